This design comes from an exercise in tuning for small area, a short achievable clock period and few clock cycles per item on the open sky130 flow, not from production work.
Where RTL was checked, it was by simulation tests only, not by an equivalence proof against the original.
Runs are listed by start time; runs that overlapped did not see each other's results, and the first one shown may already differ from the original design.
Not every run is shown, and edits may drop behaviour that the tests do not exercise.
For runs 4, 8, 9, 11 to 15, 24, 25, 30 and 31, only the layout was checked, not whether the RTL still works.
Power figures rest on the tool's default switching activity, not on a simulated workload.

===== config.mk =====
export PLATFORM = sky130hd
export DESIGN_NAME = mmu_bounds_guard
export DESIGN_NICKNAME = mmu_bounds_guard
export VERILOG_FILES = /design/flow/design.v
export SDC_FILE = /design/flow/constraint.sdc
export NUM_CORES = 4
export LEC_CHECK = 0
export CAP_MARGIN = 20
export CORE_MARGIN = 2
export CORE_UTILIZATION = 40
export SLEW_MARGIN = 20

===== constraint.sdc =====
create_clock -name core_clock -period 5.5 [get_ports {clk}]
set_input_delay 1.1000 -clock core_clock [delete_from_list [all_inputs] [get_ports {clk}]]
set_output_delay 1.1000 -clock core_clock [all_outputs]
set_load 0.01 [all_outputs]

===== design.v =====
package mmu_bounds_guard_pkg;
  localparam int ADDR_W_DEF = 26;
  localparam int SEL_W_DEF  = 4;
  localparam int NSEG_DEF   = 11;
  typedef enum logic [1:0] {
    IDLE  = 2'd0,
    CHECK = 2'd1,
    FWD   = 2'd2,
    FAULT = 2'd3
  } state_e;
  function automatic logic in_range(input logic [31:0] a,
                                    input logic [31:0] lo,
                                    input logic [31:0] hi);
    in_range = (a >= lo) && (a <= hi);
  endfunction
endpackage
module mmu_bounds_table
#(
  parameter int SEL_W = mmu_bounds_guard_pkg::SEL_W_DEF,
  parameter int NSEG  = mmu_bounds_guard_pkg::NSEG_DEF
) (
  input  logic             clk,
  input  logic             rst,
  input  logic             we,
  input  logic [SEL_W-1:0] sel,
  input  logic [31:0]      lower,
  input  logic [31:0]      upper,
  input  logic [SEL_W-1:0] rd_sel,
  output logic [SEL_W-1:0] active_sel,
  output logic             rd_valid,
  output logic [31:0]      rd_lower,
  output logic [31:0]      rd_upper
);
  logic [31:0]      lower_q [NSEG];
  logic [31:0]      upper_q [NSEG];
  logic [SEL_W-1:0] active_sel_q;
  logic             wr_ok;
  assign wr_ok = 32'(sel) < NSEG;
  always_ff @(posedge clk or posedge rst) begin
    if (rst) begin
      for (int i = 0; i < NSEG; i++) begin
        lower_q[i] <= '0;
        upper_q[i] <= '0;
      end
      active_sel_q <= '0;
    end else if (we) begin
      active_sel_q <= sel;
      if (wr_ok) begin
        lower_q[sel] <= lower;
        upper_q[sel] <= upper;
      end
    end
  end
  assign active_sel = active_sel_q;
  assign rd_valid   = 32'(rd_sel) < NSEG;
  assign rd_lower   = rd_valid ? lower_q[rd_sel] : '0;
  assign rd_upper   = rd_valid ? upper_q[rd_sel] : '0;
endmodule
module mmu_bounds_guard
#(
  parameter int ADDR_W = mmu_bounds_guard_pkg::ADDR_W_DEF,
  parameter int SEL_W  = mmu_bounds_guard_pkg::SEL_W_DEF,
  parameter int NSEG   = mmu_bounds_guard_pkg::NSEG_DEF
) (
  input  logic              clk,
  input  logic              rst,
  input  logic              we,
  input  logic [SEL_W-1:0]  sel,
  input  logic [31:0]       lower,
  input  logic [31:0]       upper,
  input  logic              req_valid,
  output logic              req_ready,
  input  logic [ADDR_W-1:0] req_addr,
  input  logic              req_wr,
  output logic              mem_valid,
  input  logic              mem_ready,
  output logic [ADDR_W-1:0] mem_addr,
  output logic              mem_wr,
  output logic              exc,
  output logic [ADDR_W-1:0] exc_addr,
  output logic [SEL_W-1:0]  exc_sel,
  input  logic              exc_ack
);
  mmu_bounds_guard_pkg::state_e            state_q;
  logic [ADDR_W-1:0] addr_q;
  logic              wr_q;
  logic [SEL_W-1:0]  sel_q;
  logic              req_ready_q;
  logic              mem_valid_q;
  logic [ADDR_W-1:0] mem_addr_q;
  logic              mem_wr_q;
  logic              exc_q;
  logic [ADDR_W-1:0] exc_addr_q;
  logic [SEL_W-1:0]  exc_sel_q;
  logic [SEL_W-1:0]  active_sel;
  logic              rd_valid;
  logic [31:0]       rd_lower;
  logic [31:0]       rd_upper;
  logic              pass_d;
  mmu_bounds_table #(
    .SEL_W (SEL_W),
    .NSEG  (NSEG)
  ) u_table (
    .clk        (clk),
    .rst        (rst),
    .we         (we),
    .sel        (sel),
    .lower      (lower),
    .upper      (upper),
    .rd_sel     (sel_q),
    .active_sel (active_sel),
    .rd_valid   (rd_valid),
    .rd_lower   (rd_lower),
    .rd_upper   (rd_upper)
  );
  assign pass_d = rd_valid && mmu_bounds_guard_pkg::in_range(32'(addr_q), rd_lower, rd_upper);
  always_ff @(posedge clk or posedge rst) begin
    if (rst) begin
      state_q     <= mmu_bounds_guard_pkg::IDLE;
      addr_q      <= '0;
      wr_q        <= 1'b0;
      sel_q       <= '0;
      req_ready_q <= 1'b1;
      mem_valid_q <= 1'b0;
      mem_addr_q  <= '0;
      mem_wr_q    <= 1'b0;
      exc_q       <= 1'b0;
      exc_addr_q  <= '0;
      exc_sel_q   <= '0;
    end else begin
      case (state_q)
        mmu_bounds_guard_pkg::IDLE: begin
          if (req_valid) begin
            addr_q      <= req_addr;
            wr_q        <= req_wr;
            sel_q       <= active_sel;
            req_ready_q <= 1'b0;
            state_q     <= mmu_bounds_guard_pkg::CHECK;
          end
        end
        mmu_bounds_guard_pkg::CHECK: begin
          if (pass_d) begin
            mem_valid_q <= 1'b1;
            mem_addr_q  <= addr_q;
            mem_wr_q    <= wr_q;
            state_q     <= mmu_bounds_guard_pkg::FWD;
          end else begin
            exc_q      <= 1'b1;
            exc_addr_q <= addr_q;
            exc_sel_q  <= sel_q;
            state_q    <= mmu_bounds_guard_pkg::FAULT;
          end
        end
        mmu_bounds_guard_pkg::FWD: begin
          if (mem_ready) begin
            mem_valid_q <= 1'b0;
            req_ready_q <= 1'b1;
            state_q     <= mmu_bounds_guard_pkg::IDLE;
          end
        end
        mmu_bounds_guard_pkg::FAULT: begin
          if (exc_ack) begin
            exc_q       <= 1'b0;
            req_ready_q <= 1'b1;
            state_q     <= mmu_bounds_guard_pkg::IDLE;
          end
        end
        default: begin
          state_q     <= mmu_bounds_guard_pkg::IDLE;
          req_ready_q <= 1'b1;
        end
      endcase
    end
  end
  assign req_ready = req_ready_q;
  assign mem_valid = mem_valid_q;
  assign mem_addr  = mem_addr_q;
  assign mem_wr    = mem_wr_q;
  assign exc       = exc_q;
  assign exc_addr  = exc_addr_q;
  assign exc_sel   = exc_sel_q;
endmodule

===== run.sh =====
#!/bin/bash
# synth_recipe.tcl (not shown) runs the flow's synth.tcl, then flattens the netlist and writes it again
# the make line also repeats each setting of config.mk as NAME=value (left out here)
make -C /OpenROAD-flow-scripts/flow DESIGN_CONFIG=/design/flow/config.mk WORK_HOME=/design/flow/orfs CLKGATE_MAP_FILE= SYNTH_SCRIPT=/design/flow/synth_recipe.tcl finish

==> results by group, run 1 <==
Clock tree
  • Post_cts resized: 0
  • CTS Buffer Depth: 3
  • H-Tree Depth: 3
  • Setup bufs post-CTS: 0
  • Hold Buf Count CTS: 0
  • CTS Buf Count: 84
  • CTS tree: done
  • Clock Pin Slew Worst Setup and Hold Paths: 60 ps
  • Clock Sinks: 801
  • CTS root buf: clkbuf_16
  • Clk Latency, worst-skew pair: 650 ps

STA
  • Worst Hold Slack: 499 ps
  • Final Worst Setup Slack: 446 ps
  • Slew HR: 32.5%
  • # setup viols final: 0
  • RSZ-0062 raised after global routing: no
  • Clock Skew: 26.8 ps
  • Min Clock Period, post-route: 5050 ps
  • Achievable Freq: 198 MHz
  • Final Slew Violations: 0
  • Final hold violation count: 0
  • Final period util: 91.9%
  • Pin slew with the least headroom to its limit: 1010 ps

Cells and area
  • Multi-input gate area: 14400 µm²
  • Commonest non-fill, non-tap cell in the layout: dfrtp_1
  • Final Core Density: 47.5%
  • Register area: 20000 µm²
  • Fill cells: 7572
  • Final net count: 2822
  • Synthesis-to-layout area growth: 17.3%
  • Share of layout cells above drive strength 1: 37.9%
  • Most frequent cells in the layout: dfrtp_1 (800), mux2_2 (768), clkdlybuf4s50_1 (160)

Worst setup path
  • Crit-path cells: nor4bb_4 > buf_4 > a22o_1 > a221oi_1 > nand3_1 > o221ai_1 > ha_1 > nand4_1 > nor4_1 > a21boi_0 > o31ai_1 > and3_1 > o211ai_2 > or3_1 > buf_12 > mux2_2
  • Biggest cell delay along the critical path: 700 ps
  • Worst setup EP type: flip-flop
  • Critical Path Stages: 16
  • Reg-to-reg startpoint: sel_q[3]
  • Crit path capture: mem_addr_q[21]
  • Worst Setup SP: sel_q[3]
  • Cell family with most CP delay: simple AND/OR/NAND/NOR gates
  • CP startpoint kind: flip-flop
  • Worst EP arrival: 5570 ps
  • Worst path slowest cell: dfrtp_1
  • Worst-path maximum fanout: 28
  • Required time worst endpoint: 6010 ps
  • FF-to-FF End: mem_addr_q[21]
  • Reg2reg path depth: 16
  • CP Buf/Inv Count: 2
  • CP Class: reg -> reg
  • FF-to-FF setup slack: 450 ps

Die
  • Std-Cell Core Area: 87000 µm²
  • Row count: 108
  • Die Ht: 301 µm
  • Die width: 301 µm
  • Initial Util: 40.5%
  • Die ar.: 90600 µm²
  • IO Count: 161

Power and ir drop
  • Pleak: 17.7 nW
  • Pwr Density: 517 nW/µm²
  • Max VDD drop: 310 µV

Logic synthesis
  • Post-synthesis cell type count: 68
  • Synth Warn #: 4
  • Predominant post-synthesis flop cell: dfrtp_1
  • Synthesized flop and latch total: 801
  • Post-synth EDFFs: 0
  • Synthesized area: 35300 µm²
  • Cells after synthesis: 2588
  • Mean post-synth cell area: 13.6 µm²
  • Syn nets: 2741
  • Sequential fraction of the synthesis area: 56.8%
  • Async SR Flop Fraction: 100%

Outcome
  • Status: timing/DRC/antenna clean

Detailed routing
  • Drt via density: 5.86
  • DR iter-0 viols: 1674
  • Met1 wire length: 44100 µm
  • Uppermost routed layer: met5
  • Drt drc: 0
  • DR WL met3: 6630 µm
  • Routed Antenna Nets: 0
  • Total wire length: 101000 µm
  • Routed len/inst: 26.0 µm
  • Routed wl met2: 47800 µm
  • Drt pass-1 iters: 6
  • Via Count: 22.8k

Place
  • Gpl congestion: 0.774
  • Worst slack, placed: 524 ps
  • DP HPWL: 61500 µm
  • Port bufs: 160

GRT
  • Initial antenna violation count: 8
  • Largest net degree at the start of global routing: 159
  • Global-route wire length before repair: 154000 µm
  • Global-route usage over all layers: 22.5%
  • Vias in the first global route: 23.9k
  • Total grt overflow: 0

Run
  • Max cap viols: 0

Min path
  • Min-Delay Path Class: reg -> reg
==> cell usage after synthesis (6+ instances only) <==
cell type	instances	area share, %
nand2b_1	8	0.14
dfrtp_1	800	57
ha_1	52	1.8
and3_1	6	0.11
a22o_1	38	0.94
mux2_1	6	0.19
nand3_1	104	1.5
nand4_1	12	0.21
nor2b_1	6	0.11
a221oi_1	37	0.92
clkbuf_1	193	2.1
nor2_1	23	0.24
a21oi_1	25	0.35
buf_2	13	0.18
nand2_1	118	1.3
inv_1	7	0.074
o21ai_0	35	0.50
o221ai_1	53	1.3
a222oi_1	18	0.51
a22oi_1	119	2.5
mux2_4	19	0.81
mux2_2	768	25
buf_1	17	0.18
==> power by group <==
| part | leakage, nW | internal [mW] | switching (mW) |
|---|---|---|---|
| Sequential | 9.80 | 7.44 | 1.16 |
| Clock | 1.48 | 3.73 | 2.42 |
| Combinational | 6.45 | 3.20 | 3.43 |
| Total | 17.7 | 14.4 | 7.01 |
==> per-layer routing <==
layer | GRT usage, % | vias to the layer above
li1 | - | 9790
met1 | 30.2 | 12127
met2 | 36.6 | 713
met3 | 4.59 | 185
met4 | 7.23 | 14
met5 | 0 | -
==> sequential cells by signal, indices dropped and copies added, names as in the netlist, 2 cells and up <==
signal and count:
sel_q 4, addr_q 26, u_table.lower_q 352, u_table.active_sel_q 4, state_q 2, exc_addr_q 26
u_table.upper_q 352, exc_sel_q 4, mem_addr_q 26
==> per-stage QoR <==
step | setup TNS, ps | std cells | total power [mW] | area (µm²)
2_1_floorplan | -5278580 | 2588 | 12.6 | 35300
3_3_place_gp | 0 | 3737 | 15.0 | 38300
3_5_place_dp | 0 | 3738 | 15.3 | 38300
4_1_cts | 0 | 3893 | 21.5 | 41400
5_1_grt | 0 | 3894 | 22.5 | 41400
6_report | 0 | 3895 | 21.4 | 41400
==> worst min path at each step <==
stage | slack, ps | end | start | cells past startpoint
floorplan | 450 | sel_q[1] | u_table.active_sel_q[1] | 2
global placement | 470 | exc_addr_q[19] | exc_addr_q[19] | 1
detailed placement | 490 | u_table.lower_q[1][28] | u_table.lower_q[1][28] | 1
CTS | 500 | u_table.lower_q[1][28] | u_table.lower_q[1][28] | 1
global route | 510 | u_table.upper_q[4][31] | u_table.upper_q[4][31] | 1
finish | 500 | u_table.lower_q[1][28] | u_table.lower_q[1][28] | 1
==> cell families after synthesis <==
logic type | share of synthesized area, %
adders and majority gates | 1.84
AOI/OAI and AO/OA | 8.38
and+or+nand+nor | 4.59
DFF | 56.8
buffers and inverters | 2.80
muxes | 25.6
==> cell type report <==
class                   count  share of cell area (%)
clock inverters            37                    1.24
repair buffers            228                    5.88
multi-input cells        1547                    34.8
diodes                      2                  0.0121
inverters                   7                  0.0726
well taps                1155                    3.49
clock buffers             118                    6.10
flip-flops and latches    801                    48.4
Testbench counts, summed over its fixed seeds: cycles 48,000, items 16,000.
==> run 2, diff against run 1 <==
==> design.v (replaced) <==
package mmu_bounds_guard_pkg;
  localparam int ADDR_W_DEF = 26;
  localparam int SEL_W_DEF  = 4;
  localparam int NSEG_DEF   = 11;
endpackage
module mmu_bounds_table
#(
  parameter int ADDR_W = mmu_bounds_guard_pkg::ADDR_W_DEF,
  parameter int SEL_W  = mmu_bounds_guard_pkg::SEL_W_DEF,
  parameter int NSEG   = mmu_bounds_guard_pkg::NSEG_DEF
) (
  input  logic              clk,
  input  logic              rst,
  input  logic              we,
  input  logic [SEL_W-1:0]  sel,
  input  logic [31:0]       lower,
  input  logic [31:0]       upper,
  output logic [SEL_W-1:0]  active_sel,
  output logic              dead,
  output logic              fresh,
  output logic [ADDR_W-1:0] lo,
  output logic [ADDR_W-1:0] hi,
  output logic              hi_big
);
  logic [SEL_W-1:0]  act_q;
  logic              dead_q;
  logic              fresh_q;
  logic [ADDR_W-1:0] lo_q;
  logic [ADDR_W-1:0] hi_q;
  logic              hi_big_q;
  always_ff @(posedge clk or posedge rst) begin
    if (rst) begin
      act_q   <= '0;
      dead_q  <= 1'b1;
      fresh_q <= 1'b1;
    end else if (we) begin
      act_q   <= sel;
      dead_q  <= (32'(sel) >= NSEG) || (lower[31:ADDR_W] != '0);
      fresh_q <= 1'b0;
    end
  end
  always_ff @(posedge clk) begin
    if (we) begin
      lo_q     <= lower[ADDR_W-1:0];
      hi_q     <= upper[ADDR_W-1:0];
      hi_big_q <= upper[31:ADDR_W] != '0;
    end
  end
  assign active_sel = act_q;
  assign dead       = dead_q;
  assign fresh      = fresh_q;
  assign lo         = lo_q;
  assign hi         = hi_q;
  assign hi_big     = hi_big_q;
endmodule
module mmu_bounds_guard
#(
  parameter int ADDR_W = mmu_bounds_guard_pkg::ADDR_W_DEF,
  parameter int SEL_W  = mmu_bounds_guard_pkg::SEL_W_DEF,
  parameter int NSEG   = mmu_bounds_guard_pkg::NSEG_DEF
) (
  input  logic              clk,
  input  logic              rst,
  input  logic              we,
  input  logic [SEL_W-1:0]  sel,
  input  logic [31:0]       lower,
  input  logic [31:0]       upper,
  input  logic              req_valid,
  output logic              req_ready,
  input  logic [ADDR_W-1:0] req_addr,
  input  logic              req_wr,
  output logic              mem_valid,
  input  logic              mem_ready,
  output logic [ADDR_W-1:0] mem_addr,
  output logic              mem_wr,
  output logic              exc,
  output logic [ADDR_W-1:0] exc_addr,
  output logic [SEL_W-1:0]  exc_sel,
  input  logic              exc_ack
);
  logic [SEL_W-1:0]  act;
  logic              dead;
  logic              fresh;
  logic [ADDR_W-1:0] lo;
  logic [ADDR_W-1:0] hi;
  logic              hi_big;
  mmu_bounds_table #(
    .ADDR_W (ADDR_W),
    .SEL_W  (SEL_W),
    .NSEG   (NSEG)
  ) u_table (
    .clk        (clk),
    .rst        (rst),
    .we         (we),
    .sel        (sel),
    .lower      (lower),
    .upper      (upper),
    .active_sel (act),
    .dead       (dead),
    .fresh      (fresh),
    .lo         (lo),
    .hi         (hi),
    .hi_big     (hi_big)
  );
  logic same;
  logic act_ok;
  logic pass_cur;
  logic pass_new;
  logic pass;
  assign same   = we && (sel == act);
  assign act_ok = 32'(act) < NSEG;
  assign pass_cur = (fresh && (req_addr == '0)) ||
                    (!dead && (req_addr >= lo) && (hi_big || (req_addr <= hi)));
  assign pass_new = act_ok && (lower[31:ADDR_W] == '0) &&
                    (req_addr >= lower[ADDR_W-1:0]) &&
                    ((upper[31:ADDR_W] != '0) || (req_addr <= upper[ADDR_W-1:0]));
  assign pass     = same ? pass_new : pass_cur;
  logic              mv_q;
  logic              ex_q;
  logic [ADDR_W-1:0] addr_q;
  logic              wr_q;
  logic [SEL_W-1:0]  sel_q;
  logic              free;
  assign free = !((mv_q && !mem_ready) || (ex_q && !exc_ack));
  always_ff @(posedge clk or posedge rst) begin
    if (rst) begin
      mv_q <= 1'b0;
      ex_q <= 1'b0;
    end else if (free) begin
      mv_q <= req_valid && pass;
      ex_q <= req_valid && !pass;
    end
  end
  always_ff @(posedge clk) begin
    if (free) begin
      addr_q <= req_addr;
      wr_q   <= req_wr;
      sel_q  <= act;
    end
  end
  assign req_ready = free;
  assign mem_valid = mv_q;
  assign mem_addr  = addr_q;
  assign mem_wr    = wr_q;
  assign exc       = ex_q;
  assign exc_addr  = addr_q;
  assign exc_sel   = sel_q;
endmodule
==> results by group, run 2 <==
Outcome
  • Status: timing/DRC/antenna clean

Die
  • Std-Cell Core Area: 14000 µm² (-84%)
  • Row count: 43 (-60%)
  • Die width: 124 µm (-59%)
  • Initial Util: 41.3% (+0.79 points)
  • IO Count: 161 (unchanged)
  • Die ar.: 15400 µm² (-83%)
  • Die Ht: 124 µm (-59%)

Logic synthesis
  • Post-synthesis cell type count: 41 (-40%)
  • Post-synthesis compound-gate area fraction: 10.4% (+2.0 points)
  • XOR/XNOR share of the synthesized area: 0.606% (+0.61 points)
  • Syn nets: 732 (-73%)
  • Sequential fraction of the synthesis area: 47.1% (-9.7 points)
  • Post-synth top cells: inv_1 (106), ha_1 (104), edfxtp_1 (84), a21oi_1 (39), buf_4 (26)
  • Largest family of logic cells by synthesized area: adder cells
  • Post-synth EDFFs: 84 (+84)
  • Synthesized flop and latch total: 92 (-89%)
  • Most frequent cell after synthesis: inv_1
  • Post-synthesis mux area share: 0.584% (-25 points)
  • Synth area leader: edfxtp_1
  • Predominant post-synthesis flop cell: edfxtp_1
  • Async SR Flop Fraction: 8.70% (-91 points)
  • Cells after synthesis: 527 (-80%)
  • Adder-Cell Fraction of Synth Area: 22.5% (+21 points)
  • Synth Warn #: 2 (-2)
  • Mean post-synth cell area: 11.0 µm² (-20%)
  • Synth top area share: 43.6% (-13 points)
  • Synthesized area: 5780 µm² (-84%)
  • Dominant cells by area after synthesis: edfxtp_1 (44%), ha_1 (23%), inv_1 (6.9%), a21oi_1 (3.4%), buf_4 (3.4%)
  • Simple-gate share of the synthesized area: 8.44% (+3.9 points)

Power and ir drop
  • Max VDD drop: 150 µV (-51%)
  • Pwr Density: 263 nW/µm² (-49%)
  • Pleak: 3.44 nW (-81%)

GRT
  • Initial antenna violation count: 0 (-8)
  • Total grt overflow: 0 (unchanged)
  • Global-route usage over all layers: 19.1% (-3.4 points)
  • Vias in the first global route: 4495 (-81%)
  • Global-route wire length before repair: 22900 µm (-85%)
  • Largest net degree at the start of global routing: 62 (-61%)

Detailed routing
  • Routed len/inst: 17.0 µm (-35%)
  • Total wire length: 14600 µm (-86%)
  • Via Count: 4349 (-81%)
  • Routed Antenna Nets: 0 (unchanged)
  • Drt via density: 5.07 (-14%)
  • DR iter-0 viols: 201 (-88%)
  • Drt drc: 0 (unchanged)
  • Drt pass-1 iters: 4 (-2)

Place
  • Gpl congestion: 0.818 (+5.8%)
  • Port bufs: 160 (unchanged)
  • Worst slack, placed: 1680 ps (+1150 ps)
  • DP HPWL: 11400 µm (-82%)
  • Dpl cells: 842 (-77%)

STA
  • Pin slew with the least headroom to its limit: 824 ps (-186 ps)
  • # setup viols final: 0 (unchanged)
  • Final period util: 63.4% (-29 points)
  • Achievable Freq: 287 MHz (+45%)
  • Clock Skew: 3.36 ps (-23.5 ps)
  • Final setup TNS: 0 ps (unchanged)
  • Slew HR: 45.1% (+13 points)
  • Worst Hold Slack: 488 ps (-11.5 ps)
  • Final Slew Violations: 0 (unchanged)
  • Min Clock Period, post-route: 3490 ps (-1570 ps)
  • Final hold violation count: 0 (unchanged)
  • Final Worst Setup Slack: 2010 ps (+1570 ps)
  • RSZ-0062 raised after global routing: no

Clock tree
  • CTS root buf: clkbuf_16
  • CTS Buffer Depth: 2 (-1)
  • Hold Buf Count CTS: 0 (unchanged)
  • H-Tree Depth: 3 (unchanged)
  • Clock Sinks: 92 (-89%)
  • CTS Buf Count: 9 (-89%)
  • Clk Latency, worst-skew pair: 350 ps (-300 ps)
  • Clock Pin Slew Worst Setup and Hold Paths: 60 ps (about the same)
  • Post_cts resized: 0 (unchanged)
  • Setup bufs post-CTS: 0 (unchanged)
  • CTS tree: done

Cells and area
  • Diode count: 0 (-2)
  • Final Core Density: 55.7% (+8.1 points)
  • Final net count: 878 (-69%)
  • Share of layout cells above drive strength 1: 4.13% (-34 points)
  • Commonest non-fill, non-tap cell in the layout: clkdlybuf4s50_1
  • Most frequent cells in the layout: clkdlybuf4s50_1 (159), inv_1 (106), ha_1 (104)
  • Biggest regs: addr_q x26, u_table.hi_q x26, u_table.lo_q x26
  • Final Non-Filler Cells: 858 (-78%)
  • Synthesis-to-layout area growth: 34.6%

Worst setup path
  • Worst setup EP type: flip-flop
  • CP Class: in -> reg
  • Required time worst endpoint: 5710 ps (-300 ps)
  • Worst EP arrival: 3700 ps (-1870 ps)
  • Worst-path maximum fanout: 6 (-79%)
  • CP startpoint kind: input port

Min path
  • Min-Delay Path Class: reg -> reg

Run
  • Max cap viols: 0 (unchanged)
==> run 2: cell types whose count changed after synthesis, moves of 36 or more <==
cell / delta
dfrtp_1: -794
mux2_2: -765
clkbuf_1: -192
a22oi_1: -119
inv_1: +99
nand2_1: -95
nand3_1: -92
edfxtp_1: +84
o221ai_1: -53
ha_1: +52
a22o_1: -38
a221oi_1: -36
==> run 2: kinds of logic after synthesis <==
family                     Yosys count
buffers and inverters              133
adders and majority gates          104
AOI/OAI and AO/OA                   97
and+or+nand+nor                     94
DFF                                 92
xor gates and xnor gates             4
muxes                                3
==> run 2: path summary, 6_finish.rpt <==
kind,slack [ps],startpoint,cells after the start,to
min in group asynchronous,1020,rst,2,u_table.act_q[2]
worst min-delay path,490,u_table.fresh_q,1,u_table.fresh_q
worst min register to register,490,u_table.fresh_q,1,u_table.fresh_q
worst max-delay path,2010,req_addr[7],9,ex_q
worst max register to register,3250,u_table.hi_q[15],10,ex_q
max in group asynchronous,4190,rst,2,u_table.fresh_q
==> run 2: cell type report <==
cell class                 count  area, µm²
fill                        1240       6200
tap                          180        225
clock inverter                 7        139
sequential                    92       2730
clock buffer                   9        225
inverter                     106        398
multi-input combinational    302       2460
timing repair buffer         162       1610
==> run 2: through the flow <==
stage	total power [mW]	area [µm²]
after floorplan	1.08	5780
after global placement	1.30	7420
after detailed placement	1.31	7420
after CTS	2.07	7780
after global routing	2.14	7780
final	2.05	7780
==> run 2: power by group <==
| group | internal (mW) | switching, mW | leakage, nW |
|---|---|---|---|
| Sequential | 0.833 | 0.0219 | 0.930 |
| Clock | 0.488 | 0.267 | 0.169 |
| Combinational | 0.224 | 0.211 | 2.34 |
==> run 2: per-layer routing <==
layer / up-vias / global-route usage [%] / part of all wire [%]
li1: 2163 / - / -
met1: 2058 / 23.2 / 43
met2: 114 / 34.4 / 51
met3: 14 / 3.01 / 4.2
met4: 0 / 6.41 / 1.5
met5: - / 0 / 0
==> run 2: critical path, cell delays in order <==
cell,delay (ps)
clkdlybuf4s50_1,610
ha_1,300
a211oi_1,280
nor2_1,80
o41ai_1,480
a311oi_1,180
a41o_1,250
a311oi_1,300
o22ai_1,130
Testbench counts for the RTL of run 2, summed over its fixed seeds: cycles 16,008, items 16,000.
==> run 3, diff against run 2 <==
--- a/design.v
+++ b/design.v
@@ -122,4 +122,11 @@
   logic [SEL_W-1:0]  sel_q;
-  logic              free;
-  assign free = !((mv_q && !mem_ready) || (ex_q && !exc_ack));
+  logic              sk_v;
+  logic              sk_pass;
+  logic [ADDR_W-1:0] sk_addr;
+  logic              sk_wr;
+  logic [SEL_W-1:0]  sk_sel;
+  logic              out_free;
+  logic              acc;
+  assign out_free = !((mv_q && !mem_ready) || (ex_q && !exc_ack));
+  assign acc      = req_valid && !sk_v;
   always_ff @(posedge clk or posedge rst) begin
@@ -128,5 +135,9 @@
       ex_q <= 1'b0;
-    end else if (free) begin
-      mv_q <= req_valid && pass;
-      ex_q <= req_valid && !pass;
+      sk_v <= 1'b0;
+    end else if (out_free) begin
+      mv_q <= sk_v ? sk_pass  : (acc && pass);
+      ex_q <= sk_v ? !sk_pass : (acc && !pass);
+      sk_v <= 1'b0;
+    end else if (acc) begin
+      sk_v <= 1'b1;
     end
@@ -134,9 +145,15 @@
   always_ff @(posedge clk) begin
-    if (free) begin
-      addr_q <= req_addr;
-      wr_q   <= req_wr;
-      sel_q  <= act;
+    if (out_free) begin
+      addr_q <= sk_v ? sk_addr : req_addr;
+      wr_q   <= sk_v ? sk_wr   : req_wr;
+      sel_q  <= sk_v ? sk_sel  : act;
+    end
+    if (!sk_v) begin
+      sk_pass <= pass;
+      sk_addr <= req_addr;
+      sk_wr   <= req_wr;
+      sk_sel  <= act;
     end
   end
-  assign req_ready = free;
+  assign req_ready = !sk_v;
   assign mem_valid = mv_q;
==> results by group, run 3 <==
Logic synthesis
  • Syn nets: 813 (+11%)
  • Synthesized area: 6930 µm² (+20%)
  • Post-synth top cells: inv_1 (107), ha_1 (104), edfxtp_1 (85), a21oi_1 (38), mux2_2 (34)
  • Synth top area share: 36.8% (-6.8 points)
  • Predominant post-synthesis flop cell: edfxtp_1
  • Sequential fraction of the synthesis area: 49.1% (+2.0 points)
  • Async SR Flop Fraction: 7.20% (-1.5 points)
  • Synthesized flop and latch total: 125 (+36%)
  • Post-synth EDFFs: 85 (+1.2%)
  • Post-synthesis cell type count: 46 (+12%)
  • Dominant cells by area after synthesis: edfxtp_1 (37%), ha_1 (19%), dfxtp_1 (9.0%), inv_1 (5.8%), mux2_2 (5.5%)
  • Most frequent cell after synthesis: inv_1
  • Synth Warn #: 2 (unchanged)
  • Mean post-synth cell area: 11.4 µm² (+3.9%)
  • Cells after synthesis: 608 (+15%)
  • Synth area leader: edfxtp_1

GRT
  • Initial antenna violation count: 0 (unchanged)
  • Global-route wire length before repair: 27000 µm (+18%)
  • Global-route usage over all layers: 19.7% (+0.63 points)
  • Total grt overflow: 0 (unchanged)
  • Largest net degree at the start of global routing: 40 (-35%)
  • Vias in the first global route: 5157 (+15%)

Min path
  • Hold Path Depth: 1 (unchanged)
  • Worst hold path startpoint: sk_sel[3]
  • Min-Delay Path Class: reg -> reg
  • Hold Crit Endpoint: sk_sel[3]

Power and ir drop
  • Sw frac: 27.2% (+2.7 points)
  • NetSw: 959 µW (+92%)
  • Power Total: 3.53 mW (+73%)
  • Clock share of power: 34.5% (-2.4 points)
  • Max VDD drop: 226 µV (+50%)
  • Pwr Density: 382 nW/µm² (+45%)
  • Comb pwr share: 27.4% (+6.1 points)
  • Pleak: 4.02 nW (+17%)
  • Sequential Power Share: 38.1% (-3.7 points)
  • Internal power: 2.57 mW (+67%)

Place
  • Dpl cells: 965 (+15%)
  • Port bufs: 160 (unchanged)
  • DP HPWL: 13400 µm (+17%)
  • Gpl congestion: 0.847 (+3.5%)
  • Worst slack, placed: 1480 ps (-200 ps)
  • Cell Area, Placed: 8610 µm² (+16%)

Worst setup path
  • Worst Setup SP: req_addr[25]
  • Worst EP arrival: 3850 ps (+150 ps)
  • Worst setup EP type: flip-flop
  • Reg2reg path depth: 10 (unchanged)
  • Required time worst endpoint: 5760 ps (+50 ps)
  • FF-to-FF setup slack: 2980 ps (-270 ps)
  • Biggest cell delay along the critical path: 630 ps (+20 ps)
  • Worst-path maximum fanout: 6 (unchanged)
  • CP startpoint kind: input port
  • FF-to-FF End: ex_q
  • CP Class: in -> reg
  • Crit-path cells: clkdlybuf4s50_1 > ha_1 > nand4_1 > nor4_1 > nand2_1 > a31oi_1 > a211oi_1 > or3_4 > o211ai_1 > a31oi_1
  • Worst path slowest cell: nor4_1
  • Reg-to-reg startpoint: u_table.lo_q[25]
  • Crit path top cell by count: a31oi_1

Cells and area
  • Commonest non-fill, non-tap cell in the layout: clkdlybuf4s50_1
  • Diode count: 0 (unchanged)
  • Final Core Density: 54.1% (-1.6 points)
  • Final Non-Filler Cells: 997 (+16%)
  • Final net count: 964 (+9.8%)
  • Final instance area: 9260 µm² (+19%)
  • Synthesis-to-layout area growth: 33.6%
  • Share of layout cells above drive strength 1: 10.5% (+6.4 points)
  • Most frequent cells in the layout: clkdlybuf4s50_1 (159), inv_1 (107), ha_1 (104)

Detailed routing
  • DR iter-0 viols: 197 (-2.0%)
  • Routed len/inst: 17.5 µm (+2.8%)
  • Routed Antenna Nets: 0 (unchanged)
  • Drt pass-1 iters: 5 (+1)
  • Via Count: 5008 (+15%)
  • Drt via density: 5.02 (-0.90%)
  • Total wire length: 17400 µm (+19%)
  • Drt drc: 0 (unchanged)

STA
  • Pin slew with the least headroom to its limit: 690 ps (-134 ps)
  • Final hold violation count: 0 (unchanged)
  • Worst Hold Slack: 473 ps (-15.0 ps)
  • # setup viols final: 0 (unchanged)
  • Slew HR: 53.6% (+8.5 points)
  • Final Worst Setup Slack: 1910 ps (-102 ps)
  • Final period util: 65.2% (+1.9 points)
  • Clock Skew: 5.08 ps (+1.71 ps)
  • Min Clock Period, post-route: 3590 ps (+102 ps)
  • RSZ-0062 raised after global routing: no
  • Achievable Freq: 279 MHz (-2.9%)
  • Final setup TNS: 0 ps (unchanged)
  • Final Slew Violations: 0 (unchanged)

Die
  • Die ar.: 18400 µm² (+19%)
  • Die width: 136 µm (+9.2%)
  • Row count: 48 (+12%)
  • Initial Util: 40.5% (-0.86 points)
  • Std-Cell Core Area: 17100 µm² (+22%)
  • Die Ht: 136 µm (+9.2%)
  • IO Count: 161 (unchanged)

Clock tree
  • CTS Buf Count: 17 (+8)
  • Clock Sinks: 125 (+36%)
  • Post_cts resized: 0 (unchanged)
  • Setup bufs post-CTS: 0 (unchanged)
  • Hold Buf Count CTS: 0 (unchanged)
  • CTS root buf: clkbuf_16
  • CTS tree: done
  • CTS Buffer Depth: 2 (unchanged)
  • H-Tree Depth: 4 (+1)
  • Clk Latency, worst-skew pair: 420 ps (+70 ps)
  • Clock Pin Slew Worst Setup and Hold Paths: 60 ps (about the same)

Outcome
  • Status: timing/DRC/antenna clean

Run
  • Max cap viols: 0 (unchanged)
run 3: cell count changes after synthesis, moves of 3 or more:
cell      delta
clkbuf_1     +3
dfxtp_1     +31
nand3_1      -5
nand2_1      +3
a31oi_1      +3
nor2b_1      +5
o21ai_0      -5
nor2_1       +5
nor3_1       -3
a211oi_1     -3
mux2_2      +31
run 3: layout make-up:
cell class / count / area, µm²
clock inverter: 12 / 185
tap: 225 / 282
sequential: 125 / 3400
clock buffer: 20 / 457
timing repair buffer: 163 / 1620
multi-input combinational: 345 / 2910
fill: 1513 / 7860
inverter: 107 / 402
run 3: cell families after synthesis:
kind of cell | count (synthesis) | share of synthesized area, %
flops | 125 | 49.1
buf+inv | 138 | 8.89
simple gates | 110 | 8.90
fa+ha+maj | 104 | 18.8
compound gates | 93 | 8.31
xor+xnor | 4 | 0.506
mux | 34 | 5.53
run 3: critical path: cells and delay by family:
family / cells / cell delay, ps
adders and majority gates: 1 / 430
AOI/OAI and AO/OA: 4 / 430
buffers and inverters: 1 / 620
and+or+nand+nor: 4 / 1240
run 3: how the worst max path moves through the flow:
stage / to / depth (start not counted) / slack (ps)
floorplan: mv_q / 10 / 2660
global placement: ex_q / 9 / 1530
detailed placement: mv_q / 10 / 1480
CTS: mv_q / 10 / 1910
global route: ex_q / 10 / 1620
finish: ex_q / 10 / 1910
run 3: power by group through the flow:
stage	combinational, mW	sequential (mW)	clock [mW]
detailed placement	0.975	1.37	0
finish	0.968	1.35	1.22
global placement	0.960	1.36	0
global route	1.06	1.37	1.28
floorplan	0.477	1.40	0
CTS	0.980	1.35	1.23
run 3: metal layers:
layer | up-vias | wire length, µm | GRT usage, %
li1 | 2459 | - | -
met1 | 2387 | 7690 | 25.3
met2 | 138 | 8530 | 32.5
met3 | 24 | 896 | 4.38
met4 | 0 | 300 | 7.70
met5 | - | 0 | 0
Testbench counts for the RTL of run 3, summed over its fixed seeds: cycles 16,008, items 16,000.
==> run 4, diff against run 3 <==
--- a/design.v
+++ b/design.v
@@ -4,2 +4,18 @@
   localparam int NSEG_DEF   = 11;
+  function automatic logic ge(input logic [ADDR_W_DEF-1:0] a,
+                              input logic [ADDR_W_DEF-1:0] b);
+    logic [31:0] g, l;
+    g = '0;
+    l = '0;
+    for (int i = 0; i < ADDR_W_DEF; i++) begin
+      g[i] = a[i] & ~b[i];
+      l[i] = ~a[i] & b[i];
+    end
+    for (int k = 16; k >= 1; k = k / 2)
+      for (int i = 0; i < k; i++) begin
+        g[i] = g[2*i+1] | (~l[2*i+1] & g[2*i]);
+        l[i] = l[2*i+1] | (~g[2*i+1] & l[2*i]);
+      end
+    ge = ~l[0];
+  endfunction
 endpackage
@@ -112,6 +128,6 @@
   assign pass_cur = (fresh && (req_addr == '0)) ||
-                    (!dead && (req_addr >= lo) && (hi_big || (req_addr <= hi)));
+                    (!dead && mmu_bounds_guard_pkg::ge(req_addr, lo) && (hi_big || mmu_bounds_guard_pkg::ge(hi, req_addr)));
   assign pass_new = act_ok && (lower[31:ADDR_W] == '0) &&
-                    (req_addr >= lower[ADDR_W-1:0]) &&
-                    ((upper[31:ADDR_W] != '0) || (req_addr <= upper[ADDR_W-1:0]));
+                    mmu_bounds_guard_pkg::ge(req_addr, lower[ADDR_W-1:0]) &&
+                    ((upper[31:ADDR_W] != '0) || mmu_bounds_guard_pkg::ge(upper[ADDR_W-1:0], req_addr));
   assign pass     = same ? pass_new : pass_cur;
@@ -122,11 +138,4 @@
   logic [SEL_W-1:0]  sel_q;
-  logic              sk_v;
-  logic              sk_pass;
-  logic [ADDR_W-1:0] sk_addr;
-  logic              sk_wr;
-  logic [SEL_W-1:0]  sk_sel;
-  logic              out_free;
-  logic              acc;
-  assign out_free = !((mv_q && !mem_ready) || (ex_q && !exc_ack));
-  assign acc      = req_valid && !sk_v;
+  logic              free;
+  assign free = !((mv_q && !mem_ready) || (ex_q && !exc_ack));
   always_ff @(posedge clk or posedge rst) begin
@@ -135,9 +144,5 @@
       ex_q <= 1'b0;
-      sk_v <= 1'b0;
-    end else if (out_free) begin
-      mv_q <= sk_v ? sk_pass  : (acc && pass);
-      ex_q <= sk_v ? !sk_pass : (acc && !pass);
-      sk_v <= 1'b0;
-    end else if (acc) begin
-      sk_v <= 1'b1;
+    end else if (free) begin
+      mv_q <= req_valid && pass;
+      ex_q <= req_valid && !pass;
     end
@@ -145,15 +150,9 @@
   always_ff @(posedge clk) begin
-    if (out_free) begin
-      addr_q <= sk_v ? sk_addr : req_addr;
-      wr_q   <= sk_v ? sk_wr   : req_wr;
-      sel_q  <= sk_v ? sk_sel  : act;
-    end
-    if (!sk_v) begin
-      sk_pass <= pass;
-      sk_addr <= req_addr;
-      sk_wr   <= req_wr;
-      sk_sel  <= act;
+    if (free) begin
+      addr_q <= req_addr;
+      wr_q   <= req_wr;
+      sel_q  <= act;
     end
   end
-  assign req_ready = !sk_v;
+  assign req_ready = free;
   assign mem_valid = mv_q;
--- a/config.mk
+++ b/config.mk
@@ -9,3 +9,4 @@
 export CORE_MARGIN = 2
-export CORE_UTILIZATION = 40
+export CORE_UTILIZATION = 60
+export SETUP_SLACK_MARGIN = 3.0
 export SLEW_MARGIN = 20
==> results by group, run 4 <==
Cells and area
  • Most frequent cells in the layout: clkdlybuf4s50_1 (112), edfxtp_1 (84), maj3_1 (41)
  • Final instance area: 7310 µm² (-21%)
  • Diode count: 0 (unchanged)
  • Final net count: 717 (-26%)
  • Final Non-Filler Cells: 729 (-27%)
  • Synthesis-to-layout area growth: 38.5%
  • Commonest non-fill, non-tap cell in the layout: clkdlybuf4s50_1
  • Share of layout cells above drive strength 1: 22.2% (+12 points)
  • Biggest regs: addr_q x26, u_table.hi_q x26, u_table.lo_q x26

STA
  • Slew HR: 47.8% (-5.8 points)
  • Final Slew Violations: 0 (unchanged)
  • Min Clock Period, post-route: 2960 ps (-628 ps)
  • Final setup TNS: 0 ps (unchanged)
  • Pin slew with the least headroom to its limit: 783 ps (+93.4 ps)
  • Clock Skew: 6.31 ps (+1.23 ps)
  • # setup viols final: 0 (unchanged)
  • Final hold violation count: 0 (unchanged)
  • RSZ-0062 raised after global routing: yes
  • Achievable Freq: 338 MHz (+21%)
  • Final period util: 53.8% (-11 points)

Detailed routing
  • Routed Antenna Nets: 0 (unchanged)
  • Drt via density: 6.17 (+23%)
  • DR iter-0 viols: 231 (+17%)
  • Via Count: 4498 (-10%)
  • Drt drc: 0 (unchanged)
  • Routed len/inst: 20.2 µm (+16%)
  • Total wire length: 14700 µm (-16%)
  • Drt pass-1 iters: 5 (unchanged)

Logic synthesis
  • Predominant post-synthesis flop cell: edfxtp_1
  • Most frequent cell after synthesis: edfxtp_1
  • Synthesized area: 5280 µm² (-24%)
  • Mean post-synth cell area: 11.5 µm² (+0.98%)
  • Synth Warn #: 2 (unchanged)
  • Syn nets: 560 (-31%)
  • Post-synthesis cell type count: 61 (+33%)
  • Sequential fraction of the synthesis area: 51.6% (+2.5 points)
  • Synth top area share: 47.8% (+11 points)
  • Async SR Flop Fraction: 8.70% (+1.5 points)
  • Synth area leader: edfxtp_1
  • Synthesized flop and latch total: 92 (-26%)
  • Cells after synthesis: 459 (-25%)
  • Post-synth EDFFs: 84 (-1.2%)
  • Post-synth top cells: edfxtp_1 (84), maj3_1 (62), nor2b_1 (34), nand2b_1 (30), buf_4 (26)
  • Dominant cells by area after synthesis: edfxtp_1 (48%), maj3_1 (12%), nor2b_1 (4.0%), buf_4 (3.7%), nand2b_1 (3.6%)

Place
  • Cell Area, Placed: 6870 µm² (-20%)
  • Dpl cells: 701 (-27%)
  • DP HPWL: 10600 µm (-21%)
  • Port bufs: 160 (unchanged)
  • Gpl congestion: 0.972 (+15%)

GRT
  • Total grt overflow: 0 (unchanged)
  • Global-route wire length before repair: 23100 µm (-15%)
  • Global-route usage over all layers: 30.3% (+11 points)
  • Initial antenna violation count: 0 (unchanged)
  • Largest net degree at the start of global routing: 61 (+53%)
  • Vias in the first global route: 4636 (-10%)

Power and ir drop
  • Pleak: 2.68 nW (-33%)
  • Internal power: 1.29 mW (-50%)
  • Sequential Power Share: 48.7% (+11 points)
  • Pwr Density: 247 nW/µm² (-35%)
  • Max VDD drop: 155 µV (-31%)
  • Clock share of power: 25.1% (-9.4 points)
  • Comb pwr share: 26.2% (-1.2 points)
  • NetSw: 521 µW (-46%)
  • Sw frac: 28.8% (+1.7 points)

Die
  • Die ar.: 9570 µm² (-48%)
  • Die width: 97.8 µm (-28%)
  • Row count: 34 (-29%)
  • Initial Util: 61.2% (+21 points)
  • Die Ht: 97.8 µm (-28%)
  • Std-Cell Core Area: 8640 µm² (-50%)
  • IO Count: 161 (unchanged)

Clock tree
  • CTS tree: done
  • CTS Buf Count: 9 (-8)
  • H-Tree Depth: 3 (-1)
  • Clock Pin Slew Worst Setup and Hold Paths: 90 ps (+30 ps)
  • CTS Buffer Depth: 2 (unchanged)
  • Clock Sinks: 92 (-26%)
  • Clk Latency, worst-skew pair: 360 ps (-60 ps)
  • CTS root buf: clkbuf_8

Worst setup path
  • Required time worst endpoint: 5720 ps (-40 ps)
  • Worst setup EP type: flip-flop
  • Worst EP arrival: 3180 ps (-670 ps)
  • Worst-path maximum fanout: 4 (-2)
  • CP startpoint kind: input port
  • CP Class: in -> reg

Run
  • Max cap viols: 0 (unchanged)

Min path
  • Min-Delay Path Class: reg -> reg

Outcome
  • Status: timing/DRC/antenna clean
==> run 4: power groups by stage <==
stage               Clock (mW)  Combinational [mW]  Sequential (mW)
floorplan                    0               0.204            0.902
detailed placement           0               0.443            0.895
CTS                      0.456               0.458            0.880
global route             0.473               0.505            0.889
global placement             0               0.432            0.890
finish                   0.453               0.474            0.881
==> run 4: path summary, 6_finish.rpt <==
| path | startpoint | to | slack [ps] | depth (start not counted) |
|---|---|---|---|---|
| setup / recovery | req_addr[4] | mv_q | 2540 | 11 |
| hold / removal | u_table.fresh_q | u_table.fresh_q | 500 | 1 |
| setup reg to reg | u_table.hi_q[4] | mv_q | 2940 | 9 |
| hold reg to reg | u_table.fresh_q | u_table.fresh_q | 500 | 1 |
| max in group asynchronous | rst | u_table.dead_q | 4240 | 2 |
| min in group asynchronous | rst | ex_q | 980 | 2 |
==> run 4: metal layers <==
layer | wire (µm) | vias up | part of all wire, % | global-route usage (%)
met1 | 5300 | 2180 | 36 | 35.1
met2 | 7890 | 235 | 54 | 55.5
li1 | - | 2027 | - | -
met5 | 0 | - | 0 | 0
met4 | 546 | 0 | 3.7 | 12.0
met3 | 981 | 56 | 6.7 | 5.23
==> run 4: area by class of cell <==
| class | instances | area [µm²] |
|---|---|---|
| tap | 108 | 135 |
| clock inverter | 5 | 42.5 |
| fill | 474 | 1320 |
| inverter | 33 | 151 |
| clock buffer | 11 | 151 |
| multi-input combinational | 306 | 2460 |
| timing repair buffer | 174 | 1650 |
| sequential | 92 | 2730 |
==> run 4: cells by family after synthesis <==
family,synth area share [%]
mux,1.04
xor+xnor,0.663
simple gates,13.7
compound gates,12.9
fa+ha+maj,13.9
flops,51.6
buf+inv,6.18
==> run 4: metrics by stage <==
| step | hold slack, ps | util (%) | total power [mW] | setup WS (ps) |
|---|---|---|---|---|
| 2_1_floorplan | 462 | - | 1.11 | 2170 |
| 3_3_place_gp | 470 | 79.6 | 1.32 | 1590 |
| 3_5_place_dp | 485 | 79.6 | 1.34 | 1440 |
| 4_1_cts | 502 | 83.6 | 1.79 | 2510 |
| 5_1_grt | 519 | 84.7 | 1.87 | 2470 |
| 6_report | 503 | 84.7 | 1.81 | 2540 |
==> run 4: worst max-delay path, stage by stage <==
cell and delay (ps):
buf_12 80, buf_6 100, nor2b_4 40, maj3_2 300
maj3_2 310, maj3_2 310, o211a_1 250, o22a_1 220
o221ai_2 170, a31o_2 200, a31oi_1 80
==> run 4: repair_timing <==
action | 4_1_cts | 5_1_grt
endpoints found under the setup margin | 3 | 3
resized for setup | 157 | 50
hold buffers | 0 | 0
setup buffers | 9 | 3
pin swaps | 25 | 25
==> run 5, diff against run 4 <==
--- a/design.v
+++ b/design.v
@@ -4,18 +4,2 @@
   localparam int NSEG_DEF   = 11;
-  function automatic logic ge(input logic [ADDR_W_DEF-1:0] a,
-                              input logic [ADDR_W_DEF-1:0] b);
-    logic [31:0] g, l;
-    g = '0;
-    l = '0;
-    for (int i = 0; i < ADDR_W_DEF; i++) begin
-      g[i] = a[i] & ~b[i];
-      l[i] = ~a[i] & b[i];
-    end
-    for (int k = 16; k >= 1; k = k / 2)
-      for (int i = 0; i < k; i++) begin
-        g[i] = g[2*i+1] | (~l[2*i+1] & g[2*i]);
-        l[i] = l[2*i+1] | (~g[2*i+1] & l[2*i]);
-      end
-    ge = ~l[0];
-  endfunction
 endpackage
@@ -128,6 +112,6 @@
   assign pass_cur = (fresh && (req_addr == '0)) ||
-                    (!dead && mmu_bounds_guard_pkg::ge(req_addr, lo) && (hi_big || mmu_bounds_guard_pkg::ge(hi, req_addr)));
+                    (!dead && (req_addr >= lo) && (hi_big || (req_addr <= hi)));
   assign pass_new = act_ok && (lower[31:ADDR_W] == '0) &&
-                    mmu_bounds_guard_pkg::ge(req_addr, lower[ADDR_W-1:0]) &&
-                    ((upper[31:ADDR_W] != '0) || mmu_bounds_guard_pkg::ge(upper[ADDR_W-1:0], req_addr));
+                    (req_addr >= lower[ADDR_W-1:0]) &&
+                    ((upper[31:ADDR_W] != '0) || (req_addr <= upper[ADDR_W-1:0]));
   assign pass     = same ? pass_new : pass_cur;
==> results by group, run 5 <==
Detailed routing
  • DR iter-0 viols: 822 (+260%)
  • Routed Antenna Nets: 0 (unchanged)
  • Total wire length: 23700 µm (+61%)
  • Drt drc: 0 (unchanged)
  • Routed len/inst: 28.6 µm (+42%)
  • Drt pass-1 iters: 6 (+1)
  • Via Count: 5640 (+25%)
  • Drt via density: 6.80 (+10%)

Die
  • Initial Util: 62.3% (+1.1 points)
  • Std-Cell Core Area: 9280 µm² (+7.5%)
  • Row count: 35 (+2.9%)
  • Die ar.: 10400 µm² (+9.1%)
  • IO Count: 161 (unchanged)
  • Die Ht: 102 µm (+4.4%)
  • Die width: 102 µm (+4.4%)

Logic synthesis
  • Predominant post-synthesis flop cell: edfxtp_1
  • Syn nets: 732 (+31%)
  • Dominant cells by area after synthesis: edfxtp_1 (44%), ha_1 (23%), inv_1 (6.9%), a21oi_1 (3.4%), buf_4 (3.4%)
  • Post-synth top cells: inv_1 (106), ha_1 (104), edfxtp_1 (84), a21oi_1 (39), buf_4 (26)
  • Most frequent cell after synthesis: inv_1
  • Synthesized area: 5780 µm² (+9.5%)
  • Cells after synthesis: 527 (+15%)
  • Synth area leader: edfxtp_1
  • Synth top area share: 43.6% (-4.1 points)
  • Mean post-synth cell area: 11.0 µm² (-4.6%)
  • Post-synthesis cell type count: 41 (-33%)
  • Async SR Flop Fraction: 8.70% (unchanged)
  • Post-synth EDFFs: 84 (unchanged)
  • Synth Warn #: 2 (unchanged)
  • Sequential fraction of the synthesis area: 47.1% (-4.5 points)
  • Synthesized flop and latch total: 92 (unchanged)

Power and ir drop
  • Pleak: 3.66 nW (+37%)
  • Power Total: 2.04 mW (+13%)
  • Max VDD drop: 150 µV (-3.2%)
  • Pwr Density: 239 nW/µm² (-3.5%)

GRT
  • Total grt overflow: 0 (unchanged)
  • Global-route wire length before repair: 28100 µm (+22%)
  • Global-route usage over all layers: 36.7% (+6.5 points)
  • Largest net degree at the start of global routing: 62 (+1.6%)
  • Initial antenna violation count: 0 (unchanged)
  • Vias in the first global route: 5362 (+16%)

Clock tree
  • Clk Latency, worst-skew pair: 400 ps (+40 ps)
  • Clock Pin Slew Worst Setup and Hold Paths: 120 ps (+30 ps)
  • CTS Buffer Depth: 2 (unchanged)
  • Clock Sinks: 92 (unchanged)
  • H-Tree Depth: 3 (unchanged)
  • CTS Buf Count: 9 (unchanged)
  • Hold Buf Count CTS: 0 (unchanged)
  • CTS root buf: clkbuf_8
  • CTS tree: done

STA
  • Pin slew with the least headroom to its limit: 823 ps (+39.6 ps)
  • Clock Skew: 18.1 ps (+11.8 ps)
  • Achievable Freq: 332 MHz (-1.7%)
  • Worst Hold Slack: 504 ps (+1.06 ps)
  • RSZ-0062 raised after global routing: yes
  • Final Slew Violations: 0 (unchanged)
  • Final hold violation count: 0 (unchanged)
  • Final setup TNS: 0 ps (unchanged)
  • Final period util: 54.8% (+0.94 points)
  • Min Clock Period, post-route: 3010 ps (+51.8 ps)
  • Slew HR: 45.1% (-2.6 points)
  • # setup viols final: 0 (unchanged)

Cells and area
  • Commonest non-fill, non-tap cell in the layout: clkdlybuf4s50_1
  • Synthesis-to-layout area growth: 47.5%
  • Final Non-Filler Cells: 829 (+14%)
  • Diode count: 0 (unchanged)
  • Most frequent cells in the layout: clkdlybuf4s50_1 (85), edfxtp_1 (84), inv_1 (75)
  • Biggest regs: addr_q x26, u_table.hi_q x26, u_table.lo_q x26
  • Share of layout cells above drive strength 1: 30.7% (+8.5 points)
  • Final net count: 900 (+26%)

Worst setup path
  • Reg-to-reg startpoint: u_table.hi_q[24]
  • Worst-path maximum fanout: 2 (-2)
  • Worst EP arrival: 3270 ps (+90 ps)
  • Crit path capture: mv_q
  • Required time worst endpoint: 5760 ps (+40 ps)
  • CP startpoint kind: input port
  • Reg2reg path depth: 10 (+1)
  • Worst Setup SP: lower[14]
  • Worst setup EP type: flip-flop
  • FF-to-FF End: ex_q
  • FF-to-FF setup slack: 3030 ps (+90 ps)
  • CP Class: in -> reg

Place
  • Dpl cells: 790 (+13%)
  • Port bufs: 160 (unchanged)
  • DP HPWL: 11600 µm (+9.2%)
  • Gpl congestion: 0.833 (-14%)

Run
  • Max cap viols: 0 (unchanged)

Outcome
  • Status: timing/DRC/antenna clean

Min path
  • Min-Delay Path Class: reg -> reg
-- run 5: changes by cell type after synthesis, moves of 14 or more --
cell	previous run	this run
maj3_1	62	0
nand4_1	2	16
nor2b_1	34	2
inv_1	25	106
nand2b_1	30	2
a21oi_1	19	39
ha_1	0	104
-- run 5: critical path, cell delays in order --
cell and delay (ps):
clkdlybuf4s50_1 510, inv_1 100, ha_4 270, nand2_2 110, a21oi_2 50, a211oi_2 520
o31ai_2 180, a21oi_2 210, a311o_1 160, o22ai_2 60
-- run 5: how the worst min path moves through the flow --
| stage | startpoint | end | slack [ps] | cells after the start |
|---|---|---|---|---|
| finish | u_table.fresh_q | u_table.fresh_q | 500 | 1 |
| global route | u_table.fresh_q | u_table.fresh_q | 510 | 1 |
| CTS | u_table.fresh_q | u_table.fresh_q | 500 | 1 |
| detailed placement | u_table.fresh_q | u_table.fresh_q | 480 | 1 |
| global placement | u_table.fresh_q | u_table.fresh_q | 470 | 1 |
| floorplan | u_table.fresh_q | u_table.fresh_q | 460 | 1 |
-- run 5: cell type report --
cell class	count	area, µm²
clock buffers	10	128
clock inverters	6	93.8
fillers	337	758
inverters	106	425
multi-input cells	303	3200
flip-flops and latches	92	2730
well taps	129	161
repair buffers	183	1790
-- run 5: stage by stage --
step / area [µm²] / setup slack (ps) / util [%]
final: 8530 / 2490 / 91.8
after CTS: 8260 / 2810 / 88.9
after global placement: 7510 / 1630 / 80.9
after global routing: 8530 / 2500 / 91.8
after detailed placement: 7510 / 1610 / 80.9
after floorplan: 5940 / 2800 / -
-- run 5: logic make-up (layout without fill, tap and decap cells) --
family / Yosys count / after routing / synth area share (%)
flip-flops: 92 / 92 / 47.1
XOR/XNOR: 4 / 4 / 0.606
buffers and inverters: 133 / 305 / 10.3
AO/OA/AOI/OAI: 97 / 98 / 10.4
adder cells (fa/ha/maj): 104 / 104 / 22.5
multiplexers: 3 / 3 / 0.584
AND/OR/NAND/NOR: 94 / 94 / 8.44
-- run 5: power breakdown --
group | internal, mW | total [mW] | switching [mW] | leakage, nW
Sequential | 0.833 | 0.863 | 0.0300 | 0.930
Clock | 0.262 | 0.555 | 0.293 | 0.108
Combinational | 0.291 | 0.618 | 0.327 | 2.62
-- run 5: repair_timing --
action | 4_1_cts | 5_1_grt
setup buffers | 14 | 8
cloned | 1 | 0
pin swaps | 60 | 35
endpoints found under the setup margin | 3 | 3
resized for setup | 372 | 72
-- run 5: routing by layer --
metal  global-route usage, %  vias to the layer above  part of all wire, %
li1                        -                     2213                    -
met1                    39.2                     2555                   29
met2                    66.3                      627                   47
met3                    7.18                      245                   13
met4                    23.4                        0                   11
met5                       0                        -                    0
Testbench counts for the RTL of run 5, summed over its fixed seeds: cycles 16,008, items 16,000.
==> run 6, diff against run 5 <==
--- a/design.v
+++ b/design.v
@@ -4,2 +4,18 @@
   localparam int NSEG_DEF   = 11;
+  function automatic logic ge(input logic [ADDR_W_DEF-1:0] a,
+                              input logic [ADDR_W_DEF-1:0] b);
+    logic [31:0] g, l;
+    g = '0;
+    l = '0;
+    for (int i = 0; i < ADDR_W_DEF; i++) begin
+      g[i] = a[i] & ~b[i];
+      l[i] = ~a[i] & b[i];
+    end
+    for (int k = 16; k >= 1; k = k / 2)
+      for (int i = 0; i < k; i++) begin
+        g[i] = g[2*i+1] | (~l[2*i+1] & g[2*i]);
+        l[i] = l[2*i+1] | (~g[2*i+1] & l[2*i]);
+      end
+    ge = ~l[0];
+  endfunction
 endpackage
@@ -104,17 +120,5 @@
   );
-  logic same;
-  logic act_ok;
-  logic pass_cur;
-  logic pass_new;
-  logic pass;
-  assign same   = we && (sel == act);
-  assign act_ok = 32'(act) < NSEG;
-  assign pass_cur = (fresh && (req_addr == '0)) ||
-                    (!dead && (req_addr >= lo) && (hi_big || (req_addr <= hi)));
-  assign pass_new = act_ok && (lower[31:ADDR_W] == '0) &&
-                    (req_addr >= lower[ADDR_W-1:0]) &&
-                    ((upper[31:ADDR_W] != '0) || (req_addr <= upper[ADDR_W-1:0]));
-  assign pass     = same ? pass_new : pass_cur;
   logic              mv_q;
   logic              ex_q;
+  logic              chk_q;
   logic [ADDR_W-1:0] addr_q;
@@ -123,10 +127,24 @@
   logic              free;
-  assign free = !((mv_q && !mem_ready) || (ex_q && !exc_ack));
+  logic              same;
+  logic [ADDR_W-1:0] a;
+  logic              pass;
+  assign free = !((mv_q && !mem_ready) || (ex_q && !exc_ack) || chk_q);
+  assign same = we && (sel == act);
+  assign a    = chk_q ? addr_q : req_addr;
+  assign pass = (fresh && (a == '0)) ||
+                (!dead && mmu_bounds_guard_pkg::ge(a, lo) &&
+                 (hi_big || mmu_bounds_guard_pkg::ge(hi, a)));
   always_ff @(posedge clk or posedge rst) begin
     if (rst) begin
-      mv_q <= 1'b0;
-      ex_q <= 1'b0;
+      mv_q  <= 1'b0;
+      ex_q  <= 1'b0;
+      chk_q <= 1'b0;
+    end else if (chk_q) begin
+      mv_q  <= pass;
+      ex_q  <= !pass;
+      chk_q <= 1'b0;
     end else if (free) begin
-      mv_q <= req_valid && pass;
-      ex_q <= req_valid && !pass;
+      mv_q  <= req_valid && !same && pass;
+      ex_q  <= req_valid && !same && !pass;
+      chk_q <= req_valid && same;
     end
==> results by group, run 6 <==
Clock tree
  • CTS Buffer Depth: 2 (unchanged)
  • Hold Buf Count CTS: 0 (unchanged)
  • H-Tree Depth: 3 (unchanged)
  • Clock Sinks: 93 (+1.1%)
  • CTS Buf Count: 9 (unchanged)
  • CTS root buf: clkbuf_8

Logic synthesis
  • Predominant post-synthesis flop cell: edfxtp_1
  • Post-synthesis cell type count: 65 (+59%)
  • Synth Warn #: 2 (unchanged)
  • Async SR Flop Fraction: 9.68% (+0.98 points)
  • Synth area leader: edfxtp_1
  • Post-synth EDFFs: 84 (unchanged)
  • Most frequent cell after synthesis: edfxtp_1
  • Synth top area share: 52.8% (+9.2 points)
  • Syn nets: 488 (-33%)
  • Dominant cells by area after synthesis: edfxtp_1 (53%), buf_4 (4.1%), mux2i_1 (4.0%), dfrtp_1 (3.7%), o21ai_0 (1.8%)
  • Synthesized flop and latch total: 93 (+1.1%)
  • Mean post-synth cell area: 12.3 µm² (+13%)
  • Post-synth top cells: edfxtp_1 (84), buf_4 (26), nand2_1 (21), nor2_1 (20)
  • Cells after synthesis: 387 (-27%)
  • Sequential fraction of the synthesis area: 57.6% (+10 points)
  • Synthesized area: 4780 µm² (-17%)

STA
  • Worst_ep kind: sequential cell input
  • Worst EP post-GRT repair: ex_q$_DFFE_PP0P_/D

Place
  • Port bufs: 160 (unchanged)
  • Worst slack, placed: 1350 ps (-261 ps)
  • DP HPWL: 9010 µm (-22%)
  • Cell Area, Placed: 6390 µm² (-15%)
  • Gpl congestion: 0.892 (+7.1%)

Die
  • Row count: 32 (-8.6%)
  • Initial Util: 61.8% (-0.44 points)
  • Die width: 93.2 µm (-8.7%)
  • Die Ht: 93.2 µm (-8.7%)
  • IO Count: 161 (unchanged)

Outcome
  • Status: aborted with a tool error
  • Stop stage: global routing (5_1_grt)
  • Stop err: [ERROR DPL-0038] Utilization greater than 100%, impossible to legalize

GRT
  • Largest net degree at the start of global routing: 61
run 6: through the flow:
stage               util (%)  instances  hold slack, ps
detailed placement      82.7        619             477
global placement        82.7        619             472
floorplan                  -        387             462
CTS                     94.0        689             491
run 6: power groups by stage:
stage | Clock [mW] | Combinational (mW) | Sequential, mW
CTS | 0.464 | 0.487 | 0.914
detailed placement | 0 | 0.404 | 0.929
global placement | 0 | 0.391 | 0.924
floorplan | 0 | 0.191 | 0.930
run 6: cells by family after synthesis:
logic type | synth area share (%)
and+or+nand+nor | 9.98
AOI/OAI and AO/OA | 16.1
buffers and inverters | 7.07
xor gates and xnor gates | 0.733
muxes | 7.02
adders and majority gates | 1.52
DFF | 57.6
run 6: what timing repair did:
item / CTS
pin swaps: 38
gates cloned: 2
endpoints found under the setup margin: 16
setup buffers: 52
resized for setup: 133
run 6: worst max-delay path by stage:
stage | from | endpoint | slack (ps)
after CTS | exc_ack | req_ready | 2700
after detailed placement | exc_ack | req_ready | 1350
after global placement | exc_ack | req_ready | 1430
after floorplan | exc_ack | req_ready | 2640
Testbench counts for the RTL of run 6, summed over its fixed seeds: cycles 16,058, items 16,000.
==> run 7, diff against run 6 <==
==> flow/run.sh (new file) <==
#!/bin/bash
# Standard ORFS layout, with plain buf_1 cells on the ports instead of the
# delay buffers buffer_ports picks by default, and the delay-cell families
# kept out of the post-synthesis repairs. Synthesis is the standard one.
set -euo pipefail
PLAT_DONT_USE=$(make -s -C "$FLOW_HOME" DESIGN_CONFIG="$FLOW_CONFIG" print-DONT_USE_CELLS 2>/dev/null | sed -n 's/^DONT_USE_CELLS: //p')
EXTRA="sky130_fd_sc_hd__clkdlybuf4s15_1 sky130_fd_sc_hd__clkdlybuf4s15_2 sky130_fd_sc_hd__clkdlybuf4s18_1 sky130_fd_sc_hd__clkdlybuf4s18_2 sky130_fd_sc_hd__clkdlybuf4s25_1 sky130_fd_sc_hd__clkdlybuf4s25_2 sky130_fd_sc_hd__clkdlybuf4s50_1 sky130_fd_sc_hd__clkdlybuf4s50_2 sky130_fd_sc_hd__dlygate4sd1_1 sky130_fd_sc_hd__dlygate4sd2_1 sky130_fd_sc_hd__dlygate4sd3_1 sky130_fd_sc_hd__dlymetal6s2s_1 sky130_fd_sc_hd__dlymetal6s4s_1 sky130_fd_sc_hd__dlymetal6s6s_1"
echo "platform dont_use: $PLAT_DONT_USE" > flow_vars.log
bash standard.sh synth > synth.log 2>&1
bash standard.sh "BUFFER_PORTS_ARGS=-buffer_cell sky130_fd_sc_hd__buf_1" "DONT_USE_CELLS=$PLAT_DONT_USE $EXTRA" finish > layout.log 2>&1
==> standard.sh (new file) <==
#!/bin/bash
# synth_recipe.tcl (not shown) runs the flow's synth.tcl, then flattens the netlist and writes it again
# the make line also repeats each setting of config.mk as NAME=value (left out here)
make -C /OpenROAD-flow-scripts/flow DESIGN_CONFIG=/design/flow/config.mk WORK_HOME=/design/flow/orfs CLKGATE_MAP_FILE= SYNTH_SCRIPT=/design/flow/synth_recipe.tcl "${@:-finish}"
removed: run.sh
==> results by group, run 7 <==
Outcome
  • Status: timing/DRC/antenna clean

Power and ir drop
  • Sequential Power Share: 54.6%
  • NetSw: 528 µW
  • Sw frac: 31.2%
  • Comb pwr share: 19.4%
  • Pleak: 1.97 nW
  • Pwr Density: 286 nW/µm²
  • Max VDD drop: 235 µV
  • Clock share of power: 26.1%
  • Internal power: 1.16 mW

Logic synthesis
  • Synthesized area: 4780 µm² (unchanged)
  • Predominant post-synthesis flop cell: edfxtp_1
  • Post-synth top cells: edfxtp_1 (84), buf_4 (26), nand2_1 (21), nor2_1 (20)
  • Synth area leader: edfxtp_1
  • Synth Warn #: 2 (unchanged)
  • Mean post-synth cell area: 12.3 µm² (unchanged)
  • Sequential fraction of the synthesis area: 57.6% (unchanged)
  • Dominant cells by area after synthesis: edfxtp_1 (53%), buf_4 (4.1%), mux2i_1 (4.0%), dfrtp_1 (3.7%), o21ai_0 (1.8%)
  • Synthesized flop and latch total: 93 (unchanged)
  • Post-synthesis cell type count: 65 (unchanged)
  • Most frequent cell after synthesis: edfxtp_1
  • Cells after synthesis: 387 (unchanged)
  • Synth top area share: 52.8% (unchanged)
  • Post-synth EDFFs: 84 (unchanged)
  • Async SR Flop Fraction: 9.68% (unchanged)
  • Syn nets: 488 (unchanged)

Run
  • Max cap viols: 0

Detailed routing
  • Drt via density: 6.03
  • Routed Antenna Nets: 0
  • Via Count: 4019
  • Routed len/inst: 18.9 µm
  • Total wire length: 12600 µm
  • DR iter-0 viols: 234
  • Drt drc: 0
  • Drt pass-1 iters: 7

STA
  • Slew HR: 48.4%
  • Final Slew Violations: 0
  • Final hold violation count: 0
  • Min Clock Period, post-route: 2930 ps
  • Final period util: 53.2%
  • Achievable Freq: 342 MHz
  • Clock Skew: 15.5 ps
  • Final setup TNS: 0 ps
  • RSZ-0062 raised after global routing: yes
  • Pin slew with the least headroom to its limit: 753 ps
  • # setup viols final: 0

Place
  • Dpl cells: 619 (unchanged)
  • Port bufs: 160 (unchanged)
  • DP HPWL: 8470 µm (-6.0%)
  • Gpl congestion: 0.845 (-5.3%)

Cells and area
  • Synthesis-to-layout area growth: 23.8%
  • Commonest non-fill, non-tap cell in the layout: buf_1
  • Diode count: 0
  • Most frequent cells in the layout: buf_1 (171), edfxtp_1 (84), nand2_1 (21)
  • Biggest regs: addr_q x26, u_table.hi_q x26, u_table.lo_q x26
  • Share of layout cells above drive strength 1: 16.7%
  • Final Non-Filler Cells: 666
  • Final net count: 660

Worst setup path
  • Worst-path maximum fanout: 5
  • Required time worst endpoint: 5750 ps
  • Worst path slowest cell: or4_4
  • CP startpoint kind: input port
  • FF-to-FF setup slack: 2650 ps
  • Cell family with most CP delay: compound AO/OA/AOI/OAI gates
  • CP Class: in -> reg
  • Worst setup EP type: flip-flop
  • Biggest cell delay along the critical path: 570 ps
  • CP Buf/Inv Count: 1
  • Worst EP arrival: 3180 ps
  • Crit-path cells: buf_1 > mux2i_4 > o31ai_1 > nand4_1 > o211ai_1 > or4_4 > o2111ai_2 > o311ai_2 > a221o_1

GRT
  • Global-route wire length before repair: 19100 µm
  • Vias in the first global route: 3850
  • Initial antenna violation count: 0
  • Largest net degree at the start of global routing: 37
  • Total grt overflow: 0
  • Global-route usage over all layers: 28.9%

Die
  • Die width: 93.2 µm (unchanged)
  • Die ar.: 8690 µm²
  • Die Ht: 93.2 µm (unchanged)
  • Initial Util: 61.8% (unchanged)
  • Row count: 32 (unchanged)
  • Std-Cell Core Area: 7730 µm²
  • IO Count: 161 (unchanged)

Min path
  • Min-Delay Path Class: reg -> reg

Clock tree
  • H-Tree Depth: 3 (unchanged)
  • Clock Pin Slew Worst Setup and Hold Paths: 90 ps
  • Clock Sinks: 93 (unchanged)
  • CTS root buf: clkbuf_8
  • CTS Buffer Depth: 2 (unchanged)
  • CTS Buf Count: 9 (unchanged)
  • CTS tree: done
  • Clk Latency, worst-skew pair: 380 ps
  • Hold Buf Count CTS: 0 (unchanged)
[run 7: cell counts after synthesis]
Identical to the previous run, type by type.
[run 7: power groups by stage]
stage	registers [mW]	clock network, mW	logic [mW]
final	0.923	0.440	0.327
after global routing	0.932	0.469	0.355
after CTS	0.918	0.447	0.310
after detailed placement	0.934	0	0.284
after global placement	0.932	0	0.278
after floorplan	0.930	0	0.191
[run 7: cell families (layout without fill, tap and decap cells)]
| group | after synthesis | in the layout | synth area share [%] |
|---|---|---|---|
| AOI/OAI and AO/OA | 109 | 109 | 16.1 |
| and+or+nand+nor | 94 | 95 | 9.98 |
| DFF | 93 | 93 | 57.6 |
| buffers and inverters | 51 | 227 | 7.07 |
| muxes | 29 | 29 | 7.02 |
| adders and majority gates | 7 | 7 | 1.52 |
| xor gates and xnor gates | 4 | 4 | 0.733 |
[run 7: cell type report]
cell class	instances	area (µm²)
well taps	102	128
multi-input cells	244	1960
inverters	19	71.3
repair buffers	192	813
clock buffers	9	124
clock inverters	7	62.6
fillers	527	1810
flip-flops and latches	93	2750
[run 7: what timing repair did]
item,in CTS,in global routing
resized for setup,24,24
setup endpoints to repair,3,10
gates cloned,1,0
setup buffers,22,8
pin swaps,9,10
[run 7: layer usage]
layer | GRT usage, % | share of wire [%] | vias up
met4 | 11.4 | 2.6 | 0
li1 | - | - | 1848
met3 | 5.16 | 7.0 | 37
met5 | 0 | 0 | -
met2 | 49.3 | 50 | 222
met1 | 36.9 | 40 | 1912
[run 7: metrics by stage]
step	area, µm²	setup slack (ps)	util [%]	power (mW)	hold WS [ps]
3_3_place_gp	5390	1860	69.8	1.21	472
5_1_grt	5920	2530	76.6	1.76	510
2_1_floorplan	4920	2640	-	1.12	462
6_report	5920	2570	76.6	1.69	499
4_1_cts	5780	2680	74.7	1.67	502
3_5_place_dp	5390	1890	69.8	1.22	480
[run 7: worst paths after layout]
check	startpoint	end	depth (start not counted)
max in group asynchronous	rst	u_table.fresh_q	2
min reg2reg	u_table.act_q[0]	sel_q[0]	0
min in group asynchronous	rst	u_table.act_q[2]	2
max	req_addr[13]	ex_q	9
min	u_table.act_q[0]	sel_q[0]	0
max reg2reg	chk_q	ex_q	9
==> run 8, diff against run 7 <==
--- a/design.v
+++ b/design.v
@@ -123,2 +123,3 @@
   logic              chk_q;
+  logic              idle_q;
   logic [ADDR_W-1:0] addr_q;
@@ -130,3 +131,3 @@
   logic              pass;
-  assign free = !((mv_q && !mem_ready) || (ex_q && !exc_ack) || chk_q);
+  assign free = idle_q || (mv_q && mem_ready) || (ex_q && exc_ack);
   assign same = we && (sel == act);
@@ -138,13 +139,15 @@
     if (rst) begin
-      mv_q  <= 1'b0;
-      ex_q  <= 1'b0;
-      chk_q <= 1'b0;
+      mv_q   <= 1'b0;
+      ex_q   <= 1'b0;
+      chk_q  <= 1'b0;
+      idle_q <= 1'b1;
     end else if (chk_q) begin
-      mv_q  <= pass;
-      ex_q  <= !pass;
-      chk_q <= 1'b0;
+      mv_q   <= pass;
+      ex_q   <= !pass;
+      chk_q  <= 1'b0;
     end else if (free) begin
-      mv_q  <= req_valid && !same && pass;
-      ex_q  <= req_valid && !same && !pass;
-      chk_q <= req_valid && same;
+      mv_q   <= req_valid && !same && pass;
+      ex_q   <= req_valid && !same && !pass;
+      chk_q  <= req_valid && same;
+      idle_q <= !req_valid;
     end
--- a/config.mk
+++ b/config.mk
@@ -9,3 +9,3 @@
 export CORE_MARGIN = 2
-export CORE_UTILIZATION = 60
+export CORE_UTILIZATION = 45
 export SETUP_SLACK_MARGIN = 3.0
==> results by group, run 8 <==
Worst setup path
  • Worst-path maximum fanout: 2 (-3)
  • CP Buf/Inv Count: 2 (+1)
  • Crit-path cells: buf_8 > a221o_4 > buf_6
  • Worst EP arrival: 1710 ps (-1470 ps)
  • FF-to-FF End: mv_q
  • Cell family with most CP delay: compound AO/OA/AOI/OAI gates
  • FF-to-FF setup slack: 2850 ps (+200 ps)
  • Worst path slowest cell: a221o_4
  • Reg-to-reg startpoint: chk_q
  • CP startpoint kind: input port
  • Worst setup EP type: output port
  • Biggest cell delay along the critical path: 390 ps (-180 ps)
  • CP Class: in -> out
  • Required time worst endpoint: 4400 ps (-1350 ps)
  • Reg2reg path depth: 10 (+1)

GRT
  • Vias in the first global route: 3624 (-5.9%)
  • Total grt overflow: 0 (unchanged)
  • Global-route usage over all layers: 21.2% (-7.7 points)
  • Global-route wire length before repair: 18400 µm (-3.4%)
  • Initial antenna violation count: 0 (unchanged)
  • Largest net degree at the start of global routing: 38 (+2.7%)

Logic synthesis
  • Synth Warn #: 2 (unchanged)
  • Cells after synthesis: 406 (+4.9%)
  • Synth top area share: 51.2% (-1.6 points)
  • Post-synth top cells: edfxtp_1 (84), nand2_1 (29), buf_4 (27), nor2_1 (19)
  • Post-synthesis cell type count: 69 (+6.2%)
  • Dominant cells by area after synthesis: edfxtp_1 (51%), buf_4 (4.1%), mux2i_1 (3.7%), dfrtp_1 (3.6%), nand2_1 (2.2%)
  • Synth area leader: edfxtp_1
  • Mean post-synth cell area: 12.1 µm² (-1.7%)
  • Synthesized flop and latch total: 94 (+1.1%)
  • Sequential fraction of the synthesis area: 56.3% (-1.2 points)
  • Post-synth EDFFs: 84 (unchanged)
  • Async SR Flop Fraction: 10.6% (+0.96 points)
  • Syn nets: 507 (+3.9%)
  • Most frequent cell after synthesis: edfxtp_1
  • Synthesized area: 4930 µm² (+3.1%)
  • Predominant post-synthesis flop cell: edfxtp_1

Place
  • DP HPWL: 8760 µm (+3.4%)
  • Gpl congestion: 0.850 (+0.62%)
  • Cell Area, Placed: 5500 µm² (+1.9%)
  • Port bufs: 160 (unchanged)

Die
  • Die ar.: 11800 µm² (+36%)
  • Die Ht: 109 µm (+17%)
  • Die width: 109 µm (+17%)
  • Initial Util: 45.9% (-16 points)
  • IO Count: 161 (unchanged)
  • Std-Cell Core Area: 10700 µm² (+39%)
  • Row count: 38 (+19%)

Clock tree
  • CTS tree: done
  • Clk Latency, worst-skew pair: 380 ps (about the same)
  • CTS Buffer Depth: 2 (unchanged)
  • Hold Buf Count CTS: 0 (unchanged)
  • Clock Sinks: 94 (+1.1%)
  • CTS Buf Count: 9 (unchanged)
  • H-Tree Depth: 3 (unchanged)
  • Clock Pin Slew Worst Setup and Hold Paths: 90 ps (about the same)
  • CTS root buf: clkbuf_8

Power and ir drop
  • Max VDD drop: 192 µV (-18%)
  • Comb pwr share: 12.4% (-7.0 points)
  • NetSw: 384 µW (-27%)
  • Sequential Power Share: 54.6% (about the same)
  • Pwr Density: 254 nW/µm² (-11%)
  • Internal power: 1.16 mW (+0.18%)
  • Clock share of power: 33.0% (+6.9 points)
  • Pleak: 2.01 nW (+1.9%)
  • Sw frac: 24.8% (-6.4 points)

STA
  • Final Slew Violations: 0 (unchanged)
  • Slew HR: 49.9% (+1.5 points)
  • RSZ-0062 raised after global routing: yes
  • Achievable Freq: 356 MHz (+4.0%)
  • # setup viols final: 0 (unchanged)
  • Min Clock Period, post-route: 2810 ps (-113 ps)
  • Clock Skew: 8.76 ps (-6.70 ps)
  • Final period util: 51.1% (-2.1 points)
  • Final hold violation count: 0 (unchanged)
  • Pin slew with the least headroom to its limit: 731 ps (-21.7 ps)
  • Worst Hold Slack: 501 ps (+2.26 ps)
  • Final setup TNS: 0 ps (unchanged)

Detailed routing
  • Via Count: 4101 (+2.0%)
  • Routed len/inst: 17.8 µm (-5.9%)
  • Drt pass-1 iters: 5 (-2)
  • Routed Antenna Nets: 0 (unchanged)
  • Drt drc: 0 (unchanged)
  • Drt via density: 5.69 (-5.7%)
  • Total wire length: 12800 µm (+1.9%)
  • DR iter-0 viols: 186 (-21%)

Min path
  • Min-Delay Path Class: reg -> reg
  • Worst hold path startpoint: u_table.dead_q
  • Hold Path Depth: 2 (+2)
  • Hold Crit Endpoint: u_table.dead_q

Cells and area
  • Synthesis-to-layout area growth: 23.9% (about the same)
  • Diode count: 0 (unchanged)
  • Most frequent cells in the layout: buf_1 (160), edfxtp_1 (84), nand2_1 (29)
  • Commonest non-fill, non-tap cell in the layout: buf_1
  • Final net count: 677 (+2.6%)
  • Final instance area: 6110 µm² (+3.2%)
  • Fill cells: 958 (+82%)
  • Share of layout cells above drive strength 1: 16.0% (-0.66 points)
  • Biggest regs: addr_q x26, u_table.hi_q x26, u_table.lo_q x26

Run
  • Max cap viols: 0 (unchanged)

Outcome
  • Status: timing/DRC/antenna clean
## run 8: cell types whose count changed in the layout (fill, tap and decap cells not counted), moves of 4 or more
| cell | previous run | this run |
|---|---|---|
| nand2_1 | 21 | 29 |
| o21ai_1 | 5 | 1 |
| inv_1 | 19 | 13 |
| nand2b_1 | 3 | 8 |
| buf_1 | 171 | 160 |
| buf_2 | 11 | 16 |
| o2111ai_1 | 0 | 5 |
## run 8: worst max path at each step
stage | startpoint | endpoint | slack, ps | cells past startpoint
after floorplan | exc_ack | req_ready | 2770 | 1
after global placement | chk_q | mv_q | 2050 | 9
after detailed placement | chk_q | mv_q | 1950 | 10
after CTS | exc_ack | req_ready | 2650 | 3
after global routing | exc_ack | req_ready | 2670 | 3
final | exc_ack | req_ready | 2690 | 3
## run 8: what timing repair did
| action | CTS | global route |
|---|---|---|
| endpoints found under the hold margin | 0 | 0 |
| gates cloned | 1 | 0 |
| gates resized for setup | 22 | 34 |
| setup endpoints to repair | 3 | 40 |
| pin swaps | 1 | 9 |
| setup buffers | 11 | 18 |
## run 8: power by group through the flow
stage,Clock [mW],Sequential (mW),Combinational [mW]
after detailed placement,0,0.861,0.171
after floorplan,0,0.853,0.105
after global routing,0.549,0.851,0.211
after global placement,0,0.861,0.166
after CTS,0.524,0.845,0.177
final,0.510,0.846,0.192
## run 8: area by class of cell
| cell class | count | area (µm²) | area share [%] |
|---|---|---|---|
| Timing Repair Buffer | 191 | 836 | 13.7 |
| Multi-Input combinational cell | 266 | 2040 | 33.4 |
| Clock buffer | 9 | 124 | 2.03 |
| Tap cell | 140 | 175 | 2.87 |
| Clock inverter | 7 | 96.3 | 1.58 |
| Sequential cell | 94 | 2780 | 45.5 |
| Inverter | 14 | 56.3 | 0.922 |
## run 8: logic make-up after synthesis
logic type | share of synthesized area [%]
AOI/OAI and AO/OA | 17.4
xor gates and xnor gates | 0.711
adders and majority gates | 1.50
buffers and inverters | 6.22
DFF | 56.3
muxes | 6.88
and+or+nand+nor | 11.0
## run 8: worst min-delay path: stages (launching register included)
cell and delay [ps]:
dfstp_2 380, nor2_1 80, a21oi_1 40
## run 8: through the flow
stage / std cells / util [%] / total power [mW] / setup slack (ps)
floorplan: 406 / - / 0.958 / 2770
global placement: 675 / 51.1 / 1.03 / 2050
detailed placement: 675 / 51.1 / 1.03 / 1950
CTS: 703 / 54.6 / 1.55 / 2650
global route: 721 / 56.8 / 1.61 / 2670
finish: 721 / 56.8 / 1.55 / 2690
## run 8: metal layers
metal	track usage (%)	vias to the layer above	part of all wire (%)
li1	-	1933	-
met1	26.5	1955	41
met2	35.4	192	50
met3	5.92	21	7.1
met4	7.33	0	2.0
met5	0	-	0
==> run 9, diff against run 8 <==
--- a/design.v
+++ b/design.v
@@ -4,18 +4,2 @@
   localparam int NSEG_DEF   = 11;
-  function automatic logic ge(input logic [ADDR_W_DEF-1:0] a,
-                              input logic [ADDR_W_DEF-1:0] b);
-    logic [31:0] g, l;
-    g = '0;
-    l = '0;
-    for (int i = 0; i < ADDR_W_DEF; i++) begin
-      g[i] = a[i] & ~b[i];
-      l[i] = ~a[i] & b[i];
-    end
-    for (int k = 16; k >= 1; k = k / 2)
-      for (int i = 0; i < k; i++) begin
-        g[i] = g[2*i+1] | (~l[2*i+1] & g[2*i]);
-        l[i] = l[2*i+1] | (~g[2*i+1] & l[2*i]);
-      end
-    ge = ~l[0];
-  endfunction
 endpackage
@@ -70,2 +54,36 @@
   assign hi_big     = hi_big_q;
+endmodule
+module mmu_bounds_gl
+#(
+  parameter int W = mmu_bounds_guard_pkg::ADDR_W_DEF
+) (
+  input  logic [W-1:0] x,
+  input  logic [W-1:0] y,
+  output logic [W-1:0] g,
+  output logic [W-1:0] l
+);
+  assign g = x & ~y;
+  assign l = ~x & y;
+endmodule
+module mmu_bounds_ge_tree
+#(
+  parameter int W = mmu_bounds_guard_pkg::ADDR_W_DEF
+) (
+  input  logic [W-1:0] g,
+  input  logic [W-1:0] l,
+  output logic         ge
+);
+  logic [31:0] gt, lt;
+  always_comb begin
+    gt = '0;
+    lt = '0;
+    gt[W-1:0] = g;
+    lt[W-1:0] = l;
+    for (int k = 16; k >= 1; k = k / 2)
+      for (int i = 0; i < k; i++) begin
+        gt[i] = gt[2*i+1] | (~lt[2*i+1] & gt[2*i]);
+        lt[i] = lt[2*i+1] | (~gt[2*i+1] & lt[2*i]);
+      end
+  end
+  assign ge = ~lt[0];
 endmodule
@@ -134,5 +152,9 @@
   assign a    = chk_q ? addr_q : req_addr;
-  assign pass = (fresh && (a == '0)) ||
-                (!dead && mmu_bounds_guard_pkg::ge(a, lo) &&
-                 (hi_big || mmu_bounds_guard_pkg::ge(hi, a)));
+  logic [ADDR_W-1:0] g_lo, l_lo, g_hi, l_hi;
+  logic              ge_lo, ge_hi;
+  mmu_bounds_gl #(.W(ADDR_W)) u_gl_lo (.x(a),  .y(lo), .g(g_lo), .l(l_lo));
+  mmu_bounds_gl #(.W(ADDR_W)) u_gl_hi (.x(hi), .y(a),  .g(g_hi), .l(l_hi));
+  mmu_bounds_ge_tree #(.W(ADDR_W)) u_ge_lo (.g(g_lo), .l(l_lo), .ge(ge_lo));
+  mmu_bounds_ge_tree #(.W(ADDR_W)) u_ge_hi (.g(g_hi), .l(l_hi), .ge(ge_hi));
+  assign pass = (fresh && (a == '0)) || (!dead && ge_lo && (hi_big || ge_hi));
   always_ff @(posedge clk or posedge rst) begin
--- a/config.mk
+++ b/config.mk
@@ -12 +12,2 @@
 export SLEW_MARGIN = 20
+export SYNTH_HIERARCHICAL = 1
==> results by group, run 9 <==
GRT
  • Total grt overflow: 0 (unchanged)
  • Initial antenna violation count: 0 (unchanged)
  • Global-route usage over all layers: 20.6% (-0.57 points)
  • Largest net degree at the start of global routing: 33 (-13%)
  • Global-route wire length before repair: 19600 µm (+6.3%)
  • Vias in the first global route: 3779 (+4.3%)

Clock tree
  • Clk Latency, worst-skew pair: 350 ps (-30 ps)
  • H-Tree Depth: 3 (unchanged)
  • CTS Buf Count: 9 (unchanged)
  • CTS Buffer Depth: 2 (unchanged)
  • CTS tree: done
  • Clock Sinks: 94 (unchanged)
  • Clock Pin Slew Worst Setup and Hold Paths: 60 ps (-30 ps)
  • Hold Buf Count CTS: 0 (unchanged)
  • CTS root buf: clkbuf_16

Detailed routing
  • Total wire length: 12600 µm (-1.7%)
  • Via Count: 3776 (-7.9%)
  • Routed len/inst: 17.2 µm (-3.4%)
  • Drt drc: 0 (unchanged)
  • Routed Antenna Nets: 0 (unchanged)
  • DR iter-0 viols: 156 (-16%)
  • Drt via density: 5.15 (-9.4%)
  • Drt pass-1 iters: 4 (-1)

Die
  • Initial Util: 46.0% (+0.13 points)
  • Row count: 39 (+2.6%)
  • IO Count: 161 (unchanged)
  • Die Ht: 112 µm (+2.9%)
  • Die ar.: 12500 µm² (+5.9%)
  • Die width: 112 µm (+2.9%)
  • Std-Cell Core Area: 11400 µm² (+5.8%)

Run
  • Max cap viols: 0 (unchanged)

Cells and area
  • Synthesis-to-layout area growth: 21.3%
  • Commonest non-fill, non-tap cell in the layout: buf_1
  • Most frequent cells in the layout: buf_1 (164), and2b_2 (102), edfxtp_1 (84)
  • Biggest regs: addr_q x26, u_table.hi_q x26, u_table.lo_q x26
  • Share of layout cells above drive strength 1: 31.5% (+16 points)
  • Diode count: 0 (unchanged)
  • Final net count: 686 (+1.3%)
  • Multi-input gate area: 2200 µm² (+8.0%)
  • Register area: 2780 µm² (unchanged)
  • Fill cells: 1012 (+5.6%)

Worst setup path
  • Required time worst endpoint: 5740 ps (+1340 ps)
  • FF-to-FF setup slack: 2560 ps (-290 ps)
  • Worst EP arrival: 3250 ps (+1540 ps)
  • CP startpoint kind: input port
  • Reg-to-reg startpoint: chk_q
  • Crit-path cells: buf_6 > mux2_4 > and2b_2 > nor2_2 > a221oi_2 > nor2_1 > o311ai_2 > a31oi_1 > o22ai_1 > o211ai_1 > nand3_1 > nand3_2 > a32o_1
  • Worst setup EP type: flip-flop
  • Biggest cell delay along the critical path: 290 ps (-100 ps)
  • Worst-path maximum fanout: 3 (+1)
  • Worst path slowest cell: o311ai_2
  • CP Buf/Inv Count: 1 (-1)
  • Worst Setup SP: req_addr[6]
  • CP Class: in -> reg
  • Cell family with most CP delay: compound AO/OA/AOI/OAI gates

Place
  • Port bufs: 160 (unchanged)
  • DP HPWL: 9380 µm (+7.1%)
  • Worst slack, placed: 1980 ps (+28.0 ps)
  • Gpl congestion: 0.842 (-0.93%)

Logic synthesis
  • Mean post-synth cell area: 12.2 µm² (+0.90%)
  • Synth Warn #: 9 (+7)
  • Cells after synthesis: 427 (+5.2%)
  • Synthesized area: 5230 µm² (+6.1%)
  • Syn nets: 528 (+4.1%)

STA
  • Clock Skew: 5.87 ps (-2.89 ps)
  • Final period util: 54.8% (+3.6 points)
  • Achievable Freq: 332 MHz (-6.6%)
  • Min Clock Period, post-route: 3010 ps (+199 ps)
  • Pin slew with the least headroom to its limit: 788 ps (+57.4 ps)
  • Final Worst Setup Slack: 2490 ps (-199 ps)
  • # setup viols final: 0 (unchanged)
  • Slew HR: 47.4% (-2.4 points)
  • Final Slew Violations: 0 (unchanged)
  • Final hold violation count: 0 (unchanged)
  • Final setup TNS: 0 ps (unchanged)
  • RSZ-0062 raised after global routing: yes

Power and ir drop
  • Max VDD drop: 289 µV (+51%)
  • Pwr Density: 266 nW/µm² (+4.7%)
  • Pleak: 2.31 nW (+15%)

Min path
  • Worst hold path startpoint: u_table.act_q[3]
  • Min-Delay Path Class: reg -> reg

Outcome
  • Status: timing/DRC/antenna clean
## run 9: what timing repair did
action	CTS	global route
gates cloned	1	0
endpoints found under the setup margin	3	33
pin swaps	14	12
setup buffers	14	1
resized for setup	30	11
## run 9: worst paths after layout
path                             endpoint  cells past startpoint
max                                  ex_q                     13
min                              sel_q[3]                      0
min reg2reg                      sel_q[3]                      0
min in group asynchronous            mv_q                      2
max reg2reg                          mv_q                     13
max in group asynchronous  u_table.dead_q                      2
## run 9: routing by layer
| metal | global-route usage [%] | wire (µm) | vias up |
|---|---|---|---|
| li1 | - | - | 1829 |
| met1 | 25.1 | 5200 | 1793 |
| met2 | 35.0 | 6310 | 135 |
| met3 | 6.53 | 846 | 19 |
| met4 | 6.67 | 229 | 0 |
| met5 | 0 | 0 | - |
## run 9: where the power goes
group / internal (mW) / switching (mW)
sequential: 0.818 / 0.0185
combinational: 0.110 / 0.101
clock: 0.375 / 0.262
total: 1.30 / 0.381
## run 9: area by class of cell
type	count	share of cell area (%)
clock buffers	12	4.04
clock inverters	4	0.730
inverters	33	2.15
multi-input cells	269	34.8
flip-flops and latches	94	43.8
well taps	143	2.82
repair buffers	177	11.5
repair inverters	1	0.138
## run 9: stage by stage
stage                     total power [mW]  cell area, µm²  utilization, %  cells  hold slack [ps]
after global routing                  1.75            6340            55.8    733              516
after CTS                             1.70            6310            55.5    732              499
after global placement                1.04            5810            51.1    701              475
after floorplan                      0.969            5260               -    427              459
after detailed placement              1.04            5810            51.1    701              485
final                                 1.68            6340            55.8    733              498
==> run 10, diff against run 9 <==
==> design.v: back to that of run 6 <==
--- a/config.mk
+++ b/config.mk
@@ -12,2 +12 @@
 export SLEW_MARGIN = 20
-export SYNTH_HIERARCHICAL = 1
==> results by group, run 10 <==
Cells and area
  • Synthesis-to-layout area growth: 24.8%
  • Commonest non-fill, non-tap cell in the layout: buf_1
  • Share of layout cells above drive strength 1: 16.0% (-15 points)
  • Final net count: 657 (-4.2%)
  • Diode count: 0 (unchanged)
  • Final instance area: 5960 µm² (-6.0%)
  • Biggest regs: addr_q x26, u_table.hi_q x26, u_table.lo_q x26
  • Most frequent cells in the layout: buf_1 (165), edfxtp_1 (84), nor2_1 (20), nand2_1 (20), inv_1 (19)

Min path
  • Hold Crit Endpoint: u_table.fresh_q
  • Hold Path Depth: 1 (+1)
  • Min-Delay Path Class: reg -> reg
  • Worst hold path startpoint: u_table.fresh_q

Logic synthesis
  • Synth area leader: edfxtp_1
  • Most frequent cell after synthesis: edfxtp_1
  • Dominant cells by area after synthesis: edfxtp_1 (53%), buf_4 (4.1%), mux2i_1 (4.0%), dfrtp_1 (3.7%), o21ai_0 (1.8%)
  • Synth Warn #: 2 (-7)
  • Synth top area share: 52.8%
  • Post-synthesis cell type count: 65
  • Post-synth EDFFs: 84
  • Post-synth top cells: edfxtp_1 (84), buf_4 (26), nand2_1 (21), nor2_1 (20)
  • Cells after synthesis: 387 (-9.4%)
  • Async SR Flop Fraction: 9.68%
  • Mean post-synth cell area: 12.3 µm² (+0.81%)
  • Synthesized flop and latch total: 93
  • Predominant post-synthesis flop cell: edfxtp_1
  • Synthesized area: 4780 µm² (-8.6%)
  • Sequential fraction of the synthesis area: 57.6%
  • Syn nets: 488 (-7.6%)

Clock tree
  • H-Tree Depth: 3 (unchanged)
  • CTS Buffer Depth: 2 (unchanged)
  • CTS Buf Count: 9 (unchanged)
  • Clock Pin Slew Worst Setup and Hold Paths: 90 ps (+30 ps)
  • Clock Sinks: 93 (-1.1%)
  • Clk Latency, worst-skew pair: 370 ps (+20 ps)
  • CTS root buf: clkbuf_8
  • CTS tree: done

Die
  • Die ar.: 11500 µm² (-8.3%)
  • IO Count: 161 (unchanged)
  • Row count: 37 (-5.1%)
  • Die width: 107 µm (-4.3%)
  • Std-Cell Core Area: 10300 µm² (-9.2%)
  • Die Ht: 107 µm (-4.3%)
  • Initial Util: 46.3% (+0.29 points)

Worst setup path
  • Worst setup EP type: output port
  • Required time worst endpoint: 4400 ps (-1340 ps)
  • Reg-to-reg startpoint: chk_q
  • FF-to-FF setup slack: 2740 ps (+180 ps)
  • Worst-path maximum fanout: 2 (-1)
  • CP startpoint kind: input port
  • FF-to-FF End: ex_q
  • CP Class: in -> out
  • Reg2reg path depth: 10 (-3)
  • Worst EP arrival: 1710 ps (-1540 ps)

GRT
  • Vias in the first global route: 3697 (-2.2%)
  • Total grt overflow: 0 (unchanged)
  • Global-route wire length before repair: 19100 µm (-2.4%)
  • Initial antenna violation count: 0 (unchanged)
  • Largest net degree at the start of global routing: 34 (+3.0%)
  • Global-route usage over all layers: 22.2% (+1.6 points)

STA
  • RSZ-0062 raised after global routing: yes
  • Achievable Freq: 356 MHz (+7.3%)
  • Final hold violation count: 0 (unchanged)
  • Final Slew Violations: 0 (unchanged)
  • Final setup TNS: 0 ps (unchanged)
  • Final Worst Setup Slack: 2690 ps (+204 ps)
  • Final period util: 51.0% (-3.7 points)
  • Worst Hold Slack: 494 ps (-4.13 ps)
  • # setup viols final: 0 (unchanged)
  • Pin slew with the least headroom to its limit: 808 ps (+19.2 ps)
  • Clock Skew: 12.6 ps (+6.73 ps)
  • Slew HR: 46.2% (-1.3 points)
  • Min Clock Period, post-route: 2810 ps (-204 ps)

Detailed routing
  • Routed Antenna Nets: 0 (unchanged)
  • Drt drc: 0 (unchanged)
  • Total wire length: 12600 µm (-0.26%)
  • DR iter-0 viols: 189 (+21%)
  • Via Count: 3830 (+1.4%)
  • Drt pass-1 iters: 4 (unchanged)
  • Routed len/inst: 18.0 µm (+4.9%)
  • Drt via density: 5.49 (+6.7%)

Place
  • DP HPWL: 8710 µm (-7.1%)
  • Cell Area, Placed: 5430 µm² (-6.6%)
  • Gpl congestion: 0.882 (+4.7%)
  • Worst slack, placed: 1730 ps (-247 ps)
  • Port bufs: 160 (unchanged)

Run
  • Max cap viols: 0 (unchanged)

Power and ir drop
  • Pwr Density: 285 nW/µm² (+7.3%)
  • Max VDD drop: 210 µV (-28%)
  • Pleak: 1.98 nW (-14%)

Outcome
  • Status: timing/DRC/antenna clean
[run 10: how the worst max path moves through the flow]
stage	slack, ps	endpoint	from
2_1_floorplan	2640	req_ready	exc_ack
3_3_place_gp	1810	ex_q	chk_q
3_5_place_dp	1730	ex_q	chk_q
4_1_cts	2690	req_ready	exc_ack
5_1_grt	2590	ex_q	chk_q
6_report	2690	req_ready	exc_ack
[run 10: per-layer routing]
layer | vias up | global-route usage [%] | routed length [µm]
li1 | 1839 | - | -
met1 | 1829 | 29.7 | 5360
met2 | 150 | 37.0 | 6240
met3 | 12 | 5.29 | 783
met4 | 0 | 5.01 | 163
met5 | - | 0 | 0
[run 10: layout make-up]
type | instances | area [µm²]
timing repair buffer | 189 | 818
multi-input combinational | 244 | 1960
clock buffer | 10 | 128
sequential | 93 | 2750
fill | 918 | 4360
inverter | 19 | 71.3
tap | 136 | 170
clock inverter | 6 | 63.8
[run 10: worst max-delay path, stage by stage]
cell and delay [ps]:
buf_1 70, inv_1 40, a22oi_2 180, and2_4 210, buf_6 100
[run 10: repair_timing]
action                     in CTS  in global routing
setup buffers                  25                  2
gates cloned                    1                  0
hold buffers                    0                  0
resized for setup              45                  5
pin swaps                      18                  3
setup endpoints to repair       7                  3
[run 10: report_power, final]
group	internal (mW)	leakage (nW)	switching, mW	total, mW
clock	0.210	0.0939	0.246	0.455
combinational	0.134	0.945	0.190	0.324
sequential	0.854	0.940	0.0659	0.920
total	1.20	1.98	0.502	1.70
[run 10: through the flow]
stage               util (%)  std cells  power (mW)
floorplan                  -        387        1.12
global placement        52.6        653        1.22
detailed placement      52.6        653        1.22
CTS                     57.4        695        1.71
global route            57.8        697        1.78
finish                  57.8        697        1.70
[run 10: cell families after synthesis]
group | after synthesis | share of synthesized area, %
muxes | 29 | 7.02
buffers and inverters | 51 | 7.07
adders and majority gates | 7 | 1.52
xor gates and xnor gates | 4 | 0.733
and+or+nand+nor | 94 | 9.98
AOI/OAI and AO/OA | 109 | 16.1
DFF | 93 | 57.6
Testbench counts for the RTL of run 10, summed over its fixed seeds: cycles 16,058, items 16,000.
==> run 11, diff against run 10 <==
--- a/design.v
+++ b/design.v
@@ -6,8 +6,8 @@
                               input logic [ADDR_W_DEF-1:0] b);
-    logic [31:0] g, l;
+    logic [31:0] g, e;
     g = '0;
-    l = '0;
+    e = '1;
     for (int i = 0; i < ADDR_W_DEF; i++) begin
       g[i] = a[i] & ~b[i];
-      l[i] = ~a[i] & b[i];
+      e[i] = ~(a[i] ^ b[i]);
     end
@@ -15,6 +15,6 @@
       for (int i = 0; i < k; i++) begin
-        g[i] = g[2*i+1] | (~l[2*i+1] & g[2*i]);
-        l[i] = l[2*i+1] | (~g[2*i+1] & l[2*i]);
+        g[i] = g[2*i+1] | (e[2*i+1] & g[2*i]);
+        e[i] = e[2*i+1] & e[2*i];
       end
-    ge = ~l[0];
+    ge = g[0] | e[0];
   endfunction
@@ -123,2 +123,3 @@
   logic              chk_q;
+  logic              idle_q;
   logic [ADDR_W-1:0] addr_q;
@@ -130,3 +131,3 @@
   logic              pass;
-  assign free = !((mv_q && !mem_ready) || (ex_q && !exc_ack) || chk_q);
+  assign free = idle_q || (mv_q && mem_ready) || (ex_q && exc_ack);
   assign same = we && (sel == act);
@@ -138,13 +139,15 @@
     if (rst) begin
-      mv_q  <= 1'b0;
-      ex_q  <= 1'b0;
-      chk_q <= 1'b0;
+      mv_q   <= 1'b0;
+      ex_q   <= 1'b0;
+      chk_q  <= 1'b0;
+      idle_q <= 1'b1;
     end else if (chk_q) begin
-      mv_q  <= pass;
-      ex_q  <= !pass;
-      chk_q <= 1'b0;
+      mv_q   <= pass;
+      ex_q   <= !pass;
+      chk_q  <= 1'b0;
     end else if (free) begin
-      mv_q  <= req_valid && !same && pass;
-      ex_q  <= req_valid && !same && !pass;
-      chk_q <= req_valid && same;
+      mv_q   <= req_valid && !same && pass;
+      ex_q   <= req_valid && !same && !pass;
+      chk_q  <= req_valid && same;
+      idle_q <= !req_valid;
     end
==> results by group, run 11 <==
Outcome
  • Status: timing/DRC/antenna clean

Worst setup path
  • CP startpoint kind: input port
  • CP Class: in -> out
  • Worst EP arrival: 1700 ps (about the same)
  • Crit path top cell by count: buf_6
  • Cell family with most CP delay: compound AO/OA/AOI/OAI gates
  • Worst setup EP type: output port
  • CP Buf/Inv Count: 2 (-1)
  • Crit-path cells: buf_6 > a221o_4 > buf_6
  • Biggest cell delay along the critical path: 380 ps (+170 ps)
  • Worst path slowest cell: a221o_4
  • Required time worst endpoint: 4400 ps (about the same)
  • Worst-path maximum fanout: 2 (unchanged)

GRT
  • Initial antenna violation count: 0 (unchanged)
  • Vias in the first global route: 3551 (-3.9%)
  • Global-route usage over all layers: 20.3% (-2.0 points)
  • Total grt overflow: 0 (unchanged)
  • Largest net degree at the start of global routing: 47 (+38%)
  • Global-route wire length before repair: 17700 µm (-7.6%)

Cells and area
  • Synthesis-to-layout area growth: 29.8%
  • Share of layout cells above drive strength 1: 20.4% (+4.3 points)
  • Final net count: 717 (+9.1%)
  • Biggest regs: addr_q x26, u_table.hi_q x26, u_table.lo_q x26
  • Diode count: 0 (unchanged)
  • Commonest non-fill, non-tap cell in the layout: buf_1
  • Most frequent cells in the layout: buf_1 (158), edfxtp_1 (84), inv_1 (45)
  • Final Core Density: 59.3% (+1.5 points)

Place
  • Gpl congestion: 0.836 (-5.2%)
  • Worst slack, placed: 2200 ps (+471 ps)
  • Port bufs: 160 (unchanged)
  • DP HPWL: 8630 µm (-1.0%)

Power and ir drop
  • Pwr Density: 234 nW/µm² (-18%)
  • Sw frac: 24.6% (-4.9 points)
  • Sequential Power Share: 55.6% (+1.5 points)
  • NetSw: 368 µW (-27%)
  • Pleak: 2.41 nW (+22%)
  • Comb pwr share: 15.1% (-4.0 points)
  • Internal power: 1.13 mW (-6.0%)
  • Max VDD drop: 116 µV (-45%)
  • Clock share of power: 29.4% (+2.6 points)

Detailed routing
  • Total wire length: 12000 µm (-4.1%)
  • DR WL met3: 736 µm (-6.0%)
  • Uppermost routed layer: met4
  • Via Count: 3631 (-5.2%)
  • Drt drc: 0 (unchanged)
  • Drt pass-1 iters: 4 (unchanged)
  • Drt via density: 5.12 (-6.8%)
  • Routed wl met2: 5540 µm (-11%)
  • DR iter-0 viols: 134 (-29%)
  • Routed len/inst: 17.0 µm (-5.7%)
  • Routed Antenna Nets: 0 (unchanged)
  • Met1 wire length: 5510 µm (+2.7%)

STA
  • Pin slew with the least headroom to its limit: 601 ps (-207 ps)
  • RSZ-0062 raised after global routing: yes
  • Clock Skew: 7.00 ps (-5.61 ps)
  • Achievable Freq: 357 MHz (+0.32%)
  • Final Slew Violations: 0 (unchanged)
  • Final setup TNS: 0 ps (unchanged)
  • Min Clock Period, post-route: 2800 ps (-8.92 ps)
  • Final Worst Setup Slack: 2700 ps (+8.92 ps)
  • Final period util: 50.9% (-0.16 points)
  • # setup viols final: 0 (unchanged)
  • Slew HR: 59.9% (+14 points)
  • Final hold violation count: 0 (unchanged)

Logic synthesis
  • Post-synthesis compound-gate area fraction: 6.60% (-9.5 points)
  • Async SR Flop Fraction: 10.6% (+0.96 points)
  • Post-synthesis cell type count: 44 (-32%)
  • Synth top area share: 51.4% (-1.4 points)
  • Simple-gate share of the synthesized area: 7.93% (-2.1 points)
  • Mean post-synth cell area: 12.7 µm² (+3.0%)
  • Synthesized area: 4910 µm² (+2.7%)
  • XOR/XNOR share of the synthesized area: 0.714% (-0.020 points)
  • Predominant post-synthesis flop cell: edfxtp_1
  • Largest family of logic cells by synthesized area: adder cells
  • Post-synth top cells: edfxtp_1 (84), inv_1 (54), ha_1 (52), buf_4 (26), mux2i_1 (25)
  • Most frequent cell after synthesis: edfxtp_1
  • Synth Warn #: 2 (unchanged)
  • Adder-Cell Fraction of Synth Area: 13.3% (+12 points)
  • Dominant cells by area after synthesis: edfxtp_1 (51%), ha_1 (13%), mux2i_1 (5.1%), inv_1 (4.1%), buf_4 (4.0%)
  • Sequential fraction of the synthesis area: 56.5% (-1.0 points)
  • Syn nets: 539 (+10%)
  • Post-synthesis mux area share: 6.29% (-0.72 points)
  • Synth area leader: edfxtp_1
  • Post-synth EDFFs: 84 (unchanged)
  • Cells after synthesis: 386 (-0.26%)
  • Synthesized flop and latch total: 94 (+1.1%)

Die
  • Std-Cell Core Area: 10700 µm² (+4.1%)
  • Die width: 108 µm (+1.3%)
  • Initial Util: 45.7% (-0.59 points)
  • Die ar.: 11800 µm² (+2.7%)
  • Die Ht: 108 µm (+1.3%)
  • Row count: 38 (+2.7%)
  • IO Count: 161 (unchanged)

Clock tree
  • CTS Buf Count: 9 (unchanged)
  • Clk Latency, worst-skew pair: 360 ps (about the same)
  • CTS Buffer Depth: 2 (unchanged)
  • Clock Pin Slew Worst Setup and Hold Paths: 90 ps (about the same)
  • CTS tree: done
  • Hold Buf Count CTS: 0 (unchanged)
  • CTS root buf: clkbuf_8
  • Clock Sinks: 94 (+1.1%)
  • H-Tree Depth: 3 (unchanged)

Run
  • Max cap viols: 0 (unchanged)

Min path
  • Min-Delay Path Class: reg -> reg
==> run 11: kinds of logic after synthesis <==
| logic type | Yosys count |
|---|---|
| flip-flops | 94 |
| buffers and inverters | 85 |
| AND/OR/NAND/NOR | 68 |
| AO/OA/AOI/OAI | 53 |
| adder cells (fa/ha/maj) | 52 |
| multiplexers | 30 |
| XOR/XNOR | 4 |
==> run 11: worst reg2reg max path: stages (launching register included) <==
cell      delay (ps)
dfrtp_4          520
buf_12           160
buf_8            150
mux2i_4          190
inv_2             60
ha_4             270
nand4_1          190
nor3b_2          260
a221oi_2          80
o21ai_2           90
nor4b_4          240
o22a_1           180
o21ai_1           50
==> run 11: layout make-up <==
type | count | area (µm²)
fill | 932 | 4370
tap | 140 | 175
sequential | 94 | 2780
timing repair buffer | 197 | 877
clock buffer | 10 | 128
inverter | 54 | 203
clock inverter | 6 | 52.6
multi-input combinational | 208 | 2160
==> run 11: power by group through the flow <==
stage	Combinational [mW]	Clock (mW)	Sequential (mW)
2_1_floorplan	0.0971	0	0.841
3_3_place_gp	0.162	0	0.845
3_5_place_dp	0.168	0	0.846
4_1_cts	0.187	0.448	0.830
5_1_grt	0.253	0.477	0.833
6_report	0.225	0.439	0.829
==> run 11: per-layer routing <==
| metal | global-route usage [%] | up-vias |
|---|---|---|
| met5 | 0 | - |
| met4 | 7.33 | 0 |
| met3 | 3.98 | 22 |
| met2 | 31.6 | 140 |
| met1 | 28.3 | 1717 |
| li1 | - | 1752 |
==> run 11: repair_timing <==
item / CTS / global route
pin swaps: 10 / 18
setup endpoints to repair: 3 / 3
cloned: 1 / 0
gates resized for setup: 34 / 76
setup buffers: 12 / 24
==> run 11: worst paths after layout <==
| path | start | to | slack [ps] | cells past startpoint |
|---|---|---|---|---|
| worst max-delay path | exc_ack | req_ready | 2700 | 3 |
| worst min-delay path | u_table.fresh_q | u_table.fresh_q | 490 | 1 |
| worst max register to register | chk_q | ex_q | 2940 | 12 |
| worst min register to register | u_table.fresh_q | u_table.fresh_q | 490 | 1 |
| max in group asynchronous | rst | u_table.dead_q | 4490 | 2 |
| min in group asynchronous | rst | chk_q | 690 | 2 |
==> run 11: stage by stage <==
stage	cells	hold WS [ps]	total power, mW	area [µm²]
global placement	656	474	1.01	5510
detailed placement	656	477	1.01	5510
floorplan	386	462	0.938	4950
finish	709	493	1.49	6370
CTS	685	493	1.46	5920
global route	709	514	1.56	6370
==> run 12, diff against run 11 <==
--- a/design.v
+++ b/design.v
@@ -71,2 +71,17 @@
 endmodule
+module mmu_bounds_nand2 (
+  input  logic a,
+  input  logic b,
+  output logic y
+);
+  assign y = ~(a & b);
+endmodule
+module mmu_bounds_nand3 (
+  input  logic a,
+  input  logic b,
+  input  logic c,
+  output logic y
+);
+  assign y = ~(a & b & c);
+endmodule
 module mmu_bounds_guard
@@ -123,3 +138,3 @@
   logic              chk_q;
-  logic              idle_q;
+  logic              busy_q;
   logic [ADDR_W-1:0] addr_q;
@@ -131,3 +146,7 @@
   logic              pass;
-  assign free = idle_q || (mv_q && mem_ready) || (ex_q && exc_ack);
+  logic n_mv, n_ex;
+  mmu_bounds_nand2 u_n_mv (.a(mv_q), .b(mem_ready), .y(n_mv));
+  mmu_bounds_nand2 u_n_ex (.a(ex_q), .b(exc_ack),   .y(n_ex));
+  mmu_bounds_nand3 u_rdy  (.a(busy_q), .b(n_mv), .c(n_ex), .y(req_ready));
+  assign free = !busy_q || (mv_q && mem_ready) || (ex_q && exc_ack);
   assign same = we && (sel == act);
@@ -142,3 +161,3 @@
       chk_q  <= 1'b0;
-      idle_q <= 1'b1;
+      busy_q <= 1'b0;
     end else if (chk_q) begin
@@ -151,3 +170,3 @@
       chk_q  <= req_valid && same;
-      idle_q <= !req_valid;
+      busy_q <= req_valid;
     end
@@ -161,3 +180,2 @@
   end
-  assign req_ready = free;
   assign mem_valid = mv_q;
--- a/config.mk
+++ b/config.mk
@@ -12 +12,2 @@
 export SLEW_MARGIN = 20
+export SYNTH_HIERARCHICAL = 1
==> results by group, run 12 <==
Logic synthesis
  • Predominant post-synthesis flop cell: edfxtp_1
  • Dominant cells by area after synthesis: edfxtp_1 (51%), ha_1 (13%), mux2i_1 (5.5%), inv_1 (4.3%), dfrtp_1 (4.1%)
  • Post-synth EDFFs: 84 (unchanged)
  • Mean post-synth cell area: 12.5 µm² (-1.5%)
  • Sequential fraction of the synthesis area: 56.7% (+0.10 points)
  • Cells after synthesis: 391 (+1.3%)
  • Synth Warn #: 8 (+6)
  • Synthesized area: 4900 µm² (-0.23%)
  • Async SR Flop Fraction: 10.6% (unchanged)
  • Synth area leader: edfxtp_1
  • Post-synthesis cell type count: 40 (-9.1%)
  • Most frequent cell after synthesis: edfxtp_1
  • Post-synth top cells: edfxtp_1 (84), inv_1 (56), ha_1 (52), mux2i_1 (27), buf_4 (26)
  • Synth top area share: 51.5% (+0.12 points)
  • Synthesized flop and latch total: 94 (unchanged)
  • Syn nets: 544 (+0.93%)

Die
  • Die ar.: 11700 µm² (-0.22%)
  • Std-Cell Core Area: 10700 µm² (unchanged)
  • Row count: 38 (unchanged)
  • Die width: 108 µm (-0.11%)
  • IO Count: 161 (unchanged)
  • Initial Util: 45.6% (-0.10 points)
  • Die Ht: 108 µm (-0.11%)

Worst setup path
  • Required time worst endpoint: 5760 ps (+1360 ps)
  • Cell family with most CP delay: compound AO/OA/AOI/OAI gates
  • Worst setup EP type: flip-flop
  • Worst EP arrival: 3120 ps (+1420 ps)
  • Biggest cell delay along the critical path: 350 ps (-30 ps)
  • CP Buf/Inv Count: 2 (unchanged)
  • CP startpoint kind: input port
  • Worst-path maximum fanout: 3 (+1)
  • Worst path slowest cell: a2111oi_4
  • CP Class: in -> reg
  • Crit-path cells: buf_6 > mux2i_1 > inv_1 > ha_1 > o211ai_1 > a2111oi_4 > o211ai_1 > a2111oi_4 > o22ai_1 > a32o_1

Clock tree
  • Clk Latency, worst-skew pair: 360 ps (about the same)
  • CTS tree: done
  • Clock Sinks: 94 (unchanged)
  • H-Tree Depth: 3 (unchanged)
  • CTS Buffer Depth: 2 (unchanged)
  • Clock Pin Slew Worst Setup and Hold Paths: 90 ps (about the same)
  • CTS Buf Count: 9 (unchanged)
  • CTS root buf: clkbuf_8

GRT
  • Global-route usage over all layers: 19.5% (-0.81 points)
  • Global-route wire length before repair: 17000 µm (-3.7%)
  • Vias in the first global route: 3398 (-4.3%)
  • Initial antenna violation count: 0 (unchanged)
  • Largest net degree at the start of global routing: 39 (-17%)
  • Total grt overflow: 0 (unchanged)

Cells and area
  • Final Core Density: 55.2% (-4.1 points)
  • Biggest regs: addr_q x26, u_table.hi_q x26, u_table.lo_q x26
  • Most frequent cells in the layout: buf_1 (158), edfxtp_1 (84), inv_1 (55)
  • Share of layout cells above drive strength 1: 10.1% (-10 points)
  • Diode count: 0 (unchanged)
  • Commonest non-fill, non-tap cell in the layout: buf_1
  • Synthesis-to-layout area growth: 21.1%
  • Final net count: 701 (-2.2%)

Power and ir drop
  • Sw frac: 30.0% (+5.4 points)
  • Max VDD drop: 163 µV (+41%)
  • Sequential Power Share: 52.6% (-3.0 points)
  • Pleak: 2.28 nW (-5.6%)
  • Comb pwr share: 21.0% (+5.9 points)
  • NetSw: 556 µW (+51%)
  • Pwr Density: 312 nW/µm² (+33%)
  • Clock share of power: 26.4% (-3.0 points)
  • Internal power: 1.30 mW (+15%)

Place
  • Gpl congestion: 0.940 (+12%)
  • Port bufs: 160 (unchanged)
  • DP HPWL: 8620 µm (about the same)

Detailed routing
  • Routed len/inst: 16.4 µm (-3.2%)
  • Drt pass-1 iters: 5 (+1)
  • Total wire length: 11400 µm (-5.5%)
  • Drt drc: 0 (unchanged)
  • Drt via density: 5.04 (-1.5%)
  • DR iter-0 viols: 161 (+20%)
  • Via Count: 3491 (-3.9%)
  • Routed Antenna Nets: 0 (unchanged)

STA
  • Final period util: 52.1% (+1.2 points)
  • # setup viols final: 0 (unchanged)
  • Final setup TNS: 0 ps (unchanged)
  • Clock Skew: 7.26 ps (+0.262 ps)
  • Achievable Freq: 349 MHz (-2.3%)
  • Min Clock Period, post-route: 2860 ps (+65.4 ps)
  • Slew HR: 58.0% (-1.9 points)
  • RSZ-0062 raised after global routing: yes
  • Final Slew Violations: 0 (unchanged)
  • Final hold violation count: 0 (unchanged)
  • Pin slew with the least headroom to its limit: 630 ps (+28.7 ps)

Outcome
  • Status: timing/DRC/antenna clean

Min path
  • Min-Delay Path Class: reg -> reg

Run
  • Max cap viols: 0 (unchanged)
==> run 12: metal layers <==
| metal | routed length [µm] | part of all wire [%] | global-route usage [%] | vias up |
|---|---|---|---|---|
| met3 | 467 | 4.1 | 2.95 | 15 |
| met5 | 0 | 0 | 0 | - |
| met2 | 5490 | 48 | 31.8 | 107 |
| met4 | 198 | 1.7 | 7.05 | 0 |
| met1 | 5220 | 46 | 26.5 | 1654 |
| li1 | - | - | - | 1715 |
==> run 12: repair_timing <==
action                     in CTS  in global routing
setup endpoints to repair      23                 15
setup buffers                   6                  9
hold buffers                    0                  0
pin swaps                       5                  3
cloned                          0                  0
gates resized for setup        22                 17
==> run 12: area by class of cell <==
| class | count | area, µm² |
|---|---|---|
| Sequential cell | 94 | 2780 |
| Timing Repair Buffer | 177 | 746 |
| Clock inverter | 4 | 72.6 |
| Multi-Input combinational cell | 210 | 1820 |
| Fill cell | 963 | 4810 |
| Inverter | 56 | 210 |
| Clock buffer | 11 | 131 |
| Tap cell | 140 | 175 |
==> run 12: power groups by stage <==
stage               logic [mW]  clock network, mW  registers, mW
detailed placement       0.360                  0          0.990
CTS                      0.379              0.494          0.974
global placement         0.356                  0          0.987
global route             0.437              0.525          0.989
floorplan                0.227                  0          0.995
finish                   0.389              0.488          0.974
==> run 12: logic make-up after synthesis <==
| family | Yosys count | share of synthesized area [%] |
|---|---|---|
| AO/OA/AOI/OAI | 50 | 6.62 |
| flip-flops | 94 | 56.7 |
| multiplexers | 31 | 6.44 |
| XOR/XNOR | 4 | 0.715 |
| adder cells (fa/ha/maj) | 52 | 13.3 |
| buffers and inverters | 87 | 8.74 |
| AND/OR/NAND/NOR | 73 | 7.56 |
==> run 12: per-module statistics from Yosys (local to each module, per instance), a selection <==
module | cells | cell area [µm²] | flip-flops and latches
mmu_bounds_nand3 | 1 | 5.00 | 0
mmu_bounds_nand2 | 1 | 3.75 | 0
mmu_bounds_guard | 314 | 3030 | 35
==> run 12: metrics by stage <==
step                instance area (µm²)  std cells  worst slack (ps)  power (mW)  hold WS, ps
floorplan                          4900        391              2500        1.22          459
detailed placement                 5470        662              1990        1.35          474
global route                       5930        692              2500        1.95          508
finish                             5930        692              2640        1.85          491
CTS                                5790        683              2610        1.85          493
global placement                   5470        662              2140        1.34          474
==> run 12: worst paths after layout <==
check	to	cells after the start	from	slack (ps)
min in group asynchronous	chk_q	2	rst	590
worst min register to register	u_table.fresh_q	1	u_table.fresh_q	490
worst max-delay path	ex_q	10	req_addr[1]	2640
worst max register to register	ex_q	10	chk_q	2780
max in group asynchronous	u_table.dead_q	2	rst	4600
worst min-delay path	u_table.fresh_q	1	u_table.fresh_q	490
==> run 13, diff against run 12 <==
--- a/design.v
+++ b/design.v
@@ -4,18 +4,2 @@
   localparam int NSEG_DEF   = 11;
-  function automatic logic ge(input logic [ADDR_W_DEF-1:0] a,
-                              input logic [ADDR_W_DEF-1:0] b);
-    logic [31:0] g, e;
-    g = '0;
-    e = '1;
-    for (int i = 0; i < ADDR_W_DEF; i++) begin
-      g[i] = a[i] & ~b[i];
-      e[i] = ~(a[i] ^ b[i]);
-    end
-    for (int k = 16; k >= 1; k = k / 2)
-      for (int i = 0; i < k; i++) begin
-        g[i] = g[2*i+1] | (e[2*i+1] & g[2*i]);
-        e[i] = e[2*i+1] & e[2*i];
-      end
-    ge = g[0] | e[0];
-  endfunction
 endpackage
@@ -85,2 +69,87 @@
   assign y = ~(a & b & c);
+endmodule
+module mmu_bounds_ge
+#(
+  parameter int W = mmu_bounds_guard_pkg::ADDR_W_DEF
+) (
+  input  logic [W-1:0] x,
+  input  logic [W-1:0] y,
+  output logic         ge
+);
+  localparam int LV = $clog2(W);
+  logic [W-1:0] g [LV+1];
+  logic [W-1:0] e [LV+1];
+  for (genvar i = 0; i < W; i++) begin : g_bit
+    mmu_bounds_gt_n u_g (.a(x[i]), .b(y[i]), .y(g[0][i]));
+    mmu_bounds_ne   u_e (.a(x[i]), .b(y[i]), .y(e[0][i]));
+  end
+  for (genvar k = 1; k <= LV; k++) begin : g_lvl
+    localparam int N  = (W + (1 << (k - 1)) - 1) >> (k - 1);   
+    for (genvar i = 0; i < N / 2; i++) begin : g_node
+      if (k % 2 == 1) begin : g_p
+        mmu_bounds_node_p u_n (.g1(g[k-1][2*i+1]), .e1(e[k-1][2*i+1]),
+                               .g0(g[k-1][2*i]),   .e0(e[k-1][2*i]),
+                               .g(g[k][i]), .e(e[k][i]));
+      end else begin : g_n
+        mmu_bounds_node_n u_n (.g1(g[k-1][2*i+1]), .e1(e[k-1][2*i+1]),
+                               .g0(g[k-1][2*i]),   .e0(e[k-1][2*i]),
+                               .g(g[k][i]), .e(e[k][i]));
+      end
+    end
+    if (N % 2 == 1) begin : g_odd
+      mmu_bounds_inv u_ig (.a(g[k-1][N-1]), .y(g[k][N/2]));
+      mmu_bounds_inv u_ie (.a(e[k-1][N-1]), .y(e[k][N/2]));
+    end
+    if (N / 2 + N % 2 < W) begin : g_unused
+      assign g[k][W-1:N/2+N%2] = '0;
+      assign e[k][W-1:N/2+N%2] = '0;
+    end
+  end
+  if (LV % 2 == 1) begin : g_root_p
+    assign ge = g[LV][0] | e[LV][0];
+  end else begin : g_root_n
+    assign ge = ~(g[LV][0] & e[LV][0]);
+  end
+endmodule
+module mmu_bounds_gt_n (
+  input  logic a,
+  input  logic b,
+  output logic y
+);
+  assign y = ~(a & ~b);
+endmodule
+module mmu_bounds_ne (
+  input  logic a,
+  input  logic b,
+  output logic y
+);
+  assign y = a ^ b;
+endmodule
+module mmu_bounds_node_p (
+  input  logic g1,
+  input  logic e1,
+  input  logic g0,
+  input  logic e0,
+  output logic g,
+  output logic e
+);
+  assign g = ~(g1 & (e1 | g0));
+  assign e = ~(e1 | e0);
+endmodule
+module mmu_bounds_node_n (
+  input  logic g1,
+  input  logic e1,
+  input  logic g0,
+  input  logic e0,
+  output logic g,
+  output logic e
+);
+  assign g = ~(g1 | (e1 & g0));
+  assign e = ~(e1 & e0);
+endmodule
+module mmu_bounds_inv (
+  input  logic a,
+  output logic y
+);
+  assign y = ~a;
 endmodule
@@ -153,5 +222,6 @@
   assign a    = chk_q ? addr_q : req_addr;
-  assign pass = (fresh && (a == '0)) ||
-                (!dead && mmu_bounds_guard_pkg::ge(a, lo) &&
-                 (hi_big || mmu_bounds_guard_pkg::ge(hi, a)));
+  logic ge_lo, ge_hi;
+  mmu_bounds_ge #(.W(ADDR_W)) u_ge_lo (.x(a),  .y(lo), .ge(ge_lo));
+  mmu_bounds_ge #(.W(ADDR_W)) u_ge_hi (.x(hi), .y(a),  .ge(ge_hi));
+  assign pass = (fresh && (a == '0)) || (!dead && ge_lo && (hi_big || ge_hi));
   always_ff @(posedge clk or posedge rst) begin
==> results by group, run 13 <==
Outcome
  • Status: timing/DRC/antenna clean

Logic synthesis
  • Post-synth top cells: edfxtp_1 (84), xor2_1 (55), nand2b_1 (52), nor2_1 (37), o21ai_2 (34)
  • Mean post-synth cell area: 12.1 µm² (-3.5%)
  • Synth top area share: 49.0% (-2.5 points)
  • Async SR Flop Fraction: 10.6% (unchanged)
  • Post-synthesis cell type count: 38 (-5.0%)
  • Syn nets: 527 (-3.1%)
  • Dominant cells by area after synthesis: edfxtp_1 (49%), xor2_1 (9.3%), mux2_2 (6.3%), nand2b_1 (6.3%), o21ai_2 (5.8%)
  • Sequential fraction of the synthesis area: 53.9% (-2.8 points)
  • Synth Warn #: 13 (+5)
  • Most frequent cell after synthesis: edfxtp_1
  • Predominant post-synthesis flop cell: edfxtp_1
  • Synthesized flop and latch total: 94 (unchanged)
  • Cells after synthesis: 426 (+9.0%)
  • Synth area leader: edfxtp_1
  • Synthesized area: 5150 µm² (+5.2%)
  • Post-synth EDFFs: 84 (unchanged)

Detailed routing
  • Drt drc: 0 (unchanged)
  • Drt pass-1 iters: 4 (-1)
  • Total wire length: 11700 µm (+2.9%)
  • Routed len/inst: 16.1 µm (-1.9%)
  • Drt via density: 4.95 (-1.8%)
  • Routed Antenna Nets: 0 (unchanged)
  • Via Count: 3597 (+3.0%)
  • DR iter-0 viols: 133 (-17%)

Clock tree
  • Hold Buf Count CTS: 0 (unchanged)
  • CTS Buffer Depth: 2 (unchanged)
  • Clock Sinks: 94 (unchanged)
  • CTS Buf Count: 9 (unchanged)
  • Clock Pin Slew Worst Setup and Hold Paths: 60 ps (-30 ps)
  • CTS tree: done
  • CTS root buf: clkbuf_16
  • H-Tree Depth: 3 (unchanged)
  • Clk Latency, worst-skew pair: 350 ps (about the same)

STA
  • Final setup TNS: 0 ps (unchanged)
  • Clock Skew: 7.14 ps (-0.116 ps)
  • Slew HR: 54.7% (-3.3 points)
  • RSZ-0062 raised after global routing: yes
  • Achievable Freq: 349 MHz (-0.16%)
  • Final hold violation count: 0 (unchanged)
  • Pin slew with the least headroom to its limit: 673 ps (+43.7 ps)
  • # setup viols final: 0 (unchanged)
  • Min Clock Period, post-route: 2870 ps (+4.51 ps)
  • Final Slew Violations: 0 (unchanged)
  • Final period util: 52.1% (+0.082 points)

Power and ir drop
  • Comb pwr share: 21.2% (+0.2 points)
  • NetSw: 623 µW (+12%)
  • Pleak: 2.25 nW (-1.0%)
  • Sequential Power Share: 47.2% (-5.4 points)
  • Max VDD drop: 248 µV (+52%)
  • Sw frac: 29.8% (-0.27 points)
  • Internal power: 1.47 mW (+14%)
  • Clock share of power: 31.6% (+5.2 points)
  • Pwr Density: 325 nW/µm² (+4.1%)

Cells and area
  • Share of layout cells above drive strength 1: 25.7% (+16 points)
  • Final instance area: 6440 µm² (+8.6%)
  • Final Core Density: 57.2% (+2.0 points)
  • Synthesis-to-layout area growth: 25.1%
  • Commonest non-fill, non-tap cell in the layout: buf_1
  • Final net count: 679 (-3.1%)
  • Biggest regs: addr_q x26, u_table.hi_q x26, u_table.lo_q x26
  • Most frequent cells in the layout: buf_1 (156), edfxtp_1 (84), nand2b_1 (52)
  • Fill cells: 995 (+3.3%)
  • Diode count: 0 (unchanged)
  • Final Non-Filler Cells: 726 (+4.9%)

Worst setup path
  • Crit-path cells: buf_6 > mux2_4 > xor2_2 > o21ai_2 > a21oi_2 > o21ai_2 > a21oi_2 > o21ai_2 > or2_1 > o211ai_1 > nand3_1 > and3_1 > o32ai_2
  • Crit path top cell by count: o21ai_2
  • Required time worst endpoint: 5750 ps (about the same)
  • Worst setup EP type: flip-flop
  • Worst EP arrival: 3110 ps (about the same)
  • Worst-path maximum fanout: 3 (unchanged)
  • CP startpoint kind: input port
  • Worst path slowest cell: mux2_4
  • Reg-to-reg startpoint: chk_q
  • Biggest cell delay along the critical path: 300 ps (-50 ps)
  • CP Class: in -> reg
  • Worst Setup SP: req_addr[1]

GRT
  • Global-route usage over all layers: 19.5% (+0.036 points)
  • Global-route wire length before repair: 18300 µm (+7.6%)
  • Initial antenna violation count: 0 (unchanged)
  • Vias in the first global route: 3619 (+6.5%)
  • Total grt overflow: 0 (unchanged)
  • Largest net degree at the start of global routing: 45 (+15%)

Place
  • Port bufs: 160 (unchanged)
  • Dpl cells: 701 (+5.9%)
  • DP HPWL: 8980 µm (+4.2%)
  • Gpl congestion: 0.799 (-15%)
  • Cell Area, Placed: 5850 µm² (+7.0%)

Die
  • Die width: 111 µm (+2.5%)
  • IO Count: 161 (unchanged)
  • Die Ht: 111 µm (+2.5%)
  • Row count: 39 (+2.6%)
  • Initial Util: 45.7% (+0.12 points)
  • Die ar.: 12300 µm² (+5.0%)
  • Std-Cell Core Area: 11300 µm² (+4.9%)

Run
  • Max cap viols: 0 (unchanged)

Min path
  • Worst hold path startpoint: u_table.act_q[0]
  • Min-Delay Path Class: reg -> reg
-- run 13: cell count changes after synthesis, moves of 20 or more --
| cell | before | now |
|---|---|---|
| ha_1 | 52 | 0 |
| nand2b_1 | 0 | 52 |
| xor2_1 | 3 | 55 |
| inv_1 | 56 | 12 |
| o21ai_2 | 0 | 34 |
| mux2_2 | 3 | 29 |
| mux2i_1 | 27 | 1 |
| nor2_1 | 17 | 37 |
-- run 13: power groups by stage --
stage / logic, mW / clock network (mW) / registers (mW)
floorplan: 0.287 / 0 / 1.00
global placement: 0.413 / 0 / 0.993
detailed placement: 0.416 / 0 / 0.997
CTS: 0.429 / 0.680 / 0.983
global route: 0.483 / 0.705 / 1.00
finish: 0.444 / 0.662 / 0.988
-- run 13: final timing paths --
kind                                   endpoint  slack, ps  depth (start not counted)
worst max-delay path                       ex_q       2630                         13
worst min-delay path                   sel_q[0]        490                          0
worst max register to register             ex_q       2710                         13
worst min register to register         sel_q[0]        490                          0
max in group asynchronous       u_table.fresh_q       4580                          2
min in group asynchronous                  mv_q        620                          2
-- run 13: layout make-up --
type / instances / area (µm²) / share of cell area [%]
repair buffers: 172 / 721 / 11.2
flip-flops and latches: 94 / 2780 / 43.1
inverters: 12 / 45.0 / 0.699
clock inverters: 6 / 86.3 / 1.34
multi-input cells: 289 / 2410 / 37.4
well taps: 143 / 179 / 2.78
clock buffers: 10 / 229 / 3.55
-- run 13: per-module statistics from Yosys (local to each module, per instance), a selection --
module | copies in the design | cells
mmu_bounds_ne | 52 | 1
mmu_bounds_guard | 1 | 135
mmu_bounds_inv | 8 | 1
mmu_bounds_node_n | 16 | 2
mmu_bounds_gt_n | 52 | 1
mmu_bounds_nand2 | 2 | 1
-- run 13: logic make-up (layout without fill, tap and decap cells) --
logic type      Yosys count  after routing  share of synthesized area (%)
xor+xnor                 56             56                           9.52
simple gates            144            144                           14.9
compound gates           58             58                           9.71
buf+inv                  43            200                           5.25
flops                    94             94                           53.9
mux                      31             31                           6.75
-- run 13: timing repair --
item | 4_1_cts | 5_1_grt
setup endpoints to repair | 15 | 15
setup buffers | 7 | 2
resized for setup | 18 | 36
pin swaps | 8 | 22
-- run 13: layer usage --
layer	GRT usage [%]	share of wire [%]	wire, µm
met1	24.6	43	5010
met2	33.2	51	5960
met3	4.26	4.7	545
met4	7.17	1.6	184
met5	0	0	0
-- run 13: through the flow --
stage / power [mW] / hold WS [ps] / worst slack [ps]
2_1_floorplan: 1.29 / 459 / 2590
3_3_place_gp: 1.41 / 472 / 2280
3_5_place_dp: 1.41 / 478 / 2210
4_1_cts: 2.09 / 493 / 2640
5_1_grt: 2.19 / 505 / 2490
6_report: 2.09 / 487 / 2630
-- run 13: worst max-delay path: cells and delay by family --
family | cells | cell delay, ps
mux | 1 | 300
buf+inv | 1 | 100
compound gates | 7 | 870
simple gates | 3 | 570
xor+xnor | 1 | 170
==> run 14, diff against run 13 <==
--- a/design.v
+++ b/design.v
@@ -55,18 +55,3 @@
 endmodule
-module mmu_bounds_nand2 (
-  input  logic a,
-  input  logic b,
-  output logic y
-);
-  assign y = ~(a & b);
-endmodule
-module mmu_bounds_nand3 (
-  input  logic a,
-  input  logic b,
-  input  logic c,
-  output logic y
-);
-  assign y = ~(a & b & c);
-endmodule
-module mmu_bounds_ge
+module mmu_bounds_check
 #(
@@ -74,24 +59,57 @@
 ) (
-  input  logic [W-1:0] x,
-  input  logic [W-1:0] y,
-  output logic         ge
+  input  logic [W-1:0] an,
+  input  logic [W-1:0] lo,
+  input  logic [W-1:0] hi,
+  input  logic         hi_big,
+  input  logic         dead,
+  input  logic         fresh,
+  output logic         pass
 );
   localparam int LV = $clog2(W);
-  logic [W-1:0] g [LV+1];
-  logic [W-1:0] e [LV+1];
+  logic [W-1:0] g_lo, e_lo;
+  logic [W-1:0] g_hi, e_hi;
   for (genvar i = 0; i < W; i++) begin : g_bit
-    mmu_bounds_gt_n u_g (.a(x[i]), .b(y[i]), .y(g[0][i]));
-    mmu_bounds_ne   u_e (.a(x[i]), .b(y[i]), .y(e[0][i]));
-  end
+    mmu_bounds_nor2  u_g_lo (.a(an[i]), .b(lo[i]), .y(g_lo[i]));
+    mmu_bounds_xor2  u_e_lo (.a(an[i]), .b(lo[i]), .y(e_lo[i]));
+    mmu_bounds_nand2 u_g_hi (.a(hi[i]), .b(an[i]), .y(g_hi[i]));
+    mmu_bounds_xnor2 u_e_hi (.a(hi[i]), .b(an[i]), .y(e_hi[i]));
+  end
+  logic rg_lo, re_lo, rg_hi, re_hi;
+  mmu_bounds_ge_tree #(.W(W), .POS(1)) u_t_lo (.g(g_lo), .e(e_lo), .rg(rg_lo), .re(re_lo));
+  mmu_bounds_ge_tree #(.W(W), .POS(0)) u_t_hi (.g(g_hi), .e(e_hi), .rg(rg_hi), .re(re_hi));
+  localparam bit POS_LO = (LV % 2 == 0);
+  localparam bit POS_HI = (LV % 2 == 1);
+  logic ge_lo, ge_hi, zero;
+  assign ge_lo = POS_LO ? (rg_lo | re_lo) : ~(rg_lo & re_lo);
+  assign ge_hi = POS_HI ? (rg_hi | re_hi) : ~(rg_hi & re_hi);
+  mmu_bounds_and_all #(.W(W)) u_zero (.a(an), .y(zero));
+  assign pass = (fresh & zero) | (~dead & ge_lo & (hi_big | ge_hi));
+endmodule
+module mmu_bounds_ge_tree
+#(
+  parameter int W   = mmu_bounds_guard_pkg::ADDR_W_DEF,
+  parameter bit POS = 1'b1
+) (
+  input  logic [W-1:0] g,
+  input  logic [W-1:0] e,
+  output logic         rg,
+  output logic         re
+);
+  localparam int LV = $clog2(W);
+  logic [W-1:0] gl [LV+1];
+  logic [W-1:0] el [LV+1];
+  assign gl[0] = g;
+  assign el[0] = e;
   for (genvar k = 1; k <= LV; k++) begin : g_lvl
-    localparam int N  = (W + (1 << (k - 1)) - 1) >> (k - 1);   
+    localparam int N = (W + (1 << (k - 1)) - 1) >> (k - 1);   
+    localparam bit P = POS ^ ((k - 1) % 2 == 1);               
     for (genvar i = 0; i < N / 2; i++) begin : g_node
-      if (k % 2 == 1) begin : g_p
-        mmu_bounds_node_p u_n (.g1(g[k-1][2*i+1]), .e1(e[k-1][2*i+1]),
-                               .g0(g[k-1][2*i]),   .e0(e[k-1][2*i]),
-                               .g(g[k][i]), .e(e[k][i]));
+      if (P) begin : g_p
+        mmu_bounds_node_n u_n (.g1(gl[k-1][2*i+1]), .e1(el[k-1][2*i+1]),
+                               .g0(gl[k-1][2*i]),   .e0(el[k-1][2*i]),
+                               .g(gl[k][i]), .e(el[k][i]));
       end else begin : g_n
-        mmu_bounds_node_n u_n (.g1(g[k-1][2*i+1]), .e1(e[k-1][2*i+1]),
-                               .g0(g[k-1][2*i]),   .e0(e[k-1][2*i]),
-                               .g(g[k][i]), .e(e[k][i]));
+        mmu_bounds_node_p u_n (.g1(gl[k-1][2*i+1]), .e1(el[k-1][2*i+1]),
+                               .g0(gl[k-1][2*i]),   .e0(el[k-1][2*i]),
+                               .g(gl[k][i]), .e(el[k][i]));
       end
@@ -99,29 +117,12 @@
     if (N % 2 == 1) begin : g_odd
-      mmu_bounds_inv u_ig (.a(g[k-1][N-1]), .y(g[k][N/2]));
-      mmu_bounds_inv u_ie (.a(e[k-1][N-1]), .y(e[k][N/2]));
+      mmu_bounds_inv u_ig (.a(gl[k-1][N-1]), .y(gl[k][N/2]));
+      mmu_bounds_inv u_ie (.a(el[k-1][N-1]), .y(el[k][N/2]));
     end
     if (N / 2 + N % 2 < W) begin : g_unused
-      assign g[k][W-1:N/2+N%2] = '0;
-      assign e[k][W-1:N/2+N%2] = '0;
-    end
-  end
-  if (LV % 2 == 1) begin : g_root_p
-    assign ge = g[LV][0] | e[LV][0];
-  end else begin : g_root_n
-    assign ge = ~(g[LV][0] & e[LV][0]);
-  end
-endmodule
-module mmu_bounds_gt_n (
-  input  logic a,
-  input  logic b,
-  output logic y
-);
-  assign y = ~(a & ~b);
-endmodule
-module mmu_bounds_ne (
-  input  logic a,
-  input  logic b,
-  output logic y
-);
-  assign y = a ^ b;
+      assign gl[k][W-1:N/2+N%2] = '0;
+      assign el[k][W-1:N/2+N%2] = '0;
+    end
+  end
+  assign rg = gl[LV][0];
+  assign re = el[LV][0];
 endmodule
@@ -149,2 +150,11 @@
 endmodule
+module mmu_bounds_and_all
+#(
+  parameter int W = mmu_bounds_guard_pkg::ADDR_W_DEF
+) (
+  input  logic [W-1:0] a,
+  output logic         y
+);
+  assign y = &a;
+endmodule
 module mmu_bounds_inv (
@@ -154,2 +164,49 @@
   assign y = ~a;
+endmodule
+module mmu_bounds_nor2 (
+  input  logic a,
+  input  logic b,
+  output logic y
+);
+  assign y = ~(a | b);
+endmodule
+module mmu_bounds_nand2 (
+  input  logic a,
+  input  logic b,
+  output logic y
+);
+  assign y = ~(a & b);
+endmodule
+module mmu_bounds_nand3 (
+  input  logic a,
+  input  logic b,
+  input  logic c,
+  output logic y
+);
+  assign y = ~(a & b & c);
+endmodule
+module mmu_bounds_xor2 (
+  input  logic a,
+  input  logic b,
+  output logic y
+);
+  assign y = a ^ b;
+endmodule
+module mmu_bounds_xnor2 (
+  input  logic a,
+  input  logic b,
+  output logic y
+);
+  assign y = ~(a ^ b);
+endmodule
+module mmu_bounds_mux2i
+#(
+  parameter int W = 1
+) (
+  input  logic [W-1:0] a,
+  input  logic [W-1:0] b,
+  input  logic         s,
+  output logic [W-1:0] y
+);
+  assign y = ~(s ? b : a);
 endmodule
@@ -204,4 +261,4 @@
   );
-  logic              mv_q;
-  logic              ex_q;
+  logic              v_q;
+  logic              pass_q;
   logic              chk_q;
@@ -213,19 +270,23 @@
   logic              same;
-  logic [ADDR_W-1:0] a;
+  logic [ADDR_W-1:0] an;
   logic              pass;
   logic n_mv, n_ex;
-  mmu_bounds_nand2 u_n_mv (.a(mv_q), .b(mem_ready), .y(n_mv));
-  mmu_bounds_nand2 u_n_ex (.a(ex_q), .b(exc_ack),   .y(n_ex));
+  mmu_bounds_nand3 u_n_mv (.a(v_q), .b(pass_q),  .c(mem_ready), .y(n_mv));
+  mmu_bounds_nand3 u_n_ex (.a(v_q), .b(!pass_q), .c(exc_ack),   .y(n_ex));
   mmu_bounds_nand3 u_rdy  (.a(busy_q), .b(n_mv), .c(n_ex), .y(req_ready));
-  assign free = !busy_q || (mv_q && mem_ready) || (ex_q && exc_ack);
+  assign free = !busy_q || (v_q && (pass_q ? mem_ready : exc_ack));
   assign same = we && (sel == act);
-  assign a    = chk_q ? addr_q : req_addr;
-  logic ge_lo, ge_hi;
-  mmu_bounds_ge #(.W(ADDR_W)) u_ge_lo (.x(a),  .y(lo), .ge(ge_lo));
-  mmu_bounds_ge #(.W(ADDR_W)) u_ge_hi (.x(hi), .y(a),  .ge(ge_hi));
-  assign pass = (fresh && (a == '0)) || (!dead && ge_lo && (hi_big || ge_hi));
+  mmu_bounds_mux2i #(.W(ADDR_W)) u_amux (.a(req_addr), .b(addr_q), .s(chk_q), .y(an));
+  mmu_bounds_check #(.W(ADDR_W)) u_check (
+    .an     (an),
+    .lo     (lo),
+    .hi     (hi),
+    .hi_big (hi_big),
+    .dead   (dead),
+    .fresh  (fresh),
+    .pass   (pass)
+  );
   always_ff @(posedge clk or posedge rst) begin
     if (rst) begin
-      mv_q   <= 1'b0;
-      ex_q   <= 1'b0;
+      v_q    <= 1'b0;
       chk_q  <= 1'b0;
@@ -233,8 +294,6 @@
     end else if (chk_q) begin
-      mv_q   <= pass;
-      ex_q   <= !pass;
+      v_q    <= 1'b1;
       chk_q  <= 1'b0;
     end else if (free) begin
-      mv_q   <= req_valid && !same && pass;
-      ex_q   <= req_valid && !same && !pass;
+      v_q    <= req_valid && !same;
       chk_q  <= req_valid && same;
@@ -244,2 +303,5 @@
   always_ff @(posedge clk) begin
+    if (chk_q || free) begin
+      pass_q <= pass;
+    end
     if (free) begin
@@ -250,6 +312,6 @@
   end
-  assign mem_valid = mv_q;
+  assign mem_valid = v_q && pass_q;
   assign mem_addr  = addr_q;
   assign mem_wr    = wr_q;
-  assign exc       = ex_q;
+  assign exc       = v_q && !pass_q;
   assign exc_addr  = addr_q;
==> results by group, run 14 <==
Place
  • DP HPWL: 7640 µm (-15%)
  • Port bufs: 160 (unchanged)
  • Gpl congestion: 0.801 (+0.30%)
  • Dpl cells: 683 (-2.6%)

Worst setup path
  • CP startpoint kind: input port
  • Worst EP arrival: 1480 ps (-1630 ps)
  • Reg2reg path depth: 11 (-2)
  • Reg-to-reg startpoint: chk_q
  • Worst-path maximum fanout: 2 (-1)
  • CP Class: in -> out
  • Worst setup EP type: output port
  • FF-to-FF End: pass_q
  • Required time worst endpoint: 4400 ps (-1350 ps)
  • FF-to-FF setup slack: 3000 ps (+290 ps)

Cells and area
  • Synthesis-to-layout area growth: 24.3%
  • Most frequent cells in the layout: buf_1 (163), edfxtp_1 (85), nand2_1 (54)
  • Biggest regs: addr_q x26, u_table.hi_q x26, u_table.lo_q x26
  • Final Non-Filler Cells: 711 (-2.1%)
  • Commonest non-fill, non-tap cell in the layout: buf_1
  • Share of layout cells above drive strength 1: 23.1% (-2.6 points)
  • Final net count: 667 (-1.8%)
  • Diode count: 0 (unchanged)

STA
  • Min Clock Period, post-route: 2580 ps (-290 ps)
  • Final period util: 46.9% (-5.3 points)
  • Clock Skew: 7.43 ps (+0.285 ps)
  • Pin slew with the least headroom to its limit: 899 ps (+226 ps)
  • Worst Hold Slack: 495 ps (+8.16 ps)
  • Achievable Freq: 388 MHz (+11%)
  • Slew HR: 40.1% (-15 points)
  • Final setup TNS: 0 ps (unchanged)
  • # setup viols final: 0 (unchanged)
  • Final Slew Violations: 0 (unchanged)
  • RSZ-0062 raised after global routing: yes
  • Final hold violation count: 0 (unchanged)

Logic synthesis
  • Post-synth top cells: edfxtp_1 (85), nand2_1 (56), nor2_1 (54), xnor2_1 (29), xor2_1 (27)
  • Dominant cells by area after synthesis: edfxtp_1 (52%), mux2i_1 (5.3%), xnor2_1 (5.1%), xor2_1 (4.8%), a21oi_2 (4.6%)
  • Predominant post-synthesis flop cell: edfxtp_1
  • Post-synth EDFFs: 85 (+1.2%)
  • Synthesized area: 4950 µm² (-3.9%)
  • Cells after synthesis: 412 (-3.3%)
  • Mean post-synth cell area: 12.0 µm² (-0.62%)
  • Most frequent cell after synthesis: edfxtp_1
  • Synth area leader: edfxtp_1
  • Async SR Flop Fraction: 9.57% (-1.1 points)
  • Synth Warn #: 18 (+5)
  • Synth top area share: 51.5% (+2.6 points)
  • Syn nets: 513 (-2.7%)
  • Post-synthesis cell type count: 38 (unchanged)
  • Synthesized flop and latch total: 94 (unchanged)
  • Sequential fraction of the synthesis area: 56.1% (+2.3 points)

Min path
  • Hold Crit Endpoint: u_table.fresh_q
  • Hold Path Depth: 1 (+1)
  • Worst hold path startpoint: u_table.fresh_q
  • Min-Delay Path Class: reg -> reg

Power and ir drop
  • Pwr Density: 325 nW/µm² (+0.14%)
  • Max VDD drop: 190 µV (-23%)
  • Pleak: 2.06 nW (-8.8%)

Die
  • Die ar.: 11900 µm² (-3.7%)
  • Row count: 38 (-2.6%)
  • Initial Util: 45.9% (+0.17 points)
  • Std-Cell Core Area: 10800 µm² (-4.3%)
  • IO Count: 161 (unchanged)
  • Die Ht: 109 µm (-1.9%)
  • Die width: 109 µm (-1.9%)

Clock tree
  • Clock Pin Slew Worst Setup and Hold Paths: 80 ps (+20 ps)
  • H-Tree Depth: 3 (unchanged)
  • Clock Sinks: 94 (unchanged)
  • CTS root buf: clkbuf_8
  • CTS Buf Count: 9 (unchanged)
  • Clk Latency, worst-skew pair: 360 ps (about the same)
  • CTS Buffer Depth: 2 (unchanged)
  • Hold Buf Count CTS: 0 (unchanged)
  • CTS tree: done

GRT
  • Global-route usage over all layers: 17.6% (-1.9 points)
  • Initial antenna violation count: 0 (unchanged)
  • Vias in the first global route: 3187 (-12%)
  • Largest net degree at the start of global routing: 42 (-6.7%)
  • Total grt overflow: 0 (unchanged)
  • Global-route wire length before repair: 15600 µm (-15%)

Detailed routing
  • Routed len/inst: 14.5 µm (-10%)
  • DR iter-0 viols: 66 (-50%)
  • Via Count: 3418 (-5.0%)
  • Drt drc: 0 (unchanged)
  • Total wire length: 10300 µm (-12%)
  • Routed Antenna Nets: 0 (unchanged)
  • Drt pass-1 iters: 5 (+1)
  • Drt via density: 4.81 (-3.0%)

Outcome
  • Status: timing/DRC/antenna clean

Run
  • Max cap viols: 0 (unchanged)
[run 14: changes by cell type after synthesis, moves of 17 or more]
cell      before  now
mux2_2        29    3
xnor2_1        1   29
nor2_1        37   54
mux2i_1        1   26
nand2_1       22   56
nand2b_1      52    0
xor2_1        55   27
[run 14: how the worst max path moves through the flow]
stage	startpoint	to	slack, ps	cells after the start
6_report	mem_ready	req_ready	2920	4
5_1_grt	req_addr[23]	pass_q	2890	10
4_1_cts	mem_ready	req_ready	2910	4
3_5_place_dp	req_addr[3]	pass_q	2530	10
3_3_place_gp	req_addr[3]	pass_q	2560	10
2_1_floorplan	req_addr[1]	pass_q	2860	9
[run 14: critical path, stage by stage]
cell	delay (ps)
buf_1	80
nand3_1	90
nand3_2	70
buf_6	130
[run 14: power breakdown]
group / total (mW) / switching [mW] / leakage (nW) / internal (mW)
clock: 0.390 / 0.229 / 0.0805 / 0.161
combinational: 0.547 / 0.338 / 1.03 / 0.209
sequential: 1.07 / 0.123 / 0.942 / 0.943
total: 2.00 / 0.690 / 2.06 / 1.31
[run 14: cells by family after synthesis]
group,share of synthesized area (%)
AO/OA/AOI/OAI,10.2
XOR/XNOR,9.90
buffers and inverters,5.89
flip-flops,56.1
multiplexers,6.70
AND/OR/NAND/NOR,11.2
[run 14: metal layers]
| metal | part of all wire [%] | wire, µm | vias to the layer above | GRT usage, % |
|---|---|---|---|---|
| met3 | 5.4 | 561 | 15 | 2.87 |
| met1 | 43 | 4460 | 1578 | 23.4 |
| met4 | 1.4 | 146 | 0 | 6.59 |
| met2 | 50 | 5130 | 97 | 29.1 |
| met5 | 0 | 0 | - | 0 |
| li1 | - | - | 1728 | - |
[run 14: timing repair]
item                       in CTS  in global routing
pin swaps                       1                 11
gates resized for setup         2                 27
setup buffers                   6                  6
setup endpoints to repair       2                  3
[run 14: layout make-up]
class | count | area, µm²
Fill cell | 960 | 4640
Multi-Input combinational cell | 277 | 2280
Sequential cell | 94 | 2780
Timing Repair Buffer | 173 | 717
Clock buffer | 11 | 131
Inverter | 11 | 41.3
Clock inverter | 5 | 26.3
Tap cell | 140 | 175
[run 14: Yosys stat by module, one instance, submodules excluded, a selection]
module             flip-flops and latches  times used  cells inside  cell area (µm²)
mmu_bounds_xnor2                        0          26             1             8.76
mmu_bounds_nand2                        0          26             1             3.75
mmu_bounds_xor2                         0          26             1             8.76
mmu_bounds_node_n                       0          25             2             12.5
mmu_bounds_node_p                       0          25             2             12.5
mmu_bounds_guard                       35           1            82             1380
mmu_bounds_inv                          0           8             1             3.75
mmu_bounds_nor2                         0          26             1             3.75
mmu_bounds_nand3                        0           3             1             5.00
[run 14: through the flow]
stage	setup WS, ps	cell area (µm²)	total power [mW]	util, %
after floorplan	2860	5260	1.47	-
after global placement	2560	5800	1.60	53.7
after detailed placement	2530	5800	1.61	53.7
after CTS	2910	6010	2.00	55.6
after global routing	2890	6160	2.13	57.0
final	2920	6160	2.00	57.0
==> run 15, diff against run 14 <==
--- a/design.v
+++ b/design.v
@@ -68,18 +68,18 @@
   localparam int LV = $clog2(W);
-  logic [W-1:0] g_lo, e_lo;
-  logic [W-1:0] g_hi, e_hi;
+  logic [W-1:0] g_lo, l_lo;
+  logic [W-1:0] g_hi, l_hi;
   for (genvar i = 0; i < W; i++) begin : g_bit
     mmu_bounds_nor2  u_g_lo (.a(an[i]), .b(lo[i]), .y(g_lo[i]));
-    mmu_bounds_xor2  u_e_lo (.a(an[i]), .b(lo[i]), .y(e_lo[i]));
+    mmu_bounds_nand2 u_l_lo (.a(an[i]), .b(lo[i]), .y(l_lo[i]));
     mmu_bounds_nand2 u_g_hi (.a(hi[i]), .b(an[i]), .y(g_hi[i]));
-    mmu_bounds_xnor2 u_e_hi (.a(hi[i]), .b(an[i]), .y(e_hi[i]));
+    mmu_bounds_nor2  u_l_hi (.a(hi[i]), .b(an[i]), .y(l_hi[i]));
   end
-  logic rg_lo, re_lo, rg_hi, re_hi;
-  mmu_bounds_ge_tree #(.W(W), .POS(1)) u_t_lo (.g(g_lo), .e(e_lo), .rg(rg_lo), .re(re_lo));
-  mmu_bounds_ge_tree #(.W(W), .POS(0)) u_t_hi (.g(g_hi), .e(e_hi), .rg(rg_hi), .re(re_hi));
-  localparam bit POS_LO = (LV % 2 == 0);
-  localparam bit POS_HI = (LV % 2 == 1);
+  logic rl_lo, rl_hi;
+  mmu_bounds_lt_tree #(.W(W), .KIND_A(1)) u_t_lo (.g(g_lo), .l(l_lo), .rl(rl_lo));
+  mmu_bounds_lt_tree #(.W(W), .KIND_A(0)) u_t_hi (.g(g_hi), .l(l_hi), .rl(rl_hi));
+  localparam bit ROOT_A_LO = (LV % 2 == 0);
+  localparam bit ROOT_A_HI = (LV % 2 == 1);
   logic ge_lo, ge_hi, zero;
-  assign ge_lo = POS_LO ? (rg_lo | re_lo) : ~(rg_lo & re_lo);
-  assign ge_hi = POS_HI ? (rg_hi | re_hi) : ~(rg_hi & re_hi);
+  assign ge_lo = ROOT_A_LO ? rl_lo : ~rl_lo;
+  assign ge_hi = ROOT_A_HI ? rl_hi : ~rl_hi;
   mmu_bounds_and_all #(.W(W)) u_zero (.a(an), .y(zero));
@@ -87,11 +87,10 @@
 endmodule
-module mmu_bounds_ge_tree
+module mmu_bounds_lt_tree
 #(
-  parameter int W   = mmu_bounds_guard_pkg::ADDR_W_DEF,
-  parameter bit POS = 1'b1
+  parameter int W      = mmu_bounds_guard_pkg::ADDR_W_DEF,
+  parameter bit KIND_A = 1'b1
 ) (
   input  logic [W-1:0] g,
-  input  logic [W-1:0] e,
-  output logic         rg,
-  output logic         re
+  input  logic [W-1:0] l,
+  output logic         rl
 );
@@ -99,17 +98,17 @@
   logic [W-1:0] gl [LV+1];
-  logic [W-1:0] el [LV+1];
+  logic [W-1:0] ll [LV+1];
   assign gl[0] = g;
-  assign el[0] = e;
+  assign ll[0] = l;
   for (genvar k = 1; k <= LV; k++) begin : g_lvl
     localparam int N = (W + (1 << (k - 1)) - 1) >> (k - 1);   
-    localparam bit P = POS ^ ((k - 1) % 2 == 1);               
+    localparam bit A = KIND_A ^ ((k - 1) % 2 == 1);            
     for (genvar i = 0; i < N / 2; i++) begin : g_node
-      if (P) begin : g_p
-        mmu_bounds_node_n u_n (.g1(gl[k-1][2*i+1]), .e1(el[k-1][2*i+1]),
-                               .g0(gl[k-1][2*i]),   .e0(el[k-1][2*i]),
-                               .g(gl[k][i]), .e(el[k][i]));
-      end else begin : g_n
-        mmu_bounds_node_p u_n (.g1(gl[k-1][2*i+1]), .e1(el[k-1][2*i+1]),
-                               .g0(gl[k-1][2*i]),   .e0(el[k-1][2*i]),
-                               .g(gl[k][i]), .e(el[k][i]));
+      if (A) begin : g_a
+        mmu_bounds_node_a u_n (.g1(gl[k-1][2*i+1]), .l1(ll[k-1][2*i+1]),
+                               .g0(gl[k-1][2*i]),   .l0(ll[k-1][2*i]),
+                               .g(gl[k][i]), .l(ll[k][i]));
+      end else begin : g_b
+        mmu_bounds_node_b u_n (.g1(gl[k-1][2*i+1]), .l1(ll[k-1][2*i+1]),
+                               .g0(gl[k-1][2*i]),   .l0(ll[k-1][2*i]),
+                               .g(gl[k][i]), .l(ll[k][i]));
       end
@@ -118,3 +117,3 @@
       mmu_bounds_inv u_ig (.a(gl[k-1][N-1]), .y(gl[k][N/2]));
-      mmu_bounds_inv u_ie (.a(el[k-1][N-1]), .y(el[k][N/2]));
+      mmu_bounds_inv u_il (.a(ll[k-1][N-1]), .y(ll[k][N/2]));
     end
@@ -122,29 +121,28 @@
       assign gl[k][W-1:N/2+N%2] = '0;
-      assign el[k][W-1:N/2+N%2] = '0;
+      assign ll[k][W-1:N/2+N%2] = '0;
     end
   end
-  assign rg = gl[LV][0];
-  assign re = el[LV][0];
+  assign rl = ll[LV][0];
 endmodule
-module mmu_bounds_node_p (
+module mmu_bounds_node_a (
   input  logic g1,
-  input  logic e1,
+  input  logic l1,
   input  logic g0,
-  input  logic e0,
+  input  logic l0,
   output logic g,
-  output logic e
+  output logic l
 );
-  assign g = ~(g1 & (e1 | g0));
-  assign e = ~(e1 | e0);
+  assign g = ~(g1 | (l1 & g0));
+  assign l = ~(l1 & (g1 | l0));
 endmodule
-module mmu_bounds_node_n (
+module mmu_bounds_node_b (
   input  logic g1,
-  input  logic e1,
+  input  logic l1,
   input  logic g0,
-  input  logic e0,
+  input  logic l0,
   output logic g,
-  output logic e
+  output logic l
 );
-  assign g = ~(g1 | (e1 & g0));
-  assign e = ~(e1 & e0);
+  assign g = ~(g1 & (l1 | g0));
+  assign l = ~(l1 | (g1 & l0));
 endmodule
@@ -187,16 +185,2 @@
 endmodule
-module mmu_bounds_xor2 (
-  input  logic a,
-  input  logic b,
-  output logic y
-);
-  assign y = a ^ b;
-endmodule
-module mmu_bounds_xnor2 (
-  input  logic a,
-  input  logic b,
-  output logic y
-);
-  assign y = ~(a ^ b);
-endmodule
 module mmu_bounds_mux2i
--- a/config.mk
+++ b/config.mk
@@ -10,3 +10,3 @@
 export CORE_UTILIZATION = 45
-export SETUP_SLACK_MARGIN = 3.0
+export SETUP_SLACK_MARGIN = 2.9
 export SLEW_MARGIN = 20
==> results by group, run 15 <==
Logic synthesis
  • Syn nets: 501 (-2.3%)
  • Cells after synthesis: 400 (-2.9%)
  • Synthesized area: 4680 µm² (-5.5%)
  • Mean post-synth cell area: 11.7 µm² (-2.7%)
  • Synth Warn #: 18 (unchanged)

Clock tree
  • Clock Sinks: 94 (unchanged)
  • CTS Buf Count: 9 (unchanged)
  • CTS tree: done
  • Clk Latency, worst-skew pair: 350 ps (about the same)
  • H-Tree Depth: 3 (unchanged)
  • CTS Buffer Depth: 2 (unchanged)
  • Clock Pin Slew Worst Setup and Hold Paths: 80 ps (about the same)
  • CTS root buf: clkbuf_8

Place
  • Port bufs: 160 (unchanged)
  • Gpl congestion: 0.792 (-1.1%)
  • Dpl cells: 667 (-2.3%)
  • DP HPWL: 7540 µm (-1.4%)
  • Cell Area, Placed: 5210 µm² (-10%)

Min path
  • Min-Delay Path Class: reg -> reg

Cells and area
  • Final instance area: 5480 µm² (-11%)
  • Commonest non-fill, non-tap cell in the layout: buf_1
  • Share of layout cells above drive strength 1: 16.3% (-6.8 points)
  • Final Non-Filler Cells: 688 (-3.2%)
  • Diode count: 0 (unchanged)
  • Multi-input gate area: 1640 µm² (-28%)
  • Most frequent cells in the layout: buf_1 (157), edfxtp_1 (85), nand2_1 (56)
  • Biggest regs: addr_q x26, u_table.hi_q x26, u_table.lo_q x26
  • Synthesis-to-layout area growth: 17.1%
  • Final net count: 648 (-2.8%)
  • Register area: 2780 µm² (unchanged)
  • Fill cells: 956 (-0.42%)

GRT
  • Total grt overflow: 0 (unchanged)
  • Vias in the first global route: 3344 (+4.9%)
  • Global-route wire length before repair: 16000 µm (+2.6%)
  • Initial antenna violation count: 0 (unchanged)
  • Largest net degree at the start of global routing: 43 (+2.4%)
  • Global-route usage over all layers: 18.4% (+0.77 points)

Power and ir drop
  • Pwr Density: 351 nW/µm² (+7.9%)
  • Max VDD drop: 174 µV (-8.7%)
  • Pleak: 1.83 nW (-11%)

STA
  • Final hold violation count: 0 (unchanged)
  • Achievable Freq: 389 MHz (+0.19%)
  • Final period util: 46.8% (-0.087 points)
  • Min Clock Period, post-route: 2570 ps (-4.77 ps)
  • Worst Hold Slack: 495 ps (-0.171 ps)
  • Final setup TNS: 0 ps (unchanged)
  • Pin slew with the least headroom to its limit: 1040 ps (+142 ps)
  • Final Slew Violations: 0 (unchanged)
  • Slew HR: 30.6% (-9.5 points)
  • # setup viols final: 0 (unchanged)
  • Clock Skew: 6.13 ps (-1.29 ps)
  • RSZ-0062 raised after global routing: yes

Detailed routing
  • Routed len/inst: 14.6 µm (+1.0%)
  • Via Count: 3420 (+0.059%)
  • Drt drc: 0 (unchanged)
  • Drt via density: 4.97 (+3.4%)
  • Routed Antenna Nets: 0 (unchanged)
  • Total wire length: 10100 µm (-2.2%)
  • DR iter-0 viols: 171 (+160%)
  • Drt pass-1 iters: 5 (unchanged)

Die
  • Die Ht: 106 µm (-2.7%)
  • Std-Cell Core Area: 10200 µm² (-5.2%)
  • Initial Util: 45.7% (-0.16 points)
  • Die ar.: 11200 µm² (-5.3%)
  • IO Count: 161 (unchanged)
  • Die width: 106 µm (-2.7%)
  • Row count: 37 (-2.6%)

Worst setup path
  • Worst-path maximum fanout: 2 (unchanged)
  • Worst setup EP type: output port
  • Required time worst endpoint: 4400 ps (about the same)
  • Worst EP arrival: 1470 ps (about the same)
  • CP Class: in -> out
  • CP startpoint kind: input port

Run
  • Max cap viols: 0 (unchanged)

Outcome
  • Status: timing/DRC/antenna clean
-- run 15: worst max-delay path, stage by stage --
cell and delay, ps:
buf_6 90, nand3_2 60, nand3_1 70, buf_2 140
-- run 15: cell type report --
type,count,share of cell area [%]
Tap cell,136,3.11
Sequential cell,94,50.8
Multi-Input combinational cell,265,30.0
Clock inverter,3,0.366
Timing Repair Buffer,166,12.0
Clock buffer,13,2.90
Inverter,11,0.754
-- run 15: final timing paths --
kind / cells past startpoint / slack [ps] / end / from
max: 4 / 2930 / req_ready / mem_ready
min: 1 / 490 / u_table.fresh_q / u_table.fresh_q
max reg2reg: 10 / 3070 / pass_q / chk_q
min reg2reg: 1 / 490 / u_table.fresh_q / u_table.fresh_q
max in group asynchronous: 2 / 4570 / u_table.fresh_q / rst
min in group asynchronous: 2 / 600 / chk_q / rst
-- run 15: through the flow --
step,util [%],setup WS [ps],power (mW)
final,53.5,2930,1.92
after global routing,53.5,2890,2.04
after floorplan,-,2950,1.39
after global placement,50.9,2600,1.51
after detailed placement,50.9,2580,1.52
after CTS,53.1,2910,1.94
-- run 15: report_power, final --
part           total, mW  switching [mW]  internal [mW]
clock network      0.419           0.230          0.189
registers           1.03          0.0888          0.943
logic              0.473           0.312          0.161
-- run 15: metal layers --
| layer | share of wire [%] | wire [µm] | global-route usage (%) | vias to the layer above |
|---|---|---|---|---|
| met4 | 1.4 | 143 | 7.52 | 0 |
| met5 | 0 | 0 | 0 | - |
| met1 | 45 | 4490 | 23.2 | 1585 |
| li1 | - | - | - | 1716 |
| met3 | 4.9 | 492 | 3.43 | 11 |
| met2 | 49 | 4940 | 31.4 | 108 |
-- run 15: timing repair --
action                     CTS  global route
setup buffers                5             0
hold buffers                 0             0
pin swaps                    0             1
resized for setup            4            11
setup endpoints to repair    2             2
==> run 16, diff against run 15 <==
--- a/design.v
+++ b/design.v
@@ -4,2 +4,6 @@
   localparam int NSEG_DEF   = 11;
+  function automatic int levels(input int n);
+    levels = (n <= 1) ? 0 : (n <= 2) ? 1 : (n <= 4) ? 2 : (n <= 8) ? 3 :
+             (n <= 16) ? 4 : (n <= 32) ? 5 : 6;
+  endfunction
 endpackage
@@ -67,3 +71,3 @@
 );
-  localparam int LV = $clog2(W);
+  localparam int LV = mmu_bounds_guard_pkg::levels(W);
   logic [W-1:0] g_lo, l_lo;
@@ -96,3 +100,3 @@
 );
-  localparam int LV = $clog2(W);
+  localparam int LV = mmu_bounds_guard_pkg::levels(W);
   logic [W-1:0] gl [LV+1];
==> results by group, run 16 <==
Power and ir drop
  • Clock share of power: 21.8% (about the same)
  • Max VDD drop: 174 µV (unchanged)
  • Sw frac: 32.8% (unchanged)
  • NetSw: 630 µW (unchanged)
  • Sequential Power Share: 53.6% (about the same)
  • Pwr Density: 351 nW/µm² (unchanged)
  • Internal power: 1.29 mW (unchanged)
  • Comb pwr share: 24.6% (about the same)
  • Pleak: 1.83 nW (unchanged)

GRT
  • Total grt overflow: 0 (unchanged)
  • Met3 GRT Util: 3.43% (unchanged)
  • Vias in the first global route: 3344 (unchanged)
  • Largest net degree at the start of global routing: 43 (unchanged)
  • Met1 Usage GRT: 23.2% (unchanged)
  • Initial antenna violation count: 0 (unchanged)
  • GRT met2 Usage: 31.4% (unchanged)
  • Global-route wire length before repair: 16000 µm (unchanged)
  • Most Crowded Layer GR: met2
  • Global-route usage over all layers: 18.4% (unchanged)

Min path
  • Worst hold path startpoint: u_table.fresh_q
  • Min-Delay Path Class: reg -> reg

Cells and area
  • Final net count: 648 (unchanged)
  • Share of layout cells above drive strength 1: 16.3% (unchanged)
  • Biggest regs: addr_q x26, u_table.hi_q x26, u_table.lo_q x26
  • Fill cells: 956 (unchanged)
  • Diode count: 0 (unchanged)
  • Final Core Density: 53.5% (unchanged)
  • Most frequent cells in the layout: buf_1 (157), edfxtp_1 (85), nand2_1 (56)
  • Synthesis-to-layout area growth: 17.1% (unchanged)
  • Commonest non-fill, non-tap cell in the layout: buf_1

Clock tree
  • CTS root buf: clkbuf_8
  • Clock Sinks: 94 (unchanged)
  • CTS Buf Count: 9 (unchanged)
  • H-Tree Depth: 3 (unchanged)
  • Clock Pin Slew Worst Setup and Hold Paths: 80 ps (about the same)
  • CTS tree: done
  • CTS Buffer Depth: 2 (unchanged)
  • Clk Latency, worst-skew pair: 350 ps (about the same)

STA
  • Final period util: 46.8% (unchanged)
  • Final Worst Setup Slack: 2930 ps (unchanged)
  • Final Slew Violations: 0 (unchanged)
  • Final hold violation count: 0 (unchanged)
  • Pin slew with the least headroom to its limit: 1040 ps (unchanged)
  • RSZ-0062 raised after global routing: yes
  • Worst Hold Slack: 495 ps (unchanged)
  • Min Clock Period, post-route: 2570 ps (unchanged)
  • # setup viols final: 0 (unchanged)
  • Slew HR: 30.6% (unchanged)
  • Achievable Freq: 389 MHz (unchanged)
  • Final setup TNS: 0 ps (unchanged)
  • Clock Skew: 6.13 ps (unchanged)

Worst setup path
  • Crit-path cells: buf_6 > nand3_2 > nand3_1 > buf_2
  • Worst-path maximum fanout: 2 (unchanged)
  • CP Class: in -> out
  • Worst EP arrival: 1470 ps (about the same)
  • Worst Setup SP: mem_ready
  • Worst setup EP type: output port
  • Biggest cell delay along the critical path: 140 ps (about the same)
  • FF-to-FF setup slack: 3070 ps (about the same)
  • Reg2reg path depth: 10 (unchanged)
  • Required time worst endpoint: 4400 ps (about the same)
  • Reg-to-reg startpoint: chk_q
  • Worst path slowest cell: buf_2
  • FF-to-FF End: pass_q
  • CP startpoint kind: input port
  • Crit path capture: req_ready

Die
  • Die ar.: 11200 µm² (unchanged)
  • IO Count: 161 (unchanged)
  • Std-Cell Core Area: 10200 µm² (unchanged)
  • Die Ht: 106 µm (unchanged)
  • Initial Util: 45.7% (unchanged)
  • Die width: 106 µm (unchanged)
  • Row count: 37 (unchanged)

Logic synthesis
  • Synth Warn #: 18 (unchanged)
  • Syn nets: 501 (unchanged)
  • Cells after synthesis: 400 (unchanged)
  • Mean post-synth cell area: 11.7 µm² (unchanged)
  • Synthesized area: 4680 µm² (unchanged)

Detailed routing
  • Drt via density: 4.97 (unchanged)
  • Drt drc: 0 (unchanged)
  • Total wire length: 10100 µm (unchanged)
  • Drt pass-1 iters: 5 (unchanged)
  • Routed Antenna Nets: 0 (unchanged)
  • DR iter-0 viols: 171 (unchanged)
  • Via Count: 3420 (unchanged)
  • Routed len/inst: 14.6 µm (unchanged)

Place
  • Port bufs: 160 (unchanged)
  • Gpl congestion: 0.792 (unchanged)
  • Worst slack, placed: 2580 ps (unchanged)
  • DP HPWL: 7540 µm (unchanged)

Run
  • Max cap viols: 0 (unchanged)

Outcome
  • Status: timing/DRC/antenna clean
run 16: worst min-delay path by stage:
stage	slack, ps	cells after the start	to
finish	490	1	u_table.fresh_q
global route	510	1	u_table.fresh_q
CTS	500	1	u_table.fresh_q
detailed placement	480	1	u_table.fresh_q
global placement	470	0	sel_q[3]
floorplan	460	0	sel_q[3]
run 16: power groups by stage:
stage                     Clock (mW)  Sequential, mW  Combinational [mW]
after global placement             0            1.04               0.466
after CTS                      0.435            1.03               0.477
after global routing           0.467            1.05               0.525
after floorplan                    0            1.06               0.327
final                          0.419            1.03               0.473
after detailed placement           0            1.05               0.470
run 16: through the flow:
| stage | power (mW) | cells | area (µm²) |
|---|---|---|---|
| 3_5_place_dp | 1.52 | 667 | 5210 |
| 5_1_grt | 2.04 | 688 | 5480 |
| 4_1_cts | 1.94 | 688 | 5440 |
| 3_3_place_gp | 1.51 | 667 | 5210 |
| 2_1_floorplan | 1.39 | 400 | 4680 |
| 6_report | 1.92 | 688 | 5480 |
run 16: cell type report:
| cell class | instances | area, µm² | area share, % |
|---|---|---|---|
| Timing Repair Buffer | 166 | 659 | 12.0 |
| Clock buffer | 13 | 159 | 2.90 |
| Multi-Input combinational cell | 265 | 1640 | 30.0 |
| Inverter | 11 | 41.3 | 0.754 |
| Clock inverter | 3 | 20.0 | 0.366 |
| Tap cell | 136 | 170 | 3.11 |
| Sequential cell | 94 | 2780 | 50.8 |
run 16: routing by layer:
metal  up-vias  wire (µm)  part of all wire, %
li1       1716          -                    -
met1      1585       4490                   45
met2       108       4940                   49
met3        11        492                  4.9
met4         0        143                  1.4
met5         -          0                    0
run 16: what timing repair did:
item	4_1_cts	5_1_grt
pin swaps	0	1
setup buffers	5	0
hold buffers	0	0
resized for setup	4	11
endpoints found under the hold margin	0	0
setup endpoints to repair	2	2
run 16: worst max-delay path, delay by kind of cell:
kind                   cells  cell delay, ps
buffers and inverters      2             230
AND/OR/NAND/NOR            2             130
Testbench counts for the RTL of run 16, summed over its fixed seeds: cycles 16,058, items 16,000.
==> run 17, diff against run 16 <==
--- a/flow/run.sh
+++ b/flow/run.sh
@@ -9,2 +9,2 @@
 bash standard.sh synth > synth.log 2>&1
-bash standard.sh "BUFFER_PORTS_ARGS=-buffer_cell sky130_fd_sc_hd__buf_1" "DONT_USE_CELLS=$PLAT_DONT_USE $EXTRA" finish > layout.log 2>&1
+bash standard.sh "BUFFER_PORTS_ARGS=-buffer_cell sky130_fd_sc_hd__buf_1" "POST_FLOORPLAN_TCL=$PWD/flow/downsize.tcl" "DONT_USE_CELLS=$PLAT_DONT_USE $EXTRA" finish > layout.log 2>&1
==> flow/downsize.tcl (new file) <==
# Post-floorplan hook: set every combinational cell that synthesis mapped
# at a larger drive strength back to drive 1 (same function), so that the
# repair steps that follow upsize only what timing needs. Registers, ties
# and buffers are left alone.
set db [ord::get_db]
set n 0
foreach inst [[ord::get_db_block] getInsts] {
  set m [[$inst getMaster] getName]
  if {[regexp {^sky130_fd_sc_hd__(a21oi|o21ai|a21o|o21a|nand2|nor2|nand3|nor3|nand4|nor4|a22oi|o22ai|a211oi|o211ai|a31oi|o31ai|mux2i|xor2|xnor2|inv)_(2|4)$} $m -> fam drv]} {
    set small [$db findMaster sky130_fd_sc_hd__${fam}_1]
    if {$small ne "NULL" && $small ne ""} {
      $inst swapMaster $small
      incr n
    }
  }
}
puts "downsize.tcl: set $n cells to drive 1"
==> results by group, run 17 <==
Outcome
  • Status: timing/DRC/antenna clean

Worst setup path
  • CP Class: in -> out
  • Worst Setup SP: exc_ack
  • FF-to-FF End: pass_q
  • Worst-path maximum fanout: 2 (unchanged)
  • Required time worst endpoint: 4400 ps (about the same)
  • Reg2reg path depth: 7 (-3)
  • Worst EP arrival: 1470 ps (about the same)
  • Reg-to-reg startpoint: chk_q
  • Worst setup EP type: output port
  • CP startpoint kind: input port
  • FF-to-FF setup slack: 3080 ps (about the same)

Power and ir drop
  • Pwr Density: 356 nW/µm² (+1.3%)
  • Max VDD drop: 135 µV (-22%)
  • Comb pwr share: 23.2% (-1.4 points)
  • Internal power: 1.33 mW (+2.6%)
  • NetSw: 629 µW (-0.18%)
  • Clock share of power: 23.2% (+1.4 points)
  • Pleak: 1.88 nW (+2.5%)
  • Sequential Power Share: 53.6% (about the same)
  • Sw frac: 32.2% (-0.60 points)
  • Power Total: 1.96 mW (+1.7%)

Die
  • Die Ht: 106 µm (unchanged)
  • Std-Cell Core Area: 10200 µm² (unchanged)
  • Die ar.: 11200 µm² (unchanged)
  • Die width: 106 µm (unchanged)
  • Row count: 37 (unchanged)
  • Initial Util: 45.7% (unchanged)
  • IO Count: 161 (unchanged)

Logic synthesis
  • Syn nets: 501 (unchanged)
  • Mean post-synth cell area: 11.7 µm² (unchanged)
  • Synth Warn #: 18 (unchanged)
  • Synthesized area: 4680 µm² (unchanged)
  • Cells after synthesis: 400 (unchanged)

Cells and area
  • Multi-input gate area: 1620 µm² (-1.1%)
  • Final Non-Filler Cells: 694 (+0.87%)
  • Final Core Density: 53.7% (+0.20 points)
  • Final net count: 654 (+0.93%)
  • Most frequent cells in the layout: buf_1 (163), edfxtp_1 (85), nand2_1 (57)
  • Register area: 2780 µm² (unchanged)
  • Synthesis-to-layout area growth: 17.5%
  • Commonest non-fill, non-tap cell in the layout: buf_1
  • Diode count: 0 (unchanged)
  • Final instance area: 5500 µm² (+0.37%)
  • Biggest regs: addr_q x26, u_table.hi_q x26, u_table.lo_q x26
  • Share of layout cells above drive strength 1: 10.9% (-5.4 points)
  • Fill cells: 935 (-2.2%)

Detailed routing
  • Total wire length: 9900 µm (-1.7%)
  • Routed Antenna Nets: 0 (unchanged)
  • Via Count: 3491 (+2.1%)
  • Uppermost routed layer: met4
  • Routed wl met2: 4950 µm (+0.10%)
  • Met1 wire length: 4190 µm (-6.8%)
  • Drt via density: 5.03 (+1.2%)
  • Routed len/inst: 14.3 µm (-2.6%)
  • DR WL met3: 581 µm (+18%)
  • Drt drc: 0 (unchanged)
  • DR iter-0 viols: 178 (+4.1%)
  • Drt pass-1 iters: 4 (-1)

Min path
  • Hold Path Depth: 1 (unchanged)
  • Worst hold path startpoint: u_table.fresh_q
  • Hold Crit Endpoint: u_table.fresh_q
  • Min-Delay Path Class: reg -> reg

Clock tree
  • CTS root buf: clkbuf_8
  • CTS Buffer Depth: 2 (unchanged)
  • H-Tree Depth: 3 (unchanged)
  • Clock Sinks: 94 (unchanged)
  • CTS tree: done
  • Clock Pin Slew Worst Setup and Hold Paths: 90 ps (about the same)
  • Hold Buf Count CTS: 0 (unchanged)
  • Clk Latency, worst-skew pair: 350 ps (about the same)
  • CTS Buf Count: 9 (unchanged)

STA
  • Final hold violation count: 0 (unchanged)
  • RSZ-0062 raised after global routing: yes
  • Clock Skew: 8.28 ps (+2.15 ps)
  • Achievable Freq: 389 MHz (about the same)
  • Pin slew with the least headroom to its limit: 889 ps (-152 ps)
  • Slew HR: 40.7% (+10 points)
  • Min Clock Period, post-route: 2570 ps (-1.84 ps)
  • # setup viols final: 0 (unchanged)
  • Final Worst Setup Slack: 2930 ps (+1.84 ps)
  • Final period util: 46.7% (about the same)
  • Worst Hold Slack: 493 ps (-1.46 ps)
  • Final Slew Violations: 0 (unchanged)
  • Final setup TNS: 0 ps (unchanged)

GRT
  • Initial antenna violation count: 0 (unchanged)
  • Global-route wire length before repair: 14600 µm (-8.3%)
  • Vias in the first global route: 3135 (-6.3%)
  • Total grt overflow: 0 (unchanged)
  • Global-route usage over all layers: 17.1% (-1.3 points)
  • Largest net degree at the start of global routing: 36 (-16%)

Place
  • Worst slack, placed: 2400 ps (-185 ps)
  • Cell Area, Placed: 5020 µm² (-3.6%)
  • Dpl cells: 668 (+0.15%)
  • Gpl congestion: 0.753 (-4.9%)
  • Port bufs: 160 (unchanged)
  • DP HPWL: 7300 µm (-3.1%)

Run
  • Max cap viols: 0 (unchanged)
## run 17: critical path: stages
cell      delay (ps)
clkbuf_2         100
nand3_2           70
nand3_1           70
buf_2            130
## run 17: final cells by class
| class | count | area share (%) |
|---|---|---|
| timing repair buffer | 172 | 12.3 |
| multi-input combinational | 265 | 29.5 |
| clock buffer | 11 | 2.57 |
| clock inverter | 5 | 1.09 |
| sequential | 94 | 50.6 |
| tap | 136 | 3.10 |
| inverter | 11 | 0.751 |
## run 17: how the worst max path moves through the flow
stage	to	slack, ps	cells past startpoint
global placement	wr_q	2410	5
global route	req_ready	2890	4
floorplan	pass_q	2950	6
finish	req_ready	2930	4
CTS	pass_q	2850	6
detailed placement	addr_q[10]	2400	5
## run 17: what timing repair did
item / 4_1_cts / 5_1_grt
setup endpoints to repair: 16 / 2
pin swaps: 0 / 1
resized for setup: 3 / 45
setup buffers: 0 / 10
## run 17: routing by layer
| layer | vias up | track usage, % |
|---|---|---|
| met5 | - | 0 |
| met4 | 0 | 7.71 |
| met3 | 13 | 3.07 |
| met2 | 141 | 28.7 |
| met1 | 1617 | 21.7 |
| li1 | 1720 | - |
## run 17: power by group through the flow
stage               Combinational [mW]  Clock, mW  Sequential, mW
finish                           0.453      0.454            1.05
global route                     0.507      0.495            1.07
CTS                              0.436      0.467            1.03
detailed placement               0.431          0            1.05
global placement                 0.429          0            1.04
floorplan                        0.327          0            1.06
==> run 18, diff against run 17 <==
--- a/config.mk
+++ b/config.mk
@@ -10,3 +10,3 @@
 export CORE_UTILIZATION = 45
-export SETUP_SLACK_MARGIN = 2.9
+export SETUP_SLACK_MARGIN = 2.7
 export SLEW_MARGIN = 20
==> results by group, run 18 <==
Detailed routing
  • DR iter-0 viols: 177 (-0.56%)
  • Via Count: 3445 (-1.3%)
  • Drt pass-1 iters: 4 (unchanged)
  • Total wire length: 9500 µm (-4.0%)
  • Uppermost routed layer: met4
  • Drt via density: 5.04 (+0.13%)
  • DR WL met3: 619 µm (+6.5%)
  • Drt drc: 0 (unchanged)
  • Routed len/inst: 13.9 µm (-2.6%)
  • Routed Antenna Nets: 0 (unchanged)
  • Routed wl met2: 4640 µm (-6.1%)
  • Met1 wire length: 4070 µm (-2.8%)

Die
  • IO Count: 161 (unchanged)
  • Die Ht: 106 µm (unchanged)
  • Std-Cell Core Area: 10200 µm² (unchanged)
  • Initial Util: 45.7% (unchanged)
  • Row count: 37 (unchanged)
  • Die ar.: 11200 µm² (unchanged)
  • Die width: 106 µm (unchanged)

Worst setup path
  • CP startpoint kind: flip-flop
  • Worst-path maximum fanout: 29 (+27)
  • Worst setup EP type: flip-flop
  • Required time worst endpoint: 5670 ps (+1270 ps)
  • CP Class: reg -> reg
  • Worst EP arrival: 2830 ps (+1360 ps)

STA
  • Final hold violation count: 0 (unchanged)
  • # setup viols final: 0 (unchanged)
  • Final setup TNS: 0 ps (unchanged)
  • RSZ-0062 raised after global routing: yes
  • Clock Skew: 10.6 ps (+2.30 ps)
  • Pin slew with the least headroom to its limit: 883 ps (-5.82 ps)
  • Min Clock Period, post-route: 2660 ps (+86.3 ps)
  • Final Slew Violations: 0 (unchanged)
  • Achievable Freq: 376 MHz (-3.2%)
  • Slew HR: 41.1% (+0.39 points)
  • Final period util: 48.3% (+1.6 points)

Cells and area
  • Final net count: 644 (-1.5%)
  • Final instance area: 5230 µm² (-4.8%)
  • Biggest regs: addr_q x26, u_table.hi_q x26, u_table.lo_q x26
  • Synthesis-to-layout area growth: 11.9%
  • Diode count: 0 (unchanged)
  • Most frequent cells in the layout: buf_1 (160), edfxtp_1 (85), nand2_1 (57)
  • Commonest non-fill, non-tap cell in the layout: buf_1
  • Final Core Density: 51.2% (-2.6 points)
  • Share of layout cells above drive strength 1: 5.47% (-5.5 points)

Outcome
  • Status: timing/DRC/antenna clean

Clock tree
  • Clock Sinks: 94 (unchanged)
  • Clk Latency, worst-skew pair: 360 ps (about the same)
  • CTS Buffer Depth: 2 (unchanged)
  • CTS Buf Count: 9 (unchanged)
  • CTS root buf: clkbuf_8
  • Hold Buf Count CTS: 0 (unchanged)
  • H-Tree Depth: 3 (unchanged)
  • Clock Pin Slew Worst Setup and Hold Paths: 90 ps (about the same)
  • CTS tree: done

GRT
  • Initial antenna violation count: 0 (unchanged)
  • Global-route usage over all layers: 17.1% (unchanged)
  • Vias in the first global route: 3135 (unchanged)
  • Largest net degree at the start of global routing: 36 (unchanged)
  • Global-route wire length before repair: 14600 µm (unchanged)
  • Total grt overflow: 0 (unchanged)

Power and ir drop
  • Max VDD drop: 132 µV (-2.0%)
  • Pwr Density: 366 nW/µm² (+2.8%)
  • Pleak: 1.78 nW (-5.1%)
  • Power Total: 1.91 mW (-2.1%)

Logic synthesis
  • Synth Warn #: 18 (unchanged)
  • Cells after synthesis: 400 (unchanged)
  • Synthesized area: 4680 µm² (unchanged)
  • Mean post-synth cell area: 11.7 µm² (unchanged)
  • Syn nets: 501 (unchanged)

Min path
  • Min-Delay Path Class: reg -> reg

Place
  • DP HPWL: 7300 µm (unchanged)
  • Gpl congestion: 0.753 (unchanged)
  • Cell Area, Placed: 5020 µm² (unchanged)
  • Port bufs: 160 (unchanged)

Run
  • Max cap viols: 0 (unchanged)
==> run 18: through the flow <==
step,setup slack [ps],instances,hold WS (ps)
3_3_place_gp,2410,668,470
3_5_place_dp,2400,668,476
5_1_grt,2620,684,505
2_1_floorplan,2840,400,460
4_1_cts,2770,684,496
6_report,2840,684,495
==> run 18: where the power goes <==
group          switching [mW]  leakage, nW  internal, mW  total, mW
combinational           0.284        0.742         0.146      0.430
clock                   0.231       0.0995         0.224      0.455
sequential             0.0885        0.942         0.942       1.03
total                   0.603         1.78          1.31       1.91
==> run 18: final cells by class <==
cell class	instances	area, µm²
Fill cell	958	5000
Sequential cell	94	2780
Multi-Input combinational cell	265	1430
Timing Repair Buffer	162	611
Tap cell	136	170
Clock buffer	11	141
Clock inverter	5	60.1
Inverter	11	41.3
==> run 18: final timing paths <==
path	startpoint	to	slack [ps]	depth (start not counted)
setup / recovery	chk_q	pass_q	2840	6
hold / removal	u_table.fresh_q	u_table.fresh_q	500	1
setup reg to reg	chk_q	pass_q	2840	6
hold reg to reg	u_table.fresh_q	u_table.fresh_q	500	1
max in group asynchronous	rst	u_table.fresh_q	4560	2
min in group asynchronous	rst	busy_q	600	2
==> run 18: what timing repair did <==
item	CTS	global route
setup endpoints to repair	1	15
cloned	0	0
setup buffers	0	0
gates resized for setup	1	2
==> run 18: worst max-delay path, stage by stage, from the launching register on <==
cell and delay (ps):
dfrtp_4 770, mux2i_1 490, nand4_1 200, or4_1 570
nor4_1 290, nand2_1 70, o31ai_1 70
==> run 18: metal layers <==
| metal | up-vias | GRT usage, % |
|---|---|---|
| met3 | 13 | 3.07 |
| met2 | 143 | 28.7 |
| met1 | 1587 | 21.7 |
| li1 | 1702 | - |
| met4 | 0 | 7.71 |
| met5 | - | 0 |
==> run 19, diff against run 18 <==
--- a/flow/run.sh
+++ b/flow/run.sh
@@ -9,2 +9,2 @@
 bash standard.sh synth > synth.log 2>&1
-bash standard.sh "BUFFER_PORTS_ARGS=-buffer_cell sky130_fd_sc_hd__buf_1" "POST_FLOORPLAN_TCL=$PWD/flow/downsize.tcl" "DONT_USE_CELLS=$PLAT_DONT_USE $EXTRA" finish > layout.log 2>&1
+bash standard.sh "BUFFER_PORTS_ARGS=-buffer_cell sky130_fd_sc_hd__buf_1" "DONT_USE_CELLS=$PLAT_DONT_USE $EXTRA" finish > layout.log 2>&1
removed: flow/downsize.tcl
==> results by group, run 19 <==
Outcome
  • Status: timing/DRC/antenna clean

Power and ir drop
  • Sw frac: 31.4% (-0.077 points)
  • Sequential Power Share: 51.2% (-2.6 points)
  • Max VDD drop: 151 µV (+15%)
  • NetSw: 633 µW (+4.9%)
  • Pwr Density: 369 nW/µm² (+0.93%)
  • Internal power: 1.38 mW (+5.3%)
  • Pleak: 1.82 nW (+2.0%)
  • Comb pwr share: 22.9% (+0.5 points)
  • Power Total: 2.01 mW (+5.1%)
  • Clock share of power: 25.9% (+2.2 points)

STA
  • Slew HR: 47.5% (+6.4 points)
  • Pin slew with the least headroom to its limit: 787 ps (-96.2 ps)
  • Achievable Freq: 377 MHz (+0.17%)
  • Final Slew Violations: 0 (unchanged)
  • Final hold violation count: 0 (unchanged)
  • # setup viols final: 0 (unchanged)
  • Final setup TNS: 0 ps (unchanged)
  • Min Clock Period, post-route: 2650 ps (-4.59 ps)
  • Clock Skew: 7.46 ps (-3.12 ps)
  • Final period util: 48.2% (-0.083 points)
  • RSZ-0062 raised after global routing: no

Place
  • Port bufs: 160 (unchanged)
  • Dpl cells: 668 (unchanged)
  • DP HPWL: 7380 µm (+1.1%)
  • Gpl congestion: 0.797 (+5.8%)

GRT
  • Vias in the first global route: 3244 (+3.5%)
  • Largest net degree at the start of global routing: 33 (-8.3%)
  • Initial antenna violation count: 0 (unchanged)
  • Total grt overflow: 0 (unchanged)
  • Global-route usage over all layers: 17.5% (+0.44 points)
  • Global-route wire length before repair: 15000 µm (+2.7%)

Die
  • IO Count: 161 (unchanged)
  • Die Ht: 106 µm (unchanged)
  • Die width: 106 µm (unchanged)
  • Row count: 37 (unchanged)
  • Initial Util: 45.7% (unchanged)
  • Std-Cell Core Area: 10200 µm² (unchanged)
  • Die ar.: 11200 µm² (unchanged)

Cells and area
  • Commonest non-fill, non-tap cell in the layout: buf_1
  • Most frequent cells in the layout: buf_1 (160), edfxtp_1 (85), nand2_1 (56)
  • Final net count: 644 (unchanged)
  • Final Non-Filler Cells: 684 (unchanged)
  • Biggest regs: addr_q x26, u_table.hi_q x26, u_table.lo_q x26
  • Diode count: 0 (unchanged)
  • Share of layout cells above drive strength 1: 14.6% (+9.1 points)
  • Synthesis-to-layout area growth: 16.5%

Worst setup path
  • Crit-path cells: mux2i_1 > nand2_1 > a21oi_2 > a21oi_2 > o21ai_1 > a21oi_2 > o21ai_1 > o31ai_2
  • Worst setup EP type: flip-flop
  • Cell family with most CP delay: compound AO/OA/AOI/OAI gates
  • CP Buf/Inv Count: 0 (unchanged)
  • Required time worst endpoint: 5620 ps (-50 ps)
  • Crit path top cell by count: a21oi_2
  • Worst path slowest cell: dfrtp_4
  • CP startpoint kind: flip-flop
  • Worst EP arrival: 2770 ps (-60 ps)
  • Biggest cell delay along the critical path: 780 ps (about the same)
  • CP Class: reg -> reg
  • Worst-path maximum fanout: 29 (unchanged)

Logic synthesis
  • Synth Warn #: 18 (unchanged)
  • Syn nets: 501 (unchanged)
  • Mean post-synth cell area: 11.7 µm² (unchanged)
  • Cells after synthesis: 400 (unchanged)
  • Synthesized area: 4680 µm² (unchanged)

Clock tree
  • CTS Buffer Depth: 2 (unchanged)
  • Clock Sinks: 94 (unchanged)
  • Clock Pin Slew Worst Setup and Hold Paths: 90 ps (about the same)
  • Clk Latency, worst-skew pair: 360 ps (about the same)
  • CTS tree: done
  • CTS Buf Count: 9 (unchanged)
  • Hold Buf Count CTS: 0 (unchanged)
  • CTS root buf: clkbuf_8
  • H-Tree Depth: 3 (unchanged)

Detailed routing
  • Routed Antenna Nets: 0 (unchanged)
  • Routed len/inst: 13.9 µm (+0.18%)
  • Drt via density: 4.93 (-2.1%)
  • Via Count: 3372 (-2.1%)
  • Drt pass-1 iters: 5 (+1)
  • Total wire length: 9520 µm (+0.18%)
  • DR iter-0 viols: 110 (-38%)
  • Drt drc: 0 (unchanged)

Run
  • Max cap viols: 0 (unchanged)

Min path
  • Min-Delay Path Class: reg -> reg
-- run 19: cell type report --
cell class	count	area (µm²)
Clock buffer	11	151
Clock inverter	5	81.3
Fill cell	922	4780
Inverter	11	41.3
Multi-Input combinational cell	265	1610
Sequential cell	94	2780
Tap cell	136	170
Timing Repair Buffer	162	611
-- run 19: path summary, 6_finish.rpt --
| path | startpoint | end | slack (ps) | depth (start not counted) |
|---|---|---|---|---|
| min | u_table.act_q[3] | sel_q[3] | 490 | 0 |
| min in group asynchronous | rst | v_q | 570 | 2 |
| max reg2reg | chk_q | pass_q | 2850 | 8 |
| min reg2reg | u_table.act_q[3] | sel_q[3] | 490 | 0 |
| max | chk_q | pass_q | 2850 | 8 |
| max in group asynchronous | rst | u_table.dead_q | 4590 | 2 |
-- run 19: per-stage QoR --
| step | instance area [µm²] | setup WS (ps) | utilization [%] | hold slack [ps] |
|---|---|---|---|---|
| floorplan | 4680 | 2840 | - | 460 |
| global placement | 5210 | 2400 | 50.9 | 474 |
| detailed placement | 5210 | 2320 | 50.9 | 482 |
| CTS | 5450 | 2800 | 53.2 | 495 |
| global route | 5450 | 2710 | 53.3 | 503 |
| finish | 5450 | 2850 | 53.3 | 492 |
-- run 19: power groups by stage --
| stage | combinational, mW | clock [mW] | sequential, mW |
|---|---|---|---|
| 2_1_floorplan | 0.326 | 0 | 1.07 |
| 4_1_cts | 0.469 | 0.539 | 1.03 |
| 3_5_place_dp | 0.466 | 0 | 1.05 |
| 6_report | 0.461 | 0.520 | 1.03 |
| 3_3_place_gp | 0.461 | 0 | 1.04 |
| 5_1_grt | 0.511 | 0.561 | 1.05 |
-- run 19: repair_timing --
| action | CTS | global route |
|---|---|---|
| pin swaps | 0 | 0 |
| endpoints found under the setup margin | 8 | 1 |
| resized for setup | 2 | 1 |
| setup buffers | 0 | 0 |
-- run 19: routing by layer --
layer  track usage, %  vias up  part of all wire (%)
met2             29.5      102                    48
met3             2.64       11                   4.5
met5                0        -                     0
li1                 -     1709                     -
met1             22.4     1550                    46
met4             8.18        0                   1.8
==> run 20, diff against run 19 <==
--- a/flow/run.sh
+++ b/flow/run.sh
@@ -9,2 +9,2 @@
 bash standard.sh synth > synth.log 2>&1
-bash standard.sh "BUFFER_PORTS_ARGS=-buffer_cell sky130_fd_sc_hd__buf_1" "DONT_USE_CELLS=$PLAT_DONT_USE $EXTRA" finish > layout.log 2>&1
+bash standard.sh "BUFFER_PORTS_ARGS=-buffer_cell sky130_fd_sc_hd__buf_1" "POST_FLOORPLAN_TCL=$PWD/flow/downsize.tcl" "DONT_USE_CELLS=$PLAT_DONT_USE $EXTRA" finish > layout.log 2>&1
==> flow/downsize.tcl (new file) <==
# Post-floorplan hook: set every combinational cell that synthesis mapped
# at a larger drive strength back to drive 1 (same function), so that the
# repair steps that follow upsize only what timing needs. Registers, ties
# and buffers are left alone.
set db [ord::get_db]
set n 0
foreach inst [[ord::get_db_block] getInsts] {
  set m [[$inst getMaster] getName]
  if {[regexp {^sky130_fd_sc_hd__(a21oi|o21ai|a21o|o21a|nand2|nor2|nand3|nor3|nand4|nor4|a22oi|o22ai|a211oi|o211ai|a31oi|o31ai|mux2i|xor2|xnor2|inv)_(2|4)$} $m -> fam drv]} {
    set small [$db findMaster sky130_fd_sc_hd__${fam}_1]
    if {$small ne "NULL" && $small ne ""} {
      $inst swapMaster $small
      incr n
    }
  }
}
puts "downsize.tcl: set $n cells to drive 1"
--- a/config.mk
+++ b/config.mk
@@ -10,3 +10,3 @@
 export CORE_UTILIZATION = 45
-export SETUP_SLACK_MARGIN = 2.7
+export SETUP_SLACK_MARGIN = 2.8
 export SLEW_MARGIN = 20
==> results by group, run 20 <==
Worst setup path
  • Biggest cell delay along the critical path: 150 ps (-630 ps)
  • CP Class: in -> out
  • CP startpoint kind: input port
  • Worst setup EP type: output port
  • Crit-path cells: buf_1 > nand3_1 > nand3_1 > buf_1
  • Worst EP arrival: 1510 ps (-1260 ps)
  • Required time worst endpoint: 4400 ps (-1220 ps)
  • Worst path slowest cell: buf_1
  • Worst-path maximum fanout: 2 (-93%)

Cells and area
  • Fill cells: 947 (+2.7%)
  • Commonest non-fill, non-tap cell in the layout: buf_1
  • Most frequent cells in the layout: buf_1 (167), edfxtp_1 (85), nand2_1 (57)
  • Share of layout cells above drive strength 1: 8.06% (-6.5 points)
  • Biggest regs: addr_q x26, u_table.hi_q x26, u_table.lo_q x26
  • Diode count: 0 (unchanged)
  • Synthesis-to-layout area growth: 14.0%
  • Final net count: 654 (+1.6%)

Logic synthesis
  • Syn nets: 501 (unchanged)
  • Cells after synthesis: 400 (unchanged)
  • Synth Warn #: 18 (unchanged)
  • Mean post-synth cell area: 11.7 µm² (unchanged)
  • Synthesized area: 4680 µm² (unchanged)

GRT
  • Global-route wire length before repair: 14600 µm (-2.6%)
  • Total grt overflow: 0 (unchanged)
  • Global-route usage over all layers: 17.1% (-0.44 points)
  • Largest net degree at the start of global routing: 36 (+9.1%)
  • Vias in the first global route: 3135 (-3.4%)
  • Initial antenna violation count: 0 (unchanged)

STA
  • Pin slew with the least headroom to its limit: 885 ps (+98.3 ps)
  • Final Slew Violations: 0 (unchanged)
  • Final setup TNS: 0 ps (unchanged)
  • Min Clock Period, post-route: 2610 ps (-40.1 ps)
  • RSZ-0062 raised after global routing: no
  • Slew HR: 41.0% (-6.6 points)
  • Clock Skew: 12.2 ps (+4.78 ps)
  • # setup viols final: 0 (unchanged)
  • Final period util: 47.5% (-0.73 points)
  • Final hold violation count: 0 (unchanged)
  • Achievable Freq: 383 MHz (+1.5%)

Detailed routing
  • Drt via density: 5.02 (+1.8%)
  • Via Count: 3483 (+3.3%)
  • Routed len/inst: 14.0 µm (+0.89%)
  • Uppermost routed layer: met4
  • Routed wl met2: 4870 µm (+7.2%)
  • Drt pass-1 iters: 4 (-1)
  • Met1 wire length: 4120 µm (-5.6%)
  • DR WL met3: 625 µm (+45%)
  • Drt drc: 0 (unchanged)
  • Total wire length: 9740 µm (+2.4%)
  • DR iter-0 viols: 173 (+57%)
  • Routed Antenna Nets: 0 (unchanged)

Clock tree
  • Clock Pin Slew Worst Setup and Hold Paths: 80 ps (about the same)
  • CTS root buf: clkbuf_8
  • CTS tree: done
  • CTS Buffer Depth: 2 (unchanged)
  • CTS Buf Count: 9 (unchanged)
  • Hold Buf Count CTS: 0 (unchanged)
  • H-Tree Depth: 3 (unchanged)
  • Clk Latency, worst-skew pair: 350 ps (about the same)
  • Clock Sinks: 94 (unchanged)

Run
  • Max cap viols: 0 (unchanged)

Outcome
  • Status: timing/DRC/antenna clean

Power and ir drop
  • Power Total: 1.92 mW (-4.5%)
  • Pleak: 1.84 nW (+1.0%)
  • Pwr Density: 360 nW/µm² (-2.4%)
  • Max VDD drop: 132 µV (-13%)

Die
  • IO Count: 161 (unchanged)
  • Initial Util: 45.7% (unchanged)
  • Row count: 37 (unchanged)
  • Die Ht: 106 µm (unchanged)
  • Die width: 106 µm (unchanged)
  • Std-Cell Core Area: 10200 µm² (unchanged)
  • Die ar.: 11200 µm² (unchanged)

Place
  • Gpl congestion: 0.753 (-5.5%)
  • Port bufs: 160 (unchanged)
  • DP HPWL: 7300 µm (-1.1%)

Min path
  • Min-Delay Path Class: reg -> reg
[run 20: power by group]
group / total [mW] / switching, mW / internal [mW]
clock network: 0.452 / 0.229 / 0.224
logic: 0.437 / 0.287 / 0.150
registers: 1.03 / 0.0908 / 0.942
total: 1.92 / 0.606 / 1.32
[run 20: cell type report]
type / instances / area [µm²] / share of cell area [%]
repair buffers: 172 / 664 / 12.5
inverters: 11 / 41.3 / 0.774
well taps: 136 / 170 / 3.19
multi-input cells: 265 / 1470 / 27.6
flip-flops and latches: 94 / 2780 / 52.2
clock inverters: 5 / 60.1 / 1.13
clock buffers: 11 / 141 / 2.65
[run 20: final timing paths]
path	startpoint	endpoint	slack, ps	cells past startpoint
setup reg to reg	chk_q	pass_q	3020	7
min in group asynchronous	rst	busy_q	600	2
max in group asynchronous	rst	u_table.fresh_q	4550	2
setup / recovery	mem_ready	req_ready	2890	4
hold reg to reg	u_table.fresh_q	u_table.fresh_q	490	1
hold / removal	u_table.fresh_q	u_table.fresh_q	490	1
[run 20: critical path, delay by kind of cell]
family	cells	cell delay, ps
buffers and inverters	2	250
and+or+nand+nor	2	160
[run 20: repair_timing]
action,4_1_cts,5_1_grt
endpoints found under the setup margin,15,1
setup buffers,0,10
resized for setup,2,15
[run 20: per-stage QoR]
step	setup slack, ps	util, %	hold slack (ps)	instances	area, µm²
after floorplan	2840	-	460	400	4680
after global placement	2410	49.1	470	668	5020
after detailed placement	2400	49.1	476	668	5020
after CTS	2850	51.1	496	684	5230
after global routing	2800	52.1	505	694	5330
final	2890	52.1	493	694	5330
[run 20: per-layer routing]
layer  up-vias  GRT usage, %
met4         0          7.71
li1       1726             -
met1      1600          21.7
met5         -             0
met2       147          28.7
met3        10          3.07
==> run 21, diff against run 20 <==
--- a/config.mk
+++ b/config.mk
@@ -10,2 +10,3 @@
 export CORE_UTILIZATION = 45
+export CTS_BUF_LIST = sky130_fd_sc_hd__clkbuf_4 sky130_fd_sc_hd__clkbuf_8
 export SETUP_SLACK_MARGIN = 2.8
==> results by group, run 21 <==
Die
  • Die Ht: 106 µm (unchanged)
  • Die width: 106 µm (unchanged)
  • IO Count: 161 (unchanged)
  • Die ar.: 11200 µm² (unchanged)
  • Std-Cell Core Area: 10200 µm² (unchanged)
  • Row count: 37 (unchanged)
  • Initial Util: 45.7% (unchanged)

Clock tree
  • Clock Pin Slew Worst Setup and Hold Paths: 80 ps (about the same)
  • Clock Sinks: 94 (unchanged)
  • CTS root buf: clkbuf_8
  • CTS tree: done
  • CTS Buffer Depth: 2 (unchanged)
  • H-Tree Depth: 3 (unchanged)
  • CTS Buf Count: 9 (unchanged)
  • Clk Latency, worst-skew pair: 350 ps (about the same)
  • Hold Buf Count CTS: 0 (unchanged)

Cells and area
  • Commonest non-fill, non-tap cell in the layout: buf_1
  • Fill cells: 948 (+0.11%)
  • Most frequent cells in the layout: buf_1 (167), edfxtp_1 (85), nand2_1 (57)
  • Multi-input gate area: 1470 µm² (unchanged)
  • Biggest regs: addr_q x26, u_table.hi_q x26, u_table.lo_q x26
  • Register area: 2780 µm² (unchanged)
  • Final Core Density: 52.2% (about the same)
  • Final Non-Filler Cells: 694 (unchanged)
  • Final instance area: 5340 µm² (about the same)
  • Diode count: 0 (unchanged)
  • Synthesis-to-layout area growth: 14.1% (about the same)
  • Final net count: 654 (unchanged)
  • Share of layout cells above drive strength 1: 8.24% (+0.18 points)

STA
  • RSZ-0062 raised after global routing: no
  • Final hold violation count: 0 (unchanged)
  • # setup viols final: 0 (unchanged)
  • Min Clock Period, post-route: 2610 ps (unchanged)
  • Pin slew with the least headroom to its limit: 875 ps (-10.2 ps)
  • Final setup TNS: 0 ps (unchanged)
  • Achievable Freq: 383 MHz (unchanged)
  • Slew HR: 41.7% (+0.68 points)
  • Worst Hold Slack: 493 ps (+0.0580 ps)
  • Clock Skew: 12.2 ps (-0.0800 ps)
  • Final Worst Setup Slack: 2890 ps (unchanged)
  • Final period util: 47.5% (unchanged)
  • Final Slew Violations: 0 (unchanged)

Place
  • Port bufs: 160 (unchanged)
  • Dpl cells: 668 (unchanged)
  • Worst slack, placed: 2400 ps (unchanged)
  • DP HPWL: 7300 µm (unchanged)
  • Gpl congestion: 0.753 (unchanged)
  • Cell Area, Placed: 5020 µm² (unchanged)

Detailed routing
  • Total wire length: 9730 µm (-0.12%)
  • Routed len/inst: 14.0 µm (-0.12%)
  • Drt via density: 5.03 (+0.14%)
  • Routed Antenna Nets: 0 (unchanged)
  • Drt pass-1 iters: 5 (+1)
  • Drt drc: 0 (unchanged)
  • DR iter-0 viols: 173 (unchanged)
  • Via Count: 3488 (+0.14%)

Worst setup path
  • Worst path slowest cell: buf_1
  • CP Class: in -> out
  • Reg2reg path depth: 7 (unchanged)
  • Required time worst endpoint: 4400 ps (about the same)
  • Worst setup EP type: output port
  • Biggest cell delay along the critical path: 150 ps (about the same)
  • CP startpoint kind: input port
  • Worst EP arrival: 1510 ps (about the same)
  • Worst-path maximum fanout: 2 (unchanged)
  • Crit-path cells: buf_1 > nand3_1 > nand3_1 > buf_1

GRT
  • Largest net degree at the start of global routing: 36 (unchanged)
  • Total grt overflow: 0 (unchanged)
  • Initial antenna violation count: 0 (unchanged)
  • Global-route usage over all layers: 17.1% (unchanged)
  • Vias in the first global route: 3136 (+0.032%)
  • Global-route wire length before repair: 14600 µm (unchanged)

Power and ir drop
  • Pleak: 1.84 nW (+0.19%)
  • Power Total: 1.93 mW (+0.29%)
  • Max VDD drop: 132 µV (+0.11%)
  • Pwr Density: 361 nW/µm² (+0.22%)

Logic synthesis
  • Synthesized area: 4680 µm² (unchanged)
  • Synth Warn #: 18 (unchanged)
  • Mean post-synth cell area: 11.7 µm² (unchanged)
  • Cells after synthesis: 400 (unchanged)
  • Syn nets: 501 (unchanged)

Run
  • Max cap viols: 0 (unchanged)

Min path
  • Hold Path Depth: 1 (unchanged)
  • Min-Delay Path Class: reg -> reg

Outcome
  • Status: timing/DRC/antenna clean
[run 21: layer usage]
metal	vias up	wire length (µm)	GRT usage, %
met3	10	596	3.07
met5	-	0	0
met1	1611	4130	21.7
met4	0	122	7.71
li1	1725	-	-
met2	142	4880	28.7
[run 21: repair_timing]
action / 4_1_cts / 5_1_grt
endpoints found under the setup margin: 15 / 1
gates resized for setup: 2 / 15
setup buffers: 0 / 10
[run 21: cell type report]
cell class / count / area share (%)
clock inverter: 5 / 1.13
multi-input combinational: 265 / 27.6
tap: 136 / 3.19
sequential: 94 / 52.2
inverter: 11 / 0.774
timing repair buffer: 172 / 12.5
clock buffer: 11 / 2.72
[run 21: path summary, 6_finish.rpt]
check,endpoint,slack [ps],from
max,req_ready,2890,mem_ready
min,u_table.fresh_q,490,u_table.fresh_q
max reg2reg,pass_q,3020,chk_q
min reg2reg,u_table.fresh_q,490,u_table.fresh_q
max in group asynchronous,u_table.fresh_q,4550,rst
min in group asynchronous,busy_q,600,rst
[run 21: critical path: cells and delay by family]
family	cells	cell delay [ps]
and+or+nand+nor	2	160
buffers and inverters	2	250
[run 21: report_power, final]
part | switching, mW | internal (mW) | total, mW
combinational | 0.287 | 0.150 | 0.437
clock | 0.229 | 0.228 | 0.458
sequential | 0.0908 | 0.942 | 1.03
==> run 22, diff against run 21 <==
--- a/design.v
+++ b/design.v
@@ -22,4 +22,4 @@
   output logic [SEL_W-1:0]  active_sel,
-  output logic              dead,
-  output logic              fresh,
+  output logic              live,
+  output logic              written,
   output logic [ADDR_W-1:0] lo,
@@ -29,4 +29,4 @@
   logic [SEL_W-1:0]  act_q;
-  logic              dead_q;
-  logic              fresh_q;
+  logic              live_q;
+  logic              written_q;
   logic [ADDR_W-1:0] lo_q;
@@ -36,9 +36,9 @@
     if (rst) begin
-      act_q   <= '0;
-      dead_q  <= 1'b1;
-      fresh_q <= 1'b1;
+      act_q     <= '0;
+      live_q    <= 1'b0;
+      written_q <= 1'b0;
     end else if (we) begin
-      act_q   <= sel;
-      dead_q  <= (32'(sel) >= NSEG) || (lower[31:ADDR_W] != '0);
-      fresh_q <= 1'b0;
+      act_q     <= sel;
+      live_q    <= (32'(sel) < NSEG) && (lower[31:ADDR_W] == '0);
+      written_q <= 1'b1;
     end
@@ -53,4 +53,4 @@
   assign active_sel = act_q;
-  assign dead       = dead_q;
-  assign fresh      = fresh_q;
+  assign live       = live_q;
+  assign written    = written_q;
   assign lo         = lo_q;
@@ -67,4 +67,4 @@
   input  logic         hi_big,
-  input  logic         dead,
-  input  logic         fresh,
+  input  logic         live,
+  input  logic         written,
   output logic         pass
@@ -89,3 +89,3 @@
   mmu_bounds_and_all #(.W(W)) u_zero (.a(an), .y(zero));
-  assign pass = (fresh & zero) | (~dead & ge_lo & (hi_big | ge_hi));
+  assign pass = (~written & zero) | (live & ge_lo & (hi_big | ge_hi));
 endmodule
@@ -226,4 +226,4 @@
   logic [SEL_W-1:0]  act;
-  logic              dead;
-  logic              fresh;
+  logic              live;
+  logic              written;
   logic [ADDR_W-1:0] lo;
@@ -243,4 +243,4 @@
     .active_sel (act),
-    .dead       (dead),
-    .fresh      (fresh),
+    .live       (live),
+    .written    (written),
     .lo         (lo),
@@ -272,4 +272,4 @@
     .hi_big (hi_big),
-    .dead   (dead),
-    .fresh  (fresh),
+    .live    (live),
+    .written (written),
     .pass   (pass)
--- a/config.mk
+++ b/config.mk
@@ -9,4 +9,3 @@
 export CORE_MARGIN = 2
-export CORE_UTILIZATION = 45
-export CTS_BUF_LIST = sky130_fd_sc_hd__clkbuf_4 sky130_fd_sc_hd__clkbuf_8
+export CORE_UTILIZATION = 60
 export SETUP_SLACK_MARGIN = 2.8
==> results by group, run 22 <==
Outcome
  • Status: timing/DRC/antenna clean

Power and ir drop
  • Pleak: 1.80 nW (-2.3%)
  • Comb pwr share: 23.6% (+0.9 points)
  • Sequential Power Share: 55.2% (+1.6 points)
  • Sw frac: 32.9% (+1.4 points)
  • Max VDD drop: 166 µV (+26%)
  • NetSw: 616 µW (+1.5%)
  • Internal power: 1.25 mW (-5.0%)
  • Clock share of power: 21.3% (-2.4 points)
  • Pwr Density: 357 nW/µm² (-1.3%)

STA
  • # setup viols final: 0 (unchanged)
  • Final period util: 47.5% (about the same)
  • Clock Skew: 9.73 ps (-2.43 ps)
  • Final hold violation count: 0 (unchanged)
  • Final setup TNS: 0 ps (unchanged)
  • Final Worst Setup Slack: 2890 ps (+1.87 ps)
  • RSZ-0062 raised after global routing: no
  • Min Clock Period, post-route: 2610 ps (-1.87 ps)
  • Pin slew with the least headroom to its limit: 815 ps (-60.4 ps)
  • Final Slew Violations: 0 (unchanged)
  • Achievable Freq: 383 MHz (about the same)
  • Slew HR: 45.7% (+4.0 points)

GRT
  • Global-route usage over all layers: 21.2% (+4.1 points)
  • Global-route wire length before repair: 13700 µm (-6.3%)
  • Initial antenna violation count: 0 (unchanged)
  • Largest net degree at the start of global routing: 46 (+28%)
  • Total grt overflow: 0 (unchanged)
  • Vias in the first global route: 3101 (-1.1%)

Detailed routing
  • DR iter-0 viols: 221 (+28%)
  • Drt via density: 5.38 (+7.0%)
  • Drt drc: 0 (unchanged)
  • Routed Antenna Nets: 0 (unchanged)
  • Drt pass-1 iters: 7 (+2)
  • Routed len/inst: 14.4 µm (+3.0%)
  • Via Count: 3511 (+0.66%)
  • Total wire length: 9430 µm (-3.1%)

Die
  • Initial Util: 61.2% (+15 points)
  • Row count: 32 (-14%)
  • IO Count: 161 (unchanged)
  • Die Ht: 92.3 µm (-13%)
  • Die width: 92.3 µm (-13%)
  • Die ar.: 8530 µm² (-24%)
  • Std-Cell Core Area: 7650 µm² (-25%)

Place
  • Gpl congestion: 0.768 (+1.9%)
  • DP HPWL: 7050 µm (-3.5%)
  • Port bufs: 160 (unchanged)
  • Cell Area, Placed: 4990 µm² (-0.62%)
  • Worst slack, placed: 2380 ps (-19.2 ps)

Logic synthesis
  • Synthesized area: 4680 µm² (about the same)
  • Mean post-synth cell area: 11.7 µm² (+0.33%)
  • Syn nets: 500 (-0.20%)
  • Synth Warn #: 18 (unchanged)
  • Cells after synthesis: 399 (-0.25%)

Cells and area
  • Diode count: 0 (unchanged)
  • Share of layout cells above drive strength 1: 6.72% (-1.5 points)
  • Synthesis-to-layout area growth: 12.0%
  • Final net count: 647 (-1.1%)
  • Commonest non-fill, non-tap cell in the layout: buf_1
  • Final instance area: 5240 µm² (-1.8%)
  • Most frequent cells in the layout: buf_1 (161), edfxtp_1 (85), nand2_1 (56)
  • Biggest regs: addr_q x26, u_table.hi_q x26, u_table.lo_q x26

Clock tree
  • Hold Buf Count CTS: 0 (unchanged)
  • Clk Latency, worst-skew pair: 360 ps (about the same)
  • CTS Buf Count: 9 (unchanged)
  • CTS Buffer Depth: 2 (unchanged)
  • Clock Pin Slew Worst Setup and Hold Paths: 80 ps (about the same)
  • H-Tree Depth: 3 (unchanged)
  • Clock Sinks: 94 (unchanged)
  • CTS tree: done
  • CTS root buf: clkbuf_8

Worst setup path
  • CP Class: in -> out
  • Worst Setup SP: exc_ack
  • Worst EP arrival: 1510 ps (about the same)
  • Worst setup EP type: output port
  • Worst-path maximum fanout: 2 (unchanged)
  • FF-to-FF End: pass_q
  • Required time worst endpoint: 4400 ps (about the same)
  • Reg2reg path depth: 10 (+3)
  • Crit path capture: req_ready
  • Reg-to-reg startpoint: chk_q
  • CP startpoint kind: input port
  • FF-to-FF setup slack: 3090 ps (+70 ps)

Run
  • Max cap viols: 0 (unchanged)

Min path
  • Min-Delay Path Class: reg -> reg
[run 22: per-stage QoR]
| stage | hold slack, ps | total power [mW] | util (%) | instances |
|---|---|---|---|---|
| 2_1_floorplan | 452 | 1.39 | - | 399 |
| 3_3_place_gp | 473 | 1.47 | 65.3 | 634 |
| 3_5_place_dp | 483 | 1.48 | 65.3 | 634 |
| 4_1_cts | 501 | 1.88 | 67.5 | 650 |
| 5_1_grt | 524 | 1.97 | 68.6 | 653 |
| 6_report | 494 | 1.87 | 68.6 | 653 |
[run 22: what timing repair did]
item,4_1_cts,5_1_grt
setup endpoints to repair,11,8
setup buffers,0,3
gates cloned,0,0
resized for setup,2,12
[run 22: final cells by class]
| cell class | instances | area [µm²] |
|---|---|---|
| clock buffers | 10 | 128 |
| clock inverters | 6 | 38.8 |
| fillers | 573 | 2400 |
| inverters | 13 | 48.8 |
| multi-input cells | 263 | 1460 |
| flip-flops and latches | 94 | 2780 |
| well taps | 102 | 128 |
| repair buffers | 165 | 654 |
[run 22: worst min-delay path by stage]
stage | cells past startpoint | slack (ps) | endpoint | from
2_1_floorplan | 1 | 450 | u_table.written_q | u_table.written_q
3_3_place_gp | 0 | 470 | sel_q[3] | u_table.act_q[3]
3_5_place_dp | 0 | 480 | sel_q[1] | u_table.act_q[1]
4_1_cts | 0 | 500 | sel_q[3] | u_table.act_q[3]
5_1_grt | 0 | 520 | sel_q[1] | u_table.act_q[1]
6_report | 1 | 490 | u_table.written_q | u_table.written_q
[run 22: worst max-delay path, cell delays in order]
cell	delay, ps
buf_1	90
nand3_1	80
nand3_1	90
buf_1	150
[run 22: routing by layer]
layer / up-vias / global-route usage, % / part of all wire (%)
met3: 18 / 3.42 / 5.9
met5: - / 0 / 0
li1: 1704 / - / -
met4: 0 / 10.4 / 2.2
met1: 1638 / 25.9 / 41
met2: 151 / 36.8 / 51
[run 22: power groups by stage]
stage | Combinational [mW] | Clock (mW) | Sequential [mW]
global placement | 0.428 | 0 | 1.04
finish | 0.441 | 0.398 | 1.03
global route | 0.485 | 0.434 | 1.05
floorplan | 0.326 | 0 | 1.07
detailed placement | 0.436 | 0 | 1.05
CTS | 0.439 | 0.405 | 1.03
Testbench counts for the RTL of run 22, summed over its fixed seeds: cycles 16,058, items 16,000.
==> run 23, diff against run 22 <==
--- a/config.mk
+++ b/config.mk
@@ -9,3 +9,3 @@
 export CORE_MARGIN = 2
-export CORE_UTILIZATION = 60
+export CORE_UTILIZATION = 45
 export SETUP_SLACK_MARGIN = 2.8
==> results by group, run 23 <==
Cells and area
  • Final net count: 645 (-0.31%)
  • Share of layout cells above drive strength 1: 6.56% (-0.16 points)
  • Final instance area: 5270 µm² (+0.55%)
  • Final Core Density: 51.5% (-17 points)
  • Commonest non-fill, non-tap cell in the layout: buf_1
  • Most frequent cells in the layout: buf_1 (159), edfxtp_1 (85), nand2_1 (57)
  • Final Non-Filler Cells: 685 (+4.9%)
  • Synthesis-to-layout area growth: 12.6%
  • Biggest regs: addr_q x26, u_table.hi_q x26, u_table.lo_q x26
  • Diode count: 0 (unchanged)

Die
  • Die Ht: 106 µm (+15%)
  • Initial Util: 45.8% (-15 points)
  • Row count: 37 (+16%)
  • Die width: 106 µm (+15%)
  • IO Count: 161 (unchanged)
  • Std-Cell Core Area: 10200 µm² (+34%)
  • Die ar.: 11200 µm² (+32%)

STA
  • Min Clock Period, post-route: 2610 ps (-2.55 ps)
  • Final period util: 47.4% (about the same)
  • Worst Hold Slack: 495 ps (+0.565 ps)
  • Final hold violation count: 0 (unchanged)
  • Slew HR: 50.0% (+4.3 points)
  • Final setup TNS: 0 ps (unchanged)
  • Clock Skew: 7.99 ps (-1.73 ps)
  • Final Slew Violations: 0 (unchanged)
  • RSZ-0062 raised after global routing: no
  • Final Worst Setup Slack: 2890 ps (+2.55 ps)
  • # setup viols final: 0 (unchanged)
  • Pin slew with the least headroom to its limit: 751 ps (-64.0 ps)
  • Achievable Freq: 383 MHz (about the same)

Clock tree
  • CTS tree: done
  • CTS Buffer Depth: 2 (unchanged)
  • Clock Sinks: 94 (unchanged)
  • Clock Pin Slew Worst Setup and Hold Paths: 90 ps (about the same)
  • H-Tree Depth: 3 (unchanged)
  • Clk Latency, worst-skew pair: 350 ps (about the same)
  • CTS root buf: clkbuf_8
  • CTS Buf Count: 9 (unchanged)

GRT
  • Global-route wire length before repair: 14200 µm (+3.9%)
  • Initial antenna violation count: 0 (unchanged)
  • Total grt overflow: 0 (unchanged)
  • Global-route usage over all layers: 16.7% (-4.6 points)
  • Largest net degree at the start of global routing: 35 (-24%)
  • Vias in the first global route: 3082 (-0.61%)

Power and ir drop
  • Pleak: 1.80 nW (+0.23%)
  • Max VDD drop: 144 µV (-13%)
  • Power Total: 1.91 mW (+2.1%)
  • Pwr Density: 362 nW/µm² (+1.5%)

Detailed routing
  • Routed len/inst: 13.9 µm (-3.9%)
  • Drt via density: 4.95 (-7.9%)
  • DR iter-0 viols: 143 (-35%)
  • Via Count: 3391 (-3.4%)
  • Drt drc: 0 (unchanged)
  • Total wire length: 9500 µm (+0.77%)
  • Routed Antenna Nets: 0 (unchanged)
  • Drt pass-1 iters: 4 (-3)

Run
  • Max cap viols: 0 (unchanged)

Logic synthesis
  • Cells after synthesis: 399 (unchanged)
  • Synth Warn #: 18 (unchanged)
  • Synthesized area: 4680 µm² (unchanged)
  • Mean post-synth cell area: 11.7 µm² (unchanged)
  • Syn nets: 500 (unchanged)

Place
  • DP HPWL: 7280 µm (+3.2%)
  • Dpl cells: 668 (+5.4%)
  • Port bufs: 160 (unchanged)
  • Gpl congestion: 0.761 (-0.94%)
  • Cell Area, Placed: 5040 µm² (+0.88%)
  • Worst slack, placed: 2310 ps (-71.1 ps)

Outcome
  • Status: timing/DRC/antenna clean

Worst setup path
  • Required time worst endpoint: 4400 ps (about the same)
  • Worst setup EP type: output port
  • Worst-path maximum fanout: 2 (unchanged)
  • CP startpoint kind: input port
  • Worst EP arrival: 1510 ps (about the same)
  • CP Class: in -> out

Min path
  • Min-Delay Path Class: reg -> reg
-- run 23: final timing paths --
| path | slack (ps) | to | cells after the start | from |
|---|---|---|---|---|
| worst min register to register | 490 | sel_q[3] | 0 | u_table.act_q[3] |
| max in group asynchronous | 4650 | u_table.act_q[1] | 2 | rst |
| worst max-delay path | 2890 | req_ready | 4 | exc_ack |
| worst min-delay path | 490 | sel_q[3] | 0 | u_table.act_q[3] |
| worst max register to register | 2930 | pass_q | 10 | chk_q |
| min in group asynchronous | 590 | busy_q | 2 | rst |
-- run 23: power breakdown --
| group | internal, mW | total (mW) | switching (mW) | leakage (nW) |
|---|---|---|---|---|
| registers | 0.942 | 1.03 | 0.0881 | 0.944 |
| clock network | 0.209 | 0.442 | 0.233 | 0.0899 |
| logic | 0.149 | 0.437 | 0.288 | 0.768 |
| total | 1.30 | 1.91 | 0.609 | 1.80 |
-- run 23: layout make-up --
cell class	instances	area [µm²]
clock inverter	6	62.6
inverter	13	48.8
tap	136	170
timing repair buffer	163	623
clock buffer	10	128
sequential	94	2780
fill	969	4960
multi-input combinational	263	1460
-- run 23: timing repair --
action	4_1_cts	5_1_grt
hold buffers	0	0
setup buffers	0	1
resized for setup	2	10
endpoints found under the setup margin	17	1
-- run 23: worst max-delay path: stages --
cell	delay, ps
buf_1	90
nand3_1	80
nand3_1	90
buf_1	150
-- run 23: routing by layer --
metal	global-route usage (%)	up-vias	share of wire, %
met4	6.39	0	2.2
met3	4.72	16	6.4
met2	28.2	127	48
li1	-	1706	-
met1	20.2	1542	44
met5	0	-	0
==> run 24, diff against run 23 <==
--- a/design.v
+++ b/design.v
@@ -196,5 +196,6 @@
   input  logic         s,
+  input  logic         sn,
   output logic [W-1:0] y
 );
-  assign y = ~(s ? b : a);
+  assign y = ~(({W{s}} & b) | ({W{sn}} & a));
 endmodule
@@ -252,3 +253,3 @@
   logic              chk_q;
-  logic              busy_q;
+  logic              busy;
   logic [ADDR_W-1:0] addr_q;
@@ -263,6 +264,7 @@
   mmu_bounds_nand3 u_n_ex (.a(v_q), .b(!pass_q), .c(exc_ack),   .y(n_ex));
-  mmu_bounds_nand3 u_rdy  (.a(busy_q), .b(n_mv), .c(n_ex), .y(req_ready));
-  assign free = !busy_q || (v_q && (pass_q ? mem_ready : exc_ack));
+  mmu_bounds_nand3 u_rdy  (.a(busy), .b(n_mv), .c(n_ex), .y(req_ready));
+  assign busy = v_q || chk_q;
+  assign free = !busy || (v_q && (pass_q ? mem_ready : exc_ack));
   assign same = we && (sel == act);
-  mmu_bounds_mux2i #(.W(ADDR_W)) u_amux (.a(req_addr), .b(addr_q), .s(chk_q), .y(an));
+  mmu_bounds_mux2i #(.W(ADDR_W)) u_amux (.a(req_addr), .b(addr_q), .s(chk_q), .sn(!chk_q), .y(an));
   mmu_bounds_check #(.W(ADDR_W)) u_check (
@@ -278,12 +280,10 @@
     if (rst) begin
-      v_q    <= 1'b0;
-      chk_q  <= 1'b0;
-      busy_q <= 1'b0;
+      v_q   <= 1'b0;
+      chk_q <= 1'b0;
     end else if (chk_q) begin
-      v_q    <= 1'b1;
-      chk_q  <= 1'b0;
+      v_q   <= 1'b1;
+      chk_q <= 1'b0;
     end else if (free) begin
-      v_q    <= req_valid && !same;
-      chk_q  <= req_valid && same;
-      busy_q <= req_valid;
+      v_q   <= req_valid && !same;
+      chk_q <= req_valid && same;
     end
==> results by group, run 24 <==
Outcome
  • Status: timing/DRC/antenna clean

Place
  • DP HPWL: 7680 µm (+5.5%)
  • Cell Area, Placed: 4940 µm² (-2.0%)
  • Dpl cells: 666 (-0.30%)
  • Port bufs: 160 (unchanged)
  • Gpl congestion: 0.818 (+7.5%)

STA
  • Clock Skew: 8.67 ps (+0.675 ps)
  • Final period util: 47.5% (+0.12 points)
  • Min Clock Period, post-route: 2610 ps (+6.40 ps)
  • Final hold violation count: 0 (unchanged)
  • Final Slew Violations: 0 (unchanged)
  • # setup viols final: 0 (unchanged)
  • Achievable Freq: 382 MHz (-0.25%)
  • Slew HR: 41.2% (-8.8 points)
  • RSZ-0062 raised after global routing: no
  • Pin slew with the least headroom to its limit: 882 ps (+132 ps)
  • Final setup TNS: 0 ps (unchanged)

Power and ir drop
  • Pleak: 1.91 nW (+5.8%)
  • Max VDD drop: 153 µV (+6.2%)
  • Power Total: 1.65 mW (-14%)
  • Pwr Density: 306 nW/µm² (-16%)

Detailed routing
  • Routed Antenna Nets: 0 (unchanged)
  • Routed len/inst: 14.7 µm (+5.9%)
  • DR iter-0 viols: 183 (+28%)
  • Drt via density: 5.08 (+2.5%)
  • Drt drc: 0 (unchanged)
  • Total wire length: 10200 µm (+7.4%)
  • Via Count: 3528 (+4.0%)
  • Drt pass-1 iters: 4 (unchanged)

Worst setup path
  • CP startpoint kind: input port
  • CP Class: in -> out
  • Reg-to-reg startpoint: chk_q
  • Required time worst endpoint: 4400 ps (about the same)
  • FF-to-FF End: pass_q
  • Worst setup EP type: output port
  • FF-to-FF setup slack: 3090 ps (+160 ps)
  • Reg2reg path depth: 8 (-2)
  • Worst-path maximum fanout: 2 (unchanged)
  • Worst EP arrival: 1510 ps (about the same)

Clock tree
  • CTS Buf Count: 9 (unchanged)
  • CTS root buf: clkbuf_8
  • Clk Latency, worst-skew pair: 360 ps (about the same)
  • CTS tree: done
  • Clock Sinks: 93 (-1.1%)
  • H-Tree Depth: 3 (unchanged)
  • Clock Pin Slew Worst Setup and Hold Paths: 90 ps (about the same)
  • CTS Buffer Depth: 2 (unchanged)

Cells and area
  • Final Non-Filler Cells: 695 (+1.5%)
  • Commonest non-fill, non-tap cell in the layout: buf_1
  • Multi-input gate area: 1470 µm² (+0.60%)
  • Biggest regs: addr_q x26, u_table.hi_q x26, u_table.lo_q x26
  • Final net count: 655 (+1.6%)
  • Share of layout cells above drive strength 1: 11.6% (+5.1 points)
  • Fill cells: 939 (-3.1%)
  • Final instance area: 5390 µm² (+2.2%)
  • Synthesis-to-layout area growth: 14.4%
  • Register area: 2760 µm² (-0.90%)
  • Diode count: 0 (unchanged)
  • Most frequent cells in the layout: buf_1 (162), edfxtp_1 (85), nand2_1 (54)

Die
  • Die width: 106 µm (+0.26%)
  • Row count: 37 (unchanged)
  • Std-Cell Core Area: 10200 µm² (unchanged)
  • Initial Util: 46.0% (+0.24 points)
  • Die ar.: 11300 µm² (+0.52%)
  • IO Count: 161 (unchanged)
  • Die Ht: 106 µm (+0.26%)

GRT
  • Global-route wire length before repair: 15300 µm (+7.2%)
  • Vias in the first global route: 3219 (+4.4%)
  • Largest net degree at the start of global routing: 38 (+8.6%)
  • Initial antenna violation count: 0 (unchanged)
  • Total grt overflow: 0 (unchanged)
  • Global-route usage over all layers: 17.7% (+1.1 points)

Min path
  • Hold Crit Endpoint: sel_q[0]
  • Worst hold path startpoint: u_table.act_q[0]
  • Min-Delay Path Class: reg -> reg
  • Hold Path Depth: 0 (unchanged)

Logic synthesis
  • Syn nets: 500 (unchanged)
  • Synth Warn #: 18 (unchanged)
  • Mean post-synth cell area: 11.8 µm² (+0.53%)
  • Synthesized area: 4710 µm² (+0.53%)
  • Cells after synthesis: 399 (unchanged)

Run
  • Max cap viols: 0 (unchanged)
## run 24: cell types whose count changed in the layout (fill, tap and decap cells not counted), moves of 3 or more
| cell | before | now |
|---|---|---|
| a22oi_2 | 0 | 24 |
| buf_1 | 159 | 162 |
| buf_2 | 2 | 6 |
| mux2i_1 | 18 | 1 |
| mux2i_2 | 8 | 0 |
| nand2_1 | 57 | 54 |
## run 24: critical path: stages
cell and delay [ps]:
buf_1 100, nand3_1 80, nand3_1 90, buf_1 150
## run 24: report_power, final
part           total, mW  internal (mW)  switching (mW)
Sequential         0.890          0.846          0.0440
Clock              0.504          0.258           0.246
Combinational      0.252         0.0920           0.160
Total               1.65           1.20           0.450
## run 24: area by class of cell
cell class                 instances  area share (%)
sequential                        93            51.2
tap                              136            3.16
inverter                          14            1.05
clock inverter                     7            1.84
timing repair buffer             175            13.1
timing repair inverter             1           0.139
multi-input combinational        260            27.2
clock buffer                       9            2.30
## run 24: worst max-delay path by stage
| stage | start | to | slack (ps) | cells past startpoint |
|---|---|---|---|---|
| after floorplan | req_addr[10] | pass_q | 3030 | 6 |
| after global placement | chk_q | pass_q | 2540 | 7 |
| after detailed placement | chk_q | pass_q | 2440 | 7 |
| after CTS | chk_q | pass_q | 2860 | 8 |
| after global routing | mem_ready | req_ready | 2810 | 4 |
| final | exc_ack | req_ready | 2890 | 4 |
## run 24: per-layer routing
metal  track usage, %  wire length [µm]  vias to the layer above
met5                0                 0                        -
met4             6.02               185                        0
met3             4.48               725                       18
met2             28.8              4920                      148
met1             23.2              4370                     1614
li1                 -                 -                     1748
## run 24: what timing repair did
action                                  in CTS  in global routing
hold buffers                                 0                  0
pin swaps                                    0                  1
endpoints found under the setup margin      19                  1
setup buffers                                1                 11
cloned                                       1                  0
gates resized for setup                      4                 27
## run 24: per-stage QoR
step           utilization, %  hold slack (ps)  worst slack [ps]
2_1_floorplan               -              452              3030
3_3_place_gp             48.3              477              2540
3_5_place_dp             48.3              478              2440
4_1_cts                  50.7              502              2860
5_1_grt                  52.6              515              2810
6_report                 52.6              501              2890
==> run 25, diff against run 24 <==
--- a/design.v
+++ b/design.v
@@ -196,6 +196,5 @@
   input  logic         s,
-  input  logic         sn,
   output logic [W-1:0] y
 );
-  assign y = ~(({W{s}} & b) | ({W{sn}} & a));
+  assign y = ~(s ? b : a);
 endmodule
@@ -268,3 +267,3 @@
   assign same = we && (sel == act);
-  mmu_bounds_mux2i #(.W(ADDR_W)) u_amux (.a(req_addr), .b(addr_q), .s(chk_q), .sn(!chk_q), .y(an));
+  mmu_bounds_mux2i #(.W(ADDR_W)) u_amux (.a(req_addr), .b(addr_q), .s(chk_q), .y(an));
   mmu_bounds_check #(.W(ADDR_W)) u_check (
==> results by group, run 25 <==
Die
  • Die Ht: 106 µm (-0.70%)
  • Die width: 106 µm (-0.70%)
  • Std-Cell Core Area: 10200 µm² (-0.45%)
  • Row count: 37 (unchanged)
  • IO Count: 161 (unchanged)
  • Initial Util: 45.6% (-0.45 points)
  • Die ar.: 11100 µm² (-1.4%)

Worst setup path
  • CP Buf/Inv Count: 2 (unchanged)
  • Worst path slowest cell: dfrtp_4
  • FF-to-FF setup slack: 2940 ps (-150 ps)
  • CP Class: reg -> out
  • Reg-to-reg startpoint: chk_q
  • Crit-path cells: buf_8 > or2_2 > nand3_1 > clkbuf_2
  • Worst setup EP type: output port
  • Biggest cell delay along the critical path: 510 ps (+360 ps)
  • Worst-path maximum fanout: 16 (+14)
  • Worst EP arrival: 1520 ps (about the same)
  • FF-to-FF End: pass_q
  • Reg2reg path depth: 8 (unchanged)
  • Cell family with most CP delay: flip-flops
  • Required time worst endpoint: 4400 ps (about the same)
  • CP startpoint kind: flip-flop

GRT
  • Total grt overflow: 0 (unchanged)
  • Global-route usage over all layers: 16.7% (-1.0 points)
  • Global-route wire length before repair: 14300 µm (-6.1%)
  • Largest net degree at the start of global routing: 35 (-7.9%)
  • Initial antenna violation count: 0 (unchanged)
  • Vias in the first global route: 3101 (-3.7%)

STA
  • Worst Hold Slack: 489 ps (-12.3 ps)
  • Pin slew with the least headroom to its limit: 858 ps (-24.4 ps)
  • Final hold violation count: 0 (unchanged)
  • Achievable Freq: 382 MHz (-0.11%)
  • Min Clock Period, post-route: 2620 ps (+2.80 ps)
  • Final Slew Violations: 0 (unchanged)
  • Slew HR: 41.7% (+0.50 points)
  • Clock Skew: 5.46 ps (-3.21 ps)
  • Final period util: 47.6% (+0.051 points)
  • Final setup TNS: 0 ps (unchanged)
  • # setup viols final: 0 (unchanged)
  • RSZ-0062 raised after global routing: yes

Place
  • Port bufs: 160 (unchanged)
  • DP HPWL: 7170 µm (-6.6%)
  • Dpl cells: 664 (-0.30%)
  • Gpl congestion: 0.789 (-3.5%)

Power and ir drop
  • Internal power: 1.15 mW (-4.3%)
  • Pwr Density: 295 nW/µm² (-3.4%)
  • Clock share of power: 27.6% (-3.0 points)
  • NetSw: 421 µW (-6.5%)
  • Max VDD drop: 154 µV (+0.69%)
  • Sw frac: 26.9% (-0.47 points)
  • Sequential Power Share: 56.5% (+2.4 points)
  • Pleak: 1.81 nW (-5.1%)
  • Comb pwr share: 15.9% (+0.6 points)

Detailed routing
  • Drt pass-1 iters: 4 (unchanged)
  • Via Count: 3383 (-4.1%)
  • Routed len/inst: 13.9 µm (-5.7%)
  • DR iter-0 viols: 114 (-38%)
  • Drt via density: 4.91 (-3.3%)
  • Routed Antenna Nets: 0 (unchanged)
  • Drt drc: 0 (unchanged)
  • Total wire length: 9540 µm (-6.5%)

Cells and area
  • Final net count: 649 (-0.92%)
  • Final Non-Filler Cells: 689 (-0.86%)
  • Register area: 2760 µm² (unchanged)
  • Biggest regs: addr_q x26, u_table.hi_q x26, u_table.lo_q x26
  • Synthesis-to-layout area growth: 14.3% (about the same)
  • Most frequent cells in the layout: buf_1 (162), edfxtp_1 (85), nand2_1 (54)
  • Diode count: 0 (unchanged)
  • Share of layout cells above drive strength 1: 6.69% (-4.9 points)
  • Commonest non-fill, non-tap cell in the layout: buf_1
  • Fill cells: 953 (+1.5%)
  • Multi-input gate area: 1460 µm² (-0.26%)

Logic synthesis
  • Synth Warn #: 18 (unchanged)
  • Syn nets: 496 (-0.80%)
  • Cells after synthesis: 395 (-1.0%)
  • Mean post-synth cell area: 11.7 µm² (-0.44%)
  • Synthesized area: 4640 µm² (-1.4%)

Min path
  • Worst hold path startpoint: u_table.act_q[2]
  • Hold Path Depth: 0 (unchanged)
  • Hold Crit Endpoint: sel_q[2]
  • Min-Delay Path Class: reg -> reg

Clock tree
  • CTS Buf Count: 9 (unchanged)
  • Hold Buf Count CTS: 0 (unchanged)
  • Clock Pin Slew Worst Setup and Hold Paths: 90 ps (about the same)
  • CTS root buf: clkbuf_8
  • Clock Sinks: 93 (unchanged)
  • CTS tree: done
  • Clk Latency, worst-skew pair: 340 ps (-20 ps)
  • CTS Buffer Depth: 2 (unchanged)
  • H-Tree Depth: 3 (unchanged)

Run
  • Max cap viols: 0 (unchanged)

Outcome
  • Status: timing/DRC/antenna clean
-- run 25: power groups by stage --
stage | clock network [mW] | logic, mW | registers (mW)
after global placement | 0 | 0.238 | 0.901
after CTS | 0.447 | 0.244 | 0.887
after floorplan | 0 | 0.184 | 0.905
final | 0.432 | 0.250 | 0.885
after detailed placement | 0 | 0.243 | 0.903
after global routing | 0.473 | 0.282 | 0.894
-- run 25: how the worst max path moves through the flow --
stage | start | end | slack (ps) | cells past startpoint
2_1_floorplan | mem_ready | addr_q[0] | 2820 | 2
3_3_place_gp | we | chk_q | 2580 | 4
3_5_place_dp | req_addr[15] | pass_q | 2530 | 7
4_1_cts | chk_q | req_ready | 2720 | 3
5_1_grt | chk_q | pass_q | 2740 | 11
6_report | chk_q | req_ready | 2880 | 4
-- run 25: routing by layer --
layer	wire length (µm)	vias to the layer above	track usage, %
met1	4060	1538	21.0
met3	596	11	4.33
met4	155	0	5.26
met2	4730	124	28.2
met5	0	-	0
li1	-	1710	-
-- run 25: cell type report --
class                      count  share of cell area, %
clock inverter                 7                   1.25
multi-input combinational    261                   27.6
timing repair buffer         170                   12.7
clock buffer                   9                   2.34
tap                          136                   3.21
sequential                    93                   52.0
inverter                      13                  0.920
-- run 25: repair_timing --
| action | in CTS | in global routing |
|---|---|---|
| cloned | 0 | 1 |
| setup endpoints to repair | 2 | 6 |
| resized for setup | 1 | 9 |
| setup buffers | 0 | 8 |
-- run 25: stage by stage --
step / instance area, µm² / util [%] / worst slack [ps] / total power [mW]
global route: 5300 / 52.1 / 2740 / 1.65
CTS: 5200 / 51.1 / 2720 / 1.58
global placement: 5010 / 49.2 / 2580 / 1.14
finish: 5300 / 52.1 / 2880 / 1.57
floorplan: 4640 / - / 2820 / 1.09
detailed placement: 5010 / 49.2 / 2530 / 1.15
==> run 26, diff against run 25 <==
--- a/design.v
+++ b/design.v
@@ -252,3 +252,3 @@
   logic              chk_q;
-  logic              busy;
+  logic              busy_q;
   logic [ADDR_W-1:0] addr_q;
@@ -263,5 +263,4 @@
   mmu_bounds_nand3 u_n_ex (.a(v_q), .b(!pass_q), .c(exc_ack),   .y(n_ex));
-  mmu_bounds_nand3 u_rdy  (.a(busy), .b(n_mv), .c(n_ex), .y(req_ready));
-  assign busy = v_q || chk_q;
-  assign free = !busy || (v_q && (pass_q ? mem_ready : exc_ack));
+  mmu_bounds_nand3 u_rdy  (.a(busy_q), .b(n_mv), .c(n_ex), .y(req_ready));
+  assign free = !busy_q || (v_q && (pass_q ? mem_ready : exc_ack));
   assign same = we && (sel == act);
@@ -279,10 +278,12 @@
     if (rst) begin
-      v_q   <= 1'b0;
-      chk_q <= 1'b0;
+      v_q    <= 1'b0;
+      chk_q  <= 1'b0;
+      busy_q <= 1'b0;
     end else if (chk_q) begin
-      v_q   <= 1'b1;
-      chk_q <= 1'b0;
+      v_q    <= 1'b1;
+      chk_q  <= 1'b0;
     end else if (free) begin
-      v_q   <= req_valid && !same;
-      chk_q <= req_valid && same;
+      v_q    <= req_valid && !same;
+      chk_q  <= req_valid && same;
+      busy_q <= req_valid;
     end
--- a/config.mk
+++ b/config.mk
@@ -10,2 +10,4 @@
 export CORE_UTILIZATION = 45
+export CTS_CLUSTER_DIAMETER = 100
+export CTS_CLUSTER_SIZE = 30
 export SETUP_SLACK_MARGIN = 2.8
==> results by group, run 26 <==
Place
  • Gpl congestion: 0.761 (-3.6%)
  • DP HPWL: 7280 µm (+1.5%)
  • Port bufs: 160 (unchanged)

Die
  • Row count: 37 (unchanged)
  • Std-Cell Core Area: 10200 µm² (+0.45%)
  • Die ar.: 11200 µm² (+0.88%)
  • Initial Util: 45.8% (+0.21 points)
  • Die width: 106 µm (+0.44%)
  • IO Count: 161 (unchanged)
  • Die Ht: 106 µm (+0.44%)

Worst setup path
  • Biggest cell delay along the critical path: 150 ps (-360 ps)
  • Reg2reg path depth: 10 (+2)
  • Worst setup EP type: output port
  • CP Buf/Inv Count: 2 (unchanged)
  • Required time worst endpoint: 4400 ps (about the same)
  • FF-to-FF setup slack: 2930 ps (about the same)
  • CP Class: in -> out
  • Worst-path maximum fanout: 2 (-14)
  • Cell family with most CP delay: buffers and inverters
  • Crit-path cells: buf_1 > nand3_1 > nand3_1 > buf_1
  • CP startpoint kind: input port
  • Reg-to-reg startpoint: chk_q
  • Worst path slowest cell: buf_1
  • Worst EP arrival: 1510 ps (about the same)
  • FF-to-FF End: pass_q

STA
  • Min Clock Period, post-route: 2610 ps (-9.20 ps)
  • Final hold violation count: 0 (unchanged)
  • Final Slew Violations: 0 (unchanged)
  • Worst Hold Slack: 495 ps (+6.32 ps)
  • Pin slew with the least headroom to its limit: 751 ps (-107 ps)
  • Final setup TNS: 0 ps (unchanged)
  • Slew HR: 50.0% (+8.3 points)
  • Final period util: 47.4% (-0.17 points)
  • # setup viols final: 0 (unchanged)
  • RSZ-0062 raised after global routing: no
  • Achievable Freq: 383 MHz (+0.35%)
  • Clock Skew: 7.99 ps (+2.54 ps)

Detailed routing
  • Via Count: 3391 (+0.24%)
  • Drt via density: 4.95 (+0.82%)
  • Drt pass-1 iters: 4 (unchanged)
  • DR iter-0 viols: 143 (+25%)
  • Routed Antenna Nets: 0 (unchanged)
  • Drt drc: 0 (unchanged)
  • Routed len/inst: 13.9 µm (+0.15%)
  • Total wire length: 9500 µm (-0.43%)

Clock tree
  • CTS root buf: clkbuf_8
  • Hold Buf Count CTS: 0 (unchanged)
  • CTS Buf Count: 9 (unchanged)
  • CTS Buffer Depth: 2 (unchanged)
  • H-Tree Depth: 3 (unchanged)
  • Clock Pin Slew Worst Setup and Hold Paths: 90 ps (about the same)
  • CTS tree: done
  • Clock Sinks: 94 (+1.1%)
  • Clk Latency, worst-skew pair: 350 ps (about the same)

GRT
  • Global-route wire length before repair: 14200 µm (-0.63%)
  • Vias in the first global route: 3082 (-0.61%)
  • GRT met2 Usage: 28.2% (unchanged)
  • Global-route usage over all layers: 16.7% (-0.040 points)
  • Largest net degree at the start of global routing: 35 (unchanged)
  • Total grt overflow: 0 (unchanged)
  • Initial antenna violation count: 0 (unchanged)
  • Met1 Usage GRT: 20.2% (-0.83 points)
  • Most Crowded Layer GR: met2
  • Met3 GRT Util: 4.72% (+0.39 points)

Run
  • Max cap viols: 0 (unchanged)

Cells and area
  • Most frequent cells in the layout: buf_1 (159), edfxtp_1 (85), nand2_1 (57)
  • Multi-input gate area: 1460 µm² (-0.34%)
  • Final net count: 645 (-0.62%)
  • Final Core Density: 51.5% (-0.55 points)
  • Fill cells: 969 (+1.7%)
  • Diode count: 0 (unchanged)
  • Synthesis-to-layout area growth: 12.6%
  • Biggest regs: addr_q x26, u_table.hi_q x26, u_table.lo_q x26
  • Commonest non-fill, non-tap cell in the layout: buf_1
  • Share of layout cells above drive strength 1: 6.56% (-0.13 points)
  • Register area: 2780 µm² (+0.91%)

Min path
  • Min-Delay Path Class: reg -> reg
  • Worst hold path startpoint: u_table.act_q[3]
  • Hold Path Depth: 0 (unchanged)
  • Hold Crit Endpoint: sel_q[3]

Logic synthesis
  • Syn nets: 500 (+0.81%)
  • Mean post-synth cell area: 11.7 µm² (about the same)
  • Synthesized area: 4680 µm² (+0.92%)
  • Synth Warn #: 18 (unchanged)
  • Cells after synthesis: 399 (+1.0%)

Outcome
  • Status: timing/DRC/antenna clean

Power and ir drop
  • Pleak: 1.80 nW (-0.35%)
  • Pwr Density: 362 nW/µm² (+23%)
  • Power Total: 1.91 mW (+22%)
  • Max VDD drop: 144 µV (-6.5%)
==> run 26: worst max path at each step <==
stage | from | end | slack [ps] | depth (start not counted)
floorplan | exc_ack | pass_q | 2840 | 4
global placement | exc_ack | sel_q[1] | 2380 | 5
detailed placement | exc_ack | sel_q[3] | 2310 | 5
CTS | chk_q | pass_q | 2790 | 6
global route | req_addr[23] | pass_q | 2810 | 10
finish | exc_ack | req_ready | 2890 | 4
==> run 26: what timing repair did <==
item,in CTS,in global routing
endpoints found under the setup margin,17,1
resized for setup,2,10
setup buffers,0,1
pin swaps,0,0
endpoints found under the hold margin,0,0
==> run 26: area by class of cell <==
class                      count  area share [%]
tap                          136            3.23
multi-input combinational    263            27.7
clock buffer                  10            2.42
clock inverter                 6            1.19
sequential                    94            52.8
inverter                      13           0.926
timing repair buffer         163            11.8
==> run 26: power by group <==
part           leakage [nW]  internal [mW]  total (mW)  switching, mW
logic                 0.768          0.149       0.437          0.288
registers             0.944          0.942        1.03         0.0881
clock network        0.0899          0.209       0.442          0.233
==> run 26: per-layer routing <==
metal | wire [µm] | vias to the layer above
li1 | - | 1706
met1 | 4160 | 1542
met2 | 4520 | 127
met3 | 610 | 16
met4 | 211 | 0
met5 | 0 | -
==> run 26: stage by stage <==
step,area (µm²),setup WS (ps),cells
5_1_grt,5270,2810,685
3_3_place_gp,5040,2380,668
6_report,5270,2890,685
4_1_cts,5230,2790,684
3_5_place_dp,5040,2310,668
2_1_floorplan,4680,2840,399
Testbench counts for the RTL of run 26, summed over its fixed seeds: cycles 16,058, items 16,000.
==> run 27, diff against run 26 <==
--- a/config.mk
+++ b/config.mk
@@ -11,3 +11,3 @@
 export CTS_CLUSTER_DIAMETER = 100
-export CTS_CLUSTER_SIZE = 30
+export CTS_CLUSTER_SIZE = 20
 export SETUP_SLACK_MARGIN = 2.8
==> results by group, run 27 <==
STA
  • Final hold violation count: 0 (unchanged)
  • Final Slew Violations: 0 (unchanged)
  • RSZ-0062 raised after global routing: no
  • Worst Hold Slack: 495 ps (unchanged)
  • Pin slew with the least headroom to its limit: 751 ps (unchanged)
  • # setup viols final: 0 (unchanged)
  • Achievable Freq: 383 MHz (unchanged)
  • Clock Skew: 7.99 ps (unchanged)
  • Final period util: 47.4% (unchanged)
  • Final setup TNS: 0 ps (unchanged)
  • Min Clock Period, post-route: 2610 ps (unchanged)
  • Slew HR: 50.0% (unchanged)

Clock tree
  • Clock Pin Slew Worst Setup and Hold Paths: 90 ps (about the same)
  • CTS Buf Count: 9 (unchanged)
  • CTS tree: done
  • Clock Sinks: 94 (unchanged)
  • Clk Latency, worst-skew pair: 350 ps (about the same)
  • H-Tree Depth: 3 (unchanged)
  • Hold Buf Count CTS: 0 (unchanged)
  • CTS Buffer Depth: 2 (unchanged)
  • CTS root buf: clkbuf_8

Place
  • Gpl congestion: 0.761 (unchanged)
  • DP HPWL: 7280 µm (unchanged)
  • Dpl cells: 668 (unchanged)
  • Port bufs: 160 (unchanged)
  • Cell Area, Placed: 5040 µm² (unchanged)

Worst setup path
  • Reg2reg path depth: 10 (unchanged)
  • Worst-path maximum fanout: 2 (unchanged)
  • Cell family with most CP delay: buffers and inverters
  • FF-to-FF End: pass_q
  • Crit-path cells: buf_1 > nand3_1 > nand3_1 > buf_1
  • CP startpoint kind: input port
  • Worst path slowest cell: buf_1
  • FF-to-FF setup slack: 2930 ps (about the same)
  • Worst setup EP type: output port
  • Reg-to-reg startpoint: chk_q
  • Worst EP arrival: 1510 ps (about the same)
  • CP Class: in -> out
  • Required time worst endpoint: 4400 ps (about the same)
  • Biggest cell delay along the critical path: 150 ps (about the same)
  • CP Buf/Inv Count: 2 (unchanged)

Cells and area
  • Commonest non-fill, non-tap cell in the layout: buf_1
  • Synthesis-to-layout area growth: 12.6% (unchanged)
  • Biggest regs: addr_q x26, u_table.hi_q x26, u_table.lo_q x26
  • Fill cells: 969 (unchanged)
  • Register area: 2780 µm² (unchanged)
  • Final net count: 645 (unchanged)
  • Multi-input gate area: 1460 µm² (unchanged)
  • Diode count: 0 (unchanged)
  • Final Non-Filler Cells: 685 (unchanged)
  • Most frequent cells in the layout: buf_1 (159), edfxtp_1 (85), nand2_1 (57)
  • Final instance area: 5270 µm² (unchanged)
  • Share of layout cells above drive strength 1: 6.56% (unchanged)

Die
  • Std-Cell Core Area: 10200 µm² (unchanged)
  • Row count: 37 (unchanged)
  • Die width: 106 µm (unchanged)
  • Initial Util: 45.8% (unchanged)
  • Die ar.: 11200 µm² (unchanged)
  • Die Ht: 106 µm (unchanged)
  • IO Count: 161 (unchanged)

Detailed routing
  • Drt pass-1 iters: 4 (unchanged)
  • DR iter-0 viols: 143 (unchanged)
  • Routed len/inst: 13.9 µm (unchanged)
  • Drt via density: 4.95 (unchanged)
  • Total wire length: 9500 µm (unchanged)
  • Routed Antenna Nets: 0 (unchanged)
  • Drt drc: 0 (unchanged)
  • Via Count: 3391 (unchanged)

Logic synthesis
  • Syn nets: 500 (unchanged)
  • Cells after synthesis: 399 (unchanged)
  • Synthesized area: 4680 µm² (unchanged)
  • Mean post-synth cell area: 11.7 µm² (unchanged)
  • Synth Warn #: 18 (unchanged)

Min path
  • Hold Crit Endpoint: sel_q[3]
  • Hold Path Depth: 0 (unchanged)
  • Worst hold path startpoint: u_table.act_q[3]
  • Min-Delay Path Class: reg -> reg

Power and ir drop
  • Max VDD drop: 144 µV (unchanged)
  • Pwr Density: 362 nW/µm² (unchanged)
  • Pleak: 1.80 nW (unchanged)
  • Power Total: 1.91 mW (unchanged)

GRT
  • Initial antenna violation count: 0 (unchanged)
  • Global-route wire length before repair: 14200 µm (unchanged)
  • Vias in the first global route: 3082 (unchanged)
  • Global-route usage over all layers: 16.7% (unchanged)
  • Largest net degree at the start of global routing: 35 (unchanged)
  • Total grt overflow: 0 (unchanged)

Run
  • Max cap viols: 0 (unchanged)

Outcome
  • Status: timing/DRC/antenna clean
[run 27: cell counts in the layout (fill, tap and decap cells not counted)]
Identical to the previous run, type by type.
[run 27: cell type report]
cell class	count	area share [%]
tap	136	3.23
clock buffer	10	2.42
sequential	94	52.8
inverter	13	0.926
multi-input combinational	263	27.7
timing repair buffer	163	11.8
clock inverter	6	1.19
[run 27: worst max-delay path by stage]
stage                 start  slack [ps]  cells past startpoint   endpoint
3_3_place_gp        exc_ack        2380                      5   sel_q[1]
6_report            exc_ack        2890                      4  req_ready
5_1_grt        req_addr[23]        2810                     10     pass_q
3_5_place_dp        exc_ack        2310                      5   sel_q[3]
4_1_cts               chk_q        2790                      6     pass_q
2_1_floorplan       exc_ack        2840                      4     pass_q
[run 27: where the power goes]
part | leakage (nW) | switching (mW) | total (mW) | internal [mW]
Combinational | 0.768 | 0.288 | 0.437 | 0.149
Clock | 0.0899 | 0.233 | 0.442 | 0.209
Sequential | 0.944 | 0.0881 | 1.03 | 0.942
Total | 1.80 | 0.609 | 1.91 | 1.30
[run 27: what timing repair did]
| item | in CTS | in global routing |
|---|---|---|
| endpoints found under the setup margin | 17 | 1 |
| endpoints found under the hold margin | 0 | 0 |
| setup buffers | 0 | 1 |
| gates resized for setup | 2 | 10 |
[run 27: metrics by stage]
stage                     utilization [%]  setup slack, ps
after floorplan                         -             2840
after global placement               49.2             2380
after detailed placement             49.2             2310
after CTS                            51.1             2790
after global routing                 51.5             2810
final                                51.5             2890
[run 27: worst reg2reg max path, delay by kind of cell, from the launching register on]
family	cells	cell delay, ps
muxes	1	370
buffers and inverters	1	280
DFF	1	630
and+or+nand+nor	2	180
AOI/OAI and AO/OA	6	930
[run 27: per-layer routing]
metal	GRT usage (%)	up-vias	part of all wire, %
met3	4.72	16	6.4
met2	28.2	127	48
li1	-	1706	-
met4	6.39	0	2.2
met1	20.2	1542	44
met5	0	-	0
==> run 28, diff against run 27 <==
--- a/config.mk
+++ b/config.mk
@@ -10,5 +10,3 @@
 export CORE_UTILIZATION = 45
-export CTS_CLUSTER_DIAMETER = 100
-export CTS_CLUSTER_SIZE = 20
-export SETUP_SLACK_MARGIN = 2.8
+export SETUP_SLACK_MARGIN = 2.85
 export SLEW_MARGIN = 20
==> results by group, run 28 <==
Detailed routing
  • Drt pass-1 iters: 4 (unchanged)
  • Drt drc: 0 (unchanged)
  • Total wire length: 9490 µm (-0.16%)
  • Drt via density: 4.90 (-0.96%)
  • Routed Antenna Nets: 0 (unchanged)
  • Routed len/inst: 13.8 µm (-0.74%)
  • Via Count: 3378 (-0.38%)
  • DR iter-0 viols: 123 (-14%)

Worst setup path
  • CP Class: in -> out
  • Worst EP arrival: 1510 ps (about the same)
  • Worst Setup SP: exc_ack
  • FF-to-FF setup slack: 3110 ps (+180 ps)
  • Crit-path cells: buf_1 > nand3_1 > nand3_1 > buf_1
  • CP startpoint kind: input port
  • Reg-to-reg startpoint: chk_q
  • Required time worst endpoint: 4400 ps (about the same)
  • Worst-path maximum fanout: 2 (unchanged)
  • Cell family with most CP delay: buffers and inverters
  • CP Buf/Inv Count: 2 (unchanged)
  • Biggest cell delay along the critical path: 150 ps (about the same)
  • Worst path slowest cell: buf_1
  • Worst setup EP type: output port

Die
  • IO Count: 161 (unchanged)
  • Std-Cell Core Area: 10200 µm² (unchanged)
  • Row count: 37 (unchanged)
  • Die width: 106 µm (unchanged)
  • Die Ht: 106 µm (unchanged)
  • Die ar.: 11200 µm² (unchanged)
  • Initial Util: 45.8% (unchanged)

STA
  • Final Slew Violations: 0 (unchanged)
  • Min Clock Period, post-route: 2610 ps (-0.200 ps)
  • Final Worst Setup Slack: 2890 ps (+0.200 ps)
  • Achievable Freq: 383 MHz (about the same)
  • # setup viols final: 0 (unchanged)
  • Pin slew with the least headroom to its limit: 757 ps (+6.33 ps)
  • Final hold violation count: 0 (unchanged)
  • RSZ-0062 raised after global routing: no
  • Final period util: 47.4% (about the same)
  • Final setup TNS: 0 ps (unchanged)
  • Slew HR: 49.5% (-0.42 points)
  • Clock Skew: 8.38 ps (+0.387 ps)
  • Worst Hold Slack: 495 ps (+0.402 ps)

Place
  • Dpl cells: 668 (unchanged)
  • DP HPWL: 7280 µm (unchanged)
  • Port bufs: 160 (unchanged)
  • Worst slack, placed: 2310 ps (unchanged)
  • Gpl congestion: 0.761 (unchanged)
  • Cell Area, Placed: 5040 µm² (unchanged)

Power and ir drop
  • Max VDD drop: 144 µV (about the same)
  • Pwr Density: 360 nW/µm² (-0.67%)
  • Pleak: 1.83 nW (+1.4%)
  • Power Total: 1.91 mW (+0.16%)

Clock tree
  • Hold Buf Count CTS: 0 (unchanged)
  • CTS tree: done
  • Clock Pin Slew Worst Setup and Hold Paths: 90 ps (about the same)
  • Clk Latency, worst-skew pair: 350 ps (about the same)
  • H-Tree Depth: 3 (unchanged)
  • CTS Buf Count: 9 (unchanged)
  • CTS root buf: clkbuf_8
  • CTS Buffer Depth: 2 (unchanged)
  • Clock Sinks: 94 (unchanged)

Cells and area
  • Final net count: 649 (+0.62%)
  • Commonest non-fill, non-tap cell in the layout: buf_1
  • Fill cells: 960 (-0.93%)
  • Diode count: 0 (unchanged)
  • Final Core Density: 52.0% (+0.43 points)
  • Register area: 2780 µm² (unchanged)
  • Share of layout cells above drive strength 1: 7.41% (+0.86 points)
  • Final instance area: 5320 µm² (+0.83%)
  • Final Non-Filler Cells: 689 (+0.58%)
  • Multi-input gate area: 1470 µm² (+0.52%)
  • Synthesis-to-layout area growth: 13.5%
  • Most frequent cells in the layout: buf_1 (160), edfxtp_1 (85), nand2_1 (57)
  • Biggest regs: addr_q x26, u_table.hi_q x26, u_table.lo_q x26

Logic synthesis
  • Cells after synthesis: 399 (unchanged)
  • Synthesized area: 4680 µm² (unchanged)
  • Synth Warn #: 18 (unchanged)
  • Syn nets: 500 (unchanged)
  • Mean post-synth cell area: 11.7 µm² (unchanged)

Min path
  • Min-Delay Path Class: reg -> reg
  • Worst hold path startpoint: u_table.act_q[3]

Run
  • Max cap viols: 0 (unchanged)

GRT
  • Total grt overflow: 0 (unchanged)
  • Global-route wire length before repair: 14200 µm (unchanged)
  • Vias in the first global route: 3082 (unchanged)
  • Initial antenna violation count: 0 (unchanged)
  • Largest net degree at the start of global routing: 35 (unchanged)
  • Global-route usage over all layers: 16.7% (unchanged)

Outcome
  • Status: timing/DRC/antenna clean
==> run 28: final cells by class <==
type / instances / share of cell area, %
flip-flops and latches: 94 / 52.3
repair buffers: 167 / 12.4
inverters: 13 / 0.918
well taps: 136 / 3.20
multi-input cells: 263 / 27.6
clock inverters: 6 / 1.18
clock buffers: 10 / 2.40
==> run 28: path summary, 6_finish.rpt <==
path / to / cells after the start
setup / recovery: req_ready / 4
hold / removal: sel_q[3] / 0
setup reg to reg: pass_q / 7
hold reg to reg: sel_q[3] / 0
max in group asynchronous: u_table.act_q[1] / 2
min in group asynchronous: busy_q / 2
==> run 28: layer usage <==
metal	global-route usage (%)	wire length, µm	vias up
met1	20.2	4180	1525
li1	-	-	1713
met3	4.72	598	14
met5	0	0	-
met2	28.2	4520	126
met4	6.39	187	0
==> run 28: report_power, final <==
part	total [mW]	switching [mW]	internal, mW
clock network	0.443	0.234	0.209
logic	0.440	0.290	0.151
registers	1.03	0.0871	0.942
==> run 28: timing repair <==
action,4_1_cts,5_1_grt
resized for setup,2,12
setup buffers,0,5
endpoints found under the setup margin,17,1
==> run 28: worst reg2reg max path, delay by kind of cell (launching register included) <==
| kind | cells | cell delay (ps) |
|---|---|---|
| AO/OA/AOI/OAI | 1 | 90 |
| AND/OR/NAND/NOR | 3 | 1030 |
| buffers and inverters | 2 | 240 |
| multiplexers | 1 | 350 |
| flip-flops | 1 | 510 |
==> run 29, diff against run 28 <==
--- a/config.mk
+++ b/config.mk
@@ -10,3 +10,3 @@
 export CORE_UTILIZATION = 45
-export SETUP_SLACK_MARGIN = 2.85
+export SETUP_SLACK_MARGIN = 2.75
 export SLEW_MARGIN = 20
==> results by group, run 29 <==
Cells and area
  • Biggest regs: addr_q x26, u_table.hi_q x26, u_table.lo_q x26
  • Synthesis-to-layout area growth: 12.6%
  • Diode count: 0 (unchanged)
  • Final net count: 645 (-0.62%)
  • Commonest non-fill, non-tap cell in the layout: buf_1
  • Most frequent cells in the layout: buf_1 (159), edfxtp_1 (85), nand2_1 (57)
  • Share of layout cells above drive strength 1: 6.56% (-0.86 points)
  • Final Non-Filler Cells: 685 (-0.58%)
  • Final Core Density: 51.5% (-0.43 points)
  • Final instance area: 5270 µm² (-0.82%)

Outcome
  • Status: timing/DRC/antenna clean

STA
  • Final setup TNS: 0 ps (unchanged)
  • Final Slew Violations: 0 (unchanged)
  • # setup viols final: 0 (unchanged)
  • Pin slew with the least headroom to its limit: 751 ps (-6.33 ps)
  • Min Clock Period, post-route: 2610 ps (+0.200 ps)
  • Final period util: 47.4% (about the same)
  • Slew HR: 50.0% (+0.42 points)
  • Final hold violation count: 0 (unchanged)
  • Clock Skew: 7.99 ps (-0.387 ps)
  • RSZ-0062 raised after global routing: no
  • Final Worst Setup Slack: 2890 ps (-0.200 ps)
  • Achievable Freq: 383 MHz (about the same)
  • Worst Hold Slack: 495 ps (-0.402 ps)

Die
  • Std-Cell Core Area: 10200 µm² (unchanged)
  • Die width: 106 µm (unchanged)
  • Initial Util: 45.8% (unchanged)
  • Row count: 37 (unchanged)
  • Die ar.: 11200 µm² (unchanged)
  • Die Ht: 106 µm (unchanged)
  • IO Count: 161 (unchanged)

Clock tree
  • CTS Buf Count: 9 (unchanged)
  • CTS Buffer Depth: 2 (unchanged)
  • Hold Buf Count CTS: 0 (unchanged)
  • CTS root buf: clkbuf_8
  • Clock Sinks: 94 (unchanged)
  • Clock Pin Slew Worst Setup and Hold Paths: 90 ps (about the same)
  • H-Tree Depth: 3 (unchanged)
  • Clk Latency, worst-skew pair: 350 ps (about the same)
  • CTS tree: done

Logic synthesis
  • Mean post-synth cell area: 11.7 µm² (unchanged)
  • Synth Warn #: 18 (unchanged)
  • Syn nets: 500 (unchanged)
  • Cells after synthesis: 399 (unchanged)
  • Synthesized area: 4680 µm² (unchanged)

Power and ir drop
  • Internal power: 1.30 mW (-0.12%)
  • NetSw: 609 µW (-0.23%)
  • Sequential Power Share: 54.0% (+0.2 points)
  • Pleak: 1.80 nW (-1.4%)
  • Comb pwr share: 22.9% (about the same)
  • Sw frac: 31.9% (about the same)
  • Max VDD drop: 144 µV (about the same)
  • Power Total: 1.91 mW (-0.16%)
  • Clock share of power: 23.2% (about the same)
  • Pwr Density: 362 nW/µm² (+0.67%)

Place
  • Cell Area, Placed: 5040 µm² (unchanged)
  • Worst slack, placed: 2310 ps (unchanged)
  • Dpl cells: 668 (unchanged)
  • DP HPWL: 7280 µm (unchanged)
  • Gpl congestion: 0.761 (unchanged)
  • Port bufs: 160 (unchanged)

Min path
  • Min-Delay Path Class: reg -> reg

Worst setup path
  • Biggest cell delay along the critical path: 150 ps (about the same)
  • Worst-path maximum fanout: 2 (unchanged)
  • Required time worst endpoint: 4400 ps (about the same)
  • Worst EP arrival: 1510 ps (about the same)
  • Worst setup EP type: output port
  • CP Class: in -> out
  • FF-to-FF setup slack: 2930 ps (-180 ps)
  • CP startpoint kind: input port
  • Worst path slowest cell: buf_1
  • Crit-path cells: buf_1 > nand3_1 > nand3_1 > buf_1

GRT
  • Vias in the first global route: 3082 (unchanged)
  • Largest net degree at the start of global routing: 35 (unchanged)
  • Global-route wire length before repair: 14200 µm (unchanged)
  • Initial antenna violation count: 0 (unchanged)
  • Total grt overflow: 0 (unchanged)
  • Global-route usage over all layers: 16.7% (unchanged)

Detailed routing
  • Drt via density: 4.95 (+0.97%)
  • DR iter-0 viols: 143 (+16%)
  • Routed Antenna Nets: 0 (unchanged)
  • Total wire length: 9500 µm (+0.16%)
  • Via Count: 3391 (+0.38%)
  • Routed len/inst: 13.9 µm (+0.74%)
  • Drt drc: 0 (unchanged)
  • Drt pass-1 iters: 4 (unchanged)

Run
  • Max cap viols: 0 (unchanged)
==> run 29: repair_timing <==
item | 4_1_cts | 5_1_grt
setup buffers | 0 | 1
gates cloned | 0 | 0
endpoints found under the setup margin | 17 | 1
gates resized for setup | 2 | 10
==> run 29: power groups by stage <==
stage	registers, mW	clock network [mW]	logic [mW]
floorplan	1.07	0	0.326
global placement	1.04	0	0.432
detailed placement	1.05	0	0.438
CTS	1.03	0.458	0.439
global route	1.05	0.487	0.487
finish	1.03	0.442	0.437
==> run 29: final cells by class <==
cell class              instances  area, µm²
clock buffers                  10        128
clock inverters                 6       62.6
fillers                       969       4960
inverters                      13       48.8
multi-input cells             263       1460
flip-flops and latches         94       2780
well taps                     136        170
repair buffers                163        623
==> run 29: path summary, 6_finish.rpt <==
path,startpoint,endpoint,cells past startpoint
min in group asynchronous,rst,busy_q,2
worst max register to register,chk_q,pass_q,10
max in group asynchronous,rst,u_table.act_q[1],2
worst max-delay path,exc_ack,req_ready,4
worst min-delay path,u_table.act_q[3],sel_q[3],0
worst min register to register,u_table.act_q[3],sel_q[3],0
==> run 29: worst max-delay path: cells and delay by family <==
kind / cells / cell delay (ps)
buf+inv: 2 / 240
simple gates: 2 / 170
==> run 29: per-layer routing <==
metal	vias up	track usage, %	wire (µm)
met2	127	28.2	4520
met1	1542	20.2	4160
met5	-	0	0
li1	1706	-	-
met3	16	4.72	610
met4	0	6.39	211
==> run 30, diff against run 29 <==
--- a/design.v
+++ b/design.v
@@ -189,2 +189,13 @@
 endmodule
+module mmu_bounds_dffr (
+  input  logic clk,
+  input  logic rst,
+  input  logic d,
+  output logic q
+);
+  always_ff @(posedge clk or posedge rst) begin
+    if (rst) q <= 1'b0;
+    else     q <= d;
+  end
+endmodule
 module mmu_bounds_mux2i
@@ -266,3 +277,11 @@
   assign same = we && (sel == act);
-  mmu_bounds_mux2i #(.W(ADDR_W)) u_amux (.a(req_addr), .b(addr_q), .s(chk_q), .y(an));
+  localparam int AH = ADDR_W / 2;
+  logic chk_d, chk_b_q;
+  assign chk_d = !chk_q && free && req_valid && same;
+  mmu_bounds_dffr u_chk_a (.clk(clk), .rst(rst), .d(chk_d), .q(chk_q));
+  mmu_bounds_dffr u_chk_b (.clk(clk), .rst(rst), .d(chk_d), .q(chk_b_q));
+  mmu_bounds_mux2i #(.W(AH)) u_amux_lo (
+    .a(req_addr[AH-1:0]), .b(addr_q[AH-1:0]), .s(chk_q), .y(an[AH-1:0]));
+  mmu_bounds_mux2i #(.W(ADDR_W-AH)) u_amux_hi (
+    .a(req_addr[ADDR_W-1:AH]), .b(addr_q[ADDR_W-1:AH]), .s(chk_b_q), .y(an[ADDR_W-1:AH]));
   mmu_bounds_check #(.W(ADDR_W)) u_check (
@@ -279,3 +298,2 @@
       v_q    <= 1'b0;
-      chk_q  <= 1'b0;
       busy_q <= 1'b0;
@@ -283,6 +301,4 @@
       v_q    <= 1'b1;
-      chk_q  <= 1'b0;
     end else if (free) begin
       v_q    <= req_valid && !same;
-      chk_q  <= req_valid && same;
       busy_q <= req_valid;
--- a/config.mk
+++ b/config.mk
@@ -10,3 +10,3 @@
 export CORE_UTILIZATION = 45
-export SETUP_SLACK_MARGIN = 2.75
+export SETUP_SLACK_MARGIN = 2.95
 export SLEW_MARGIN = 20
==> results by group, run 30 <==
Cells and area
  • Biggest regs: addr_q x26, u_table.hi_q x26, u_table.lo_q x26
  • Commonest non-fill, non-tap cell in the layout: buf_1
  • Synthesis-to-layout area growth: 14.2%
  • Final Core Density: 52.5% (+1.0 points)
  • Diode count: 0 (unchanged)
  • Register area: 2810 µm² (+1.0%)
  • Final net count: 650 (+0.78%)
  • Most frequent cells in the layout: buf_1 (159), edfxtp_1 (85), nand2_1 (56)
  • Fill cells: 962 (-0.72%)
  • Multi-input gate area: 1530 µm² (+4.7%)
  • Share of layout cells above drive strength 1: 8.84% (+2.3 points)
  • Final Non-Filler Cells: 690 (+0.73%)

STA
  • Final Slew Violations: 0 (unchanged)
  • Clock Skew: 12.2 ps (+4.23 ps)
  • Worst Hold Slack: 495 ps (-0.0210 ps)
  • Final hold violation count: 0 (unchanged)
  • Achievable Freq: 389 MHz (+1.5%)
  • Final period util: 46.7% (-0.71 points)
  • RSZ-0062 raised after global routing: yes
  • # setup viols final: 0 (unchanged)
  • Slew HR: 43.8% (-6.2 points)
  • Pin slew with the least headroom to its limit: 840 ps (+89.6 ps)
  • Final setup TNS: 0 ps (unchanged)
  • Min Clock Period, post-route: 2570 ps (-38.8 ps)

Clock tree
  • CTS Buf Count: 9 (unchanged)
  • Clock Sinks: 95 (+1.1%)
  • CTS tree: done
  • Hold Buf Count CTS: 0 (unchanged)
  • Clk Latency, worst-skew pair: 360 ps (about the same)
  • CTS root buf: clkbuf_8
  • H-Tree Depth: 3 (unchanged)
  • CTS Buffer Depth: 2 (unchanged)
  • Clock Pin Slew Worst Setup and Hold Paths: 100 ps (about the same)

Place
  • Port bufs: 160 (unchanged)
  • Gpl congestion: 0.756 (-0.63%)
  • Dpl cells: 670 (+0.30%)
  • DP HPWL: 7380 µm (+1.5%)

Worst setup path
  • Worst-path maximum fanout: 2 (unchanged)
  • CP Class: in -> out
  • Worst EP arrival: 1470 ps (-40 ps)
  • Reg2reg path depth: 8 (-2)
  • Required time worst endpoint: 4400 ps (about the same)
  • Worst setup EP type: output port
  • CP startpoint kind: input port

Logic synthesis
  • Syn nets: 504 (+0.80%)
  • Synth Warn #: 19 (+1)
  • Synthesized area: 4730 µm² (+0.96%)
  • Mean post-synth cell area: 11.7 µm² (about the same)
  • Cells after synthesis: 403 (+1.0%)

Detailed routing
  • Routed len/inst: 14.3 µm (+3.0%)
  • Routed Antenna Nets: 0 (unchanged)
  • Drt drc: 0 (unchanged)
  • Uppermost routed layer: met4
  • Total wire length: 9860 µm (+3.8%)
  • Drt via density: 4.93 (-0.43%)
  • Routed wl met2: 4520 µm (about the same)
  • Met1 wire length: 4510 µm (+8.4%)
  • Via Count: 3401 (+0.29%)
  • DR WL met3: 674 µm (+10%)
  • DR iter-0 viols: 142 (-0.70%)
  • Drt pass-1 iters: 4 (unchanged)

GRT
  • Largest net degree at the start of global routing: 33 (-5.7%)
  • Initial antenna violation count: 0 (unchanged)
  • Vias in the first global route: 3216 (+4.3%)
  • Total grt overflow: 0 (unchanged)
  • Global-route wire length before repair: 15400 µm (+7.9%)
  • Global-route usage over all layers: 17.7% (+1.0 points)

Outcome
  • Status: timing/DRC/antenna clean

Die
  • IO Count: 161 (unchanged)
  • Initial Util: 46.0% (+0.23 points)
  • Row count: 37 (unchanged)
  • Std-Cell Core Area: 10300 µm² (+0.45%)
  • Die Ht: 106 µm (+0.46%)
  • Die ar.: 11300 µm² (+0.93%)
  • Die width: 106 µm (+0.46%)

Power and ir drop
  • Pwr Density: 360 nW/µm² (-0.66%)
  • Max VDD drop: 338 µV (+130%)
  • Pleak: 1.85 nW (+2.9%)

Min path
  • Hold Path Depth: 1 (+1)
  • Min-Delay Path Class: reg -> reg

Run
  • Max cap viols: 0 (unchanged)
run 30: final cells by class:
cell class,instances,share of cell area [%]
timing repair buffer,165,11.9
multi-input combinational,263,28.3
tap,136,3.15
clock buffer,11,3.01
inverter,15,1.04
sequential,95,52.1
clock inverter,5,0.556
run 30: stage by stage:
step                cell area (µm²)  power, mW  worst slack (ps)
finish                         5400       1.94              2930
global route                   5400       2.05              2890
CTS                            5290       1.95              2920
detailed placement             5070       1.49              2530
global placement               5070       1.48              2570
floorplan                      4740       1.40              2960
run 30: worst paths after layout:
check | slack [ps] | from | end
worst max-delay path | 2930 | mem_ready | req_ready
worst max register to register | 3080 | u_chk_a.q | pass_q
worst min-delay path | 490 | u_table.written_q | u_table.written_q
min in group asynchronous | 610 | rst | u_chk_a.q
worst min register to register | 490 | u_table.written_q | u_table.written_q
max in group asynchronous | 4570 | rst | u_table.act_q[3]
run 30: what timing repair did:
| action | 4_1_cts | 5_1_grt |
|---|---|---|
| setup buffers | 1 | 3 |
| endpoints found under the setup margin | 4 | 2 |
| pin swaps | 1 | 1 |
| gates resized for setup | 9 | 18 |
run 30: critical path, cell delays in order:
cell and delay (ps):
buf_1 90, nand3_1 80, nand3_1 80, buf_2 130
run 30: report_power, final:
group,internal [mW],switching [mW],leakage [nW]
clock,0.202,0.249,0.0962
combinational,0.153,0.291,0.802
sequential,0.951,0.0954,0.956
total,1.31,0.635,1.85
run 30: layer usage:
metal  track usage (%)  up-vias
met5                 0        -
met4              7.51        0
met3              3.74       11
met2              27.2      112
met1              24.4     1561
li1                  -     1717
==> run 31, diff against run 30 <==
--- a/config.mk
+++ b/config.mk
@@ -10,3 +10,3 @@
 export CORE_UTILIZATION = 45
-export SETUP_SLACK_MARGIN = 2.95
+export SETUP_SLACK_MARGIN = 2.8
 export SLEW_MARGIN = 20
==> results by group, run 31 <==
STA
  • # setup viols final: 0 (unchanged)
  • Final setup TNS: 0 ps (unchanged)
  • Slew HR: 44.0% (+0.24 points)
  • Achievable Freq: 380 MHz (-2.4%)
  • Final period util: 47.9% (+1.1 points)
  • RSZ-0062 raised after global routing: no
  • Final hold violation count: 0 (unchanged)
  • Clock Skew: 13.1 ps (+0.888 ps)
  • Min Clock Period, post-route: 2630 ps (+63.0 ps)
  • Final Slew Violations: 0 (unchanged)
  • Pin slew with the least headroom to its limit: 837 ps (-3.58 ps)

GRT
  • Global-route wire length before repair: 15400 µm (about the same)
  • Total grt overflow: 0 (unchanged)
  • Largest net degree at the start of global routing: 33 (unchanged)
  • Global-route usage over all layers: 17.7% (about the same)
  • Initial antenna violation count: 0 (unchanged)
  • Vias in the first global route: 3227 (+0.34%)

Clock tree
  • Clk Latency, worst-skew pair: 360 ps (about the same)
  • Hold Buf Count CTS: 0 (unchanged)
  • CTS Buf Count: 9 (unchanged)
  • CTS Buffer Depth: 2 (unchanged)
  • Clock Pin Slew Worst Setup and Hold Paths: 100 ps (about the same)
  • H-Tree Depth: 3 (unchanged)
  • Clock Sinks: 95 (unchanged)
  • CTS root buf: clkbuf_8
  • CTS tree: done

Cells and area
  • Final Non-Filler Cells: 686 (-0.58%)
  • Multi-input gate area: 1460 µm² (-4.5%)
  • Fill cells: 970 (+0.83%)
  • Share of layout cells above drive strength 1: 6.73% (-2.1 points)
  • Final net count: 646 (-0.62%)
  • Commonest non-fill, non-tap cell in the layout: buf_1
  • Biggest regs: addr_q x26, u_table.hi_q x26, u_table.lo_q x26
  • Diode count: 0 (unchanged)
  • Register area: 2810 µm² (about the same)
  • Synthesis-to-layout area growth: 11.9%
  • Most frequent cells in the layout: buf_1 (159), edfxtp_1 (85), nand2_1 (56)

Detailed routing
  • DR iter-0 viols: 149 (+4.9%)
  • Drt via density: 4.94 (+0.23%)
  • Drt pass-1 iters: 5 (+1)
  • Drt drc: 0 (unchanged)
  • Total wire length: 9780 µm (-0.85%)
  • Routed len/inst: 14.3 µm (-0.27%)
  • Routed Antenna Nets: 0 (unchanged)
  • Via Count: 3389 (-0.35%)

Place
  • Gpl congestion: 0.756 (unchanged)
  • Port bufs: 160 (unchanged)
  • DP HPWL: 7380 µm (unchanged)
  • Dpl cells: 670 (unchanged)

Die
  • Die ar.: 11300 µm² (unchanged)
  • IO Count: 161 (unchanged)
  • Die Ht: 106 µm (unchanged)
  • Row count: 37 (unchanged)
  • Die width: 106 µm (unchanged)
  • Std-Cell Core Area: 10300 µm² (unchanged)
  • Initial Util: 46.0% (unchanged)

Worst setup path
  • Required time worst endpoint: 4400 ps (about the same)
  • Reg2reg path depth: 6 (-2)
  • Worst setup EP type: output port
  • Reg-to-reg startpoint: u_chk_b.q
  • CP Class: in -> out
  • Worst EP arrival: 1530 ps (+60 ps)
  • Worst-path maximum fanout: 2 (unchanged)
  • CP startpoint kind: input port
  • FF-to-FF End: pass_q
  • FF-to-FF setup slack: 3030 ps (-50 ps)

Power and ir drop
  • NetSw: 626 µW (-1.4%)
  • Clock share of power: 23.5% (+0.3 points)
  • Internal power: 1.30 mW (-0.51%)
  • Comb pwr share: 22.6% (-0.3 points)
  • Pwr Density: 364 nW/µm² (+1.2%)
  • Pleak: 1.82 nW (-2.0%)
  • Sequential Power Share: 53.9% (about the same)
  • Max VDD drop: 351 µV (+3.7%)
  • Sw frac: 32.5% (-0.20 points)

Min path
  • Hold Crit Endpoint: u_table.written_q
  • Worst hold path startpoint: u_table.written_q
  • Hold Path Depth: 1 (unchanged)
  • Min-Delay Path Class: reg -> reg

Logic synthesis
  • Synthesized area: 4730 µm² (unchanged)
  • Cells after synthesis: 403 (unchanged)
  • Synth Warn #: 19 (unchanged)
  • Syn nets: 504 (unchanged)
  • Mean post-synth cell area: 11.7 µm² (unchanged)

Outcome
  • Status: timing/DRC/antenna clean

Run
  • Max cap viols: 0 (unchanged)
run 31: critical path, cell delays in order:
cell     delay, ps
buf_1          100
nand3_1         80
nand3_1         90
buf_1          150
run 31: power by group through the flow:
stage / sequential (mW) / combinational, mW / clock [mW]
finish: 1.04 / 0.435 / 0.452
global route: 1.06 / 0.485 / 0.486
floorplan: 1.07 / 0.327 / 0
global placement: 1.05 / 0.436 / 0
CTS: 1.04 / 0.440 / 0.464
detailed placement: 1.05 / 0.438 / 0
run 31: cell type report:
| cell class | instances | share of cell area, % |
|---|---|---|
| clock inverters | 5 | 0.568 |
| flip-flops and latches | 95 | 53.1 |
| well taps | 136 | 3.22 |
| inverters | 15 | 1.06 |
| clock buffers | 11 | 3.07 |
| repair buffers | 161 | 11.5 |
| multi-input cells | 263 | 27.5 |
run 31: how the worst max path moves through the flow:
stage	startpoint	end	slack [ps]	cells after the start
after floorplan	exc_ack	pass_q	2840	4
after global placement	req_addr[3]	pass_q	2570	9
after detailed placement	req_addr[3]	pass_q	2530	9
after CTS	exc_ack	req_ready	2870	4
after global routing	req_addr[11]	pass_q	2810	7
final	exc_ack	req_ready	2870	4
run 31: stage by stage:
stage | hold slack [ps] | instance area [µm²] | setup WS (ps) | power (mW) | util [%]
floorplan | 452 | 4730 | 2840 | 1.40 | -
global placement | 473 | 5070 | 2570 | 1.48 | 49.3
detailed placement | 472 | 5070 | 2530 | 1.49 | 49.3
CTS | 496 | 5260 | 2870 | 1.94 | 51.2
global route | 506 | 5290 | 2810 | 2.03 | 51.5
finish | 494 | 5290 | 2870 | 1.93 | 51.5
run 31: timing repair:
action | 4_1_cts | 5_1_grt
endpoints found under the setup margin | 1 | 1
hold endpoints to repair | 0 | 0
setup buffers | 0 | 0
gates resized for setup | 2 | 8
run 31: layer usage:
layer,track usage (%),part of all wire (%),vias up
met4,8.07,2.2,0
li1,-,-,1708
met5,0,0,-
met1,24.4,45,1549
met2,26.9,45,117
met3,3.74,7.0,15
==> run 32, diff against run 31 <==
--- a/design.v
+++ b/design.v
@@ -189,13 +189,2 @@
 endmodule
-module mmu_bounds_dffr (
-  input  logic clk,
-  input  logic rst,
-  input  logic d,
-  output logic q
-);
-  always_ff @(posedge clk or posedge rst) begin
-    if (rst) q <= 1'b0;
-    else     q <= d;
-  end
-endmodule
 module mmu_bounds_mux2i
@@ -277,11 +266,3 @@
   assign same = we && (sel == act);
-  localparam int AH = ADDR_W / 2;
-  logic chk_d, chk_b_q;
-  assign chk_d = !chk_q && free && req_valid && same;
-  mmu_bounds_dffr u_chk_a (.clk(clk), .rst(rst), .d(chk_d), .q(chk_q));
-  mmu_bounds_dffr u_chk_b (.clk(clk), .rst(rst), .d(chk_d), .q(chk_b_q));
-  mmu_bounds_mux2i #(.W(AH)) u_amux_lo (
-    .a(req_addr[AH-1:0]), .b(addr_q[AH-1:0]), .s(chk_q), .y(an[AH-1:0]));
-  mmu_bounds_mux2i #(.W(ADDR_W-AH)) u_amux_hi (
-    .a(req_addr[ADDR_W-1:AH]), .b(addr_q[ADDR_W-1:AH]), .s(chk_b_q), .y(an[ADDR_W-1:AH]));
+  mmu_bounds_mux2i #(.W(ADDR_W)) u_amux (.a(req_addr), .b(addr_q), .s(chk_q), .y(an));
   mmu_bounds_check #(.W(ADDR_W)) u_check (
@@ -298,2 +279,3 @@
       v_q    <= 1'b0;
+      chk_q  <= 1'b0;
       busy_q <= 1'b0;
@@ -301,4 +283,6 @@
       v_q    <= 1'b1;
+      chk_q  <= 1'b0;
     end else if (free) begin
       v_q    <= req_valid && !same;
+      chk_q  <= req_valid && same;
       busy_q <= req_valid;
--- a/flow/run.sh
+++ b/flow/run.sh
@@ -9,2 +9,2 @@
 bash standard.sh synth > synth.log 2>&1
-bash standard.sh "BUFFER_PORTS_ARGS=-buffer_cell sky130_fd_sc_hd__buf_1" "POST_FLOORPLAN_TCL=$PWD/flow/downsize.tcl" "DONT_USE_CELLS=$PLAT_DONT_USE $EXTRA" finish > layout.log 2>&1
+bash standard.sh "BUFFER_PORTS_ARGS=-buffer_cell sky130_fd_sc_hd__buf_1" "POST_FLOORPLAN_TCL=$PWD/flow/downsize.tcl" "RECOVER_POWER=100" "DONT_USE_CELLS=$PLAT_DONT_USE $EXTRA" finish > layout.log 2>&1
==> results by group, run 32 <==
Outcome
  • Status: complete, but fails checks
  • Layout Check Fails: max-capacitance violations, max-slew violations

STA
  • Final period util: 64.8% (+17 points)
  • Clock Skew: 8.69 ps (-4.42 ps)
  • Final Slew Violations: 35 (+35)
  • RSZ-0062 raised after global routing: no
  • Min Clock Period, post-route: 3560 ps (+929 ps)
  • Final hold violation count: 0 (unchanged)
  • # setup viols final: 0 (unchanged)
  • Achievable Freq: 281 MHz (-26%)
  • Pin slew with the least headroom to its limit: 1820 ps (+987 ps)
  • Slew HR: -21.6% (-66 points)
  • Final setup TNS: 0 ps (unchanged)

Power and ir drop
  • Pleak: 1.79 nW (-1.4%)
  • Pwr Density: 363 nW/µm² (-0.42%)
  • Power Total: 1.91 mW (-1.0%)
  • Max VDD drop: 144 µV (-59%)

Worst setup path
  • CP Class: in -> reg
  • Reg-to-reg startpoint: chk_q
  • Worst-path maximum fanout: 34 (+32)
  • Crit-path cells: clkbuf_1 > clkbuf_1
  • Worst path slowest cell: clkbuf_1
  • Worst EP arrival: 3510 ps (+1980 ps)
  • CP Buf/Inv Count: 2 (unchanged)
  • Crit path top cell by count: clkbuf_1
  • Critical Path Stages: 2 (-2)
  • Required time worst endpoint: 5450 ps (+1050 ps)
  • Biggest cell delay along the critical path: 1390 ps (+1240 ps)
  • Worst setup EP type: flip-flop
  • Reg2reg path depth: 10 (+4)
  • Worst Setup SP: we
  • Cell family with most CP delay: buffers and inverters
  • CP startpoint kind: input port

Detailed routing
  • Drt via density: 4.96 (+0.32%)
  • DR WL met3: 621 µm (-9.6%)
  • Routed wl met2: 4530 µm (+2.1%)
  • Via Count: 3395 (+0.18%)
  • Drt pass-1 iters: 4 (-1)
  • Routed Antenna Nets: 0 (unchanged)
  • Uppermost routed layer: met4
  • Met1 wire length: 4130 µm (-7.0%)
  • Total wire length: 9490 µm (-2.9%)
  • Routed len/inst: 13.9 µm (-2.8%)
  • DR iter-0 viols: 148 (-0.67%)
  • Drt drc: 0 (unchanged)

Die
  • IO Count: 161 (unchanged)
  • Die Ht: 106 µm (-0.46%)
  • Die ar.: 11200 µm² (-0.92%)
  • Die width: 106 µm (-0.46%)
  • Initial Util: 45.8% (-0.23 points)
  • Std-Cell Core Area: 10200 µm² (-0.45%)
  • Row count: 37 (unchanged)

Clock tree
  • CTS root buf: clkbuf_8
  • CTS Buf Count: 9 (unchanged)
  • Clk Latency, worst-skew pair: 350 ps (about the same)
  • CTS tree: done
  • Clock Pin Slew Worst Setup and Hold Paths: 90 ps (about the same)
  • CTS Buffer Depth: 2 (unchanged)
  • Hold Buf Count CTS: 0 (unchanged)
  • Clock Sinks: 94 (-1.1%)
  • H-Tree Depth: 3 (unchanged)

Place
  • DP HPWL: 7280 µm (-1.4%)
  • Gpl congestion: 0.761 (+0.64%)
  • Port bufs: 160 (unchanged)

Cells and area
  • Diode count: 0 (unchanged)
  • Biggest regs: addr_q x26, u_table.hi_q x26, u_table.lo_q x26
  • Share of layout cells above drive strength 1: 5.65% (-1.1 points)
  • Synthesis-to-layout area growth: 12.3%
  • Commonest non-fill, non-tap cell in the layout: buf_1
  • Fill cells: 975 (+0.52%)
  • Final net count: 645 (-0.15%)
  • Most frequent cells in the layout: buf_1 (159), edfxtp_1 (85), nand2_1 (57)

GRT
  • Global-route usage over all layers: 16.7% (-1.0 points)
  • Total grt overflow: 0 (unchanged)
  • Global-route wire length before repair: 14200 µm (-7.4%)
  • Vias in the first global route: 3082 (-4.5%)
  • Initial antenna violation count: 0 (unchanged)
  • Largest net degree at the start of global routing: 35 (+6.1%)

Logic synthesis
  • Syn nets: 500 (-0.79%)
  • Synthesized area: 4680 µm² (-0.95%)
  • Cells after synthesis: 399 (-0.99%)
  • Mean post-synth cell area: 11.7 µm² (about the same)
  • Synth Warn #: 18 (-1)

Min path
  • Min-Delay Path Class: reg -> reg
  • Hold Path Depth: 0 (-1)
  • Worst hold path startpoint: u_table.act_q[3]

Run
  • Max cap viols: 1 (+1)
-- run 32: path summary, 6_finish.rpt --
path	end	slack, ps
min in group asynchronous	busy_q	590
worst min-delay path	sel_q[3]	490
worst max-delay path	u_table.lo_q[13]	1940
worst max register to register	pass_q	2540
max in group asynchronous	u_table.act_q[1]	4650
worst min register to register	sel_q[3]	490
-- run 32: repair_timing --
action                                  CTS  global route
resized for setup                         2            10
endpoints found under the setup margin   17             1
endpoints found under the hold margin     0             0
setup buffers                             0             1
gates cloned                              0             0
-- run 32: metrics by stage --
| step | std cells | hold WS, ps | setup WS (ps) | utilization (%) | area (µm²) |
|---|---|---|---|---|---|
| 6_report | 685 | 495 | 1940 | 51.4 | 5260 |
| 5_1_grt | 685 | 526 | 1690 | 51.4 | 5260 |
| 4_1_cts | 684 | 502 | 2790 | 51.1 | 5230 |
| 3_5_place_dp | 668 | 480 | 2310 | 49.2 | 5040 |
| 3_3_place_gp | 668 | 482 | 2380 | 49.2 | 5040 |
| 2_1_floorplan | 399 | 452 | 2840 | - | 4680 |
-- run 32: routing by layer --
layer,GRT usage (%),vias to the layer above
met1,20.2,1541
met3,4.72,16
met5,0,-
met2,28.2,130
met4,6.39,0
li1,-,1708
-- run 32: where the power goes --
| group | internal (mW) | total (mW) | switching [mW] |
|---|---|---|---|
| clock network | 0.209 | 0.442 | 0.234 |
| logic | 0.146 | 0.433 | 0.287 |
| registers | 0.944 | 1.03 | 0.0877 |
-- run 32: cell type report --
class,instances,area [µm²],area share (%)
Timing Repair Buffer,163,619,11.8
Sequential cell,94,2780,52.8
Tap cell,136,170,3.24
Multi-Input combinational cell,263,1450,27.6
Clock buffer,10,128,2.43
Clock inverter,6,62.6,1.19
Inverter,13,48.8,0.928
Testbench counts for the RTL of run 32, summed over its fixed seeds: cycles 16,058, items 16,000.
==> run 33, diff against run 32 <==
--- a/flow/run.sh
+++ b/flow/run.sh
@@ -9,2 +9,2 @@
 bash standard.sh synth > synth.log 2>&1
-bash standard.sh "BUFFER_PORTS_ARGS=-buffer_cell sky130_fd_sc_hd__buf_1" "POST_FLOORPLAN_TCL=$PWD/flow/downsize.tcl" "RECOVER_POWER=100" "DONT_USE_CELLS=$PLAT_DONT_USE $EXTRA" finish > layout.log 2>&1
+bash standard.sh "BUFFER_PORTS_ARGS=-buffer_cell sky130_fd_sc_hd__buf_1" "POST_FLOORPLAN_TCL=$PWD/flow/downsize.tcl" "CTS_ARGS=-sink_clustering_enable -repair_clock_nets -sink_clustering_size 24 -sink_clustering_max_diameter 120 -sink_buffer_max_cap_derate 1.0 -buf_list sky130_fd_sc_hd__clkbuf_8" "DONT_USE_CELLS=$PLAT_DONT_USE $EXTRA" finish > layout.log 2>&1
==> results by group, run 33 <==
Outcome
  • Status: timing/DRC/antenna clean

Cells and area
  • Multi-input gate area: 1460 µm² (+0.26%)
  • Fill cells: 969 (-0.62%)
  • Final instance area: 5270 µm² (+0.21%)
  • Final Non-Filler Cells: 685 (unchanged)
  • Final net count: 645 (unchanged)
  • Synthesis-to-layout area growth: 12.6%
  • Share of layout cells above drive strength 1: 6.56% (+0.91 points)
  • Diode count: 0 (unchanged)
  • Commonest non-fill, non-tap cell in the layout: buf_1
  • Register area: 2780 µm² (+0.14%)
  • Most frequent cells in the layout: buf_1 (159), edfxtp_1 (85), nand2_1 (57)
  • Biggest regs: addr_q x26, u_table.hi_q x26, u_table.lo_q x26

Power and ir drop
  • Pwr Density: 362 nW/µm² (-0.18%)
  • Sw frac: 31.9% (+0.038 points)
  • Sequential Power Share: 54.0% (about the same)
  • Clock share of power: 23.1% (about the same)
  • Comb pwr share: 22.9% (+0.2 points)
  • Pleak: 1.81 nW (+0.77%)
  • Internal power: 1.30 mW (about the same)
  • NetSw: 609 µW (+0.15%)
  • Max VDD drop: 142 µV (-1.2%)

Detailed routing
  • Via Count: 3393 (-0.059%)
  • Total wire length: 9510 µm (+0.21%)
  • Routed Antenna Nets: 0 (unchanged)
  • Routed len/inst: 13.9 µm (+0.21%)
  • Drt via density: 4.95 (about the same)
  • Drt drc: 0 (unchanged)
  • DR iter-0 viols: 143 (-3.4%)
  • Drt pass-1 iters: 4 (unchanged)

Worst setup path
  • CP startpoint kind: input port
  • Required time worst endpoint: 4400 ps (-1050 ps)
  • CP Class: in -> out
  • Cell family with most CP delay: buffers and inverters
  • FF-to-FF setup slack: 2940 ps (+400 ps)
  • Worst EP arrival: 1510 ps (-2000 ps)
  • CP Buf/Inv Count: 2 (unchanged)
  • FF-to-FF End: pass_q
  • Worst Setup SP: exc_ack
  • Worst setup EP type: output port
  • Reg-to-reg startpoint: chk_q
  • Biggest cell delay along the critical path: 150 ps (-1240 ps)
  • Crit-path cells: buf_1 > nand3_1 > nand3_1 > buf_1
  • Crit path capture: req_ready
  • Critical Path Stages: 4 (+2)
  • Worst-path maximum fanout: 2 (-94%)
  • Worst path slowest cell: buf_1
  • Reg2reg path depth: 10 (unchanged)

Clock tree
  • CTS Buffer Depth: 2 (unchanged)
  • Hold Buf Count CTS: 0 (unchanged)
  • H-Tree Depth: 3 (unchanged)
  • CTS tree: done
  • Clock Sinks: 94 (unchanged)
  • Clk Latency, worst-skew pair: 350 ps (about the same)
  • CTS Buf Count: 9 (unchanged)
  • Clock Pin Slew Worst Setup and Hold Paths: 90 ps (about the same)
  • CTS root buf: clkbuf_8

STA
  • Pin slew with the least headroom to its limit: 751 ps (-1070 ps)
  • Clock Skew: 7.99 ps (-0.699 ps)
  • Final Worst Setup Slack: 2890 ps (+954 ps)
  • RSZ-0062 raised after global routing: no
  • Slew HR: 50.0% (+72 points)
  • Min Clock Period, post-route: 2610 ps (-954 ps)
  • Achievable Freq: 383 MHz (+37%)
  • Final Slew Violations: 0 (-100%)
  • Final period util: 47.4% (-17 points)
  • Final setup TNS: 0 ps (unchanged)
  • Final hold violation count: 0 (unchanged)
  • # setup viols final: 0 (unchanged)

Place
  • Dpl cells: 668 (unchanged)
  • DP HPWL: 7280 µm (unchanged)
  • Gpl congestion: 0.761 (unchanged)
  • Worst slack, placed: 2310 ps (unchanged)
  • Cell Area, Placed: 5040 µm² (unchanged)
  • Port bufs: 160 (unchanged)

Run
  • Max cap viols: 0 (-1)

Logic synthesis
  • Mean post-synth cell area: 11.7 µm² (unchanged)
  • Synthesized area: 4680 µm² (unchanged)
  • Synth Warn #: 18 (unchanged)
  • Syn nets: 500 (unchanged)
  • Cells after synthesis: 399 (unchanged)

Min path
  • Worst hold path startpoint: u_table.act_q[3]
  • Min-Delay Path Class: reg -> reg

GRT
  • Total grt overflow: 0 (unchanged)
  • Largest net degree at the start of global routing: 35 (unchanged)
  • Global-route usage over all layers: 16.7% (unchanged)
  • Vias in the first global route: 3082 (unchanged)
  • Global-route wire length before repair: 14200 µm (unchanged)
  • Initial antenna violation count: 0 (unchanged)

Die
  • Std-Cell Core Area: 10200 µm² (unchanged)
  • Die Ht: 106 µm (unchanged)
  • Die width: 106 µm (unchanged)
  • IO Count: 161 (unchanged)
  • Die ar.: 11200 µm² (unchanged)
  • Initial Util: 45.8% (unchanged)
  • Row count: 37 (unchanged)
==> run 33: cell types whose count changed in the layout (fill, tap and decap cells not counted) <==
| cell | previous run | this run |
|---|---|---|
| clkbuf_2 | 0 | 1 |
| mux2_4 | 0 | 1 |
| dfrtp_4 | 0 | 1 |
| dfrtp_1 | 9 | 8 |
| mux2_1 | 4 | 3 |
| buf_2 | 0 | 2 |
| inv_1 | 13 | 14 |
| clkbuf_1 | 4 | 0 |
==> run 33: power groups by stage <==
stage | logic [mW] | registers [mW] | clock network [mW]
6_report | 0.437 | 1.03 | 0.440
5_1_grt | 0.487 | 1.05 | 0.485
4_1_cts | 0.439 | 1.03 | 0.457
3_5_place_dp | 0.438 | 1.05 | 0
3_3_place_gp | 0.432 | 1.04 | 0
2_1_floorplan | 0.326 | 1.07 | 0
==> run 33: worst min path at each step <==
| stage | endpoint | depth (start not counted) |
|---|---|---|
| detailed placement | sel_q[3] | 0 |
| floorplan | u_table.written_q | 1 |
| CTS | sel_q[3] | 0 |
| global placement | sel_q[1] | 0 |
| global route | sel_q[3] | 0 |
| finish | sel_q[3] | 0 |
==> run 33: worst reg2reg max path: stages, from the launching register on <==
cell     delay (ps)
dfrtp_4         630
buf_6           280
mux2i_2         370
nand2_1         110
a21oi_1         230
a21oi_1         100
o21ai_1         170
a21oi_1          80
a21oi_1         160
nor2_1           70
o32ai_2         190
==> run 33: per-stage QoR <==
| step | hold WS, ps | utilization (%) | total power [mW] |
|---|---|---|---|
| final | 495 | 51.5 | 1.91 |
| after global routing | 526 | 51.5 | 2.02 |
| after CTS | 502 | 51.1 | 1.93 |
| after detailed placement | 480 | 49.2 | 1.49 |
| after global placement | 482 | 49.2 | 1.48 |
| after floorplan | 452 | - | 1.39 |
==> run 33: layout make-up <==
cell class                      instances  share of cell area, %
Timing Repair Buffer                  163                   11.8
Clock buffer                            9                   2.35
Tap cell                              136                   3.23
Sequential cell                        94                   52.8
Multi-Input combinational cell        263                   27.7
Inverter                               13                  0.926
Clock inverter                          7                   1.26
==> run 33: metal layers <==
layer / global-route usage, % / share of wire (%)
met3: 4.72 / 6.4
met4: 6.39 / 2.2
met1: 20.2 / 44
met5: 0 / 0
met2: 28.2 / 48
==> run 33: timing repair <==
action,in CTS,in global routing
gates resized for setup,2,10
setup buffers,0,1
endpoints found under the setup margin,17,1
==> run 34, diff against run 33 <==
--- a/flow/run.sh
+++ b/flow/run.sh
@@ -9,2 +9,2 @@
 bash standard.sh synth > synth.log 2>&1
-bash standard.sh "BUFFER_PORTS_ARGS=-buffer_cell sky130_fd_sc_hd__buf_1" "POST_FLOORPLAN_TCL=$PWD/flow/downsize.tcl" "CTS_ARGS=-sink_clustering_enable -repair_clock_nets -sink_clustering_size 24 -sink_clustering_max_diameter 120 -sink_buffer_max_cap_derate 1.0 -buf_list sky130_fd_sc_hd__clkbuf_8" "DONT_USE_CELLS=$PLAT_DONT_USE $EXTRA" finish > layout.log 2>&1
+bash standard.sh "BUFFER_PORTS_ARGS=-buffer_cell sky130_fd_sc_hd__buf_1" "POST_FLOORPLAN_TCL=$PWD/flow/downsize.tcl" "DONT_USE_CELLS=$PLAT_DONT_USE $EXTRA" finish > layout.log 2>&1
--- a/config.mk
+++ b/config.mk
@@ -10,2 +10,3 @@
 export CORE_UTILIZATION = 45
+export PLACE_DENSITY = 0.75
 export SETUP_SLACK_MARGIN = 2.8
==> results by group, run 34 <==
Outcome
  • Status: timing/DRC/antenna clean

Logic synthesis
  • Synthesized area: 4680 µm² (unchanged)
  • Synth Warn #: 18 (unchanged)
  • Mean post-synth cell area: 11.7 µm² (unchanged)
  • Syn nets: 500 (unchanged)
  • Cells after synthesis: 399 (unchanged)

GRT
  • Global-route usage over all layers: 18.0% (+1.4 points)
  • Total grt overflow: 0 (unchanged)
  • Initial antenna violation count: 0 (unchanged)
  • Vias in the first global route: 3342 (+8.4%)
  • Largest net degree at the start of global routing: 47 (+34%)
  • Global-route wire length before repair: 15500 µm (+9.1%)

Detailed routing
  • Via Count: 3507 (+3.4%)
  • Drt via density: 5.10 (+2.9%)
  • Total wire length: 10300 µm (+8.1%)
  • Drt drc: 0 (unchanged)
  • DR iter-0 viols: 149 (+4.2%)
  • Drt pass-1 iters: 4 (unchanged)
  • Routed Antenna Nets: 0 (unchanged)
  • Routed len/inst: 14.9 µm (+7.7%)

Die
  • Die ar.: 11200 µm² (unchanged)
  • Die Ht: 106 µm (unchanged)
  • Die width: 106 µm (unchanged)
  • Initial Util: 45.8% (unchanged)
  • IO Count: 161 (unchanged)
  • Row count: 37 (unchanged)
  • Std-Cell Core Area: 10200 µm² (unchanged)

Run
  • Max cap viols: 0 (unchanged)

Cells and area
  • Diode count: 0 (unchanged)
  • Fill cells: 933 (-3.7%)
  • Biggest regs: addr_q x26, u_table.hi_q x26, u_table.lo_q x26
  • Final Non-Filler Cells: 688 (+0.44%)
  • Final net count: 648 (+0.47%)
  • Final instance area: 5330 µm² (+1.0%)
  • Commonest non-fill, non-tap cell in the layout: buf_1
  • Synthesis-to-layout area growth: 13.8%
  • Share of layout cells above drive strength 1: 7.07% (+0.51 points)
  • Most frequent cells in the layout: buf_1 (160), edfxtp_1 (85), nand2_1 (57)

Power and ir drop
  • Power Total: 1.98 mW (+3.7%)
  • Max VDD drop: 177 µV (+24%)
  • Pleak: 1.83 nW (+1.5%)
  • Pwr Density: 371 nW/µm² (+2.6%)

Clock tree
  • CTS tree: done
  • CTS root buf: clkbuf_8
  • H-Tree Depth: 3 (unchanged)
  • Hold Buf Count CTS: 0 (unchanged)
  • Clock Sinks: 94 (unchanged)
  • Clk Latency, worst-skew pair: 360 ps (about the same)
  • Clock Pin Slew Worst Setup and Hold Paths: 90 ps (about the same)
  • CTS Buffer Depth: 2 (unchanged)
  • CTS Buf Count: 9 (unchanged)

STA
  • Final period util: 47.4% (about the same)
  • Final hold violation count: 0 (unchanged)
  • Min Clock Period, post-route: 2610 ps (+1.11 ps)
  • Clock Skew: 8.58 ps (+0.587 ps)
  • Final Slew Violations: 0 (unchanged)
  • Pin slew with the least headroom to its limit: 1000 ps (+251 ps)
  • Final setup TNS: 0 ps (unchanged)
  • Slew HR: 33.2% (-17 points)
  • # setup viols final: 0 (unchanged)
  • Achievable Freq: 383 MHz (about the same)
  • RSZ-0062 raised after global routing: no
  • Final Worst Setup Slack: 2890 ps (-1.11 ps)

Place
  • Port bufs: 160 (unchanged)
  • Worst slack, placed: 2310 ps (+5.21 ps)
  • DP HPWL: 7660 µm (+5.3%)
  • Cell Area, Placed: 5030 µm² (about the same)
  • Gpl congestion: 0.818 (+7.5%)
  • Dpl cells: 668 (unchanged)

Worst setup path
  • Required time worst endpoint: 4400 ps (about the same)
  • Worst EP arrival: 1510 ps (about the same)
  • FF-to-FF setup slack: 3080 ps (+140 ps)
  • Worst setup EP type: output port
  • CP Class: in -> out
  • CP startpoint kind: input port
  • Worst-path maximum fanout: 2 (unchanged)

Min path
  • Min-Delay Path Class: reg -> reg
[run 34: cell count changes in the layout (fill, tap and decap cells not counted), sizes merged]
cell,previous run,this run
clkbuf,10,11
bufinv,1,2
buf,162,165
clkinvlp,2,1
inv,14,13
[run 34: path summary, 6_finish.rpt]
path | from | to | cells past startpoint
max | exc_ack | req_ready | 4
min | u_table.written_q | u_table.written_q | 1
max reg2reg | chk_q | pass_q | 7
min reg2reg | u_table.written_q | u_table.written_q | 1
max in group asynchronous | rst | u_table.act_q[1] | 2
min in group asynchronous | rst | v_q | 2
[run 34: critical path, stage by stage]
cell and delay (ps):
buf_1 100, nand3_1 90, nand3_1 90, clkbuf_2 130
[run 34: metal layers]
metal  wire length [µm]  global-route usage (%)  part of all wire (%)
met4                163                    6.39                   1.6
met3                629                    4.54                   6.1
met1               4150                    21.6                    40
met5                  0                       0                     0
met2               5350                    31.6                    52
[run 34: layout make-up]
type,count,area [µm²],area share (%)
clock inverter,6,86.3,1.62
clock buffer,10,128,2.40
tap,136,170,3.19
timing repair buffer,166,654,12.3
multi-input combinational,263,1460,27.4
sequential,94,2780,52.2
inverter,13,48.8,0.916
[run 34: stage by stage]
step	hold slack, ps	util [%]
2_1_floorplan	452	-
3_3_place_gp	473	49.2
3_5_place_dp	485	49.2
4_1_cts	506	51.3
5_1_grt	522	52.1
6_report	506	52.1
[run 34: power breakdown]
part,switching (mW),internal [mW]
clock network,0.242,0.256
registers,0.0895,0.943
logic,0.297,0.151
total,0.628,1.35
[run 34: what timing repair did]
| item | 4_1_cts | 5_1_grt |
|---|---|---|
| cloned | 0 | 0 |
| endpoints found under the setup margin | 16 | 2 |
| setup buffers | 0 | 4 |
| endpoints found under the hold margin | 0 | 0 |
| resized for setup | 2 | 11 |
==> run 35, diff against run 34 <==
--- a/config.mk
+++ b/config.mk
@@ -10,3 +10,3 @@
 export CORE_UTILIZATION = 45
-export PLACE_DENSITY = 0.75
+export PLACE_DENSITY = 0.9
 export SETUP_SLACK_MARGIN = 2.8
==> results by group, run 35 <==
Worst setup path
  • Worst path slowest cell: buf_1
  • CP Class: in -> out
  • Crit-path cells: buf_1 > nand3_1 > nand3_1 > buf_1
  • Required time worst endpoint: 4400 ps (about the same)
  • CP Buf/Inv Count: 2 (unchanged)
  • CP startpoint kind: input port
  • Worst setup EP type: output port
  • Worst EP arrival: 1550 ps (+40 ps)
  • Biggest cell delay along the critical path: 150 ps (+20 ps)
  • FF-to-FF setup slack: 3060 ps (-20 ps)
  • Worst-path maximum fanout: 2 (unchanged)
  • Cell family with most CP delay: buffers and inverters

STA
  • # setup viols final: 0 (unchanged)
  • Achievable Freq: 377 MHz (-1.5%)
  • Final hold violation count: 0 (unchanged)
  • Final period util: 48.2% (+0.73 points)
  • Min Clock Period, post-route: 2650 ps (+40.2 ps)
  • Clock Skew: 6.51 ps (-2.07 ps)
  • Slew HR: 36.7% (+3.5 points)
  • Worst Hold Slack: 495 ps (-11.9 ps)
  • Final setup TNS: 0 ps (unchanged)
  • RSZ-0062 raised after global routing: yes
  • Final Worst Setup Slack: 2850 ps (-40.2 ps)
  • Final Slew Violations: 0 (unchanged)
  • Pin slew with the least headroom to its limit: 949 ps (-51.9 ps)

GRT
  • Global-route usage over all layers: 18.4% (+0.33 points)
  • Total grt overflow: 0 (unchanged)
  • Vias in the first global route: 3484 (+4.2%)
  • GRT met2 Usage: 32.9% (+1.3 points)
  • Initial antenna violation count: 0 (unchanged)
  • Most Crowded Layer GR: met2
  • Met3 GRT Util: 4.48% (-0.061 points)
  • Largest net degree at the start of global routing: 45 (-4.3%)
  • Global-route wire length before repair: 16100 µm (+3.6%)
  • Met1 Usage GRT: 21.1% (-0.46 points)

Logic synthesis
  • Synthesized area: 4680 µm² (unchanged)
  • Cells after synthesis: 399 (unchanged)
  • Syn nets: 500 (unchanged)
  • Synth Warn #: 18 (unchanged)
  • Mean post-synth cell area: 11.7 µm² (unchanged)

Place
  • Worst slack, placed: 2350 ps (+35.1 ps)
  • DP HPWL: 7840 µm (+2.4%)
  • Gpl congestion: 0.808 (-1.2%)
  • Dpl cells: 668 (unchanged)
  • Port bufs: 160 (unchanged)

Clock tree
  • H-Tree Depth: 3 (unchanged)
  • Clock Sinks: 94 (unchanged)
  • CTS Buf Count: 9 (unchanged)
  • CTS tree: done
  • CTS root buf: clkbuf_8
  • Clock Pin Slew Worst Setup and Hold Paths: 90 ps (about the same)
  • CTS Buffer Depth: 2 (unchanged)
  • Clk Latency, worst-skew pair: 350 ps (about the same)
  • Hold Buf Count CTS: 0 (unchanged)

Power and ir drop
  • Power Total: 1.93 mW (-2.4%)
  • Max VDD drop: 144 µV (-19%)
  • Pwr Density: 362 nW/µm² (-2.6%)
  • Pleak: 1.83 nW (-0.36%)

Detailed routing
  • Drt pass-1 iters: 5 (+1)
  • Drt drc: 0 (unchanged)
  • DR iter-0 viols: 196 (+32%)
  • Routed Antenna Nets: 0 (unchanged)
  • Drt via density: 5.17 (+1.3%)
  • Via Count: 3564 (+1.6%)
  • Total wire length: 10400 µm (+1.2%)
  • Routed len/inst: 15.1 µm (+0.87%)

Cells and area
  • Synthesis-to-layout area growth: 13.9%
  • Commonest non-fill, non-tap cell in the layout: buf_1
  • Most frequent cells in the layout: buf_1 (163), edfxtp_1 (85), nand2_1 (57)
  • Share of layout cells above drive strength 1: 7.76% (+0.70 points)
  • Diode count: 0 (unchanged)
  • Biggest regs: addr_q x26, u_table.hi_q x26, u_table.lo_q x26
  • Final net count: 650 (+0.31%)
  • Final Non-Filler Cells: 690 (+0.29%)

Die
  • Die Ht: 106 µm (unchanged)
  • Initial Util: 45.8% (unchanged)
  • Std-Cell Core Area: 10200 µm² (unchanged)
  • IO Count: 161 (unchanged)
  • Die ar.: 11200 µm² (unchanged)
  • Die width: 106 µm (unchanged)
  • Row count: 37 (unchanged)

Min path
  • Min-Delay Path Class: reg -> reg

Run
  • Max cap viols: 0 (unchanged)

Outcome
  • Status: timing/DRC/antenna clean
==> run 35: cell count changes in the layout (fill, tap and decap cells not counted), sizes merged <==
cell / delta
bufinv: -1
clkinvlp: +2
clkinv: -1
buf: +3
clkbuf: -1
==> run 35: final timing paths <==
path / start / to / cells past startpoint
min in group asynchronous: rst / chk_q / 2
setup / recovery: exc_ack / req_ready / 4
hold / removal: u_table.written_q / u_table.written_q / 1
max in group asynchronous: rst / u_table.written_q / 2
setup reg to reg: chk_q / pass_q / 10
hold reg to reg: u_table.written_q / u_table.written_q / 1
==> run 35: cell type report <==
class / instances / area (µm²)
Tap cell: 136 / 170
Clock inverter: 6 / 62.6
Fill cell: 922 / 4900
Inverter: 13 / 48.8
Sequential cell: 94 / 2780
Timing Repair Buffer: 168 / 658
Clock buffer: 10 / 128
Multi-Input combinational cell: 263 / 1490
==> run 35: through the flow <==
| step | area, µm² | utilization [%] |
|---|---|---|
| final | 5330 | 52.1 |
| after global routing | 5330 | 52.1 |
| after CTS | 5230 | 51.1 |
| after detailed placement | 5030 | 49.2 |
| after global placement | 5030 | 49.2 |
| after floorplan | 4680 | - |
==> run 35: where the power goes <==
group	leakage, nW	internal (mW)	switching (mW)	total (mW)
Sequential	0.944	0.942	0.0938	1.04
Clock	0.0883	0.209	0.237	0.445
Combinational	0.794	0.152	0.296	0.448
==> run 35: what timing repair did <==
| action | CTS | global route |
|---|---|---|
| setup endpoints to repair | 17 | 18 |
| gates resized for setup | 2 | 17 |
| setup buffers | 0 | 6 |
==> run 35: routing by layer <==
metal | up-vias | part of all wire, %
met5 | - | 0
met1 | 1661 | 38
met2 | 170 | 51
li1 | 1714 | -
met4 | 0 | 2.5
met3 | 19 | 7.9
==> run 35: worst register-to-register path: cells and delay by family, from the launching register on <==
family / cells / cell delay, ps
and+or+nand+nor: 2 / 200
AOI/OAI and AO/OA: 6 / 940
buffers and inverters: 1 / 200
muxes: 1 / 450
DFF: 1 / 480
==> run 36, diff against run 35 <==
--- a/flow/run.sh
+++ b/flow/run.sh
@@ -9,2 +9,2 @@
 bash standard.sh synth > synth.log 2>&1
-bash standard.sh "BUFFER_PORTS_ARGS=-buffer_cell sky130_fd_sc_hd__buf_1" "POST_FLOORPLAN_TCL=$PWD/flow/downsize.tcl" "DONT_USE_CELLS=$PLAT_DONT_USE $EXTRA" finish > layout.log 2>&1
+bash standard.sh "BUFFER_PORTS_ARGS=-buffer_cell sky130_fd_sc_hd__buf_1" "POST_FLOORPLAN_TCL=$PWD/flow/downsize.tcl" "CTS_ARGS=-sink_clustering_enable -repair_clock_nets -dont_use_dummy_load" "DONT_USE_CELLS=$PLAT_DONT_USE $EXTRA" finish > layout.log 2>&1
--- a/config.mk
+++ b/config.mk
@@ -10,3 +10,2 @@
 export CORE_UTILIZATION = 45
-export PLACE_DENSITY = 0.9
 export SETUP_SLACK_MARGIN = 2.8
==> results by group, run 36 <==
Outcome
  • Status: timing/DRC/antenna clean

STA
  • # setup viols final: 0 (unchanged)
  • Final hold violation count: 0 (unchanged)
  • Slew HR: 50.1% (+13 points)
  • Final Slew Violations: 0 (unchanged)
  • Final Worst Setup Slack: 2890 ps (+41.2 ps)
  • RSZ-0062 raised after global routing: no
  • Min Clock Period, post-route: 2610 ps (-41.2 ps)
  • Clock Skew: 14.3 ps (+7.76 ps)
  • Achievable Freq: 383 MHz (+1.6%)
  • Final setup TNS: 0 ps (unchanged)
  • Final period util: 47.4% (-0.75 points)
  • Pin slew with the least headroom to its limit: 748 ps (-202 ps)

Detailed routing
  • DR iter-0 viols: 141 (-28%)
  • Drt drc: 0 (unchanged)
  • Drt pass-1 iters: 4 (-1)
  • Drt via density: 4.95 (-4.2%)
  • Routed Antenna Nets: 0 (unchanged)
  • Via Count: 3355 (-5.9%)
  • Total wire length: 9510 µm (-8.6%)
  • Routed len/inst: 14.0 µm (-7.0%)

Logic synthesis
  • Synthesized area: 4680 µm² (unchanged)
  • Cells after synthesis: 399 (unchanged)
  • Mean post-synth cell area: 11.7 µm² (unchanged)
  • Synth Warn #: 18 (unchanged)
  • Syn nets: 500 (unchanged)

GRT
  • Total grt overflow: 0 (unchanged)
  • GRT met2 Usage: 28.5% (-4.3 points)
  • Met3 GRT Util: 4.72% (+0.25 points)
  • Initial antenna violation count: 0 (unchanged)
  • Global-route wire length before repair: 14300 µm (-11%)
  • Most Crowded Layer GR: met2
  • Met1 Usage GRT: 20.1% (-1.0 points)
  • Vias in the first global route: 3090 (-11%)
  • Global-route usage over all layers: 16.7% (-1.7 points)
  • Largest net degree at the start of global routing: 35 (-22%)

Clock tree
  • H-Tree Depth: 3 (unchanged)
  • CTS Buf Count: 9 (unchanged)
  • CTS root buf: clkbuf_8
  • Clock Pin Slew Worst Setup and Hold Paths: 80 ps (about the same)
  • CTS Buffer Depth: 2 (unchanged)
  • Clk Latency, worst-skew pair: 350 ps (about the same)
  • CTS tree: done
  • Clock Sinks: 94 (unchanged)

Die
  • Std-Cell Core Area: 10200 µm² (unchanged)
  • Die width: 106 µm (unchanged)
  • Row count: 37 (unchanged)
  • Initial Util: 45.8% (unchanged)
  • IO Count: 161 (unchanged)
  • Die Ht: 106 µm (unchanged)
  • Die ar.: 11200 µm² (unchanged)

Place
  • Gpl congestion: 0.761 (-5.8%)
  • Cell Area, Placed: 5040 µm² (about the same)
  • Port bufs: 160 (unchanged)
  • Worst slack, placed: 2310 ps (-40.3 ps)
  • DP HPWL: 7280 µm (-7.2%)

Worst setup path
  • Biggest cell delay along the critical path: 150 ps (about the same)
  • Worst setup EP type: output port
  • Crit-path cells: buf_1 > nand3_1 > nand3_1 > buf_1
  • Required time worst endpoint: 4400 ps (about the same)
  • Worst EP arrival: 1510 ps (-40 ps)
  • CP startpoint kind: input port
  • Worst path slowest cell: buf_1
  • Worst-path maximum fanout: 2 (unchanged)
  • Cell family with most CP delay: buffers and inverters
  • CP Class: in -> out
  • CP Buf/Inv Count: 2 (unchanged)

Cells and area
  • Synthesis-to-layout area growth: 11.2%
  • Final instance area: 5200 µm² (-2.4%)
  • Commonest non-fill, non-tap cell in the layout: buf_1
  • Diode count: 0 (unchanged)
  • Share of layout cells above drive strength 1: 5.72% (-2.0 points)
  • Biggest regs: addr_q x26, u_table.hi_q x26, u_table.lo_q x26
  • Fill cells: 974 (+5.6%)
  • Most frequent cells in the layout: buf_1 (159), edfxtp_1 (85), nand2_1 (57)
  • Multi-input gate area: 1460 µm² (-1.9%)
  • Final net count: 645 (-0.77%)
  • Register area: 2780 µm² (unchanged)
  • Final Core Density: 50.9% (-1.3 points)

Power and ir drop
  • Max VDD drop: 139 µV (-2.9%)
  • Pleak: 1.78 nW (-2.7%)
  • Power Total: 1.82 mW (-5.7%)
  • Pwr Density: 350 nW/µm² (-3.4%)

Min path
  • Min-Delay Path Class: reg -> reg

Run
  • Max cap viols: 0 (unchanged)
## run 36: layout make-up
class | count | share of cell area [%]
clock buffer | 9 | 2.38
inverter | 13 | 0.938
multi-input combinational | 263 | 28.0
sequential | 94 | 53.4
tap | 136 | 3.27
timing repair buffer | 163 | 12.0
## run 36: final timing paths
path,slack [ps],cells after the start,start,to
min reg2reg,490,0,u_table.act_q[1],sel_q[1]
min in group asynchronous,600,2,rst,busy_q
max reg2reg,2930,10,chk_q,pass_q
min,490,0,u_table.act_q[1],sel_q[1]
max,2890,4,exc_ack,req_ready
max in group asynchronous,4630,2,rst,u_table.written_q
## run 36: metal layers
metal	part of all wire, %	vias up	routed length [µm]
met2	48	121	4550
li1	-	1697	-
met3	6.2	18	585
met4	2.2	0	210
met1	44	1519	4160
met5	0	-	0
## run 36: stage by stage
step | hold slack [ps] | instances
2_1_floorplan | 452 | 399
3_3_place_gp | 482 | 668
3_5_place_dp | 480 | 668
4_1_cts | 495 | 677
5_1_grt | 523 | 678
6_report | 492 | 678
## run 36: worst register-to-register path: cells and delay by family, from the launching register on
kind | cells | cell delay, ps
muxes | 1 | 380
buffers and inverters | 1 | 280
DFF | 1 | 630
and+or+nand+nor | 2 | 180
AOI/OAI and AO/OA | 6 | 930
## run 36: repair_timing
action,4_1_cts,5_1_grt
pin swaps,0,0
hold buffers,0,0
gates resized for setup,2,10
setup endpoints to repair,17,1
setup buffers,0,1
## run 36: power by group
part / internal (mW) / switching (mW) / leakage, nW
clock network: 0.147 / 0.205 / 0.0647
logic: 0.149 / 0.288 / 0.768
registers: 0.942 / 0.0883 / 0.944
total: 1.24 / 0.581 / 1.78

[port drivers added, routing unchanged]
The flow's constraints put no driver on any port. The routed layouts listed below were extracted and timed again, unchanged, in two steps.
Step 1 assumes that a clkbuf_16 drives the clock port and a buf_2 every other input.
Step 2 times the ports against the registers' clock, not the clock port: input delays grow and output delays shrink by t, the midpoint of the rising clock arrivals with the driver on.
Slacks: ideal / step 1 / step 2; pairs: ideal / step 1.
run | t, ns | setup WS [ns] | worst hold slack (ns) | slew at the worst register clock pin (ns)
run 1 | 0.700 | 0.446 / 0.446 / 0.446 | 0.499 / 0.499 / 0.499 | 0.07 / 0.07
run 2 | 0.385 | 2.015 / 2.013 / 1.644 | 0.488 / 0.488 / 0.488 | 0.07 / 0.07
run 3 | 0.463 | 1.912 / 1.921 / 1.458 | 0.473 / 0.473 / 0.473 | 0.06 / 0.06
run 4 | 0.387 | 2.540 / 2.503 / 2.116 | 0.503 / 0.503 / 0.503 | 0.10 / 0.10
run 5 | 0.422 | 2.488 / 2.477 / 2.055 | 0.504 / 0.504 / 0.504 | 0.12 / 0.12
run 7 | 0.400 | 2.575 / 2.587 / 2.187 | 0.499 / 0.499 / 0.499 | 0.11 / 0.11
run 8 | 0.413 | 2.688 / 2.644 / 2.392 | 0.501 / 0.501 / 0.501 | 0.10 / 0.10
run 9 | 0.391 | 2.489 / 2.490 / 2.100 | 0.498 / 0.498 / 0.498 | 0.07 / 0.07
run 10 | 0.401 | 2.693 / 2.666 / 2.312 | 0.494 / 0.494 / 0.494 | 0.10 / 0.10
run 11 | 0.395 | 2.702 / 2.670 / 2.530 | 0.493 / 0.493 / 0.493 | 0.09 / 0.09
run 12 | 0.392 | 2.637 / 2.637 / 2.245 | 0.491 / 0.491 / 0.491 | 0.09 / 0.09
run 13 | 0.384 | 2.632 / 2.638 / 2.254 | 0.487 / 0.487 / 0.487 | 0.07 / 0.07
run 14 | 0.385 | 2.923 / 2.898 / 2.605 | 0.495 / 0.495 / 0.495 | 0.09 / 0.09
run 15 | 0.379 | 2.927 / 2.894 / 2.591 | 0.495 / 0.495 / 0.495 | 0.09 / 0.09
run 16 | 0.379 | 2.927 / 2.894 / 2.591 | 0.495 / 0.495 / 0.495 | 0.09 / 0.09
run 17 | 0.379 | 2.929 / 2.903 / 2.681 | 0.493 / 0.493 / 0.493 | 0.09 / 0.09
run 18 | 0.382 | 2.843 / 2.843 / 2.536 | 0.495 / 0.495 / 0.495 | 0.10 / 0.10
run 19 | 0.392 | 2.847 / 2.847 / 2.551 | 0.492 / 0.492 / 0.492 | 0.09 / 0.09
run 20 | 0.377 | 2.888 / 2.865 / 2.570 | 0.493 / 0.493 / 0.493 | 0.09 / 0.09
run 21 | 0.378 | 2.888 / 2.865 / 2.570 | 0.493 / 0.493 / 0.493 | 0.09 / 0.09
run 22 | 0.388 | 2.889 / 2.864 / 2.589 | 0.494 / 0.494 / 0.494 | 0.09 / 0.09
run 23 | 0.377 | 2.892 / 2.870 / 2.591 | 0.495 / 0.495 / 0.495 | 0.09 / 0.09
run 24 | 0.393 | 2.886 / 2.864 / 2.580 | 0.501 / 0.501 / 0.501 | 0.10 / 0.10
run 25 | 0.375 | 2.883 / 2.850 / 2.558 | 0.489 / 0.489 / 0.489 | 0.09 / 0.09
run 26 | 0.377 | 2.892 / 2.870 / 2.591 | 0.495 / 0.495 / 0.495 | 0.09 / 0.09
run 27 | 0.377 | 2.892 / 2.870 / 2.591 | 0.495 / 0.495 / 0.495 | 0.09 / 0.09
run 28 | 0.377 | 2.892 / 2.871 / 2.596 | 0.495 / 0.495 / 0.495 | 0.09 / 0.09
run 29 | 0.377 | 2.892 / 2.870 / 2.591 | 0.495 / 0.495 / 0.495 | 0.09 / 0.09
run 30 | 0.389 | 2.931 / 2.904 / 2.672 | 0.495 / 0.495 / 0.495 | 0.10 / 0.10
run 31 | 0.389 | 2.868 / 2.844 / 2.562 | 0.494 / 0.494 / 0.494 | 0.10 / 0.10
run 32 | 0.378 | 1.938 / 1.938 / 1.560 | 0.495 / 0.495 / 0.495 | 0.09 / 0.09
run 33 | 0.377 | 2.892 / 2.870 / 2.590 | 0.495 / 0.495 / 0.495 | 0.09 / 0.09
run 34 | 0.385 | 2.891 / 2.861 / 2.552 | 0.506 / 0.506 / 0.506 | 0.09 / 0.09
run 35 | 0.376 | 2.851 / 2.810 / 2.562 | 0.495 / 0.495 / 0.495 | 0.09 / 0.09
run 36 | 0.372 | 2.892 / 2.870 / 2.592 | 0.492 / 0.492 / 0.492 | 0.09 / 0.09
The setup slack of run 3, which loses most, moves by +0.009 ns with the drivers and by -0.454 ns with both steps.
